What follows belongs to an exercise in optimizing a design on an open flow for small area; a production flow would make more cautious choices.
At most, simulation tests tie the RTL to the original design; equivalence was not proved.
Order is by start time. A run may have started before the one above it ended, and the first run may already hold edits.
Some runs may be left out. An edit can pass the tests and still lose a function that they never use.
The RTL of runs 9, 13, 17, 19, 21 and 22 was laid out without a check of its function.

--- flow/config.mk ---
export PLATFORM = sky130hd
export DESIGN_NAME = luma_invert_via_yuv
export DESIGN_NICKNAME = luma_invert_via_yuv
export VERILOG_FILES = /design/flow/design.v
export SDC_FILE = /design/flow/constraint.sdc
export NUM_CORES = 4
export LEC_CHECK = 0
export CAP_MARGIN = 20
export CORE_MARGIN = 2
export CORE_UTILIZATION = 40
export SLEW_MARGIN = 20
--- flow/constraint.sdc ---
create_clock -name core_clock -period 5.5 [get_ports {i_clk}]
set_input_delay 1.1000 -clock core_clock [delete_from_list [all_inputs] [get_ports {i_clk}]]
set_output_delay 1.1000 -clock core_clock [all_outputs]
set_load 0.01 [all_outputs]
--- flow/design.v ---
`default_nettype none
package liv_pkg;
    localparam int FRAC_BITS = 16;
    localparam logic [15:0] K_YR = 16'd19595;
    localparam logic [15:0] K_YG = 16'd38470;
    localparam logic [15:0] K_YB = 16'd7471;
    localparam logic [15:0] K_UR = 16'd9642;
    localparam logic [15:0] K_UG = 16'd18931;
    localparam logic [15:0] K_UB = 16'd28574;
    localparam logic [15:0] K_VR = 16'd40305;
    localparam logic [15:0] K_VG = 16'd33750;
    localparam logic [15:0] K_VB = 16'd6554;
    localparam logic signed [18:0] K_RV = 19'sd74700;
    localparam logic signed [18:0] K_GU = 19'sd25864;
    localparam logic signed [18:0] K_GV = 19'sd38050;
    localparam logic signed [18:0] K_BU = 19'sd133176;
    localparam logic signed [27:0] CHROMA_OFF = 28'sd8388608;   
    typedef logic signed [27:0] t_fix;
    typedef struct packed {
        logic       vld;
        logic [7:0] y;
        logic [7:0] u;
        logic [7:0] v;
    } t_yuv;
    function automatic logic [7:0] to_byte(input t_fix fixed);
        logic signed [11:0] whole;
        whole = 12'(fixed >>> FRAC_BITS);
        if (whole < 12'sd0) begin
            to_byte = 8'd0;
        end else if (whole > 12'sd255) begin
            to_byte = 8'd255;
        end else begin
            to_byte = whole[7:0];
        end
    endfunction
endpackage
`default_nettype wire
`default_nettype none
module liv_fwd (
    input  wire logic          i_clk,
    input  wire logic          i_rst_n,
    input  wire logic          i_vld,
    input  wire logic [7:0]    i_red,
    input  wire logic [7:0]    i_green,
    input  wire logic [7:0]    i_blue,
    output liv_pkg::t_yuv      o_yuv
);
    logic        r_vld1;
    logic [23:0] r_yr, r_yg, r_yb;
    logic [23:0] r_ur, r_ug, r_ub;
    logic [23:0] r_vr, r_vg, r_vb;
    logic [23:0] n_yr, n_yg, n_yb;
    logic [23:0] n_ur, n_ug, n_ub;
    logic [23:0] n_vr, n_vg, n_vb;
    liv_pkg::t_fix sum_y, sum_u, sum_v;
    liv_pkg::t_yuv r_yuv, n_yuv;
    always_comb begin
        n_yr = liv_pkg::K_YR * i_red;
        n_yg = liv_pkg::K_YG * i_green;
        n_yb = liv_pkg::K_YB * i_blue;
        n_ur = liv_pkg::K_UR * i_red;
        n_ug = liv_pkg::K_UG * i_green;
        n_ub = liv_pkg::K_UB * i_blue;
        n_vr = liv_pkg::K_VR * i_red;
        n_vg = liv_pkg::K_VG * i_green;
        n_vb = liv_pkg::K_VB * i_blue;
    end
    always_ff @(posedge i_clk) begin
        if (!i_rst_n) begin
            r_vld1 <= 1'b0;
        end else begin
            r_vld1 <= i_vld;
        end
        r_yr <= n_yr;
        r_yg <= n_yg;
        r_yb <= n_yb;
        r_ur <= n_ur;
        r_ug <= n_ug;
        r_ub <= n_ub;
        r_vr <= n_vr;
        r_vg <= n_vg;
        r_vb <= n_vb;
    end
    always_comb begin
        sum_y = $signed({4'd0, r_yr}) + $signed({4'd0, r_yg}) + $signed({4'd0, r_yb});
        sum_u = liv_pkg::CHROMA_OFF - $signed({4'd0, r_ur}) - $signed({4'd0, r_ug})
              + $signed({4'd0, r_ub});
        sum_v = liv_pkg::CHROMA_OFF + $signed({4'd0, r_vr}) - $signed({4'd0, r_vg})
              - $signed({4'd0, r_vb});
        n_yuv.vld = r_vld1;
        n_yuv.y   = 8'd255 - liv_pkg::to_byte(sum_y);
        n_yuv.u   = liv_pkg::to_byte(sum_u);
        n_yuv.v   = liv_pkg::to_byte(sum_v);
    end
    always_ff @(posedge i_clk) begin
        if (!i_rst_n) begin
            r_yuv.vld <= 1'b0;
        end else begin
            r_yuv.vld <= n_yuv.vld;
        end
        r_yuv.y <= n_yuv.y;
        r_yuv.u <= n_yuv.u;
        r_yuv.v <= n_yuv.v;
    end
    assign o_yuv = r_yuv;
endmodule
`default_nettype wire
`default_nettype none
module liv_inv (
    input  wire logic          i_clk,
    input  wire logic          i_rst_n,
    input  wire liv_pkg::t_yuv i_yuv,
    output logic               o_vld,
    output logic [7:0]         o_red,
    output logic [7:0]         o_green,
    output logic [7:0]         o_blue
);
    logic signed [8:0] du, dv;
    logic              r_vld3;
    liv_pkg::t_fix     r_yb, r_rv, r_gu, r_gv, r_bu;
    liv_pkg::t_fix     n_yb, n_rv, n_gu, n_gv, n_bu;
    liv_pkg::t_fix     sum_r, sum_g, sum_b;
    logic              r_vld4;
    logic [7:0]        r_red, r_green, r_blue;
    always_comb begin
        du   = $signed({1'b0, i_yuv.u}) - 9'sd128;
        dv   = $signed({1'b0, i_yuv.v}) - 9'sd128;
        n_yb = $signed({4'd0, i_yuv.y, 16'd0});
        n_rv = liv_pkg::K_RV * dv;
        n_gu = liv_pkg::K_GU * du;
        n_gv = liv_pkg::K_GV * dv;
        n_bu = liv_pkg::K_BU * du;
    end
    always_ff @(posedge i_clk) begin
        if (!i_rst_n) begin
            r_vld3 <= 1'b0;
        end else begin
            r_vld3 <= i_yuv.vld;
        end
        r_yb <= n_yb;
        r_rv <= n_rv;
        r_gu <= n_gu;
        r_gv <= n_gv;
        r_bu <= n_bu;
    end
    always_comb begin
        sum_r = r_yb + r_rv;
        sum_g = r_yb - r_gu - r_gv;
        sum_b = r_yb + r_bu;
    end
    always_ff @(posedge i_clk) begin
        if (!i_rst_n) begin
            r_vld4 <= 1'b0;
        end else begin
            r_vld4 <= r_vld3;
        end
        r_red   <= liv_pkg::to_byte(sum_r);
        r_green <= liv_pkg::to_byte(sum_g);
        r_blue  <= liv_pkg::to_byte(sum_b);
    end
    assign o_vld   = r_vld4;
    assign o_red   = r_red;
    assign o_green = r_green;
    assign o_blue  = r_blue;
endmodule
`default_nettype wire
`default_nettype none
module luma_invert_via_yuv (
    input  wire logic       i_clk,
    input  wire logic       i_rst_n,
    input  wire logic       start,
    output logic            busy,
    input  wire logic [7:0] i_red_in,
    input  wire logic [7:0] i_green_in,
    input  wire logic [7:0] i_blue_in,
    input  wire logic [7:0] i_alpha_in,
    input  wire logic       i_last_in,
    output logic            o_valid,
    output logic [7:0]      o_red_out,
    output logic [7:0]      o_green_out,
    output logic [7:0]      o_blue_out,
    output logic [7:0]      o_alpha_out,
    output logic            o_last_out
);
    localparam int DEPTH = 4;
    liv_pkg::t_yuv yuv;
    logic [7:0]    r_alpha [DEPTH];
    logic          r_last  [DEPTH];
    assign busy = 1'b0;
    liv_fwd u_fwd (
        .i_clk   (i_clk),
        .i_rst_n (i_rst_n),
        .i_vld   (start),
        .i_red   (i_red_in),
        .i_green (i_green_in),
        .i_blue  (i_blue_in),
        .o_yuv   (yuv)
    );
    liv_inv u_inv (
        .i_clk   (i_clk),
        .i_rst_n (i_rst_n),
        .i_yuv   (yuv),
        .o_vld   (o_valid),
        .o_red   (o_red_out),
        .o_green (o_green_out),
        .o_blue  (o_blue_out)
    );
    always_ff @(posedge i_clk) begin
        r_alpha[0] <= i_alpha_in;
        r_last[0]  <= i_last_in;
        for (int i = 1; i < DEPTH; i++) begin
            r_alpha[i] <= r_alpha[i-1];
            r_last[i]  <= r_last[i-1];
        end
    end
    assign o_alpha_out = r_alpha[DEPTH-1];
    assign o_last_out  = r_last[DEPTH-1];
endmodule
`default_nettype wire
--- flow/run.sh ---
#!/bin/bash
# synth_recipe.tcl (not shown) runs the flow's synth.tcl, then flattens the netlist and writes it again
# the make line also repeats each setting of config.mk as NAME=value (left out here)
make -C /OpenROAD-flow-scripts/flow DESIGN_CONFIG=/design/flow/config.mk WORK_HOME=/design/flow/orfs CLKGATE_MAP_FILE= SYNTH_SCRIPT=/design/flow/synth_recipe.tcl finish
==> results of run 1 <==
[final cells by class]
cell class | instances | area, um2
clock inverter | 23 | 352
fill | 8175 | 44600
inverter | 631 | 2370
sequential | 350 | 7010
timing repair buffer | 421 | 3330
multi-input combinational | 2491 | 25200
tap | 1144 | 1430
clock buffer | 52 | 1170
[layer usage]
layer / GRT usage / wire length [um] / vias up
met5: 0 / 0 / -
met4: 0.0609 / 2730 / 0
met3: 0.0213 / 2420 / 100
met2: 0.323 / 38500 / 313
met1: 0.234 / 36400 / 11500
li1: - / - / 12600
[registers in the layout, summed over array words and instances (netlist names), 21 cells and up]
name and count:
u_inv.r_gu 21, u_fwd.r_yuv 25, u_inv.r_gv 25, r_alpha 32, u_fwd.r_vg 23, u_fwd.r_vr 24
u_fwd.r_yr 22, u_fwd.r_ub 21
[through the flow]
stage	instances	setup slack (ps)	hold WS, ps	TNS (ps)
floorplan	3479	38.8	310	0
global placement	5037	-459	310	-7670
detailed placement	5037	-532	312	-9040
CTS	5112	76.5	326	0
global route	5112	0.445	333	0
finish	5112	285	326	0
[cells in the final DEF, fill, tap and decap left out, types with 58 or more instances in the layout]
master / synthesis / layout
clkdlybuf4s50_1: 0 / 69
nand2_1: 72 / 72
buf_4: 1 / 352
o21ai_0: 102 / 99
a21oi_1: 187 / 187
inv_1: 631 / 631
a21o_1: 58 / 58
fa_1: 320 / 320
xor2_1: 66 / 66
dfxtp_1: 350 / 350
nor3_1: 65 / 65
ha_1: 807 / 807
xnor2_1: 177 / 177
nor2_1: 172 / 172
[kinds of logic after synthesis]
logic type	count (synthesis)	share of synthesized area
buffers and inverters	638	0.0694
AND/OR/NAND/NOR	534	0.0775
flip-flops	350	0.203
XOR/XNOR	243	0.0616
multiplexers	3	0.000869
AO/OA/AOI/OAI	583	0.110
other	1	0.000109
adder cells (fa/ha/maj)	1127	0.478
[worst min-delay path by stage]
stage / startpoint / to / slack (ps) / depth (start not counted)
2_1_floorplan: r_alpha[0][0]$_DFF_P_ / r_alpha[1][0]$_DFF_P_ / 310 / 0
3_3_place_gp: r_alpha[2][3]$_DFF_P_ / r_alpha[3][3]$_DFF_P_ / 310 / 0
3_5_place_dp: r_alpha[0][4]$_DFF_P_ / r_alpha[1][4]$_DFF_P_ / 310 / 0
4_1_cts: r_alpha[0][4]$_DFF_P_ / r_alpha[1][4]$_DFF_P_ / 330 / 0
5_1_grt: r_alpha[0][4]$_DFF_P_ / r_alpha[1][4]$_DFF_P_ / 330 / 0
6_report: r_alpha[1][5]$_DFF_P_ / r_alpha[2][5]$_DFF_P_ / 330 / 0
[worst max-delay path, stage by stage]
cell and delay (ps):
clkdlybuf4s50_1 490, buf_4 180, fa_1 650, fa_1 480, fa_1 530, fa_1 490, ha_1 340, a21o_1 120
a21oi_1 80, nand2_1 60, o21ai_0 130, o21bai_1 240, o311ai_0 600, nand3_1 140, nand2_1 80
==> results.cfg, run 1 <==
[status]
status = timing/DRC/antenna clean

[clocking]
cts_buffers = 41
htreeDepth = 2
cts_setup_buffers = 0
postCtsResizedCells = 0
cts.path.max_buffers = 3
cts_sinks = 350
ctsHoldBuffers = 0
cts_tree = done
clk_latency_ps = 580
clk_pin_slew_worst_paths_ps = 60
clockRootBuffer = clkbuf_16

[sta]
max_freq_mhz = 192
slew_headroom = 0.576
period_needed_ps = 5210
tightest_slew_ps = 631
rsz0062_at_grt = no
slew_violations = 0
skew_ps = 35.2
hold_viol = 0
setup_violations = 0
min_period_over_period = 0.948

[setup_path]
r2r_cells = 18
ff2ff_setup_slack_ps = 400
critical_path_class = in2reg
r2r-start = u_fwd.r_vg[1]$_DFF_P_
start_kind = input port
crit_path_start = i_green_in[5]
worstPathRequired_ps = 6000
end_kind = flip-flop
r2r_end = u_fwd.r_yuv[18]$_DFF_P_
arrival_ps = 5710
critical_path.max_fanout = 4
worstSetupEndpoint = u_fwd.r_ug[22]$_DFF_P_

[synthesis]
async_reset_ff_frac = 0
synthTopCellsByArea = ha_1, dfxtp_1, fa_1
synthDistinctLibCells = 81
yosysTopAreaCell = ha_1
syn_area_per_cell_um2 = 9.93
synth-seq-cells = 350
synth_top_area_share = 0.292
yosysWarnings = 5
synthFlopType = dfxtp_1
yosysSeqAreaShare = 0.203
netlist_area_mm2 = 0.0346
syn_inst = 3479
ys_top_cells_by_count = ha_1, inv_1, dfxtp_1
synth_edf_count = 0
synthesis.nets = 4642
synth_most_common_cell = ha_1

[drt]
postRouteAntennaNets = 0
drtIter0Drc = 973
wl_per_cell_um = 15.7
viasPerCell = 4.81
firstDrtPassIters = 5
wl_mm = 80.0
num_vias = 24600
drcViolationCount = 0

[final_layout]
drive_above_1_share = 0.119
syn_to_final_growth_pct = 18.2
antenna_cells = 0
layout.nets = 5099
final_cell_area_mm2 = 0.0408
final_core_util = 0.478

[global_routing]
grt_max_degree = 15
overflow = 0
grt_pass1_wl_mm = 130
grt_usage = 0.184
antenna_found_initial = 0
grt_pass1_vias = 25200

[floorplanning]
start_util = 0.405
rows = 107
io_pins = 71
die_w_um = 298
die_h_um = 298
core_mm2 = 0.0854
dieArea_mm2 = 0.0888

[placement]
gp_congestion = 0.901
placed_area_mm2 = 0.0393
place.detailed.hpwl_mm = 70.1
port_buffers = 69

[flow_run]
maxCapViolCount = 0

[worst_hold_path]
hold_path.class = reg2reg
Power of run 1 is left out: the tool's default activity adds up to more than one toggle a clock period on the data nets, which glitch-free logic cannot reach.
==> run 2: changes to the inputs <==
==> flow/design.v (replaced) <==
`default_nettype none
package liv_pkg;
    localparam int FRAC_BITS = 16;
endpackage
`default_nettype wire
`default_nettype none
module liv_fa (
    input  wire logic i_a,
    input  wire logic i_b,
    input  wire logic i_c,
    output logic      o_s,
    output logic      o_c
);
    assign o_s = i_a ^ i_b ^ i_c;
    assign o_c = (i_a & i_b) | (i_a & i_c) | (i_b & i_c);
endmodule
module liv_ha (
    input  wire logic i_a,
    input  wire logic i_b,
    output logic      o_s,
    output logic      o_c
);
    assign o_s = i_a ^ i_b;
    assign o_c = i_a & i_b;
endmodule
module liv_xor (
    input  wire logic i_a,
    input  wire logic i_b,
    output logic      o_y
);
    assign o_y = i_a ^ i_b;
endmodule
module liv_xnor (
    input  wire logic i_a,
    input  wire logic i_b,
    output logic      o_y
);
    assign o_y = ~(i_a ^ i_b);
endmodule
`default_nettype wire
`default_nettype none
module luma_invert_via_yuv (
    input  wire logic       i_clk,
    input  wire logic       i_rst_n,
    input  wire logic       start,
    output logic            busy,
    input  wire logic [7:0] i_red_in,
    input  wire logic [7:0] i_green_in,
    input  wire logic [7:0] i_blue_in,
    input  wire logic [7:0] i_alpha_in,
    input  wire logic       i_last_in,
    output logic            o_valid,
    output logic [7:0]      o_red_out,
    output logic [7:0]      o_green_out,
    output logic [7:0]      o_blue_out,
    output logic [7:0]      o_alpha_out,
    output logic            o_last_out
);
    assign busy = 1'b0;
    logic [3:0] r_vld;
    logic [7:0] r_alpha [4];
    logic       r_last  [4];
    always_ff @(posedge i_clk) begin
        if (!i_rst_n) begin
            r_vld <= 4'd0;
        end else begin
            r_vld <= {r_vld[2:0], start};
        end
        r_alpha[0] <= i_alpha_in;
        r_last[0]  <= i_last_in;
        for (int i = 1; i < 4; i++) begin
            r_alpha[i] <= r_alpha[i-1];
            r_last[i]  <= r_last[i-1];
        end
    end
    assign o_valid     = r_vld[3];
    assign o_alpha_out = r_alpha[3];
    assign o_last_out  = r_last[3];
    logic [0:0] Y_x0_12;
    logic [0:0] Y_x0_13;
    logic [0:0] Y_x0_14;
    logic [0:0] U_x0_12;
    logic [0:0] U_x0_13;
    logic [0:0] U_x0_14;
    logic [0:0] V_x0_12;
    logic [0:0] V_x0_13;
    logic [0:0] V_x0_14;
    logic [7:0] f_yi, f_du, f_dv;
    logic f_vsat;
    logic [0:0] oR_r12;
    logic [0:0] oR_x0_13;
    logic [0:0] oR_x0_14;
    logic [0:0] oR_x0_15;
    logic [7:0] n_R;
    logic [0:0] oG_r15;
    logic [0:0] oG_r16;
    logic [0:0] oG_x0_17;
    logic [0:0] oG_x0_18;
    logic [0:0] oG_x0_19;
    logic [7:0] n_G;
    logic [0:0] oB_x0_7;
    logic [7:0] n_B;
    logic w_0;
    logic w_1;
    logic w_2;
    logic w_3;
    logic w_4;
    logic w_5;
    logic w_6;
    logic w_7;
    logic w_8;
    logic w_9;
    logic w_10, w_11;
    logic w_12, w_13;
    logic w_14, w_15;
    logic w_16, w_17;
    logic w_18, w_19;
    logic w_20, w_21;
    logic w_22, w_23;
    logic w_24;
    logic w_25;
    logic w_26;
    logic w_27;
    logic w_28;
    logic w_29;
    logic w_30;
    logic w_31;
    logic w_32;
    logic w_33;
    logic w_34, w_35;
    logic w_36, w_37;
    logic w_38, w_39;
    logic w_40, w_41;
    logic w_42, w_43;
    logic w_44, w_45;
    logic w_46, w_47;
    logic w_48;
    logic w_49;
    logic w_50;
    logic w_51;
    logic w_52;
    logic w_53;
    logic w_54;
    logic w_55;
    logic w_56;
    logic w_57;
    logic w_58;
    logic w_59;
    logic w_60;
    logic w_61;
    logic w_62;
    logic w_63, w_64;
    logic w_65;
    logic w_66;
    logic w_67, w_68;
    logic w_69;
    logic w_70;
    logic w_71, w_72;
    logic w_73, w_74;
    logic w_75, w_76;
    logic w_77, w_78;
    logic w_79, w_80;
    logic w_81, w_82;
    logic w_83, w_84;
    logic w_85, w_86;
    logic w_87, w_88;
    logic w_89, w_90;
    logic w_91, w_92;
    logic w_93, w_94;
    logic w_95, w_96;
    logic w_97, w_98;
    logic w_99, w_100;
    logic w_101, w_102;
    logic w_103, w_104;
    logic w_105, w_106;
    logic w_107, w_108;
    logic w_109, w_110;
    logic w_111, w_112;
    logic w_113, w_114;
    logic w_115, w_116;
    logic w_117, w_118;
    logic w_119, w_120;
    logic w_121, w_122;
    logic w_123, w_124;
    logic w_125, w_126;
    logic w_127, w_128;
    logic w_129, w_130;
    logic w_131, w_132;
    logic w_133;
    logic w_134;
    logic w_135;
    logic w_136;
    logic w_137;
    logic w_138;
    logic w_139;
    logic w_140;
    logic w_141;
    logic w_142;
    logic w_143;
    logic w_144, w_145;
    logic w_146, w_147;
    logic w_148, w_149;
    logic w_150, w_151;
    logic w_152;
    logic w_153;
    logic w_154;
    logic w_155;
    logic w_156;
    logic w_157;
    logic w_158;
    logic w_159;
    logic w_160;
    logic w_161;
    logic w_162;
    logic w_163;
    logic w_164;
    logic w_165;
    logic w_166;
    logic w_167;
    logic w_168;
    logic w_169;
    logic w_170, w_171;
    logic w_172, w_173;
    logic w_174, w_175;
    logic w_176, w_177;
    logic w_178, w_179;
    logic w_180, w_181;
    logic w_182, w_183;
    logic w_184;
    logic w_185;
    logic w_186, w_187;
    logic w_188, w_189;
    logic w_190, w_191;
    logic w_192, w_193;
    logic w_194, w_195;
    logic w_196, w_197;
    logic w_198, w_199;
    logic w_200, w_201;
    logic w_202, w_203;
    logic w_204, w_205;
    logic w_206, w_207;
    logic w_208, w_209;
    logic w_210, w_211;
    logic w_212, w_213;
    logic w_214, w_215;
    logic w_216, w_217;
    logic w_218, w_219;
    logic w_220, w_221;
    logic w_222, w_223;
    logic w_224, w_225;
    logic w_226, w_227;
    logic w_228, w_229;
    logic w_230, w_231;
    logic w_232;
    logic w_233;
    logic w_234, w_235;
    logic w_236;
    logic w_237;
    logic w_238, w_239;
    logic w_240, w_241;
    logic w_242, w_243;
    logic w_244, w_245;
    logic w_246, w_247;
    logic w_248, w_249;
    logic w_250, w_251;
    logic w_252, w_253;
    logic w_254, w_255;
    logic w_256, w_257;
    logic w_258, w_259;
    logic w_260, w_261;
    logic w_262, w_263;
    logic w_264, w_265;
    logic w_266, w_267;
    logic w_268, w_269;
    logic w_270, w_271;
    logic w_272, w_273;
    logic w_274, w_275;
    logic w_276, w_277;
    logic w_278, w_279;
    logic w_280, w_281;
    logic w_282, w_283;
    logic w_284, w_285;
    logic w_286;
    logic w_287;
    logic w_288;
    logic w_289;
    logic w_290, w_291;
    logic w_292;
    logic w_293;
    logic w_294, w_295;
    logic w_296;
    logic w_297;
    logic w_298, w_299;
    logic w_300;
    logic w_301;
    logic w_302, w_303;
    logic w_304;
    logic w_305;
    logic w_306, w_307;
    logic w_308;
    logic w_309;
    logic w_310, w_311;
    logic w_312;
    logic w_313;
    logic w_314, w_315;
    logic w_316;
    logic w_317;
    logic w_318, w_319;
    logic w_320;
    logic w_321;
    logic w_322;
    logic w_323;
    logic w_324, w_325;
    logic w_326, w_327;
    logic w_328, w_329;
    logic w_330, w_331;
    logic w_332, w_333;
    logic w_334, w_335;
    logic w_336, w_337;
    logic w_338, w_339;
    logic w_340, w_341;
    logic w_342, w_343;
    logic w_344, w_345;
    logic w_346;
    logic w_347;
    logic w_348, w_349;
    logic w_350;
    logic w_351, w_352;
    logic w_353, w_354;
    logic w_355, w_356;
    logic w_357, w_358;
    logic w_359, w_360;
    logic w_361, w_362;
    logic w_363, w_364;
    logic w_365, w_366;
    logic w_367, w_368;
    logic w_369, w_370;
    logic w_371, w_372;
    logic w_373, w_374;
    logic w_375, w_376;
    logic w_377, w_378;
    logic w_379, w_380;
    logic w_381, w_382;
    logic w_383, w_384;
    logic w_385, w_386;
    logic w_387;
    logic w_388;
    logic w_389;
    logic w_390;
    logic w_391;
    logic w_392;
    logic w_393;
    logic w_394;
    logic w_395;
    logic w_396;
    logic w_397;
    logic w_398, w_399;
    logic w_400, w_401;
    logic w_402, w_403;
    logic w_404, w_405;
    logic w_406, w_407;
    logic w_408;
    logic w_409;
    logic w_410;
    logic w_411;
    logic w_412, w_413;
    logic w_414, w_415;
    logic w_416, w_417;
    logic w_418, w_419;
    logic w_420, w_421;
    logic w_422, w_423;
    logic w_424, w_425;
    logic w_426, w_427;
    logic w_428, w_429;
    logic w_430, w_431;
    logic w_432, w_433;
    logic w_434;
    logic w_435;
    logic w_436, w_437;
    logic w_438, w_439;
    logic w_440, w_441;
    logic w_442, w_443;
    logic w_444, w_445;
    logic w_446, w_447;
    logic w_448, w_449;
    logic w_450, w_451;
    logic w_452, w_453;
    logic w_454, w_455;
    logic w_456, w_457;
    logic w_458, w_459;
    logic w_460, w_461;
    logic w_462, w_463;
    logic w_464, w_465;
    logic w_466, w_467;
    logic w_468, w_469;
    logic w_470, w_471;
    logic w_472, w_473;
    logic w_474, w_475;
    logic w_476, w_477;
    logic w_478, w_479;
    logic w_480;
    logic w_481;
    logic w_482;
    logic w_483;
    logic w_484, w_485;
    logic w_486;
    logic w_487;
    logic w_488, w_489;
    logic w_490;
    logic w_491;
    logic w_492, w_493;
    logic w_494;
    logic w_495;
    logic w_496, w_497;
    logic w_498;
    logic w_499;
    logic w_500, w_501;
    logic w_502;
    logic w_503;
    logic w_504, w_505;
    logic w_506;
    logic w_507;
    logic w_508, w_509;
    logic w_510;
    logic w_511;
    logic w_512, w_513;
    logic w_514;
    logic w_515;
    logic w_516;
    logic w_517;
    logic w_518;
    logic w_519, w_520;
    logic w_521;
    logic w_522;
    logic w_523, w_524;
    logic w_525;
    logic w_526;
    logic w_527, w_528;
    logic w_529, w_530;
    logic w_531, w_532;
    logic w_533;
    logic w_534;
    logic w_535, w_536;
    logic w_537, w_538;
    logic w_539, w_540;
    logic w_541, w_542;
    logic w_543;
    logic w_544;
    logic w_545, w_546;
    logic w_547, w_548;
    logic w_549, w_550;
    logic w_551, w_552;
    logic w_553, w_554;
    logic w_555, w_556;
    logic w_557, w_558;
    logic w_559, w_560;
    logic w_561, w_562;
    logic w_563, w_564;
    logic w_565, w_566;
    logic w_567, w_568;
    logic w_569, w_570;
    logic w_571, w_572;
    logic w_573, w_574;
    logic w_575, w_576;
    logic w_577, w_578;
    logic w_579, w_580;
    logic w_581, w_582;
    logic w_583, w_584;
    logic w_585, w_586;
    logic w_587, w_588;
    logic w_589, w_590;
    logic w_591, w_592;
    logic w_593, w_594;
    logic w_595, w_596;
    logic w_597, w_598;
    logic w_599, w_600;
    logic w_601, w_602;
    logic w_603, w_604;
    logic w_605, w_606;
    logic w_607, w_608;
    logic w_609, w_610;
    logic w_611, w_612;
    logic w_613, w_614;
    logic w_615;
    logic w_616;
    logic w_617;
    logic w_618;
    logic w_619;
    logic w_620;
    logic w_621;
    logic w_622;
    logic w_623;
    logic w_624;
    logic w_625;
    logic w_626;
    logic w_627;
    logic w_628, w_629;
    logic w_630, w_631;
    logic w_632, w_633;
    logic w_634, w_635;
    logic w_636;
    logic w_637;
    logic w_638;
    logic w_639;
    logic w_640, w_641;
    logic w_642, w_643;
    logic w_644, w_645;
    logic w_646, w_647;
    logic w_648, w_649;
    logic w_650, w_651;
    logic w_652, w_653;
    logic w_654, w_655;
    logic w_656, w_657;
    logic w_658, w_659;
    logic w_660, w_661;
    logic w_662, w_663;
    logic w_664, w_665;
    logic w_666, w_667;
    logic w_668, w_669;
    logic w_670, w_671;
    logic w_672, w_673;
    logic w_674, w_675;
    logic w_676, w_677;
    logic w_678, w_679;
    logic w_680, w_681;
    logic w_682, w_683;
    logic w_684, w_685;
    logic w_686, w_687;
    logic w_688, w_689;
    logic w_690, w_691;
    logic w_692, w_693;
    logic w_694, w_695;
    logic w_696, w_697;
    logic w_698, w_699;
    logic w_700, w_701;
    logic w_702, w_703;
    logic w_704, w_705;
    logic w_706;
    logic w_707;
    logic w_708;
    logic w_709;
    logic w_710, w_711;
    logic w_712;
    logic w_713;
    logic w_714, w_715;
    logic w_716;
    logic w_717;
    logic w_718, w_719;
    logic w_720;
    logic w_721;
    logic w_722, w_723;
    logic w_724;
    logic w_725;
    logic w_726, w_727;
    logic w_728;
    logic w_729;
    logic w_730, w_731;
    logic w_732;
    logic w_733;
    logic w_734, w_735;
    logic w_736;
    logic w_737;
    logic w_738, w_739;
    logic w_740;
    logic w_741;
    logic w_742;
    logic w_743;
    logic w_744;
    logic w_745;
    logic w_746;
    logic w_747;
    logic w_748;
    logic w_749;
    logic w_750;
    logic w_751, w_752;
    logic w_753, w_754;
    logic w_755, w_756;
    logic w_757, w_758;
    logic w_759, w_760;
    logic w_761, w_762;
    logic w_763, w_764;
    logic w_765, w_766;
    logic w_767, w_768;
    logic w_769, w_770;
    logic w_771, w_772;
    logic w_773, w_774;
    logic w_775;
    logic w_776;
    logic w_777;
    logic w_778;
    logic w_779;
    logic w_780;
    logic w_781;
    logic w_782;
    logic w_783;
    logic w_784;
    logic w_785, w_786;
    logic w_787;
    logic w_788;
    logic w_789, w_790;
    logic w_791, w_792;
    logic w_793, w_794;
    logic w_795;
    logic w_796;
    logic w_797;
    logic w_798;
    logic w_799;
    logic w_800;
    logic w_801;
    logic w_802;
    logic w_803, w_804;
    logic w_805;
    logic w_806;
    logic w_807;
    logic w_808;
    logic w_809, w_810;
    logic w_811, w_812;
    logic w_813, w_814;
    logic w_815, w_816;
    logic w_817;
    logic w_818;
    logic w_819, w_820;
    logic w_821, w_822;
    logic w_823, w_824;
    logic w_825, w_826;
    logic w_827, w_828;
    logic w_829, w_830;
    logic w_831, w_832;
    logic w_833, w_834;
    logic w_835, w_836;
    logic w_837;
    logic w_838;
    logic w_839, w_840;
    logic w_841;
    logic w_842;
    logic w_843, w_844;
    logic w_845;
    logic w_846;
    logic w_847, w_848;
    logic w_849;
    logic w_850;
    logic w_851, w_852;
    logic w_853;
    logic w_854;
    logic w_855, w_856;
    logic w_857;
    logic w_858;
    logic w_859;
    logic w_860;
    logic w_861;
    logic w_862;
    logic w_863;
    logic w_864;
    logic w_865;
    logic w_866;
    logic w_867;
    logic w_868;
    logic w_869;
    logic w_870, w_871;
    logic w_872, w_873;
    logic w_874, w_875;
    logic w_876;
    logic w_877, w_878;
    logic w_879, w_880;
    logic w_881, w_882;
    logic w_883, w_884;
    logic w_885, w_886;
    logic w_887, w_888;
    logic w_889, w_890;
    logic w_891, w_892;
    logic w_893, w_894;
    logic w_895, w_896;
    logic w_897, w_898;
    logic w_899, w_900;
    logic w_901, w_902;
    logic w_903, w_904;
    logic w_905, w_906;
    logic w_907, w_908;
    logic w_909, w_910;
    logic w_911, w_912;
    logic w_913;
    logic w_914, w_915;
    logic w_916, w_917;
    logic w_918, w_919;
    logic w_920, w_921;
    logic w_922, w_923;
    logic w_924, w_925;
    logic w_926, w_927;
    logic w_928, w_929;
    logic w_930, w_931;
    logic w_932, w_933;
    logic w_934, w_935;
    logic w_936, w_937;
    logic w_938;
    logic w_939, w_940;
    logic w_941, w_942;
    logic w_943, w_944;
    logic w_945, w_946;
    logic w_947, w_948;
    logic w_949, w_950;
    logic w_951, w_952;
    logic w_953, w_954;
    logic w_955, w_956;
    logic w_957, w_958;
    logic w_959, w_960;
    logic w_961, w_962;
    logic w_963, w_964;
    logic w_965, w_966;
    logic w_967;
    logic w_968;
    logic w_969;
    logic w_970;
    logic w_971;
    logic w_972;
    logic w_973;
    logic w_974;
    logic w_975;
    logic w_976;
    logic w_977;
    logic w_978;
    logic w_979;
    logic w_980;
    logic w_981;
    logic w_982, w_983;
    logic w_984;
    logic w_985;
    logic w_986, w_987;
    logic w_988;
    logic w_989;
    logic w_990, w_991;
    logic w_992, w_993;
    logic w_994, w_995;
    logic w_996, w_997;
    logic w_998;
    logic w_999;
    logic w_1000;
    logic w_1001;
    logic w_1002;
    logic w_1003;
    logic w_1004;
    logic w_1005, w_1006;
    logic w_1007, w_1008;
    logic w_1009, w_1010;
    logic w_1011, w_1012;
    logic w_1013, w_1014;
    logic w_1015, w_1016;
    logic w_1017;
    logic w_1018;
    logic w_1019, w_1020;
    logic w_1021, w_1022;
    logic w_1023, w_1024;
    logic w_1025, w_1026;
    logic w_1027, w_1028;
    logic w_1029, w_1030;
    logic w_1031, w_1032;
    logic w_1033, w_1034;
    logic w_1035, w_1036;
    logic w_1037, w_1038;
    logic w_1039, w_1040;
    logic w_1041, w_1042;
    logic w_1043, w_1044;
    logic w_1045;
    logic w_1046;
    logic w_1047, w_1048;
    logic w_1049;
    logic w_1050;
    logic w_1051, w_1052;
    logic w_1053;
    logic w_1054;
    logic w_1055, w_1056;
    logic w_1057;
    logic w_1058;
    logic w_1059, w_1060;
    logic w_1061;
    logic w_1062;
    logic w_1063;
    logic w_1064;
    logic w_1065;
    logic w_1066;
    logic w_1067;
    logic w_1068;
    logic w_1069, w_1070;
    logic w_1071;
    logic w_1072, w_1073;
    logic w_1074;
    logic w_1075;
    logic w_1076;
    logic w_1077;
    logic w_1078, w_1079;
    logic w_1080, w_1081;
    logic w_1082, w_1083;
    logic w_1084, w_1085;
    logic w_1086, w_1087;
    logic w_1088, w_1089;
    logic w_1090, w_1091;
    logic w_1092, w_1093;
    logic w_1094;
    logic w_1095;
    logic w_1096;
    logic w_1097, w_1098;
    logic w_1099;
    logic w_1100;
    logic w_1101, w_1102;
    logic w_1103;
    logic w_1104;
    logic w_1105, w_1106;
    logic w_1107;
    logic w_1108;
    logic w_1109, w_1110;
    logic w_1111;
    logic w_1112;
    logic w_1113, w_1114;
    logic w_1115;
    logic w_1116;
    logic w_1117, w_1118;
    logic w_1119;
    logic w_1120;
    logic w_1121, w_1122;
    logic w_1123;
    logic w_1124;
    logic w_1125, w_1126;
    logic w_1127;
    logic w_1128;
    logic w_1129, w_1130;
    logic w_1131;
    logic w_1132;
    logic w_1133;
    logic w_1134;
    logic [7:0] i_green_in_q1;
    logic [8:0] D1_q1;
    logic [8:0] D2_q1;
    logic [7:0] i_green_in_q2;
    logic [8:0] D1_q2;
    logic [8:0] D2_q2;
    logic [0:0] Y_x0_12_q2;
    logic [0:0] Y_x0_13_q2;
    logic [0:0] Y_x0_14_q2;
    logic [0:0] U_x0_12_q2;
    logic [0:0] U_x0_13_q2;
    logic [0:0] U_x0_14_q2;
    logic [0:0] V_x0_12_q2;
    logic [0:0] V_x0_13_q2;
    logic [0:0] V_x0_14_q2;
    logic [7:0] f_yi_q3;
    logic [7:0] f_dv_q3;
    logic [7:0] f_yi_q4;
    logic [7:0] f_dv_q4;
    logic [0:0] oR_x0_13_q4;
    logic [0:0] oR_x0_14_q4;
    logic [0:0] oR_x0_15_q4;
    logic [0:0] oR_r12_q4;
    logic [7:0] f_du_q3;
    logic [7:0] f_du_q4;
    logic [0:0] oG_x0_17_q4;
    logic [0:0] oG_x0_18_q4;
    logic [0:0] oG_x0_19_q4;
    logic [0:0] oG_r15_q4;
    logic [0:0] oG_r16_q4;
    logic [0:0] oB_x0_7_q4;
    assign w_0 = ~i_green_in[0];
    assign w_1 = ~i_green_in[1];
    assign w_2 = ~i_green_in[2];
    assign w_3 = ~i_green_in[3];
    assign w_4 = ~i_green_in[4];
    assign w_5 = ~i_green_in[5];
    assign w_6 = ~i_green_in[6];
    assign w_7 = ~i_green_in[7];
    liv_xnor u_w_8 (.i_a(i_red_in[0]), .i_b(w_0), .o_y(w_8));
    assign w_9 = i_red_in[0] | w_0;
    liv_fa u_w_10 (.i_a(i_red_in[1]), .i_b(w_1), .i_c(w_9), .o_s(w_10), .o_c(w_11));
    liv_fa u_w_12 (.i_a(i_red_in[2]), .i_b(w_2), .i_c(w_11), .o_s(w_12), .o_c(w_13));
    liv_fa u_w_14 (.i_a(i_red_in[3]), .i_b(w_3), .i_c(w_13), .o_s(w_14), .o_c(w_15));
    liv_fa u_w_16 (.i_a(i_red_in[4]), .i_b(w_4), .i_c(w_15), .o_s(w_16), .o_c(w_17));
    liv_fa u_w_18 (.i_a(i_red_in[5]), .i_b(w_5), .i_c(w_17), .o_s(w_18), .o_c(w_19));
    liv_fa u_w_20 (.i_a(i_red_in[6]), .i_b(w_6), .i_c(w_19), .o_s(w_20), .o_c(w_21));
    liv_fa u_w_22 (.i_a(i_red_in[7]), .i_b(w_7), .i_c(w_21), .o_s(w_22), .o_c(w_23));
    assign w_24 = ~i_blue_in[0];
    assign w_25 = ~i_blue_in[1];
    assign w_26 = ~i_blue_in[2];
    assign w_27 = ~i_blue_in[3];
    assign w_28 = ~i_blue_in[4];
    assign w_29 = ~i_blue_in[5];
    assign w_30 = ~i_blue_in[6];
    assign w_31 = ~i_blue_in[7];
    liv_xnor u_w_32 (.i_a(i_red_in[0]), .i_b(w_24), .o_y(w_32));
    assign w_33 = i_red_in[0] | w_24;
    liv_fa u_w_34 (.i_a(i_red_in[1]), .i_b(w_25), .i_c(w_33), .o_s(w_34), .o_c(w_35));
    liv_fa u_w_36 (.i_a(i_red_in[2]), .i_b(w_26), .i_c(w_35), .o_s(w_36), .o_c(w_37));
    liv_fa u_w_38 (.i_a(i_red_in[3]), .i_b(w_27), .i_c(w_37), .o_s(w_38), .o_c(w_39));
    liv_fa u_w_40 (.i_a(i_red_in[4]), .i_b(w_28), .i_c(w_39), .o_s(w_40), .o_c(w_41));
    liv_fa u_w_42 (.i_a(i_red_in[5]), .i_b(w_29), .i_c(w_41), .o_s(w_42), .o_c(w_43));
    liv_fa u_w_44 (.i_a(i_red_in[6]), .i_b(w_30), .i_c(w_43), .o_s(w_44), .o_c(w_45));
    liv_fa u_w_46 (.i_a(i_red_in[7]), .i_b(w_31), .i_c(w_45), .o_s(w_46), .o_c(w_47));
    assign w_48 = ~D1_q1[0];
    assign w_49 = ~D1_q1[1];
    assign w_50 = ~D1_q1[2];
    assign w_51 = ~D1_q1[3];
    assign w_52 = ~D2_q1[0];
    assign w_53 = ~D1_q1[4];
    assign w_54 = ~D2_q1[1];
    assign w_55 = ~D1_q1[5];
    assign w_56 = ~D2_q1[2];
    assign w_57 = ~D1_q1[6];
    assign w_58 = ~D2_q1[3];
    assign w_59 = ~D1_q1[7];
    assign w_60 = ~D2_q1[4];
    assign w_61 = ~D1_q1[8];
    assign w_62 = ~D2_q1[5];
    liv_fa u_w_63 (.i_a(D1_q1[7]), .i_b(D2_q1[8]), .i_c(D2_q1[4]), .o_s(w_63), .o_c(w_64));
    liv_xnor u_w_65 (.i_a(D1_q1[8]), .i_b(D1_q1[0]), .o_y(w_65));
    assign w_66 = D1_q1[8] | D1_q1[0];
    liv_ha u_w_67 (.i_a(D2_q1[5]), .i_b(w_57), .o_s(w_67), .o_c(w_68));
    liv_xnor u_w_69 (.i_a(D1_q1[1]), .i_b(D2_q1[6]), .o_y(w_69));
    assign w_70 = D1_q1[1] | D2_q1[6];
    liv_fa u_w_71 (.i_a(D2_q1[0]), .i_b(w_59), .i_c(w_53), .o_s(w_71), .o_c(w_72));
    liv_fa u_w_73 (.i_a(D1_q1[2]), .i_b(D1_q1[0]), .i_c(D2_q1[7]), .o_s(w_73), .o_c(w_74));
    liv_fa u_w_75 (.i_a(D2_q1[1]), .i_b(w_61), .i_c(w_55), .o_s(w_75), .o_c(w_76));
    liv_fa u_w_77 (.i_a(D1_q1[5]), .i_b(D2_q1[6]), .i_c(D2_q1[2]), .o_s(w_77), .o_c(w_78));
    liv_fa u_w_79 (.i_a(D2_q1[7]), .i_b(D2_q1[3]), .i_c(w_53), .o_s(w_79), .o_c(w_80));
    liv_ha u_w_81 (.i_a(w_49), .i_b(w_54), .o_s(w_81), .o_c(w_82));
    liv_fa u_w_83 (.i_a(D1_q1[6]), .i_b(w_55), .i_c(w_50), .o_s(w_83), .o_c(w_84));
    liv_fa u_w_85 (.i_a(w_56), .i_b(w_52), .i_c(w_63), .o_s(w_85), .o_c(w_86));
    liv_fa u_w_87 (.i_a(w_51), .i_b(w_58), .i_c(w_54), .o_s(w_87), .o_c(w_88));
    liv_fa u_w_89 (.i_a(w_65), .i_b(w_67), .i_c(w_64), .o_s(w_89), .o_c(w_90));
    liv_fa u_w_91 (.i_a(w_60), .i_b(w_56), .i_c(w_66), .o_s(w_91), .o_c(w_92));
    liv_fa u_w_93 (.i_a(w_69), .i_b(w_68), .i_c(w_71), .o_s(w_93), .o_c(w_94));
    liv_fa u_w_95 (.i_a(w_62), .i_b(w_58), .i_c(w_70), .o_s(w_95), .o_c(w_96));
    liv_fa u_w_97 (.i_a(w_72), .i_b(w_73), .i_c(w_75), .o_s(w_97), .o_c(w_98));
    liv_fa u_w_99 (.i_a(D1_q1[3]), .i_b(D2_q1[4]), .i_c(D2_q1[0]), .o_s(w_99), .o_c(w_100));
    liv_fa u_w_101 (.i_a(D1_q1[4]), .i_b(D2_q1[5]), .i_c(D2_q1[1]), .o_s(w_101), .o_c(w_102));
    liv_fa u_w_103 (.i_a(w_51), .i_b(w_48), .i_c(w_52), .o_s(w_103), .o_c(w_104));
    liv_fa u_w_105 (.i_a(w_57), .i_b(w_81), .i_c(w_78), .o_s(w_105), .o_c(w_106));
    liv_fa u_w_107 (.i_a(w_82), .i_b(w_80), .i_c(w_83), .o_s(w_107), .o_c(w_108));
    liv_fa u_w_109 (.i_a(w_84), .i_b(w_87), .i_c(w_86), .o_s(w_109), .o_c(w_110));
    liv_fa u_w_111 (.i_a(w_88), .i_b(w_91), .i_c(w_90), .o_s(w_111), .o_c(w_112));
    liv_fa u_w_113 (.i_a(w_92), .i_b(w_95), .i_c(w_94), .o_s(w_113), .o_c(w_114));
    liv_ha u_w_115 (.i_a(D2_q1[3]), .i_b(w_48), .o_s(w_115), .o_c(w_116));
    liv_fa u_w_117 (.i_a(D1_q1[2]), .i_b(w_49), .i_c(w_99), .o_s(w_117), .o_c(w_118));
    liv_fa u_w_119 (.i_a(w_50), .i_b(w_100), .i_c(w_101), .o_s(w_119), .o_c(w_120));
    liv_fa u_w_121 (.i_a(w_102), .i_b(w_77), .i_c(w_103), .o_s(w_121), .o_c(w_122));
    liv_fa u_w_123 (.i_a(w_104), .i_b(w_79), .i_c(w_105), .o_s(w_123), .o_c(w_124));
    liv_fa u_w_125 (.i_a(w_106), .i_b(w_85), .i_c(w_107), .o_s(w_125), .o_c(w_126));
    liv_fa u_w_127 (.i_a(w_89), .i_b(w_108), .i_c(w_109), .o_s(w_127), .o_c(w_128));
    liv_fa u_w_129 (.i_a(w_93), .i_b(w_110), .i_c(w_111), .o_s(w_129), .o_c(w_130));
    liv_fa u_w_131 (.i_a(w_97), .i_b(w_112), .i_c(w_113), .o_s(w_131), .o_c(w_132));
    assign w_133 = D1_q1[0] & D2_q1[1];
    assign w_134 = (D1_q1[1] & D2_q1[2]) | (D1_q1[1] & w_133) | (D2_q1[2] & w_133);
    assign w_135 = (w_50 & w_115) | (w_50 & w_134) | (w_115 & w_134);
    assign w_136 = (w_116 & w_117) | (w_116 & w_135) | (w_117 & w_135);
    assign w_137 = (w_118 & w_119) | (w_118 & w_136) | (w_119 & w_136);
    assign w_138 = (w_120 & w_121) | (w_120 & w_137) | (w_121 & w_137);
    assign w_139 = (w_122 & w_123) | (w_122 & w_138) | (w_123 & w_138);
    assign w_140 = (w_124 & w_125) | (w_124 & w_139) | (w_125 & w_139);
    assign w_141 = (w_126 & w_127) | (w_126 & w_140) | (w_127 & w_140);
    assign w_142 = (w_128 & w_129) | (w_128 & w_141) | (w_129 & w_141);
    assign w_143 = (w_130 & w_131) | (w_130 & w_142) | (w_131 & w_142);
    liv_fa u_w_144 (.i_a(w_74), .i_b(w_76), .i_c(w_96), .o_s(w_144), .o_c(w_145));
    liv_fa u_w_146 (.i_a(w_98), .i_b(w_144), .i_c(w_114), .o_s(w_146), .o_c(w_147));
    liv_fa u_w_148 (.i_a(w_132), .i_b(w_146), .i_c(w_143), .o_s(w_148), .o_c(w_149));
    liv_fa u_w_150 (.i_a(w_145), .i_b(w_147), .i_c(w_149), .o_s(w_150), .o_c(w_151));
    assign Y_x0_12 = w_148;
    assign Y_x0_13 = w_150;
    assign Y_x0_14 = w_151;
    assign w_152 = ~D1_q2[6];
    assign w_153 = ~D2_q2[6];
    assign w_154 = ~D2_q2[4];
    assign w_155 = ~D1_q2[7];
    assign w_156 = ~D1_q2[0];
    assign w_157 = ~D2_q2[7];
    assign w_158 = ~D2_q2[5];
    assign w_159 = ~D2_q2[0];
    assign w_160 = ~D1_q2[8];
    assign w_161 = ~D1_q2[1];
    assign w_162 = ~D2_q2[8];
    assign w_163 = ~D2_q2[1];
    assign w_164 = ~D1_q2[2];
    assign w_165 = ~D2_q2[2];
    assign w_166 = ~D1_q2[3];
    assign w_167 = ~D2_q2[3];
    assign w_168 = ~D1_q2[4];
    assign w_169 = ~D1_q2[5];
    liv_ha u_w_170 (.i_a(D1_q2[5]), .i_b(D1_q2[3]), .o_s(w_170), .o_c(w_171));
    liv_fa u_w_172 (.i_a(D1_q2[3]), .i_b(D1_q2[1]), .i_c(D2_q2[8]), .o_s(w_172), .o_c(w_173));
    liv_fa u_w_174 (.i_a(D1_q2[2]), .i_b(D2_q2[3]), .i_c(Y_x0_13_q2[0]), .o_s(w_174), .o_c(w_175));
    liv_fa u_w_176 (.i_a(w_155), .i_b(w_156), .i_c(w_157), .o_s(w_176), .o_c(w_177));
    liv_fa u_w_178 (.i_a(D2_q2[4]), .i_b(Y_x0_14_q2[0]), .i_c(D1_q2[4]), .o_s(w_178), .o_c(w_179));
    liv_fa u_w_180 (.i_a(w_160), .i_b(w_161), .i_c(w_162), .o_s(w_180), .o_c(w_181));
    liv_ha u_w_182 (.i_a(w_153), .i_b(w_163), .o_s(w_182), .o_c(w_183));
    liv_xnor u_w_184 (.i_a(D1_q2[6]), .i_b(D1_q2[4]), .o_y(w_184));
    assign w_185 = D1_q2[6] | D1_q2[4];
    liv_fa u_w_186 (.i_a(D1_q2[0]), .i_b(D2_q2[5]), .i_c(w_164), .o_s(w_186), .o_c(w_187));
    liv_fa u_w_188 (.i_a(w_157), .i_b(w_165), .i_c(w_171), .o_s(w_188), .o_c(w_189));
    liv_fa u_w_190 (.i_a(i_green_in_q2[0]), .i_b(D1_q2[7]), .i_c(D1_q2[5]), .o_s(w_190), .o_c(w_191));
    liv_fa u_w_192 (.i_a(D1_q2[1]), .i_b(D2_q2[6]), .i_c(w_166), .o_s(w_192), .o_c(w_193));
    liv_ha u_w_194 (.i_a(w_162), .i_b(w_167), .o_s(w_194), .o_c(w_195));
    liv_fa u_w_196 (.i_a(i_green_in_q2[1]), .i_b(D1_q2[8]), .i_c(D1_q2[6]), .o_s(w_196), .o_c(w_197));
    liv_fa u_w_198 (.i_a(D1_q2[2]), .i_b(D2_q2[7]), .i_c(w_168), .o_s(w_198), .o_c(w_199));
    liv_fa u_w_200 (.i_a(i_green_in_q2[2]), .i_b(D1_q2[7]), .i_c(D1_q2[3]), .o_s(w_200), .o_c(w_201));
    liv_fa u_w_202 (.i_a(D2_q2[2]), .i_b(Y_x0_12_q2[0]), .i_c(w_152), .o_s(w_202), .o_c(w_203));
    liv_fa u_w_204 (.i_a(w_158), .i_b(w_159), .i_c(w_168), .o_s(w_204), .o_c(w_205));
    liv_ha u_w_206 (.i_a(w_173), .i_b(w_174), .o_s(w_206), .o_c(w_207));
    liv_fa u_w_208 (.i_a(w_170), .i_b(w_182), .i_c(w_175), .o_s(w_208), .o_c(w_209));
    liv_fa u_w_210 (.i_a(w_177), .i_b(w_178), .i_c(w_180), .o_s(w_210), .o_c(w_211));
    liv_fa u_w_212 (.i_a(w_184), .i_b(w_183), .i_c(w_179), .o_s(w_212), .o_c(w_213));
    liv_fa u_w_214 (.i_a(w_181), .i_b(w_186), .i_c(w_188), .o_s(w_214), .o_c(w_215));
    liv_fa u_w_216 (.i_a(w_185), .i_b(w_194), .i_c(w_187), .o_s(w_216), .o_c(w_217));
    liv_fa u_w_218 (.i_a(w_190), .i_b(w_192), .i_c(w_189), .o_s(w_218), .o_c(w_219));
    liv_fa u_w_220 (.i_a(w_154), .i_b(w_195), .i_c(w_191), .o_s(w_220), .o_c(w_221));
    liv_fa u_w_222 (.i_a(w_193), .i_b(w_196), .i_c(w_198), .o_s(w_222), .o_c(w_223));
    liv_fa u_w_224 (.i_a(D2_q2[8]), .i_b(w_169), .i_c(w_158), .o_s(w_224), .o_c(w_225));
    liv_fa u_w_226 (.i_a(w_197), .i_b(w_199), .i_c(w_200), .o_s(w_226), .o_c(w_227));
    liv_fa u_w_228 (.i_a(i_green_in_q2[3]), .i_b(D1_q2[8]), .i_c(D1_q2[4]), .o_s(w_228), .o_c(w_229));
    liv_fa u_w_230 (.i_a(w_152), .i_b(w_153), .i_c(w_201), .o_s(w_230), .o_c(w_231));
    liv_xnor u_w_232 (.i_a(i_green_in_q2[4]), .i_b(D1_q2[5]), .o_y(w_232));
    assign w_233 = i_green_in_q2[4] | D1_q2[5];
    liv_ha u_w_234 (.i_a(w_155), .i_b(w_157), .o_s(w_234), .o_c(w_235));
    liv_xnor u_w_236 (.i_a(i_green_in_q2[5]), .i_b(D1_q2[6]), .o_y(w_236));
    assign w_237 = i_green_in_q2[5] | D1_q2[6];
    liv_ha u_w_238 (.i_a(w_160), .i_b(w_162), .o_s(w_238), .o_c(w_239));
    liv_ha u_w_240 (.i_a(w_153), .i_b(w_154), .o_s(w_240), .o_c(w_241));
    liv_fa u_w_242 (.i_a(w_203), .i_b(w_176), .i_c(w_204), .o_s(w_242), .o_c(w_243));
    liv_fa u_w_244 (.i_a(w_205), .i_b(w_207), .i_c(w_208), .o_s(w_244), .o_c(w_245));
    liv_fa u_w_246 (.i_a(w_209), .i_b(w_212), .i_c(w_211), .o_s(w_246), .o_c(w_247));
    liv_fa u_w_248 (.i_a(w_213), .i_b(w_216), .i_c(w_215), .o_s(w_248), .o_c(w_249));
    liv_fa u_w_250 (.i_a(w_217), .i_b(w_220), .i_c(w_219), .o_s(w_250), .o_c(w_251));
    liv_fa u_w_252 (.i_a(w_224), .i_b(w_221), .i_c(w_223), .o_s(w_252), .o_c(w_253));
    liv_fa u_w_254 (.i_a(w_225), .i_b(w_228), .i_c(w_227), .o_s(w_254), .o_c(w_255));
    liv_fa u_w_256 (.i_a(w_232), .i_b(w_234), .i_c(w_229), .o_s(w_256), .o_c(w_257));
    liv_fa u_w_258 (.i_a(w_233), .i_b(w_236), .i_c(w_235), .o_s(w_258), .o_c(w_259));
    liv_fa u_w_260 (.i_a(i_green_in_q2[6]), .i_b(D1_q2[7]), .i_c(w_237), .o_s(w_260), .o_c(w_261));
    liv_ha u_w_262 (.i_a(w_240), .i_b(w_172), .o_s(w_262), .o_c(w_263));
    liv_fa u_w_264 (.i_a(w_241), .i_b(w_206), .i_c(w_242), .o_s(w_264), .o_c(w_265));
    liv_fa u_w_266 (.i_a(w_243), .i_b(w_210), .i_c(w_244), .o_s(w_266), .o_c(w_267));
    liv_fa u_w_268 (.i_a(w_214), .i_b(w_245), .i_c(w_246), .o_s(w_268), .o_c(w_269));
    liv_fa u_w_270 (.i_a(w_218), .i_b(w_247), .i_c(w_248), .o_s(w_270), .o_c(w_271));
    liv_fa u_w_272 (.i_a(w_222), .i_b(w_250), .i_c(w_249), .o_s(w_272), .o_c(w_273));
    liv_fa u_w_274 (.i_a(w_226), .i_b(w_251), .i_c(w_252), .o_s(w_274), .o_c(w_275));
    liv_fa u_w_276 (.i_a(w_230), .i_b(w_253), .i_c(w_254), .o_s(w_276), .o_c(w_277));
    liv_fa u_w_278 (.i_a(w_231), .i_b(w_256), .i_c(w_255), .o_s(w_278), .o_c(w_279));
    liv_fa u_w_280 (.i_a(w_238), .i_b(w_258), .i_c(w_257), .o_s(w_280), .o_c(w_281));
    liv_fa u_w_282 (.i_a(w_239), .i_b(w_259), .i_c(w_260), .o_s(w_282), .o_c(w_283));
    assign w_284 = i_green_in_q2[7] ^ D1_q2[8] ^ w_261;
    assign w_286 = w_202 & w_262;
    assign w_287 = (w_263 & w_264) | (w_263 & w_286) | (w_264 & w_286);
    assign w_288 = (w_265 & w_266) | (w_265 & w_287) | (w_266 & w_287);
    assign w_289 = (w_267 & w_268) | (w_267 & w_288) | (w_268 & w_288);
    liv_ha u_w_290 (.i_a(w_269), .i_b(w_270), .o_s(w_290), .o_c(w_291));
    liv_xor u_w_292 (.i_a(w_290), .i_b(w_289), .o_y(w_292));
    assign w_293 = w_291 | (w_290 & w_289);
    liv_ha u_w_294 (.i_a(w_271), .i_b(w_272), .o_s(w_294), .o_c(w_295));
    liv_xor u_w_296 (.i_a(w_294), .i_b(w_293), .o_y(w_296));
    assign w_297 = w_295 | (w_294 & w_293);
    liv_ha u_w_298 (.i_a(w_273), .i_b(w_274), .o_s(w_298), .o_c(w_299));
    liv_xor u_w_300 (.i_a(w_298), .i_b(w_297), .o_y(w_300));
    assign w_301 = w_299 | (w_298 & w_297);
    liv_ha u_w_302 (.i_a(w_275), .i_b(w_276), .o_s(w_302), .o_c(w_303));
    liv_xor u_w_304 (.i_a(w_302), .i_b(w_301), .o_y(w_304));
    assign w_305 = w_303 | (w_302 & w_301);
    liv_ha u_w_306 (.i_a(w_277), .i_b(w_278), .o_s(w_306), .o_c(w_307));
    liv_xor u_w_308 (.i_a(w_306), .i_b(w_305), .o_y(w_308));
    assign w_309 = w_307 | (w_306 & w_305);
    liv_ha u_w_310 (.i_a(w_279), .i_b(w_280), .o_s(w_310), .o_c(w_311));
    liv_xor u_w_312 (.i_a(w_310), .i_b(w_309), .o_y(w_312));
    assign w_313 = w_311 | (w_310 & w_309);
    liv_ha u_w_314 (.i_a(w_281), .i_b(w_282), .o_s(w_314), .o_c(w_315));
    liv_xor u_w_316 (.i_a(w_314), .i_b(w_313), .o_y(w_316));
    assign w_317 = w_315 | (w_314 & w_313);
    assign w_318 = w_283 ^ w_284;
    liv_xor u_w_320 (.i_a(w_318), .i_b(w_317), .o_y(w_320));
    assign w_321 = ~D2_q1[6];
    liv_xnor u_w_322 (.i_a(i_green_in_q1[5]), .i_b(D1_q1[3]), .o_y(w_322));
    assign w_323 = i_green_in_q1[5] | D1_q1[3];
    liv_ha u_w_324 (.i_a(D2_q1[4]), .i_b(w_49), .o_s(w_324), .o_c(w_325));
    liv_fa u_w_326 (.i_a(i_green_in_q1[6]), .i_b(D1_q1[4]), .i_c(D2_q1[5]), .o_s(w_326), .o_c(w_327));
    liv_ha u_w_328 (.i_a(w_50), .i_b(w_54), .o_s(w_328), .o_c(w_329));
    liv_fa u_w_330 (.i_a(i_green_in_q1[7]), .i_b(D1_q1[5]), .i_c(D2_q1[6]), .o_s(w_330), .o_c(w_331));
    liv_fa u_w_332 (.i_a(D2_q1[0]), .i_b(w_51), .i_c(w_56), .o_s(w_332), .o_c(w_333));
    liv_fa u_w_334 (.i_a(D1_q1[6]), .i_b(D2_q1[7]), .i_c(D2_q1[1]), .o_s(w_334), .o_c(w_335));
    liv_ha u_w_336 (.i_a(w_53), .i_b(w_58), .o_s(w_336), .o_c(w_337));
    liv_fa u_w_338 (.i_a(D1_q1[0]), .i_b(D2_q1[8]), .i_c(D2_q1[2]), .o_s(w_338), .o_c(w_339));
    liv_fa u_w_340 (.i_a(w_55), .i_b(w_60), .i_c(w_59), .o_s(w_340), .o_c(w_341));
    liv_fa u_w_342 (.i_a(D1_q1[8]), .i_b(D1_q1[1]), .i_c(D2_q1[3]), .o_s(w_342), .o_c(w_343));
    liv_fa u_w_344 (.i_a(D1_q1[7]), .i_b(w_57), .i_c(w_62), .o_s(w_344), .o_c(w_345));
    liv_xnor u_w_346 (.i_a(D1_q1[2]), .i_b(D1_q1[0]), .o_y(w_346));
    assign w_347 = D1_q1[2] | D1_q1[0];
    liv_fa u_w_348 (.i_a(D2_q1[4]), .i_b(w_59), .i_c(w_321), .o_s(w_348), .o_c(w_349));
    assign w_350 = ~i_green_in_q1[4];
    liv_ha u_w_351 (.i_a(D1_q1[2]), .i_b(D2_q1[3]), .o_s(w_351), .o_c(w_352));
    liv_fa u_w_353 (.i_a(i_green_in_q1[4]), .i_b(w_52), .i_c(w_322), .o_s(w_353), .o_c(w_354));
    liv_fa u_w_355 (.i_a(w_323), .i_b(w_325), .i_c(w_328), .o_s(w_355), .o_c(w_356));
    liv_fa u_w_357 (.i_a(w_329), .i_b(w_327), .i_c(w_330), .o_s(w_357), .o_c(w_358));
    liv_fa u_w_359 (.i_a(w_336), .i_b(w_331), .i_c(w_333), .o_s(w_359), .o_c(w_360));
    liv_fa u_w_361 (.i_a(w_337), .i_b(w_335), .i_c(w_338), .o_s(w_361), .o_c(w_362));
    liv_fa u_w_363 (.i_a(w_339), .i_b(w_341), .i_c(w_342), .o_s(w_363), .o_c(w_364));
    liv_fa u_w_365 (.i_a(w_346), .i_b(w_343), .i_c(w_345), .o_s(w_365), .o_c(w_366));
    liv_ha u_w_367 (.i_a(i_green_in_q1[2]), .i_b(D1_q1[0]), .o_s(w_367), .o_c(w_368));
    liv_fa u_w_369 (.i_a(i_green_in_q1[3]), .i_b(D1_q1[1]), .i_c(D2_q1[2]), .o_s(w_369), .o_c(w_370));
    liv_fa u_w_371 (.i_a(w_48), .i_b(w_350), .i_c(w_351), .o_s(w_371), .o_c(w_372));
    liv_fa u_w_373 (.i_a(w_352), .i_b(w_324), .i_c(w_353), .o_s(w_373), .o_c(w_374));
    liv_fa u_w_375 (.i_a(w_326), .i_b(w_354), .i_c(w_355), .o_s(w_375), .o_c(w_376));
    liv_fa u_w_377 (.i_a(w_332), .i_b(w_356), .i_c(w_357), .o_s(w_377), .o_c(w_378));
    liv_fa u_w_379 (.i_a(w_334), .i_b(w_358), .i_c(w_359), .o_s(w_379), .o_c(w_380));
    liv_fa u_w_381 (.i_a(w_340), .i_b(w_360), .i_c(w_361), .o_s(w_381), .o_c(w_382));
    liv_fa u_w_383 (.i_a(w_344), .i_b(w_362), .i_c(w_363), .o_s(w_383), .o_c(w_384));
    liv_fa u_w_385 (.i_a(w_348), .i_b(w_364), .i_c(w_365), .o_s(w_385), .o_c(w_386));
    assign w_387 = i_green_in_q1[1] & D2_q1[0];
    assign w_388 = (D2_q1[1] & w_367) | (D2_q1[1] & w_387) | (w_367 & w_387);
    assign w_389 = (w_368 & w_369) | (w_368 & w_388) | (w_369 & w_388);
    assign w_390 = (w_370 & w_371) | (w_370 & w_389) | (w_371 & w_389);
    assign w_391 = (w_372 & w_373) | (w_372 & w_390) | (w_373 & w_390);
    assign w_392 = (w_374 & w_375) | (w_374 & w_391) | (w_375 & w_391);
    assign w_393 = (w_376 & w_377) | (w_376 & w_392) | (w_377 & w_392);
    assign w_394 = (w_378 & w_379) | (w_378 & w_393) | (w_379 & w_393);
    assign w_395 = (w_380 & w_381) | (w_380 & w_394) | (w_381 & w_394);
    assign w_396 = (w_382 & w_383) | (w_382 & w_395) | (w_383 & w_395);
    assign w_397 = (w_384 & w_385) | (w_384 & w_396) | (w_385 & w_396);
    liv_fa u_w_398 (.i_a(w_347), .i_b(w_349), .i_c(w_366), .o_s(w_398), .o_c(w_399));
    liv_fa u_w_400 (.i_a(w_386), .i_b(w_398), .i_c(w_397), .o_s(w_400), .o_c(w_401));
    liv_ha u_w_402 (.i_a(w_399), .i_b(w_401), .o_s(w_402), .o_c(w_403));
    assign U_x0_12 = w_400;
    assign U_x0_13 = w_402;
    assign U_x0_14 = w_403;
    liv_ha u_w_404 (.i_a(D1_q2[3]), .i_b(D1_q2[1]), .o_s(w_404), .o_c(w_405));
    liv_ha u_w_406 (.i_a(D1_q2[4]), .i_b(D1_q2[2]), .o_s(w_406), .o_c(w_407));
    liv_xnor u_w_408 (.i_a(D1_q2[5]), .i_b(D1_q2[3]), .o_y(w_408));
    assign w_409 = D1_q2[5] | D1_q2[3];
    liv_xnor u_w_410 (.i_a(D1_q2[6]), .i_b(D1_q2[4]), .o_y(w_410));
    assign w_411 = D1_q2[6] | D1_q2[4];
    liv_fa u_w_412 (.i_a(D2_q2[5]), .i_b(D2_q2[0]), .i_c(U_x0_12_q2[0]), .o_s(w_412), .o_c(w_413));
    liv_fa u_w_414 (.i_a(D2_q2[6]), .i_b(D2_q2[1]), .i_c(U_x0_13_q2[0]), .o_s(w_414), .o_c(w_415));
    liv_ha u_w_416 (.i_a(w_162), .i_b(w_405), .o_s(w_416), .o_c(w_417));
    liv_fa u_w_418 (.i_a(D1_q2[0]), .i_b(D2_q2[7]), .i_c(D2_q2[2]), .o_s(w_418), .o_c(w_419));
    liv_fa u_w_420 (.i_a(U_x0_14_q2[0]), .i_b(w_407), .i_c(w_408), .o_s(w_420), .o_c(w_421));
    liv_fa u_w_422 (.i_a(D1_q2[1]), .i_b(D2_q2[8]), .i_c(D2_q2[3]), .o_s(w_422), .o_c(w_423));
    liv_fa u_w_424 (.i_a(w_159), .i_b(w_409), .i_c(w_410), .o_s(w_424), .o_c(w_425));
    liv_fa u_w_426 (.i_a(D1_q2[5]), .i_b(D1_q2[2]), .i_c(D2_q2[4]), .o_s(w_426), .o_c(w_427));
    liv_fa u_w_428 (.i_a(w_163), .i_b(w_155), .i_c(w_411), .o_s(w_428), .o_c(w_429));
    liv_fa u_w_430 (.i_a(D1_q2[8]), .i_b(D1_q2[6]), .i_c(D1_q2[3]), .o_s(w_430), .o_c(w_431));
    liv_fa u_w_432 (.i_a(D2_q2[5]), .i_b(D1_q2[7]), .i_c(w_165), .o_s(w_432), .o_c(w_433));
    liv_xnor u_w_434 (.i_a(D1_q2[7]), .i_b(D1_q2[4]), .o_y(w_434));
    assign w_435 = D1_q2[7] | D1_q2[4];
    liv_ha u_w_436 (.i_a(D2_q2[6]), .i_b(w_167), .o_s(w_436), .o_c(w_437));
    liv_fa u_w_438 (.i_a(D1_q2[8]), .i_b(D1_q2[5]), .i_c(D2_q2[7]), .o_s(w_438), .o_c(w_439));
    liv_ha u_w_440 (.i_a(w_160), .i_b(w_157), .o_s(w_440), .o_c(w_441));
    liv_fa u_w_442 (.i_a(w_406), .i_b(w_413), .i_c(w_414), .o_s(w_442), .o_c(w_443));
    liv_fa u_w_444 (.i_a(w_415), .i_b(w_417), .i_c(w_418), .o_s(w_444), .o_c(w_445));
    liv_fa u_w_446 (.i_a(w_419), .i_b(w_422), .i_c(w_421), .o_s(w_446), .o_c(w_447));
    liv_fa u_w_448 (.i_a(w_423), .i_b(w_426), .i_c(w_425), .o_s(w_448), .o_c(w_449));
    liv_fa u_w_450 (.i_a(w_427), .i_b(w_430), .i_c(w_432), .o_s(w_450), .o_c(w_451));
    liv_fa u_w_452 (.i_a(w_434), .i_b(w_436), .i_c(w_431), .o_s(w_452), .o_c(w_453));
    liv_fa u_w_454 (.i_a(w_154), .i_b(w_435), .i_c(w_437), .o_s(w_454), .o_c(w_455));
    liv_fa u_w_456 (.i_a(D1_q2[6]), .i_b(D2_q2[8]), .i_c(w_158), .o_s(w_456), .o_c(w_457));
    liv_ha u_w_458 (.i_a(w_404), .i_b(w_440), .o_s(w_458), .o_c(w_459));
    liv_fa u_w_460 (.i_a(w_441), .i_b(w_416), .i_c(w_442), .o_s(w_460), .o_c(w_461));
    liv_fa u_w_462 (.i_a(w_420), .i_b(w_443), .i_c(w_444), .o_s(w_462), .o_c(w_463));
    liv_fa u_w_464 (.i_a(w_424), .i_b(w_445), .i_c(w_446), .o_s(w_464), .o_c(w_465));
    liv_fa u_w_466 (.i_a(w_428), .i_b(w_447), .i_c(w_448), .o_s(w_466), .o_c(w_467));
    liv_fa u_w_468 (.i_a(w_429), .i_b(w_450), .i_c(w_449), .o_s(w_468), .o_c(w_469));
    liv_fa u_w_470 (.i_a(w_433), .i_b(w_452), .i_c(w_451), .o_s(w_470), .o_c(w_471));
    liv_fa u_w_472 (.i_a(w_438), .i_b(w_454), .i_c(w_453), .o_s(w_472), .o_c(w_473));
    liv_fa u_w_474 (.i_a(w_439), .i_b(w_456), .i_c(w_455), .o_s(w_474), .o_c(w_475));
    liv_fa u_w_476 (.i_a(w_153), .i_b(w_155), .i_c(w_457), .o_s(w_476), .o_c(w_477));
    liv_fa u_w_478 (.i_a(D1_q2[8]), .i_b(D1_q2[7]), .i_c(w_157), .o_s(w_478), .o_c(w_479));
    assign w_480 = w_412 & w_458;
    assign w_481 = (w_459 & w_460) | (w_459 & w_480) | (w_460 & w_480);
    assign w_482 = (w_461 & w_462) | (w_461 & w_481) | (w_462 & w_481);
    assign w_483 = (w_463 & w_464) | (w_463 & w_482) | (w_464 & w_482);
    liv_ha u_w_484 (.i_a(w_465), .i_b(w_466), .o_s(w_484), .o_c(w_485));
    liv_xor u_w_486 (.i_a(w_484), .i_b(w_483), .o_y(w_486));
    assign w_487 = w_485 | (w_484 & w_483);
    liv_ha u_w_488 (.i_a(w_467), .i_b(w_468), .o_s(w_488), .o_c(w_489));
    liv_xor u_w_490 (.i_a(w_488), .i_b(w_487), .o_y(w_490));
    assign w_491 = w_489 | (w_488 & w_487);
    liv_ha u_w_492 (.i_a(w_469), .i_b(w_470), .o_s(w_492), .o_c(w_493));
    liv_xor u_w_494 (.i_a(w_492), .i_b(w_491), .o_y(w_494));
    assign w_495 = w_493 | (w_492 & w_491);
    liv_ha u_w_496 (.i_a(w_471), .i_b(w_472), .o_s(w_496), .o_c(w_497));
    liv_xor u_w_498 (.i_a(w_496), .i_b(w_495), .o_y(w_498));
    assign w_499 = w_497 | (w_496 & w_495);
    liv_ha u_w_500 (.i_a(w_473), .i_b(w_474), .o_s(w_500), .o_c(w_501));
    liv_xor u_w_502 (.i_a(w_500), .i_b(w_499), .o_y(w_502));
    assign w_503 = w_501 | (w_500 & w_499);
    liv_ha u_w_504 (.i_a(w_475), .i_b(w_476), .o_s(w_504), .o_c(w_505));
    liv_xor u_w_506 (.i_a(w_504), .i_b(w_503), .o_y(w_506));
    assign w_507 = w_505 | (w_504 & w_503);
    liv_ha u_w_508 (.i_a(w_477), .i_b(w_478), .o_s(w_508), .o_c(w_509));
    liv_xor u_w_510 (.i_a(w_508), .i_b(w_507), .o_y(w_510));
    assign w_511 = w_509 | (w_508 & w_507);
    assign w_512 = w_162 ^ w_479;
    liv_xor u_w_514 (.i_a(w_512), .i_b(w_511), .o_y(w_514));
    assign w_515 = ~D2_q1[7];
    assign w_516 = ~D2_q1[8];
    liv_xnor u_w_517 (.i_a(i_green_in_q1[5]), .i_b(D2_q1[4]), .o_y(w_517));
    assign w_518 = i_green_in_q1[5] | D2_q1[4];
    liv_fa u_w_519 (.i_a(i_green_in_q1[6]), .i_b(D2_q1[5]), .i_c(D2_q1[1]), .o_s(w_519), .o_c(w_520));
    liv_xnor u_w_521 (.i_a(i_green_in_q1[7]), .i_b(D2_q1[6]), .o_y(w_521));
    assign w_522 = i_green_in_q1[7] | D2_q1[6];
    liv_fa u_w_523 (.i_a(D2_q1[2]), .i_b(w_59), .i_c(w_53), .o_s(w_523), .o_c(w_524));
    liv_xnor u_w_525 (.i_a(D2_q1[7]), .i_b(D2_q1[3]), .o_y(w_525));
    assign w_526 = D2_q1[7] | D2_q1[3];
    liv_fa u_w_527 (.i_a(w_61), .i_b(w_55), .i_c(w_51), .o_s(w_527), .o_c(w_528));
    liv_fa u_w_529 (.i_a(D2_q1[8]), .i_b(D2_q1[4]), .i_c(D2_q1[0]), .o_s(w_529), .o_c(w_530));
    liv_ha u_w_531 (.i_a(w_57), .i_b(w_53), .o_s(w_531), .o_c(w_532));
    liv_xnor u_w_533 (.i_a(D1_q1[0]), .i_b(D2_q1[5]), .o_y(w_533));
    assign w_534 = D1_q1[0] | D2_q1[5];
    liv_fa u_w_535 (.i_a(D2_q1[1]), .i_b(w_59), .i_c(w_55), .o_s(w_535), .o_c(w_536));
    liv_fa u_w_537 (.i_a(D1_q1[1]), .i_b(D2_q1[6]), .i_c(D2_q1[2]), .o_s(w_537), .o_c(w_538));
    liv_fa u_w_539 (.i_a(w_61), .i_b(w_57), .i_c(w_516), .o_s(w_539), .o_c(w_540));
    liv_ha u_w_541 (.i_a(i_green_in_q1[3]), .i_b(D2_q1[2]), .o_s(w_541), .o_c(w_542));
    liv_xnor u_w_543 (.i_a(i_green_in_q1[4]), .i_b(D2_q1[3]), .o_y(w_543));
    assign w_544 = i_green_in_q1[4] | D2_q1[3];
    liv_ha u_w_545 (.i_a(w_53), .i_b(w_49), .o_s(w_545), .o_c(w_546));
    liv_fa u_w_547 (.i_a(D2_q1[0]), .i_b(w_55), .i_c(w_50), .o_s(w_547), .o_c(w_548));
    liv_fa u_w_549 (.i_a(w_48), .i_b(w_56), .i_c(w_517), .o_s(w_549), .o_c(w_550));
    liv_fa u_w_551 (.i_a(w_57), .i_b(w_51), .i_c(w_49), .o_s(w_551), .o_c(w_552));
    liv_fa u_w_553 (.i_a(w_58), .i_b(w_518), .i_c(w_519), .o_s(w_553), .o_c(w_554));
    liv_fa u_w_555 (.i_a(w_50), .i_b(w_60), .i_c(w_52), .o_s(w_555), .o_c(w_556));
    liv_fa u_w_557 (.i_a(w_521), .i_b(w_520), .i_c(w_523), .o_s(w_557), .o_c(w_558));
    liv_fa u_w_559 (.i_a(w_62), .i_b(w_54), .i_c(w_522), .o_s(w_559), .o_c(w_560));
    liv_fa u_w_561 (.i_a(w_525), .i_b(w_524), .i_c(w_527), .o_s(w_561), .o_c(w_562));
    liv_fa u_w_563 (.i_a(w_321), .i_b(w_56), .i_c(w_526), .o_s(w_563), .o_c(w_564));
    liv_fa u_w_565 (.i_a(w_531), .i_b(w_528), .i_c(w_529), .o_s(w_565), .o_c(w_566));
    liv_fa u_w_567 (.i_a(w_515), .i_b(w_58), .i_c(w_533), .o_s(w_567), .o_c(w_568));
    liv_fa u_w_569 (.i_a(w_532), .i_b(w_530), .i_c(w_535), .o_s(w_569), .o_c(w_570));
    liv_fa u_w_571 (.i_a(w_60), .i_b(w_52), .i_c(w_534), .o_s(w_571), .o_c(w_572));
    liv_fa u_w_573 (.i_a(w_536), .i_b(w_537), .i_c(w_539), .o_s(w_573), .o_c(w_574));
    liv_ha u_w_575 (.i_a(w_51), .i_b(w_48), .o_s(w_575), .o_c(w_576));
    liv_fa u_w_577 (.i_a(w_54), .i_b(w_542), .i_c(w_543), .o_s(w_577), .o_c(w_578));
    liv_fa u_w_579 (.i_a(w_544), .i_b(w_546), .i_c(w_547), .o_s(w_579), .o_c(w_580));
    liv_fa u_w_581 (.i_a(w_548), .i_b(w_551), .i_c(w_550), .o_s(w_581), .o_c(w_582));
    liv_fa u_w_583 (.i_a(w_552), .i_b(w_555), .i_c(w_554), .o_s(w_583), .o_c(w_584));
    liv_fa u_w_585 (.i_a(w_556), .i_b(w_559), .i_c(w_558), .o_s(w_585), .o_c(w_586));
    liv_fa u_w_587 (.i_a(w_560), .i_b(w_563), .i_c(w_562), .o_s(w_587), .o_c(w_588));
    liv_fa u_w_589 (.i_a(w_564), .i_b(w_567), .i_c(w_566), .o_s(w_589), .o_c(w_590));
    liv_fa u_w_591 (.i_a(w_568), .i_b(w_571), .i_c(w_570), .o_s(w_591), .o_c(w_592));
    liv_fa u_w_593 (.i_a(i_green_in_q1[1]), .i_b(D2_q1[0]), .i_c(w_49), .o_s(w_593), .o_c(w_594));
    liv_fa u_w_595 (.i_a(i_green_in_q1[2]), .i_b(D2_q1[1]), .i_c(w_50), .o_s(w_595), .o_c(w_596));
    liv_fa u_w_597 (.i_a(w_52), .i_b(w_541), .i_c(w_575), .o_s(w_597), .o_c(w_598));
    liv_fa u_w_599 (.i_a(w_576), .i_b(w_545), .i_c(w_577), .o_s(w_599), .o_c(w_600));
    liv_fa u_w_601 (.i_a(w_578), .i_b(w_549), .i_c(w_579), .o_s(w_601), .o_c(w_602));
    liv_fa u_w_603 (.i_a(w_553), .i_b(w_580), .i_c(w_581), .o_s(w_603), .o_c(w_604));
    liv_fa u_w_605 (.i_a(w_557), .i_b(w_582), .i_c(w_583), .o_s(w_605), .o_c(w_606));
    liv_fa u_w_607 (.i_a(w_561), .i_b(w_584), .i_c(w_585), .o_s(w_607), .o_c(w_608));
    liv_fa u_w_609 (.i_a(w_565), .i_b(w_586), .i_c(w_587), .o_s(w_609), .o_c(w_610));
    liv_fa u_w_611 (.i_a(w_569), .i_b(w_588), .i_c(w_589), .o_s(w_611), .o_c(w_612));
    liv_fa u_w_613 (.i_a(w_573), .i_b(w_590), .i_c(w_591), .o_s(w_613), .o_c(w_614));
    assign w_615 = ~i_green_in_q1[0];
    assign w_616 = w_48 & w_615;
    assign w_617 = (i_green_in_q1[0] & w_593) | (i_green_in_q1[0] & w_616) | (w_593 & w_616);
    assign w_618 = (w_594 & w_595) | (w_594 & w_617) | (w_595 & w_617);
    assign w_619 = (w_596 & w_597) | (w_596 & w_618) | (w_597 & w_618);
    assign w_620 = (w_598 & w_599) | (w_598 & w_619) | (w_599 & w_619);
    assign w_621 = (w_600 & w_601) | (w_600 & w_620) | (w_601 & w_620);
    assign w_622 = (w_602 & w_603) | (w_602 & w_621) | (w_603 & w_621);
    assign w_623 = (w_604 & w_605) | (w_604 & w_622) | (w_605 & w_622);
    assign w_624 = (w_606 & w_607) | (w_606 & w_623) | (w_607 & w_623);
    assign w_625 = (w_608 & w_609) | (w_608 & w_624) | (w_609 & w_624);
    assign w_626 = (w_610 & w_611) | (w_610 & w_625) | (w_611 & w_625);
    assign w_627 = (w_612 & w_613) | (w_612 & w_626) | (w_613 & w_626);
    liv_fa u_w_628 (.i_a(w_538), .i_b(w_540), .i_c(w_572), .o_s(w_628), .o_c(w_629));
    liv_fa u_w_630 (.i_a(w_574), .i_b(w_628), .i_c(w_592), .o_s(w_630), .o_c(w_631));
    liv_fa u_w_632 (.i_a(w_614), .i_b(w_630), .i_c(w_627), .o_s(w_632), .o_c(w_633));
    liv_fa u_w_634 (.i_a(w_629), .i_b(w_631), .i_c(w_633), .o_s(w_634), .o_c(w_635));
    assign V_x0_12 = w_632;
    assign V_x0_13 = w_634;
    assign V_x0_14 = w_635;
    liv_xnor u_w_636 (.i_a(D1_q2[2]), .i_b(D2_q2[7]), .o_y(w_636));
    assign w_637 = D1_q2[2] | D2_q2[7];
    liv_xnor u_w_638 (.i_a(D1_q2[3]), .i_b(D2_q2[8]), .o_y(w_638));
    assign w_639 = D1_q2[3] | D2_q2[8];
    liv_fa u_w_640 (.i_a(D2_q2[4]), .i_b(D2_q2[0]), .i_c(V_x0_13_q2[0]), .o_s(w_640), .o_c(w_641));
    liv_fa u_w_642 (.i_a(D1_q2[4]), .i_b(D2_q2[5]), .i_c(D2_q2[1]), .o_s(w_642), .o_c(w_643));
    liv_ha u_w_644 (.i_a(D1_q2[5]), .i_b(D1_q2[0]), .o_s(w_644), .o_c(w_645));
    liv_fa u_w_646 (.i_a(D2_q2[3]), .i_b(V_x0_12_q2[0]), .i_c(w_155), .o_s(w_646), .o_c(w_647));
    liv_fa u_w_648 (.i_a(w_160), .i_b(w_153), .i_c(w_165), .o_s(w_648), .o_c(w_649));
    liv_ha u_w_650 (.i_a(w_637), .i_b(w_638), .o_s(w_650), .o_c(w_651));
    liv_fa u_w_652 (.i_a(V_x0_14_q2[0]), .i_b(w_157), .i_c(w_167), .o_s(w_652), .o_c(w_653));
    liv_fa u_w_654 (.i_a(w_639), .i_b(w_641), .i_c(w_642), .o_s(w_654), .o_c(w_655));
    liv_fa u_w_656 (.i_a(D2_q2[6]), .i_b(D2_q2[2]), .i_c(w_162), .o_s(w_656), .o_c(w_657));
    liv_fa u_w_658 (.i_a(w_154), .i_b(w_644), .i_c(w_643), .o_s(w_658), .o_c(w_659));
    liv_fa u_w_660 (.i_a(D1_q2[1]), .i_b(D2_q2[7]), .i_c(D2_q2[3]), .o_s(w_660), .o_c(w_661));
    liv_fa u_w_662 (.i_a(w_158), .i_b(w_152), .i_c(w_645), .o_s(w_662), .o_c(w_663));
    liv_fa u_w_664 (.i_a(D1_q2[7]), .i_b(D1_q2[2]), .i_c(D2_q2[8]), .o_s(w_664), .o_c(w_665));
    liv_fa u_w_666 (.i_a(D2_q2[4]), .i_b(D1_q2[6]), .i_c(w_153), .o_s(w_666), .o_c(w_667));
    liv_fa u_w_668 (.i_a(D1_q2[8]), .i_b(D1_q2[3]), .i_c(D2_q2[5]), .o_s(w_668), .o_c(w_669));
    liv_ha u_w_670 (.i_a(w_158), .i_b(w_163), .o_s(w_670), .o_c(w_671));
    liv_fa u_w_672 (.i_a(w_640), .i_b(w_647), .i_c(w_650), .o_s(w_672), .o_c(w_673));
    liv_fa u_w_674 (.i_a(w_649), .i_b(w_651), .i_c(w_652), .o_s(w_674), .o_c(w_675));
    liv_fa u_w_676 (.i_a(w_653), .i_b(w_656), .i_c(w_655), .o_s(w_676), .o_c(w_677));
    liv_fa u_w_678 (.i_a(w_657), .i_b(w_660), .i_c(w_662), .o_s(w_678), .o_c(w_679));
    liv_fa u_w_680 (.i_a(w_661), .i_b(w_664), .i_c(w_666), .o_s(w_680), .o_c(w_681));
    liv_fa u_w_682 (.i_a(w_157), .i_b(w_665), .i_c(w_667), .o_s(w_682), .o_c(w_683));
    liv_fa u_w_684 (.i_a(D1_q2[4]), .i_b(D2_q2[6]), .i_c(w_162), .o_s(w_684), .o_c(w_685));
    liv_ha u_w_686 (.i_a(w_636), .i_b(w_670), .o_s(w_686), .o_c(w_687));
    liv_fa u_w_688 (.i_a(w_671), .i_b(w_648), .i_c(w_672), .o_s(w_688), .o_c(w_689));
    liv_fa u_w_690 (.i_a(w_673), .i_b(w_654), .i_c(w_674), .o_s(w_690), .o_c(w_691));
    liv_fa u_w_692 (.i_a(w_658), .i_b(w_675), .i_c(w_676), .o_s(w_692), .o_c(w_693));
    liv_fa u_w_694 (.i_a(w_659), .i_b(w_678), .i_c(w_677), .o_s(w_694), .o_c(w_695));
    liv_fa u_w_696 (.i_a(w_663), .i_b(w_680), .i_c(w_679), .o_s(w_696), .o_c(w_697));
    liv_fa u_w_698 (.i_a(w_668), .i_b(w_681), .i_c(w_682), .o_s(w_698), .o_c(w_699));
    liv_fa u_w_700 (.i_a(w_669), .i_b(w_684), .i_c(w_683), .o_s(w_700), .o_c(w_701));
    liv_fa u_w_702 (.i_a(D2_q2[7]), .i_b(w_169), .i_c(w_685), .o_s(w_702), .o_c(w_703));
    liv_fa u_w_704 (.i_a(D1_q2[6]), .i_b(D2_q2[8]), .i_c(D1_q2[5]), .o_s(w_704), .o_c(w_705));
    assign w_706 = w_646 & w_686;
    assign w_707 = (w_687 & w_688) | (w_687 & w_706) | (w_688 & w_706);
    assign w_708 = (w_689 & w_690) | (w_689 & w_707) | (w_690 & w_707);
    assign w_709 = (w_691 & w_692) | (w_691 & w_708) | (w_692 & w_708);
    liv_ha u_w_710 (.i_a(w_693), .i_b(w_694), .o_s(w_710), .o_c(w_711));
    liv_xor u_w_712 (.i_a(w_710), .i_b(w_709), .o_y(w_712));
    assign w_713 = w_711 | (w_710 & w_709);
    liv_ha u_w_714 (.i_a(w_695), .i_b(w_696), .o_s(w_714), .o_c(w_715));
    liv_xor u_w_716 (.i_a(w_714), .i_b(w_713), .o_y(w_716));
    assign w_717 = w_715 | (w_714 & w_713);
    liv_ha u_w_718 (.i_a(w_697), .i_b(w_698), .o_s(w_718), .o_c(w_719));
    liv_xor u_w_720 (.i_a(w_718), .i_b(w_717), .o_y(w_720));
    assign w_721 = w_719 | (w_718 & w_717);
    liv_ha u_w_722 (.i_a(w_699), .i_b(w_700), .o_s(w_722), .o_c(w_723));
    liv_xor u_w_724 (.i_a(w_722), .i_b(w_721), .o_y(w_724));
    assign w_725 = w_723 | (w_722 & w_721);
    liv_ha u_w_726 (.i_a(w_701), .i_b(w_702), .o_s(w_726), .o_c(w_727));
    liv_xor u_w_728 (.i_a(w_726), .i_b(w_725), .o_y(w_728));
    assign w_729 = w_727 | (w_726 & w_725);
    liv_ha u_w_730 (.i_a(w_703), .i_b(w_704), .o_s(w_730), .o_c(w_731));
    liv_xor u_w_732 (.i_a(w_730), .i_b(w_729), .o_y(w_732));
    assign w_733 = w_731 | (w_730 & w_729);
    liv_ha u_w_734 (.i_a(w_705), .i_b(w_155), .o_s(w_734), .o_c(w_735));
    liv_xor u_w_736 (.i_a(w_734), .i_b(w_733), .o_y(w_736));
    assign w_737 = w_735 | (w_734 & w_733);
    liv_ha u_w_738 (.i_a(D1_q2[8]), .i_b(D1_q2[7]), .o_s(w_738), .o_c(w_739));
    liv_xor u_w_740 (.i_a(w_738), .i_b(w_737), .o_y(w_740));
    assign w_741 = w_739 | (w_738 & w_737);
    assign f_yi = {w_320, w_316, w_312, w_308, w_304, w_300, w_296, w_292};
    assign f_du = {w_514, w_510, w_506, w_502, w_498, w_494, w_490, w_486};
    assign f_vsat = ~w_741 ^ w_740;
    assign f_dv[7] = ~w_741;
    assign f_dv[6:0] = f_vsat ? {7{~~w_741}} : {w_736, w_732, w_728, w_724, w_720, w_716, w_712};
    assign w_742 = ~f_dv_q3[0];
    assign w_743 = ~f_dv_q3[1];
    assign w_744 = ~f_dv_q3[2];
    assign w_745 = ~f_dv_q3[3];
    assign w_746 = ~f_dv_q3[4];
    assign w_747 = ~f_dv_q3[7];
    assign w_748 = ~f_dv_q3[5];
    assign w_749 = ~f_dv_q3[6];
    assign w_750 = ~f_yi_q3[0];
    liv_ha u_w_751 (.i_a(f_dv_q3[7]), .i_b(f_dv_q3[3]), .o_s(w_751), .o_c(w_752));
    liv_fa u_w_753 (.i_a(f_dv_q3[3]), .i_b(f_dv_q3[0]), .i_c(w_750), .o_s(w_753), .o_c(w_754));
    liv_ha u_w_755 (.i_a(f_dv_q3[3]), .i_b(w_743), .o_s(w_755), .o_c(w_756));
    liv_ha u_w_757 (.i_a(f_dv_q3[4]), .i_b(w_744), .o_s(w_757), .o_c(w_758));
    liv_ha u_w_759 (.i_a(f_dv_q3[5]), .i_b(w_745), .o_s(w_759), .o_c(w_760));
    liv_fa u_w_761 (.i_a(f_dv_q3[6]), .i_b(f_dv_q3[0]), .i_c(w_746), .o_s(w_761), .o_c(w_762));
    liv_fa u_w_763 (.i_a(w_747), .i_b(w_748), .i_c(w_743), .o_s(w_763), .o_c(w_764));
    liv_fa u_w_765 (.i_a(f_dv_q3[1]), .i_b(w_749), .i_c(w_744), .o_s(w_765), .o_c(w_766));
    liv_fa u_w_767 (.i_a(f_dv_q3[0]), .i_b(f_dv_q3[2]), .i_c(w_751), .o_s(w_767), .o_c(w_768));
    liv_fa u_w_769 (.i_a(f_dv_q3[1]), .i_b(w_746), .i_c(w_752), .o_s(w_769), .o_c(w_770));
    liv_fa u_w_771 (.i_a(f_dv_q3[2]), .i_b(f_dv_q3[4]), .i_c(w_748), .o_s(w_771), .o_c(w_772));
    liv_fa u_w_773 (.i_a(f_dv_q3[5]), .i_b(w_749), .i_c(w_753), .o_s(w_773), .o_c(w_774));
    assign w_775 = w_742 & w_744;
    assign w_776 = (f_dv_q3[2] & w_755) | (f_dv_q3[2] & w_775) | (w_755 & w_775);
    assign w_777 = (w_756 & w_757) | (w_756 & w_776) | (w_757 & w_776);
    assign w_778 = (w_758 & w_759) | (w_758 & w_777) | (w_759 & w_777);
    assign w_779 = (w_760 & w_761) | (w_760 & w_778) | (w_761 & w_778);
    assign w_780 = (w_762 & w_763) | (w_762 & w_779) | (w_763 & w_779);
    assign w_781 = (w_764 & w_765) | (w_764 & w_780) | (w_765 & w_780);
    assign w_782 = (w_766 & w_767) | (w_766 & w_781) | (w_767 & w_781);
    assign w_783 = (w_768 & w_769) | (w_768 & w_782) | (w_769 & w_782);
    assign w_784 = (w_770 & w_771) | (w_770 & w_783) | (w_771 & w_783);
    liv_ha u_w_785 (.i_a(w_772), .i_b(w_773), .o_s(w_785), .o_c(w_786));
    liv_xor u_w_787 (.i_a(w_785), .i_b(w_784), .o_y(w_787));
    assign w_788 = w_786 | (w_785 & w_784);
    liv_fa u_w_789 (.i_a(f_dv_q3[6]), .i_b(w_754), .i_c(w_774), .o_s(w_789), .o_c(w_790));
    liv_ha u_w_791 (.i_a(w_789), .i_b(w_788), .o_s(w_791), .o_c(w_792));
    liv_ha u_w_793 (.i_a(w_790), .i_b(w_792), .o_s(w_793), .o_c(w_794));
    assign oR_r12 = w_787;
    assign oR_x0_13 = w_791;
    assign oR_x0_14 = w_793;
    assign oR_x0_15 = w_794;
    assign w_795 = ~f_yi_q4[1];
    assign w_796 = ~f_dv_q4[7];
    assign w_797 = ~f_yi_q4[2];
    assign w_798 = ~f_yi_q4[3];
    assign w_799 = ~f_yi_q4[4];
    assign w_800 = ~f_yi_q4[5];
    assign w_801 = ~f_yi_q4[6];
    assign w_802 = ~f_yi_q4[7];
    liv_ha u_w_803 (.i_a(f_dv_q4[4]), .i_b(f_dv_q4[1]), .o_s(w_803), .o_c(w_804));
    liv_xnor u_w_805 (.i_a(f_dv_q4[5]), .i_b(f_dv_q4[2]), .o_y(w_805));
    assign w_806 = f_dv_q4[5] | f_dv_q4[2];
    liv_xnor u_w_807 (.i_a(f_dv_q4[6]), .i_b(f_dv_q4[3]), .o_y(w_807));
    assign w_808 = f_dv_q4[6] | f_dv_q4[3];
    liv_ha u_w_809 (.i_a(oR_x0_13_q4[0]), .i_b(w_795), .o_s(w_809), .o_c(w_810));
    liv_fa u_w_811 (.i_a(oR_x0_14_q4[0]), .i_b(w_797), .i_c(w_804), .o_s(w_811), .o_c(w_812));
    liv_fa u_w_813 (.i_a(oR_x0_15_q4[0]), .i_b(w_798), .i_c(w_806), .o_s(w_813), .o_c(w_814));
    liv_fa u_w_815 (.i_a(f_dv_q4[4]), .i_b(w_799), .i_c(w_796), .o_s(w_815), .o_c(w_816));
    assign w_817 = ~f_dv_q4[5];
    assign w_818 = ~f_dv_q4[6];
    liv_ha u_w_819 (.i_a(w_796), .i_b(w_803), .o_s(w_819), .o_c(w_820));
    liv_fa u_w_821 (.i_a(w_805), .i_b(w_810), .i_c(w_811), .o_s(w_821), .o_c(w_822));
    liv_fa u_w_823 (.i_a(w_807), .i_b(w_812), .i_c(w_813), .o_s(w_823), .o_c(w_824));
    liv_fa u_w_825 (.i_a(w_808), .i_b(w_815), .i_c(w_814), .o_s(w_825), .o_c(w_826));
    liv_fa u_w_827 (.i_a(w_800), .i_b(w_817), .i_c(w_816), .o_s(w_827), .o_c(w_828));
    liv_fa u_w_829 (.i_a(f_dv_q4[5]), .i_b(w_801), .i_c(w_818), .o_s(w_829), .o_c(w_830));
    liv_fa u_w_831 (.i_a(f_dv_q4[6]), .i_b(w_802), .i_c(w_796), .o_s(w_831), .o_c(w_832));
    liv_ha u_w_833 (.i_a(w_809), .i_b(w_819), .o_s(w_833), .o_c(w_834));
    liv_ha u_w_835 (.i_a(w_820), .i_b(w_821), .o_s(w_835), .o_c(w_836));
    liv_xor u_w_837 (.i_a(w_835), .i_b(w_834), .o_y(w_837));
    assign w_838 = w_836 | (w_835 & w_834);
    liv_ha u_w_839 (.i_a(w_822), .i_b(w_823), .o_s(w_839), .o_c(w_840));
    liv_xor u_w_841 (.i_a(w_839), .i_b(w_838), .o_y(w_841));
    assign w_842 = w_840 | (w_839 & w_838);
    liv_ha u_w_843 (.i_a(w_824), .i_b(w_825), .o_s(w_843), .o_c(w_844));
    liv_xor u_w_845 (.i_a(w_843), .i_b(w_842), .o_y(w_845));
    assign w_846 = w_844 | (w_843 & w_842);
    liv_ha u_w_847 (.i_a(w_826), .i_b(w_827), .o_s(w_847), .o_c(w_848));
    liv_xor u_w_849 (.i_a(w_847), .i_b(w_846), .o_y(w_849));
    assign w_850 = w_848 | (w_847 & w_846);
    liv_ha u_w_851 (.i_a(w_828), .i_b(w_829), .o_s(w_851), .o_c(w_852));
    liv_xor u_w_853 (.i_a(w_851), .i_b(w_850), .o_y(w_853));
    assign w_854 = w_852 | (w_851 & w_850);
    liv_ha u_w_855 (.i_a(w_830), .i_b(w_831), .o_s(w_855), .o_c(w_856));
    liv_xor u_w_857 (.i_a(w_855), .i_b(w_854), .o_y(w_857));
    assign w_858 = w_856 | (w_855 & w_854);
    assign w_859 = ~w_832;
    liv_xor u_w_860 (.i_a(w_859), .i_b(w_858), .o_y(w_860));
    assign w_861 = w_832 | (w_859 & w_858);
    assign n_R = ~w_861 ? 8'd0 : (w_860 ? 8'd255 : {w_857, w_853, w_849, w_845, w_841, w_837, w_833, oR_r12_q4[0]});
    assign o_red_out = {n_R[7], n_R[6], n_R[5], n_R[4], n_R[3], n_R[2], n_R[1], n_R[0]};
    assign w_862 = ~f_du_q3[0];
    assign w_863 = ~f_du_q3[1];
    assign w_864 = ~f_du_q3[2];
    assign w_865 = ~f_du_q3[3];
    assign w_866 = ~f_du_q3[4];
    assign w_867 = ~f_du_q3[5];
    assign w_868 = ~f_du_q3[6];
    assign w_869 = ~f_yi_q3[1];
    liv_fa u_w_870 (.i_a(f_du_q3[7]), .i_b(f_du_q3[2]), .i_c(w_867), .o_s(w_870), .o_c(w_871));
    liv_fa u_w_872 (.i_a(f_du_q3[3]), .i_b(w_750), .i_c(w_868), .o_s(w_872), .o_c(w_873));
    liv_fa u_w_874 (.i_a(f_du_q3[7]), .i_b(f_du_q3[4]), .i_c(f_dv_q3[7]), .o_s(w_874), .o_c(w_875));
    assign w_876 = ~f_du_q3[7];
    liv_fa u_w_877 (.i_a(f_dv_q3[7]), .i_b(w_867), .i_c(w_862), .o_s(w_877), .o_c(w_878));
    liv_ha u_w_879 (.i_a(w_868), .i_b(w_863), .o_s(w_879), .o_c(w_880));
    liv_fa u_w_881 (.i_a(w_864), .i_b(w_862), .i_c(w_748), .o_s(w_881), .o_c(w_882));
    liv_ha u_w_883 (.i_a(w_745), .i_b(w_742), .o_s(w_883), .o_c(w_884));
    liv_fa u_w_885 (.i_a(f_du_q3[7]), .i_b(w_865), .i_c(w_863), .o_s(w_885), .o_c(w_886));
    liv_fa u_w_887 (.i_a(w_749), .i_b(w_746), .i_c(w_743), .o_s(w_887), .o_c(w_888));
    liv_fa u_w_889 (.i_a(f_dv_q3[7]), .i_b(w_866), .i_c(w_864), .o_s(w_889), .o_c(w_890));
    liv_fa u_w_891 (.i_a(w_748), .i_b(w_744), .i_c(w_742), .o_s(w_891), .o_c(w_892));
    liv_fa u_w_893 (.i_a(f_du_q3[0]), .i_b(w_867), .i_c(w_865), .o_s(w_893), .o_c(w_894));
    liv_fa u_w_895 (.i_a(w_749), .i_b(w_745), .i_c(w_743), .o_s(w_895), .o_c(w_896));
    liv_fa u_w_897 (.i_a(f_dv_q3[7]), .i_b(w_868), .i_c(w_866), .o_s(w_897), .o_c(w_898));
    liv_fa u_w_899 (.i_a(w_746), .i_b(w_744), .i_c(w_863), .o_s(w_899), .o_c(w_900));
    liv_fa u_w_901 (.i_a(f_du_q3[1]), .i_b(w_862), .i_c(w_748), .o_s(w_901), .o_c(w_902));
    liv_fa u_w_903 (.i_a(w_745), .i_b(w_742), .i_c(w_870), .o_s(w_903), .o_c(w_904));
    liv_fa u_w_905 (.i_a(w_863), .i_b(w_749), .i_c(w_746), .o_s(w_905), .o_c(w_906));
    liv_fa u_w_907 (.i_a(w_743), .i_b(w_871), .i_c(w_872), .o_s(w_907), .o_c(w_908));
    liv_fa u_w_909 (.i_a(w_869), .i_b(w_864), .i_c(w_748), .o_s(w_909), .o_c(w_910));
    liv_fa u_w_911 (.i_a(w_744), .i_b(w_873), .i_c(w_874), .o_s(w_911), .o_c(w_912));
    assign w_913 = ~w_866;
    liv_ha u_w_914 (.i_a(w_865), .i_b(w_748), .o_s(w_914), .o_c(w_915));
    liv_fa u_w_916 (.i_a(w_749), .i_b(w_744), .i_c(w_742), .o_s(w_916), .o_c(w_917));
    liv_fa u_w_918 (.i_a(w_745), .i_b(w_743), .i_c(w_866), .o_s(w_918), .o_c(w_919));
    liv_fa u_w_920 (.i_a(w_746), .i_b(w_744), .i_c(w_879), .o_s(w_920), .o_c(w_921));
    liv_fa u_w_922 (.i_a(w_876), .i_b(w_880), .i_c(w_883), .o_s(w_922), .o_c(w_923));
    liv_fa u_w_924 (.i_a(w_884), .i_b(w_882), .i_c(w_885), .o_s(w_924), .o_c(w_925));
    liv_fa u_w_926 (.i_a(w_886), .i_b(w_888), .i_c(w_889), .o_s(w_926), .o_c(w_927));
    liv_fa u_w_928 (.i_a(w_890), .i_b(w_892), .i_c(w_893), .o_s(w_928), .o_c(w_929));
    liv_fa u_w_930 (.i_a(w_894), .i_b(w_896), .i_c(w_897), .o_s(w_930), .o_c(w_931));
    liv_fa u_w_932 (.i_a(w_898), .i_b(w_900), .i_c(w_901), .o_s(w_932), .o_c(w_933));
    liv_fa u_w_934 (.i_a(w_902), .i_b(w_905), .i_c(w_904), .o_s(w_934), .o_c(w_935));
    liv_fa u_w_936 (.i_a(w_906), .i_b(w_909), .i_c(w_908), .o_s(w_936), .o_c(w_937));
    assign w_938 = ~w_864;
    liv_ha u_w_939 (.i_a(w_863), .i_b(w_745), .o_s(w_939), .o_c(w_940));
    liv_fa u_w_941 (.i_a(w_746), .i_b(w_742), .i_c(w_938), .o_s(w_941), .o_c(w_942));
    liv_fa u_w_943 (.i_a(w_743), .i_b(w_864), .i_c(w_914), .o_s(w_943), .o_c(w_944));
    liv_fa u_w_945 (.i_a(w_913), .i_b(w_915), .i_c(w_916), .o_s(w_945), .o_c(w_946));
    liv_fa u_w_947 (.i_a(w_917), .i_b(w_877), .i_c(w_918), .o_s(w_947), .o_c(w_948));
    liv_fa u_w_949 (.i_a(w_878), .i_b(w_919), .i_c(w_920), .o_s(w_949), .o_c(w_950));
    liv_fa u_w_951 (.i_a(w_881), .i_b(w_921), .i_c(w_922), .o_s(w_951), .o_c(w_952));
    liv_fa u_w_953 (.i_a(w_887), .i_b(w_923), .i_c(w_924), .o_s(w_953), .o_c(w_954));
    liv_fa u_w_955 (.i_a(w_891), .i_b(w_925), .i_c(w_926), .o_s(w_955), .o_c(w_956));
    liv_fa u_w_957 (.i_a(w_895), .i_b(w_927), .i_c(w_928), .o_s(w_957), .o_c(w_958));
    liv_fa u_w_959 (.i_a(w_899), .i_b(w_929), .i_c(w_930), .o_s(w_959), .o_c(w_960));
    liv_fa u_w_961 (.i_a(w_931), .i_b(w_903), .i_c(w_932), .o_s(w_961), .o_c(w_962));
    liv_fa u_w_963 (.i_a(w_933), .i_b(w_907), .i_c(w_934), .o_s(w_963), .o_c(w_964));
    liv_fa u_w_965 (.i_a(w_911), .i_b(w_935), .i_c(w_936), .o_s(w_965), .o_c(w_966));
    assign w_967 = ~w_862;
    assign w_968 = w_743 & w_742;
    assign w_969 = (w_744 & w_967) | (w_744 & w_968) | (w_967 & w_968);
    assign w_970 = (w_862 & w_939) | (w_862 & w_969) | (w_939 & w_969);
    assign w_971 = (w_940 & w_941) | (w_940 & w_970) | (w_941 & w_970);
    assign w_972 = (w_942 & w_943) | (w_942 & w_971) | (w_943 & w_971);
    assign w_973 = (w_944 & w_945) | (w_944 & w_972) | (w_945 & w_972);
    assign w_974 = (w_946 & w_947) | (w_946 & w_973) | (w_947 & w_973);
    assign w_975 = (w_948 & w_949) | (w_948 & w_974) | (w_949 & w_974);
    assign w_976 = (w_950 & w_951) | (w_950 & w_975) | (w_951 & w_975);
    assign w_977 = (w_952 & w_953) | (w_952 & w_976) | (w_953 & w_976);
    assign w_978 = (w_954 & w_955) | (w_954 & w_977) | (w_955 & w_977);
    assign w_979 = (w_956 & w_957) | (w_956 & w_978) | (w_957 & w_978);
    assign w_980 = (w_958 & w_959) | (w_958 & w_979) | (w_959 & w_979);
    assign w_981 = (w_960 & w_961) | (w_960 & w_980) | (w_961 & w_980);
    liv_ha u_w_982 (.i_a(w_962), .i_b(w_963), .o_s(w_982), .o_c(w_983));
    liv_xor u_w_984 (.i_a(w_982), .i_b(w_981), .o_y(w_984));
    assign w_985 = w_983 | (w_982 & w_981);
    liv_ha u_w_986 (.i_a(w_964), .i_b(w_965), .o_s(w_986), .o_c(w_987));
    liv_xor u_w_988 (.i_a(w_986), .i_b(w_985), .o_y(w_988));
    assign w_989 = w_987 | (w_986 & w_985);
    liv_fa u_w_990 (.i_a(w_875), .i_b(w_910), .i_c(w_912), .o_s(w_990), .o_c(w_991));
    liv_fa u_w_992 (.i_a(w_937), .i_b(w_990), .i_c(w_966), .o_s(w_992), .o_c(w_993));
    liv_ha u_w_994 (.i_a(w_992), .i_b(w_989), .o_s(w_994), .o_c(w_995));
    liv_fa u_w_996 (.i_a(w_991), .i_b(w_993), .i_c(w_995), .o_s(w_996), .o_c(w_997));
    assign oG_r15 = w_984;
    assign oG_r16 = w_988;
    assign oG_x0_17 = w_994;
    assign oG_x0_18 = w_996;
    assign oG_x0_19 = w_997;
    assign w_998 = ~f_du_q4[3];
    assign w_999 = ~f_dv_q4[3];
    assign w_1000 = ~f_du_q4[4];
    assign w_1001 = ~f_dv_q4[4];
    assign w_1002 = ~f_du_q4[7];
    assign w_1003 = ~f_du_q4[5];
    assign w_1004 = ~f_du_q4[6];
    liv_ha u_w_1005 (.i_a(f_du_q4[6]), .i_b(f_dv_q4[7]), .o_s(w_1005), .o_c(w_1006));
    liv_fa u_w_1007 (.i_a(oG_x0_17_q4[0]), .i_b(w_797), .i_c(w_998), .o_s(w_1007), .o_c(w_1008));
    liv_fa u_w_1009 (.i_a(oG_x0_18_q4[0]), .i_b(f_du_q4[5]), .i_c(w_798), .o_s(w_1009), .o_c(w_1010));
    liv_ha u_w_1011 (.i_a(w_1000), .i_b(w_1001), .o_s(w_1011), .o_c(w_1012));
    liv_fa u_w_1013 (.i_a(oG_x0_19_q4[0]), .i_b(w_799), .i_c(w_1002), .o_s(w_1013), .o_c(w_1014));
    liv_fa u_w_1015 (.i_a(w_1003), .i_b(w_817), .i_c(w_1006), .o_s(w_1015), .o_c(w_1016));
    liv_xnor u_w_1017 (.i_a(w_800), .i_b(w_1004), .o_y(w_1017));
    assign w_1018 = w_800 | w_1004;
    liv_ha u_w_1019 (.i_a(w_818), .i_b(w_999), .o_s(w_1019), .o_c(w_1020));
    liv_fa u_w_1021 (.i_a(w_1005), .i_b(w_1011), .i_c(w_1008), .o_s(w_1021), .o_c(w_1022));
    liv_fa u_w_1023 (.i_a(w_1012), .i_b(w_1010), .i_c(w_1013), .o_s(w_1023), .o_c(w_1024));
    liv_fa u_w_1025 (.i_a(w_818), .i_b(w_1017), .i_c(w_1014), .o_s(w_1025), .o_c(w_1026));
    liv_fa u_w_1027 (.i_a(f_dv_q4[7]), .i_b(w_801), .i_c(w_1002), .o_s(w_1027), .o_c(w_1028));
    liv_ha u_w_1029 (.i_a(w_1003), .i_b(w_1019), .o_s(w_1029), .o_c(w_1030));
    liv_fa u_w_1031 (.i_a(w_1020), .i_b(w_1009), .i_c(w_1021), .o_s(w_1031), .o_c(w_1032));
    liv_fa u_w_1033 (.i_a(w_1015), .i_b(w_1022), .i_c(w_1023), .o_s(w_1033), .o_c(w_1034));
    liv_fa u_w_1035 (.i_a(w_1016), .i_b(w_1024), .i_c(w_1025), .o_s(w_1035), .o_c(w_1036));
    liv_fa u_w_1037 (.i_a(w_1018), .i_b(w_1027), .i_c(w_1026), .o_s(w_1037), .o_c(w_1038));
    liv_fa u_w_1039 (.i_a(f_du_q4[7]), .i_b(w_802), .i_c(w_1028), .o_s(w_1039), .o_c(w_1040));
    liv_ha u_w_1041 (.i_a(w_1007), .i_b(w_1029), .o_s(w_1041), .o_c(w_1042));
    liv_ha u_w_1043 (.i_a(w_1030), .i_b(w_1031), .o_s(w_1043), .o_c(w_1044));
    liv_xor u_w_1045 (.i_a(w_1043), .i_b(w_1042), .o_y(w_1045));
    assign w_1046 = w_1044 | (w_1043 & w_1042);
    liv_ha u_w_1047 (.i_a(w_1032), .i_b(w_1033), .o_s(w_1047), .o_c(w_1048));
    liv_xor u_w_1049 (.i_a(w_1047), .i_b(w_1046), .o_y(w_1049));
    assign w_1050 = w_1048 | (w_1047 & w_1046);
    liv_ha u_w_1051 (.i_a(w_1034), .i_b(w_1035), .o_s(w_1051), .o_c(w_1052));
    liv_xor u_w_1053 (.i_a(w_1051), .i_b(w_1050), .o_y(w_1053));
    assign w_1054 = w_1052 | (w_1051 & w_1050);
    liv_ha u_w_1055 (.i_a(w_1036), .i_b(w_1037), .o_s(w_1055), .o_c(w_1056));
    liv_xor u_w_1057 (.i_a(w_1055), .i_b(w_1054), .o_y(w_1057));
    assign w_1058 = w_1056 | (w_1055 & w_1054);
    liv_ha u_w_1059 (.i_a(w_1038), .i_b(w_1039), .o_s(w_1059), .o_c(w_1060));
    liv_xor u_w_1061 (.i_a(w_1059), .i_b(w_1058), .o_y(w_1061));
    assign w_1062 = w_1060 | (w_1059 & w_1058);
    assign w_1063 = ~w_1040;
    liv_xor u_w_1064 (.i_a(w_1063), .i_b(w_1062), .o_y(w_1064));
    assign w_1065 = w_1040 | (w_1063 & w_1062);
    assign n_G = ~w_1065 ? 8'd0 : (w_1064 ? 8'd255 : {w_1061, w_1057, w_1053, w_1049, w_1045, w_1041, oG_r16_q4[0], oG_r15_q4[0]});
    assign o_green_out = {n_G[7], n_G[6], n_G[5], n_G[4], n_G[3], n_G[2], n_G[1], n_G[0]};
    assign w_1066 = f_du_q3[5] & f_du_q3[0];
    assign w_1067 = (f_du_q3[6] & f_du_q3[1]) | (f_du_q3[6] & w_1066) | (f_du_q3[1] & w_1066);
    assign oB_x0_7 = w_1067;
    assign w_1068 = ~f_yi_q4[0];
    liv_ha u_w_1069 (.i_a(f_du_q4[1]), .i_b(w_797), .o_s(w_1069), .o_c(w_1070));
    assign w_1071 = ~f_du_q4[2];
    liv_ha u_w_1072 (.i_a(oB_x0_7_q4[0]), .i_b(w_1002), .o_s(w_1072), .o_c(w_1073));
    liv_xnor u_w_1074 (.i_a(f_du_q4[3]), .i_b(f_du_q4[2]), .o_y(w_1074));
    assign w_1075 = f_du_q4[3] | f_du_q4[2];
    liv_xnor u_w_1076 (.i_a(f_du_q4[5]), .i_b(w_1068), .o_y(w_1076));
    assign w_1077 = f_du_q4[5] | w_1068;
    liv_fa u_w_1078 (.i_a(f_du_q4[0]), .i_b(w_795), .i_c(w_1004), .o_s(w_1078), .o_c(w_1079));
    liv_fa u_w_1080 (.i_a(f_du_q4[6]), .i_b(w_1002), .i_c(w_1069), .o_s(w_1080), .o_c(w_1081));
    liv_fa u_w_1082 (.i_a(w_798), .i_b(w_1071), .i_c(w_1070), .o_s(w_1082), .o_c(w_1083));
    liv_fa u_w_1084 (.i_a(f_du_q4[2]), .i_b(w_799), .i_c(w_998), .o_s(w_1084), .o_c(w_1085));
    liv_fa u_w_1086 (.i_a(f_du_q4[3]), .i_b(w_800), .i_c(w_1000), .o_s(w_1086), .o_c(w_1087));
    liv_fa u_w_1088 (.i_a(f_du_q4[4]), .i_b(w_801), .i_c(w_1003), .o_s(w_1088), .o_c(w_1089));
    liv_fa u_w_1090 (.i_a(f_du_q4[5]), .i_b(w_802), .i_c(w_1004), .o_s(w_1090), .o_c(w_1091));
    liv_ha u_w_1092 (.i_a(f_du_q4[6]), .i_b(w_1002), .o_s(w_1092), .o_c(w_1093));
    assign w_1094 = w_1071 & w_1072;
    assign w_1095 = (w_1073 & w_1074) | (w_1073 & w_1094) | (w_1074 & w_1094);
    assign w_1096 = (w_1075 & w_1000) | (w_1075 & w_1095) | (w_1000 & w_1095);
    liv_ha u_w_1097 (.i_a(f_du_q4[4]), .i_b(w_1076), .o_s(w_1097), .o_c(w_1098));
    liv_xor u_w_1099 (.i_a(w_1097), .i_b(w_1096), .o_y(w_1099));
    assign w_1100 = w_1098 | (w_1097 & w_1096);
    liv_ha u_w_1101 (.i_a(w_1077), .i_b(w_1078), .o_s(w_1101), .o_c(w_1102));
    liv_xor u_w_1103 (.i_a(w_1101), .i_b(w_1100), .o_y(w_1103));
    assign w_1104 = w_1102 | (w_1101 & w_1100);
    liv_ha u_w_1105 (.i_a(w_1079), .i_b(w_1080), .o_s(w_1105), .o_c(w_1106));
    liv_xor u_w_1107 (.i_a(w_1105), .i_b(w_1104), .o_y(w_1107));
    assign w_1108 = w_1106 | (w_1105 & w_1104);
    liv_ha u_w_1109 (.i_a(w_1081), .i_b(w_1082), .o_s(w_1109), .o_c(w_1110));
    liv_xor u_w_1111 (.i_a(w_1109), .i_b(w_1108), .o_y(w_1111));
    assign w_1112 = w_1110 | (w_1109 & w_1108);
    liv_ha u_w_1113 (.i_a(w_1083), .i_b(w_1084), .o_s(w_1113), .o_c(w_1114));
    liv_xor u_w_1115 (.i_a(w_1113), .i_b(w_1112), .o_y(w_1115));
    assign w_1116 = w_1114 | (w_1113 & w_1112);
    liv_ha u_w_1117 (.i_a(w_1085), .i_b(w_1086), .o_s(w_1117), .o_c(w_1118));
    liv_xor u_w_1119 (.i_a(w_1117), .i_b(w_1116), .o_y(w_1119));
    assign w_1120 = w_1118 | (w_1117 & w_1116);
    liv_ha u_w_1121 (.i_a(w_1087), .i_b(w_1088), .o_s(w_1121), .o_c(w_1122));
    liv_xor u_w_1123 (.i_a(w_1121), .i_b(w_1120), .o_y(w_1123));
    assign w_1124 = w_1122 | (w_1121 & w_1120);
    liv_ha u_w_1125 (.i_a(w_1089), .i_b(w_1090), .o_s(w_1125), .o_c(w_1126));
    liv_xor u_w_1127 (.i_a(w_1125), .i_b(w_1124), .o_y(w_1127));
    assign w_1128 = w_1126 | (w_1125 & w_1124);
    liv_ha u_w_1129 (.i_a(w_1091), .i_b(w_1092), .o_s(w_1129), .o_c(w_1130));
    liv_xor u_w_1131 (.i_a(w_1129), .i_b(w_1128), .o_y(w_1131));
    assign w_1132 = w_1130 | (w_1129 & w_1128);
    assign w_1133 = ~w_1093;
    liv_xor u_w_1134 (.i_a(w_1133), .i_b(w_1132), .o_y(w_1134));
    assign n_B = w_1134 ? 8'd0 : (w_1131 ? 8'd255 : {w_1127, w_1123, w_1119, w_1115, w_1111, w_1107, w_1103, w_1099});
    assign o_blue_out = {n_B[7], n_B[6], n_B[5], n_B[4], n_B[3], n_B[2], n_B[1], n_B[0]};
    always_ff @(posedge i_clk) begin
        i_green_in_q1 <= {i_green_in[7], i_green_in[6], i_green_in[5], i_green_in[4], i_green_in[3], i_green_in[2], i_green_in[1], i_green_in[0]};
        D1_q1 <= {w_23, w_22, w_20, w_18, w_16, w_14, w_12, w_10, w_8};
        D2_q1 <= {w_47, w_46, w_44, w_42, w_40, w_38, w_36, w_34, w_32};
        i_green_in_q2 <= {i_green_in_q1[7], i_green_in_q1[6], i_green_in_q1[5], i_green_in_q1[4], i_green_in_q1[3], i_green_in_q1[2], i_green_in_q1[1], i_green_in_q1[0]};
        D1_q2 <= {D1_q1[8], D1_q1[7], D1_q1[6], D1_q1[5], D1_q1[4], D1_q1[3], D1_q1[2], D1_q1[1], D1_q1[0]};
        D2_q2 <= {D2_q1[8], D2_q1[7], D2_q1[6], D2_q1[5], D2_q1[4], D2_q1[3], D2_q1[2], D2_q1[1], D2_q1[0]};
        Y_x0_12_q2 <= {Y_x0_12[0]};
        Y_x0_13_q2 <= {Y_x0_13[0]};
        Y_x0_14_q2 <= {Y_x0_14[0]};
        U_x0_12_q2 <= {U_x0_12[0]};
        U_x0_13_q2 <= {U_x0_13[0]};
        U_x0_14_q2 <= {U_x0_14[0]};
        V_x0_12_q2 <= {V_x0_12[0]};
        V_x0_13_q2 <= {V_x0_13[0]};
        V_x0_14_q2 <= {V_x0_14[0]};
        f_yi_q3 <= {f_yi[7], f_yi[6], f_yi[5], f_yi[4], f_yi[3], f_yi[2], f_yi[1], f_yi[0]};
        f_dv_q3 <= {f_dv[7], f_dv[6], f_dv[5], f_dv[4], f_dv[3], f_dv[2], f_dv[1], f_dv[0]};
        f_yi_q4 <= {f_yi_q3[7], f_yi_q3[6], f_yi_q3[5], f_yi_q3[4], f_yi_q3[3], f_yi_q3[2], f_yi_q3[1], f_yi_q3[0]};
        f_dv_q4 <= {f_dv_q3[7], f_dv_q3[6], f_dv_q3[5], f_dv_q3[4], f_dv_q3[3], f_dv_q3[2], f_dv_q3[1], f_dv_q3[0]};
        oR_x0_13_q4 <= {oR_x0_13[0]};
        oR_x0_14_q4 <= {oR_x0_14[0]};
        oR_x0_15_q4 <= {oR_x0_15[0]};
        oR_r12_q4 <= {oR_r12[0]};
        f_du_q3 <= {f_du[7], f_du[6], f_du[5], f_du[4], f_du[3], f_du[2], f_du[1], f_du[0]};
        f_du_q4 <= {f_du_q3[7], f_du_q3[6], f_du_q3[5], f_du_q3[4], f_du_q3[3], f_du_q3[2], f_du_q3[1], f_du_q3[0]};
        oG_x0_17_q4 <= {oG_x0_17[0]};
        oG_x0_18_q4 <= {oG_x0_18[0]};
        oG_x0_19_q4 <= {oG_x0_19[0]};
        oG_r15_q4 <= {oG_r15[0]};
        oG_r16_q4 <= {oG_r16[0]};
        oB_x0_7_q4 <= {oB_x0_7[0]};
    end
endmodule
`default_nettype wire
--- a/flow/config.mk
+++ b/flow/config.mk
@@ -5,7 +5,10 @@
 export SDC_FILE = /design/flow/constraint.sdc
 export NUM_CORES = 4
 export LEC_CHECK = 0
+export ABC_AREA = 0
 export CAP_MARGIN = 20
 export CORE_MARGIN = 2
 export CORE_UTILIZATION = 40
 export SLEW_MARGIN = 20
+export SYNTH_HIERARCHICAL = 1
+export SYNTH_MINIMUM_KEEP_SIZE = 0
==> results.cfg, run 2 <==
[synthesis]
synthFlopType = dfxtp_1
yosysWarnings = 9
synthDistinctLibCells = 48
ys_top_cells_by_count = fa_1, dfxtp_1, inv_1
synthTopCellsByArea = fa_1, dfxtp_1, ha_1
synth-seq-cells = 158
syn_inst = 1052
yosysTopAreaCell = fa_1
syn_area_per_cell_um2 = 12.8
synth_edf_count = 0
yosysSeqAreaShare = 0.234
async_reset_ff_frac = 0
netlist_area_mm2 = 0.0135
synth_top_area_share = 0.456
synthesis.nets = 1494
synth_most_common_cell = fa_1

[sta]
rsz0062_at_grt = yes
hold_viol = 0
layout_setup_ws_ps = 153
min_period_over_period = 0.972
setup_violations = 0
slew_violations = 0
whs_ps = 326
max_freq_mhz = 187
skew_ps = 22.9
period_needed_ps = 5350
tightest_slew_ps = 653
slew_headroom = 0.564

[final_layout]
finalNonFillerCells = 1625
regMostFlops = r_alpha
syn_to_final_growth_pct = 15.2
fillers = 3113
drive_above_1_share = 0.0765
final_core_util = 0.466
final_cell_mix = fa_1, dfxtp_1, inv_1, ha_1, clkdlybuf4s50_1
mostFrequentLayoutCell = fa_1
layout.nets = 1606
antenna_cells = 0
largest_reg_flops = 32

[floorplanning]
dieArea_mm2 = 0.0352
io_pins = 71
rows = 67
start_util = 0.404
die_w_um = 188
core_mm2 = 0.0334
die_h_um = 188

[drt]
firstDrtPassIters = 5
wl_per_cell_um = 17.9
wl_mm = 29.1
drtIter0Drc = 518
viasPerCell = 4.99
drcViolationCount = 0
postRouteAntennaNets = 0
num_vias = 8112

[placement]
place.detailed.instances = 1591
place_ws_ps = 97.9
place.detailed.hpwl_mm = 24.5
port_buffers = 69
gp_congestion = 0.873

[global_routing]
grt_pass1_vias = 9293
antenna_found_initial = 0
grt_max_degree = 17
grt_pass1_wl_mm = 48.6
overflow = 0
grt_usage = 0.179

[setup_path]
start_kind = flip-flop
critical_path.max_fanout = 7
crit_path_start = f_dv_q4[4]$_DFF_P_
r2r_cells = 13
critical_path_class = reg2out
crit_chain = ha_1 -> fa_1 -> fa_1 -> ha_4 -> a21o_1 -> a21o_1 -> a21o_1 -> a21o_1 -> a21o_1 -> a21o_1 -> xor2_1 -> buf_4 -> buf_4 -> o21a_1 -> dlygate4sd2_1
r2r-start = D1_q1[7]$_DFF_P_
cpPeakStageDelay_ps = 540
cp_slowest_cell = fa_1
worstPathRequired_ps = 4400
r2r_end = V_x0_13_q2$_DFF_P_
crit_top_cell = a21o_1
end_kind = output port
worst-path-buf-inv = 3
ff2ff_setup_slack_ps = 590
crit_family = adder cells
arrival_ps = 4250

[clocking]
cts_sinks = 158
clk_latency_ps = 440
clockRootBuffer = clkbuf_16
cts.path.max_buffers = 2
ctsHoldBuffers = 0
cts_tree = done
cts_buffers = 17
htreeDepth = 4
clk_pin_slew_worst_paths_ps = 60

[worst_hold_path]
hold_path.class = reg2reg
min_path_cells = 0
hp-start = f_yi_q3[6]$_DFF_P_
min_to = f_yi_q4[6]$_DFF_P_

[status]
status = timing/DRC/antenna clean

[flow_run]
maxCapViolCount = 0
run 2: routing by layer:
metal / vias to the layer above / track usage / wire length [um]
li1: 3667 / - / -
met2: 243 / 0.327 / 15400
met5: - / 0 / 0
met3: 55 / 0.0260 / 1170
met4: 0 / 0.0612 / 720
met1: 4147 / 0.215 / 11900
run 2: area by class of cell:
cell class	instances	area [um2]	share of cell area
sequential	158	3170	0.204
timing repair buffer	99	871	0.0560
multi-input combinational	784	9960	0.641
clock inverter	11	133	0.00853
clock buffer	21	460	0.0296
tap	448	561	0.0361
inverter	104	390	0.0251
run 2: how the worst max path moves through the flow:
stage,end,slack [ps],cells after the start
after floorplan,o_green_out[0],780,14
after global placement,o_green_out[4],220,15
after detailed placement,o_green_out[4],100,15
after CTS,o_green_out[4],50,15
after global routing,o_red_out[0],-4,15
final,o_red_out[0],150,15
run 2: per-module statistics from Yosys (local to each module, per instance):
module / copies in the design / flip-flops and latches / cells inside
liv_xnor: 24 / 0 / 1
liv_fa: 307 / 0 / 1
luma_invert_via_yuv: 1 / 158 / 572
liv_xor: 50 / 0 / 1
liv_ha: 99 / 0 / 1
run 2: stage by stage:
stage               TNS (ps)  instance area (um2)
floorplan                  0                13500
global route           -6.75                15500
detailed placement         0                14900
finish                     0                15500
CTS                        0                15500
global placement           0                14900
run 2: worst reg2reg max path, cell delays in order, from the launching register on:
cell and delay [ps]:
dfxtp_1 490, inv_1 260, fa_1 540, fa_1 390
fa_1 500, fa_1 440, nand2_1 70, o21ai_0 70
a221oi_1 240, nor3_1 120, maj3_1 380, maj3_1 390
fa_1 390, fa_1 480
run 2: what timing repair did:
action | CTS | global route
endpoints found under the hold margin | 0 | 0
setup buffers | 2 | 0
pin swaps | 1 | 4
setup endpoints to repair | 16 | 18
resized for setup | 18 | 29
run 2: cells by family (layout without fill, tap and decap cells):
group / Yosys count / after routing / synth area share
AND/OR/NAND/NOR: 126 / 126 / 0.0422
other: 1 / 1 / 0.000278
buffers and inverters: 110 / 235 / 0.0309
AO/OA/AOI/OAI: 155 / 155 / 0.0808
XOR/XNOR: 78 / 78 / 0.0506
adder cells (fa/ha/maj): 424 / 424 / 0.561
flip-flops: 158 / 158 / 0.234
Power of run 2 is left out for the same reason.
==> run 3: too many edits to list; what changed since run 2 <==
flow/design.v: 1650 -> 1520 lines; modules unchanged: 4
  luma_invert_via_yuv: edited, 1608 -> 1478 lines, shown in part
==> module luma_invert_via_yuv, changes in run 3, first 75 of 2528 lines <==
@@ -35,21 +35,20 @@
     assign o_valid     = r_vld[3];
     assign o_alpha_out = r_alpha[3];
     assign o_last_out  = r_last[3];
-    logic [0:0] Y_x0_12;
-    logic [0:0] Y_x0_13;
-    logic [0:0] Y_x0_14;
-    logic [0:0] U_x0_12;
-    logic [0:0] U_x0_13;
-    logic [0:0] U_x0_14;
-    logic [0:0] V_x0_12;
-    logic [0:0] V_x0_13;
+    logic [0:0] Y_x0_16;
+    logic [0:0] Y_x0_17;
+    logic [0:0] Y_x0_18;
+    logic [0:0] Y_x0_19;
+    logic [0:0] U_x0_15;
+    logic [0:0] U_x0_16;
+    logic [0:0] U_x0_17;
     logic [0:0] V_x0_14;
+    logic [0:0] V_x0_15;
+    logic [0:0] V_x0_16;
     logic [7:0] f_yi, f_du, f_dv;
     logic f_vsat;
-    logic [0:0] oR_r12;
+    logic [0:0] oR_x0_12;
     logic [0:0] oR_x0_13;
-    logic [0:0] oR_x0_14;
-    logic [0:0] oR_x0_15;
     logic [7:0] n_R;
     logic [0:0] oG_r15;
     logic [0:0] oG_r16;
@@ -57,7 +56,8 @@
     logic [0:0] oG_x0_18;
     logic [0:0] oG_x0_19;
     logic [7:0] n_G;
-    logic [0:0] oB_x0_7;
+    logic [0:0] oB_x0_10;
+    logic [0:0] oB_x0_11;
     logic [7:0] n_B;
     logic w_0;
     logic w_1;
@@ -108,26 +108,27 @@
     logic w_60;
     logic w_61;
     logic w_62;
-    logic w_63, w_64;
+    logic w_63;
+    logic w_64;
     logic w_65;
-    logic w_66;
-    logic w_67, w_68;
-    logic w_69;
-    logic w_70;
-    logic w_71, w_72;
-    logic w_73, w_74;
-    logic w_75, w_76;
-    logic w_77, w_78;
-    logic w_79, w_80;
-    logic w_81, w_82;
-    logic w_83, w_84;
-    logic w_85, w_86;
-    logic w_87, w_88;
-    logic w_89, w_90;
-    logic w_91, w_92;
-    logic w_93, w_94;
-    logic w_95, w_96;
-    logic w_97, w_98;
+    logic w_66, w_67;
+    logic w_68, w_69;
+    logic w_70, w_71;
+    logic w_72, w_73;
+    logic w_74, w_75;
+    logic w_76, w_77;
+    logic w_78, w_79;
removed: flow/run.sh
==> flow/flow/run.sh (new file) <==
#!/bin/bash
# Standard layout, with the smallest buffer cell for the port buffers and a
# clock tree of smaller buffers without dummy loads.
export BUFFER_PORTS_ARGS="-buffer_cell sky130_fd_sc_hd__buf_1"
export CTS_ARGS="-sink_clustering_enable -repair_clock_nets -dont_use_dummy_load -buf_list sky130_fd_sc_hd__clkbuf_8 -sink_clustering_size 12"
bash standard.sh > standard.log 2>&1
==> flow/standard.sh (new file) <==
#!/bin/bash
# synth_recipe.tcl (not shown) runs the flow's synth.tcl, then flattens the netlist and writes it again
# the make line also repeats each setting of config.mk as NAME=value (left out here)
make -C /OpenROAD-flow-scripts/flow DESIGN_CONFIG=/design/flow/config.mk WORK_HOME=/design/flow/orfs CLKGATE_MAP_FILE= SYNTH_SCRIPT=/design/flow/synth_recipe.tcl "${@:-finish}"
==> results.cfg, run 3 <==
[setup_path]
critical_path.max_fanout = 8
arrival_ps = 4240
critical_path_class = reg2out
crit_top_cell = a21o_1
worst-path-buf-inv = 2
crit_chain = fa_1 -> fa_1 -> ha_1 -> a21o_1 -> a21o_1 -> a21o_1 -> a21o_1 -> a21o_1 -> a21o_1 -> a21o_1 -> xor2_1 -> buf_4 -> nor2_1 -> buf_1
worstPathRequired_ps = 4400
cpPeakStageDelay_ps = 580
crit_family = compound AO/OA/AOI/OAI gates
cp_slowest_cell = fa_1
end_kind = output port
start_kind = flip-flop

[floorplanning]
rows = 66
core_mm2 = 0.0324
die_w_um = 185
die_h_um = 185
io_pins = 71
start_util = 0.404
dieArea_mm2 = 0.0341

[synthesis]
yosysTopAreaCell = fa_1
synth_most_common_cell = fa_1
ys_top_cells_by_count = fa_1, dfxtp_1, inv_1
synth_top_area_share = 0.515
synthTopCellsByArea = fa_1, dfxtp_1, ha_1
syn_inst = 965
synthFlopType = dfxtp_1
yosysSeqAreaShare = 0.244
yosysWarnings = 9
syn_area_per_cell_um2 = 13.5
async_reset_ff_frac = 0
synthesis.nets = 1397
synth-seq-cells = 159
synth_edf_count = 0
netlist_area_mm2 = 0.0131
synthDistinctLibCells = 51

[final_layout]
fillers = 2973
syn_to_final_growth_pct = 10.1
regArea_mm2 = 0.00319
mostFrequentLayoutCell = fa_1
layout.nets = 1511
largest_reg_flops = 32
antenna_cells = 0
drive_above_1_share = 0.0799
multiInputGateArea_mm2 = 0.00950
final_cell_mix = fa_1, dfxtp_1, inv_1, buf_1, nor2_1
regMostFlops = r_alpha

[clocking]
cts.path.max_buffers = 2
cts_setup_buffers = 0
htreeDepth = 4
cts_sinks = 159
clk_latency_ps = 460
ctsHoldBuffers = 0
cts_tree = done
clk_pin_slew_worst_paths_ps = 100
cts_buffers = 17
clockRootBuffer = clkbuf_8

[global_routing]
antenna_found_initial = 0
overflow = 0
grt_max_degree = 19
grt_pass1_wl_mm = 45.5
grt_usage = 0.180
grt_pass1_vias = 8324

[drt]
wl_per_cell_um = 18.4
firstDrtPassIters = 5
drtIter0Drc = 383
num_vias = 7378
postRouteAntennaNets = 0
drcViolationCount = 0
viasPerCell = 4.86
wl_mm = 28.0

[sta]
tightest_slew_ps = 681
rsz0062_at_grt = yes
hold_viol = 0
setup_tns_ps = 0
setup_violations = 0
max_freq_mhz = 187
period_needed_ps = 5340
slew_violations = 0
whs_ps = 302
min_period_over_period = 0.971
skew_ps = 36.0
slew_headroom = 0.534

[flow_run]
maxCapViolCount = 0

[placement]
place.detailed.hpwl_mm = 23.7
gp_congestion = 0.930
port_buffers = 69

[status]
status = timing/DRC/antenna clean

[worst_hold_path]
hold_path.class = reg2reg
## run 3: per-module statistics from Yosys, one instance, submodules excluded
module               flops+latches  cells  area [um2]
liv_xor                          0      1        8.76
luma_invert_via_yuv            159    525        5210
liv_fa                           0      1        20.0
liv_xnor                         0      1        8.76
liv_ha                           0      1        12.5
## run 3: cell families after synthesis
| family | after synthesis | share of synthesized area |
|---|---|---|
| AOI/OAI and AO/OA | 113 | 0.0650 |
| xor gates and xnor gates | 50 | 0.0335 |
| adders and majority gates | 410 | 0.584 |
| buffers and inverters | 113 | 0.0327 |
| DFF | 159 | 0.244 |
| other | 1 | 0.000287 |
| and+or+nand+nor | 119 | 0.0413 |
## run 3: metrics by stage
| step | setup slack, ps | instance area, um2 | utilization | instances |
|---|---|---|---|---|
| 4_1_cts | 14.6 | 14300 | 0.443 | 1519 |
| 5_1_grt | -32.8 | 14400 | 0.444 | 1519 |
| 2_1_floorplan | 626 | 13100 | - | 965 |
| 3_3_place_gp | 446 | 14100 | 0.436 | 1502 |
| 3_5_place_dp | 399 | 14100 | 0.436 | 1502 |
| 6_report | 161 | 14400 | 0.444 | 1519 |
## run 3: worst paths after layout
path / cells after the start / from / end / slack, ps
min reg2reg: 0 / r_alpha[2][2]$_DFF_P_ / r_alpha[3][2]$_DFF_P_ / 300
max: 14 / f_yi_q4[2]$_DFF_P_ / o_blue_out[6] / 160
min: 0 / r_alpha[2][2]$_DFF_P_ / r_alpha[3][2]$_DFF_P_ / 300
max reg2reg: 12 / D1_q2[5]$_DFF_P_ / f_du_q3[7]$_DFF_P_ / 410
## run 3: cell type report
class                           count  share of cell area
Multi-Input combinational cell    693               0.660
Timing Repair Buffer              102              0.0358
Sequential cell                   159               0.222
Tap cell                          442              0.0384
Clock buffer                       17              0.0163
Inverter                          106              0.0277
## run 3: repair_timing
item	4_1_cts	5_1_grt
pin swaps	0	4
cloned	0	0
resized for setup	2	14
endpoints found under the setup margin	16	17
## run 3: per-layer routing
| layer | vias up | GRT usage | part of all wire |
|---|---|---|---|
| met5 | - | 0 | 0 |
| met4 | 0 | 0.0517 | 0.024 |
| met3 | 36 | 0.0437 | 0.053 |
| met2 | 202 | 0.302 | 0.50 |
| met1 | 3827 | 0.231 | 0.42 |
| li1 | 3313 | - | - |
Power of run 3 is left out for the same reason.
==> run 4: changes to the inputs <==
--- a/flow/config.mk
+++ b/flow/config.mk
@@ -6,9 +6,9 @@
 export NUM_CORES = 4
 export LEC_CHECK = 0
 export ABC_AREA = 0
-export CAP_MARGIN = 20
+export CAP_MARGIN = 5
 export CORE_MARGIN = 2
-export CORE_UTILIZATION = 40
-export SLEW_MARGIN = 20
+export CORE_UTILIZATION = 60
+export SLEW_MARGIN = 5
 export SYNTH_HIERARCHICAL = 1
 export SYNTH_MINIMUM_KEEP_SIZE = 0
==> results.cfg, run 4 <==
[status]
status = timing/DRC/antenna clean

[sta]
slew_headroom = 0.511
setup_violations = 0
whs_ps = 309
max_freq_mhz = 189
tightest_slew_ps = 715
hold_viol = 0
skew_ps = 40.2
slew_violations = 0
min_period_over_period = 0.961
rsz0062_at_grt = no
period_needed_ps = 5290
setup_tns_ps = 0

[synthesis]
synthTopCellsByArea = fa_1, dfxtp_1, ha_1
syn_area_per_cell_um2 = 13.5
netlist_area_mm2 = 0.0131
synth_top_area_share = 0.515
synth-seq-cells = 159
syn_inst = 965
async_reset_ff_frac = 0
synthDistinctLibCells = 51
synth_edf_count = 0
yosysSeqAreaShare = 0.244
yosysWarnings = 9
yosysTopAreaCell = fa_1
synth_most_common_cell = fa_1
synthesis.nets = 1397
synthFlopType = dfxtp_1
ys_top_cells_by_count = fa_1, dfxtp_1, inv_1

[drt]
postRouteAntennaNets = 0
num_vias = 7477
wl_mm = 26.9
drtIter0Drc = 386
firstDrtPassIters = 5
wl_per_cell_um = 19.9
drcViolationCount = 0
viasPerCell = 5.53

[final_layout]
syn_to_final_growth_pct = 8.56
regMostFlops = r_alpha
finalNonFillerCells = 1352
antenna_cells = 0
largest_reg_flops = 32
layout.nets = 1511
final_cell_area_mm2 = 0.0142
final_cell_mix = fa_1, dfxtp_1, inv_1, buf_1, nor2_1
drive_above_1_share = 0.0817
mostFrequentLayoutCell = fa_1
regArea_mm2 = 0.00319
fillers = 1675
multiInputGateArea_mm2 = 0.00951

[placement]
port_buffers = 69
place.detailed.hpwl_mm = 23.0
place.detailed.instances = 1335
gp_congestion = 0.919
placed_area_mm2 = 0.0139

[setup_path]
worstPathRequired_ps = 4400
r2r_cells = 14
ff2ff_setup_slack_ps = 360
arrival_ps = 4190
end_kind = output port
r2r-start = D1_q1[3]$_DFF_P_
critical_path_class = reg2out
r2r_end = V_x0_15_q2$_DFF_P_
cpPeakStageDelay_ps = 460
crit_top_cell = a21o_1
crit_chain = fa_2 -> fa_1 -> fa_1 -> ha_1 -> a21o_1 -> a21o_1 -> a21o_1 -> a21o_1 -> a21o_1 -> a21o_1 -> xor2_4 -> nor2_1 -> nor2_1 -> buf_1
cp_slowest_cell = fa_1
start_kind = flip-flop
critical_path.max_fanout = 8

[global_routing]
antenna_found_initial = 0
grt_pass1_wl_mm = 44.3
grt_pass1_vias = 8586
grt_usage = 0.266
overflow = 0
grt_max_degree = 19

[clocking]
cts_buffers = 17
clk_latency_ps = 460
ctsHoldBuffers = 0
cts.path.max_buffers = 2
cts_sinks = 159
htreeDepth = 4
cts_tree = done
clk_pin_slew_worst_paths_ps = 100
clockRootBuffer = clkbuf_8
cts_setup_buffers = 0

[floorplanning]
die_w_um = 152
rows = 53
dieArea_mm2 = 0.0230
die_h_um = 152
start_util = 0.616
io_pins = 71
core_mm2 = 0.0212

[flow_run]
maxCapViolCount = 0

[worst_hold_path]
min_to = r_alpha[1][0]$_DFF_P_
min_path_cells = 0
hold_path.class = reg2reg
hp-start = r_alpha[0][0]$_DFF_P_
run 4: timing repair:
action	in CTS	in global routing
pin swaps	1	2
cloned	0	0
gates resized for setup	2	16
endpoints found under the setup margin	16	24
hold endpoints to repair	0	0
run 4: critical path, delay by kind of cell (launching register included):
family,cells,cell delay (ps)
AOI/OAI and AO/OA,6,1280
xor gates and xnor gates,1,240
adders and majority gates,4,1570
buffers and inverters,1,160
DFF,1,350
and+or+nand+nor,2,170
run 4: kinds of logic after synthesis:
kind of cell	synth area share
AOI/OAI and AO/OA	0.0650
xor gates and xnor gates	0.0335
adders and majority gates	0.584
buffers and inverters	0.0327
DFF	0.244
other	0.000287
and+or+nand+nor	0.0413
run 4: per-module statistics from Yosys (local to each module, per instance):
module / area [um2] / cells / flip-flops and latches / times used
liv_xor: 8.76 / 1 / 0 / 31
liv_fa: 20.0 / 1 / 0 / 336
liv_ha: 12.5 / 1 / 0 / 60
luma_invert_via_yuv: 5210 / 525 / 159 / 1
liv_xnor: 8.76 / 1 / 0 / 13
run 4: area by class of cell:
type	instances	share of cell area
inverter	106	0.0280
timing repair buffer	102	0.0363
multi-input combinational	693	0.670
sequential	159	0.225
clock buffer	17	0.0165
tap	275	0.0243
run 4: per-layer routing:
layer  share of wire  wire length [um]  up-vias  global-route usage
met5               0                 0        -                   0
li1                -                 -     3309                   -
met4           0.042              1140        0               0.118
met2            0.54             14400      213               0.480
met3           0.035               946       74              0.0443
met1            0.39             10400     3881               0.315
run 4: stage by stage:
step	setup slack [ps]	util
3_3_place_gp	431	0.655
2_1_floorplan	626	-
5_1_grt	1.49	0.669
3_5_place_dp	365	0.655
4_1_cts	4.73	0.666
6_report	213	0.669
run 4: worst max-delay path by stage:
stage / from / to / slack, ps / cells after the start
5_1_grt: f_yi_q4[2]$_DFF_P_ / o_blue_out[2] / 1 / 13
3_3_place_gp: D1_q1[3]$_DFF_P_ / V_x0_15_q2$_DFF_P_ / 430 / 14
3_5_place_dp: f_dv_q4[6]$_DFF_P_ / o_red_out[6] / 370 / 14
2_1_floorplan: D1_q2[7]$_DFF_P_ / f_du_q3[7]$_DFF_P_ / 630 / 12
4_1_cts: f_yi_q4[0]$_DFF_P_ / o_red_out[6] / 5 / 14
6_report: f_yi_q4[0]$_DFF_P_ / o_red_out[6] / 210 / 14
Power of run 4 is left out for the same reason.
## Run 5: large edit since run 4, in outline
flow/design.v: 1520 -> 1492 lines; modules unchanged: 4
  luma_invert_via_yuv: edited, 1478 -> 1450 lines, shown in part
==> module luma_invert_via_yuv, changes in run 5, first 73 of 2291 lines <==
@@ -35,16 +35,17 @@
     assign o_valid     = r_vld[3];
     assign o_alpha_out = r_alpha[3];
     assign o_last_out  = r_last[3];
-    logic [0:0] Y_x0_16;
-    logic [0:0] Y_x0_17;
+    logic [0:0] Y_r16;
+    logic [0:0] Y_r17;
     logic [0:0] Y_x0_18;
     logic [0:0] Y_x0_19;
+    logic [0:0] Y_x0_20;
     logic [0:0] U_x0_15;
     logic [0:0] U_x0_16;
     logic [0:0] U_x0_17;
-    logic [0:0] V_x0_14;
-    logic [0:0] V_x0_15;
     logic [0:0] V_x0_16;
+    logic [0:0] V_x0_17;
+    logic [0:0] V_x0_18;
     logic [7:0] f_yi, f_du, f_dv;
     logic f_vsat;
     logic [0:0] oR_x0_12;
@@ -52,9 +53,11 @@
     logic [7:0] n_R;
     logic [0:0] oG_r15;
     logic [0:0] oG_r16;
-    logic [0:0] oG_x0_17;
-    logic [0:0] oG_x0_18;
+    logic [0:0] oG_r17;
+    logic [0:0] oG_r18;
     logic [0:0] oG_x0_19;
+    logic [0:0] oG_x0_20;
+    logic [0:0] oG_x0_21;
     logic [7:0] n_G;
     logic [0:0] oB_x0_10;
     logic [0:0] oB_x0_11;
@@ -126,24 +129,24 @@
     logic w_90, w_91;
     logic w_92, w_93;
     logic w_94, w_95;
-    logic w_96;
-    logic w_97;
-    logic w_98;
-    logic w_99, w_100;
-    logic w_101, w_102;
-    logic w_103, w_104;
-    logic w_105, w_106;
-    logic w_107, w_108;
+    logic w_96, w_97;
+    logic w_98, w_99;
+    logic w_100, w_101;
+    logic w_102, w_103;
+    logic w_104, w_105;
+    logic w_106;
+    logic w_107;
+    logic w_108;
     logic w_109, w_110;
     logic w_111, w_112;
     logic w_113, w_114;
-    logic w_115;
-    logic w_116;
+    logic w_115, w_116;
     logic w_117, w_118;
     logic w_119, w_120;
     logic w_121, w_122;
     logic w_123, w_124;
-    logic w_125, w_126;
+    logic w_125;
+    logic w_126;
     logic w_127, w_128;
     logic w_129, w_130;
     logic w_131, w_132;
@@ -174,28 +177,22 @@
==> flow/flow/run.sh (replaced) <==
#!/bin/bash
# Standard layout, with the smallest buffer cell for the port buffers and a
# clock tree of smaller buffers without dummy loads.
export BUFFER_PORTS_ARGS="-buffer_cell sky130_fd_sc_hd__buf_1"
export CTS_ARGS="-sink_clustering_enable -repair_clock_nets -dont_use_dummy_load -buf_list sky130_fd_sc_hd__clkbuf_8 -sink_clustering_size 20"
bash standard.sh > standard.log 2>&1
--- a/flow/config.mk
+++ b/flow/config.mk
@@ -6,9 +6,9 @@
 export NUM_CORES = 4
 export LEC_CHECK = 0
 export ABC_AREA = 0
-export CAP_MARGIN = 5
+export CAP_MARGIN = 20
 export CORE_MARGIN = 2
-export CORE_UTILIZATION = 60
-export SLEW_MARGIN = 5
+export CORE_UTILIZATION = 40
+export SLEW_MARGIN = 20
 export SYNTH_HIERARCHICAL = 1
 export SYNTH_MINIMUM_KEEP_SIZE = 0
==> results.cfg, run 5 <==
[clocking]
clockRootBuffer = clkbuf_8
ctsHoldBuffers = 0
clk_latency_ps = 450
clk_pin_slew_worst_paths_ps = 90
htreeDepth = 4
cts_tree = done
cts_sinks = 159
cts_buffers = 17
cts.path.max_buffers = 2

[final_layout]
regMostFlops = r_alpha
mostFrequentLayoutCell = fa_1
final_cell_mix = fa_1, dfxtp_1, inv_1, buf_1, nor2_1
layout.nets = 1488
largest_reg_flops = 32
drive_above_1_share = 0.0693
antenna_cells = 0
syn_to_final_growth_pct = 9.78

[drt]
drcViolationCount = 0
firstDrtPassIters = 5
viasPerCell = 5.09
wl_mm = 28.3
postRouteAntennaNets = 0
num_vias = 7402
wl_per_cell_um = 19.5
drtIter0Drc = 434

[sta]
period_needed_ps = 5270
skew_ps = 32.8
slew_headroom = 0.610
setup_violations = 0
tightest_slew_ps = 584
setup_tns_ps = 0
min_period_over_period = 0.958
slew_violations = 0
hold_viol = 0
rsz0062_at_grt = no
max_freq_mhz = 190

[placement]
gp_congestion = 0.892
port_buffers = 69
place.detailed.hpwl_mm = 23.8

[setup_path]
critical_path.max_fanout = 8
start_kind = flip-flop
cpPeakStageDelay_ps = 460
critical_path_class = reg2out
cp_slowest_cell = fa_1
crit_chain = fa_2 -> fa_1 -> fa_1 -> ha_1 -> a21o_1 -> a21o_1 -> a21o_1 -> a21o_1 -> a21o_1 -> a21o_1 -> xor2_4 -> nor2_1 -> nor2_1 -> buf_1
arrival_ps = 4170
end_kind = output port
worstPathRequired_ps = 4400
crit_top_cell = a21o_1

[synthesis]
ys_top_cells_by_count = fa_1, dfxtp_1, inv_1
syn_area_per_cell_um2 = 13.8
synthesis.nets = 1373
async_reset_ff_frac = 0
synth_most_common_cell = fa_1
synth_top_area_share = 0.528
yosysWarnings = 9
netlist_area_mm2 = 0.0129
synth_edf_count = 0
synthFlopType = dfxtp_1
synthDistinctLibCells = 47
synthTopCellsByArea = fa_1, dfxtp_1, ha_1
yosysTopAreaCell = fa_1
yosysSeqAreaShare = 0.246
synth-seq-cells = 159
syn_inst = 940

[floorplanning]
die_w_um = 184
core_mm2 = 0.0317
rows = 65
io_pins = 71
die_h_um = 184
start_util = 0.408
dieArea_mm2 = 0.0338

[status]
status = timing/DRC/antenna clean

[global_routing]
grt_pass1_wl_mm = 45.9
grt_usage = 0.182
antenna_found_initial = 0
overflow = 0
grt_pass1_vias = 8403
grt_max_degree = 17

[worst_hold_path]
hold_path.class = reg2reg

[flow_run]
maxCapViolCount = 0
==> run 5: cell types whose count changed in the layout (fill, tap and decap cells not counted), moves of 5 or more <==
| cell | change |
|---|---|
| maj3_1 | +14 |
| o21ai_0 | -14 |
| xor2_1 | -10 |
| inv_1 | -8 |
| a21oi_1 | +6 |
| o211ai_1 | +6 |
| o22ai_1 | +6 |
| o31ai_1 | -6 |
| fa_1 | +5 |
| nand3_1 | +5 |
==> run 5: timing repair <==
action                                  in CTS  in global routing
endpoints found under the hold margin        0                  0
gates resized for setup                      1                  8
endpoints found under the setup margin       8                 16
setup buffers                                0                  0
pin swaps                                    0                  2
==> run 5: modules after synthesis (local to each module, per instance) <==
| module | flops+latches | cells inside |
|---|---|---|
| luma_invert_via_yuv | 159 | 507 |
| liv_fa | 0 | 1 |
| liv_ha | 0 | 1 |
| liv_xnor | 0 | 1 |
| liv_xor | 0 | 1 |
==> run 5: path summary, 6_finish.rpt <==
path                                       startpoint               endpoint  slack [ps]  cells past startpoint
worst max-delay path               f_yi_q4[0]$_DFF_P_           o_red_out[2]         230                     14
worst min-delay path            r_alpha[2][4]$_DFF_P_  r_alpha[3][4]$_DFF_P_         310                      0
worst max register to register       D1_q2[7]$_DFF_P_     f_dv_q3[5]$_DFF_P_         390                     11
worst min register to register  r_alpha[2][4]$_DFF_P_  r_alpha[3][4]$_DFF_P_         310                      0
==> run 5: kinds of logic after synthesis <==
group,share of synthesized area
adders and majority gates,0.601
DFF,0.246
and+or+nand+nor,0.0399
buffers and inverters,0.0308
AOI/OAI and AO/OA,0.0530
xor gates and xnor gates,0.0285
other,0.000290
==> run 5: per-layer routing <==
metal / vias up / GRT usage / wire, um
li1: 3209 / - / -
met1: 3867 / 0.241 / 12300
met2: 271 / 0.300 / 13600
met3: 55 / 0.0382 / 1670
met4: 0 / 0.0598 / 783
met5: - / 0 / 0
==> run 5: stage by stage <==
step,std cells,hold WS (ps),util,setup slack (ps),instance area (um2)
detailed placement,1438,312,0.439,398,13900
finish,1455,312,0.447,232,14200
global route,1455,322,0.447,2.73,14200
floorplan,940,310,-,369,12900
CTS,1455,313,0.446,34.7,14200
global placement,1438,310,0.439,488,13900
==> run 5: worst max-delay path, delay by kind of cell (launching register included) <==
kind	cells	cell delay [ps]
compound gates	6	1230
simple gates	2	170
flops	1	360
fa+ha+maj	4	1590
buf+inv	1	150
xor+xnor	1	240
==> run 5: area by class of cell <==
type / count / area, um2
fillers: 2865 / 17500
multi-input cells: 676 / 9380
flip-flops and latches: 159 / 3180
repair buffers: 103 / 518
well taps: 402 / 503
inverters: 98 / 368
clock buffers: 17 / 234
Power of run 5 is left out for the same reason.
==> run 6: changes to the inputs <==
==> flow/flow/run.sh (replaced) <==
#!/bin/bash
# Standard layout, with the smallest buffer cell for the port buffers and a
# clock tree of smaller buffers without dummy loads.
export BUFFER_PORTS_ARGS="-buffer_cell sky130_fd_sc_hd__buf_1"
export CTS_ARGS="-sink_clustering_enable -repair_clock_nets -dont_use_dummy_load -buf_list sky130_fd_sc_hd__clkbuf_8 -sink_clustering_size 16 -sink_clustering_max_diameter 60"
bash standard.sh > standard.log 2>&1
==> results.cfg, run 6 <==
[status]
status = timing/DRC/antenna clean

[setup_path]
critical_path_class = reg2out
worstPathRequired_ps = 4400
ff2ff_setup_slack_ps = 390
crit_chain = fa_2 -> fa_1 -> fa_1 -> ha_1 -> a21o_1 -> a21o_1 -> a21o_1 -> a21o_1 -> a21o_1 -> a21o_1 -> xor2_4 -> nor2_1 -> nor2_1 -> buf_1
crit_path_start = f_yi_q4[0]$_DFF_P_
crit_family = adder cells
end_kind = output port
worstSetupEndpoint = o_red_out[2]
r2r_cells = 11
worst-path-buf-inv = 1
critical_path.max_fanout = 8
crit_cells = 14
r2r-start = D1_q2[7]$_DFF_P_
arrival_ps = 4170
crit_top_cell = a21o_1
r2r_end = f_dv_q3[5]$_DFF_P_
cpPeakStageDelay_ps = 460
cp_slowest_cell = fa_1
start_kind = flip-flop

[placement]
port_buffers = 69
gp_congestion = 0.892
place.detailed.hpwl_mm = 23.8

[final_layout]
mostFrequentLayoutCell = fa_1
fillers = 2865
final_cell_mix = fa_1, dfxtp_1, inv_1, buf_1, nor2_1
layout.nets = 1488
drive_above_1_share = 0.0693
largest_reg_flops = 32
syn_to_final_growth_pct = 9.78
regMostFlops = r_alpha
antenna_cells = 0

[clocking]
cts_sinks = 159
cts_tree = done
clk_latency_ps = 450
clockRootBuffer = clkbuf_8
cts_buffers = 17
htreeDepth = 4
clk_pin_slew_worst_paths_ps = 90
cts.path.max_buffers = 2

[sta]
setup_violations = 0
tightest_slew_ps = 584
slew_headroom = 0.610
slew_violations = 0
period_needed_ps = 5270
setup_tns_ps = 0
hold_viol = 0
min_period_over_period = 0.958
skew_ps = 32.8
max_freq_mhz = 190
rsz0062_at_grt = no

[floorplanning]
core_mm2 = 0.0317
rows = 65
start_util = 0.408
io_pins = 71
die_w_um = 184
dieArea_mm2 = 0.0338
die_h_um = 184

[synthesis]
synthesis.nets = 1373
synthFlopType = dfxtp_1
synth_top_area_share = 0.528
yosysWarnings = 9
netlist_area_mm2 = 0.0129
synthTopCellsByArea = fa_1, dfxtp_1, ha_1
yosysSeqAreaShare = 0.246
synth_most_common_cell = fa_1
synthDistinctLibCells = 47
ys_top_cells_by_count = fa_1, dfxtp_1, inv_1
synth-seq-cells = 159
yosysTopAreaCell = fa_1
syn_area_per_cell_um2 = 13.8
syn_inst = 940
async_reset_ff_frac = 0
synth_edf_count = 0

[worst_hold_path]
hold_path.class = reg2reg
min_path_cells = 0

[global_routing]
overflow = 0
grt_max_degree = 17
grt_pass1_vias = 8403
grt_pass1_wl_mm = 45.9
grt_usage = 0.182
antenna_found_initial = 0

[drt]
wl_per_cell_um = 19.5
viasPerCell = 5.09
num_vias = 7402
drcViolationCount = 0
drtIter0Drc = 434
firstDrtPassIters = 5
wl_mm = 28.3
postRouteAntennaNets = 0

[flow_run]
maxCapViolCount = 0
==> run 6: cell counts after synthesis <==
Identical to the previous run, type by type.
==> run 6: kinds of logic (layout without fill, tap and decap cells) <==
kind of cell,Yosys count,count (layout),synth area share
buffers and inverters,105,218,0.0308
DFF,159,159,0.246
adders and majority gates,421,421,0.601
AOI/OAI and AO/OA,94,94,0.0530
other,1,1,0.000290
and+or+nand+nor,118,118,0.0399
xor gates and xnor gates,42,42,0.0285
==> run 6: timing repair <==
action | in CTS | in global routing
resized for setup | 1 | 8
pin swaps | 0 | 2
hold buffers | 0 | 0
setup buffers | 0 | 0
endpoints found under the setup margin | 8 | 16
==> run 6: final cells by class <==
cell class                      count  area, um2  share of cell area
Timing Repair Buffer              103        518              0.0365
Clock buffer                       17        234              0.0165
Inverter                           98        368              0.0259
Multi-Input combinational cell    676       9380               0.661
Sequential cell                   159       3180               0.224
Tap cell                          402        503              0.0354
==> run 6: per-module statistics from Yosys, one instance, submodules excluded <==
module | copies in the design | area, um2 | flip-flops and latches | cells
liv_xor | 21 | 8.76 | 0 | 1
liv_ha | 56 | 12.5 | 0 | 1
luma_invert_via_yuv | 1 | 5080 | 159 | 507
liv_xnor | 15 | 8.76 | 0 | 1
liv_fa | 341 | 20.0 | 0 | 1
==> run 6: metal layers <==
metal,up-vias,part of all wire,global-route usage
met2,271,0.48,0.300
met3,55,0.059,0.0382
met1,3867,0.43,0.241
met5,-,0,0
met4,0,0.028,0.0598
li1,3209,-,-
==> run 6: per-stage QoR <==
stage	worst slack, ps	cells	instance area [um2]	hold WS, ps	util
2_1_floorplan	369	940	12900	310	-
3_3_place_gp	488	1438	13900	310	0.439
3_5_place_dp	398	1438	13900	312	0.439
4_1_cts	34.7	1455	14200	313	0.446
5_1_grt	2.73	1455	14200	322	0.447
6_report	232	1455	14200	312	0.447
==> run 6: worst min-delay path by stage <==
stage,from,to
after floorplan,f_yi_q3[4]$_DFF_P_,f_yi_q4[4]$_DFF_P_
after global placement,r_alpha[1][2]$_DFF_P_,r_alpha[2][2]$_DFF_P_
after detailed placement,r_alpha[0][3]$_DFF_P_,r_alpha[1][3]$_DFF_P_
after CTS,r_alpha[2][4]$_DFF_P_,r_alpha[3][4]$_DFF_P_
after global routing,r_alpha[2][4]$_DFF_P_,r_alpha[3][4]$_DFF_P_
final,r_alpha[2][4]$_DFF_P_,r_alpha[3][4]$_DFF_P_
Power of run 6 is left out for the same reason.
==> run 7: changes to the inputs <==
==> flow/flow/run.sh (replaced) <==
#!/bin/bash
# Standard layout, with the smallest buffer cell for the port buffers and a
# clock tree of smaller buffers without dummy loads.
export BUFFER_PORTS_ARGS="-buffer_cell sky130_fd_sc_hd__buf_1"
export CTS_ARGS="-sink_clustering_enable -repair_clock_nets -dont_use_dummy_load -buf_list sky130_fd_sc_hd__clkbuf_8 -sink_clustering_size 12"
bash standard.sh > standard.log 2>&1
==> results.cfg, run 7 <==
[sta]
whs_ps = 312
setup_tns_ps = 0
skew_ps = 32.8
max_freq_mhz = 190
hold_viol = 0
tightest_slew_ps = 584
slew_violations = 0
slew_headroom = 0.610
period_needed_ps = 5270
setup_violations = 0
rsz0062_at_grt = no
min_period_over_period = 0.958

[global_routing]
antenna_found_initial = 0
grt_max_degree = 17
overflow = 0
grt_pass1_vias = 8403
grt_pass1_wl_mm = 45.9
grt_usage = 0.182

[final_layout]
final_cell_area_mm2 = 0.0142
drive_above_1_share = 0.0693
largest_reg_flops = 32
fillers = 2865
regArea_mm2 = 0.00318
multiInputGateArea_mm2 = 0.00938
final_cell_mix = fa_1, dfxtp_1, inv_1, buf_1, nor2_1
antenna_cells = 0
mostFrequentLayoutCell = fa_1
regMostFlops = r_alpha
layout.nets = 1488
syn_to_final_growth_pct = 9.78
final_core_util = 0.447

[setup_path]
end_kind = output port
arrival_ps = 4170
critical_path_class = reg2out
r2r_end = f_dv_q3[5]$_DFF_P_
cp_slowest_cell = fa_1
crit_cells = 14
critical_path.max_fanout = 8
start_kind = flip-flop
worstSetupEndpoint = o_red_out[2]
worstPathRequired_ps = 4400
r2r_cells = 11
r2r-start = D1_q2[7]$_DFF_P_
crit_chain = fa_2 -> fa_1 -> fa_1 -> ha_1 -> a21o_1 -> a21o_1 -> a21o_1 -> a21o_1 -> a21o_1 -> a21o_1 -> xor2_4 -> nor2_1 -> nor2_1 -> buf_1
crit_family = adder cells
ff2ff_setup_slack_ps = 390
crit_top_cell = a21o_1
crit_path_start = f_yi_q4[0]$_DFF_P_
cpPeakStageDelay_ps = 460
worst-path-buf-inv = 1

[drt]
dr.max_layer_used = met4
drtIter0Drc = 434
postRouteAntennaNets = 0
viasPerCell = 5.09
wl_mm = 28.3
wl_met2_mm = 13.6
wl_met3_mm = 1.67
wl_met1_mm = 12.3
num_vias = 7402
drcViolationCount = 0
wl_per_cell_um = 19.5
firstDrtPassIters = 5

[synthesis]
syn_inst = 940
synth-seq-cells = 159
synthFlopType = dfxtp_1
yosysSeqAreaShare = 0.246
synth_top_area_share = 0.528
yosysWarnings = 9
synthDistinctLibCells = 47
synthTopCellsByArea = fa_1, dfxtp_1, ha_1
synth_most_common_cell = fa_1
ys_top_cells_by_count = fa_1, dfxtp_1, inv_1
yosysTopAreaCell = fa_1
synthesis.nets = 1373
syn_area_per_cell_um2 = 13.8
async_reset_ff_frac = 0
synth_edf_count = 0
netlist_area_mm2 = 0.0129

[clocking]
ctsHoldBuffers = 0
clk_pin_slew_worst_paths_ps = 90
cts_buffers = 17
htreeDepth = 4
cts_setup_buffers = 0
clk_latency_ps = 450
cts_sinks = 159
cts_tree = done
cts.path.max_buffers = 2
clockRootBuffer = clkbuf_8

[placement]
place.detailed.hpwl_mm = 23.8
port_buffers = 69
placed_area_mm2 = 0.0139
gp_congestion = 0.892

[worst_hold_path]
hold_path.class = reg2reg
min_path_cells = 0

[floorplanning]
die_h_um = 184
rows = 65
core_mm2 = 0.0317
die_w_um = 184
start_util = 0.408
dieArea_mm2 = 0.0338
io_pins = 71

[flow_run]
maxCapViolCount = 0

[status]
status = timing/DRC/antenna clean
run 7: cell counts in the layout (fill, tap and decap cells not counted):
No cell type changed its count.
run 7: layer usage:
metal,vias to the layer above,global-route usage
met3,55,0.0382
met1,3867,0.241
met2,271,0.300
met4,0,0.0598
met5,-,0
li1,3209,-
run 7: per-stage QoR:
stage / std cells / worst slack, ps
global route: 1455 / 2.73
floorplan: 940 / 369
finish: 1455 / 232
detailed placement: 1438 / 398
global placement: 1438 / 488
CTS: 1455 / 34.7
run 7: what timing repair did:
item                       in CTS  in global routing
gates resized for setup         1                  8
pin swaps                       0                  2
setup endpoints to repair       8                 16
run 7: kinds of logic (layout without fill, tap and decap cells):
family / after synthesis / after routing / share of synthesized area
other cells: 1 / 1 / 0.000290
buf+inv: 105 / 218 / 0.0308
compound gates: 94 / 94 / 0.0530
flops: 159 / 159 / 0.246
simple gates: 118 / 118 / 0.0399
fa+ha+maj: 421 / 421 / 0.601
xor+xnor: 42 / 42 / 0.0285
run 7: cell type report:
class	instances	area share
multi-input combinational	676	0.661
sequential	159	0.224
timing repair buffer	103	0.0365
tap	402	0.0354
inverter	98	0.0259
clock buffer	17	0.0165
run 7: how the worst min path moves through the flow:
stage                                  endpoint                   from  slack [ps]
final                     r_alpha[3][4]$_DFF_P_  r_alpha[2][4]$_DFF_P_         310
after global routing      r_alpha[3][4]$_DFF_P_  r_alpha[2][4]$_DFF_P_         320
after CTS                 r_alpha[3][4]$_DFF_P_  r_alpha[2][4]$_DFF_P_         310
after detailed placement  r_alpha[1][3]$_DFF_P_  r_alpha[0][3]$_DFF_P_         310
after global placement    r_alpha[2][2]$_DFF_P_  r_alpha[1][2]$_DFF_P_         310
after floorplan              f_yi_q4[4]$_DFF_P_     f_yi_q3[4]$_DFF_P_         310
run 7: per-module statistics from Yosys (local to each module, per instance):
module               area (um2)  cells  flip-flops and latches  copies in the design
liv_ha                     12.5      1                       0                    56
liv_xor                    8.76      1                       0                    21
liv_xnor                   8.76      1                       0                    15
luma_invert_via_yuv        5080    507                     159                     1
liv_fa                     20.0      1                       0                   341
Power of run 7 is left out for the same reason.
==> run 8: changes to the inputs <==
==> flow/flow/run.sh (replaced) <==
#!/bin/bash
# Standard layout, with the smallest buffer cell for the port buffers and a
# clock tree of smaller buffers without dummy loads.
export BUFFER_PORTS_ARGS="-buffer_cell sky130_fd_sc_hd__buf_1"
export CTS_ARGS="-sink_clustering_enable -repair_clock_nets -dont_use_dummy_load -buf_list sky130_fd_sc_hd__clkbuf_8 -sink_clustering_size 30 -sink_clustering_max_diameter 200 -sink_clustering_levels 3"
bash standard.sh > standard.log 2>&1
==> results.cfg, run 8 <==
[clocking]
clockRootBuffer = clkbuf_8
clk_latency_ps = 450
cts_sinks = 159
ctsHoldBuffers = 0
clk_pin_slew_worst_paths_ps = 90
cts_tree = done
htreeDepth = 4
cts.path.max_buffers = 2
cts_buffers = 17

[drt]
drcViolationCount = 0
drtIter0Drc = 434
wl_mm = 28.3
num_vias = 7402
viasPerCell = 5.09
postRouteAntennaNets = 0
firstDrtPassIters = 5
wl_per_cell_um = 19.5

[floorplanning]
rows = 65
io_pins = 71
core_mm2 = 0.0317
dieArea_mm2 = 0.0338
die_w_um = 184
start_util = 0.408
die_h_um = 184

[setup_path]
worst-path-buf-inv = 1
r2r-start = D1_q2[7]$_DFF_P_
critical_path_class = reg2out
critical_path.max_fanout = 8
crit_path_start = f_yi_q4[0]$_DFF_P_
crit_chain = fa_2 -> fa_1 -> fa_1 -> ha_1 -> a21o_1 -> a21o_1 -> a21o_1 -> a21o_1 -> a21o_1 -> a21o_1 -> xor2_4 -> nor2_1 -> nor2_1 -> buf_1
start_kind = flip-flop
crit_family = adder cells
worstSetupEndpoint = o_red_out[2]
r2r_cells = 11
cpPeakStageDelay_ps = 460
arrival_ps = 4170
crit_top_cell = a21o_1
end_kind = output port
worstPathRequired_ps = 4400
cp_slowest_cell = fa_1
ff2ff_setup_slack_ps = 390
r2r_end = f_dv_q3[5]$_DFF_P_
crit_cells = 14

[sta]
layout_setup_ws_ps = 232
min_period_over_period = 0.958
setup_violations = 0
slew_headroom = 0.610
max_freq_mhz = 190
skew_ps = 32.8
hold_viol = 0
rsz0062_at_grt = no
period_needed_ps = 5270
tightest_slew_ps = 584
setup_tns_ps = 0
whs_ps = 312
slew_violations = 0

[placement]
port_buffers = 69
gp_congestion = 0.892
place.detailed.hpwl_mm = 23.8
place_ws_ps = 398

[synthesis]
synth-seq-cells = 159
synthFlopType = dfxtp_1
netlist_area_mm2 = 0.0129
syn_area_per_cell_um2 = 13.8
async_reset_ff_frac = 0
synth_edf_count = 0
yosysWarnings = 9
syn_inst = 940
synth_most_common_cell = fa_1
yosysSeqAreaShare = 0.246
synth_top_area_share = 0.528
ys_top_cells_by_count = fa_1, dfxtp_1, inv_1
synthesis.nets = 1373
synthTopCellsByArea = fa_1, dfxtp_1, ha_1
yosysTopAreaCell = fa_1
synthDistinctLibCells = 47

[global_routing]
grt_max_degree = 17
grt_usage = 0.182
grt_pass1_vias = 8403
antenna_found_initial = 0
grt_pass1_wl_mm = 45.9
overflow = 0

[final_layout]
final_cell_mix = fa_1, dfxtp_1, inv_1, buf_1, nor2_1
drive_above_1_share = 0.0693
layout.nets = 1488
regMostFlops = r_alpha
syn_to_final_growth_pct = 9.78
antenna_cells = 0
largest_reg_flops = 32
mostFrequentLayoutCell = fa_1
fillers = 2865

[flow_run]
maxCapViolCount = 0

[worst_hold_path]
min_path_cells = 0
hold_path.class = reg2reg

[status]
status = timing/DRC/antenna clean
## run 8: final cells by class
cell class                 count  area (um2)  area share
sequential                   159        3180       0.224
timing repair buffer         103         518      0.0365
inverter                      98         368      0.0259
tap                          402         503      0.0354
clock buffer                  17         234      0.0165
multi-input combinational    676        9380       0.661
## run 8: worst register-to-register path: cells and delay by family, from the launching register on
kind | cells | cell delay [ps]
adder cells (fa/ha/maj) | 11 | 4650
flip-flops | 1 | 330
## run 8: worst min-delay path by stage
stage	from	to	slack [ps]
global placement	r_alpha[1][2]$_DFF_P_	r_alpha[2][2]$_DFF_P_	310
detailed placement	r_alpha[0][3]$_DFF_P_	r_alpha[1][3]$_DFF_P_	310
floorplan	f_yi_q3[4]$_DFF_P_	f_yi_q4[4]$_DFF_P_	310
finish	r_alpha[2][4]$_DFF_P_	r_alpha[3][4]$_DFF_P_	310
global route	r_alpha[2][4]$_DFF_P_	r_alpha[3][4]$_DFF_P_	320
CTS	r_alpha[2][4]$_DFF_P_	r_alpha[3][4]$_DFF_P_	310
## run 8: per-layer routing
| metal | track usage | routed length, um | up-vias |
|---|---|---|---|
| li1 | - | - | 3209 |
| met5 | 0 | 0 | - |
| met2 | 0.300 | 13600 | 271 |
| met3 | 0.0382 | 1670 | 55 |
| met1 | 0.241 | 12300 | 3867 |
| met4 | 0.0598 | 783 | 0 |
## run 8: logic make-up (layout without fill, tap and decap cells)
logic type,count (synthesis),count (layout),synth area share
AO/OA/AOI/OAI,94,94,0.0530
XOR/XNOR,42,42,0.0285
adder cells (fa/ha/maj),421,421,0.601
buffers and inverters,105,218,0.0308
flip-flops,159,159,0.246
other,1,1,0.000290
AND/OR/NAND/NOR,118,118,0.0399
## run 8: what timing repair did
action	CTS	global route
setup buffers	0	0
endpoints found under the setup margin	8	16
pin swaps	0	2
resized for setup	1	8
hold endpoints to repair	0	0
## run 8: stage by stage
stage / util / cell area, um2 / cells
2_1_floorplan: - / 12900 / 940
3_3_place_gp: 0.439 / 13900 / 1438
3_5_place_dp: 0.439 / 13900 / 1438
4_1_cts: 0.446 / 14200 / 1455
5_1_grt: 0.447 / 14200 / 1455
6_report: 0.447 / 14200 / 1455
## run 8: Yosys stat by module, one instance, submodules excluded
module / cells inside / copies in the design / cell area (um2)
luma_invert_via_yuv: 507 / 1 / 5080
liv_fa: 1 / 341 / 20.0
liv_ha: 1 / 56 / 12.5
liv_xnor: 1 / 15 / 8.76
liv_xor: 1 / 21 / 8.76
Power of run 8 is left out for the same reason.
## Run 9: large edit since run 8, in outline
flow/design.v: 1492 -> 1490 lines; modules unchanged: 4
  luma_invert_via_yuv: edited, 1450 -> 1448 lines, shown in part
==> module luma_invert_via_yuv, changes in run 9, first 79 of 866 lines <==
@@ -48,8 +48,6 @@
     logic [0:0] V_x0_18;
     logic [7:0] f_yi, f_du, f_dv;
     logic f_vsat;
-    logic [0:0] oR_x0_12;
-    logic [0:0] oR_x0_13;
     logic [7:0] n_R;
     logic [0:0] oG_r15;
     logic [0:0] oG_r16;
@@ -59,8 +57,6 @@
     logic [0:0] oG_x0_20;
     logic [0:0] oG_x0_21;
     logic [7:0] n_G;
-    logic [0:0] oB_x0_10;
-    logic [0:0] oB_x0_11;
     logic [7:0] n_B;
     logic w_0;
     logic w_1;
@@ -480,66 +476,66 @@
     logic w_692;
     logic w_693;
     logic w_694, w_695;
-    logic w_696, w_697;
-    logic w_698, w_699;
-    logic w_700, w_701;
-    logic w_702, w_703;
-    logic w_704, w_705;
-    logic w_706, w_707;
-    logic w_708, w_709;
-    logic w_710, w_711;
-    logic w_712, w_713;
-    logic w_714;
-    logic w_715;
-    logic w_716;
-    logic w_717;
-    logic w_718;
-    logic w_719;
-    logic w_720;
-    logic w_721;
-    logic w_722;
-    logic w_723;
-    logic w_724, w_725;
-    logic w_726;
+    logic w_696;
+    logic w_697;
+    logic w_698;
+    logic w_699, w_700;
+    logic w_701, w_702;
+    logic w_703, w_704;
+    logic w_705, w_706;
+    logic w_707, w_708;
+    logic w_709, w_710;
+    logic w_711;
+    logic w_712;
+    logic w_713, w_714;
+    logic w_715, w_716;
+    logic w_717, w_718;
+    logic w_719, w_720;
+    logic w_721, w_722;
+    logic w_723, w_724;
+    logic w_725, w_726;
     logic w_727, w_728;
     logic w_729, w_730;
-    logic w_731;
-    logic w_732;
+    logic w_731, w_732;
     logic w_733, w_734;
     logic w_735, w_736;
     logic w_737, w_738;
     logic w_739, w_740;
-    logic w_741;
-    logic w_742;
-    logic w_743;
-    logic w_744, w_745;
-    logic w_746, w_747;
-    logic w_748, w_749;
-    logic w_750, w_751;
-    logic w_752, w_753;
-    logic w_754, w_755;
==> flow/flow/run.sh (replaced) <==
#!/bin/bash
# Standard layout, with the smallest buffer cell for the port buffers and a
# clock tree of smaller buffers without dummy loads.
export BUFFER_PORTS_ARGS="-buffer_cell sky130_fd_sc_hd__buf_1"
export CTS_ARGS="-sink_clustering_enable -repair_clock_nets -dont_use_dummy_load -buf_list sky130_fd_sc_hd__clkbuf_8 -sink_clustering_size 12"
bash standard.sh > standard.log 2>&1
==> results.cfg, run 9 <==
[global_routing]
grt_usage = 0.181
grtUsageMet2 = 0.291
use_met1 = 0.253
grt_max_degree = 19
use_met3 = 0.0329
top_usage_layer = met2
grt_pass1_vias = 8362
antenna_found_initial = 0
grt_pass1_wl_mm = 45.9
overflow = 0

[flow_run]
maxCapViolCount = 0

[final_layout]
antenna_cells = 0
drive_above_1_share = 0.0763
regMostFlops = r_alpha
layout.nets = 1495
largest_reg_flops = 32
syn_to_final_growth_pct = 10.2
mostFrequentLayoutCell = fa_1
final_cell_mix = fa_1, dfxtp_1, inv_1, buf_1

[sta]
rsz0062_at_grt = no
slew_violations = 0
whs_ps = 319
period_needed_ps = 5200
slew_headroom = 0.541
max_freq_mhz = 192
hold_viol = 0
min_period_over_period = 0.945
setup_tns_ps = 0
skew_ps = 49.8
tightest_slew_ps = 688
setup_violations = 0

[clocking]
clk_pin_slew_worst_paths_ps = 110
cts_sinks = 157
cts.path.max_buffers = 2
cts_setup_buffers = 0
cts_buffers = 17
ctsHoldBuffers = 0
clockRootBuffer = clkbuf_8
postCtsResizedCells = 0
cts_tree = done
htreeDepth = 4
clk_latency_ps = 460

[synthesis]
netlist_area_mm2 = 0.0129
async_reset_ff_frac = 0
syn_area_per_cell_um2 = 13.8
synthDistinctLibCells = 46
synthFlopType = dfxtp_1
synth-seq-cells = 157
synthesis.nets = 1368
yosysSeqAreaShare = 0.244
yosysTopAreaCell = fa_1
yosysWarnings = 9
synthTopCellsByArea = fa_1, dfxtp_1, ha_1
ys_top_cells_by_count = fa_1, dfxtp_1, inv_1
synth_edf_count = 0
synth_top_area_share = 0.522
syn_inst = 937
synth_most_common_cell = fa_1

[floorplanning]
io_pins = 71
dieArea_mm2 = 0.0337
die_w_um = 184
start_util = 0.407
rows = 65
core_mm2 = 0.0316
die_h_um = 184

[setup_path]
critical_path_class = reg2reg
start_kind = flip-flop
worstPathRequired_ps = 5800
ff2ff_setup_slack_ps = 300
critical_path.max_fanout = 7
end_kind = flip-flop
arrival_ps = 5500

[drt]
wl_mm = 27.9
postRouteAntennaNets = 0
num_vias = 7366
drcViolationCount = 0
drtIter0Drc = 436
firstDrtPassIters = 5
viasPerCell = 5.03
wl_per_cell_um = 19.1

[placement]
place.detailed.hpwl_mm = 23.3
gp_congestion = 0.862
port_buffers = 69

[status]
status = timing/DRC/antenna clean

[worst_hold_path]
hold_path.class = reg2reg
[run 9: cells by family (layout without fill, tap and decap cells)]
logic type,count (synthesis),after routing,synth area share
adders and majority gates,418,418,0.598
DFF,157,157,0.244
AOI/OAI and AO/OA,114,114,0.0624
buffers and inverters,101,226,0.0297
and+or+nand+nor,99,99,0.0343
xor gates and xnor gates,47,47,0.0319
other,1,1,0.000291
[run 9: modules after synthesis, one instance, submodules excluded]
| module | cells | cell area [um2] | flip-flops and latches | times used |
|---|---|---|---|---|
| liv_ha | 1 | 12.5 | 0 | 59 |
| luma_invert_via_yuv | 501 | 5070 | 157 | 1 |
| liv_xor | 1 | 8.76 | 0 | 25 |
| liv_fa | 1 | 20.0 | 0 | 336 |
| liv_xnor | 1 | 8.76 | 0 | 16 |
[run 9: final timing paths]
kind                                            start               endpoint  depth (start not counted)
worst max-delay path                 D1_q2[7]$_DFF_P_     f_dv_q3[6]$_DFF_P_                         11
worst min-delay path            r_alpha[1][7]$_DFF_P_  r_alpha[2][7]$_DFF_P_                          0
worst max register to register       D1_q2[7]$_DFF_P_     f_dv_q3[6]$_DFF_P_                         11
worst min register to register  r_alpha[1][7]$_DFF_P_  r_alpha[2][7]$_DFF_P_                          0
[run 9: cell type report]
| class | instances | area (um2) |
|---|---|---|
| Clock buffer | 17 | 234 |
| Tap cell | 402 | 503 |
| Inverter | 94 | 353 |
| Fill cell | 2853 | 17400 |
| Timing Repair Buffer | 115 | 604 |
| Multi-Input combinational cell | 679 | 9370 |
| Sequential cell | 157 | 3140 |
[run 9: per-layer routing]
layer | wire [um] | part of all wire | vias to the layer above
li1 | - | - | 3254
met1 | 12900 | 0.46 | 3818
met2 | 13000 | 0.47 | 246
met3 | 1420 | 0.051 | 48
met4 | 626 | 0.022 | 0
met5 | 0 | 0 | -
[run 9: through the flow]
stage / setup slack, ps / cells / utilization / instance area [um2]
5_1_grt: 7.21 / 1464 / 0.449 / 14200
3_3_place_gp: 359 / 1447 / 0.442 / 14000
2_1_floorplan: 33.3 / 937 / - / 12900
3_5_place_dp: 274 / 1447 / 0.442 / 14000
6_report: 304 / 1464 / 0.449 / 14200
4_1_cts: 272 / 1464 / 0.449 / 14200
[run 9: worst max-delay path: stages, from the launching register on]
cell and delay [ps]:
dfxtp_1 420, fa_1 480, fa_1 510, fa_1 420
ha_1 310, fa_1 410, fa_1 390, fa_1 390
fa_1 390, fa_1 390, fa_1 570, maj3_1 390
Power of run 9 is left out for the same reason.
==> run 10: changes to the inputs <==
==> flow/design.v: back to that of run 5 <==
--- a/flow/config.mk
+++ b/flow/config.mk
@@ -6,9 +6,10 @@
 export NUM_CORES = 4
 export LEC_CHECK = 0
 export ABC_AREA = 0
-export CAP_MARGIN = 20
+export CAP_MARGIN = 5
 export CORE_MARGIN = 2
 export CORE_UTILIZATION = 40
-export SLEW_MARGIN = 20
+export GPL_TIMING_DRIVEN = 0
+export SLEW_MARGIN = 5
 export SYNTH_HIERARCHICAL = 1
 export SYNTH_MINIMUM_KEEP_SIZE = 0
==> results.cfg, run 10 <==
[status]
status = timing/DRC/antenna clean

[final_layout]
finalNonFillerCells = 1459
regMostFlops = r_alpha
final_cell_mix = fa_1, dfxtp_1, inv_1, buf_1, nor2_1
antenna_cells = 0
largest_reg_flops = 32
drive_above_1_share = 0.0908
mostFrequentLayoutCell = fa_1
layout.nets = 1492
syn_to_final_growth_pct = 10.1

[synthesis]
yosysTopAreaCell = fa_1
synth-seq-cells = 159
syn_inst = 940
yosysWarnings = 9
synth_most_common_cell = fa_1
synthFlopType = dfxtp_1
ys_top_cells_by_count = fa_1, dfxtp_1, inv_1
async_reset_ff_frac = 0
syn_area_per_cell_um2 = 13.8
synth_edf_count = 0
synth_top_area_share = 0.528
synthesis.nets = 1373
yosysSeqAreaShare = 0.246
synthTopCellsByArea = fa_1, dfxtp_1, ha_1
synthDistinctLibCells = 47
netlist_area_mm2 = 0.0129

[sta]
whs_ps = 321
tightest_slew_ps = 726
slew_headroom = 0.516
setup_violations = 0
setup_tns_ps = 0
skew_ps = 37.6
slew_violations = 0
hold_viol = 0
layout_setup_ws_ps = 232
min_period_over_period = 0.958
max_freq_mhz = 190
period_needed_ps = 5270

[worst_hold_path]
hold_path.class = reg2reg
min_to = r_alpha[1][5]$_DFF_P_
hp-start = r_alpha[0][5]$_DFF_P_
min_path_cells = 0

[setup_path]
ff2ff_setup_slack_ps = 230
crit_chain = fa_1 -> fa_1 -> fa_1 -> ha_1 -> fa_1 -> fa_1 -> fa_1 -> fa_1 -> fa_1 -> fa_1 -> clkbuf_1 -> maj3_1
critical_path_class = reg2reg
crit_top_cell = fa_1
worstPathRequired_ps = 5800
worst-path-buf-inv = 1
cp_slowest_cell = fa_1
crit_family = adder cells
start_kind = flip-flop
r2r-start = D1_q2[7]$_DFF_P_
end_kind = flip-flop
critical_path.max_fanout = 8
r2r_cells = 12
arrival_ps = 5570
r2r_end = f_dv_q3[1]$_DFF_P_
cpPeakStageDelay_ps = 520

[clocking]
cts_tree = done
cts_sinks = 159
clk_pin_slew_worst_paths_ps = 90
clk_latency_ps = 450
htreeDepth = 4
cts_buffers = 17
clockRootBuffer = clkbuf_8
cts.path.max_buffers = 2

[placement]
gp_congestion = 0.860
place.detailed.hpwl_mm = 21.8
place_ws_ps = -396
port_buffers = 69
place.detailed.instances = 1411

[drt]
num_vias = 7205
drcViolationCount = 0
viasPerCell = 4.94
firstDrtPassIters = 4
postRouteAntennaNets = 0
wl_per_cell_um = 18.0
wl_mm = 26.2
drtIter0Drc = 389

[floorplanning]
start_util = 0.408
rows = 65
dieArea_mm2 = 0.0338
die_w_um = 184
io_pins = 71
core_mm2 = 0.0317
die_h_um = 184

[global_routing]
grt_pass1_wl_mm = 43.6
antenna_found_initial = 0
grt_max_degree = 18
overflow = 0
grt_pass1_vias = 8106
grt_usage = 0.172

[flow_run]
maxCapViolCount = 0
==> run 10: cell type report <==
type,instances,area (um2)
buffer,7,33.8
clock buffer,17,234
fill,2909,17500
inverter,98,398
multi-input combinational,676,9350
sequential,159,3220
tap,402,503
timing repair buffer,100,493
==> run 10: modules after synthesis, one instance, submodules excluded <==
module               area (um2)  copies in the design  flip-flops and latches
liv_xor                    8.76                    21                       0
luma_invert_via_yuv        5080                     1                     159
liv_xnor                   8.76                    15                       0
liv_ha                     12.5                    56                       0
liv_fa                     20.0                   341                       0
==> run 10: worst max-delay path by stage <==
stage / start / slack, ps / to / cells after the start
floorplan: D1_q2[7]$_DFF_P_ / 370 / f_dv_q3[0]$_DFF_P_ / 12
global placement: D1_q1[1]$_DFF_P_ / -420 / Y_x0_19_q2$_DFF_P_ / 14
detailed placement: D1_q1[1]$_DFF_P_ / -400 / Y_x0_19_q2$_DFF_P_ / 14
CTS: D2_q1[4]$_DFF_P_ / 10 / Y_x0_19_q2$_DFF_P_ / 13
global route: D1_q1[1]$_DFF_P_ / -0.3 / Y_x0_19_q2$_DFF_P_ / 15
finish: D1_q2[7]$_DFF_P_ / 230 / f_dv_q3[1]$_DFF_P_ / 12
==> run 10: kinds of logic (layout without fill, tap and decap cells) <==
family	Yosys count	after routing	share of synthesized area
buffers and inverters	105	222	0.0308
other	1	1	0.000290
AND/OR/NAND/NOR	118	118	0.0399
flip-flops	159	159	0.246
XOR/XNOR	42	42	0.0285
AO/OA/AOI/OAI	94	94	0.0530
adder cells (fa/ha/maj)	421	421	0.601
==> run 10: metrics by stage <==
step / utilization / area, um2
CTS: 0.439 / 13900
finish: 0.449 / 14200
detailed placement: 0.432 / 13700
floorplan: - / 12900
global placement: 0.432 / 13700
global route: 0.449 / 14200
==> run 10: repair_timing <==
action,in CTS,in global routing
pin swaps,0,1
resized for setup,13,26
setup endpoints to repair,15,12
setup buffers,0,31
hold buffers,0,0
==> run 10: per-layer routing <==
metal | part of all wire | vias up | global-route usage
met3 | 0.042 | 34 | 0.0295
met1 | 0.46 | 3755 | 0.237
met2 | 0.48 | 189 | 0.280
li1 | - | 3227 | -
met4 | 0.017 | 0 | 0.0515
met5 | 0 | - | 0
==> run 10: worst register-to-register path, cell delays in order (launching register included) <==
cell and delay [ps]:
dfxtp_2 420, fa_1 470, fa_1 520, fa_1 410, ha_1 300, fa_1 410
fa_1 390, fa_1 400, fa_1 390, fa_1 420, fa_1 430, clkbuf_1 200
maj3_1 390
Power of run 10 is left out for the same reason.
==> run 11: changes to the inputs <==
--- a/flow/config.mk
+++ b/flow/config.mk
@@ -6,10 +6,10 @@
 export NUM_CORES = 4
 export LEC_CHECK = 0
 export ABC_AREA = 0
-export CAP_MARGIN = 5
+export CAP_MARGIN = 20
 export CORE_MARGIN = 2
 export CORE_UTILIZATION = 40
 export GPL_TIMING_DRIVEN = 0
-export SLEW_MARGIN = 5
+export SLEW_MARGIN = 20
 export SYNTH_HIERARCHICAL = 1
 export SYNTH_MINIMUM_KEEP_SIZE = 0
==> results.cfg, run 11 <==
[final_layout]
largest_reg_flops = 32
fillers = 2909
final_cell_mix = fa_1, dfxtp_1, inv_1, buf_1, nor2_1
drive_above_1_share = 0.0908
regMostFlops = r_alpha
syn_to_final_growth_pct = 10.1
finalNonFillerCells = 1459
final_core_util = 0.449
final_cell_area_mm2 = 0.0142
antenna_cells = 0
layout.nets = 1492
mostFrequentLayoutCell = fa_1

[status]
status = timing/DRC/antenna clean

[drt]
num_vias = 7205
firstDrtPassIters = 4
wl_per_cell_um = 18.0
viasPerCell = 4.94
postRouteAntennaNets = 0
drcViolationCount = 0
drtIter0Drc = 389
wl_mm = 26.2

[setup_path]
critical_path.max_fanout = 8
cp_slowest_cell = fa_1
critical_path_class = reg2reg
arrival_ps = 5570
end_kind = flip-flop
start_kind = flip-flop
crit_top_cell = fa_1
worstPathRequired_ps = 5800
cpPeakStageDelay_ps = 520
r2r-start = D1_q2[7]$_DFF_P_
crit_path_start = D1_q2[7]$_DFF_P_
crit_chain = fa_1 -> fa_1 -> fa_1 -> ha_1 -> fa_1 -> fa_1 -> fa_1 -> fa_1 -> fa_1 -> fa_1 -> clkbuf_1 -> maj3_1

[synthesis]
ys_top_cells_by_count = fa_1, dfxtp_1, inv_1
async_reset_ff_frac = 0
yosysSeqAreaShare = 0.246
synthesis.nets = 1373
syn_area_per_cell_um2 = 13.8
synthFlopType = dfxtp_1
synthTopCellsByArea = fa_1, dfxtp_1, ha_1
synth_top_area_share = 0.528
synthDistinctLibCells = 47
synth_most_common_cell = fa_1
syn_inst = 940
netlist_area_mm2 = 0.0129
synth_edf_count = 0
yosysWarnings = 9
synth-seq-cells = 159
yosysTopAreaCell = fa_1

[global_routing]
overflow = 0
grt_max_degree = 18
grt_pass1_vias = 8106
grt_pass1_wl_mm = 43.6
antenna_found_initial = 0
grt_usage = 0.172

[placement]
place.detailed.instances = 1411
gp_congestion = 0.860
port_buffers = 69
place.detailed.hpwl_mm = 21.8
placed_area_mm2 = 0.0137

[sta]
skew_ps = 37.6
max_freq_mhz = 190
hold_viol = 0
setup_tns_ps = 0
period_needed_ps = 5270
slew_violations = 0
min_period_over_period = 0.958
slew_headroom = 0.516
setup_violations = 0
tightest_slew_ps = 726

[floorplanning]
dieArea_mm2 = 0.0338
start_util = 0.408
die_w_um = 184
io_pins = 71
die_h_um = 184
rows = 65
core_mm2 = 0.0317

[worst_hold_path]
hp-start = r_alpha[0][5]$_DFF_P_
hold_path.class = reg2reg

[clocking]
htreeDepth = 4
cts_buffers = 17
ctsHoldBuffers = 0
cts_sinks = 159
clockRootBuffer = clkbuf_8
clk_pin_slew_worst_paths_ps = 90
clk_latency_ps = 450
cts.path.max_buffers = 2
cts_tree = done

[flow_run]
maxCapViolCount = 0
## run 11: cell counts in the layout (fill, tap and decap cells not counted)
No cell type changed its count.
## run 11: layer usage
layer / up-vias / track usage / wire length, um
li1: 3227 / - / -
met1: 3755 / 0.237 / 12000
met5: - / 0 / 0
met4: 0 / 0.0515 / 453
met3: 34 / 0.0295 / 1110
met2: 189 / 0.280 / 12700
## run 11: layout make-up
type	count	area [um2]	area share
Timing Repair Buffer	100	493	0.0346
Sequential cell	159	3220	0.226
Tap cell	402	503	0.0353
Multi-Input combinational cell	676	9350	0.657
Buffer	7	33.8	0.00237
Clock buffer	17	234	0.0164
Inverter	98	398	0.0280
## run 11: path summary, 6_finish.rpt
| path | to | slack (ps) | cells after the start |
|---|---|---|---|
| setup / recovery | f_dv_q3[1]$_DFF_P_ | 230 | 12 |
| hold / removal | r_alpha[1][5]$_DFF_P_ | 320 | 0 |
| setup reg to reg | f_dv_q3[1]$_DFF_P_ | 230 | 12 |
| hold reg to reg | r_alpha[1][5]$_DFF_P_ | 320 | 0 |
## run 11: Yosys stat by module, one instance, submodules excluded
| module | area (um2) | times used |
|---|---|---|
| liv_ha | 12.5 | 56 |
| liv_xor | 8.76 | 21 |
| luma_invert_via_yuv | 5080 | 1 |
| liv_fa | 20.0 | 341 |
| liv_xnor | 8.76 | 15 |
## run 11: what timing repair did
action | in CTS | in global routing
endpoints found under the setup margin | 15 | 12
pin swaps | 0 | 1
setup buffers | 0 | 31
resized for setup | 13 | 26
## run 11: critical path: cells and delay by family (launching register included)
kind | cells | cell delay [ps]
adder cells (fa/ha/maj) | 11 | 4520
flip-flops | 1 | 420
buffers and inverters | 1 | 200
## run 11: cell families after synthesis
logic type	after synthesis	share of synthesized area
simple gates	118	0.0399
flops	159	0.246
other cells	1	0.000290
xor+xnor	42	0.0285
fa+ha+maj	421	0.601
compound gates	94	0.0530
buf+inv	105	0.0308
## run 11: metrics by stage
stage                     hold slack [ps]  setup WS [ps]
after floorplan                       310            369
after global placement                310           -424
after detailed placement              312           -396
after CTS                             320           10.2
after global routing                  320         -0.325
final                                 321            232
Power of run 11 is left out for the same reason.
## Run 12: large edit since run 11, in outline
flow/design.v: 1492 -> 1518 lines; modules unchanged: 4
  luma_invert_via_yuv: edited, 1450 -> 1476 lines, shown in part
==> module luma_invert_via_yuv, changes in run 12, first 73 of 2274 lines <==
@@ -35,17 +35,12 @@
     assign o_valid     = r_vld[3];
     assign o_alpha_out = r_alpha[3];
     assign o_last_out  = r_last[3];
-    logic [0:0] Y_r16;
-    logic [0:0] Y_r17;
-    logic [0:0] Y_x0_18;
-    logic [0:0] Y_x0_19;
-    logic [0:0] Y_x0_20;
     logic [0:0] U_x0_15;
     logic [0:0] U_x0_16;
     logic [0:0] U_x0_17;
+    logic [0:0] V_x0_14;
+    logic [0:0] V_x0_15;
     logic [0:0] V_x0_16;
-    logic [0:0] V_x0_17;
-    logic [0:0] V_x0_18;
     logic [7:0] f_yi, f_du, f_dv;
     logic f_vsat;
     logic [0:0] oR_x0_12;
@@ -134,10 +129,10 @@
     logic w_100, w_101;
     logic w_102, w_103;
     logic w_104, w_105;
-    logic w_106;
-    logic w_107;
+    logic w_106, w_107;
     logic w_108;
-    logic w_109, w_110;
+    logic w_109;
+    logic w_110;
     logic w_111, w_112;
     logic w_113, w_114;
     logic w_115, w_116;
@@ -145,9 +140,9 @@
     logic w_119, w_120;
     logic w_121, w_122;
     logic w_123, w_124;
-    logic w_125;
-    logic w_126;
-    logic w_127, w_128;
+    logic w_125, w_126;
+    logic w_127;
+    logic w_128;
     logic w_129, w_130;
     logic w_131, w_132;
     logic w_133, w_134;
@@ -168,178 +163,185 @@
     logic w_163, w_164;
     logic w_165, w_166;
     logic w_167, w_168;
-    logic w_169, w_170;
-    logic w_171, w_172;
-    logic w_173, w_174;
-    logic w_175, w_176;
-    logic w_177, w_178;
-    logic w_179, w_180;
-    logic w_181, w_182;
-    logic w_183, w_184;
-    logic w_185, w_186;
-    logic w_187, w_188;
-    logic w_189, w_190;
-    logic w_191, w_192;
-    logic w_193, w_194;
-    logic w_195, w_196;
-    logic w_197, w_198;
-    logic w_199, w_200;
-    logic w_201, w_202;
-    logic w_203, w_204;
-    logic w_205, w_206;
-    logic w_207, w_208;
-    logic w_209, w_210;
-    logic w_211, w_212;
--- a/flow/config.mk
+++ b/flow/config.mk
@@ -9,7 +9,6 @@
 export CAP_MARGIN = 20
 export CORE_MARGIN = 2
 export CORE_UTILIZATION = 40
-export GPL_TIMING_DRIVEN = 0
 export SLEW_MARGIN = 20
 export SYNTH_HIERARCHICAL = 1
 export SYNTH_MINIMUM_KEEP_SIZE = 0
==> results.cfg, run 12 <==
[global_routing]
grt_usage = 0.178
grt_max_degree = 20
antenna_found_initial = 0
grt_pass1_wl_mm = 45.1
grt_pass1_vias = 8469
overflow = 0

[setup_path]
start_kind = flip-flop
worstPathRequired_ps = 4400
critical_path.max_fanout = 8
end_kind = output port
ff2ff_setup_slack_ps = 380
worstSetupEndpoint = o_red_out[3]
crit_path_start = f_dv_q4[6]$_DFF_P_
r2r_cells = 16
arrival_ps = 4210
cpPeakStageDelay_ps = 550
cp_slowest_cell = fa_1
worst-path-buf-inv = 2
crit_family = adder cells
critical_path_class = reg2out
r2r-start = D2_q2[4]$_DFF_P_
crit_chain = fa_1 -> fa_1 -> fa_1 -> ha_4 -> a21o_1 -> a21o_1 -> a21o_1 -> a21o_1 -> a21o_1 -> a21o_1 -> xor2_1 -> buf_4 -> nor2_1 -> nor2_1 -> clkbuf_2
r2r_end = f_yi_q3[7]$_DFF_P_
crit_top_cell = a21o_1
crit_cells = 15

[clocking]
cts_buffers = 17
postCtsResizedCells = 0
cts.path.max_buffers = 2
clk_latency_ps = 450
clockRootBuffer = clkbuf_8
ctsHoldBuffers = 0
clk_pin_slew_worst_paths_ps = 80
cts_sinks = 157
cts_setup_buffers = 0
htreeDepth = 4
cts_tree = done

[drt]
wl_mm = 27.5
drcViolationCount = 0
wl_per_cell_um = 18.8
drtIter0Drc = 364
postRouteAntennaNets = 0
num_vias = 7362
viasPerCell = 5.03
firstDrtPassIters = 7

[final_layout]
final_cell_area_mm2 = 0.0142
antenna_cells = 0
mostFrequentLayoutCell = fa_1
syn_to_final_growth_pct = 10.2
final_cell_mix = fa_1, dfxtp_1, inv_1, buf_1, nor2_1
layout.nets = 1490
regMostFlops = r_alpha
drive_above_1_share = 0.0801
largest_reg_flops = 32

[synthesis]
synthesis.nets = 1369
ys_top_cells_by_count = fa_1, dfxtp_1, inv_1
synth_top_area_share = 0.517
synth_edf_count = 0
synth-seq-cells = 157
yosysSeqAreaShare = 0.245
synthDistinctLibCells = 48
syn_area_per_cell_um2 = 13.6
yosysWarnings = 9
synthFlopType = dfxtp_1
async_reset_ff_frac = 0
yosysTopAreaCell = fa_1
synthTopCellsByArea = fa_1, dfxtp_1, ha_1
netlist_area_mm2 = 0.0129
syn_inst = 942
synth_most_common_cell = fa_1

[sta]
slew_headroom = 0.521
tightest_slew_ps = 713
slew_violations = 0
whs_ps = 315
min_period_over_period = 0.966
hold_viol = 0
skew_ps = 40.7
period_needed_ps = 5310
setup_violations = 0
setup_tns_ps = 0
max_freq_mhz = 188
rsz0062_at_grt = no

[worst_hold_path]
hold_path.class = reg2reg

[floorplanning]
rows = 65
dieArea_mm2 = 0.0336
die_h_um = 183
die_w_um = 183
io_pins = 71
core_mm2 = 0.0316
start_util = 0.406

[status]
status = timing/DRC/antenna clean

[placement]
gp_congestion = 0.929
placed_area_mm2 = 0.0139
place.detailed.hpwl_mm = 23.8
port_buffers = 69

[flow_run]
maxCapViolCount = 0
[run 12: how the worst min path moves through the flow]
stage / start / to / slack (ps) / cells after the start
6_report: r_alpha[0][2]$_DFF_P_ / r_alpha[1][2]$_DFF_P_ / 310 / 0
5_1_grt: r_alpha[2][3]$_DFF_P_ / r_alpha[3][3]$_DFF_P_ / 320 / 0
4_1_cts: r_alpha[2][3]$_DFF_P_ / r_alpha[3][3]$_DFF_P_ / 320 / 0
3_5_place_dp: r_alpha[2][3]$_DFF_P_ / r_alpha[3][3]$_DFF_P_ / 310 / 0
3_3_place_gp: r_last[1]$_DFF_P_ / r_last[2]$_DFF_P_ / 310 / 0
2_1_floorplan: f_yi_q3[4]$_DFF_P_ / f_yi_q4[4]$_DFF_P_ / 310 / 0
[run 12: final cells by class]
type	instances	area, um2
fillers	2847	17500
flip-flops and latches	157	3150
clock buffers	17	234
repair buffers	109	566
inverters	101	379
multi-input cells	677	9330
well taps	402	503
[run 12: routing by layer]
layer | GRT usage | vias up | routed length [um]
met5 | 0 | - | 0
met4 | 0.0547 | 0 | 669
met3 | 0.0338 | 44 | 1270
met2 | 0.309 | 203 | 13900
met1 | 0.228 | 3879 | 11600
li1 | - | 3236 | -
[run 12: kinds of logic (layout without fill, tap and decap cells)]
group	after synthesis	count (layout)	share of synthesized area
other	1	1	0.000292
adders and majority gates	411	411	0.591
DFF	157	157	0.245
AOI/OAI and AO/OA	105	105	0.0603
buffers and inverters	108	227	0.0318
xor gates and xnor gates	53	53	0.0361
and+or+nand+nor	107	107	0.0362
[run 12: worst reg2reg max path: stages (launching register included)]
cell      delay, ps
dfxtp_1         690
inv_1           140
fa_1            420
fa_1            450
fa_1            510
fa_1            450
or2_2           320
maj3_1          360
a21oi_1         130
o41ai_1          80
buf_4           160
a21o_1          190
a21o_1          210
a2111o_1        450
a41o_1          250
xor2_1          140
inv_1            50
[run 12: stage by stage]
stage               cells  utilization  worst slack [ps]
CTS                  1463        0.446              2.96
global placement     1446        0.439               472
floorplan             942            -               531
global route         1463        0.448              3.54
detailed placement   1446        0.439               425
finish               1463        0.448               185
[run 12: per-module statistics from Yosys, one instance, submodules excluded]
module / cell area (um2) / cells inside
liv_fa: 20.0 / 1
luma_invert_via_yuv: 5050 / 503
liv_ha: 12.5 / 1
liv_xnor: 8.76 / 1
liv_xor: 8.76 / 1
Power of run 12 is left out for the same reason.
--- run 13: outline of the changes from run 12 ---
flow/design.v: 1518 -> 1516 lines; modules unchanged: 4
  luma_invert_via_yuv: edited, 1476 -> 1474 lines, shown in part
==> module luma_invert_via_yuv, changes in run 13, first 77 of 1403 lines <==
@@ -119,7 +119,8 @@
     logic w_80, w_81;
     logic w_82, w_83;
     logic w_84, w_85;
-    logic w_86, w_87;
+    logic w_86;
+    logic w_87;
     logic w_88, w_89;
     logic w_90, w_91;
     logic w_92, w_93;
@@ -130,21 +131,20 @@
     logic w_102, w_103;
     logic w_104, w_105;
     logic w_106, w_107;
-    logic w_108;
-    logic w_109;
-    logic w_110;
-    logic w_111, w_112;
-    logic w_113, w_114;
+    logic w_108, w_109;
+    logic w_110, w_111;
+    logic w_112, w_113;
+    logic w_114;
     logic w_115, w_116;
     logic w_117, w_118;
     logic w_119, w_120;
     logic w_121, w_122;
     logic w_123, w_124;
     logic w_125, w_126;
-    logic w_127;
-    logic w_128;
+    logic w_127, w_128;
     logic w_129, w_130;
-    logic w_131, w_132;
+    logic w_131;
+    logic w_132;
     logic w_133, w_134;
     logic w_135, w_136;
     logic w_137, w_138;
@@ -156,33 +156,35 @@
     logic w_149, w_150;
     logic w_151, w_152;
     logic w_153, w_154;
-    logic w_155, w_156;
+    logic w_155;
+    logic w_156;
     logic w_157, w_158;
-    logic w_159, w_160;
+    logic w_159;
+    logic w_160;
     logic w_161, w_162;
     logic w_163, w_164;
     logic w_165, w_166;
     logic w_167, w_168;
-    logic w_169;
-    logic w_170, w_171;
-    logic w_172, w_173;
-    logic w_174, w_175;
-    logic w_176, w_177;
-    logic w_178, w_179;
-    logic w_180, w_181;
-    logic w_182, w_183;
-    logic w_184, w_185;
-    logic w_186, w_187;
-    logic w_188, w_189;
-    logic w_190, w_191;
-    logic w_192, w_193;
-    logic w_194, w_195;
-    logic w_196, w_197;
-    logic w_198, w_199;
-    logic w_200, w_201;
-    logic w_202, w_203;
-    logic w_204, w_205;
-    logic w_206, w_207;
+    logic w_169, w_170;
+    logic w_171, w_172;
+    logic w_173, w_174;
==> results.cfg, run 13 <==
[floorplanning]
start_util = 0.407
core_mm2 = 0.0316
die_w_um = 183
dieArea_mm2 = 0.0336
die_h_um = 183
io_pins = 71
rows = 65

[sta]
setup_tns_ps = 0
hold_viol = 0
max_freq_mhz = 191
period_needed_ps = 5250
min_period_over_period = 0.954
setup_violations = 0
rsz0062_at_grt = no
tightest_slew_ps = 646
slew_headroom = 0.568
slew_violations = 0
layout_setup_ws_ps = 252
skew_ps = 53.3

[synthesis]
synth_top_area_share = 0.516
netlist_area_mm2 = 0.0128
synth_compound_area_frac = 0.0604
ys_top_cells_by_count = fa_1, dfxtp_1, inv_1
syn_area_per_cell_um2 = 13.6
synthSimpleGateAreaFrac = 0.0365
yosys-mux-area-fraction = 0
synth_edf_count = 0
synthTopCellsByArea = fa_1, dfxtp_1, ha_1
synthDistinctLibCells = 48
synth_most_common_cell = fa_1
synthAdderAreaFrac = 0.590
synth-seq-cells = 157
yosysSeqAreaShare = 0.245
syn_inst = 943
yosysTopAreaCell = fa_1
synthesis.nets = 1369
synthFlopType = dfxtp_1
synth_xor_area_frac = 0.0368
synth_comb_area_leader = adder cells
async_reset_ff_frac = 0
yosysWarnings = 9

[global_routing]
grt_pass1_wl_mm = 44.9
antenna_found_initial = 0
grt_usage = 0.176
grt_max_degree = 22
overflow = 0
grt_pass1_vias = 8507

[setup_path]
end_kind = output port
start_kind = flip-flop
worstPathRequired_ps = 4400
critical_path.max_fanout = 8
critical_path_class = reg2out
arrival_ps = 4150

[placement]
gp_congestion = 0.890
port_buffers = 69
place.detailed.hpwl_mm = 23.2
place_ws_ps = 378

[drt]
postRouteAntennaNets = 0
wl_met1_mm = 11.2
firstDrtPassIters = 5
wl_met3_mm = 1.13
drtIter0Drc = 398
num_vias = 7200
wl_met2_mm = 14.0
wl_per_cell_um = 18.2
viasPerCell = 4.94
dr.max_layer_used = met4
drcViolationCount = 0
wl_mm = 26.6

[flow_run]
maxCapViolCount = 0

[worst_hold_path]
hold_path.class = reg2reg

[clocking]
clk_latency_ps = 470
clk_pin_slew_worst_paths_ps = 120
cts.path.max_buffers = 2
cts_tree = done
htreeDepth = 4
cts_buffers = 17
clockRootBuffer = clkbuf_8
cts_sinks = 157

[status]
status = timing/DRC/antenna clean

[final_layout]
syn_to_final_growth_pct = 9.84
antenna_cells = 0
layout.nets = 1484
drive_above_1_share = 0.0720
regArea_mm2 = 0.00314
mostFrequentLayoutCell = fa_1
final_cell_mix = fa_1, dfxtp_1, inv_1, buf_1, nor2_1
fillers = 2910
regMostFlops = r_alpha
largest_reg_flops = 32
multiInputGateArea_mm2 = 0.00933
==> run 13: cell count changes in the layout (fill, tap and decap cells not counted), sizes merged <==
| cell | delta |
|---|---|
| buf | -3 |
| clkbuf | -3 |
| fa | -1 |
| nand2 | +1 |
| xnor2 | +1 |
==> run 13: critical path: stages (launching register included) <==
cell and delay, ps:
dfxtp_2 360, fa_2 390, fa_1 390, fa_1 440, ha_1 320, a21o_1 210, a21o_1 200, a21o_1 200
a21o_1 200, a21o_1 200, a21o_1 230, xor2_4 250, nor2_1 80, nor2_1 90, buf_1 160
==> run 13: cells by family (layout without fill, tap and decap cells) <==
group / Yosys count / count (layout)
xor gates and xnor gates: 54 / 54
other: 1 / 1
and+or+nand+nor: 108 / 108
adders and majority gates: 410 / 410
buffers and inverters: 108 / 221
DFF: 157 / 157
AOI/OAI and AO/OA: 105 / 105
==> run 13: stage by stage <==
step / utilization / hold WS, ps / instance area (um2) / std cells
after CTS: 0.446 / 304 / 14100 / 1457
after floorplan: - / 310 / 12800 / 943
after global routing: 0.447 / 315 / 14100 / 1458
final: 0.447 / 304 / 14100 / 1458
after detailed placement: 0.438 / 312 / 13800 / 1440
after global placement: 0.438 / 310 / 13800 / 1440
==> run 13: routing by layer <==
layer | GRT usage | vias up
li1 | - | 3225
met1 | 0.224 | 3791
met2 | 0.314 | 163
met3 | 0.0314 | 21
met4 | 0.0362 | 0
met5 | 0 | -
==> run 13: area by class of cell <==
cell class	count	share of cell area
clock buffer	17	0.0166
inverter	101	0.0269
multi-input combinational	678	0.661
sequential	157	0.223
tap	402	0.0356
timing repair buffer	103	0.0366
==> run 13: worst paths after layout <==
path | start | to | slack (ps) | cells after the start
worst max-delay path | f_yi_q4[0]$_DFF_P_ | o_red_out[5] | 250 | 14
worst min register to register | r_alpha[0][7]$_DFF_P_ | r_alpha[1][7]$_DFF_P_ | 300 | 0
worst max register to register | D2_q2[1]$_DFF_P_ | f_du_q3[7]$_DFF_P_ | 440 | 12
worst min-delay path | r_alpha[0][7]$_DFF_P_ | r_alpha[1][7]$_DFF_P_ | 300 | 0
==> run 13: Yosys stat by module (local to each module, per instance) <==
module,cell area [um2],cells,times used,flops+latches
liv_ha,12.5,1,59,0
liv_xnor,8.76,1,14,0
liv_fa,20.0,1,331,0
liv_xor,8.76,1,35,0
luma_invert_via_yuv,5050,504,1,157
==> run 13: timing repair <==
| action | 4_1_cts | 5_1_grt |
|---|---|---|
| gates cloned | 0 | 0 |
| setup buffers | 0 | 1 |
| pin swaps | 0 | 3 |
| hold buffers | 0 | 0 |
| endpoints found under the setup margin | 8 | 16 |
| resized for setup | 3 | 6 |
Power of run 13 is left out for the same reason.
--- run 14: outline of the changes from run 13 ---
flow/design.v: 1516 -> 1504 lines; modules unchanged: 4
  luma_invert_via_yuv: edited, 1474 -> 1462 lines, shown in part
==> module luma_invert_via_yuv, changes in run 14, first 75 of 2342 lines <==
@@ -35,12 +35,12 @@
     assign o_valid     = r_vld[3];
     assign o_alpha_out = r_alpha[3];
     assign o_last_out  = r_last[3];
-    logic [0:0] U_x0_15;
     logic [0:0] U_x0_16;
     logic [0:0] U_x0_17;
-    logic [0:0] V_x0_14;
-    logic [0:0] V_x0_15;
-    logic [0:0] V_x0_16;
+    logic [0:0] U_x0_18;
+    logic [0:0] V_x0_9;
+    logic [0:0] V_x0_10;
+    logic [0:0] V_x0_11;
     logic [7:0] f_yi, f_du, f_dv;
     logic f_vsat;
     logic [0:0] oR_x0_12;
@@ -119,8 +119,7 @@
     logic w_80, w_81;
     logic w_82, w_83;
     logic w_84, w_85;
-    logic w_86;
-    logic w_87;
+    logic w_86, w_87;
     logic w_88, w_89;
     logic w_90, w_91;
     logic w_92, w_93;
@@ -129,22 +128,22 @@
     logic w_98, w_99;
     logic w_100, w_101;
     logic w_102, w_103;
-    logic w_104, w_105;
-    logic w_106, w_107;
-    logic w_108, w_109;
-    logic w_110, w_111;
-    logic w_112, w_113;
-    logic w_114;
+    logic w_104;
+    logic w_105, w_106;
+    logic w_107, w_108;
+    logic w_109, w_110;
+    logic w_111, w_112;
+    logic w_113, w_114;
     logic w_115, w_116;
     logic w_117, w_118;
     logic w_119, w_120;
     logic w_121, w_122;
     logic w_123, w_124;
     logic w_125, w_126;
-    logic w_127, w_128;
+    logic w_127;
+    logic w_128;
     logic w_129, w_130;
-    logic w_131;
-    logic w_132;
+    logic w_131, w_132;
     logic w_133, w_134;
     logic w_135, w_136;
     logic w_137, w_138;
@@ -156,12 +155,11 @@
     logic w_149, w_150;
     logic w_151, w_152;
     logic w_153, w_154;
-    logic w_155;
-    logic w_156;
+    logic w_155, w_156;
     logic w_157, w_158;
-    logic w_159;
-    logic w_160;
-    logic w_161, w_162;
+    logic w_159, w_160;
+    logic w_161;
+    logic w_162;
     logic w_163, w_164;
     logic w_165, w_166;
==> results.cfg, run 14 <==
[status]
status = timing/DRC/antenna clean

[synthesis]
synth_edf_count = 0
synth_top_area_share = 0.512
yosysWarnings = 9
synth-seq-cells = 157
synthesis.nets = 1375
yosysSeqAreaShare = 0.244
synth_most_common_cell = fa_1
syn_inst = 947
yosysTopAreaCell = fa_1
netlist_area_mm2 = 0.0129
synthFlopType = dfxtp_1
async_reset_ff_frac = 0
ys_top_cells_by_count = fa_1, dfxtp_1, inv_1
syn_area_per_cell_um2 = 13.6
synthTopCellsByArea = fa_1, dfxtp_1, ha_1
synthDistinctLibCells = 51

[drt]
firstDrtPassIters = 5
postRouteAntennaNets = 0
viasPerCell = 5.04
drtIter0Drc = 352
wl_per_cell_um = 18.4
wl_mm = 26.8
drcViolationCount = 0
num_vias = 7327

[global_routing]
grt_usage = 0.175
grt_pass1_wl_mm = 44.5
grt_pass1_vias = 8539
overflow = 0
grt_max_degree = 18
antenna_found_initial = 0

[worst_hold_path]
hold_path.class = reg2reg
hp-start = r_alpha[2][7]$_DFF_P_

[sta]
hold_viol = 0
period_needed_ps = 5250
layout_setup_ws_ps = 251
skew_ps = 36.1
slew_violations = 0
rsz0062_at_grt = yes
slew_headroom = 0.554
tightest_slew_ps = 668
max_freq_mhz = 191
setup_violations = 0
whs_ps = 306
min_period_over_period = 0.954

[floorplanning]
start_util = 0.406
core_mm2 = 0.0316
dieArea_mm2 = 0.0336
die_w_um = 183
die_h_um = 183
io_pins = 71
rows = 65

[clocking]
cts_tree = done
clockRootBuffer = clkbuf_8
clk_pin_slew_worst_paths_ps = 90
clk_latency_ps = 450
cts_sinks = 157
htreeDepth = 4
cts.path.max_buffers = 2
cts_buffers = 17
ctsHoldBuffers = 0

[final_layout]
regArea_mm2 = 0.00315
mostFrequentLayoutCell = fa_1
multiInputGateArea_mm2 = 0.00935
final_core_util = 0.445
drive_above_1_share = 0.0750
largest_reg_flops = 32
final_cell_mix = fa_1, dfxtp_1, inv_1, nor2_1, buf_1
regMostFlops = r_alpha
antenna_cells = 0
fillers = 2841
syn_to_final_growth_pct = 9.48
layout.nets = 1483

[placement]
port_buffers = 69
place_ws_ps = 471
gp_congestion = 0.890
place.detailed.hpwl_mm = 22.7

[setup_path]
cpPeakStageDelay_ps = 590
crit_chain = fa_2 -> fa_2 -> fa_1 -> ha_2 -> a21o_1 -> a21o_1 -> a21o_1 -> a21o_1 -> a21o_1 -> a21o_1 -> xor2_1 -> buf_4 -> nor2_1 -> nor2_1 -> buf_2
critical_path_class = reg2out
ff2ff_setup_slack_ps = 700
crit_top_cell = a21o_1
r2r-start = D2_q2[4]$_DFF_P_
start_kind = flip-flop
critical_path.max_fanout = 8
worstPathRequired_ps = 4400
cp_slowest_cell = fa_2
worst-path-buf-inv = 2
end_kind = output port
crit_family = adder cells
arrival_ps = 4150
crit_path_start = f_dv_q4[6]$_DFF_P_

[flow_run]
maxCapViolCount = 0
-- run 14: path summary, 6_finish.rpt --
path	cells past startpoint	end
min reg2reg	0	r_alpha[3][7]$_DFF_P_
max	15	o_red_out[2]
max reg2reg	15	f_dv_q3[2]$_DFF_P_
min	0	r_alpha[3][7]$_DFF_P_
-- run 14: cells by family (layout without fill, tap and decap cells) --
family | count (synthesis) | after routing | synth area share
adders and majority gates | 411 | 411 | 0.589
DFF | 157 | 157 | 0.244
and+or+nand+nor | 111 | 111 | 0.0374
AOI/OAI and AO/OA | 109 | 109 | 0.0623
buffers and inverters | 107 | 213 | 0.0315
xor gates and xnor gates | 51 | 51 | 0.0347
other | 1 | 1 | 0.000292
-- run 14: per-layer routing --
layer	wire length (um)	share of wire	track usage	vias up
met2	14000	0.52	0.318	179
met5	0	0	0	-
met4	573	0.021	0.0490	0
li1	-	-	-	3237
met1	11100	0.41	0.212	3873
met3	1070	0.040	0.0349	38
-- run 14: per-module statistics from Yosys, one instance, submodules excluded --
module | copies in the design | cells inside
liv_xnor | 11 | 1
liv_ha | 63 | 1
liv_xor | 35 | 1
liv_fa | 329 | 1
luma_invert_via_yuv | 1 | 509
-- run 14: stage by stage --
step           instance area, um2  TNS, ps  cells
2_1_floorplan               12900        0    947
3_3_place_gp                13800        0   1437
3_5_place_dp                13800        0   1437
4_1_cts                     14000        0   1454
5_1_grt                     14100    -4.94   1455
6_report                    14100        0   1455
-- run 14: repair_timing --
action | CTS | global route
pin swaps | 0 | 5
setup buffers | 0 | 1
resized for setup | 1 | 15
endpoints found under the setup margin | 8 | 16
hold endpoints to repair | 0 | 0
-- run 14: layout make-up --
type | instances | share of cell area
tap | 402 | 0.0357
timing repair buffer | 96 | 0.0332
multi-input combinational | 683 | 0.664
clock buffer | 17 | 0.0166
inverter | 100 | 0.0267
sequential | 157 | 0.224
-- run 14: worst register-to-register path, stage by stage, from the launching register on --
cell       delay [ps]
dfxtp_1           720
inv_1             170
fa_1              500
fa_1              570
fa_1              410
ha_1              300
a22oi_1           180
o2bb2ai_1         140
a21o_1            160
a211oi_1           80
o41a_1            380
nand4_1           120
nand2_1            80
a21o_1            200
a21o_1            280
maj3_1            370
Power of run 14 is left out for the same reason.
## Run 15: large edit since run 14, in outline
flow/design.v: 1504 -> 1480 lines; modules unchanged: 4
  luma_invert_via_yuv: edited, 1462 -> 1438 lines, shown in part
==> module luma_invert_via_yuv, changes in run 15, first 72 of 2338 lines <==
@@ -35,9 +35,9 @@
     assign o_valid     = r_vld[3];
     assign o_alpha_out = r_alpha[3];
     assign o_last_out  = r_last[3];
+    logic [0:0] U_x0_15;
     logic [0:0] U_x0_16;
     logic [0:0] U_x0_17;
-    logic [0:0] U_x0_18;
     logic [0:0] V_x0_9;
     logic [0:0] V_x0_10;
     logic [0:0] V_x0_11;
@@ -129,79 +129,79 @@
     logic w_100, w_101;
     logic w_102, w_103;
     logic w_104;
-    logic w_105, w_106;
-    logic w_107, w_108;
-    logic w_109, w_110;
-    logic w_111, w_112;
-    logic w_113, w_114;
-    logic w_115, w_116;
-    logic w_117, w_118;
-    logic w_119, w_120;
-    logic w_121, w_122;
-    logic w_123, w_124;
-    logic w_125, w_126;
-    logic w_127;
+    logic w_105;
+    logic w_106, w_107;
+    logic w_108, w_109;
+    logic w_110, w_111;
+    logic w_112, w_113;
+    logic w_114, w_115;
+    logic w_116, w_117;
+    logic w_118, w_119;
+    logic w_120, w_121;
+    logic w_122, w_123;
+    logic w_124, w_125;
+    logic w_126, w_127;
     logic w_128;
-    logic w_129, w_130;
-    logic w_131, w_132;
-    logic w_133, w_134;
-    logic w_135, w_136;
-    logic w_137, w_138;
-    logic w_139, w_140;
-    logic w_141, w_142;
-    logic w_143, w_144;
-    logic w_145, w_146;
-    logic w_147, w_148;
-    logic w_149, w_150;
-    logic w_151, w_152;
-    logic w_153, w_154;
-    logic w_155, w_156;
-    logic w_157, w_158;
-    logic w_159, w_160;
-    logic w_161;
+    logic w_129;
+    logic w_130, w_131;
+    logic w_132, w_133;
+    logic w_134, w_135;
+    logic w_136, w_137;
+    logic w_138, w_139;
+    logic w_140, w_141;
+    logic w_142, w_143;
+    logic w_144, w_145;
+    logic w_146, w_147;
+    logic w_148, w_149;
+    logic w_150, w_151;
+    logic w_152, w_153;
+    logic w_154, w_155;
+    logic w_156, w_157;
==> results.cfg, run 15 <==
[setup_path]
critical_path_class = reg2out
critical_path.max_fanout = 8
worstPathRequired_ps = 4400
arrival_ps = 4100
end_kind = output port
r2r_cells = 12
start_kind = flip-flop

[worst_hold_path]
hold_path.class = reg2reg
min_path_cells = 0

[synthesis]
syn_inst = 945
ys_top_cells_by_count = fa_1, dfxtp_1, inv_1
synthesis.nets = 1367
synth_most_common_cell = fa_1
synthFlopType = dfxtp_1
syn_area_per_cell_um2 = 13.5
synthDistinctLibCells = 48
synth_top_area_share = 0.510
synth_edf_count = 0
netlist_area_mm2 = 0.0128
yosysSeqAreaShare = 0.246
synth-seq-cells = 157
async_reset_ff_frac = 0
yosysTopAreaCell = fa_1
synthTopCellsByArea = fa_1, dfxtp_1, ha_1
yosysWarnings = 9

[sta]
max_freq_mhz = 192
tightest_slew_ps = 738
slew_headroom = 0.504
slew_violations = 0
hold_viol = 0
setup_tns_ps = 0
period_needed_ps = 5200
rsz0062_at_grt = no
setup_violations = 0
skew_ps = 34.3
whs_ps = 321
min_period_over_period = 0.946

[global_routing]
overflow = 0
grt_pass1_wl_mm = 44.6
grt_max_degree = 17
grt_pass1_vias = 8526
antenna_found_initial = 0
grt_usage = 0.176

[final_layout]
regArea_mm2 = 0.00315
largest_reg_flops = 32
multiInputGateArea_mm2 = 0.00928
regMostFlops = r_alpha
antenna_cells = 0
final_cell_area_mm2 = 0.0140
final_cell_mix = fa_1, dfxtp_1, inv_1, nor2_1, buf_1
drive_above_1_share = 0.0701
syn_to_final_growth_pct = 9.68
layout.nets = 1480
mostFrequentLayoutCell = fa_1
fillers = 2922

[drt]
drcViolationCount = 0
num_vias = 7348
drtIter0Drc = 364
viasPerCell = 5.04
dr.max_layer_used = met4
wl_mm = 26.7
firstDrtPassIters = 5
wl_met1_mm = 11.4
wl_per_cell_um = 18.3
wl_met3_mm = 1.11
wl_met2_mm = 13.9
postRouteAntennaNets = 0

[floorplanning]
core_mm2 = 0.0316
die_h_um = 183
dieArea_mm2 = 0.0334
io_pins = 71
die_w_um = 183
rows = 65
start_util = 0.405

[clocking]
clockRootBuffer = clkbuf_8
clk_pin_slew_worst_paths_ps = 90
cts_buffers = 17
htreeDepth = 4
cts_sinks = 157
cts.path.max_buffers = 2
cts_tree = done
ctsHoldBuffers = 0
clk_latency_ps = 450

[placement]
place.detailed.hpwl_mm = 22.6
placed_area_mm2 = 0.0137
port_buffers = 69
gp_congestion = 0.861

[status]
status = timing/DRC/antenna clean

[flow_run]
maxCapViolCount = 0
[run 15: logic make-up (layout without fill, tap and decap cells)]
group / after synthesis / after routing / share of synthesized area
compound gates: 116 / 116 / 0.0664
xor+xnor: 53 / 53 / 0.0363
fa+ha+maj: 402 / 402 / 0.582
buf+inv: 101 / 212 / 0.0299
flops: 157 / 157 / 0.246
other cells: 1 / 1 / 0.000293
simple gates: 115 / 115 / 0.0390
[run 15: final timing paths]
| check | startpoint | end | slack, ps |
|---|---|---|---|
| max reg2reg | D1_q2[2]$_DFF_P_ | f_du_q3[7]$_DFF_P_ | 610 |
| min | r_alpha[2][7]$_DFF_P_ | r_alpha[3][7]$_DFF_P_ | 320 |
| min reg2reg | r_alpha[2][7]$_DFF_P_ | r_alpha[3][7]$_DFF_P_ | 320 |
| max | f_dv_q4[6]$_DFF_P_ | o_red_out[5] | 300 |
[run 15: worst max-delay path: stages, from the launching register on]
cell,delay (ps)
dfxtp_2,380
fa_2,370
fa_2,530
fa_1,410
ha_2,200
a21o_1,170
a21o_1,190
a21o_1,200
a21o_1,200
a21o_1,200
a21o_1,210
xor2_1,150
buf_4,170
nor2_1,50
nor2_1,80
buf_1,150
[run 15: area by class of cell]
type / count / area share
Clock buffer: 17 / 0.0167
Inverter: 94 / 0.0252
Multi-Input combinational cell: 687 / 0.662
Sequential cell: 157 / 0.225
Tap cell: 402 / 0.0359
Timing Repair Buffer: 101 / 0.0357
[run 15: metal layers]
layer | global-route usage | vias to the layer above
met5 | 0 | -
met4 | 0.0400 | 0
met3 | 0.0312 | 24
met2 | 0.311 | 172
met1 | 0.227 | 3895
li1 | - | 3257
[run 15: per-stage QoR]
stage / setup WS [ps] / cells / util
final: 299 / 1458 / 0.444
after detailed placement: 572 / 1440 / 0.436
after floorplan: 697 / 945 / -
after global routing: 8.53 / 1458 / 0.444
after global placement: 609 / 1440 / 0.436
after CTS: 83.8 / 1457 / 0.443
[run 15: repair_timing]
item | in CTS | in global routing
setup buffers | 0 | 1
gates resized for setup | 0 | 10
setup endpoints to repair | 0 | 16
[run 15: modules after synthesis, one instance, submodules excluded]
module,flops+latches,cells inside,times used
luma_invert_via_yuv,157,511,1
liv_fa,0,1,326
liv_ha,0,1,60
liv_xnor,0,1,13
liv_xor,0,1,35
Power of run 15 is left out for the same reason.
## Run 16: large edit since run 15, in outline
flow/design.v: 1480 -> 1494 lines; modules unchanged: 4
  luma_invert_via_yuv: edited, 1438 -> 1452 lines, shown in part
==> module luma_invert_via_yuv, changes in run 16, first 71 of 2293 lines <==
@@ -35,12 +35,12 @@
     assign o_valid     = r_vld[3];
     assign o_alpha_out = r_alpha[3];
     assign o_last_out  = r_last[3];
-    logic [0:0] U_x0_15;
     logic [0:0] U_x0_16;
     logic [0:0] U_x0_17;
-    logic [0:0] V_x0_9;
+    logic [0:0] U_x0_18;
     logic [0:0] V_x0_10;
     logic [0:0] V_x0_11;
+    logic [0:0] V_x0_12;
     logic [7:0] f_yi, f_du, f_dv;
     logic f_vsat;
     logic [0:0] oR_x0_12;
@@ -50,9 +50,10 @@
     logic [0:0] oG_r16;
     logic [0:0] oG_r17;
     logic [0:0] oG_r18;
-    logic [0:0] oG_x0_19;
-    logic [0:0] oG_x0_20;
+    logic [0:0] oG_r19;
+    logic [0:0] oG_r20;
     logic [0:0] oG_x0_21;
+    logic [0:0] oG_x0_22;
     logic [7:0] n_G;
     logic [0:0] oB_x0_10;
     logic [0:0] oB_x0_11;
@@ -129,79 +130,79 @@
     logic w_100, w_101;
     logic w_102, w_103;
     logic w_104;
-    logic w_105;
-    logic w_106, w_107;
-    logic w_108, w_109;
-    logic w_110, w_111;
-    logic w_112, w_113;
-    logic w_114, w_115;
-    logic w_116, w_117;
-    logic w_118, w_119;
-    logic w_120, w_121;
-    logic w_122, w_123;
-    logic w_124, w_125;
-    logic w_126, w_127;
+    logic w_105, w_106;
+    logic w_107, w_108;
+    logic w_109, w_110;
+    logic w_111, w_112;
+    logic w_113, w_114;
+    logic w_115, w_116;
+    logic w_117, w_118;
+    logic w_119, w_120;
+    logic w_121, w_122;
+    logic w_123, w_124;
+    logic w_125, w_126;
+    logic w_127;
     logic w_128;
-    logic w_129;
-    logic w_130, w_131;
-    logic w_132, w_133;
-    logic w_134, w_135;
-    logic w_136, w_137;
-    logic w_138, w_139;
-    logic w_140, w_141;
-    logic w_142, w_143;
-    logic w_144, w_145;
-    logic w_146, w_147;
-    logic w_148, w_149;
-    logic w_150, w_151;
-    logic w_152, w_153;
-    logic w_154, w_155;
==> results.cfg, run 16 <==
[setup_path]
worst-path-buf-inv = 1
critical_path_class = reg2out
end_kind = output port
r2r-start = D2_q2[4]$_DFF_P_
crit_top_cell = a21o_1
critical_path.max_fanout = 8
crit_chain = fa_2 -> fa_1 -> fa_1 -> ha_1 -> a21o_1 -> a21o_1 -> a21o_1 -> a21o_1 -> a21o_1 -> a21o_1 -> xor2_4 -> nor2_1 -> nor2_1 -> buf_1
crit_cells = 14
ff2ff_setup_slack_ps = 570
r2r_cells = 14
cp_slowest_cell = fa_1
r2r_end = f_dv_q3[5]$_DFF_P_
cpPeakStageDelay_ps = 460
start_kind = flip-flop
crit_family = adder cells
worstPathRequired_ps = 4400
arrival_ps = 4170

[synthesis]
syn_area_per_cell_um2 = 13.5
yosysSeqAreaShare = 0.248
synthDistinctLibCells = 55
synthFlopType = dfxtp_1
yosysWarnings = 9
synth-seq-cells = 158
async_reset_ff_frac = 0
synthesis.nets = 1367
ys_top_cells_by_count = fa_1, dfxtp_1, inv_1
yosysTopAreaCell = fa_1
synthTopCellsByArea = fa_1, dfxtp_1, ha_1
synth_edf_count = 0
netlist_area_mm2 = 0.0128
synth_top_area_share = 0.505
syn_inst = 944
synth_most_common_cell = fa_1

[final_layout]
syn_to_final_growth_pct = 9.24
antenna_cells = 0
multiInputGateArea_mm2 = 0.00919
largest_reg_flops = 32
mostFrequentLayoutCell = fa_1
fillers = 2893
regArea_mm2 = 0.00316
layout.nets = 1473
drive_above_1_share = 0.0601
final_cell_mix = fa_1, dfxtp_1, inv_1, buf_1, ha_1
regMostFlops = r_alpha

[drt]
drcViolationCount = 0
postRouteAntennaNets = 0
wl_mm = 25.7
num_vias = 7215
wl_per_cell_um = 17.7
firstDrtPassIters = 5
drtIter0Drc = 319
viasPerCell = 4.98

[sta]
hold_viol = 0
setup_tns_ps = 0
slew_headroom = 0.522
max_freq_mhz = 190
slew_violations = 0
tightest_slew_ps = 711
min_period_over_period = 0.958
setup_violations = 0
period_needed_ps = 5270
skew_ps = 44.0
rsz0062_at_grt = no

[floorplanning]
die_w_um = 183
dieArea_mm2 = 0.0333
rows = 65
io_pins = 71
die_h_um = 183
core_mm2 = 0.0315
start_util = 0.405

[clocking]
cts_buffers = 17
cts_sinks = 158
clk_latency_ps = 450
cts_setup_buffers = 0
clockRootBuffer = clkbuf_8
htreeDepth = 4
clk_pin_slew_worst_paths_ps = 70
cts_tree = done
ctsHoldBuffers = 0
cts.path.max_buffers = 2

[worst_hold_path]
hp-start = r_alpha[0][4]$_DFF_P_
min_path_cells = 0
min_to = r_alpha[1][4]$_DFF_P_
hold_path.class = reg2reg

[global_routing]
grt_pass1_wl_mm = 43.2
overflow = 0
antenna_found_initial = 0
grt_usage = 0.170
grt_max_degree = 18
grt_pass1_vias = 8293

[flow_run]
maxCapViolCount = 0

[placement]
gp_congestion = 0.873
place.detailed.hpwl_mm = 21.8
port_buffers = 69

[status]
status = timing/DRC/antenna clean
-- run 16: worst max path at each step --
stage	from	to	slack (ps)
after global routing	f_yi_q4[0]$_DFF_P_	o_red_out[1]	20
after CTS	f_dv_q4[6]$_DFF_P_	o_red_out[1]	10
after floorplan	f_yi_q4[0]$_DFF_P_	o_red_out[0]	740
final	f_yi_q4[0]$_DFF_P_	o_red_out[7]	230
after global placement	f_yi_q4[0]$_DFF_P_	o_red_out[3]	480
after detailed placement	f_yi_q4[0]$_DFF_P_	o_red_out[1]	380
-- run 16: worst register-to-register path, delay by kind of cell, from the launching register on --
| family | cells | cell delay (ps) |
|---|---|---|
| adders and majority gates | 5 | 2240 |
| DFF | 1 | 690 |
| AOI/OAI and AO/OA | 8 | 1470 |
| xor gates and xnor gates | 1 | 460 |
-- run 16: cell type report --
| cell class | instances | share of cell area |
|---|---|---|
| sequential | 158 | 0.227 |
| inverter | 105 | 0.0283 |
| multi-input combinational | 674 | 0.660 |
| timing repair buffer | 94 | 0.0321 |
| clock buffer | 17 | 0.0168 |
| tap | 402 | 0.0361 |
-- run 16: kinds of logic after synthesis --
group                      after synthesis  share of synthesized area
other                                    1                   0.000294
DFF                                    158                      0.248
buffers and inverters                  112                     0.0333
adders and majority gates              401                      0.580
xor gates and xnor gates                53                     0.0364
AOI/OAI and AO/OA                      112                     0.0659
and+or+nand+nor                        107                     0.0358
-- run 16: layer usage --
metal | part of all wire | track usage | wire (um)
met1 | 0.43 | 0.214 | 11000
met2 | 0.52 | 0.302 | 13400
met3 | 0.036 | 0.0321 | 935
met4 | 0.016 | 0.0416 | 419
met5 | 0 | 0 | 0
-- run 16: timing repair --
| action | CTS | global route |
|---|---|---|
| setup endpoints to repair | 8 | 8 |
| resized for setup | 1 | 5 |
| pin swaps | 0 | 1 |
-- run 16: modules after synthesis, one instance, submodules excluded --
module / copies in the design / flops+latches
liv_xnor: 10 / 0
liv_ha: 65 / 0
liv_fa: 322 / 0
luma_invert_via_yuv: 1 / 158
liv_xor: 38 / 0
-- run 16: per-stage QoR --
step	instances	cell area [um2]	hold WS (ps)	setup slack, ps	utilization
after detailed placement	1433	13700	312	378	0.435
after global placement	1433	13700	310	477	0.435
after global routing	1450	13900	316	23.6	0.443
after CTS	1450	13900	315	13.9	0.442
final	1450	13900	317	232	0.443
after floorplan	944	12800	310	742	-
Power of run 16 is left out for the same reason.
==> run 17: changes to the inputs <==
--- a/flow/design.v
+++ b/flow/design.v
@@ -91,10 +91,9 @@
     logic [0:0] oG_r16;
     logic [0:0] oG_r17;
     logic [0:0] oG_r18;
-    logic [0:0] oG_r19;
-    logic [0:0] oG_r20;
+    logic [0:0] oG_x0_19;
+    logic [0:0] oG_x0_20;
     logic [0:0] oG_x0_21;
-    logic [0:0] oG_x0_22;
     logic [7:0] n_G;
     logic [0:0] oB_x0_10;
     logic [0:0] oB_x0_11;
@@ -599,156 +598,157 @@
     logic w_797, w_798;
     logic w_799, w_800;
     logic w_801, w_802;
-    logic w_803, w_804;
-    logic w_805;
-    logic w_806;
-    logic w_807;
-    logic w_808, w_809;
-    logic w_810, w_811;
-    logic w_812, w_813;
-    logic w_814, w_815;
-    logic w_816, w_817;
-    logic w_818, w_819;
-    logic w_820, w_821;
-    logic w_822, w_823;
-    logic w_824, w_825;
-    logic w_826, w_827;
-    logic w_828, w_829;
-    logic w_830, w_831;
-    logic w_832, w_833;
-    logic w_834, w_835;
-    logic w_836, w_837;
-    logic w_838, w_839;
-    logic w_840, w_841;
-    logic w_842, w_843;
-    logic w_844, w_845;
-    logic w_846, w_847;
-    logic w_848, w_849;
+    logic w_803;
+    logic w_804;
+    logic w_805, w_806;
+    logic w_807, w_808;
+    logic w_809, w_810;
+    logic w_811, w_812;
+    logic w_813, w_814;
+    logic w_815, w_816;
+    logic w_817, w_818;
+    logic w_819, w_820;
+    logic w_821, w_822;
+    logic w_823, w_824;
+    logic w_825, w_826;
+    logic w_827, w_828;
+    logic w_829, w_830;
+    logic w_831, w_832;
+    logic w_833, w_834;
+    logic w_835, w_836;
+    logic w_837, w_838;
+    logic w_839, w_840;
+    logic w_841, w_842;
+    logic w_843, w_844;
+    logic w_845, w_846;
+    logic w_847, w_848;
+    logic w_849;
     logic w_850, w_851;
     logic w_852, w_853;
-    logic w_854;
-    logic w_855, w_856;
-    logic w_857, w_858;
-    logic w_859, w_860;
-    logic w_861, w_862;
-    logic w_863, w_864;
-    logic w_865, w_866;
-    logic w_867, w_868;
-    logic w_869, w_870;
-    logic w_871, w_872;
-    logic w_873, w_874;
-    logic w_875, w_876;
-    logic w_877, w_878;
+    logic w_854, w_855;
+    logic w_856, w_857;
+    logic w_858, w_859;
+    logic w_860, w_861;
+    logic w_862, w_863;
+    logic w_864, w_865;
+    logic w_866, w_867;
+    logic w_868, w_869;
+    logic w_870, w_871;
+    logic w_872, w_873;
+    logic w_874, w_875;
+    logic w_876, w_877;
+    logic w_878;
     logic w_879, w_880;
     logic w_881, w_882;
     logic w_883, w_884;
     logic w_885, w_886;
-    logic w_887;
-    logic w_888, w_889;
-    logic w_890, w_891;
-    logic w_892, w_893;
-    logic w_894, w_895;
-    logic w_896, w_897;
-    logic w_898, w_899;
-    logic w_900, w_901;
-    logic w_902, w_903;
-    logic w_904, w_905;
-    logic w_906, w_907;
-    logic w_908, w_909;
-    logic w_910, w_911;
-    logic w_912, w_913;
-    logic w_914, w_915;
-    logic w_916, w_917;
-    logic w_918, w_919;
-    logic w_920, w_921;
-    logic w_922, w_923;
+    logic w_887, w_888;
+    logic w_889, w_890;
+    logic w_891, w_892;
+    logic w_893, w_894;
+    logic w_895, w_896;
+    logic w_897, w_898;
+    logic w_899, w_900;
+    logic w_901, w_902;
+    logic w_903, w_904;
+    logic w_905, w_906;
+    logic w_907, w_908;
+    logic w_909, w_910;
+    logic w_911;
+    logic w_912;
+    logic w_913;
+    logic w_914;
+    logic w_915;
+    logic w_916;
+    logic w_917;
+    logic w_918;
+    logic w_919;
+    logic w_920;
+    logic w_921;
+    logic w_922;
+    logic w_923;
     logic w_924;
     logic w_925;
-    logic w_926;
-    logic w_927;
+    logic w_926, w_927;
     logic w_928;
     logic w_929;
-    logic w_930;
-    logic w_931;
+    logic w_930, w_931;
     logic w_932;
     logic w_933;
-    logic w_934;
-    logic w_935;
+    logic w_934, w_935;
     logic w_936;
     logic w_937;
-    logic w_938;
-    logic w_939, w_940;
+    logic w_938, w_939;
+    logic w_940;
     logic w_941;
-    logic w_942;
-    logic w_943, w_944;
-    logic w_945;
-    logic w_946;
-    logic w_947, w_948;
+    logic w_942, w_943;
+    logic w_944, w_945;
+    logic w_946, w_947;
+    logic w_948;
     logic w_949;
     logic w_950;
-    logic w_951, w_952;
-    logic w_953;
-    logic w_954;
+    logic w_951;
+    logic w_952;
+    logic w_953, w_954;
     logic w_955, w_956;
-    logic w_957;
-    logic w_958;
+    logic w_957, w_958;
     logic w_959, w_960;
     logic w_961;
-    logic w_962;
-    logic w_963, w_964;
-    logic w_965, w_966;
+    logic w_962, w_963;
+    logic w_964, w_965;
+    logic w_966;
     logic w_967;
-    logic w_968;
-    logic w_969, w_970;
-    logic w_971;
-    logic w_972;
-    logic w_973;
-    logic w_974;
-    logic w_975;
+    logic w_968, w_969;
+    logic w_970, w_971;
+    logic w_972, w_973;
+    logic w_974, w_975;
     logic w_976;
     logic w_977;
     logic w_978;
-    logic w_979, w_980;
+    logic w_979;
+    logic w_980;
     logic w_981;
     logic w_982;
     logic w_983, w_984;
-    logic w_985, w_986;
-    logic w_987;
-    logic w_988;
-    logic w_989;
-    logic w_990, w_991;
-    logic w_992, w_993;
-    logic w_994, w_995;
-    logic w_996, w_997;
-    logic w_998, w_999;
-    logic w_1000, w_1001;
-    logic w_1002, w_1003;
-    logic w_1004, w_1005;
-    logic w_1006, w_1007;
-    logic w_1008, w_1009;
-    logic w_1010, w_1011;
-    logic w_1012;
-    logic w_1013;
-    logic w_1014, w_1015;
+    logic w_985;
+    logic w_986, w_987;
+    logic w_988, w_989;
+    logic w_990;
+    logic w_991;
+    logic w_992;
+    logic w_993, w_994;
+    logic w_995, w_996;
+    logic w_997, w_998;
+    logic w_999, w_1000;
+    logic w_1001, w_1002;
+    logic w_1003, w_1004;
+    logic w_1005, w_1006;
+    logic w_1007, w_1008;
+    logic w_1009, w_1010;
+    logic w_1011, w_1012;
+    logic w_1013, w_1014;
+    logic w_1015;
     logic w_1016;
-    logic w_1017;
-    logic w_1018, w_1019;
+    logic w_1017, w_1018;
+    logic w_1019;
     logic w_1020;
-    logic w_1021;
-    logic w_1022, w_1023;
+    logic w_1021, w_1022;
+    logic w_1023;
     logic w_1024;
-    logic w_1025;
-    logic w_1026, w_1027;
+    logic w_1025, w_1026;
+    logic w_1027;
     logic w_1028;
-    logic w_1029;
-    logic w_1030, w_1031;
+    logic w_1029, w_1030;
+    logic w_1031;
     logic w_1032;
-    logic w_1033;
-    logic w_1034, w_1035;
+    logic w_1033, w_1034;
+    logic w_1035;
     logic w_1036;
-    logic w_1037;
-    logic w_1038;
+    logic w_1037, w_1038;
     logic w_1039;
+    logic w_1040;
+    logic w_1041;
+    logic w_1042;
     logic [7:0] i_green_in_q1;
     logic [8:0] D1_q1;
     logic [8:0] D2_q1;
@@ -769,14 +769,13 @@
     logic [0:0] oR_x0_13_q4;
     logic [7:0] f_du_q3;
     logic [7:0] f_du_q4;
+    logic [0:0] oG_x0_19_q4;
+    logic [0:0] oG_x0_20_q4;
     logic [0:0] oG_x0_21_q4;
-    logic [0:0] oG_x0_22_q4;
     logic [0:0] oG_r15_q4;
     logic [0:0] oG_r16_q4;
     logic [0:0] oG_r17_q4;
     logic [0:0] oG_r18_q4;
-    logic [0:0] oG_r19_q4;
-    logic [0:0] oG_r20_q4;
     logic [0:0] oB_x0_10_q4;
     logic [0:0] oB_x0_11_q4;
     assign w_0 = ~i_red_in[0];
@@ -1291,172 +1290,172 @@
     assign w_794 = ~f_du_q3[4];
     assign w_795 = ~f_du_q3[5];
     assign w_796 = ~f_du_q3[6];
-    liv_fa u_w_797 (.i_a(f_dv_q3[7]), .i_b(w_796), .i_c(w_794), .o_s(w_797), .o_c(w_798));
-    liv_fa u_w_799 (.i_a(f_du_q3[7]), .i_b(w_795), .i_c(w_792), .o_s(w_799), .o_c(w_800));
-    liv_fa u_w_801 (.i_a(f_yi_q3[0]), .i_b(w_796), .i_c(w_793), .o_s(w_801), .o_c(w_802));
-    liv_fa u_w_803 (.i_a(f_yi_q3[1]), .i_b(f_du_q3[7]), .i_c(f_dv_q3[7]), .o_s(w_803), .o_c(w_804));
-    assign w_805 = ~f_du_q3[7];
-    assign w_806 = ~w_795;
-    assign w_807 = ~f_yi_q3[2];
-    liv_fa u_w_808 (.i_a(f_dv_q3[7]), .i_b(w_795), .i_c(w_790), .o_s(w_808), .o_c(w_809));
-    liv_fa u_w_810 (.i_a(w_796), .i_b(w_791), .i_c(w_691), .o_s(w_810), .o_c(w_811));
-    liv_fa u_w_812 (.i_a(w_792), .i_b(w_790), .i_c(w_693), .o_s(w_812), .o_c(w_813));
-    liv_fa u_w_814 (.i_a(w_690), .i_b(w_687), .i_c(w_805), .o_s(w_814), .o_c(w_815));
-    liv_fa u_w_816 (.i_a(f_du_q3[7]), .i_b(w_793), .i_c(w_791), .o_s(w_816), .o_c(w_817));
-    liv_fa u_w_818 (.i_a(w_694), .i_b(w_691), .i_c(w_688), .o_s(w_818), .o_c(w_819));
-    liv_fa u_w_820 (.i_a(f_dv_q3[7]), .i_b(w_794), .i_c(w_792), .o_s(w_820), .o_c(w_821));
-    liv_fa u_w_822 (.i_a(w_693), .i_b(w_689), .i_c(w_687), .o_s(w_822), .o_c(w_823));
-    liv_fa u_w_824 (.i_a(w_793), .i_b(w_790), .i_c(w_694), .o_s(w_824), .o_c(w_825));
-    liv_fa u_w_826 (.i_a(w_690), .i_b(w_688), .i_c(w_806), .o_s(w_826), .o_c(w_827));
-    liv_fa u_w_828 (.i_a(w_791), .i_b(w_790), .i_c(w_691), .o_s(w_828), .o_c(w_829));
-    liv_fa u_w_830 (.i_a(w_689), .i_b(w_795), .i_c(w_797), .o_s(w_830), .o_c(w_831));
-    liv_fa u_w_832 (.i_a(w_791), .i_b(w_693), .i_c(w_690), .o_s(w_832), .o_c(w_833));
-    liv_fa u_w_834 (.i_a(w_687), .i_b(w_798), .i_c(w_799), .o_s(w_834), .o_c(w_835));
-    liv_fa u_w_836 (.i_a(w_792), .i_b(w_694), .i_c(w_691), .o_s(w_836), .o_c(w_837));
-    liv_fa u_w_838 (.i_a(w_688), .i_b(w_800), .i_c(w_801), .o_s(w_838), .o_c(w_839));
-    liv_fa u_w_840 (.i_a(w_794), .i_b(w_793), .i_c(w_693), .o_s(w_840), .o_c(w_841));
-    liv_fa u_w_842 (.i_a(w_689), .i_b(w_802), .i_c(w_803), .o_s(w_842), .o_c(w_843));
-    liv_fa u_w_844 (.i_a(w_795), .i_b(w_794), .i_c(w_694), .o_s(w_844), .o_c(w_845));
-    liv_fa u_w_846 (.i_a(w_690), .i_b(w_807), .i_c(w_804), .o_s(w_846), .o_c(w_847));
-    liv_fa u_w_848 (.i_a(f_yi_q3[3]), .i_b(f_dv_q3[7]), .i_c(f_yi_q3[2]), .o_s(w_848), .o_c(w_849));
-    liv_fa u_w_850 (.i_a(w_796), .i_b(w_795), .i_c(w_691), .o_s(w_850), .o_c(w_851));
-    liv_fa u_w_852 (.i_a(f_yi_q3[4]), .i_b(f_du_q3[7]), .i_c(w_796), .o_s(w_852), .o_c(w_853));
-    assign w_854 = ~w_794;
-    liv_fa u_w_855 (.i_a(w_793), .i_b(w_693), .i_c(w_688), .o_s(w_855), .o_c(w_856));
-    liv_fa u_w_857 (.i_a(w_694), .i_b(w_689), .i_c(w_687), .o_s(w_857), .o_c(w_858));
-    liv_fa u_w_859 (.i_a(w_690), .i_b(w_688), .i_c(w_794), .o_s(w_859), .o_c(w_860));
-    liv_fa u_w_861 (.i_a(w_689), .i_b(w_809), .i_c(w_810), .o_s(w_861), .o_c(w_862));
-    liv_fa u_w_863 (.i_a(w_811), .i_b(w_812), .i_c(w_814), .o_s(w_863), .o_c(w_864));
-    liv_fa u_w_865 (.i_a(w_813), .i_b(w_815), .i_c(w_816), .o_s(w_865), .o_c(w_866));
-    liv_fa u_w_867 (.i_a(w_817), .i_b(w_819), .i_c(w_820), .o_s(w_867), .o_c(w_868));
-    liv_fa u_w_869 (.i_a(w_821), .i_b(w_823), .i_c(w_824), .o_s(w_869), .o_c(w_870));
-    liv_fa u_w_871 (.i_a(w_825), .i_b(w_827), .i_c(w_828), .o_s(w_871), .o_c(w_872));
-    liv_fa u_w_873 (.i_a(w_829), .i_b(w_832), .i_c(w_831), .o_s(w_873), .o_c(w_874));
-    liv_fa u_w_875 (.i_a(w_833), .i_b(w_836), .i_c(w_835), .o_s(w_875), .o_c(w_876));
-    liv_fa u_w_877 (.i_a(w_837), .i_b(w_840), .i_c(w_839), .o_s(w_877), .o_c(w_878));
-    liv_fa u_w_879 (.i_a(w_841), .i_b(w_844), .i_c(w_843), .o_s(w_879), .o_c(w_880));
-    liv_fa u_w_881 (.i_a(w_845), .i_b(w_848), .i_c(w_850), .o_s(w_881), .o_c(w_882));
-    liv_fa u_w_883 (.i_a(w_693), .i_b(w_849), .i_c(w_851), .o_s(w_883), .o_c(w_884));
-    liv_fa u_w_885 (.i_a(f_yi_q3[5]), .i_b(f_du_q3[7]), .i_c(w_694), .o_s(w_885), .o_c(w_886));
-    assign w_887 = ~w_792;
-    liv_ha u_w_888 (.i_a(w_791), .i_b(w_690), .o_s(w_888), .o_c(w_889));
-    liv_fa u_w_890 (.i_a(w_691), .i_b(w_687), .i_c(w_887), .o_s(w_890), .o_c(w_891));
-    liv_ha u_w_892 (.i_a(w_792), .i_b(w_855), .o_s(w_892), .o_c(w_893));
-    liv_fa u_w_894 (.i_a(w_854), .i_b(w_856), .i_c(w_857), .o_s(w_894), .o_c(w_895));
-    liv_fa u_w_896 (.i_a(w_858), .i_b(w_808), .i_c(w_859), .o_s(w_896), .o_c(w_897));
-    liv_ha u_w_898 (.i_a(w_860), .i_b(w_861), .o_s(w_898), .o_c(w_899));
-    liv_ha u_w_900 (.i_a(w_862), .i_b(w_863), .o_s(w_900), .o_c(w_901));
-    liv_fa u_w_902 (.i_a(w_818), .i_b(w_864), .i_c(w_865), .o_s(w_902), .o_c(w_903));
-    liv_fa u_w_904 (.i_a(w_822), .i_b(w_866), .i_c(w_867), .o_s(w_904), .o_c(w_905));
-    liv_fa u_w_906 (.i_a(w_826), .i_b(w_868), .i_c(w_869), .o_s(w_906), .o_c(w_907));
-    liv_fa u_w_908 (.i_a(w_870), .i_b(w_830), .i_c(w_871), .o_s(w_908), .o_c(w_909));
-    liv_fa u_w_910 (.i_a(w_872), .i_b(w_834), .i_c(w_873), .o_s(w_910), .o_c(w_911));
-    liv_fa u_w_912 (.i_a(w_838), .i_b(w_874), .i_c(w_875), .o_s(w_912), .o_c(w_913));
-    liv_fa u_w_914 (.i_a(w_842), .i_b(w_876), .i_c(w_877), .o_s(w_914), .o_c(w_915));
-    liv_fa u_w_916 (.i_a(w_846), .i_b(w_878), .i_c(w_879), .o_s(w_916), .o_c(w_917));
-    liv_fa u_w_918 (.i_a(w_847), .i_b(w_881), .i_c(w_880), .o_s(w_918), .o_c(w_919));
-    liv_fa u_w_920 (.i_a(w_852), .i_b(w_882), .i_c(w_883), .o_s(w_920), .o_c(w_921));
-    liv_fa u_w_922 (.i_a(w_853), .i_b(w_885), .i_c(w_884), .o_s(w_922), .o_c(w_923));
-    assign w_924 = ~w_790;
-    assign w_925 = w_688 & w_687;
-    assign w_926 = (w_689 & w_924) | (w_689 & w_925) | (w_924 & w_925);
-    assign w_927 = (w_790 & w_888) | (w_790 & w_926) | (w_888 & w_926);
-    assign w_928 = (w_889 & w_890) | (w_889 & w_927) | (w_890 & w_927);
-    assign w_929 = (w_891 & w_892) | (w_891 & w_928) | (w_892 & w_928);
-    assign w_930 = (w_893 & w_894) | (w_893 & w_929) | (w_894 & w_929);
-    assign w_931 = (w_895 & w_896) | (w_895 & w_930) | (w_896 & w_930);
-    assign w_932 = (w_897 & w_898) | (w_897 & w_931) | (w_898 & w_931);
-    assign w_933 = (w_899 & w_900) | (w_899 & w_932) | (w_900 & w_932);
-    assign w_934 = (w_901 & w_902) | (w_901 & w_933) | (w_902 & w_933);
-    assign w_935 = (w_903 & w_904) | (w_903 & w_934) | (w_904 & w_934);
-    assign w_936 = (w_905 & w_906) | (w_905 & w_935) | (w_906 & w_935);
-    assign w_937 = (w_907 & w_908) | (w_907 & w_936) | (w_908 & w_936);
-    assign w_938 = (w_909 & w_910) | (w_909 & w_937) | (w_910 & w_937);
-    liv_ha u_w_939 (.i_a(w_911), .i_b(w_912), .o_s(w_939), .o_c(w_940));
-    liv_xor u_w_941 (.i_a(w_939), .i_b(w_938), .o_y(w_941));
-    assign w_942 = w_940 | (w_939 & w_938);
-    liv_ha u_w_943 (.i_a(w_913), .i_b(w_914), .o_s(w_943), .o_c(w_944));
-    liv_xor u_w_945 (.i_a(w_943), .i_b(w_942), .o_y(w_945));
-    assign w_946 = w_944 | (w_943 & w_942);
-    liv_ha u_w_947 (.i_a(w_915), .i_b(w_916), .o_s(w_947), .o_c(w_948));
-    liv_xor u_w_949 (.i_a(w_947), .i_b(w_946), .o_y(w_949));
-    assign w_950 = w_948 | (w_947 & w_946);
-    liv_ha u_w_951 (.i_a(w_917), .i_b(w_918), .o_s(w_951), .o_c(w_952));
-    liv_xor u_w_953 (.i_a(w_951), .i_b(w_950), .o_y(w_953));
-    assign w_954 = w_952 | (w_951 & w_950);
-    liv_ha u_w_955 (.i_a(w_919), .i_b(w_920), .o_s(w_955), .o_c(w_956));
-    liv_xor u_w_957 (.i_a(w_955), .i_b(w_954), .o_y(w_957));
-    assign w_958 = w_956 | (w_955 & w_954);
-    liv_ha u_w_959 (.i_a(w_921), .i_b(w_922), .o_s(w_959), .o_c(w_960));
-    liv_xor u_w_961 (.i_a(w_959), .i_b(w_958), .o_y(w_961));
-    assign w_962 = w_960 | (w_959 & w_958);
-    liv_fa u_w_963 (.i_a(w_886), .i_b(w_923), .i_c(w_962), .o_s(w_963), .o_c(w_964));
-    assign oG_r15 = w_941;
-    assign oG_r16 = w_945;
-    assign oG_r17 = w_949;
-    assign oG_r18 = w_953;
-    assign oG_r19 = w_957;
-    assign oG_r20 = w_961;
-    assign oG_x0_21 = w_963;
-    assign oG_x0_22 = w_964;
-    liv_fa u_w_965 (.i_a(f_yi_q4[6]), .i_b(f_dv_q4[7]), .i_c(oG_x0_21_q4[0]), .o_s(w_965), .o_c(w_966));
-    liv_xnor u_w_967 (.i_a(f_yi_q4[7]), .i_b(oG_x0_22_q4[0]), .o_y(w_967));
-    assign w_968 = f_yi_q4[7] | oG_x0_22_q4[0];
-    liv_ha u_w_969 (.i_a(w_966), .i_b(w_967), .o_s(w_969), .o_c(w_970));
-    assign w_971 = ~w_968;
-    liv_xor u_w_972 (.i_a(w_971), .i_b(w_970), .o_y(w_972));
-    assign w_973 = w_968 | (w_971 & w_970);
-    assign n_G = ~w_973 ? 8'd0 : (w_972 ? 8'd255 : {w_969, w_965, oG_r20_q4[0], oG_r19_q4[0], oG_r18_q4[0], oG_r17_q4[0], oG_r16_q4[0], oG_r15_q4[0]});
+    liv_fa u_w_797 (.i_a(f_du_q3[7]), .i_b(f_du_q3[2]), .i_c(w_795), .o_s(w_797), .o_c(w_798));
+    liv_fa u_w_799 (.i_a(f_yi_q3[0]), .i_b(f_du_q3[3]), .i_c(w_796), .o_s(w_799), .o_c(w_800));
+    liv_fa u_w_801 (.i_a(f_yi_q3[1]), .i_b(f_du_q3[7]), .i_c(f_du_q3[4]), .o_s(w_801), .o_c(w_802));
+    assign w_803 = ~f_du_q3[7];
+    assign w_804 = ~f_yi_q3[2];
+    liv_fa u_w_805 (.i_a(f_dv_q3[7]), .i_b(w_795), .i_c(w_790), .o_s(w_805), .o_c(w_806));
+    liv_fa u_w_807 (.i_a(w_796), .i_b(w_791), .i_c(w_691), .o_s(w_807), .o_c(w_808));
+    liv_fa u_w_809 (.i_a(w_792), .i_b(w_790), .i_c(w_693), .o_s(w_809), .o_c(w_810));
+    liv_fa u_w_811 (.i_a(w_690), .i_b(w_687), .i_c(w_803), .o_s(w_811), .o_c(w_812));
+    liv_fa u_w_813 (.i_a(f_du_q3[7]), .i_b(w_793), .i_c(w_791), .o_s(w_813), .o_c(w_814));
+    liv_fa u_w_815 (.i_a(w_694), .i_b(w_691), .i_c(w_688), .o_s(w_815), .o_c(w_816));
+    liv_fa u_w_817 (.i_a(f_dv_q3[7]), .i_b(w_794), .i_c(w_792), .o_s(w_817), .o_c(w_818));
+    liv_fa u_w_819 (.i_a(w_693), .i_b(w_689), .i_c(w_687), .o_s(w_819), .o_c(w_820));
+    liv_fa u_w_821 (.i_a(f_du_q3[0]), .i_b(w_795), .i_c(w_793), .o_s(w_821), .o_c(w_822));
+    liv_fa u_w_823 (.i_a(w_694), .i_b(w_690), .i_c(w_688), .o_s(w_823), .o_c(w_824));
+    liv_fa u_w_825 (.i_a(f_dv_q3[7]), .i_b(w_796), .i_c(w_794), .o_s(w_825), .o_c(w_826));
+    liv_fa u_w_827 (.i_a(w_691), .i_b(w_689), .i_c(w_791), .o_s(w_827), .o_c(w_828));
+    liv_fa u_w_829 (.i_a(f_du_q3[1]), .i_b(w_790), .i_c(w_693), .o_s(w_829), .o_c(w_830));
+    liv_fa u_w_831 (.i_a(w_690), .i_b(w_687), .i_c(w_797), .o_s(w_831), .o_c(w_832));
+    liv_fa u_w_833 (.i_a(w_791), .i_b(w_694), .i_c(w_691), .o_s(w_833), .o_c(w_834));
+    liv_fa u_w_835 (.i_a(w_688), .i_b(w_798), .i_c(w_799), .o_s(w_835), .o_c(w_836));
+    liv_fa u_w_837 (.i_a(f_dv_q3[7]), .i_b(w_792), .i_c(w_693), .o_s(w_837), .o_c(w_838));
+    liv_fa u_w_839 (.i_a(w_689), .i_b(w_800), .i_c(w_801), .o_s(w_839), .o_c(w_840));
+    liv_fa u_w_841 (.i_a(f_du_q3[5]), .i_b(w_793), .i_c(w_694), .o_s(w_841), .o_c(w_842));
+    liv_fa u_w_843 (.i_a(w_690), .i_b(w_804), .i_c(w_802), .o_s(w_843), .o_c(w_844));
+    liv_fa u_w_845 (.i_a(f_yi_q3[3]), .i_b(f_du_q3[6]), .i_c(f_dv_q3[7]), .o_s(w_845), .o_c(w_846));
+    liv_fa u_w_847 (.i_a(f_yi_q3[2]), .i_b(w_794), .i_c(w_691), .o_s(w_847), .o_c(w_848));
+    assign w_849 = ~w_794;
+    liv_fa u_w_850 (.i_a(w_793), .i_b(w_693), .i_c(w_688), .o_s(w_850), .o_c(w_851));
+    liv_fa u_w_852 (.i_a(w_694), .i_b(w_689), .i_c(w_687), .o_s(w_852), .o_c(w_853));
+    liv_fa u_w_854 (.i_a(w_690), .i_b(w_688), .i_c(w_794), .o_s(w_854), .o_c(w_855));
+    liv_fa u_w_856 (.i_a(w_689), .i_b(w_806), .i_c(w_807), .o_s(w_856), .o_c(w_857));
+    liv_fa u_w_858 (.i_a(w_808), .i_b(w_809), .i_c(w_811), .o_s(w_858), .o_c(w_859));
+    liv_fa u_w_860 (.i_a(w_810), .i_b(w_812), .i_c(w_813), .o_s(w_860), .o_c(w_861));
+    liv_fa u_w_862 (.i_a(w_814), .i_b(w_816), .i_c(w_817), .o_s(w_862), .o_c(w_863));
+    liv_fa u_w_864 (.i_a(w_818), .i_b(w_820), .i_c(w_821), .o_s(w_864), .o_c(w_865));
+    liv_fa u_w_866 (.i_a(w_822), .i_b(w_824), .i_c(w_825), .o_s(w_866), .o_c(w_867));
+    liv_fa u_w_868 (.i_a(w_826), .i_b(w_828), .i_c(w_829), .o_s(w_868), .o_c(w_869));
+    liv_fa u_w_870 (.i_a(w_830), .i_b(w_833), .i_c(w_832), .o_s(w_870), .o_c(w_871));
+    liv_fa u_w_872 (.i_a(w_834), .i_b(w_837), .i_c(w_836), .o_s(w_872), .o_c(w_873));
+    liv_fa u_w_874 (.i_a(w_838), .i_b(w_841), .i_c(w_840), .o_s(w_874), .o_c(w_875));
+    liv_fa u_w_876 (.i_a(w_842), .i_b(w_845), .i_c(w_847), .o_s(w_876), .o_c(w_877));
+    assign w_878 = ~w_792;
+    liv_ha u_w_879 (.i_a(w_791), .i_b(w_690), .o_s(w_879), .o_c(w_880));
+    liv_fa u_w_881 (.i_a(w_691), .i_b(w_687), .i_c(w_878), .o_s(w_881), .o_c(w_882));
+    liv_ha u_w_883 (.i_a(w_792), .i_b(w_850), .o_s(w_883), .o_c(w_884));
+    liv_fa u_w_885 (.i_a(w_849), .i_b(w_851), .i_c(w_852), .o_s(w_885), .o_c(w_886));
+    liv_fa u_w_887 (.i_a(w_853), .i_b(w_805), .i_c(w_854), .o_s(w_887), .o_c(w_888));
+    liv_ha u_w_889 (.i_a(w_855), .i_b(w_856), .o_s(w_889), .o_c(w_890));
+    liv_ha u_w_891 (.i_a(w_857), .i_b(w_858), .o_s(w_891), .o_c(w_892));
+    liv_fa u_w_893 (.i_a(w_815), .i_b(w_859), .i_c(w_860), .o_s(w_893), .o_c(w_894));
+    liv_fa u_w_895 (.i_a(w_819), .i_b(w_861), .i_c(w_862), .o_s(w_895), .o_c(w_896));
+    liv_fa u_w_897 (.i_a(w_823), .i_b(w_863), .i_c(w_864), .o_s(w_897), .o_c(w_898));
+    liv_fa u_w_899 (.i_a(w_827), .i_b(w_865), .i_c(w_866), .o_s(w_899), .o_c(w_900));
+    liv_fa u_w_901 (.i_a(w_867), .i_b(w_831), .i_c(w_868), .o_s(w_901), .o_c(w_902));
+    liv_fa u_w_903 (.i_a(w_869), .i_b(w_835), .i_c(w_870), .o_s(w_903), .o_c(w_904));
+    liv_fa u_w_905 (.i_a(w_839), .i_b(w_871), .i_c(w_872), .o_s(w_905), .o_c(w_906));
+    liv_fa u_w_907 (.i_a(w_843), .i_b(w_873), .i_c(w_874), .o_s(w_907), .o_c(w_908));
+    liv_fa u_w_909 (.i_a(w_844), .i_b(w_876), .i_c(w_875), .o_s(w_909), .o_c(w_910));
+    assign w_911 = ~w_790;
+    assign w_912 = w_688 & w_687;
+    assign w_913 = (w_689 & w_911) | (w_689 & w_912) | (w_911 & w_912);
+    assign w_914 = (w_790 & w_879) | (w_790 & w_913) | (w_879 & w_913);
+    assign w_915 = (w_880 & w_881) | (w_880 & w_914) | (w_881 & w_914);
+    assign w_916 = (w_882 & w_883) | (w_882 & w_915) | (w_883 & w_915);
+    assign w_917 = (w_884 & w_885) | (w_884 & w_916) | (w_885 & w_916);
+    assign w_918 = (w_886 & w_887) | (w_886 & w_917) | (w_887 & w_917);
+    assign w_919 = (w_888 & w_889) | (w_888 & w_918) | (w_889 & w_918);
+    assign w_920 = (w_890 & w_891) | (w_890 & w_919) | (w_891 & w_919);
+    assign w_921 = (w_892 & w_893) | (w_892 & w_920) | (w_893 & w_920);
+    assign w_922 = (w_894 & w_895) | (w_894 & w_921) | (w_895 & w_921);
+    assign w_923 = (w_896 & w_897) | (w_896 & w_922) | (w_897 & w_922);
+    assign w_924 = (w_898 & w_899) | (w_898 & w_923) | (w_899 & w_923);
+    assign w_925 = (w_900 & w_901) | (w_900 & w_924) | (w_901 & w_924);
+    liv_ha u_w_926 (.i_a(w_902), .i_b(w_903), .o_s(w_926), .o_c(w_927));
+    liv_xor u_w_928 (.i_a(w_926), .i_b(w_925), .o_y(w_928));
+    assign w_929 = w_927 | (w_926 & w_925);
+    liv_ha u_w_930 (.i_a(w_904), .i_b(w_905), .o_s(w_930), .o_c(w_931));
+    liv_xor u_w_932 (.i_a(w_930), .i_b(w_929), .o_y(w_932));
+    assign w_933 = w_931 | (w_930 & w_929);
+    liv_ha u_w_934 (.i_a(w_906), .i_b(w_907), .o_s(w_934), .o_c(w_935));
+    liv_xor u_w_936 (.i_a(w_934), .i_b(w_933), .o_y(w_936));
+    assign w_937 = w_935 | (w_934 & w_933);
+    liv_ha u_w_938 (.i_a(w_908), .i_b(w_909), .o_s(w_938), .o_c(w_939));
+    liv_xor u_w_940 (.i_a(w_938), .i_b(w_937), .o_y(w_940));
+    assign w_941 = w_939 | (w_938 & w_937);
+    liv_fa u_w_942 (.i_a(w_846), .i_b(w_848), .i_c(w_877), .o_s(w_942), .o_c(w_943));
+    liv_fa u_w_944 (.i_a(w_942), .i_b(w_910), .i_c(w_941), .o_s(w_944), .o_c(w_945));
+    liv_ha u_w_946 (.i_a(w_943), .i_b(w_945), .o_s(w_946), .o_c(w_947));
+    assign oG_r15 = w_928;
+    assign oG_r16 = w_932;
+    assign oG_r17 = w_936;
+    assign oG_r18 = w_940;
+    assign oG_x0_19 = w_944;
+    assign oG_x0_20 = w_946;
+    assign oG_x0_21 = w_947;
+    assign w_948 = ~f_du_q4[7];
+    assign w_949 = ~f_du_q4[5];
+    assign w_950 = ~f_dv_q4[5];
+    assign w_951 = ~f_du_q4[6];
+    assign w_952 = ~f_dv_q4[6];
+    liv_fa u_w_953 (.i_a(f_yi_q4[4]), .i_b(oG_x0_19_q4[0]), .i_c(w_948), .o_s(w_953), .o_c(w_954));
+    liv_fa u_w_955 (.i_a(f_yi_q4[5]), .i_b(oG_x0_20_q4[0]), .i_c(w_951), .o_s(w_955), .o_c(w_956));
+    liv_fa u_w_957 (.i_a(f_yi_q4[6]), .i_b(f_du_q4[7]), .i_c(f_dv_q4[7]), .o_s(w_957), .o_c(w_958));
+    liv_fa u_w_959 (.i_a(oG_x0_21_q4[0]), .i_b(w_956), .i_c(w_957), .o_s(w_959), .o_c(w_960));
+    assign w_961 = ~w_952;
+    liv_fa u_w_962 (.i_a(w_949), .i_b(w_950), .i_c(w_953), .o_s(w_962), .o_c(w_963));
+    liv_fa u_w_964 (.i_a(w_961), .i_b(w_954), .i_c(w_955), .o_s(w_964), .o_c(w_965));
+    liv_xnor u_w_966 (.i_a(w_952), .i_b(w_959), .o_y(w_966));
+    assign w_967 = w_952 | w_959;
+    liv_fa u_w_968 (.i_a(f_yi_q4[7]), .i_b(w_958), .i_c(w_960), .o_s(w_968), .o_c(w_969));
+    liv_ha u_w_970 (.i_a(w_963), .i_b(w_964), .o_s(w_970), .o_c(w_971));
+    liv_fa u_w_972 (.i_a(w_965), .i_b(w_966), .i_c(w_971), .o_s(w_972), .o_c(w_973));
+    liv_fa u_w_974 (.i_a(w_967), .i_b(w_968), .i_c(w_973), .o_s(w_974), .o_c(w_975));
+    liv_xnor u_w_976 (.i_a(w_969), .i_b(w_975), .o_y(w_976));
+    assign w_977 = w_969 | w_975;
+    assign n_G = ~w_977 ? 8'd0 : (w_976 ? 8'd255 : {w_974, w_972, w_970, w_962, oG_r18_q4[0], oG_r17_q4[0], oG_r16_q4[0], oG_r15_q4[0]});
     assign o_green_out = {n_G[7], n_G[6], n_G[5], n_G[4], n_G[3], n_G[2], n_G[1], n_G[0]};
-    assign w_974 = f_du_q3[5] & f_du_q3[0];
-    assign w_975 = (f_du_q3[6] & f_du_q3[1]) | (f_du_q3[6] & w_974) | (f_du_q3[1] & w_974);
-    assign w_976 = (w_805 & w_792) | (w_805 & w_975) | (w_792 & w_975);
-    assign w_977 = (f_du_q3[2] & w_793) | (f_du_q3[2] & w_976) | (w_793 & w_976);
-    assign w_978 = (f_du_q3[3] & w_794) | (f_du_q3[3] & w_977) | (w_794 & w_977);
-    liv_ha u_w_979 (.i_a(f_du_q3[4]), .i_b(w_978), .o_s(w_979), .o_c(w_980));
-    assign oB_x0_10 = w_979;
-    assign oB_x0_11 = w_980;
-    assign w_981 = ~f_du_q4[7];
-    assign w_982 = ~f_yi_q4[1];
-    liv_fa u_w_983 (.i_a(f_du_q4[6]), .i_b(f_du_q4[0]), .i_c(oB_x0_11_q4[0]), .o_s(w_983), .o_c(w_984));
-    liv_fa u_w_985 (.i_a(f_yi_q4[2]), .i_b(f_du_q4[1]), .i_c(f_yi_q4[1]), .o_s(w_985), .o_c(w_986));
-    assign w_987 = ~f_yi_q4[0];
-    assign w_988 = ~f_yi_q4[4];
-    assign w_989 = ~f_yi_q4[7];
-    liv_fa u_w_990 (.i_a(f_du_q4[5]), .i_b(oB_x0_10_q4[0]), .i_c(w_987), .o_s(w_990), .o_c(w_991));
-    liv_fa u_w_992 (.i_a(f_yi_q4[0]), .i_b(w_982), .i_c(w_983), .o_s(w_992), .o_c(w_993));
-    liv_fa u_w_994 (.i_a(w_981), .i_b(w_984), .i_c(w_985), .o_s(w_994), .o_c(w_995));
-    liv_fa u_w_996 (.i_a(f_du_q4[2]), .i_b(w_733), .i_c(w_986), .o_s(w_996), .o_c(w_997));
-    liv_fa u_w_998 (.i_a(f_du_q4[3]), .i_b(f_yi_q4[3]), .i_c(w_988), .o_s(w_998), .o_c(w_999));
-    liv_fa u_w_1000 (.i_a(f_du_q4[4]), .i_b(f_yi_q4[4]), .i_c(w_743), .o_s(w_1000), .o_c(w_1001));
-    liv_fa u_w_1002 (.i_a(f_du_q4[5]), .i_b(f_yi_q4[5]), .i_c(w_744), .o_s(w_1002), .o_c(w_1003));
-    liv_fa u_w_1004 (.i_a(f_du_q4[6]), .i_b(f_yi_q4[6]), .i_c(w_989), .o_s(w_1004), .o_c(w_1005));
-    liv_ha u_w_1006 (.i_a(f_yi_q4[7]), .i_b(w_981), .o_s(w_1006), .o_c(w_1007));
-    liv_ha u_w_1008 (.i_a(w_991), .i_b(w_992), .o_s(w_1008), .o_c(w_1009));
-    liv_ha u_w_1010 (.i_a(w_993), .i_b(w_994), .o_s(w_1010), .o_c(w_1011));
-    liv_xor u_w_1012 (.i_a(w_1010), .i_b(w_1009), .o_y(w_1012));
-    assign w_1013 = w_1011 | (w_1010 & w_1009);
-    liv_ha u_w_1014 (.i_a(w_995), .i_b(w_996), .o_s(w_1014), .o_c(w_1015));
-    liv_xor u_w_1016 (.i_a(w_1014), .i_b(w_1013), .o_y(w_1016));
-    assign w_1017 = w_1015 | (w_1014 & w_1013);
-    liv_ha u_w_1018 (.i_a(w_997), .i_b(w_998), .o_s(w_1018), .o_c(w_1019));
-    liv_xor u_w_1020 (.i_a(w_1018), .i_b(w_1017), .o_y(w_1020));
-    assign w_1021 = w_1019 | (w_1018 & w_1017);
-    liv_ha u_w_1022 (.i_a(w_999), .i_b(w_1000), .o_s(w_1022), .o_c(w_1023));
-    liv_xor u_w_1024 (.i_a(w_1022), .i_b(w_1021), .o_y(w_1024));
-    assign w_1025 = w_1023 | (w_1022 & w_1021);
-    liv_ha u_w_1026 (.i_a(w_1001), .i_b(w_1002), .o_s(w_1026), .o_c(w_1027));
-    liv_xor u_w_1028 (.i_a(w_1026), .i_b(w_1025), .o_y(w_1028));
-    assign w_1029 = w_1027 | (w_1026 & w_1025);
-    liv_ha u_w_1030 (.i_a(w_1003), .i_b(w_1004), .o_s(w_1030), .o_c(w_1031));
-    liv_xor u_w_1032 (.i_a(w_1030), .i_b(w_1029), .o_y(w_1032));
-    assign w_1033 = w_1031 | (w_1030 & w_1029);
-    liv_ha u_w_1034 (.i_a(w_1005), .i_b(w_1006), .o_s(w_1034), .o_c(w_1035));
-    liv_xor u_w_1036 (.i_a(w_1034), .i_b(w_1033), .o_y(w_1036));
-    assign w_1037 = w_1035 | (w_1034 & w_1033);
-    assign w_1038 = ~w_1007;
-    liv_xor u_w_1039 (.i_a(w_1038), .i_b(w_1037), .o_y(w_1039));
-    assign n_B = w_1039 ? 8'd0 : (w_1036 ? 8'd255 : {w_1032, w_1028, w_1024, w_1020, w_1016, w_1012, w_1008, w_990});
+    assign w_978 = f_du_q3[5] & f_du_q3[0];
+    assign w_979 = (f_du_q3[6] & f_du_q3[1]) | (f_du_q3[6] & w_978) | (f_du_q3[1] & w_978);
+    assign w_980 = (w_803 & w_792) | (w_803 & w_979) | (w_792 & w_979);
+    assign w_981 = (f_du_q3[2] & w_793) | (f_du_q3[2] & w_980) | (w_793 & w_980);
+    assign w_982 = (f_du_q3[3] & w_794) | (f_du_q3[3] & w_981) | (w_794 & w_981);
+    liv_ha u_w_983 (.i_a(f_du_q3[4]), .i_b(w_982), .o_s(w_983), .o_c(w_984));
+    assign oB_x0_10 = w_983;
+    assign oB_x0_11 = w_984;
+    assign w_985 = ~f_yi_q4[1];
+    liv_fa u_w_986 (.i_a(f_du_q4[6]), .i_b(f_du_q4[0]), .i_c(oB_x0_11_q4[0]), .o_s(w_986), .o_c(w_987));
+    liv_fa u_w_988 (.i_a(f_yi_q4[2]), .i_b(f_du_q4[1]), .i_c(f_yi_q4[1]), .o_s(w_988), .o_c(w_989));
+    assign w_990 = ~f_yi_q4[0];
+    assign w_991 = ~f_yi_q4[4];
+    assign w_992 = ~f_yi_q4[7];
+    liv_fa u_w_993 (.i_a(f_du_q4[5]), .i_b(oB_x0_10_q4[0]), .i_c(w_990), .o_s(w_993), .o_c(w_994));
+    liv_fa u_w_995 (.i_a(f_yi_q4[0]), .i_b(w_985), .i_c(w_986), .o_s(w_995), .o_c(w_996));
+    liv_fa u_w_997 (.i_a(w_948), .i_b(w_987), .i_c(w_988), .o_s(w_997), .o_c(w_998));
+    liv_fa u_w_999 (.i_a(f_du_q4[2]), .i_b(w_733), .i_c(w_989), .o_s(w_999), .o_c(w_1000));
+    liv_fa u_w_1001 (.i_a(f_du_q4[3]), .i_b(f_yi_q4[3]), .i_c(w_991), .o_s(w_1001), .o_c(w_1002));
+    liv_fa u_w_1003 (.i_a(f_du_q4[4]), .i_b(f_yi_q4[4]), .i_c(w_743), .o_s(w_1003), .o_c(w_1004));
+    liv_fa u_w_1005 (.i_a(f_du_q4[5]), .i_b(f_yi_q4[5]), .i_c(w_744), .o_s(w_1005), .o_c(w_1006));
+    liv_fa u_w_1007 (.i_a(f_du_q4[6]), .i_b(f_yi_q4[6]), .i_c(w_992), .o_s(w_1007), .o_c(w_1008));
+    liv_ha u_w_1009 (.i_a(f_yi_q4[7]), .i_b(w_948), .o_s(w_1009), .o_c(w_1010));
+    liv_ha u_w_1011 (.i_a(w_994), .i_b(w_995), .o_s(w_1011), .o_c(w_1012));
+    liv_ha u_w_1013 (.i_a(w_996), .i_b(w_997), .o_s(w_1013), .o_c(w_1014));
+    liv_xor u_w_1015 (.i_a(w_1013), .i_b(w_1012), .o_y(w_1015));
+    assign w_1016 = w_1014 | (w_1013 & w_1012);
+    liv_ha u_w_1017 (.i_a(w_998), .i_b(w_999), .o_s(w_1017), .o_c(w_1018));
+    liv_xor u_w_1019 (.i_a(w_1017), .i_b(w_1016), .o_y(w_1019));
+    assign w_1020 = w_1018 | (w_1017 & w_1016);
+    liv_ha u_w_1021 (.i_a(w_1000), .i_b(w_1001), .o_s(w_1021), .o_c(w_1022));
+    liv_xor u_w_1023 (.i_a(w_1021), .i_b(w_1020), .o_y(w_1023));
+    assign w_1024 = w_1022 | (w_1021 & w_1020);
+    liv_ha u_w_1025 (.i_a(w_1002), .i_b(w_1003), .o_s(w_1025), .o_c(w_1026));
+    liv_xor u_w_1027 (.i_a(w_1025), .i_b(w_1024), .o_y(w_1027));
+    assign w_1028 = w_1026 | (w_1025 & w_1024);
+    liv_ha u_w_1029 (.i_a(w_1004), .i_b(w_1005), .o_s(w_1029), .o_c(w_1030));
+    liv_xor u_w_1031 (.i_a(w_1029), .i_b(w_1028), .o_y(w_1031));
+    assign w_1032 = w_1030 | (w_1029 & w_1028);
+    liv_ha u_w_1033 (.i_a(w_1006), .i_b(w_1007), .o_s(w_1033), .o_c(w_1034));
+    liv_xor u_w_1035 (.i_a(w_1033), .i_b(w_1032), .o_y(w_1035));
+    assign w_1036 = w_1034 | (w_1033 & w_1032);
+    liv_ha u_w_1037 (.i_a(w_1008), .i_b(w_1009), .o_s(w_1037), .o_c(w_1038));
+    liv_xor u_w_1039 (.i_a(w_1037), .i_b(w_1036), .o_y(w_1039));
+    assign w_1040 = w_1038 | (w_1037 & w_1036);
+    assign w_1041 = ~w_1010;
+    liv_xor u_w_1042 (.i_a(w_1041), .i_b(w_1040), .o_y(w_1042));
+    assign n_B = w_1042 ? 8'd0 : (w_1039 ? 8'd255 : {w_1035, w_1031, w_1027, w_1023, w_1019, w_1015, w_1011, w_993});
     assign o_blue_out = {n_B[7], n_B[6], n_B[5], n_B[4], n_B[3], n_B[2], n_B[1], n_B[0]};
     always_ff @(posedge i_clk) begin
         i_green_in_q1 <= {i_green_in[7], i_green_in[6], i_green_in[5], i_green_in[4], i_green_in[3], i_green_in[2], i_green_in[1], i_green_in[0]};
@@ -1479,14 +1478,13 @@
         oR_x0_13_q4 <= {oR_x0_13[0]};
         f_du_q3 <= {f_du[7], f_du[6], f_du[5], f_du[4], f_du[3], f_du[2], f_du[1], f_du[0]};
         f_du_q4 <= {f_du_q3[7], f_du_q3[6], f_du_q3[5], f_du_q3[4], f_du_q3[3], f_du_q3[2], f_du_q3[1], f_du_q3[0]};
+        oG_x0_19_q4 <= {oG_x0_19[0]};
+        oG_x0_20_q4 <= {oG_x0_20[0]};
         oG_x0_21_q4 <= {oG_x0_21[0]};
-        oG_x0_22_q4 <= {oG_x0_22[0]};
         oG_r15_q4 <= {oG_r15[0]};
         oG_r16_q4 <= {oG_r16[0]};
         oG_r17_q4 <= {oG_r17[0]};
         oG_r18_q4 <= {oG_r18[0]};
-        oG_r19_q4 <= {oG_r19[0]};
-        oG_r20_q4 <= {oG_r20[0]};
         oB_x0_10_q4 <= {oB_x0_10[0]};
         oB_x0_11_q4 <= {oB_x0_11[0]};
     end
==> results.cfg, run 17 <==
[status]
status = timing/DRC/antenna clean

[sta]
min_period_over_period = 0.961
hold_viol = 0
slew_headroom = 0.398
tightest_slew_ps = 881
slew_violations = 0
whs_ps = 303
max_freq_mhz = 189
skew_ps = 31.6
period_needed_ps = 5280
layout_setup_ws_ps = 216
setup_violations = 0

[global_routing]
grt_max_degree = 18
grt_pass1_vias = 8277
top_usage_layer = met2
grt_pass1_wl_mm = 43.3
use_met1 = 0.213
grtUsageMet2 = 0.294
use_met3 = 0.0384
antenna_found_initial = 0
grt_usage = 0.169
overflow = 0

[synthesis]
syn_area_per_cell_um2 = 13.4
synth-seq-cells = 157
synth_top_area_share = 0.505
synthTopCellsByArea = fa_1, dfxtp_1, ha_1
yosysSeqAreaShare = 0.244
yosysWarnings = 9
netlist_area_mm2 = 0.0129
synth_edf_count = 0
yosysTopAreaCell = fa_1
synth_most_common_cell = fa_1
synthFlopType = dfxtp_1
ys_top_cells_by_count = fa_1, dfxtp_1, inv_1
async_reset_ff_frac = 0
syn_inst = 963
synthesis.nets = 1388
synthDistinctLibCells = 52

[setup_path]
crit_chain = fa_2 -> fa_2 -> fa_1 -> ha_4 -> a21o_1 -> a21o_1 -> a21o_1 -> a21o_1 -> a21o_1 -> a21o_4 -> xor2_4 -> nor2_1 -> nor2_1 -> clkbuf_2
critical_path_class = reg2out
r2r_end = f_yi_q3[7]$_DFF_P_
end_kind = output port
worstPathRequired_ps = 4400
cpPeakStageDelay_ps = 560
critical_path.max_fanout = 8
cp_slowest_cell = fa_1
r2r-start = D2_q2[4]$_DFF_P_
ff2ff_setup_slack_ps = 630
r2r_cells = 14
arrival_ps = 4180
crit_top_cell = a21o_1
start_kind = flip-flop

[final_layout]
regMostFlops = r_alpha
final_cell_mix = fa_1, dfxtp_1, inv_1, buf_1, ha_1
finalNonFillerCells = 1481
drive_above_1_share = 0.0751
final_cell_area_mm2 = 0.0142
mostFrequentLayoutCell = fa_1
layout.nets = 1506
syn_to_final_growth_pct = 10.2
fillers = 2884
largest_reg_flops = 32
antenna_cells = 0

[flow_run]
maxCapViolCount = 0

[clocking]
cts_tree = done
cts_buffers = 17
htreeDepth = 4
clk_latency_ps = 460
cts_sinks = 157
cts.path.max_buffers = 2
clockRootBuffer = clkbuf_8
clk_pin_slew_worst_paths_ps = 100

[placement]
place_ws_ps = 247
port_buffers = 69
gp_congestion = 0.906
placed_area_mm2 = 0.0139
place.detailed.instances = 1462
place.detailed.hpwl_mm = 22.4

[floorplanning]
start_util = 0.407
die_h_um = 183
dieArea_mm2 = 0.0337
die_w_um = 183
rows = 65
io_pins = 71
core_mm2 = 0.0316

[drt]
wl_per_cell_um = 17.5
firstDrtPassIters = 4
viasPerCell = 4.93
num_vias = 7296
postRouteAntennaNets = 0
drtIter0Drc = 366
drcViolationCount = 0
wl_mm = 26.0

[worst_hold_path]
hp-start = r_alpha[2][1]$_DFF_P_
hold_path.class = reg2reg
min_path_cells = 0
min_to = r_alpha[3][1]$_DFF_P_
## run 17: kinds of logic (layout without fill, tap and decap cells)
kind of cell / Yosys count / in the layout / synth area share
AO/OA/AOI/OAI: 121 / 121 / 0.0669
XOR/XNOR: 51 / 51 / 0.0347
adder cells (fa/ha/maj): 409 / 409 / 0.583
buffers and inverters: 110 / 226 / 0.0323
flip-flops: 157 / 157 / 0.244
other: 1 / 1 / 0.000291
AND/OR/NAND/NOR: 114 / 114 / 0.0385
## run 17: stage by stage
| stage | TNS [ps] | utilization |
|---|---|---|
| floorplan | 0 | - |
| global placement | 0 | 0.439 |
| detailed placement | 0 | 0.439 |
| CTS | 0 | 0.447 |
| global route | -9.75 | 0.449 |
| finish | 0 | 0.449 |
## run 17: worst max path at each step
| stage | startpoint | endpoint | slack (ps) | cells past startpoint |
|---|---|---|---|---|
| floorplan | f_dv_q4[6]$_DFF_P_ | o_red_out[0] | 700 | 14 |
| global placement | f_dv_q4[6]$_DFF_P_ | o_red_out[7] | 350 | 14 |
| detailed placement | f_dv_q4[6]$_DFF_P_ | o_red_out[7] | 250 | 14 |
| CTS | f_yi_q4[0]$_DFF_P_ | o_red_out[7] | 50 | 14 |
| global route | f_yi_q4[0]$_DFF_P_ | o_red_out[7] | -10 | 14 |
| finish | f_yi_q4[0]$_DFF_P_ | o_red_out[7] | 220 | 14 |
## run 17: cell type report
class                           instances  area (um2)  share of cell area
Multi-Input combinational cell        696        9390               0.661
Clock buffer                           17         234              0.0165
Inverter                              103         387              0.0272
Timing Repair Buffer                  106         539              0.0380
Sequential cell                       157        3150               0.222
Tap cell                              402         503              0.0354
## run 17: layer usage
| metal | routed length [um] | up-vias |
|---|---|---|
| li1 | - | 3327 |
| met1 | 11100 | 3770 |
| met2 | 13300 | 168 |
| met3 | 1110 | 31 |
| met4 | 400 | 0 |
| met5 | 0 | - |
## run 17: critical path, delay by kind of cell (launching register included)
family                   cells  cell delay (ps)
buffers and inverters        1              140
flip-flops                   1              350
XOR/XNOR                     1              270
AND/OR/NAND/NOR              2              200
adder cells (fa/ha/maj)      4             1530
AO/OA/AOI/OAI                6             1260
## run 17: timing repair
action,CTS,global route
cloned,0,0
setup endpoints to repair,8,11
resized for setup,4,11
setup buffers,0,2
hold buffers,0,0
pin swaps,1,4
## run 17: Yosys stat by module (local to each module, per instance)
module / area (um2) / copies in the design / flip-flops and latches / cells
liv_ha: 12.5 / 64 / 0 / 1
liv_xor: 8.76 / 35 / 0 / 1
luma_invert_via_yuv: 5170 / 1 / 157 / 528
liv_xnor: 8.76 / 11 / 0 / 1
liv_fa: 20.0 / 325 / 0 / 1
Power of run 17 is left out for the same reason.
--- run 18: outline of the changes from run 17 ---
flow/design.v: 1492 -> 1490 lines; modules unchanged: 4
  luma_invert_via_yuv: edited, 1450 -> 1448 lines, shown in part
==> module luma_invert_via_yuv, changes in run 18, first 74 of 2127 lines <==
@@ -50,9 +50,10 @@
     logic [0:0] oG_r16;
     logic [0:0] oG_r17;
     logic [0:0] oG_r18;
-    logic [0:0] oG_x0_19;
-    logic [0:0] oG_x0_20;
+    logic [0:0] oG_r19;
+    logic [0:0] oG_r20;
     logic [0:0] oG_x0_21;
+    logic [0:0] oG_x0_22;
     logic [7:0] n_G;
     logic [0:0] oB_x0_10;
     logic [0:0] oB_x0_11;
@@ -138,10 +139,10 @@
     logic w_117, w_118;
     logic w_119, w_120;
     logic w_121, w_122;
-    logic w_123, w_124;
+    logic w_123;
+    logic w_124;
     logic w_125, w_126;
-    logic w_127;
-    logic w_128;
+    logic w_127, w_128;
     logic w_129, w_130;
     logic w_131, w_132;
     logic w_133, w_134;
@@ -158,8 +159,7 @@
     logic w_155, w_156;
     logic w_157, w_158;
     logic w_159, w_160;
-    logic w_161;
-    logic w_162;
+    logic w_161, w_162;
     logic w_163, w_164;
     logic w_165, w_166;
     logic w_167, w_168;
@@ -176,31 +176,34 @@
     logic w_189, w_190;
     logic w_191, w_192;
     logic w_193, w_194;
-    logic w_195, w_196;
-    logic w_197, w_198;
-    logic w_199, w_200;
-    logic w_201, w_202;
-    logic w_203, w_204;
-    logic w_205, w_206;
-    logic w_207, w_208;
-    logic w_209, w_210;
-    logic w_211, w_212;
-    logic w_213, w_214;
-    logic w_215, w_216;
-    logic w_217, w_218;
-    logic w_219, w_220;
-    logic w_221, w_222;
-    logic w_223, w_224;
-    logic w_225, w_226;
-    logic w_227, w_228;
-    logic w_229, w_230;
-    logic w_231, w_232;
-    logic w_233, w_234;
-    logic w_235, w_236;
-    logic w_237, w_238;
-    logic w_239, w_240;
-    logic w_241, w_242;
-    logic w_243, w_244;
+    logic w_195;
+    logic w_196, w_197;
+    logic w_198, w_199;
+    logic w_200, w_201;
+    logic w_202, w_203;
+    logic w_204, w_205;
+    logic w_206, w_207;
+    logic w_208, w_209;
==> results.cfg, run 18 <==
[synthesis]
synth_edf_count = 0
synth_top_area_share = 0.505
synth_comb_area_leader = adder cells
async_reset_ff_frac = 0
yosysSeqAreaShare = 0.249
yosys-mux-area-fraction = 0
yosysWarnings = 9
synthTopCellsByArea = fa_1, dfxtp_1, ha_1
netlist_area_mm2 = 0.0127
syn_inst = 943
synth_xor_area_frac = 0.0365
synthSimpleGateAreaFrac = 0.0359
syn_area_per_cell_um2 = 13.5
synthAdderAreaFrac = 0.579
synth-seq-cells = 158
synthDistinctLibCells = 55
synthFlopType = dfxtp_1
yosysTopAreaCell = fa_1
synth_compound_area_frac = 0.0661
synth_most_common_cell = fa_1
synthesis.nets = 1364
ys_top_cells_by_count = fa_1, dfxtp_1, inv_1

[flow_run]
maxCapViolCount = 0

[clocking]
cts_tree = done
clk_pin_slew_worst_paths_ps = 90
cts_buffers = 17
clk_latency_ps = 450
htreeDepth = 4
cts.path.max_buffers = 2
cts_sinks = 158
clockRootBuffer = clkbuf_8
ctsHoldBuffers = 0

[setup_path]
arrival_ps = 4170
crit_path_start = f_yi_q4[0]$_DFF_P_
critical_path_class = reg2out
cp_slowest_cell = fa_1
start_kind = flip-flop
cpPeakStageDelay_ps = 450
crit_top_cell = a21o_1
crit_family = adder cells
worstPathRequired_ps = 4400
end_kind = output port
worst-path-buf-inv = 1
critical_path.max_fanout = 8
crit_chain = fa_2 -> fa_1 -> fa_1 -> ha_1 -> a21o_1 -> a21o_1 -> a21o_1 -> a21o_1 -> a21o_1 -> a21o_4 -> xor2_4 -> nor2_1 -> nor2_1 -> buf_1
r2r-start = D2_q2[4]$_DFF_P_

[floorplanning]
die_h_um = 182
start_util = 0.404
io_pins = 71
dieArea_mm2 = 0.0333
die_w_um = 182
rows = 65
core_mm2 = 0.0315

[placement]
place.detailed.instances = 1429
placed_area_mm2 = 0.0136
place_ws_ps = 394
port_buffers = 69
gp_congestion = 0.904
place.detailed.hpwl_mm = 21.9

[global_routing]
overflow = 0
grt_usage = 0.171
grt_pass1_wl_mm = 43.6
grt_pass1_vias = 8240
antenna_found_initial = 0
grt_max_degree = 17

[final_layout]
mostFrequentLayoutCell = fa_1
regMostFlops = r_alpha
syn_to_final_growth_pct = 9.30
final_cell_area_mm2 = 0.0139
final_cell_mix = fa_1, dfxtp_1, inv_1, buf_1
layout.nets = 1468
largest_reg_flops = 32
finalNonFillerCells = 1447
drive_above_1_share = 0.0612
antenna_cells = 0

[sta]
rsz0062_at_grt = no
tightest_slew_ps = 711
skew_ps = 32.9
slew_headroom = 0.522
hold_viol = 0
min_period_over_period = 0.959
slew_violations = 0
period_needed_ps = 5270
max_freq_mhz = 190
layout_setup_ws_ps = 228
setup_violations = 0
setup_tns_ps = 0

[drt]
wl_met1_mm = 11.2
dr.max_layer_used = met4
wl_mm = 26.0
wl_met3_mm = 1.01
firstDrtPassIters = 5
wl_per_cell_um = 18.0
viasPerCell = 4.96
drcViolationCount = 0
wl_met2_mm = 13.3
num_vias = 7176
postRouteAntennaNets = 0
drtIter0Drc = 343

[status]
status = timing/DRC/antenna clean

[worst_hold_path]
hp-start = r_alpha[1][7]$_DFF_P_
hold_path.class = reg2reg
==> run 18: worst paths after layout <==
path	slack, ps	cells after the start	to
worst max-delay path	230	14	o_red_out[7]
worst min-delay path	320	0	r_alpha[2][7]$_DFF_P_
worst max register to register	490	14	f_dv_q3[2]$_DFF_P_
worst min register to register	320	0	r_alpha[2][7]$_DFF_P_
==> run 18: kinds of logic after synthesis <==
logic type               after synthesis
adder cells (fa/ha/maj)              399
flip-flops                           158
buffers and inverters                113
AO/OA/AOI/OAI                        112
AND/OR/NAND/NOR                      107
XOR/XNOR                              53
other                                  1
==> run 18: timing repair <==
action | 4_1_cts | 5_1_grt
endpoints found under the setup margin | 8 | 12
setup buffers | 0 | 1
pin swaps | 1 | 3
gates resized for setup | 1 | 12
cloned | 0 | 0
==> run 18: final cells by class <==
class                      count  area, um2
inverter                     106        398
timing repair buffer          92        434
multi-input combinational    672       9180
fill                        2869      17600
clock buffer                  17        234
tap                          402        503
sequential                   158       3170
==> run 18: metrics by stage <==
stage	hold slack [ps]	utilization
after global routing	328	0.442
after global placement	310	0.433
after CTS	322	0.441
after detailed placement	312	0.433
final	315	0.442
after floorplan	310	-
==> run 18: per-module statistics from Yosys, one instance, submodules excluded <==
module               flops+latches  copies in the design  cells
luma_invert_via_yuv            158                     1    510
liv_ha                           0                    64      1
liv_xor                          0                    38      1
liv_fa                           0                   321      1
liv_xnor                         0                    10      1
==> run 18: worst reg2reg max path, cell delays in order, from the launching register on <==
cell	delay (ps)
dfxtp_1	750
fa_1	570
fa_1	450
fa_1	460
fa_1	520
o221ai_1	130
a2bb2oi_1	140
o21a_1	200
o31ai_2	340
o21ai_1	130
a21oi_1	200
a21o_1	180
a21o_1	150
xor2_1	450
maj3_2	280
==> run 18: metal layers <==
layer,up-vias,global-route usage
li1,3226,-
met3,32,0.0283
met1,3718,0.220
met2,200,0.297
met5,-,0
met4,0,0.0487
Power of run 18 is left out for the same reason.
==> run 19: changes to the inputs <==
--- a/flow/design.v
+++ b/flow/design.v
@@ -91,10 +91,9 @@
     logic [0:0] oG_r16;
     logic [0:0] oG_r17;
     logic [0:0] oG_r18;
-    logic [0:0] oG_r19;
-    logic [0:0] oG_r20;
+    logic [0:0] oG_x0_19;
+    logic [0:0] oG_x0_20;
     logic [0:0] oG_x0_21;
-    logic [0:0] oG_x0_22;
     logic [7:0] n_G;
     logic [0:0] oB_x0_10;
     logic [0:0] oB_x0_11;
@@ -597,156 +596,157 @@
     logic w_793, w_794;
     logic w_795, w_796;
     logic w_797, w_798;
-    logic w_799, w_800;
-    logic w_801;
-    logic w_802;
-    logic w_803;
-    logic w_804, w_805;
-    logic w_806, w_807;
-    logic w_808, w_809;
-    logic w_810, w_811;
-    logic w_812, w_813;
-    logic w_814, w_815;
-    logic w_816, w_817;
-    logic w_818, w_819;
-    logic w_820, w_821;
-    logic w_822, w_823;
-    logic w_824, w_825;
-    logic w_826, w_827;
-    logic w_828, w_829;
-    logic w_830, w_831;
-    logic w_832, w_833;
-    logic w_834, w_835;
-    logic w_836, w_837;
-    logic w_838, w_839;
-    logic w_840, w_841;
-    logic w_842, w_843;
-    logic w_844, w_845;
+    logic w_799;
+    logic w_800;
+    logic w_801, w_802;
+    logic w_803, w_804;
+    logic w_805, w_806;
+    logic w_807, w_808;
+    logic w_809, w_810;
+    logic w_811, w_812;
+    logic w_813, w_814;
+    logic w_815, w_816;
+    logic w_817, w_818;
+    logic w_819, w_820;
+    logic w_821, w_822;
+    logic w_823, w_824;
+    logic w_825, w_826;
+    logic w_827, w_828;
+    logic w_829, w_830;
+    logic w_831, w_832;
+    logic w_833, w_834;
+    logic w_835, w_836;
+    logic w_837, w_838;
+    logic w_839, w_840;
+    logic w_841, w_842;
+    logic w_843, w_844;
+    logic w_845;
     logic w_846, w_847;
     logic w_848, w_849;
-    logic w_850;
-    logic w_851, w_852;
-    logic w_853, w_854;
-    logic w_855, w_856;
-    logic w_857, w_858;
-    logic w_859, w_860;
-    logic w_861, w_862;
-    logic w_863, w_864;
-    logic w_865, w_866;
-    logic w_867, w_868;
-    logic w_869, w_870;
-    logic w_871, w_872;
-    logic w_873, w_874;
+    logic w_850, w_851;
+    logic w_852, w_853;
+    logic w_854, w_855;
+    logic w_856, w_857;
+    logic w_858, w_859;
+    logic w_860, w_861;
+    logic w_862, w_863;
+    logic w_864, w_865;
+    logic w_866, w_867;
+    logic w_868, w_869;
+    logic w_870, w_871;
+    logic w_872, w_873;
+    logic w_874;
     logic w_875, w_876;
     logic w_877, w_878;
     logic w_879, w_880;
     logic w_881, w_882;
-    logic w_883;
-    logic w_884, w_885;
-    logic w_886, w_887;
-    logic w_888, w_889;
-    logic w_890, w_891;
-    logic w_892, w_893;
-    logic w_894, w_895;
-    logic w_896, w_897;
-    logic w_898, w_899;
-    logic w_900, w_901;
-    logic w_902, w_903;
-    logic w_904, w_905;
-    logic w_906, w_907;
-    logic w_908, w_909;
-    logic w_910, w_911;
-    logic w_912, w_913;
-    logic w_914, w_915;
-    logic w_916, w_917;
-    logic w_918, w_919;
+    logic w_883, w_884;
+    logic w_885, w_886;
+    logic w_887, w_888;
+    logic w_889, w_890;
+    logic w_891, w_892;
+    logic w_893, w_894;
+    logic w_895, w_896;
+    logic w_897, w_898;
+    logic w_899, w_900;
+    logic w_901, w_902;
+    logic w_903, w_904;
+    logic w_905, w_906;
+    logic w_907;
+    logic w_908;
+    logic w_909;
+    logic w_910;
+    logic w_911;
+    logic w_912;
+    logic w_913;
+    logic w_914;
+    logic w_915;
+    logic w_916;
+    logic w_917;
+    logic w_918;
+    logic w_919;
     logic w_920;
     logic w_921;
-    logic w_922;
-    logic w_923;
+    logic w_922, w_923;
     logic w_924;
     logic w_925;
-    logic w_926;
-    logic w_927;
+    logic w_926, w_927;
     logic w_928;
     logic w_929;
-    logic w_930;
-    logic w_931;
+    logic w_930, w_931;
     logic w_932;
     logic w_933;
-    logic w_934;
-    logic w_935, w_936;
+    logic w_934, w_935;
+    logic w_936;
     logic w_937;
-    logic w_938;
-    logic w_939, w_940;
-    logic w_941;
-    logic w_942;
-    logic w_943, w_944;
+    logic w_938, w_939;
+    logic w_940, w_941;
+    logic w_942, w_943;
+    logic w_944;
     logic w_945;
     logic w_946;
-    logic w_947, w_948;
-    logic w_949;
-    logic w_950;
+    logic w_947;
+    logic w_948;
+    logic w_949, w_950;
     logic w_951, w_952;
-    logic w_953;
-    logic w_954;
+    logic w_953, w_954;
     logic w_955, w_956;
     logic w_957;
-    logic w_958;
-    logic w_959, w_960;
-    logic w_961, w_962;
+    logic w_958, w_959;
+    logic w_960, w_961;
+    logic w_962;
     logic w_963;
-    logic w_964;
-    logic w_965, w_966;
-    logic w_967;
-    logic w_968;
-    logic w_969;
-    logic w_970;
-    logic w_971;
+    logic w_964, w_965;
+    logic w_966, w_967;
+    logic w_968, w_969;
+    logic w_970, w_971;
     logic w_972;
     logic w_973;
     logic w_974;
-    logic w_975, w_976;
+    logic w_975;
+    logic w_976;
     logic w_977;
     logic w_978;
     logic w_979, w_980;
-    logic w_981, w_982;
-    logic w_983;
-    logic w_984;
-    logic w_985;
-    logic w_986, w_987;
-    logic w_988, w_989;
-    logic w_990, w_991;
-    logic w_992, w_993;
-    logic w_994, w_995;
-    logic w_996, w_997;
-    logic w_998, w_999;
-    logic w_1000, w_1001;
-    logic w_1002, w_1003;
-    logic w_1004, w_1005;
-    logic w_1006, w_1007;
-    logic w_1008;
-    logic w_1009;
-    logic w_1010, w_1011;
+    logic w_981;
+    logic w_982, w_983;
+    logic w_984, w_985;
+    logic w_986;
+    logic w_987;
+    logic w_988;
+    logic w_989, w_990;
+    logic w_991, w_992;
+    logic w_993, w_994;
+    logic w_995, w_996;
+    logic w_997, w_998;
+    logic w_999, w_1000;
+    logic w_1001, w_1002;
+    logic w_1003, w_1004;
+    logic w_1005, w_1006;
+    logic w_1007, w_1008;
+    logic w_1009, w_1010;
+    logic w_1011;
     logic w_1012;
-    logic w_1013;
-    logic w_1014, w_1015;
+    logic w_1013, w_1014;
+    logic w_1015;
     logic w_1016;
-    logic w_1017;
-    logic w_1018, w_1019;
+    logic w_1017, w_1018;
+    logic w_1019;
     logic w_1020;
-    logic w_1021;
-    logic w_1022, w_1023;
+    logic w_1021, w_1022;
+    logic w_1023;
     logic w_1024;
-    logic w_1025;
-    logic w_1026, w_1027;
+    logic w_1025, w_1026;
+    logic w_1027;
     logic w_1028;
-    logic w_1029;
-    logic w_1030, w_1031;
+    logic w_1029, w_1030;
+    logic w_1031;
     logic w_1032;
-    logic w_1033;
-    logic w_1034;
+    logic w_1033, w_1034;
     logic w_1035;
+    logic w_1036;
+    logic w_1037;
+    logic w_1038;
     logic [7:0] i_green_in_q1;
     logic [8:0] D1_q1;
     logic [8:0] D2_q1;
@@ -767,14 +767,13 @@
     logic [0:0] oR_x0_13_q4;
     logic [7:0] f_du_q3;
     logic [7:0] f_du_q4;
+    logic [0:0] oG_x0_19_q4;
+    logic [0:0] oG_x0_20_q4;
     logic [0:0] oG_x0_21_q4;
-    logic [0:0] oG_x0_22_q4;
     logic [0:0] oG_r15_q4;
     logic [0:0] oG_r16_q4;
     logic [0:0] oG_r17_q4;
     logic [0:0] oG_r18_q4;
-    logic [0:0] oG_r19_q4;
-    logic [0:0] oG_r20_q4;
     logic [0:0] oB_x0_10_q4;
     logic [0:0] oB_x0_11_q4;
     assign w_0 = ~i_red_in[0];
@@ -1287,172 +1286,172 @@
     assign w_790 = ~f_du_q3[4];
     assign w_791 = ~f_du_q3[5];
     assign w_792 = ~f_du_q3[6];
-    liv_fa u_w_793 (.i_a(f_dv_q3[7]), .i_b(w_792), .i_c(w_790), .o_s(w_793), .o_c(w_794));
-    liv_fa u_w_795 (.i_a(f_du_q3[7]), .i_b(w_791), .i_c(w_788), .o_s(w_795), .o_c(w_796));
-    liv_fa u_w_797 (.i_a(f_yi_q3[0]), .i_b(w_792), .i_c(w_789), .o_s(w_797), .o_c(w_798));
-    liv_fa u_w_799 (.i_a(f_yi_q3[1]), .i_b(f_du_q3[7]), .i_c(f_dv_q3[7]), .o_s(w_799), .o_c(w_800));
-    assign w_801 = ~f_du_q3[7];
-    assign w_802 = ~w_791;
-    assign w_803 = ~f_yi_q3[2];
-    liv_fa u_w_804 (.i_a(f_dv_q3[7]), .i_b(w_791), .i_c(w_786), .o_s(w_804), .o_c(w_805));
-    liv_fa u_w_806 (.i_a(w_792), .i_b(w_787), .i_c(w_687), .o_s(w_806), .o_c(w_807));
-    liv_fa u_w_808 (.i_a(w_788), .i_b(w_786), .i_c(w_689), .o_s(w_808), .o_c(w_809));
-    liv_fa u_w_810 (.i_a(w_686), .i_b(w_683), .i_c(w_801), .o_s(w_810), .o_c(w_811));
-    liv_fa u_w_812 (.i_a(f_du_q3[7]), .i_b(w_789), .i_c(w_787), .o_s(w_812), .o_c(w_813));
-    liv_fa u_w_814 (.i_a(w_690), .i_b(w_687), .i_c(w_684), .o_s(w_814), .o_c(w_815));
-    liv_fa u_w_816 (.i_a(f_dv_q3[7]), .i_b(w_790), .i_c(w_788), .o_s(w_816), .o_c(w_817));
-    liv_fa u_w_818 (.i_a(w_689), .i_b(w_685), .i_c(w_683), .o_s(w_818), .o_c(w_819));
-    liv_fa u_w_820 (.i_a(w_789), .i_b(w_786), .i_c(w_690), .o_s(w_820), .o_c(w_821));
-    liv_fa u_w_822 (.i_a(w_686), .i_b(w_684), .i_c(w_802), .o_s(w_822), .o_c(w_823));
-    liv_fa u_w_824 (.i_a(w_787), .i_b(w_786), .i_c(w_687), .o_s(w_824), .o_c(w_825));
-    liv_fa u_w_826 (.i_a(w_685), .i_b(w_791), .i_c(w_793), .o_s(w_826), .o_c(w_827));
-    liv_fa u_w_828 (.i_a(w_787), .i_b(w_689), .i_c(w_686), .o_s(w_828), .o_c(w_829));
-    liv_fa u_w_830 (.i_a(w_683), .i_b(w_794), .i_c(w_795), .o_s(w_830), .o_c(w_831));
-    liv_fa u_w_832 (.i_a(w_788), .i_b(w_690), .i_c(w_687), .o_s(w_832), .o_c(w_833));
-    liv_fa u_w_834 (.i_a(w_684), .i_b(w_796), .i_c(w_797), .o_s(w_834), .o_c(w_835));
-    liv_fa u_w_836 (.i_a(w_790), .i_b(w_789), .i_c(w_689), .o_s(w_836), .o_c(w_837));
-    liv_fa u_w_838 (.i_a(w_685), .i_b(w_798), .i_c(w_799), .o_s(w_838), .o_c(w_839));
-    liv_fa u_w_840 (.i_a(w_791), .i_b(w_790), .i_c(w_690), .o_s(w_840), .o_c(w_841));
-    liv_fa u_w_842 (.i_a(w_686), .i_b(w_803), .i_c(w_800), .o_s(w_842), .o_c(w_843));
-    liv_fa u_w_844 (.i_a(f_yi_q3[3]), .i_b(f_dv_q3[7]), .i_c(f_yi_q3[2]), .o_s(w_844), .o_c(w_845));
-    liv_fa u_w_846 (.i_a(w_792), .i_b(w_791), .i_c(w_687), .o_s(w_846), .o_c(w_847));
-    liv_fa u_w_848 (.i_a(f_yi_q3[4]), .i_b(f_du_q3[7]), .i_c(w_792), .o_s(w_848), .o_c(w_849));
-    assign w_850 = ~w_790;
-    liv_fa u_w_851 (.i_a(w_789), .i_b(w_689), .i_c(w_684), .o_s(w_851), .o_c(w_852));
-    liv_fa u_w_853 (.i_a(w_690), .i_b(w_685), .i_c(w_683), .o_s(w_853), .o_c(w_854));
-    liv_fa u_w_855 (.i_a(w_686), .i_b(w_684), .i_c(w_790), .o_s(w_855), .o_c(w_856));
-    liv_fa u_w_857 (.i_a(w_685), .i_b(w_805), .i_c(w_806), .o_s(w_857), .o_c(w_858));
-    liv_fa u_w_859 (.i_a(w_807), .i_b(w_808), .i_c(w_810), .o_s(w_859), .o_c(w_860));
-    liv_fa u_w_861 (.i_a(w_809), .i_b(w_811), .i_c(w_812), .o_s(w_861), .o_c(w_862));
-    liv_fa u_w_863 (.i_a(w_813), .i_b(w_815), .i_c(w_816), .o_s(w_863), .o_c(w_864));
-    liv_fa u_w_865 (.i_a(w_817), .i_b(w_819), .i_c(w_820), .o_s(w_865), .o_c(w_866));
-    liv_fa u_w_867 (.i_a(w_821), .i_b(w_823), .i_c(w_824), .o_s(w_867), .o_c(w_868));
-    liv_fa u_w_869 (.i_a(w_825), .i_b(w_828), .i_c(w_827), .o_s(w_869), .o_c(w_870));
-    liv_fa u_w_871 (.i_a(w_829), .i_b(w_832), .i_c(w_831), .o_s(w_871), .o_c(w_872));
-    liv_fa u_w_873 (.i_a(w_833), .i_b(w_836), .i_c(w_835), .o_s(w_873), .o_c(w_874));
-    liv_fa u_w_875 (.i_a(w_837), .i_b(w_840), .i_c(w_839), .o_s(w_875), .o_c(w_876));
-    liv_fa u_w_877 (.i_a(w_841), .i_b(w_844), .i_c(w_846), .o_s(w_877), .o_c(w_878));
-    liv_fa u_w_879 (.i_a(w_689), .i_b(w_845), .i_c(w_847), .o_s(w_879), .o_c(w_880));
-    liv_fa u_w_881 (.i_a(f_yi_q3[5]), .i_b(f_du_q3[7]), .i_c(w_690), .o_s(w_881), .o_c(w_882));
-    assign w_883 = ~w_788;
-    liv_ha u_w_884 (.i_a(w_787), .i_b(w_686), .o_s(w_884), .o_c(w_885));
-    liv_fa u_w_886 (.i_a(w_687), .i_b(w_683), .i_c(w_883), .o_s(w_886), .o_c(w_887));
-    liv_ha u_w_888 (.i_a(w_788), .i_b(w_851), .o_s(w_888), .o_c(w_889));
-    liv_fa u_w_890 (.i_a(w_850), .i_b(w_852), .i_c(w_853), .o_s(w_890), .o_c(w_891));
-    liv_fa u_w_892 (.i_a(w_854), .i_b(w_804), .i_c(w_855), .o_s(w_892), .o_c(w_893));
-    liv_ha u_w_894 (.i_a(w_856), .i_b(w_857), .o_s(w_894), .o_c(w_895));
-    liv_ha u_w_896 (.i_a(w_858), .i_b(w_859), .o_s(w_896), .o_c(w_897));
-    liv_fa u_w_898 (.i_a(w_814), .i_b(w_860), .i_c(w_861), .o_s(w_898), .o_c(w_899));
-    liv_fa u_w_900 (.i_a(w_818), .i_b(w_862), .i_c(w_863), .o_s(w_900), .o_c(w_901));
-    liv_fa u_w_902 (.i_a(w_822), .i_b(w_864), .i_c(w_865), .o_s(w_902), .o_c(w_903));
-    liv_fa u_w_904 (.i_a(w_866), .i_b(w_826), .i_c(w_867), .o_s(w_904), .o_c(w_905));
-    liv_fa u_w_906 (.i_a(w_868), .i_b(w_830), .i_c(w_869), .o_s(w_906), .o_c(w_907));
-    liv_fa u_w_908 (.i_a(w_834), .i_b(w_870), .i_c(w_871), .o_s(w_908), .o_c(w_909));
-    liv_fa u_w_910 (.i_a(w_838), .i_b(w_872), .i_c(w_873), .o_s(w_910), .o_c(w_911));
-    liv_fa u_w_912 (.i_a(w_842), .i_b(w_874), .i_c(w_875), .o_s(w_912), .o_c(w_913));
-    liv_fa u_w_914 (.i_a(w_843), .i_b(w_877), .i_c(w_876), .o_s(w_914), .o_c(w_915));
-    liv_fa u_w_916 (.i_a(w_848), .i_b(w_878), .i_c(w_879), .o_s(w_916), .o_c(w_917));
-    liv_fa u_w_918 (.i_a(w_849), .i_b(w_881), .i_c(w_880), .o_s(w_918), .o_c(w_919));
-    assign w_920 = ~w_786;
-    assign w_921 = w_684 & w_683;
-    assign w_922 = (w_685 & w_920) | (w_685 & w_921) | (w_920 & w_921);
-    assign w_923 = (w_786 & w_884) | (w_786 & w_922) | (w_884 & w_922);
-    assign w_924 = (w_885 & w_886) | (w_885 & w_923) | (w_886 & w_923);
-    assign w_925 = (w_887 & w_888) | (w_887 & w_924) | (w_888 & w_924);
-    assign w_926 = (w_889 & w_890) | (w_889 & w_925) | (w_890 & w_925);
-    assign w_927 = (w_891 & w_892) | (w_891 & w_926) | (w_892 & w_926);
-    assign w_928 = (w_893 & w_894) | (w_893 & w_927) | (w_894 & w_927);
-    assign w_929 = (w_895 & w_896) | (w_895 & w_928) | (w_896 & w_928);
-    assign w_930 = (w_897 & w_898) | (w_897 & w_929) | (w_898 & w_929);
-    assign w_931 = (w_899 & w_900) | (w_899 & w_930) | (w_900 & w_930);
-    assign w_932 = (w_901 & w_902) | (w_901 & w_931) | (w_902 & w_931);
-    assign w_933 = (w_903 & w_904) | (w_903 & w_932) | (w_904 & w_932);
-    assign w_934 = (w_905 & w_906) | (w_905 & w_933) | (w_906 & w_933);
-    liv_ha u_w_935 (.i_a(w_907), .i_b(w_908), .o_s(w_935), .o_c(w_936));
-    liv_xor u_w_937 (.i_a(w_935), .i_b(w_934), .o_y(w_937));
-    assign w_938 = w_936 | (w_935 & w_934);
-    liv_ha u_w_939 (.i_a(w_909), .i_b(w_910), .o_s(w_939), .o_c(w_940));
-    liv_xor u_w_941 (.i_a(w_939), .i_b(w_938), .o_y(w_941));
-    assign w_942 = w_940 | (w_939 & w_938);
-    liv_ha u_w_943 (.i_a(w_911), .i_b(w_912), .o_s(w_943), .o_c(w_944));
-    liv_xor u_w_945 (.i_a(w_943), .i_b(w_942), .o_y(w_945));
-    assign w_946 = w_944 | (w_943 & w_942);
-    liv_ha u_w_947 (.i_a(w_913), .i_b(w_914), .o_s(w_947), .o_c(w_948));
-    liv_xor u_w_949 (.i_a(w_947), .i_b(w_946), .o_y(w_949));
-    assign w_950 = w_948 | (w_947 & w_946);
-    liv_ha u_w_951 (.i_a(w_915), .i_b(w_916), .o_s(w_951), .o_c(w_952));
-    liv_xor u_w_953 (.i_a(w_951), .i_b(w_950), .o_y(w_953));
-    assign w_954 = w_952 | (w_951 & w_950);
-    liv_ha u_w_955 (.i_a(w_917), .i_b(w_918), .o_s(w_955), .o_c(w_956));
-    liv_xor u_w_957 (.i_a(w_955), .i_b(w_954), .o_y(w_957));
-    assign w_958 = w_956 | (w_955 & w_954);
-    liv_fa u_w_959 (.i_a(w_882), .i_b(w_919), .i_c(w_958), .o_s(w_959), .o_c(w_960));
-    assign oG_r15 = w_937;
-    assign oG_r16 = w_941;
-    assign oG_r17 = w_945;
-    assign oG_r18 = w_949;
-    assign oG_r19 = w_953;
-    assign oG_r20 = w_957;
-    assign oG_x0_21 = w_959;
-    assign oG_x0_22 = w_960;
-    liv_fa u_w_961 (.i_a(f_yi_q4[6]), .i_b(f_dv_q4[7]), .i_c(oG_x0_21_q4[0]), .o_s(w_961), .o_c(w_962));
-    liv_xnor u_w_963 (.i_a(f_yi_q4[7]), .i_b(oG_x0_22_q4[0]), .o_y(w_963));
-    assign w_964 = f_yi_q4[7] | oG_x0_22_q4[0];
-    liv_ha u_w_965 (.i_a(w_962), .i_b(w_963), .o_s(w_965), .o_c(w_966));
-    assign w_967 = ~w_964;
-    liv_xor u_w_968 (.i_a(w_967), .i_b(w_966), .o_y(w_968));
-    assign w_969 = w_964 | (w_967 & w_966);
-    assign n_G = ~w_969 ? 8'd0 : (w_968 ? 8'd255 : {w_965, w_961, oG_r20_q4[0], oG_r19_q4[0], oG_r18_q4[0], oG_r17_q4[0], oG_r16_q4[0], oG_r15_q4[0]});
+    liv_fa u_w_793 (.i_a(f_du_q3[7]), .i_b(f_du_q3[2]), .i_c(w_791), .o_s(w_793), .o_c(w_794));
+    liv_fa u_w_795 (.i_a(f_yi_q3[0]), .i_b(f_du_q3[3]), .i_c(w_792), .o_s(w_795), .o_c(w_796));
+    liv_fa u_w_797 (.i_a(f_yi_q3[1]), .i_b(f_du_q3[7]), .i_c(f_du_q3[4]), .o_s(w_797), .o_c(w_798));
+    assign w_799 = ~f_du_q3[7];
+    assign w_800 = ~f_yi_q3[2];
+    liv_fa u_w_801 (.i_a(f_dv_q3[7]), .i_b(w_791), .i_c(w_786), .o_s(w_801), .o_c(w_802));
+    liv_fa u_w_803 (.i_a(w_792), .i_b(w_787), .i_c(w_687), .o_s(w_803), .o_c(w_804));
+    liv_fa u_w_805 (.i_a(w_788), .i_b(w_786), .i_c(w_689), .o_s(w_805), .o_c(w_806));
+    liv_fa u_w_807 (.i_a(w_686), .i_b(w_683), .i_c(w_799), .o_s(w_807), .o_c(w_808));
+    liv_fa u_w_809 (.i_a(f_du_q3[7]), .i_b(w_789), .i_c(w_787), .o_s(w_809), .o_c(w_810));
+    liv_fa u_w_811 (.i_a(w_690), .i_b(w_687), .i_c(w_684), .o_s(w_811), .o_c(w_812));
+    liv_fa u_w_813 (.i_a(f_dv_q3[7]), .i_b(w_790), .i_c(w_788), .o_s(w_813), .o_c(w_814));
+    liv_fa u_w_815 (.i_a(w_689), .i_b(w_685), .i_c(w_683), .o_s(w_815), .o_c(w_816));
+    liv_fa u_w_817 (.i_a(f_du_q3[0]), .i_b(w_791), .i_c(w_789), .o_s(w_817), .o_c(w_818));
+    liv_fa u_w_819 (.i_a(w_690), .i_b(w_686), .i_c(w_684), .o_s(w_819), .o_c(w_820));
+    liv_fa u_w_821 (.i_a(f_dv_q3[7]), .i_b(w_792), .i_c(w_790), .o_s(w_821), .o_c(w_822));
+    liv_fa u_w_823 (.i_a(w_687), .i_b(w_685), .i_c(w_787), .o_s(w_823), .o_c(w_824));
+    liv_fa u_w_825 (.i_a(f_du_q3[1]), .i_b(w_786), .i_c(w_689), .o_s(w_825), .o_c(w_826));
+    liv_fa u_w_827 (.i_a(w_686), .i_b(w_683), .i_c(w_793), .o_s(w_827), .o_c(w_828));
+    liv_fa u_w_829 (.i_a(w_787), .i_b(w_690), .i_c(w_687), .o_s(w_829), .o_c(w_830));
+    liv_fa u_w_831 (.i_a(w_684), .i_b(w_794), .i_c(w_795), .o_s(w_831), .o_c(w_832));
+    liv_fa u_w_833 (.i_a(f_dv_q3[7]), .i_b(w_788), .i_c(w_689), .o_s(w_833), .o_c(w_834));
+    liv_fa u_w_835 (.i_a(w_685), .i_b(w_796), .i_c(w_797), .o_s(w_835), .o_c(w_836));
+    liv_fa u_w_837 (.i_a(f_du_q3[5]), .i_b(w_789), .i_c(w_690), .o_s(w_837), .o_c(w_838));
+    liv_fa u_w_839 (.i_a(w_686), .i_b(w_800), .i_c(w_798), .o_s(w_839), .o_c(w_840));
+    liv_fa u_w_841 (.i_a(f_yi_q3[3]), .i_b(f_du_q3[6]), .i_c(f_dv_q3[7]), .o_s(w_841), .o_c(w_842));
+    liv_fa u_w_843 (.i_a(f_yi_q3[2]), .i_b(w_790), .i_c(w_687), .o_s(w_843), .o_c(w_844));
+    assign w_845 = ~w_790;
+    liv_fa u_w_846 (.i_a(w_789), .i_b(w_689), .i_c(w_684), .o_s(w_846), .o_c(w_847));
+    liv_fa u_w_848 (.i_a(w_690), .i_b(w_685), .i_c(w_683), .o_s(w_848), .o_c(w_849));
+    liv_fa u_w_850 (.i_a(w_686), .i_b(w_684), .i_c(w_790), .o_s(w_850), .o_c(w_851));
+    liv_fa u_w_852 (.i_a(w_685), .i_b(w_802), .i_c(w_803), .o_s(w_852), .o_c(w_853));
+    liv_fa u_w_854 (.i_a(w_804), .i_b(w_805), .i_c(w_807), .o_s(w_854), .o_c(w_855));
+    liv_fa u_w_856 (.i_a(w_806), .i_b(w_808), .i_c(w_809), .o_s(w_856), .o_c(w_857));
+    liv_fa u_w_858 (.i_a(w_810), .i_b(w_812), .i_c(w_813), .o_s(w_858), .o_c(w_859));
+    liv_fa u_w_860 (.i_a(w_814), .i_b(w_816), .i_c(w_817), .o_s(w_860), .o_c(w_861));
+    liv_fa u_w_862 (.i_a(w_818), .i_b(w_820), .i_c(w_821), .o_s(w_862), .o_c(w_863));
+    liv_fa u_w_864 (.i_a(w_822), .i_b(w_824), .i_c(w_825), .o_s(w_864), .o_c(w_865));
+    liv_fa u_w_866 (.i_a(w_826), .i_b(w_829), .i_c(w_828), .o_s(w_866), .o_c(w_867));
+    liv_fa u_w_868 (.i_a(w_830), .i_b(w_833), .i_c(w_832), .o_s(w_868), .o_c(w_869));
+    liv_fa u_w_870 (.i_a(w_834), .i_b(w_837), .i_c(w_836), .o_s(w_870), .o_c(w_871));
+    liv_fa u_w_872 (.i_a(w_838), .i_b(w_841), .i_c(w_843), .o_s(w_872), .o_c(w_873));
+    assign w_874 = ~w_788;
+    liv_ha u_w_875 (.i_a(w_787), .i_b(w_686), .o_s(w_875), .o_c(w_876));
+    liv_fa u_w_877 (.i_a(w_687), .i_b(w_683), .i_c(w_874), .o_s(w_877), .o_c(w_878));
+    liv_ha u_w_879 (.i_a(w_788), .i_b(w_846), .o_s(w_879), .o_c(w_880));
+    liv_fa u_w_881 (.i_a(w_845), .i_b(w_847), .i_c(w_848), .o_s(w_881), .o_c(w_882));
+    liv_fa u_w_883 (.i_a(w_849), .i_b(w_801), .i_c(w_850), .o_s(w_883), .o_c(w_884));
+    liv_ha u_w_885 (.i_a(w_851), .i_b(w_852), .o_s(w_885), .o_c(w_886));
+    liv_ha u_w_887 (.i_a(w_853), .i_b(w_854), .o_s(w_887), .o_c(w_888));
+    liv_fa u_w_889 (.i_a(w_811), .i_b(w_855), .i_c(w_856), .o_s(w_889), .o_c(w_890));
+    liv_fa u_w_891 (.i_a(w_815), .i_b(w_857), .i_c(w_858), .o_s(w_891), .o_c(w_892));
+    liv_fa u_w_893 (.i_a(w_819), .i_b(w_859), .i_c(w_860), .o_s(w_893), .o_c(w_894));
+    liv_fa u_w_895 (.i_a(w_823), .i_b(w_861), .i_c(w_862), .o_s(w_895), .o_c(w_896));
+    liv_fa u_w_897 (.i_a(w_863), .i_b(w_827), .i_c(w_864), .o_s(w_897), .o_c(w_898));
+    liv_fa u_w_899 (.i_a(w_865), .i_b(w_831), .i_c(w_866), .o_s(w_899), .o_c(w_900));
+    liv_fa u_w_901 (.i_a(w_835), .i_b(w_867), .i_c(w_868), .o_s(w_901), .o_c(w_902));
+    liv_fa u_w_903 (.i_a(w_839), .i_b(w_869), .i_c(w_870), .o_s(w_903), .o_c(w_904));
+    liv_fa u_w_905 (.i_a(w_840), .i_b(w_872), .i_c(w_871), .o_s(w_905), .o_c(w_906));
+    assign w_907 = ~w_786;
+    assign w_908 = w_684 & w_683;
+    assign w_909 = (w_685 & w_907) | (w_685 & w_908) | (w_907 & w_908);
+    assign w_910 = (w_786 & w_875) | (w_786 & w_909) | (w_875 & w_909);
+    assign w_911 = (w_876 & w_877) | (w_876 & w_910) | (w_877 & w_910);
+    assign w_912 = (w_878 & w_879) | (w_878 & w_911) | (w_879 & w_911);
+    assign w_913 = (w_880 & w_881) | (w_880 & w_912) | (w_881 & w_912);
+    assign w_914 = (w_882 & w_883) | (w_882 & w_913) | (w_883 & w_913);
+    assign w_915 = (w_884 & w_885) | (w_884 & w_914) | (w_885 & w_914);
+    assign w_916 = (w_886 & w_887) | (w_886 & w_915) | (w_887 & w_915);
+    assign w_917 = (w_888 & w_889) | (w_888 & w_916) | (w_889 & w_916);
+    assign w_918 = (w_890 & w_891) | (w_890 & w_917) | (w_891 & w_917);
+    assign w_919 = (w_892 & w_893) | (w_892 & w_918) | (w_893 & w_918);
+    assign w_920 = (w_894 & w_895) | (w_894 & w_919) | (w_895 & w_919);
+    assign w_921 = (w_896 & w_897) | (w_896 & w_920) | (w_897 & w_920);
+    liv_ha u_w_922 (.i_a(w_898), .i_b(w_899), .o_s(w_922), .o_c(w_923));
+    liv_xor u_w_924 (.i_a(w_922), .i_b(w_921), .o_y(w_924));
+    assign w_925 = w_923 | (w_922 & w_921);
+    liv_ha u_w_926 (.i_a(w_900), .i_b(w_901), .o_s(w_926), .o_c(w_927));
+    liv_xor u_w_928 (.i_a(w_926), .i_b(w_925), .o_y(w_928));
+    assign w_929 = w_927 | (w_926 & w_925);
+    liv_ha u_w_930 (.i_a(w_902), .i_b(w_903), .o_s(w_930), .o_c(w_931));
+    liv_xor u_w_932 (.i_a(w_930), .i_b(w_929), .o_y(w_932));
+    assign w_933 = w_931 | (w_930 & w_929);
+    liv_ha u_w_934 (.i_a(w_904), .i_b(w_905), .o_s(w_934), .o_c(w_935));
+    liv_xor u_w_936 (.i_a(w_934), .i_b(w_933), .o_y(w_936));
+    assign w_937 = w_935 | (w_934 & w_933);
+    liv_fa u_w_938 (.i_a(w_842), .i_b(w_844), .i_c(w_873), .o_s(w_938), .o_c(w_939));
+    liv_fa u_w_940 (.i_a(w_938), .i_b(w_906), .i_c(w_937), .o_s(w_940), .o_c(w_941));
+    liv_ha u_w_942 (.i_a(w_939), .i_b(w_941), .o_s(w_942), .o_c(w_943));
+    assign oG_r15 = w_924;
+    assign oG_r16 = w_928;
+    assign oG_r17 = w_932;
+    assign oG_r18 = w_936;
+    assign oG_x0_19 = w_940;
+    assign oG_x0_20 = w_942;
+    assign oG_x0_21 = w_943;
+    assign w_944 = ~f_du_q4[7];
+    assign w_945 = ~f_du_q4[5];
+    assign w_946 = ~f_dv_q4[5];
+    assign w_947 = ~f_du_q4[6];
+    assign w_948 = ~f_dv_q4[6];
+    liv_fa u_w_949 (.i_a(f_yi_q4[4]), .i_b(oG_x0_19_q4[0]), .i_c(w_944), .o_s(w_949), .o_c(w_950));
+    liv_fa u_w_951 (.i_a(f_yi_q4[5]), .i_b(oG_x0_20_q4[0]), .i_c(w_947), .o_s(w_951), .o_c(w_952));
+    liv_fa u_w_953 (.i_a(f_yi_q4[6]), .i_b(f_du_q4[7]), .i_c(f_dv_q4[7]), .o_s(w_953), .o_c(w_954));
+    liv_fa u_w_955 (.i_a(oG_x0_21_q4[0]), .i_b(w_952), .i_c(w_953), .o_s(w_955), .o_c(w_956));
+    assign w_957 = ~w_948;
+    liv_fa u_w_958 (.i_a(w_945), .i_b(w_946), .i_c(w_949), .o_s(w_958), .o_c(w_959));
+    liv_fa u_w_960 (.i_a(w_957), .i_b(w_950), .i_c(w_951), .o_s(w_960), .o_c(w_961));
+    liv_xnor u_w_962 (.i_a(w_948), .i_b(w_955), .o_y(w_962));
+    assign w_963 = w_948 | w_955;
+    liv_fa u_w_964 (.i_a(f_yi_q4[7]), .i_b(w_954), .i_c(w_956), .o_s(w_964), .o_c(w_965));
+    liv_ha u_w_966 (.i_a(w_959), .i_b(w_960), .o_s(w_966), .o_c(w_967));
+    liv_fa u_w_968 (.i_a(w_961), .i_b(w_962), .i_c(w_967), .o_s(w_968), .o_c(w_969));
+    liv_fa u_w_970 (.i_a(w_963), .i_b(w_964), .i_c(w_969), .o_s(w_970), .o_c(w_971));
+    liv_xnor u_w_972 (.i_a(w_965), .i_b(w_971), .o_y(w_972));
+    assign w_973 = w_965 | w_971;
+    assign n_G = ~w_973 ? 8'd0 : (w_972 ? 8'd255 : {w_970, w_968, w_966, w_958, oG_r18_q4[0], oG_r17_q4[0], oG_r16_q4[0], oG_r15_q4[0]});
     assign o_green_out = {n_G[7], n_G[6], n_G[5], n_G[4], n_G[3], n_G[2], n_G[1], n_G[0]};
-    assign w_970 = f_du_q3[5] & f_du_q3[0];
-    assign w_971 = (f_du_q3[6] & f_du_q3[1]) | (f_du_q3[6] & w_970) | (f_du_q3[1] & w_970);
-    assign w_972 = (w_801 & w_788) | (w_801 & w_971) | (w_788 & w_971);
-    assign w_973 = (f_du_q3[2] & w_789) | (f_du_q3[2] & w_972) | (w_789 & w_972);
-    assign w_974 = (f_du_q3[3] & w_790) | (f_du_q3[3] & w_973) | (w_790 & w_973);
-    liv_ha u_w_975 (.i_a(f_du_q3[4]), .i_b(w_974), .o_s(w_975), .o_c(w_976));
-    assign oB_x0_10 = w_975;
-    assign oB_x0_11 = w_976;
-    assign w_977 = ~f_du_q4[7];
-    assign w_978 = ~f_yi_q4[1];
-    liv_fa u_w_979 (.i_a(f_du_q4[6]), .i_b(f_du_q4[0]), .i_c(oB_x0_11_q4[0]), .o_s(w_979), .o_c(w_980));
-    liv_fa u_w_981 (.i_a(f_yi_q4[2]), .i_b(f_du_q4[1]), .i_c(f_yi_q4[1]), .o_s(w_981), .o_c(w_982));
-    assign w_983 = ~f_yi_q4[0];
-    assign w_984 = ~f_yi_q4[4];
-    assign w_985 = ~f_yi_q4[7];
-    liv_fa u_w_986 (.i_a(f_du_q4[5]), .i_b(oB_x0_10_q4[0]), .i_c(w_983), .o_s(w_986), .o_c(w_987));
-    liv_fa u_w_988 (.i_a(f_yi_q4[0]), .i_b(w_978), .i_c(w_979), .o_s(w_988), .o_c(w_989));
-    liv_fa u_w_990 (.i_a(w_977), .i_b(w_980), .i_c(w_981), .o_s(w_990), .o_c(w_991));
-    liv_fa u_w_992 (.i_a(f_du_q4[2]), .i_b(w_729), .i_c(w_982), .o_s(w_992), .o_c(w_993));
-    liv_fa u_w_994 (.i_a(f_du_q4[3]), .i_b(f_yi_q4[3]), .i_c(w_984), .o_s(w_994), .o_c(w_995));
-    liv_fa u_w_996 (.i_a(f_du_q4[4]), .i_b(f_yi_q4[4]), .i_c(w_739), .o_s(w_996), .o_c(w_997));
-    liv_fa u_w_998 (.i_a(f_du_q4[5]), .i_b(f_yi_q4[5]), .i_c(w_740), .o_s(w_998), .o_c(w_999));
-    liv_fa u_w_1000 (.i_a(f_du_q4[6]), .i_b(f_yi_q4[6]), .i_c(w_985), .o_s(w_1000), .o_c(w_1001));
-    liv_ha u_w_1002 (.i_a(f_yi_q4[7]), .i_b(w_977), .o_s(w_1002), .o_c(w_1003));
-    liv_ha u_w_1004 (.i_a(w_987), .i_b(w_988), .o_s(w_1004), .o_c(w_1005));
-    liv_ha u_w_1006 (.i_a(w_989), .i_b(w_990), .o_s(w_1006), .o_c(w_1007));
-    liv_xor u_w_1008 (.i_a(w_1006), .i_b(w_1005), .o_y(w_1008));
-    assign w_1009 = w_1007 | (w_1006 & w_1005);
-    liv_ha u_w_1010 (.i_a(w_991), .i_b(w_992), .o_s(w_1010), .o_c(w_1011));
-    liv_xor u_w_1012 (.i_a(w_1010), .i_b(w_1009), .o_y(w_1012));
-    assign w_1013 = w_1011 | (w_1010 & w_1009);
-    liv_ha u_w_1014 (.i_a(w_993), .i_b(w_994), .o_s(w_1014), .o_c(w_1015));
-    liv_xor u_w_1016 (.i_a(w_1014), .i_b(w_1013), .o_y(w_1016));
-    assign w_1017 = w_1015 | (w_1014 & w_1013);
-    liv_ha u_w_1018 (.i_a(w_995), .i_b(w_996), .o_s(w_1018), .o_c(w_1019));
-    liv_xor u_w_1020 (.i_a(w_1018), .i_b(w_1017), .o_y(w_1020));
-    assign w_1021 = w_1019 | (w_1018 & w_1017);
-    liv_ha u_w_1022 (.i_a(w_997), .i_b(w_998), .o_s(w_1022), .o_c(w_1023));
-    liv_xor u_w_1024 (.i_a(w_1022), .i_b(w_1021), .o_y(w_1024));
-    assign w_1025 = w_1023 | (w_1022 & w_1021);
-    liv_ha u_w_1026 (.i_a(w_999), .i_b(w_1000), .o_s(w_1026), .o_c(w_1027));
-    liv_xor u_w_1028 (.i_a(w_1026), .i_b(w_1025), .o_y(w_1028));
-    assign w_1029 = w_1027 | (w_1026 & w_1025);
-    liv_ha u_w_1030 (.i_a(w_1001), .i_b(w_1002), .o_s(w_1030), .o_c(w_1031));
-    liv_xor u_w_1032 (.i_a(w_1030), .i_b(w_1029), .o_y(w_1032));
-    assign w_1033 = w_1031 | (w_1030 & w_1029);
-    assign w_1034 = ~w_1003;
-    liv_xor u_w_1035 (.i_a(w_1034), .i_b(w_1033), .o_y(w_1035));
-    assign n_B = w_1035 ? 8'd0 : (w_1032 ? 8'd255 : {w_1028, w_1024, w_1020, w_1016, w_1012, w_1008, w_1004, w_986});
+    assign w_974 = f_du_q3[5] & f_du_q3[0];
+    assign w_975 = (f_du_q3[6] & f_du_q3[1]) | (f_du_q3[6] & w_974) | (f_du_q3[1] & w_974);
+    assign w_976 = (w_799 & w_788) | (w_799 & w_975) | (w_788 & w_975);
+    assign w_977 = (f_du_q3[2] & w_789) | (f_du_q3[2] & w_976) | (w_789 & w_976);
+    assign w_978 = (f_du_q3[3] & w_790) | (f_du_q3[3] & w_977) | (w_790 & w_977);
+    liv_ha u_w_979 (.i_a(f_du_q3[4]), .i_b(w_978), .o_s(w_979), .o_c(w_980));
+    assign oB_x0_10 = w_979;
+    assign oB_x0_11 = w_980;
+    assign w_981 = ~f_yi_q4[1];
+    liv_fa u_w_982 (.i_a(f_du_q4[6]), .i_b(f_du_q4[0]), .i_c(oB_x0_11_q4[0]), .o_s(w_982), .o_c(w_983));
+    liv_fa u_w_984 (.i_a(f_yi_q4[2]), .i_b(f_du_q4[1]), .i_c(f_yi_q4[1]), .o_s(w_984), .o_c(w_985));
+    assign w_986 = ~f_yi_q4[0];
+    assign w_987 = ~f_yi_q4[4];
+    assign w_988 = ~f_yi_q4[7];
+    liv_fa u_w_989 (.i_a(f_du_q4[5]), .i_b(oB_x0_10_q4[0]), .i_c(w_986), .o_s(w_989), .o_c(w_990));
+    liv_fa u_w_991 (.i_a(f_yi_q4[0]), .i_b(w_981), .i_c(w_982), .o_s(w_991), .o_c(w_992));
+    liv_fa u_w_993 (.i_a(w_944), .i_b(w_983), .i_c(w_984), .o_s(w_993), .o_c(w_994));
+    liv_fa u_w_995 (.i_a(f_du_q4[2]), .i_b(w_729), .i_c(w_985), .o_s(w_995), .o_c(w_996));
+    liv_fa u_w_997 (.i_a(f_du_q4[3]), .i_b(f_yi_q4[3]), .i_c(w_987), .o_s(w_997), .o_c(w_998));
+    liv_fa u_w_999 (.i_a(f_du_q4[4]), .i_b(f_yi_q4[4]), .i_c(w_739), .o_s(w_999), .o_c(w_1000));
+    liv_fa u_w_1001 (.i_a(f_du_q4[5]), .i_b(f_yi_q4[5]), .i_c(w_740), .o_s(w_1001), .o_c(w_1002));
+    liv_fa u_w_1003 (.i_a(f_du_q4[6]), .i_b(f_yi_q4[6]), .i_c(w_988), .o_s(w_1003), .o_c(w_1004));
+    liv_ha u_w_1005 (.i_a(f_yi_q4[7]), .i_b(w_944), .o_s(w_1005), .o_c(w_1006));
+    liv_ha u_w_1007 (.i_a(w_990), .i_b(w_991), .o_s(w_1007), .o_c(w_1008));
+    liv_ha u_w_1009 (.i_a(w_992), .i_b(w_993), .o_s(w_1009), .o_c(w_1010));
+    liv_xor u_w_1011 (.i_a(w_1009), .i_b(w_1008), .o_y(w_1011));
+    assign w_1012 = w_1010 | (w_1009 & w_1008);
+    liv_ha u_w_1013 (.i_a(w_994), .i_b(w_995), .o_s(w_1013), .o_c(w_1014));
+    liv_xor u_w_1015 (.i_a(w_1013), .i_b(w_1012), .o_y(w_1015));
+    assign w_1016 = w_1014 | (w_1013 & w_1012);
+    liv_ha u_w_1017 (.i_a(w_996), .i_b(w_997), .o_s(w_1017), .o_c(w_1018));
+    liv_xor u_w_1019 (.i_a(w_1017), .i_b(w_1016), .o_y(w_1019));
+    assign w_1020 = w_1018 | (w_1017 & w_1016);
+    liv_ha u_w_1021 (.i_a(w_998), .i_b(w_999), .o_s(w_1021), .o_c(w_1022));
+    liv_xor u_w_1023 (.i_a(w_1021), .i_b(w_1020), .o_y(w_1023));
+    assign w_1024 = w_1022 | (w_1021 & w_1020);
+    liv_ha u_w_1025 (.i_a(w_1000), .i_b(w_1001), .o_s(w_1025), .o_c(w_1026));
+    liv_xor u_w_1027 (.i_a(w_1025), .i_b(w_1024), .o_y(w_1027));
+    assign w_1028 = w_1026 | (w_1025 & w_1024);
+    liv_ha u_w_1029 (.i_a(w_1002), .i_b(w_1003), .o_s(w_1029), .o_c(w_1030));
+    liv_xor u_w_1031 (.i_a(w_1029), .i_b(w_1028), .o_y(w_1031));
+    assign w_1032 = w_1030 | (w_1029 & w_1028);
+    liv_ha u_w_1033 (.i_a(w_1004), .i_b(w_1005), .o_s(w_1033), .o_c(w_1034));
+    liv_xor u_w_1035 (.i_a(w_1033), .i_b(w_1032), .o_y(w_1035));
+    assign w_1036 = w_1034 | (w_1033 & w_1032);
+    assign w_1037 = ~w_1006;
+    liv_xor u_w_1038 (.i_a(w_1037), .i_b(w_1036), .o_y(w_1038));
+    assign n_B = w_1038 ? 8'd0 : (w_1035 ? 8'd255 : {w_1031, w_1027, w_1023, w_1019, w_1015, w_1011, w_1007, w_989});
     assign o_blue_out = {n_B[7], n_B[6], n_B[5], n_B[4], n_B[3], n_B[2], n_B[1], n_B[0]};
     always_ff @(posedge i_clk) begin
         i_green_in_q1 <= {i_green_in[7], i_green_in[6], i_green_in[5], i_green_in[4], i_green_in[3], i_green_in[2], i_green_in[1], i_green_in[0]};
@@ -1475,14 +1474,13 @@
         oR_x0_13_q4 <= {oR_x0_13[0]};
         f_du_q3 <= {f_du[7], f_du[6], f_du[5], f_du[4], f_du[3], f_du[2], f_du[1], f_du[0]};
         f_du_q4 <= {f_du_q3[7], f_du_q3[6], f_du_q3[5], f_du_q3[4], f_du_q3[3], f_du_q3[2], f_du_q3[1], f_du_q3[0]};
+        oG_x0_19_q4 <= {oG_x0_19[0]};
+        oG_x0_20_q4 <= {oG_x0_20[0]};
         oG_x0_21_q4 <= {oG_x0_21[0]};
-        oG_x0_22_q4 <= {oG_x0_22[0]};
         oG_r15_q4 <= {oG_r15[0]};
         oG_r16_q4 <= {oG_r16[0]};
         oG_r17_q4 <= {oG_r17[0]};
         oG_r18_q4 <= {oG_r18[0]};
-        oG_r19_q4 <= {oG_r19[0]};
-        oG_r20_q4 <= {oG_r20[0]};
         oB_x0_10_q4 <= {oB_x0_10[0]};
         oB_x0_11_q4 <= {oB_x0_11[0]};
     end
==> results.cfg, run 19 <==
[clocking]
cts_sinks = 157
clockRootBuffer = clkbuf_8
cts_tree = done
cts_setup_buffers = 0
clk_latency_ps = 450
clk_pin_slew_worst_paths_ps = 90
cts_buffers = 17
cts.path.max_buffers = 2
htreeDepth = 4

[synthesis]
yosysWarnings = 9
synth_top_area_share = 0.505
synth_edf_count = 0
ys_top_cells_by_count = fa_1, dfxtp_1, inv_1
synthDistinctLibCells = 52
syn_area_per_cell_um2 = 13.4
synthesis.nets = 1385
yosysSeqAreaShare = 0.245
synth-seq-cells = 157
synthFlopType = dfxtp_1
yosysTopAreaCell = fa_1
async_reset_ff_frac = 0
synth_most_common_cell = fa_1
syn_inst = 962
synthTopCellsByArea = fa_1, dfxtp_1, ha_1
netlist_area_mm2 = 0.0129

[setup_path]
worstPathRequired_ps = 4400
crit_family = adder cells
cpPeakStageDelay_ps = 440
cp_slowest_cell = fa_1
arrival_ps = 4120
end_kind = output port
crit_top_cell = a21o_1
critical_path_class = reg2out
ff2ff_setup_slack_ps = 470
start_kind = flip-flop
critical_path.max_fanout = 8
worst-path-buf-inv = 1
crit_chain = fa_2 -> fa_1 -> fa_1 -> ha_1 -> a21o_1 -> a21o_1 -> a21o_1 -> a21o_1 -> a21o_1 -> a21o_1 -> xor2_4 -> nor2_1 -> nor2_1 -> buf_1

[sta]
period_needed_ps = 5220
min_period_over_period = 0.949
setup_tns_ps = 0
rsz0062_at_grt = no
setup_violations = 0
slew_headroom = 0.455
tightest_slew_ps = 814
max_freq_mhz = 192
skew_ps = 26.4
slew_violations = 0
hold_viol = 0

[final_layout]
largest_reg_flops = 32
layout.nets = 1496
final_cell_mix = fa_1, dfxtp_1, inv_1, ha_1, buf_1
finalNonFillerCells = 1473
fillers = 2873
antenna_cells = 0
syn_to_final_growth_pct = 9.64
drive_above_1_share = 0.0682
regMostFlops = r_alpha
mostFrequentLayoutCell = fa_1

[placement]
port_buffers = 69
place.detailed.hpwl_mm = 22.9
gp_congestion = 0.915
place.detailed.instances = 1456

[floorplanning]
io_pins = 71
dieArea_mm2 = 0.0336
rows = 65
core_mm2 = 0.0316
die_h_um = 183
start_util = 0.406
die_w_um = 183

[flow_run]
maxCapViolCount = 0

[global_routing]
overflow = 0
grt_max_degree = 18
grt_usage = 0.175
antenna_found_initial = 0
grt_pass1_wl_mm = 44.5
grt_pass1_vias = 8470

[drt]
firstDrtPassIters = 5
num_vias = 7455
postRouteAntennaNets = 0
viasPerCell = 5.06
wl_mm = 26.9
wl_per_cell_um = 18.3
drtIter0Drc = 396
drcViolationCount = 0

[worst_hold_path]
hold_path.class = reg2reg

[status]
status = timing/DRC/antenna clean
## run 19: cell count changes in the layout (fill, tap and decap cells not counted), moves of 5 or more
cell,before,now
o21ai_0,2,16
o22ai_1,13,5
buf_4,23,30
clkbuf_2,0,7
nand2_1,16,23
o21ai_1,8,1
a31oi_1,2,7
buf_1,67,62
nor2_1,64,59
o31ai_1,1,6
## run 19: layout make-up
type | count | area, um2 | share of cell area
sequential | 157 | 3140 | 0.223
multi-input combinational | 694 | 9330 | 0.662
timing repair buffer | 99 | 493 | 0.0350
tap | 402 | 503 | 0.0357
inverter | 104 | 390 | 0.0277
clock buffer | 17 | 234 | 0.0166
## run 19: path summary, 6_finish.rpt
path | endpoint | cells past startpoint | start
worst max-delay path | o_red_out[1] | 14 | f_yi_q4[0]$_DFF_P_
worst min-delay path | r_alpha[1][7]$_DFF_P_ | 0 | r_alpha[0][7]$_DFF_P_
worst max register to register | f_yi_q3[7]$_DFF_P_ | 16 | D1_q2[8]$_DFF_P_
worst min register to register | r_alpha[1][7]$_DFF_P_ | 0 | r_alpha[0][7]$_DFF_P_
## run 19: repair_timing
action                                  in CTS  in global routing
pin swaps                                    0                  3
resized for setup                            1                 12
endpoints found under the setup margin       8                 16
hold buffers                                 0                  0
## run 19: worst register-to-register path, cell delays in order, from the launching register on
cell and delay (ps):
dfxtp_1 690, inv_1 160, buf_4 240, fa_1 490, fa_1 390, fa_1 520, fa_1 440, nand2_1 100
nand3_1 100, a211oi_1 330, o21ai_0 150, or3_1 390, a21o_1 220, a21oi_1 300, o2111ai_1 190, xor2_1 180
inv_1 60
## run 19: logic make-up after synthesis
group                    after synthesis  share of synthesized area
AND/OR/NAND/NOR                      114                     0.0386
other                                  1                   0.000292
adder cells (fa/ha/maj)              407                      0.582
XOR/XNOR                              51                     0.0348
buffers and inverters                111                     0.0327
flip-flops                           157                      0.245
AO/OA/AOI/OAI                        121                     0.0671
## run 19: layer usage
layer | global-route usage | share of wire | up-vias
met4 | 0.0502 | 0.022 | 0
met3 | 0.0324 | 0.037 | 40
met5 | 0 | 0 | -
li1 | - | - | 3313
met1 | 0.216 | 0.42 | 3916
met2 | 0.314 | 0.52 | 186
## run 19: modules after synthesis (local to each module, per instance)
module | copies in the design | cells
liv_xor | 35 | 1
liv_ha | 63 | 1
luma_invert_via_yuv | 1 | 529
liv_fa | 324 | 1
liv_xnor | 11 | 1
## run 19: through the flow
step / util / hold slack, ps / worst slack, ps / cell area [um2]
detailed placement: 0.437 / 312 / 404 / 13800
global route: 0.445 / 321 / 57.1 / 14100
floorplan: - / 310 / 697 / 12900
finish: 0.445 / 310 / 280 / 14100
global placement: 0.437 / 310 / 469 / 13800
CTS: 0.444 / 313 / 39.2 / 14100
Power of run 19 is left out for the same reason.
==> run 20: changes to the inputs <==
--- a/flow/design.v
+++ b/flow/design.v
@@ -91,9 +91,10 @@
     logic [0:0] oG_r16;
     logic [0:0] oG_r17;
     logic [0:0] oG_r18;
-    logic [0:0] oG_x0_19;
-    logic [0:0] oG_x0_20;
+    logic [0:0] oG_r19;
+    logic [0:0] oG_r20;
     logic [0:0] oG_x0_21;
+    logic [0:0] oG_x0_22;
     logic [7:0] n_G;
     logic [0:0] oB_x0_10;
     logic [0:0] oB_x0_11;
@@ -530,9 +531,12 @@
     logic w_699, w_700;
     logic w_701, w_702;
     logic w_703, w_704;
-    logic w_705, w_706;
-    logic w_707, w_708;
-    logic w_709, w_710;
+    logic w_705;
+    logic w_706;
+    logic w_707;
+    logic w_708;
+    logic w_709;
+    logic w_710;
     logic w_711;
     logic w_712;
     logic w_713;
@@ -543,20 +547,21 @@
     logic w_718;
     logic w_719;
     logic w_720;
-    logic w_721, w_722;
-    logic w_723;
-    logic w_724, w_725;
+    logic w_721;
+    logic w_722;
+    logic w_723, w_724;
+    logic w_725;
     logic w_726, w_727;
-    logic w_728;
-    logic w_729;
-    logic w_730, w_731;
+    logic w_728, w_729;
+    logic w_730;
+    logic w_731;
     logic w_732, w_733;
     logic w_734, w_735;
     logic w_736, w_737;
-    logic w_738;
-    logic w_739;
+    logic w_738, w_739;
     logic w_740;
-    logic w_741, w_742;
+    logic w_741;
+    logic w_742;
     logic w_743, w_744;
     logic w_745, w_746;
     logic w_747, w_748;
@@ -566,23 +571,22 @@
     logic w_755, w_756;
     logic w_757, w_758;
     logic w_759, w_760;
-    logic w_761;
-    logic w_762;
-    logic w_763, w_764;
-    logic w_765;
-    logic w_766;
-    logic w_767, w_768;
-    logic w_769;
-    logic w_770;
-    logic w_771, w_772;
-    logic w_773;
-    logic w_774;
-    logic w_775, w_776;
-    logic w_777;
-    logic w_778;
-    logic w_779, w_780;
-    logic w_781;
-    logic w_782;
+    logic w_761, w_762;
+    logic w_763;
+    logic w_764;
+    logic w_765, w_766;
+    logic w_767;
+    logic w_768;
+    logic w_769, w_770;
+    logic w_771;
+    logic w_772;
+    logic w_773, w_774;
+    logic w_775;
+    logic w_776;
+    logic w_777, w_778;
+    logic w_779;
+    logic w_780;
+    logic w_781, w_782;
     logic w_783;
     logic w_784;
     logic w_785;
@@ -593,160 +597,161 @@
     logic w_790;
     logic w_791;
     logic w_792;
-    logic w_793, w_794;
+    logic w_793;
+    logic w_794;
     logic w_795, w_796;
     logic w_797, w_798;
-    logic w_799;
-    logic w_800;
+    logic w_799, w_800;
     logic w_801, w_802;
-    logic w_803, w_804;
-    logic w_805, w_806;
-    logic w_807, w_808;
-    logic w_809, w_810;
-    logic w_811, w_812;
-    logic w_813, w_814;
-    logic w_815, w_816;
-    logic w_817, w_818;
-    logic w_819, w_820;
-    logic w_821, w_822;
-    logic w_823, w_824;
-    logic w_825, w_826;
-    logic w_827, w_828;
-    logic w_829, w_830;
-    logic w_831, w_832;
-    logic w_833, w_834;
-    logic w_835, w_836;
-    logic w_837, w_838;
-    logic w_839, w_840;
-    logic w_841, w_842;
-    logic w_843, w_844;
-    logic w_845;
+    logic w_803;
+    logic w_804;
+    logic w_805;
+    logic w_806, w_807;
+    logic w_808, w_809;
+    logic w_810, w_811;
+    logic w_812, w_813;
+    logic w_814, w_815;
+    logic w_816, w_817;
+    logic w_818, w_819;
+    logic w_820, w_821;
+    logic w_822, w_823;
+    logic w_824, w_825;
+    logic w_826, w_827;
+    logic w_828, w_829;
+    logic w_830, w_831;
+    logic w_832, w_833;
+    logic w_834, w_835;
+    logic w_836, w_837;
+    logic w_838, w_839;
+    logic w_840, w_841;
+    logic w_842, w_843;
+    logic w_844, w_845;
     logic w_846, w_847;
     logic w_848, w_849;
     logic w_850, w_851;
-    logic w_852, w_853;
-    logic w_854, w_855;
-    logic w_856, w_857;
-    logic w_858, w_859;
-    logic w_860, w_861;
-    logic w_862, w_863;
-    logic w_864, w_865;
-    logic w_866, w_867;
-    logic w_868, w_869;
-    logic w_870, w_871;
-    logic w_872, w_873;
-    logic w_874;
+    logic w_852;
+    logic w_853, w_854;
+    logic w_855, w_856;
+    logic w_857, w_858;
+    logic w_859, w_860;
+    logic w_861, w_862;
+    logic w_863, w_864;
+    logic w_865, w_866;
+    logic w_867, w_868;
+    logic w_869, w_870;
+    logic w_871, w_872;
+    logic w_873, w_874;
     logic w_875, w_876;
     logic w_877, w_878;
     logic w_879, w_880;
     logic w_881, w_882;
     logic w_883, w_884;
-    logic w_885, w_886;
-    logic w_887, w_888;
-    logic w_889, w_890;
-    logic w_891, w_892;
-    logic w_893, w_894;
-    logic w_895, w_896;
-    logic w_897, w_898;
-    logic w_899, w_900;
-    logic w_901, w_902;
-    logic w_903, w_904;
-    logic w_905, w_906;
-    logic w_907;
-    logic w_908;
-    logic w_909;
-    logic w_910;
-    logic w_911;
-    logic w_912;
-    logic w_913;
-    logic w_914;
-    logic w_915;
-    logic w_916;
-    logic w_917;
-    logic w_918;
-    logic w_919;
-    logic w_920;
-    logic w_921;
-    logic w_922, w_923;
+    logic w_885;
+    logic w_886, w_887;
+    logic w_888, w_889;
+    logic w_890, w_891;
+    logic w_892, w_893;
+    logic w_894, w_895;
+    logic w_896, w_897;
+    logic w_898, w_899;
+    logic w_900, w_901;
+    logic w_902, w_903;
+    logic w_904, w_905;
+    logic w_906, w_907;
+    logic w_908, w_909;
+    logic w_910, w_911;
+    logic w_912, w_913;
+    logic w_914, w_915;
+    logic w_916, w_917;
+    logic w_918, w_919;
+    logic w_920, w_921;
+    logic w_922;
+    logic w_923;
     logic w_924;
     logic w_925;
-    logic w_926, w_927;
+    logic w_926;
+    logic w_927;
     logic w_928;
     logic w_929;
-    logic w_930, w_931;
+    logic w_930;
+    logic w_931;
     logic w_932;
     logic w_933;
-    logic w_934, w_935;
+    logic w_934;
+    logic w_935;
     logic w_936;
-    logic w_937;
-    logic w_938, w_939;
-    logic w_940, w_941;
-    logic w_942, w_943;
+    logic w_937, w_938;
+    logic w_939;
+    logic w_940;
+    logic w_941, w_942;
+    logic w_943;
     logic w_944;
-    logic w_945;
-    logic w_946;
+    logic w_945, w_946;
     logic w_947;
     logic w_948;
     logic w_949, w_950;
-    logic w_951, w_952;
+    logic w_951;
+    logic w_952;
     logic w_953, w_954;
-    logic w_955, w_956;
-    logic w_957;
-    logic w_958, w_959;
-    logic w_960, w_961;
-    logic w_962;
-    logic w_963;
-    logic w_964, w_965;
-    logic w_966, w_967;
-    logic w_968, w_969;
-    logic w_970, w_971;
+    logic w_955;
+    logic w_956;
+    logic w_957, w_958;
+    logic w_959;
+    logic w_960;
+    logic w_961, w_962;
+    logic w_963, w_964;
+    logic w_965;
+    logic w_966;
+    logic w_967, w_968;
+    logic w_969;
+    logic w_970;
+    logic w_971;
     logic w_972;
     logic w_973;
     logic w_974;
     logic w_975;
     logic w_976;
-    logic w_977;
-    logic w_978;
-    logic w_979, w_980;
-    logic w_981;
-    logic w_982, w_983;
-    logic w_984, w_985;
+    logic w_977, w_978;
+    logic w_979;
+    logic w_980;
+    logic w_981, w_982;
+    logic w_983, w_984;
+    logic w_985;
     logic w_986;
     logic w_987;
-    logic w_988;
-    logic w_989, w_990;
-    logic w_991, w_992;
-    logic w_993, w_994;
-    logic w_995, w_996;
-    logic w_997, w_998;
-    logic w_999, w_1000;
-    logic w_1001, w_1002;
-    logic w_1003, w_1004;
-    logic w_1005, w_1006;
-    logic w_1007, w_1008;
-    logic w_1009, w_1010;
+    logic w_988, w_989;
+    logic w_990, w_991;
+    logic w_992, w_993;
+    logic w_994, w_995;
+    logic w_996, w_997;
+    logic w_998, w_999;
+    logic w_1000, w_1001;
+    logic w_1002, w_1003;
+    logic w_1004, w_1005;
+    logic w_1006, w_1007;
+    logic w_1008, w_1009;
+    logic w_1010;
     logic w_1011;
-    logic w_1012;
-    logic w_1013, w_1014;
+    logic w_1012, w_1013;
+    logic w_1014;
     logic w_1015;
-    logic w_1016;
-    logic w_1017, w_1018;
+    logic w_1016, w_1017;
+    logic w_1018;
     logic w_1019;
-    logic w_1020;
-    logic w_1021, w_1022;
+    logic w_1020, w_1021;
+    logic w_1022;
     logic w_1023;
-    logic w_1024;
-    logic w_1025, w_1026;
+    logic w_1024, w_1025;
+    logic w_1026;
     logic w_1027;
-    logic w_1028;
-    logic w_1029, w_1030;
+    logic w_1028, w_1029;
+    logic w_1030;
     logic w_1031;
-    logic w_1032;
-    logic w_1033, w_1034;
+    logic w_1032, w_1033;
+    logic w_1034;
     logic w_1035;
     logic w_1036;
     logic w_1037;
-    logic w_1038;
     logic [7:0] i_green_in_q1;
     logic [8:0] D1_q1;
     logic [8:0] D2_q1;
@@ -767,13 +772,14 @@
     logic [0:0] oR_x0_13_q4;
     logic [7:0] f_du_q3;
     logic [7:0] f_du_q4;
-    logic [0:0] oG_x0_19_q4;
-    logic [0:0] oG_x0_20_q4;
     logic [0:0] oG_x0_21_q4;
+    logic [0:0] oG_x0_22_q4;
     logic [0:0] oG_r15_q4;
     logic [0:0] oG_r16_q4;
     logic [0:0] oG_r17_q4;
     logic [0:0] oG_r18_q4;
+    logic [0:0] oG_r19_q4;
+    logic [0:0] oG_r20_q4;
     logic [0:0] oB_x0_10_q4;
     logic [0:0] oB_x0_11_q4;
     assign w_0 = ~i_red_in[0];
@@ -1209,249 +1215,254 @@
     assign w_685 = ~f_dv_q3[2];
     assign w_686 = ~f_dv_q3[3];
     assign w_687 = ~f_dv_q3[4];
-    assign w_688 = ~f_dv_q3[7];
-    assign w_689 = ~f_dv_q3[5];
-    assign w_690 = ~f_dv_q3[6];
-    liv_fa u_w_691 (.i_a(f_dv_q3[7]), .i_b(f_dv_q3[3]), .i_c(f_dv_q3[0]), .o_s(w_691), .o_c(w_692));
-    liv_ha u_w_693 (.i_a(f_dv_q3[3]), .i_b(w_684), .o_s(w_693), .o_c(w_694));
-    liv_ha u_w_695 (.i_a(f_dv_q3[4]), .i_b(w_685), .o_s(w_695), .o_c(w_696));
-    liv_ha u_w_697 (.i_a(f_dv_q3[5]), .i_b(w_686), .o_s(w_697), .o_c(w_698));
-    liv_fa u_w_699 (.i_a(f_dv_q3[6]), .i_b(f_dv_q3[0]), .i_c(w_687), .o_s(w_699), .o_c(w_700));
-    liv_fa u_w_701 (.i_a(w_688), .i_b(w_689), .i_c(w_684), .o_s(w_701), .o_c(w_702));
-    liv_fa u_w_703 (.i_a(f_dv_q3[1]), .i_b(w_690), .i_c(w_685), .o_s(w_703), .o_c(w_704));
-    liv_ha u_w_705 (.i_a(f_dv_q3[2]), .i_b(w_691), .o_s(w_705), .o_c(w_706));
-    liv_fa u_w_707 (.i_a(f_dv_q3[1]), .i_b(w_687), .i_c(w_692), .o_s(w_707), .o_c(w_708));
-    liv_fa u_w_709 (.i_a(f_dv_q3[2]), .i_b(f_dv_q3[4]), .i_c(w_689), .o_s(w_709), .o_c(w_710));
-    assign w_711 = w_683 & w_685;
-    assign w_712 = (f_dv_q3[2] & w_693) | (f_dv_q3[2] & w_711) | (w_693 & w_711);
-    assign w_713 = (w_694 & w_695) | (w_694 & w_712) | (w_695 & w_712);
-    assign w_714 = (w_696 & w_697) | (w_696 & w_713) | (w_697 & w_713);
-    assign w_715 = (w_698 & w_699) | (w_698 & w_714) | (w_699 & w_714);
-    assign w_716 = (w_700 & w_701) | (w_700 & w_715) | (w_701 & w_715);
-    assign w_717 = (w_702 & w_703) | (w_702 & w_716) | (w_703 & w_716);
-    assign w_718 = (w_704 & w_705) | (w_704 & w_717) | (w_705 & w_717);
-    assign w_719 = (w_706 & w_707) | (w_706 & w_718) | (w_707 & w_718);
-    assign w_720 = (w_708 & w_709) | (w_708 & w_719) | (w_709 & w_719);
-    liv_fa u_w_721 (.i_a(f_dv_q3[5]), .i_b(w_710), .i_c(w_720), .o_s(w_721), .o_c(w_722));
-    assign oR_x0_12 = w_721;
-    assign oR_x0_13 = w_722;
-    assign w_723 = ~f_dv_q4[7];
-    liv_fa u_w_724 (.i_a(f_yi_q4[0]), .i_b(f_dv_q4[6]), .i_c(f_dv_q4[3]), .o_s(w_724), .o_c(w_725));
-    liv_fa u_w_726 (.i_a(f_yi_q4[1]), .i_b(f_dv_q4[4]), .i_c(f_dv_q4[1]), .o_s(w_726), .o_c(w_727));
-    assign w_728 = ~f_yi_q4[2];
-    assign w_729 = ~f_yi_q4[3];
-    liv_fa u_w_730 (.i_a(oR_x0_13_q4[0]), .i_b(w_723), .i_c(w_725), .o_s(w_730), .o_c(w_731));
-    liv_fa u_w_732 (.i_a(f_dv_q4[5]), .i_b(f_dv_q4[2]), .i_c(w_728), .o_s(w_732), .o_c(w_733));
-    liv_fa u_w_734 (.i_a(f_dv_q4[6]), .i_b(f_dv_q4[3]), .i_c(f_yi_q4[2]), .o_s(w_734), .o_c(w_735));
-    liv_fa u_w_736 (.i_a(f_yi_q4[4]), .i_b(f_dv_q4[4]), .i_c(f_yi_q4[3]), .o_s(w_736), .o_c(w_737));
-    assign w_738 = ~f_dv_q4[0];
-    assign w_739 = ~f_yi_q4[5];
-    assign w_740 = ~f_yi_q4[6];
-    liv_fa u_w_741 (.i_a(oR_x0_12_q4[0]), .i_b(w_738), .i_c(w_724), .o_s(w_741), .o_c(w_742));
-    liv_fa u_w_743 (.i_a(f_dv_q4[0]), .i_b(w_726), .i_c(w_730), .o_s(w_743), .o_c(w_744));
-    liv_fa u_w_745 (.i_a(w_727), .i_b(w_732), .i_c(w_731), .o_s(w_745), .o_c(w_746));
-    liv_fa u_w_747 (.i_a(w_729), .i_b(w_733), .i_c(w_734), .o_s(w_747), .o_c(w_748));
-    liv_fa u_w_749 (.i_a(w_723), .i_b(w_735), .i_c(w_736), .o_s(w_749), .o_c(w_750));
-    liv_fa u_w_751 (.i_a(f_dv_q4[5]), .i_b(w_739), .i_c(w_737), .o_s(w_751), .o_c(w_752));
-    liv_fa u_w_753 (.i_a(f_dv_q4[6]), .i_b(f_yi_q4[5]), .i_c(w_740), .o_s(w_753), .o_c(w_754));
-    liv_fa u_w_755 (.i_a(f_yi_q4[7]), .i_b(f_yi_q4[6]), .i_c(w_723), .o_s(w_755), .o_c(w_756));
-    liv_ha u_w_757 (.i_a(w_742), .i_b(w_743), .o_s(w_757), .o_c(w_758));
+    assign w_688 = ~f_dv_q3[5];
+    assign w_689 = ~f_dv_q3[6];
+    assign w_690 = ~f_dv_q3[7];
+    liv_ha u_w_691 (.i_a(w_685), .i_b(w_684), .o_s(w_691), .o_c(w_692));
+    liv_ha u_w_693 (.i_a(w_686), .i_b(w_685), .o_s(w_693), .o_c(w_694));
+    liv_ha u_w_695 (.i_a(w_687), .i_b(w_686), .o_s(w_695), .o_c(w_696));
+    liv_ha u_w_697 (.i_a(w_688), .i_b(w_687), .o_s(w_697), .o_c(w_698));
+    liv_fa u_w_699 (.i_a(f_dv_q3[0]), .i_b(w_689), .i_c(w_688), .o_s(w_699), .o_c(w_700));
+    liv_fa u_w_701 (.i_a(f_dv_q3[1]), .i_b(w_689), .i_c(w_690), .o_s(w_701), .o_c(w_702));
+    liv_fa u_w_703 (.i_a(f_dv_q3[7]), .i_b(f_dv_q3[2]), .i_c(f_dv_q3[7]), .o_s(w_703), .o_c(w_704));
+    liv_xnor u_w_705 (.i_a(f_dv_q3[3]), .i_b(f_dv_q3[0]), .o_y(w_705));
+    assign w_706 = f_dv_q3[3] | f_dv_q3[0];
+    liv_xnor u_w_707 (.i_a(f_dv_q3[4]), .i_b(f_dv_q3[1]), .o_y(w_707));
+    assign w_708 = f_dv_q3[4] | f_dv_q3[1];
+    liv_xnor u_w_709 (.i_a(f_dv_q3[5]), .i_b(f_dv_q3[2]), .o_y(w_709));
+    assign w_710 = f_dv_q3[5] | f_dv_q3[2];
+    assign w_711 = ~w_684;
+    assign w_712 = (w_683 & w_711) | (w_683 & w_683) | (w_711 & w_683);
+    assign w_713 = (w_684 & w_691) | (w_684 & w_712) | (w_691 & w_712);
+    assign w_714 = (w_692 & w_693) | (w_692 & w_713) | (w_693 & w_713);
+    assign w_715 = (w_694 & w_695) | (w_694 & w_714) | (w_695 & w_714);
+    assign w_716 = (w_696 & w_697) | (w_696 & w_715) | (w_697 & w_715);
+    assign w_717 = (w_698 & w_699) | (w_698 & w_716) | (w_699 & w_716);
+    assign w_718 = (w_700 & w_701) | (w_700 & w_717) | (w_701 & w_717);
+    assign w_719 = (w_702 & w_703) | (w_702 & w_718) | (w_703 & w_718);
+    assign w_720 = (w_704 & w_705) | (w_704 & w_719) | (w_705 & w_719);
+    assign w_721 = (w_706 & w_707) | (w_706 & w_720) | (w_707 & w_720);
+    assign w_722 = (w_708 & w_709) | (w_708 & w_721) | (w_709 & w_721);
+    liv_ha u_w_723 (.i_a(w_710), .i_b(w_722), .o_s(w_723), .o_c(w_724));
+    assign oR_x0_12 = w_723;
+    assign oR_x0_13 = w_724;
+    assign w_725 = ~f_dv_q4[7];
+    liv_fa u_w_726 (.i_a(f_yi_q4[0]), .i_b(f_dv_q4[6]), .i_c(f_dv_q4[3]), .o_s(w_726), .o_c(w_727));
+    liv_fa u_w_728 (.i_a(f_yi_q4[1]), .i_b(f_dv_q4[4]), .i_c(f_dv_q4[1]), .o_s(w_728), .o_c(w_729));
+    assign w_730 = ~f_yi_q4[2];
+    assign w_731 = ~f_yi_q4[3];
+    liv_fa u_w_732 (.i_a(oR_x0_13_q4[0]), .i_b(w_725), .i_c(w_727), .o_s(w_732), .o_c(w_733));
+    liv_fa u_w_734 (.i_a(f_dv_q4[5]), .i_b(f_dv_q4[2]), .i_c(w_730), .o_s(w_734), .o_c(w_735));
+    liv_fa u_w_736 (.i_a(f_dv_q4[6]), .i_b(f_dv_q4[3]), .i_c(f_yi_q4[2]), .o_s(w_736), .o_c(w_737));
+    liv_fa u_w_738 (.i_a(f_yi_q4[4]), .i_b(f_dv_q4[4]), .i_c(f_yi_q4[3]), .o_s(w_738), .o_c(w_739));
+    assign w_740 = ~f_dv_q4[0];
+    assign w_741 = ~f_yi_q4[5];
+    assign w_742 = ~f_yi_q4[6];
+    liv_fa u_w_743 (.i_a(oR_x0_12_q4[0]), .i_b(w_740), .i_c(w_726), .o_s(w_743), .o_c(w_744));
+    liv_fa u_w_745 (.i_a(f_dv_q4[0]), .i_b(w_728), .i_c(w_732), .o_s(w_745), .o_c(w_746));
+    liv_fa u_w_747 (.i_a(w_729), .i_b(w_734), .i_c(w_733), .o_s(w_747), .o_c(w_748));
+    liv_fa u_w_749 (.i_a(w_731), .i_b(w_735), .i_c(w_736), .o_s(w_749), .o_c(w_750));
+    liv_fa u_w_751 (.i_a(w_725), .i_b(w_737), .i_c(w_738), .o_s(w_751), .o_c(w_752));
+    liv_fa u_w_753 (.i_a(f_dv_q4[5]), .i_b(w_741), .i_c(w_739), .o_s(w_753), .o_c(w_754));
+    liv_fa u_w_755 (.i_a(f_dv_q4[6]), .i_b(f_yi_q4[5]), .i_c(w_742), .o_s(w_755), .o_c(w_756));
+    liv_fa u_w_757 (.i_a(f_yi_q4[7]), .i_b(f_yi_q4[6]), .i_c(w_725), .o_s(w_757), .o_c(w_758));
     liv_ha u_w_759 (.i_a(w_744), .i_b(w_745), .o_s(w_759), .o_c(w_760));
-    liv_xor u_w_761 (.i_a(w_759), .i_b(w_758), .o_y(w_761));
-    assign w_762 = w_760 | (w_759 & w_758);
-    liv_ha u_w_763 (.i_a(w_746), .i_b(w_747), .o_s(w_763), .o_c(w_764));
-    liv_xor u_w_765 (.i_a(w_763), .i_b(w_762), .o_y(w_765));
-    assign w_766 = w_764 | (w_763 & w_762);
-    liv_ha u_w_767 (.i_a(w_748), .i_b(w_749), .o_s(w_767), .o_c(w_768));
-    liv_xor u_w_769 (.i_a(w_767), .i_b(w_766), .o_y(w_769));
-    assign w_770 = w_768 | (w_767 & w_766);
-    liv_ha u_w_771 (.i_a(w_750), .i_b(w_751), .o_s(w_771), .o_c(w_772));
-    liv_xor u_w_773 (.i_a(w_771), .i_b(w_770), .o_y(w_773));
-    assign w_774 = w_772 | (w_771 & w_770);
-    liv_ha u_w_775 (.i_a(w_752), .i_b(w_753), .o_s(w_775), .o_c(w_776));
-    liv_xor u_w_777 (.i_a(w_775), .i_b(w_774), .o_y(w_777));
-    assign w_778 = w_776 | (w_775 & w_774);
-    liv_ha u_w_779 (.i_a(w_754), .i_b(w_755), .o_s(w_779), .o_c(w_780));
-    liv_xor u_w_781 (.i_a(w_779), .i_b(w_778), .o_y(w_781));
-    assign w_782 = w_780 | (w_779 & w_778);
-    assign w_783 = ~w_756;
-    liv_xor u_w_784 (.i_a(w_783), .i_b(w_782), .o_y(w_784));
-    assign w_785 = w_756 | (w_783 & w_782);
-    assign n_R = ~w_785 ? 8'd0 : (w_784 ? 8'd255 : {w_781, w_777, w_773, w_769, w_765, w_761, w_757, w_741});
+    liv_ha u_w_761 (.i_a(w_746), .i_b(w_747), .o_s(w_761), .o_c(w_762));
+    liv_xor u_w_763 (.i_a(w_761), .i_b(w_760), .o_y(w_763));
+    assign w_764 = w_762 | (w_761 & w_760);
+    liv_ha u_w_765 (.i_a(w_748), .i_b(w_749), .o_s(w_765), .o_c(w_766));
+    liv_xor u_w_767 (.i_a(w_765), .i_b(w_764), .o_y(w_767));
+    assign w_768 = w_766 | (w_765 & w_764);
+    liv_ha u_w_769 (.i_a(w_750), .i_b(w_751), .o_s(w_769), .o_c(w_770));
+    liv_xor u_w_771 (.i_a(w_769), .i_b(w_768), .o_y(w_771));
+    assign w_772 = w_770 | (w_769 & w_768);
+    liv_ha u_w_773 (.i_a(w_752), .i_b(w_753), .o_s(w_773), .o_c(w_774));
+    liv_xor u_w_775 (.i_a(w_773), .i_b(w_772), .o_y(w_775));
+    assign w_776 = w_774 | (w_773 & w_772);
+    liv_ha u_w_777 (.i_a(w_754), .i_b(w_755), .o_s(w_777), .o_c(w_778));
+    liv_xor u_w_779 (.i_a(w_777), .i_b(w_776), .o_y(w_779));
+    assign w_780 = w_778 | (w_777 & w_776);
+    liv_ha u_w_781 (.i_a(w_756), .i_b(w_757), .o_s(w_781), .o_c(w_782));
+    liv_xor u_w_783 (.i_a(w_781), .i_b(w_780), .o_y(w_783));
+    assign w_784 = w_782 | (w_781 & w_780);
+    assign w_785 = ~w_758;
+    liv_xor u_w_786 (.i_a(w_785), .i_b(w_784), .o_y(w_786));
+    assign w_787 = w_758 | (w_785 & w_784);
+    assign n_R = ~w_787 ? 8'd0 : (w_786 ? 8'd255 : {w_783, w_779, w_775, w_771, w_767, w_763, w_759, w_743});
     assign o_red_out = {n_R[7], n_R[6], n_R[5], n_R[4], n_R[3], n_R[2], n_R[1], n_R[0]};
-    assign w_786 = ~f_du_q3[0];
-    assign w_787 = ~f_du_q3[1];
-    assign w_788 = ~f_du_q3[2];
-    assign w_789 = ~f_du_q3[3];
-    assign w_790 = ~f_du_q3[4];
-    assign w_791 = ~f_du_q3[5];
-    assign w_792 = ~f_du_q3[6];
-    liv_fa u_w_793 (.i_a(f_du_q3[7]), .i_b(f_du_q3[2]), .i_c(w_791), .o_s(w_793), .o_c(w_794));
-    liv_fa u_w_795 (.i_a(f_yi_q3[0]), .i_b(f_du_q3[3]), .i_c(w_792), .o_s(w_795), .o_c(w_796));
-    liv_fa u_w_797 (.i_a(f_yi_q3[1]), .i_b(f_du_q3[7]), .i_c(f_du_q3[4]), .o_s(w_797), .o_c(w_798));
-    assign w_799 = ~f_du_q3[7];
-    assign w_800 = ~f_yi_q3[2];
-    liv_fa u_w_801 (.i_a(f_dv_q3[7]), .i_b(w_791), .i_c(w_786), .o_s(w_801), .o_c(w_802));
-    liv_fa u_w_803 (.i_a(w_792), .i_b(w_787), .i_c(w_687), .o_s(w_803), .o_c(w_804));
-    liv_fa u_w_805 (.i_a(w_788), .i_b(w_786), .i_c(w_689), .o_s(w_805), .o_c(w_806));
-    liv_fa u_w_807 (.i_a(w_686), .i_b(w_683), .i_c(w_799), .o_s(w_807), .o_c(w_808));
-    liv_fa u_w_809 (.i_a(f_du_q3[7]), .i_b(w_789), .i_c(w_787), .o_s(w_809), .o_c(w_810));
-    liv_fa u_w_811 (.i_a(w_690), .i_b(w_687), .i_c(w_684), .o_s(w_811), .o_c(w_812));
-    liv_fa u_w_813 (.i_a(f_dv_q3[7]), .i_b(w_790), .i_c(w_788), .o_s(w_813), .o_c(w_814));
-    liv_fa u_w_815 (.i_a(w_689), .i_b(w_685), .i_c(w_683), .o_s(w_815), .o_c(w_816));
-    liv_fa u_w_817 (.i_a(f_du_q3[0]), .i_b(w_791), .i_c(w_789), .o_s(w_817), .o_c(w_818));
-    liv_fa u_w_819 (.i_a(w_690), .i_b(w_686), .i_c(w_684), .o_s(w_819), .o_c(w_820));
-    liv_fa u_w_821 (.i_a(f_dv_q3[7]), .i_b(w_792), .i_c(w_790), .o_s(w_821), .o_c(w_822));
-    liv_fa u_w_823 (.i_a(w_687), .i_b(w_685), .i_c(w_787), .o_s(w_823), .o_c(w_824));
-    liv_fa u_w_825 (.i_a(f_du_q3[1]), .i_b(w_786), .i_c(w_689), .o_s(w_825), .o_c(w_826));
-    liv_fa u_w_827 (.i_a(w_686), .i_b(w_683), .i_c(w_793), .o_s(w_827), .o_c(w_828));
-    liv_fa u_w_829 (.i_a(w_787), .i_b(w_690), .i_c(w_687), .o_s(w_829), .o_c(w_830));
-    liv_fa u_w_831 (.i_a(w_684), .i_b(w_794), .i_c(w_795), .o_s(w_831), .o_c(w_832));
-    liv_fa u_w_833 (.i_a(f_dv_q3[7]), .i_b(w_788), .i_c(w_689), .o_s(w_833), .o_c(w_834));
-    liv_fa u_w_835 (.i_a(w_685), .i_b(w_796), .i_c(w_797), .o_s(w_835), .o_c(w_836));
-    liv_fa u_w_837 (.i_a(f_du_q3[5]), .i_b(w_789), .i_c(w_690), .o_s(w_837), .o_c(w_838));
-    liv_fa u_w_839 (.i_a(w_686), .i_b(w_800), .i_c(w_798), .o_s(w_839), .o_c(w_840));
-    liv_fa u_w_841 (.i_a(f_yi_q3[3]), .i_b(f_du_q3[6]), .i_c(f_dv_q3[7]), .o_s(w_841), .o_c(w_842));
-    liv_fa u_w_843 (.i_a(f_yi_q3[2]), .i_b(w_790), .i_c(w_687), .o_s(w_843), .o_c(w_844));
-    assign w_845 = ~w_790;
-    liv_fa u_w_846 (.i_a(w_789), .i_b(w_689), .i_c(w_684), .o_s(w_846), .o_c(w_847));
-    liv_fa u_w_848 (.i_a(w_690), .i_b(w_685), .i_c(w_683), .o_s(w_848), .o_c(w_849));
-    liv_fa u_w_850 (.i_a(w_686), .i_b(w_684), .i_c(w_790), .o_s(w_850), .o_c(w_851));
-    liv_fa u_w_852 (.i_a(w_685), .i_b(w_802), .i_c(w_803), .o_s(w_852), .o_c(w_853));
-    liv_fa u_w_854 (.i_a(w_804), .i_b(w_805), .i_c(w_807), .o_s(w_854), .o_c(w_855));
-    liv_fa u_w_856 (.i_a(w_806), .i_b(w_808), .i_c(w_809), .o_s(w_856), .o_c(w_857));
-    liv_fa u_w_858 (.i_a(w_810), .i_b(w_812), .i_c(w_813), .o_s(w_858), .o_c(w_859));
-    liv_fa u_w_860 (.i_a(w_814), .i_b(w_816), .i_c(w_817), .o_s(w_860), .o_c(w_861));
-    liv_fa u_w_862 (.i_a(w_818), .i_b(w_820), .i_c(w_821), .o_s(w_862), .o_c(w_863));
-    liv_fa u_w_864 (.i_a(w_822), .i_b(w_824), .i_c(w_825), .o_s(w_864), .o_c(w_865));
-    liv_fa u_w_866 (.i_a(w_826), .i_b(w_829), .i_c(w_828), .o_s(w_866), .o_c(w_867));
-    liv_fa u_w_868 (.i_a(w_830), .i_b(w_833), .i_c(w_832), .o_s(w_868), .o_c(w_869));
-    liv_fa u_w_870 (.i_a(w_834), .i_b(w_837), .i_c(w_836), .o_s(w_870), .o_c(w_871));
-    liv_fa u_w_872 (.i_a(w_838), .i_b(w_841), .i_c(w_843), .o_s(w_872), .o_c(w_873));
-    assign w_874 = ~w_788;
-    liv_ha u_w_875 (.i_a(w_787), .i_b(w_686), .o_s(w_875), .o_c(w_876));
-    liv_fa u_w_877 (.i_a(w_687), .i_b(w_683), .i_c(w_874), .o_s(w_877), .o_c(w_878));
-    liv_ha u_w_879 (.i_a(w_788), .i_b(w_846), .o_s(w_879), .o_c(w_880));
-    liv_fa u_w_881 (.i_a(w_845), .i_b(w_847), .i_c(w_848), .o_s(w_881), .o_c(w_882));
-    liv_fa u_w_883 (.i_a(w_849), .i_b(w_801), .i_c(w_850), .o_s(w_883), .o_c(w_884));
-    liv_ha u_w_885 (.i_a(w_851), .i_b(w_852), .o_s(w_885), .o_c(w_886));
-    liv_ha u_w_887 (.i_a(w_853), .i_b(w_854), .o_s(w_887), .o_c(w_888));
-    liv_fa u_w_889 (.i_a(w_811), .i_b(w_855), .i_c(w_856), .o_s(w_889), .o_c(w_890));
-    liv_fa u_w_891 (.i_a(w_815), .i_b(w_857), .i_c(w_858), .o_s(w_891), .o_c(w_892));
-    liv_fa u_w_893 (.i_a(w_819), .i_b(w_859), .i_c(w_860), .o_s(w_893), .o_c(w_894));
-    liv_fa u_w_895 (.i_a(w_823), .i_b(w_861), .i_c(w_862), .o_s(w_895), .o_c(w_896));
-    liv_fa u_w_897 (.i_a(w_863), .i_b(w_827), .i_c(w_864), .o_s(w_897), .o_c(w_898));
-    liv_fa u_w_899 (.i_a(w_865), .i_b(w_831), .i_c(w_866), .o_s(w_899), .o_c(w_900));
-    liv_fa u_w_901 (.i_a(w_835), .i_b(w_867), .i_c(w_868), .o_s(w_901), .o_c(w_902));
-    liv_fa u_w_903 (.i_a(w_839), .i_b(w_869), .i_c(w_870), .o_s(w_903), .o_c(w_904));
-    liv_fa u_w_905 (.i_a(w_840), .i_b(w_872), .i_c(w_871), .o_s(w_905), .o_c(w_906));
-    assign w_907 = ~w_786;
-    assign w_908 = w_684 & w_683;
-    assign w_909 = (w_685 & w_907) | (w_685 & w_908) | (w_907 & w_908);
-    assign w_910 = (w_786 & w_875) | (w_786 & w_909) | (w_875 & w_909);
-    assign w_911 = (w_876 & w_877) | (w_876 & w_910) | (w_877 & w_910);
-    assign w_912 = (w_878 & w_879) | (w_878 & w_911) | (w_879 & w_911);
-    assign w_913 = (w_880 & w_881) | (w_880 & w_912) | (w_881 & w_912);
-    assign w_914 = (w_882 & w_883) | (w_882 & w_913) | (w_883 & w_913);
-    assign w_915 = (w_884 & w_885) | (w_884 & w_914) | (w_885 & w_914);
-    assign w_916 = (w_886 & w_887) | (w_886 & w_915) | (w_887 & w_915);
-    assign w_917 = (w_888 & w_889) | (w_888 & w_916) | (w_889 & w_916);
-    assign w_918 = (w_890 & w_891) | (w_890 & w_917) | (w_891 & w_917);
-    assign w_919 = (w_892 & w_893) | (w_892 & w_918) | (w_893 & w_918);
-    assign w_920 = (w_894 & w_895) | (w_894 & w_919) | (w_895 & w_919);
-    assign w_921 = (w_896 & w_897) | (w_896 & w_920) | (w_897 & w_920);
-    liv_ha u_w_922 (.i_a(w_898), .i_b(w_899), .o_s(w_922), .o_c(w_923));
-    liv_xor u_w_924 (.i_a(w_922), .i_b(w_921), .o_y(w_924));
-    assign w_925 = w_923 | (w_922 & w_921);
-    liv_ha u_w_926 (.i_a(w_900), .i_b(w_901), .o_s(w_926), .o_c(w_927));
-    liv_xor u_w_928 (.i_a(w_926), .i_b(w_925), .o_y(w_928));
-    assign w_929 = w_927 | (w_926 & w_925);
-    liv_ha u_w_930 (.i_a(w_902), .i_b(w_903), .o_s(w_930), .o_c(w_931));
-    liv_xor u_w_932 (.i_a(w_930), .i_b(w_929), .o_y(w_932));
-    assign w_933 = w_931 | (w_930 & w_929);
-    liv_ha u_w_934 (.i_a(w_904), .i_b(w_905), .o_s(w_934), .o_c(w_935));
-    liv_xor u_w_936 (.i_a(w_934), .i_b(w_933), .o_y(w_936));
-    assign w_937 = w_935 | (w_934 & w_933);
-    liv_fa u_w_938 (.i_a(w_842), .i_b(w_844), .i_c(w_873), .o_s(w_938), .o_c(w_939));
-    liv_fa u_w_940 (.i_a(w_938), .i_b(w_906), .i_c(w_937), .o_s(w_940), .o_c(w_941));
-    liv_ha u_w_942 (.i_a(w_939), .i_b(w_941), .o_s(w_942), .o_c(w_943));
-    assign oG_r15 = w_924;
-    assign oG_r16 = w_928;
-    assign oG_r17 = w_932;
-    assign oG_r18 = w_936;
-    assign oG_x0_19 = w_940;
-    assign oG_x0_20 = w_942;
-    assign oG_x0_21 = w_943;
-    assign w_944 = ~f_du_q4[7];
-    assign w_945 = ~f_du_q4[5];
-    assign w_946 = ~f_dv_q4[5];
-    assign w_947 = ~f_du_q4[6];
-    assign w_948 = ~f_dv_q4[6];
-    liv_fa u_w_949 (.i_a(f_yi_q4[4]), .i_b(oG_x0_19_q4[0]), .i_c(w_944), .o_s(w_949), .o_c(w_950));
-    liv_fa u_w_951 (.i_a(f_yi_q4[5]), .i_b(oG_x0_20_q4[0]), .i_c(w_947), .o_s(w_951), .o_c(w_952));
-    liv_fa u_w_953 (.i_a(f_yi_q4[6]), .i_b(f_du_q4[7]), .i_c(f_dv_q4[7]), .o_s(w_953), .o_c(w_954));
-    liv_fa u_w_955 (.i_a(oG_x0_21_q4[0]), .i_b(w_952), .i_c(w_953), .o_s(w_955), .o_c(w_956));
-    assign w_957 = ~w_948;
-    liv_fa u_w_958 (.i_a(w_945), .i_b(w_946), .i_c(w_949), .o_s(w_958), .o_c(w_959));
-    liv_fa u_w_960 (.i_a(w_957), .i_b(w_950), .i_c(w_951), .o_s(w_960), .o_c(w_961));
-    liv_xnor u_w_962 (.i_a(w_948), .i_b(w_955), .o_y(w_962));
-    assign w_963 = w_948 | w_955;
-    liv_fa u_w_964 (.i_a(f_yi_q4[7]), .i_b(w_954), .i_c(w_956), .o_s(w_964), .o_c(w_965));
-    liv_ha u_w_966 (.i_a(w_959), .i_b(w_960), .o_s(w_966), .o_c(w_967));
-    liv_fa u_w_968 (.i_a(w_961), .i_b(w_962), .i_c(w_967), .o_s(w_968), .o_c(w_969));
-    liv_fa u_w_970 (.i_a(w_963), .i_b(w_964), .i_c(w_969), .o_s(w_970), .o_c(w_971));
-    liv_xnor u_w_972 (.i_a(w_965), .i_b(w_971), .o_y(w_972));
-    assign w_973 = w_965 | w_971;
-    assign n_G = ~w_973 ? 8'd0 : (w_972 ? 8'd255 : {w_970, w_968, w_966, w_958, oG_r18_q4[0], oG_r17_q4[0], oG_r16_q4[0], oG_r15_q4[0]});
+    assign w_788 = ~f_du_q3[0];
+    assign w_789 = ~f_du_q3[1];
+    assign w_790 = ~f_du_q3[2];
+    assign w_791 = ~f_du_q3[3];
+    assign w_792 = ~f_du_q3[4];
+    assign w_793 = ~f_du_q3[5];
+    assign w_794 = ~f_du_q3[6];
+    liv_fa u_w_795 (.i_a(f_dv_q3[7]), .i_b(w_794), .i_c(w_792), .o_s(w_795), .o_c(w_796));
+    liv_fa u_w_797 (.i_a(f_du_q3[7]), .i_b(w_793), .i_c(w_790), .o_s(w_797), .o_c(w_798));
+    liv_fa u_w_799 (.i_a(f_yi_q3[0]), .i_b(w_794), .i_c(w_791), .o_s(w_799), .o_c(w_800));
+    liv_fa u_w_801 (.i_a(f_yi_q3[1]), .i_b(f_du_q3[7]), .i_c(f_dv_q3[7]), .o_s(w_801), .o_c(w_802));
+    assign w_803 = ~f_du_q3[7];
+    assign w_804 = ~w_793;
+    assign w_805 = ~f_yi_q3[2];
+    liv_fa u_w_806 (.i_a(f_dv_q3[7]), .i_b(w_793), .i_c(w_788), .o_s(w_806), .o_c(w_807));
+    liv_fa u_w_808 (.i_a(w_794), .i_b(w_789), .i_c(w_687), .o_s(w_808), .o_c(w_809));
+    liv_fa u_w_810 (.i_a(w_790), .i_b(w_788), .i_c(w_688), .o_s(w_810), .o_c(w_811));
+    liv_fa u_w_812 (.i_a(w_686), .i_b(w_683), .i_c(w_803), .o_s(w_812), .o_c(w_813));
+    liv_fa u_w_814 (.i_a(f_du_q3[7]), .i_b(w_791), .i_c(w_789), .o_s(w_814), .o_c(w_815));
+    liv_fa u_w_816 (.i_a(w_689), .i_b(w_687), .i_c(w_684), .o_s(w_816), .o_c(w_817));
+    liv_fa u_w_818 (.i_a(f_dv_q3[7]), .i_b(w_792), .i_c(w_790), .o_s(w_818), .o_c(w_819));
+    liv_fa u_w_820 (.i_a(w_688), .i_b(w_685), .i_c(w_683), .o_s(w_820), .o_c(w_821));
+    liv_fa u_w_822 (.i_a(w_791), .i_b(w_788), .i_c(w_689), .o_s(w_822), .o_c(w_823));
+    liv_fa u_w_824 (.i_a(w_686), .i_b(w_684), .i_c(w_804), .o_s(w_824), .o_c(w_825));
+    liv_fa u_w_826 (.i_a(w_789), .i_b(w_788), .i_c(w_687), .o_s(w_826), .o_c(w_827));
+    liv_fa u_w_828 (.i_a(w_685), .i_b(w_793), .i_c(w_795), .o_s(w_828), .o_c(w_829));
+    liv_fa u_w_830 (.i_a(w_789), .i_b(w_688), .i_c(w_686), .o_s(w_830), .o_c(w_831));
+    liv_fa u_w_832 (.i_a(w_683), .i_b(w_796), .i_c(w_797), .o_s(w_832), .o_c(w_833));
+    liv_fa u_w_834 (.i_a(w_790), .i_b(w_689), .i_c(w_687), .o_s(w_834), .o_c(w_835));
+    liv_fa u_w_836 (.i_a(w_684), .i_b(w_798), .i_c(w_799), .o_s(w_836), .o_c(w_837));
+    liv_fa u_w_838 (.i_a(w_792), .i_b(w_791), .i_c(w_688), .o_s(w_838), .o_c(w_839));
+    liv_fa u_w_840 (.i_a(w_685), .i_b(w_800), .i_c(w_801), .o_s(w_840), .o_c(w_841));
+    liv_fa u_w_842 (.i_a(w_793), .i_b(w_792), .i_c(w_689), .o_s(w_842), .o_c(w_843));
+    liv_fa u_w_844 (.i_a(w_686), .i_b(w_805), .i_c(w_802), .o_s(w_844), .o_c(w_845));
+    liv_fa u_w_846 (.i_a(f_yi_q3[3]), .i_b(f_dv_q3[7]), .i_c(f_yi_q3[2]), .o_s(w_846), .o_c(w_847));
+    liv_fa u_w_848 (.i_a(w_794), .i_b(w_793), .i_c(w_687), .o_s(w_848), .o_c(w_849));
+    liv_fa u_w_850 (.i_a(f_yi_q3[4]), .i_b(f_du_q3[7]), .i_c(w_794), .o_s(w_850), .o_c(w_851));
+    assign w_852 = ~w_792;
+    liv_fa u_w_853 (.i_a(w_791), .i_b(w_688), .i_c(w_684), .o_s(w_853), .o_c(w_854));
+    liv_fa u_w_855 (.i_a(w_689), .i_b(w_685), .i_c(w_683), .o_s(w_855), .o_c(w_856));
+    liv_fa u_w_857 (.i_a(w_686), .i_b(w_684), .i_c(w_792), .o_s(w_857), .o_c(w_858));
+    liv_fa u_w_859 (.i_a(w_685), .i_b(w_807), .i_c(w_808), .o_s(w_859), .o_c(w_860));
+    liv_fa u_w_861 (.i_a(w_809), .i_b(w_810), .i_c(w_812), .o_s(w_861), .o_c(w_862));
+    liv_fa u_w_863 (.i_a(w_811), .i_b(w_813), .i_c(w_814), .o_s(w_863), .o_c(w_864));
+    liv_fa u_w_865 (.i_a(w_815), .i_b(w_817), .i_c(w_818), .o_s(w_865), .o_c(w_866));
+    liv_fa u_w_867 (.i_a(w_819), .i_b(w_821), .i_c(w_822), .o_s(w_867), .o_c(w_868));
+    liv_fa u_w_869 (.i_a(w_823), .i_b(w_825), .i_c(w_826), .o_s(w_869), .o_c(w_870));
+    liv_fa u_w_871 (.i_a(w_827), .i_b(w_830), .i_c(w_829), .o_s(w_871), .o_c(w_872));
+    liv_fa u_w_873 (.i_a(w_831), .i_b(w_834), .i_c(w_833), .o_s(w_873), .o_c(w_874));
+    liv_fa u_w_875 (.i_a(w_835), .i_b(w_838), .i_c(w_837), .o_s(w_875), .o_c(w_876));
+    liv_fa u_w_877 (.i_a(w_839), .i_b(w_842), .i_c(w_841), .o_s(w_877), .o_c(w_878));
+    liv_fa u_w_879 (.i_a(w_843), .i_b(w_846), .i_c(w_848), .o_s(w_879), .o_c(w_880));
+    liv_fa u_w_881 (.i_a(w_688), .i_b(w_847), .i_c(w_849), .o_s(w_881), .o_c(w_882));
+    liv_fa u_w_883 (.i_a(f_yi_q3[5]), .i_b(f_du_q3[7]), .i_c(w_689), .o_s(w_883), .o_c(w_884));
+    assign w_885 = ~w_790;
+    liv_ha u_w_886 (.i_a(w_789), .i_b(w_686), .o_s(w_886), .o_c(w_887));
+    liv_fa u_w_888 (.i_a(w_687), .i_b(w_683), .i_c(w_885), .o_s(w_888), .o_c(w_889));
+    liv_ha u_w_890 (.i_a(w_790), .i_b(w_853), .o_s(w_890), .o_c(w_891));
+    liv_fa u_w_892 (.i_a(w_852), .i_b(w_854), .i_c(w_855), .o_s(w_892), .o_c(w_893));
+    liv_fa u_w_894 (.i_a(w_856), .i_b(w_806), .i_c(w_857), .o_s(w_894), .o_c(w_895));
+    liv_ha u_w_896 (.i_a(w_858), .i_b(w_859), .o_s(w_896), .o_c(w_897));
+    liv_ha u_w_898 (.i_a(w_860), .i_b(w_861), .o_s(w_898), .o_c(w_899));
+    liv_fa u_w_900 (.i_a(w_816), .i_b(w_862), .i_c(w_863), .o_s(w_900), .o_c(w_901));
+    liv_fa u_w_902 (.i_a(w_820), .i_b(w_864), .i_c(w_865), .o_s(w_902), .o_c(w_903));
+    liv_fa u_w_904 (.i_a(w_824), .i_b(w_866), .i_c(w_867), .o_s(w_904), .o_c(w_905));
+    liv_fa u_w_906 (.i_a(w_868), .i_b(w_828), .i_c(w_869), .o_s(w_906), .o_c(w_907));
+    liv_fa u_w_908 (.i_a(w_870), .i_b(w_832), .i_c(w_871), .o_s(w_908), .o_c(w_909));
+    liv_fa u_w_910 (.i_a(w_836), .i_b(w_872), .i_c(w_873), .o_s(w_910), .o_c(w_911));
+    liv_fa u_w_912 (.i_a(w_840), .i_b(w_874), .i_c(w_875), .o_s(w_912), .o_c(w_913));
+    liv_fa u_w_914 (.i_a(w_844), .i_b(w_876), .i_c(w_877), .o_s(w_914), .o_c(w_915));
+    liv_fa u_w_916 (.i_a(w_845), .i_b(w_879), .i_c(w_878), .o_s(w_916), .o_c(w_917));
+    liv_fa u_w_918 (.i_a(w_850), .i_b(w_880), .i_c(w_881), .o_s(w_918), .o_c(w_919));
+    liv_fa u_w_920 (.i_a(w_851), .i_b(w_883), .i_c(w_882), .o_s(w_920), .o_c(w_921));
+    assign w_922 = ~w_788;
+    assign w_923 = w_684 & w_683;
+    assign w_924 = (w_685 & w_922) | (w_685 & w_923) | (w_922 & w_923);
+    assign w_925 = (w_788 & w_886) | (w_788 & w_924) | (w_886 & w_924);
+    assign w_926 = (w_887 & w_888) | (w_887 & w_925) | (w_888 & w_925);
+    assign w_927 = (w_889 & w_890) | (w_889 & w_926) | (w_890 & w_926);
+    assign w_928 = (w_891 & w_892) | (w_891 & w_927) | (w_892 & w_927);
+    assign w_929 = (w_893 & w_894) | (w_893 & w_928) | (w_894 & w_928);
+    assign w_930 = (w_895 & w_896) | (w_895 & w_929) | (w_896 & w_929);
+    assign w_931 = (w_897 & w_898) | (w_897 & w_930) | (w_898 & w_930);
+    assign w_932 = (w_899 & w_900) | (w_899 & w_931) | (w_900 & w_931);
+    assign w_933 = (w_901 & w_902) | (w_901 & w_932) | (w_902 & w_932);
+    assign w_934 = (w_903 & w_904) | (w_903 & w_933) | (w_904 & w_933);
+    assign w_935 = (w_905 & w_906) | (w_905 & w_934) | (w_906 & w_934);
+    assign w_936 = (w_907 & w_908) | (w_907 & w_935) | (w_908 & w_935);
+    liv_ha u_w_937 (.i_a(w_909), .i_b(w_910), .o_s(w_937), .o_c(w_938));
+    liv_xor u_w_939 (.i_a(w_937), .i_b(w_936), .o_y(w_939));
+    assign w_940 = w_938 | (w_937 & w_936);
+    liv_ha u_w_941 (.i_a(w_911), .i_b(w_912), .o_s(w_941), .o_c(w_942));
+    liv_xor u_w_943 (.i_a(w_941), .i_b(w_940), .o_y(w_943));
+    assign w_944 = w_942 | (w_941 & w_940);
+    liv_ha u_w_945 (.i_a(w_913), .i_b(w_914), .o_s(w_945), .o_c(w_946));
+    liv_xor u_w_947 (.i_a(w_945), .i_b(w_944), .o_y(w_947));
+    assign w_948 = w_946 | (w_945 & w_944);
+    liv_ha u_w_949 (.i_a(w_915), .i_b(w_916), .o_s(w_949), .o_c(w_950));
+    liv_xor u_w_951 (.i_a(w_949), .i_b(w_948), .o_y(w_951));
+    assign w_952 = w_950 | (w_949 & w_948);
+    liv_ha u_w_953 (.i_a(w_917), .i_b(w_918), .o_s(w_953), .o_c(w_954));
+    liv_xor u_w_955 (.i_a(w_953), .i_b(w_952), .o_y(w_955));
+    assign w_956 = w_954 | (w_953 & w_952);
+    liv_ha u_w_957 (.i_a(w_919), .i_b(w_920), .o_s(w_957), .o_c(w_958));
+    liv_xor u_w_959 (.i_a(w_957), .i_b(w_956), .o_y(w_959));
+    assign w_960 = w_958 | (w_957 & w_956);
+    liv_fa u_w_961 (.i_a(w_884), .i_b(w_921), .i_c(w_960), .o_s(w_961), .o_c(w_962));
+    assign oG_r15 = w_939;
+    assign oG_r16 = w_943;
+    assign oG_r17 = w_947;
+    assign oG_r18 = w_951;
+    assign oG_r19 = w_955;
+    assign oG_r20 = w_959;
+    assign oG_x0_21 = w_961;
+    assign oG_x0_22 = w_962;
+    liv_fa u_w_963 (.i_a(f_yi_q4[6]), .i_b(f_dv_q4[7]), .i_c(oG_x0_21_q4[0]), .o_s(w_963), .o_c(w_964));
+    liv_xnor u_w_965 (.i_a(f_yi_q4[7]), .i_b(oG_x0_22_q4[0]), .o_y(w_965));
+    assign w_966 = f_yi_q4[7] | oG_x0_22_q4[0];
+    liv_ha u_w_967 (.i_a(w_964), .i_b(w_965), .o_s(w_967), .o_c(w_968));
+    assign w_969 = ~w_966;
+    liv_xor u_w_970 (.i_a(w_969), .i_b(w_968), .o_y(w_970));
+    assign w_971 = w_966 | (w_969 & w_968);
+    assign n_G = ~w_971 ? 8'd0 : (w_970 ? 8'd255 : {w_967, w_963, oG_r20_q4[0], oG_r19_q4[0], oG_r18_q4[0], oG_r17_q4[0], oG_r16_q4[0], oG_r15_q4[0]});
     assign o_green_out = {n_G[7], n_G[6], n_G[5], n_G[4], n_G[3], n_G[2], n_G[1], n_G[0]};
-    assign w_974 = f_du_q3[5] & f_du_q3[0];
-    assign w_975 = (f_du_q3[6] & f_du_q3[1]) | (f_du_q3[6] & w_974) | (f_du_q3[1] & w_974);
-    assign w_976 = (w_799 & w_788) | (w_799 & w_975) | (w_788 & w_975);
-    assign w_977 = (f_du_q3[2] & w_789) | (f_du_q3[2] & w_976) | (w_789 & w_976);
-    assign w_978 = (f_du_q3[3] & w_790) | (f_du_q3[3] & w_977) | (w_790 & w_977);
-    liv_ha u_w_979 (.i_a(f_du_q3[4]), .i_b(w_978), .o_s(w_979), .o_c(w_980));
-    assign oB_x0_10 = w_979;
-    assign oB_x0_11 = w_980;
-    assign w_981 = ~f_yi_q4[1];
-    liv_fa u_w_982 (.i_a(f_du_q4[6]), .i_b(f_du_q4[0]), .i_c(oB_x0_11_q4[0]), .o_s(w_982), .o_c(w_983));
-    liv_fa u_w_984 (.i_a(f_yi_q4[2]), .i_b(f_du_q4[1]), .i_c(f_yi_q4[1]), .o_s(w_984), .o_c(w_985));
-    assign w_986 = ~f_yi_q4[0];
-    assign w_987 = ~f_yi_q4[4];
-    assign w_988 = ~f_yi_q4[7];
-    liv_fa u_w_989 (.i_a(f_du_q4[5]), .i_b(oB_x0_10_q4[0]), .i_c(w_986), .o_s(w_989), .o_c(w_990));
-    liv_fa u_w_991 (.i_a(f_yi_q4[0]), .i_b(w_981), .i_c(w_982), .o_s(w_991), .o_c(w_992));
-    liv_fa u_w_993 (.i_a(w_944), .i_b(w_983), .i_c(w_984), .o_s(w_993), .o_c(w_994));
-    liv_fa u_w_995 (.i_a(f_du_q4[2]), .i_b(w_729), .i_c(w_985), .o_s(w_995), .o_c(w_996));
-    liv_fa u_w_997 (.i_a(f_du_q4[3]), .i_b(f_yi_q4[3]), .i_c(w_987), .o_s(w_997), .o_c(w_998));
-    liv_fa u_w_999 (.i_a(f_du_q4[4]), .i_b(f_yi_q4[4]), .i_c(w_739), .o_s(w_999), .o_c(w_1000));
-    liv_fa u_w_1001 (.i_a(f_du_q4[5]), .i_b(f_yi_q4[5]), .i_c(w_740), .o_s(w_1001), .o_c(w_1002));
-    liv_fa u_w_1003 (.i_a(f_du_q4[6]), .i_b(f_yi_q4[6]), .i_c(w_988), .o_s(w_1003), .o_c(w_1004));
-    liv_ha u_w_1005 (.i_a(f_yi_q4[7]), .i_b(w_944), .o_s(w_1005), .o_c(w_1006));
-    liv_ha u_w_1007 (.i_a(w_990), .i_b(w_991), .o_s(w_1007), .o_c(w_1008));
-    liv_ha u_w_1009 (.i_a(w_992), .i_b(w_993), .o_s(w_1009), .o_c(w_1010));
-    liv_xor u_w_1011 (.i_a(w_1009), .i_b(w_1008), .o_y(w_1011));
-    assign w_1012 = w_1010 | (w_1009 & w_1008);
-    liv_ha u_w_1013 (.i_a(w_994), .i_b(w_995), .o_s(w_1013), .o_c(w_1014));
-    liv_xor u_w_1015 (.i_a(w_1013), .i_b(w_1012), .o_y(w_1015));
-    assign w_1016 = w_1014 | (w_1013 & w_1012);
-    liv_ha u_w_1017 (.i_a(w_996), .i_b(w_997), .o_s(w_1017), .o_c(w_1018));
-    liv_xor u_w_1019 (.i_a(w_1017), .i_b(w_1016), .o_y(w_1019));
-    assign w_1020 = w_1018 | (w_1017 & w_1016);
-    liv_ha u_w_1021 (.i_a(w_998), .i_b(w_999), .o_s(w_1021), .o_c(w_1022));
-    liv_xor u_w_1023 (.i_a(w_1021), .i_b(w_1020), .o_y(w_1023));
-    assign w_1024 = w_1022 | (w_1021 & w_1020);
-    liv_ha u_w_1025 (.i_a(w_1000), .i_b(w_1001), .o_s(w_1025), .o_c(w_1026));
-    liv_xor u_w_1027 (.i_a(w_1025), .i_b(w_1024), .o_y(w_1027));
-    assign w_1028 = w_1026 | (w_1025 & w_1024);
-    liv_ha u_w_1029 (.i_a(w_1002), .i_b(w_1003), .o_s(w_1029), .o_c(w_1030));
-    liv_xor u_w_1031 (.i_a(w_1029), .i_b(w_1028), .o_y(w_1031));
-    assign w_1032 = w_1030 | (w_1029 & w_1028);
-    liv_ha u_w_1033 (.i_a(w_1004), .i_b(w_1005), .o_s(w_1033), .o_c(w_1034));
-    liv_xor u_w_1035 (.i_a(w_1033), .i_b(w_1032), .o_y(w_1035));
-    assign w_1036 = w_1034 | (w_1033 & w_1032);
-    assign w_1037 = ~w_1006;
-    liv_xor u_w_1038 (.i_a(w_1037), .i_b(w_1036), .o_y(w_1038));
-    assign n_B = w_1038 ? 8'd0 : (w_1035 ? 8'd255 : {w_1031, w_1027, w_1023, w_1019, w_1015, w_1011, w_1007, w_989});
+    assign w_972 = f_du_q3[5] & f_du_q3[0];
+    assign w_973 = (f_du_q3[6] & f_du_q3[1]) | (f_du_q3[6] & w_972) | (f_du_q3[1] & w_972);
+    assign w_974 = (w_803 & w_790) | (w_803 & w_973) | (w_790 & w_973);
+    assign w_975 = (f_du_q3[2] & w_791) | (f_du_q3[2] & w_974) | (w_791 & w_974);
+    assign w_976 = (f_du_q3[3] & w_792) | (f_du_q3[3] & w_975) | (w_792 & w_975);
+    liv_ha u_w_977 (.i_a(f_du_q3[4]), .i_b(w_976), .o_s(w_977), .o_c(w_978));
+    assign oB_x0_10 = w_977;
+    assign oB_x0_11 = w_978;
+    assign w_979 = ~f_du_q4[7];
+    assign w_980 = ~f_yi_q4[1];
+    liv_fa u_w_981 (.i_a(f_du_q4[6]), .i_b(f_du_q4[0]), .i_c(oB_x0_11_q4[0]), .o_s(w_981), .o_c(w_982));
+    liv_fa u_w_983 (.i_a(f_yi_q4[2]), .i_b(f_du_q4[1]), .i_c(f_yi_q4[1]), .o_s(w_983), .o_c(w_984));
+    assign w_985 = ~f_yi_q4[0];
+    assign w_986 = ~f_yi_q4[4];
+    assign w_987 = ~f_yi_q4[7];
+    liv_fa u_w_988 (.i_a(f_du_q4[5]), .i_b(oB_x0_10_q4[0]), .i_c(w_985), .o_s(w_988), .o_c(w_989));
+    liv_fa u_w_990 (.i_a(f_yi_q4[0]), .i_b(w_980), .i_c(w_981), .o_s(w_990), .o_c(w_991));
+    liv_fa u_w_992 (.i_a(w_979), .i_b(w_982), .i_c(w_983), .o_s(w_992), .o_c(w_993));
+    liv_fa u_w_994 (.i_a(f_du_q4[2]), .i_b(w_731), .i_c(w_984), .o_s(w_994), .o_c(w_995));
+    liv_fa u_w_996 (.i_a(f_du_q4[3]), .i_b(f_yi_q4[3]), .i_c(w_986), .o_s(w_996), .o_c(w_997));
+    liv_fa u_w_998 (.i_a(f_du_q4[4]), .i_b(f_yi_q4[4]), .i_c(w_741), .o_s(w_998), .o_c(w_999));
+    liv_fa u_w_1000 (.i_a(f_du_q4[5]), .i_b(f_yi_q4[5]), .i_c(w_742), .o_s(w_1000), .o_c(w_1001));
+    liv_fa u_w_1002 (.i_a(f_du_q4[6]), .i_b(f_yi_q4[6]), .i_c(w_987), .o_s(w_1002), .o_c(w_1003));
+    liv_ha u_w_1004 (.i_a(f_yi_q4[7]), .i_b(w_979), .o_s(w_1004), .o_c(w_1005));
+    liv_ha u_w_1006 (.i_a(w_989), .i_b(w_990), .o_s(w_1006), .o_c(w_1007));
+    liv_ha u_w_1008 (.i_a(w_991), .i_b(w_992), .o_s(w_1008), .o_c(w_1009));
+    liv_xor u_w_1010 (.i_a(w_1008), .i_b(w_1007), .o_y(w_1010));
+    assign w_1011 = w_1009 | (w_1008 & w_1007);
+    liv_ha u_w_1012 (.i_a(w_993), .i_b(w_994), .o_s(w_1012), .o_c(w_1013));
+    liv_xor u_w_1014 (.i_a(w_1012), .i_b(w_1011), .o_y(w_1014));
+    assign w_1015 = w_1013 | (w_1012 & w_1011);
+    liv_ha u_w_1016 (.i_a(w_995), .i_b(w_996), .o_s(w_1016), .o_c(w_1017));
+    liv_xor u_w_1018 (.i_a(w_1016), .i_b(w_1015), .o_y(w_1018));
+    assign w_1019 = w_1017 | (w_1016 & w_1015);
+    liv_ha u_w_1020 (.i_a(w_997), .i_b(w_998), .o_s(w_1020), .o_c(w_1021));
+    liv_xor u_w_1022 (.i_a(w_1020), .i_b(w_1019), .o_y(w_1022));
+    assign w_1023 = w_1021 | (w_1020 & w_1019);
+    liv_ha u_w_1024 (.i_a(w_999), .i_b(w_1000), .o_s(w_1024), .o_c(w_1025));
+    liv_xor u_w_1026 (.i_a(w_1024), .i_b(w_1023), .o_y(w_1026));
+    assign w_1027 = w_1025 | (w_1024 & w_1023);
+    liv_ha u_w_1028 (.i_a(w_1001), .i_b(w_1002), .o_s(w_1028), .o_c(w_1029));
+    liv_xor u_w_1030 (.i_a(w_1028), .i_b(w_1027), .o_y(w_1030));
+    assign w_1031 = w_1029 | (w_1028 & w_1027);
+    liv_ha u_w_1032 (.i_a(w_1003), .i_b(w_1004), .o_s(w_1032), .o_c(w_1033));
+    liv_xor u_w_1034 (.i_a(w_1032), .i_b(w_1031), .o_y(w_1034));
+    assign w_1035 = w_1033 | (w_1032 & w_1031);
+    assign w_1036 = ~w_1005;
+    liv_xor u_w_1037 (.i_a(w_1036), .i_b(w_1035), .o_y(w_1037));
+    assign n_B = w_1037 ? 8'd0 : (w_1034 ? 8'd255 : {w_1030, w_1026, w_1022, w_1018, w_1014, w_1010, w_1006, w_988});
     assign o_blue_out = {n_B[7], n_B[6], n_B[5], n_B[4], n_B[3], n_B[2], n_B[1], n_B[0]};
     always_ff @(posedge i_clk) begin
         i_green_in_q1 <= {i_green_in[7], i_green_in[6], i_green_in[5], i_green_in[4], i_green_in[3], i_green_in[2], i_green_in[1], i_green_in[0]};
@@ -1474,13 +1485,14 @@
         oR_x0_13_q4 <= {oR_x0_13[0]};
         f_du_q3 <= {f_du[7], f_du[6], f_du[5], f_du[4], f_du[3], f_du[2], f_du[1], f_du[0]};
         f_du_q4 <= {f_du_q3[7], f_du_q3[6], f_du_q3[5], f_du_q3[4], f_du_q3[3], f_du_q3[2], f_du_q3[1], f_du_q3[0]};
-        oG_x0_19_q4 <= {oG_x0_19[0]};
-        oG_x0_20_q4 <= {oG_x0_20[0]};
         oG_x0_21_q4 <= {oG_x0_21[0]};
+        oG_x0_22_q4 <= {oG_x0_22[0]};
         oG_r15_q4 <= {oG_r15[0]};
         oG_r16_q4 <= {oG_r16[0]};
         oG_r17_q4 <= {oG_r17[0]};
         oG_r18_q4 <= {oG_r18[0]};
+        oG_r19_q4 <= {oG_r19[0]};
+        oG_r20_q4 <= {oG_r20[0]};
         oB_x0_10_q4 <= {oB_x0_10[0]};
         oB_x0_11_q4 <= {oB_x0_11[0]};
     end
==> results.cfg, run 20 <==
[clocking]
cts_buffers = 17
clockRootBuffer = clkbuf_8
htreeDepth = 4
cts.path.max_buffers = 2
clk_pin_slew_worst_paths_ps = 100
cts_sinks = 158
cts_tree = done
clk_latency_ps = 450

[drt]
postRouteAntennaNets = 0
wl_mm = 25.7
viasPerCell = 4.96
firstDrtPassIters = 7
num_vias = 7169
wl_per_cell_um = 17.8
drtIter0Drc = 322
drcViolationCount = 0

[setup_path]
crit_family = adder cells
cp_slowest_cell = fa_1
crit_chain = fa_1 -> fa_1 -> fa_1 -> ha_1 -> a21o_1 -> a21o_1 -> a21o_1 -> a21o_1 -> a21o_1 -> a21o_1 -> xor2_4 -> nor2_1 -> nor2_1 -> buf_1
start_kind = flip-flop
worstPathRequired_ps = 4400
worst-path-buf-inv = 1
end_kind = output port
critical_path.max_fanout = 8
cpPeakStageDelay_ps = 460
crit_top_cell = a21o_1
arrival_ps = 4190
critical_path_class = reg2out

[sta]
period_needed_ps = 5290
skew_ps = 30.4
tightest_slew_ps = 740
hold_viol = 0
min_period_over_period = 0.961
setup_violations = 0
slew_headroom = 0.503
slew_violations = 0
max_freq_mhz = 189

[global_routing]
overflow = 0
grt_pass1_wl_mm = 43.4
grt_pass1_vias = 8403
grt_usage = 0.171
antenna_found_initial = 0
grt_max_degree = 19

[synthesis]
netlist_area_mm2 = 0.0127
yosysSeqAreaShare = 0.249
synthDistinctLibCells = 48
syn_inst = 945
yosysTopAreaCell = fa_1
syn_area_per_cell_um2 = 13.4
ys_top_cells_by_count = fa_1, dfxtp_1, inv_1
synth_most_common_cell = fa_1
synth_top_area_share = 0.500
synth_edf_count = 0
synthTopCellsByArea = fa_1, dfxtp_1, ha_1
synthFlopType = dfxtp_1
yosysWarnings = 9
async_reset_ff_frac = 0
synthesis.nets = 1363
synth-seq-cells = 158

[floorplanning]
dieArea_mm2 = 0.0332
rows = 65
die_w_um = 182
start_util = 0.405
core_mm2 = 0.0314
die_h_um = 182
io_pins = 71

[final_layout]
layout.nets = 1462
final_core_util = 0.441
antenna_cells = 0
largest_reg_flops = 32
final_cell_mix = fa_1, dfxtp_1, inv_1, ha_1, buf_1
regMostFlops = r_alpha
drive_above_1_share = 0.0605
syn_to_final_growth_pct = 9.02
mostFrequentLayoutCell = fa_1

[status]
status = timing/DRC/antenna clean

[placement]
gp_congestion = 0.963
place.detailed.hpwl_mm = 21.7
port_buffers = 69

[worst_hold_path]
hold_path.class = reg2reg

[flow_run]
maxCapViolCount = 0
==> run 20: cell types whose count changed after synthesis, sizes merged, moves of 4 or more <==
cell	delta
nor3	+4
nand3	-4
o22ai	+6
o31ai	-4
nand2	-4
a31oi	-5
fa	-7
o21ai	-8
==> run 20: layer usage <==
| layer | GRT usage | part of all wire |
|---|---|---|
| met5 | 0 | 0 |
| met4 | 0.0461 | 0.016 |
| met3 | 0.0327 | 0.046 |
| met2 | 0.303 | 0.51 |
| met1 | 0.216 | 0.43 |
==> run 20: worst paths after layout <==
check                   startpoint               endpoint  slack, ps  cells after the start
max             f_yi_q4[0]$_DFF_P_           o_red_out[0]        210                     14
min          r_alpha[2][3]$_DFF_P_  r_alpha[3][3]$_DFF_P_        310                      0
max reg2reg       D2_q2[4]$_DFF_P_     f_dv_q3[4]$_DFF_P_        490                     14
min reg2reg  r_alpha[2][3]$_DFF_P_  r_alpha[3][3]$_DFF_P_        310                      0
==> run 20: stage by stage <==
| step | setup TNS [ps] | hold WS [ps] | cells | worst slack (ps) | cell area (um2) |
|---|---|---|---|---|---|
| 4_1_cts | 0 | 310 | 1444 | 24.5 | 13800 |
| 6_report | 0 | 310 | 1444 | 214 | 13900 |
| 2_1_floorplan | 0 | 310 | 945 | 742 | 12700 |
| 5_1_grt | -0.794 | 319 | 1444 | -0.794 | 13900 |
| 3_5_place_dp | 0 | 312 | 1427 | 400 | 13600 |
| 3_3_place_gp | 0 | 310 | 1427 | 455 | 13600 |
==> run 20: kinds of logic after synthesis <==
family                   count (synthesis)  synth area share
adder cells (fa/ha/maj)                401             0.579
flip-flops                             158             0.249
buffers and inverters                  113            0.0337
AO/OA/AOI/OAI                          108            0.0631
AND/OR/NAND/NOR                        108            0.0362
XOR/XNOR                                56            0.0386
other                                    1          0.000295
==> run 20: final cells by class <==
cell class | instances | area, um2
Tap cell | 402 | 503
Inverter | 106 | 398
Multi-Input combinational cell | 674 | 9150
Timing Repair Buffer | 87 | 400
Sequential cell | 158 | 3170
Clock buffer | 17 | 234
Fill cell | 2913 | 17500
==> run 20: Yosys stat by module, one instance, submodules excluded <==
module | cell area, um2 | cells
liv_ha | 12.5 | 1
luma_invert_via_yuv | 5100 | 512
liv_fa | 20.0 | 1
liv_xnor | 8.76 | 1
liv_xor | 8.76 | 1
==> run 20: what timing repair did <==
action,4_1_cts,5_1_grt
setup buffers,0,0
gates cloned,0,0
hold buffers,0,0
endpoints found under the setup margin,8,16
pin swaps,0,2
resized for setup,1,11
endpoints found under the hold margin,0,0
Power of run 20 is left out for the same reason.
==> run 21: too many edits to list; what changed since run 20 <==
flow/design.v: 1500 -> 1504 lines; modules unchanged: 4
  luma_invert_via_yuv: edited, 1458 -> 1462 lines, shown in part
==> module luma_invert_via_yuv, changes in run 21, first 78 of 1315 lines <==
@@ -38,9 +38,9 @@
     logic [0:0] U_x0_16;
     logic [0:0] U_x0_17;
     logic [0:0] U_x0_18;
+    logic [0:0] V_x0_9;
     logic [0:0] V_x0_10;
     logic [0:0] V_x0_11;
-    logic [0:0] V_x0_12;
     logic [7:0] f_yi, f_du, f_dv;
     logic f_vsat;
     logic [0:0] oR_x0_12;
@@ -365,9 +365,11 @@
     logic w_494, w_495;
     logic w_496, w_497;
     logic w_498, w_499;
-    logic w_500, w_501;
+    logic w_500;
+    logic w_501;
     logic w_502, w_503;
-    logic w_504, w_505;
+    logic w_504;
+    logic w_505;
     logic w_506, w_507;
     logic w_508, w_509;
     logic w_510, w_511;
@@ -380,50 +382,49 @@
     logic w_524, w_525;
     logic w_526, w_527;
     logic w_528, w_529;
-    logic w_530, w_531;
-    logic w_532, w_533;
-    logic w_534, w_535;
-    logic w_536, w_537;
-    logic w_538, w_539;
-    logic w_540, w_541;
-    logic w_542;
-    logic w_543;
-    logic w_544;
-    logic w_545;
-    logic w_546;
-    logic w_547;
-    logic w_548;
-    logic w_549;
-    logic w_550;
-    logic w_551;
-    logic w_552, w_553;
-    logic w_554, w_555;
-    logic w_556, w_557;
-    logic w_558, w_559;
-    logic w_560, w_561;
-    logic w_562, w_563;
-    logic w_564, w_565;
-    logic w_566, w_567;
-    logic w_568, w_569;
-    logic w_570, w_571;
-    logic w_572, w_573;
-    logic w_574, w_575;
-    logic w_576, w_577;
-    logic w_578, w_579;
-    logic w_580, w_581;
-    logic w_582, w_583;
-    logic w_584, w_585;
-    logic w_586, w_587;
-    logic w_588, w_589;
-    logic w_590, w_591;
-    logic w_592, w_593;
-    logic w_594;
-    logic w_595;
-    logic w_596, w_597;
-    logic w_598, w_599;
-    logic w_600, w_601;
-    logic w_602, w_603;
-    logic w_604;
+    logic w_530;
+    logic w_531;
+    logic w_532;
+    logic w_533;
+    logic w_534;
==> results.cfg, run 21 <==
[global_routing]
overflow = 0
grt_max_degree = 17
grt_pass1_wl_mm = 43.6
grt_pass1_vias = 8219
antenna_found_initial = 0
grt_usage = 0.175

[synthesis]
synth-seq-cells = 158
yosysSeqAreaShare = 0.249
synthTopCellsByArea = fa_1, dfxtp_1, ha_1
synth_most_common_cell = fa_1
ys_top_cells_by_count = fa_1, dfxtp_1, inv_1
syn_inst = 936
netlist_area_mm2 = 0.0127
yosysTopAreaCell = fa_1
synthFlopType = dfxtp_1
yosysWarnings = 9
synthesis.nets = 1353
synth_top_area_share = 0.499
async_reset_ff_frac = 0
syn_area_per_cell_um2 = 13.6
synth_edf_count = 0
synthDistinctLibCells = 44

[sta]
skew_ps = 27.3
max_freq_mhz = 188
tightest_slew_ps = 784
slew_headroom = 0.476
slew_violations = 0
period_needed_ps = 5320
hold_viol = 0
setup_violations = 0
min_period_over_period = 0.967

[clocking]
htreeDepth = 4
clk_latency_ps = 460
cts_tree = done
cts_sinks = 158
clockRootBuffer = clkbuf_8
ctsHoldBuffers = 0
cts_buffers = 17
cts.path.max_buffers = 2
clk_pin_slew_worst_paths_ps = 70

[floorplanning]
dieArea_mm2 = 0.0332
core_mm2 = 0.0314
start_util = 0.404
die_h_um = 182
io_pins = 71
die_w_um = 182
rows = 65

[setup_path]
worst-path-buf-inv = 1
cpPeakStageDelay_ps = 560
ff2ff_setup_slack_ps = 390
end_kind = output port
arrival_ps = 4220
r2r_cells = 16
crit_chain = fa_2 -> fa_1 -> fa_1 -> ha_4 -> a21o_1 -> a21o_1 -> a21o_1 -> a21o_1 -> a21o_1 -> a21o_1 -> xor2_4 -> nor2_1 -> nor2_1 -> buf_1
crit_top_cell = a21o_1
cp_slowest_cell = fa_1
r2r_end = f_dv_q3[5]$_DFF_P_
critical_path.max_fanout = 8
r2r-start = D1_q2[1]$_DFF_P_
critical_path_class = reg2out
worstPathRequired_ps = 4400
crit_path_start = f_yi_q4[0]$_DFF_P_
crit_family = adder cells
start_kind = flip-flop

[status]
status = timing/DRC/antenna clean

[worst_hold_path]
hp-start = r_alpha[2][4]$_DFF_P_
hold_path.class = reg2reg
min_path_cells = 0
min_to = r_alpha[3][4]$_DFF_P_

[placement]
port_buffers = 69
placed_area_mm2 = 0.0137
place.detailed.hpwl_mm = 22.8
gp_congestion = 0.940

[flow_run]
maxCapViolCount = 0

[drt]
drtIter0Drc = 417
wl_per_cell_um = 18.1
firstDrtPassIters = 6
wl_mm = 26.4
viasPerCell = 4.90
postRouteAntennaNets = 0
num_vias = 7134
drcViolationCount = 0

[final_layout]
antenna_cells = 0
syn_to_final_growth_pct = 10.4
final_cell_mix = fa_1, dfxtp_1, inv_1, nor2_1, buf_1
regMostFlops = r_alpha
largest_reg_flops = 32
layout.nets = 1472
mostFrequentLayoutCell = fa_1
drive_above_1_share = 0.0836
final_cell_area_mm2 = 0.0140
==> run 21: cell types whose count changed in the layout (fill, tap and decap cells not counted), moves of 4 or more <==
cell and delta:
o22ai_1 -5, a21oi_1 -6, buf_4 +20, o31ai_1 +4, o21ai_0 -5, inv_1 -11
maj3_1 +5
==> run 21: timing repair <==
item,in CTS,in global routing
endpoints found under the setup margin,8,23
gates resized for setup,3,12
pin swaps,1,2
gates cloned,0,0
setup buffers,0,1
==> run 21: cell type report <==
cell class / instances / area (um2)
Inverter: 95 / 357
Timing Repair Buffer: 107 / 549
Sequential cell: 158 / 3170
Multi-Input combinational cell: 676 / 9200
Clock buffer: 17 / 234
Tap cell: 402 / 503
Fill cell: 2915 / 17400
==> run 21: metrics by stage <==
stage                util  hold WS [ps]  instances  setup TNS (ps)  setup WS [ps]
floorplan               -           310        936               0            525
global placement    0.436           310       1437               0            426
detailed placement  0.436           312       1437               0            303
CTS                 0.444           316       1454               0           20.6
global route        0.446           321       1455           -97.0          -20.6
finish              0.446           314       1455               0            182
==> run 21: worst max-delay path by stage <==
stage,to,slack (ps),cells past startpoint
after floorplan,f_dv_q3[2]$_DFF_P_,520,16
after global placement,o_red_out[5],430,14
after detailed placement,o_red_out[1],300,14
after CTS,o_red_out[1],20,14
after global routing,o_red_out[3],-20,14
final,o_red_out[1],180,14
==> run 21: per-layer routing <==
| layer | vias to the layer above | global-route usage | wire length (um) |
|---|---|---|---|
| met1 | 3677 | 0.225 | 11300 |
| met2 | 191 | 0.302 | 13300 |
| met5 | - | 0 | 0 |
| met4 | 0 | 0.0490 | 514 |
| li1 | 3232 | - | - |
| met3 | 34 | 0.0357 | 1220 |
==> run 21: modules after synthesis, one instance, submodules excluded <==
module               cells inside  cell area (um2)  flip-flops and latches  copies in the design
luma_invert_via_yuv           502             5080                     158                     1
liv_ha                          1             12.5                       0                    65
liv_xnor                        1             8.76                       0                    15
liv_fa                          1             20.0                       0                   316
liv_xor                         1             8.76                       0                    38
==> run 21: logic make-up after synthesis <==
group / after synthesis / synth area share
XOR/XNOR: 58 / 0.0400
buffers and inverters: 102 / 0.0305
AND/OR/NAND/NOR: 110 / 0.0369
AO/OA/AOI/OAI: 101 / 0.0598
other: 1 / 0.000296
flip-flops: 158 / 0.249
adder cells (fa/ha/maj): 406 / 0.583
Power of run 21 is left out for the same reason.
## Run 22: large edit since run 21, in outline
flow/design.v: 1504 -> 1504 lines; modules unchanged: 4
  luma_invert_via_yuv: edited, 1462 -> 1462 lines, shown in part
==> module luma_invert_via_yuv, changes in run 22, first 75 of 2173 lines <==
@@ -38,9 +38,9 @@
     logic [0:0] U_x0_16;
     logic [0:0] U_x0_17;
     logic [0:0] U_x0_18;
-    logic [0:0] V_x0_9;
     logic [0:0] V_x0_10;
     logic [0:0] V_x0_11;
+    logic [0:0] V_x0_12;
     logic [7:0] f_yi, f_du, f_dv;
     logic f_vsat;
     logic [0:0] oR_x0_12;
@@ -139,10 +139,10 @@
     logic w_117, w_118;
     logic w_119, w_120;
     logic w_121, w_122;
-    logic w_123;
-    logic w_124;
+    logic w_123, w_124;
     logic w_125, w_126;
-    logic w_127, w_128;
+    logic w_127;
+    logic w_128;
     logic w_129, w_130;
     logic w_131, w_132;
     logic w_133, w_134;
@@ -159,7 +159,8 @@
     logic w_155, w_156;
     logic w_157, w_158;
     logic w_159, w_160;
-    logic w_161, w_162;
+    logic w_161;
+    logic w_162;
     logic w_163, w_164;
     logic w_165, w_166;
     logic w_167, w_168;
@@ -176,34 +177,31 @@
     logic w_189, w_190;
     logic w_191, w_192;
     logic w_193, w_194;
-    logic w_195;
-    logic w_196, w_197;
-    logic w_198, w_199;
-    logic w_200, w_201;
-    logic w_202, w_203;
-    logic w_204, w_205;
-    logic w_206, w_207;
-    logic w_208, w_209;
-    logic w_210, w_211;
-    logic w_212, w_213;
-    logic w_214, w_215;
-    logic w_216, w_217;
-    logic w_218, w_219;
-    logic w_220, w_221;
-    logic w_222, w_223;
-    logic w_224, w_225;
-    logic w_226, w_227;
-    logic w_228, w_229;
-    logic w_230, w_231;
-    logic w_232, w_233;
-    logic w_234, w_235;
-    logic w_236, w_237;
-    logic w_238, w_239;
-    logic w_240;
-    logic w_241;
-    logic w_242;
-    logic w_243;
-    logic w_244;
+    logic w_195, w_196;
+    logic w_197, w_198;
+    logic w_199, w_200;
+    logic w_201, w_202;
+    logic w_203, w_204;
+    logic w_205, w_206;
+    logic w_207, w_208;
+    logic w_209, w_210;
==> results.cfg, run 22 <==
[status]
status = timing/DRC/antenna clean

[synthesis]
synthDistinctLibCells = 48
yosysWarnings = 9
syn_inst = 946
synthesis.nets = 1366
async_reset_ff_frac = 0
synth_most_common_cell = fa_1
synth_edf_count = 0
synthTopCellsByArea = fa_1, dfxtp_1, ha_1
syn_area_per_cell_um2 = 13.5
synth-seq-cells = 158
synth_top_area_share = 0.500
yosysTopAreaCell = fa_1
ys_top_cells_by_count = fa_1, dfxtp_1, inv_1
yosysSeqAreaShare = 0.248
synthFlopType = dfxtp_1
netlist_area_mm2 = 0.0127

[drt]
drtIter0Drc = 438
viasPerCell = 5.05
num_vias = 7290
wl_per_cell_um = 18.1
drcViolationCount = 0
postRouteAntennaNets = 0
wl_mm = 26.1
firstDrtPassIters = 5

[setup_path]
crit_path_start = f_yi_q4[0]$_DFF_P_
critical_path.max_fanout = 8
ff2ff_setup_slack_ps = 500
cpPeakStageDelay_ps = 460
r2r_cells = 14
crit_top_cell = a21o_1
worst-path-buf-inv = 1
start_kind = flip-flop
crit_family = adder cells
critical_path_class = reg2out
r2r-start = D2_q2[4]$_DFF_P_
cp_slowest_cell = fa_1
r2r_end = f_dv_q3[2]$_DFF_P_
end_kind = output port
crit_chain = fa_1 -> fa_1 -> fa_1 -> ha_1 -> a21o_1 -> a21o_1 -> a21o_1 -> a21o_1 -> a21o_1 -> a21o_1 -> xor2_4 -> nor2_1 -> nor2_1 -> buf_1
arrival_ps = 4200
worstPathRequired_ps = 4400

[clocking]
clk_pin_slew_worst_paths_ps = 80
cts.path.max_buffers = 2
cts_buffers = 17
ctsHoldBuffers = 0
htreeDepth = 4
cts_tree = done
cts_sinks = 158
cts_setup_buffers = 0
clk_latency_ps = 460
clockRootBuffer = clkbuf_8

[placement]
placed_area_mm2 = 0.0136
place.detailed.hpwl_mm = 21.9
port_buffers = 69
gp_congestion = 0.925

[sta]
period_needed_ps = 5300
hold_viol = 0
setup_tns_ps = 0
max_freq_mhz = 189
slew_violations = 0
rsz0062_at_grt = yes
min_period_over_period = 0.963
setup_violations = 0
slew_headroom = 0.447
skew_ps = 30.6
tightest_slew_ps = 823

[global_routing]
antenna_found_initial = 0
grt_usage = 0.174
grt_max_degree = 19
grt_pass1_vias = 8360
grt_pass1_wl_mm = 43.9
overflow = 0

[worst_hold_path]
min_path_cells = 0
min_to = r_alpha[3][1]$_DFF_P_
hold_path.class = reg2reg
hp-start = r_alpha[2][1]$_DFF_P_

[final_layout]
multiInputGateArea_mm2 = 0.00918
final_cell_area_mm2 = 0.0139
mostFrequentLayoutCell = fa_1
syn_to_final_growth_pct = 8.92
fillers = 2841
layout.nets = 1464
regArea_mm2 = 0.00317
antenna_cells = 0
largest_reg_flops = 32
drive_above_1_share = 0.0576
final_cell_mix = fa_1, dfxtp_1, inv_1, ha_1, buf_1
regMostFlops = r_alpha

[floorplanning]
die_w_um = 182
core_mm2 = 0.0315
die_h_um = 182
rows = 65
io_pins = 71
start_util = 0.405
dieArea_mm2 = 0.0333

[flow_run]
maxCapViolCount = 0
-- run 22: cell count changes after synthesis, sizes merged, moves of 4 or more --
cell / before / now
maj3: 25 / 19
inv: 95 / 105
a21oi: 6 / 12
o21ai: 4 / 9
o31ai: 6 / 2
o22ai: 6 / 11
-- run 22: logic make-up after synthesis --
group / count (synthesis) / synth area share
buffers and inverters: 112 / 0.0333
XOR/XNOR: 56 / 0.0385
flip-flops: 158 / 0.248
other: 1 / 0.000294
adder cells (fa/ha/maj): 403 / 0.580
AND/OR/NAND/NOR: 108 / 0.0362
AO/OA/AOI/OAI: 108 / 0.0630
-- run 22: through the flow --
step | cells | setup slack, ps | hold slack (ps) | utilization
global route | 1444 | -11.3 | 331 | 0.441
floorplan | 946 | 737 | 310 | -
finish | 1444 | 204 | 315 | 0.441
CTS | 1444 | 18.4 | 319 | 0.440
global placement | 1427 | 465 | 310 | 0.432
detailed placement | 1427 | 411 | 313 | 0.432
-- run 22: worst reg2reg max path: cells and delay by family, from the launching register on --
| family | cells | cell delay (ps) |
|---|---|---|
| adder cells (fa/ha/maj) | 5 | 2220 |
| AO/OA/AOI/OAI | 8 | 1610 |
| flip-flops | 1 | 700 |
| XOR/XNOR | 1 | 420 |
-- run 22: worst max-delay path by stage --
| stage | to | slack [ps] | cells after the start |
|---|---|---|---|
| global route | o_red_out[6] | -10 | 14 |
| detailed placement | o_red_out[1] | 410 | 14 |
| finish | o_red_out[5] | 200 | 14 |
| floorplan | f_dv_q3[2]$_DFF_P_ | 740 | 15 |
| global placement | o_red_out[2] | 470 | 14 |
| CTS | o_red_out[5] | 20 | 14 |
-- run 22: cell type report --
cell class | instances | share of cell area
clock buffer | 17 | 0.0169
multi-input combinational | 676 | 0.662
tap | 402 | 0.0363
timing repair buffer | 86 | 0.0281
inverter | 105 | 0.0284
sequential | 158 | 0.228
-- run 22: metal layers --
metal  track usage  wire length, um  up-vias
li1              -                -     3218
met1         0.230            11400     3806
met2         0.285            12500      223
met3        0.0383             1550       43
met5             0                0        -
met4        0.0581              623        0
-- run 22: what timing repair did --
| action | CTS | global route |
|---|---|---|
| resized for setup | 1 | 9 |
| endpoints found under the setup margin | 8 | 16 |
| gates cloned | 0 | 0 |
| pin swaps | 0 | 2 |
-- run 22: modules after synthesis, one instance, submodules excluded --
module	times used	cells inside
luma_invert_via_yuv	1	511
liv_xnor	13	1
liv_fa	318	1
liv_xor	38	1
liv_ha	66	1
Power of run 22 is left out for the same reason.

re-timing with driven ports:
The results above use ideal ports. As a check the final layouts listed here were re-extracted and re-timed, cells and wires unchanged.
Step 1: set_driving_cell puts a clkbuf_16 on i_clk and a buf_2 on each other input, an assumption about the parent block.
Step 2 times the ports against the registers' clock, not the clock port: input delays grow and output delays shrink by t, the midpoint of the rising clock arrivals with the driver on.
Three values: ideal ports, drivers, drivers and shift; two values: the first two.
| run | shift t [ns] | setup WS [ns] | hold slack, ns | slew at the worst register clock pin (ns) | worst slew at a driven data input, ns |
|---|---|---|---|---|---|
| run 1 | 0.623 | 0.285 / 0.325 / -0.298 | 0.326 / 0.326 / 0.326 | 0.07 / 0.07 | 0.05 |
| run 2 | 0.480 | 0.153 / 0.105 / 0.584 | 0.326 / 0.326 / 0.326 | 0.07 / 0.07 | 0.04 |
| run 3 | 0.492 | 0.161 / 0.115 / 0.407 | 0.302 / 0.302 / 0.302 | 0.10 / 0.10 | 0.04 |
| run 4 | 0.484 | 0.213 / 0.167 / 0.359 | 0.309 / 0.309 / 0.309 | 0.10 / 0.10 | 0.03 |
| run 5 | 0.479 | 0.232 / 0.188 / 0.393 | 0.312 / 0.312 / 0.312 | 0.09 / 0.09 | 0.04 |
| run 6 | 0.479 | 0.232 / 0.188 / 0.393 | 0.312 / 0.312 / 0.312 | 0.09 / 0.09 | 0.04 |
| run 7 | 0.479 | 0.232 / 0.188 / 0.393 | 0.312 / 0.312 / 0.312 | 0.09 / 0.09 | 0.04 |
| run 8 | 0.479 | 0.232 / 0.188 / 0.393 | 0.312 / 0.312 / 0.312 | 0.09 / 0.09 | 0.04 |
| run 9 | 0.482 | 0.304 / 0.304 / 0.304 | 0.319 / 0.319 / 0.319 | 0.11 / 0.11 | 0.05 |
| run 10 | 0.478 | 0.232 / 0.198 / 0.232 | 0.321 / 0.321 / 0.321 | 0.09 / 0.09 | 0.04 |
| run 11 | 0.478 | 0.232 / 0.198 / 0.232 | 0.321 / 0.321 / 0.321 | 0.09 / 0.09 | 0.04 |
| run 12 | 0.474 | 0.185 / 0.147 / 0.385 | 0.315 / 0.315 / 0.315 | 0.10 / 0.10 | 0.04 |
| run 13 | 0.474 | 0.252 / 0.219 / 0.441 | 0.304 / 0.304 / 0.304 | 0.12 / 0.12 | 0.05 |
| run 14 | 0.477 | 0.251 / 0.214 / 0.690 | 0.306 / 0.306 / 0.306 | 0.10 / 0.10 | 0.06 |
| run 15 | 0.475 | 0.299 / 0.259 / 0.605 | 0.321 / 0.321 / 0.321 | 0.09 / 0.09 | 0.04 |
| run 16 | 0.464 | 0.232 / 0.196 / 0.573 | 0.317 / 0.317 / 0.317 | 0.09 / 0.09 | 0.03 |
| run 17 | 0.483 | 0.216 / 0.173 / 0.629 | 0.303 / 0.303 / 0.303 | 0.10 / 0.10 | 0.04 |
| run 18 | 0.468 | 0.228 / 0.192 / 0.486 | 0.315 / 0.315 / 0.315 | 0.09 / 0.09 | 0.03 |
| run 19 | 0.481 | 0.280 / 0.243 / 0.469 | 0.310 / 0.310 / 0.310 | 0.09 / 0.09 | 0.04 |
| run 20 | 0.480 | 0.214 / 0.174 / 0.485 | 0.310 / 0.310 / 0.310 | 0.10 / 0.10 | 0.03 |
| run 21 | 0.485 | 0.182 / 0.145 / 0.388 | 0.314 / 0.314 / 0.314 | 0.09 / 0.09 | 0.05 |
| run 22 | 0.492 | 0.204 / 0.163 / 0.505 | 0.315 / 0.315 / 0.315 | 0.10 / 0.10 | 0.04 |
With both steps, setup timing fails in run 1, where it was met with ideal ports. For run 1, which loses most, drivers alone change the setup slack by +0.040 ns; drivers and shift together by -0.583 ns.
